What follows belongs to an exercise in optimizing a design on an open flow for small area and a short achievable clock period; a production flow would make more cautious choices. Where RTL was checked, it was by simulation tests only, not by an equivalence proof against the original. The runs stand in the order in which they began. Some may have run side by side, so a run need not build on the results above it, and the first need not be the original design. The series may have gaps, and a smaller design here may also do less where the tests do not look. Function not checked in runs 8, 15, 25 and 33: the RTL went through the layout flow alone. In runs 12 to 36 the design's own scripts or RTL, not TritonCTS, make the clock network. The clock port is modelled as an ideal driver, which makes a skipped or thinned clock tree look cheaper than it is; a real chip needs a root buffer or a tree. Power and IR drop assume default switching activity.

[flow/design.v]
package multPkg;
  typedef logic signed [16-1:0] operandT;
  typedef logic [16-1:0] magnitudeT;
  typedef logic [8-1:0] quarterT;
  typedef logic [2*8-1:0] quarterProductT;
  typedef logic signed [32-1:0] productT;
  typedef struct packed {
    magnitudeT aMag;
    magnitudeT bMag;
    logic      negate;
  } prepWordT;
  function automatic logic [1:0] fullAdd(input logic x, input logic y, input logic z);
    logic sum;
    logic carry;
    sum   = x ^ y ^ z;
    carry = (x & y) | (x & z) | (y & z);
    fullAdd = {carry, sum};
  endfunction
  function automatic logic [1:0] halfAdd(input logic x, input logic y);
    logic sum;
    logic carry;
    sum   = x ^ y;
    carry = x & y;
    halfAdd = {carry, sum};
  endfunction
endpackage
module operandPrep (
  input  logic              clk,
  input  logic              rstN,
  input  multPkg::operandT  opA,
  input  multPkg::operandT  opB,
  input  logic              inValid,
  output multPkg::prepWordT prep,
  output logic              prepValid
);
  logic      signA;
  logic      signB;
  multPkg::magnitudeT aMag;
  multPkg::magnitudeT bMag;
  multPkg::prepWordT  prepNext;
  assign signA = opA[16-1];
  assign signB = opB[16-1];
  assign aMag = signA ? ~opA + 1'b1 : opA;
  assign bMag = signB ? ~opB + 1'b1 : opB;
  assign prepNext.aMag   = aMag;
  assign prepNext.bMag   = bMag;
  assign prepNext.negate = signA ^ signB;
  always_ff @(posedge clk)
  begin
    if (!rstN)
    begin
      prepValid <= 1'b0;
    end
    else
    begin
      prepValid <= inValid;
    end
  end
  always_ff @(posedge clk)
  begin
    if (inValid)
    begin
      prep <= prepNext;
    end
  end
endmodule
module daddaTree8 (
  input  logic                    clk,
  input  multPkg::quarterT        a,
  input  multPkg::quarterT        b,
  output multPkg::quarterProductT quarterProduct
);
  logic [7:0]     pp [8];
  logic [0:5]     s1;
  logic [0:5]     c1;
  logic [0:13]    s2;
  logic [0:13]    c2;
  logic [0:9]     s3;
  logic [0:9]     c3;
  logic [0:11]    s4;
  logic [0:11]    c4;
  logic [0:13]    c5;
  multPkg::quarterProductT sumWord;
  for (genvar row = 0; row < 8; row++)
  begin : genRow
    for (genvar col = 0; col < 8; col++)
    begin : genCol
      assign pp[row][col] = a[col] & b[row];
    end
  end
  assign {c1[0], s1[0]} = multPkg::halfAdd(pp[6][0], pp[5][1]);
  assign {c1[1], s1[1]} = multPkg::fullAdd(pp[7][0], pp[6][1], pp[5][2]);
  assign {c1[2], s1[2]} = multPkg::halfAdd(pp[4][3], pp[3][4]);
  assign {c1[3], s1[3]} = multPkg::fullAdd(pp[7][1], pp[6][2], pp[5][3]);
  assign {c1[4], s1[4]} = multPkg::halfAdd(pp[4][4], pp[3][5]);
  assign {c1[5], s1[5]} = multPkg::fullAdd(pp[7][2], pp[6][3], pp[5][4]);
  assign {c2[0], s2[0]}   = multPkg::halfAdd(pp[4][0], pp[3][1]);
  assign {c2[1], s2[1]}   = multPkg::fullAdd(pp[5][0], pp[4][1], pp[3][2]);
  assign {c2[2], s2[2]}   = multPkg::halfAdd(pp[2][3], pp[1][4]);
  assign {c2[3], s2[3]}   = multPkg::fullAdd(s1[0], pp[4][2], pp[3][3]);
  assign {c2[4], s2[4]}   = multPkg::fullAdd(pp[2][4], pp[1][5], pp[0][6]);
  assign {c2[5], s2[5]}   = multPkg::fullAdd(s1[1], s1[2], c1[0]);
  assign {c2[6], s2[6]}   = multPkg::fullAdd(pp[2][5], pp[1][6], pp[0][7]);
  assign {c2[7], s2[7]}   = multPkg::fullAdd(s1[3], s1[4], c1[1]);
  assign {c2[8], s2[8]}   = multPkg::fullAdd(c1[2], pp[2][6], pp[1][7]);
  assign {c2[9], s2[9]}   = multPkg::fullAdd(s1[5], c1[3], c1[4]);
  assign {c2[10], s2[10]} = multPkg::fullAdd(pp[4][5], pp[3][6], pp[2][7]);
  assign {c2[11], s2[11]} = multPkg::fullAdd(pp[7][3], c1[5], pp[6][4]);
  assign {c2[12], s2[12]} = multPkg::fullAdd(pp[5][5], pp[4][6], pp[3][7]);
  assign {c2[13], s2[13]} = multPkg::fullAdd(pp[7][4], pp[6][5], pp[5][6]);
  assign {c3[0], s3[0]} = multPkg::halfAdd(pp[3][0], pp[2][1]);
  assign {c3[1], s3[1]} = multPkg::fullAdd(s2[0], pp[2][2], pp[1][3]);
  assign {c3[2], s3[2]} = multPkg::fullAdd(s2[1], s2[2], c2[0]);
  assign {c3[3], s3[3]} = multPkg::fullAdd(c2[1], c2[2], s2[3]);
  assign {c3[4], s3[4]} = multPkg::fullAdd(c2[3], c2[4], s2[5]);
  assign {c3[5], s3[5]} = multPkg::fullAdd(c2[5], c2[6], s2[7]);
  assign {c3[6], s3[6]} = multPkg::fullAdd(c2[7], c2[8], s2[9]);
  assign {c3[7], s3[7]} = multPkg::fullAdd(c2[9], c2[10], s2[11]);
  assign {c3[8], s3[8]} = multPkg::fullAdd(c2[11], c2[12], s2[13]);
  assign {c3[9], s3[9]} = multPkg::fullAdd(pp[7][5], pp[6][6], pp[5][7]);
  assign {c4[0], s4[0]}   = multPkg::halfAdd(pp[2][0], pp[1][1]);
  assign {c4[1], s4[1]}   = multPkg::fullAdd(s3[0], pp[1][2], pp[0][3]);
  assign {c4[2], s4[2]}   = multPkg::fullAdd(c3[0], s3[1], pp[0][4]);
  assign {c4[3], s4[3]}   = multPkg::fullAdd(c3[1], s3[2], pp[0][5]);
  assign {c4[4], s4[4]}   = multPkg::fullAdd(c3[2], s3[3], s2[4]);
  assign {c4[5], s4[5]}   = multPkg::fullAdd(c3[3], s3[4], s2[6]);
  assign {c4[6], s4[6]}   = multPkg::fullAdd(c3[4], s3[5], s2[8]);
  assign {c4[7], s4[7]}   = multPkg::fullAdd(c3[5], s3[6], s2[10]);
  assign {c4[8], s4[8]}   = multPkg::fullAdd(c3[6], s3[7], s2[12]);
  assign {c4[9], s4[9]}   = multPkg::fullAdd(c3[7], s3[8], pp[4][7]);
  assign {c4[10], s4[10]} = multPkg::fullAdd(c3[8], s3[9], c2[13]);
  assign {c4[11], s4[11]} = multPkg::fullAdd(c3[9], pp[7][6], pp[6][7]);
  assign sumWord[0] = pp[0][0];
  assign {c5[0], sumWord[1]}   = multPkg::halfAdd(pp[1][0], pp[0][1]);
  assign {c5[1], sumWord[2]}   = multPkg::fullAdd(s4[0], pp[0][2], c5[0]);
  assign {c5[2], sumWord[3]}   = multPkg::fullAdd(c4[0], s4[1], c5[1]);
  assign {c5[3], sumWord[4]}   = multPkg::fullAdd(c4[1], s4[2], c5[2]);
  assign {c5[4], sumWord[5]}   = multPkg::fullAdd(c4[2], s4[3], c5[3]);
  assign {c5[5], sumWord[6]}   = multPkg::fullAdd(c4[3], s4[4], c5[4]);
  assign {c5[6], sumWord[7]}   = multPkg::fullAdd(c4[4], s4[5], c5[5]);
  assign {c5[7], sumWord[8]}   = multPkg::fullAdd(c4[5], s4[6], c5[6]);
  assign {c5[8], sumWord[9]}   = multPkg::fullAdd(c4[6], s4[7], c5[7]);
  assign {c5[9], sumWord[10]}  = multPkg::fullAdd(c4[7], s4[8], c5[8]);
  assign {c5[10], sumWord[11]} = multPkg::fullAdd(c4[8], s4[9], c5[9]);
  assign {c5[11], sumWord[12]} = multPkg::fullAdd(c4[9], s4[10], c5[10]);
  assign {c5[12], sumWord[13]} = multPkg::fullAdd(c4[10], s4[11], c5[11]);
  assign {c5[13], sumWord[14]} = multPkg::fullAdd(c4[11], pp[7][7], c5[12]);
  assign sumWord[15] = c5[13];
  always_ff @(posedge clk)
  begin
    quarterProduct <= sumWord;
  end
endmodule
module productMerge (
  input  logic                    clk,
  input  logic                    rstN,
  input  logic [4-1:0][2*8-1:0] quarterProducts,
  input  logic                    negate,
  input  logic                    prepValid,
  output multPkg::productT        product,
  output logic                    outValid
);
  logic           negateD;
  logic           validD;
  multPkg::quarterProductT lowLow;
  multPkg::quarterProductT lowHigh;
  multPkg::quarterProductT highLow;
  multPkg::quarterProductT highHigh;
  multPkg::quarterProductT upperRow;
  multPkg::quarterProductT sumRow;
  multPkg::quarterProductT carryRow;
  logic [21:0]    rippleCarry;
  multPkg::productT        magnitude;
  assign lowLow   = quarterProducts[0];
  assign lowHigh  = quarterProducts[1];
  assign highLow  = quarterProducts[2];
  assign highHigh = quarterProducts[3];
  assign upperRow = {highHigh[7:0], lowLow[15:8]};
  always_comb
  begin : mergeRows
    logic [1:0] topPair;
    magnitude[7:0] = lowLow[7:0];
    for (int k = 0; k < 16; k++)
    begin
      {carryRow[k], sumRow[k]} = multPkg::fullAdd(upperRow[k], lowHigh[k], highLow[k]);
    end
    magnitude[8] = sumRow[0];
    {rippleCarry[0], magnitude[9]} = multPkg::halfAdd(sumRow[1], carryRow[0]);
    for (int k = 1; k < 15; k++)
    begin
      {rippleCarry[k], magnitude[k + 9]} = multPkg::fullAdd(sumRow[k + 1], carryRow[k], rippleCarry[k - 1]);
    end
    {rippleCarry[15], magnitude[24]} = multPkg::fullAdd(highHigh[8], carryRow[15], rippleCarry[14]);
    for (int k = 16; k < 22; k++)
    begin
      {rippleCarry[k], magnitude[k + 9]} = multPkg::halfAdd(highHigh[k - 7], rippleCarry[k - 1]);
    end
    topPair = multPkg::halfAdd(highHigh[15], rippleCarry[21]);
    magnitude[31] = topPair[0];
  end
  always_ff @(posedge clk)
  begin
    if (!rstN)
    begin
      validD   <= 1'b0;
      outValid <= 1'b0;
    end
    else
    begin
      validD   <= prepValid;
      outValid <= validD;
    end
  end
  always_ff @(posedge clk)
  begin
    negateD <= negate;
    if (validD)
    begin
      product <= negateD ? ~magnitude + 1'b1 : magnitude;
    end
  end
endmodule
module signedMultiplier16 (
  input  logic             clk,
  input  logic             rstN,
  input  multPkg::operandT opA,
  input  multPkg::operandT opB,
  input  logic             inValid,
  output multPkg::productT product,
  output logic             outValid
);
  multPkg::prepWordT       prep;
  logic           prepValid;
  logic [4-1:0][2*8-1:0] quarterProducts;
  operandPrep operandPrep_inst (
    .clk       (clk),
    .rstN      (rstN),
    .opA       (opA),
    .opB       (opB),
    .inValid   (inValid),
    .prep      (prep),
    .prepValid (prepValid)
  );
  for (genvar i = 0; i < 4; i++)
  begin : genTree
    daddaTree8 daddaTree8_inst (
      .clk            (clk),
      .a              (prep.aMag[(i / 2) * 8 +: 8]),
      .b              (prep.bMag[(i % 2) * 8 +: 8]),
      .quarterProduct (quarterProducts[i])
    );
  end
  productMerge productMerge_inst (
    .clk             (clk),
    .rstN            (rstN),
    .quarterProducts (quarterProducts),
    .negate          (prep.negate),
    .prepValid       (prepValid),
    .product         (product),
    .outValid        (outValid)
  );
endmodule
[flow/run.sh]
#!/bin/bash
# synth_recipe.tcl (not shown) runs the flow's synth.tcl, then flattens the netlist and writes it again
# the make line also repeats each setting of config.mk as NAME=value (left out here)
make -C /OpenROAD-flow-scripts/flow DESIGN_CONFIG=/design/flow/config.mk WORK_HOME=/design/flow/orfs CLKGATE_MAP_FILE= SYNTH_SCRIPT=/design/flow/synth_recipe.tcl finish
[flow/config.mk]
export PLATFORM = sky130hd
export DESIGN_NAME = signedMultiplier16
export DESIGN_NICKNAME = signedMultiplier16
export VERILOG_FILES = /design/flow/design.v
export SDC_FILE = /design/flow/constraint.sdc
export NUM_CORES = 4
export LEC_CHECK = 0
export CAP_MARGIN = 20
export CORE_MARGIN = 2
export CORE_UTILIZATION = 40
export SLEW_MARGIN = 20
[flow/constraint.sdc]
create_clock -name core_clock -period 8.8 [get_ports {clk}]
set_input_delay 1.7600 -clock core_clock [delete_from_list [all_inputs] [get_ports {clk}]]
set_output_delay 1.7600 -clock core_clock [all_outputs]
set_load 0.01 [all_outputs]
==> results by group, run 1 <==
Final layout
  • N_diodes: 0
  • Share of layout cells above drive strength 1: 0.0597
  • Post-Layout Cell Count: 1,579
  • Syn-to-layout area delta: 14.1%
  • Nets: 1,477
  • Fillers: 2,817

Clocking
  • Clock-pin transition on the worst setup and hold timing paths: 70 ps
  • Total CTS buffers: 17
  • CTS sink cnt: 133
  • Clock latency (worst-skew pair): 430 ps
  • CTS H-Tree Depth: 4
  • CTS tree: built
  • Hold Buf Count CTS: 0
  • Clock Tree Root: clkbuf_16
  • Clock buffer depth: 2
  • Post-CTS setup buffer count: 0

Logic synthesis
  • Sequential area share after synthesis: 0.271
  • Yosys cell types: 39
  • Asr flop ratio synth: 0
  • Mapped Area: 12,200 µm²
  • Synth Warn #: 4
  • Main synth FF type: dfxtp_1
  • Post-synth EDFFs: 65
  • Yosys top cell area share: 0.365
  • Synth Area per Inst: 10.9 µm²
  • FF+latch count, synth: 133
  • Synth area leaders: fa_1 37%, edfxtp_1 16%, and2_1 11%, dfxtp_1 11%, inv_1 7.4%
  • Commonest cells in the netlist: 240 x inv_1, 223 x and2_1, 223 x fa_1
  • Synth Instances: 1,120
  • Cell taking the most area after synthesis: fa_1
  • Count leader, synth: inv_1

Detailed routing
  • Total Wirelength: 24.3 mm
  • Antenna viol nets, final: 0
  • Via count: 7,383
  • Initial drt markers: 312
  • DRC: 0
  • TritonRoute pass-1 iters: 5
  • DR WL/cell: 15.4 µm
  • Via-per-instance ratio: 4.68

Global route
  • Antenna violations before repair: 0
  • Largest net degree at the start of global routing: 35
  • First-pass GRT wire length: 40.2 mm
  • GRT Overall Usage: 0.165
  • GRT overflow: 0
  • Vias in the first global route: 7,775

Placement
  • GPL Wtd Cong: 0.837
  • IO Port Bufs: 67
  • Detailed placement HPWL: 18.7 mm
  • Placed Cells incl. Taps: 1,547

STA
  • Final clock skew: 10.3 ps
  • FMAX: 117 MHz
  • Final Cycle Share: 0.968
  • Unrepaired setup endpoints after global routing: false
  • Final slew viol count: 0
  • Tmin final: 8520 ps
  • Slew headroom: 0.532
  • Final-report hold violation count: 0
  • Worst Tran Pin Value: 702 ps
  • Final setup fails: 0

Critical path
  • Crit path kind: reg -> reg
  • CP delay by family, top: adder cells
  • Critical path endpoint category: flip-flop
  • Crit path arrival time: 8690 ps
  • Crit path launch type: flip-flop
  • CP most frequent cell: fa_2
  • Cells on worst reg2reg path: 31
  • Critical Path RT: 8980 ps
  • CP Buf/Inv Count: 4
  • Crit-path max FO: 2
  • Crit path depth: 31
  • CP peak stage delay: 470 ps
  • Slowest cell on crit path: fa_1

Die
  • # IOs: 68
  • Core area: 29,900 µm²
  • Initial core utilization: 0.409
  • Die width: 179 µm
  • Die area: 32,000 µm²
  • Die span in y: 179 µm
  • Rows: 63

Pwr
  • VDD IR-drop max: 0.000210 V
  • Leak Pwr: 6.12 nW
  • Power per cell area: 360 nW/µm²
  • Total power: 5.01 mW

Status
  • Outcome: no timing/DRC/antenna violations

Min path
  • WHS Path Cells: 1
  • Hold Crit Class: reg -> reg

Run
  • Max cap viols: 0
[cell type report]
type / instances / area (µm²) / share of cell area
clock buffer: 18 / 450 / 0.0323
clock inverter: 14 / 158 / 0.0113
inverter: 240 / 901 / 0.0646
multi-input combinational: 709 / 7900 / 0.567
sequential: 133 / 3310 / 0.238
tap: 390 / 488 / 0.0350
timing repair buffer: 75 / 731 / 0.0524
[layout by cell type (no fill, tap or decap), types with 5 or more instances in the layout]
master / netlist / layout
nor2_1: 10 / 10
inv_1: 240 / 239
dfxtp_1: 68 / 68
xor2_1: 15 / 15
nand2b_1: 5 / 5
nand3_1: 7 / 7
and2_1: 223 / 223
fa_2: 0 / 14
buf_4: 0 / 8
fa_1: 223 / 209
o21ai_0: 18 / 17
xnor2_1: 42 / 42
clkbuf_16: 0 / 18
inv_6: 0 / 6
o31ai_1: 14 / 13
clkdlybuf4s50_1: 0 / 67
ha_1: 43 / 42
o41ai_1: 7 / 7
edfxtp_1: 65 / 65
nand2_1: 66 / 66
[cells by family (layout without fill, tap and decap cells)]
group	count (synthesis)	count (layout)	share of synthesized area
AO/OA/AOI/OAI	49	49	0.0298
flip-flops	133	133	0.271
buffers and inverters	278	347	0.0861
adder cells (fa/ha/maj)	266	266	0.409
AND/OR/NAND/NOR	337	337	0.163
XOR/XNOR	57	57	0.0409
[worst register-to-register path, delay by kind of cell (launching register included)]
kind                       cells  cell delay (ps)
adders and majority gates     23             7090
DFF                            1              310
AOI/OAI and AO/OA              1              180
xor gates and xnor gates       1               80
buffers and inverters          4              250
and+or+nand+nor                2              370
[registers in the layout, summed over array words and instances (netlist names)]
| register | count |
|---|---|
| genTree.daddaTree8_inst.quarterProduct | 64 |
| operandPrep_inst.prep | 33 |
| productMerge_inst.product | 32 |
| operandPrep_inst.prepValid | 1 |
| productMerge_inst.negateD | 1 |
| productMerge_inst.outValid | 1 |
| productMerge_inst.validD | 1 |
[through the flow]
stage               utilization  hold slack [ps]  TNS (ps)  setup WS (ps)  area [µm²]
global placement          0.445              421      -486           -254       13300
floorplan                     -              323         0           28.2       12200
global route              0.467              452         0           46.9       13900
detailed placement        0.445              424      -889           -368       13300
finish                    0.467              436         0            285       13900
CTS                       0.466              440         0           25.8       13900
[final timing paths]
path,startpoint,to,slack (ps)
worst max-delay path,genTree[0].daddaTree8_inst.quarterProduct[9]$_DFF_P_,productMerge_inst.product[31]$_DFFE_PP_,280
worst min-delay path,operandPrep_inst.prepValid$_SDFF_PN0_,productMerge_inst.validD$_SDFF_PN0_,440
worst min register to register,operandPrep_inst.prepValid$_SDFF_PN0_,productMerge_inst.validD$_SDFF_PN0_,440
worst max register to register,genTree[0].daddaTree8_inst.quarterProduct[9]$_DFF_P_,productMerge_inst.product[31]$_DFFE_PP_,280
[where the power goes]
part	total, mW	switching, mW	internal (mW)	leakage [nW]
logic	3.09	1.67	1.42	4.62
registers	1.18	0.180	0.997	1.19
clock network	0.747	0.305	0.442	0.304
total	5.01	2.15	2.86	6.12
[repair_timing]
item	4_1_cts	5_1_grt
endpoints found under the hold margin	0	0
resized for setup	8	7
setup endpoints to repair	3	3
pin swaps	2	4
[routing by layer]
| layer | up-vias | part of all wire | track usage |
|---|---|---|---|
| li1 | 3475 | - | - |
| met1 | 3743 | 0.49 | 0.236 |
| met2 | 144 | 0.45 | 0.261 |
| met3 | 21 | 0.041 | 0.0310 |
| met4 | 0 | 0.012 | 0.0420 |
| met5 | - | 0 | 0 |
==> run 2: changes to the inputs <==
==> flow/design.v (replaced) <==
package multPkg;
  typedef logic signed [16-1:0] operandT;
  typedef logic signed [32-1:0] productT;
  typedef struct packed {
    logic one;
    logic two;
    logic neg;
  } boothT;
  function automatic boothT boothEncode(input logic hi, input logic mid, input logic lo);
    boothT d;
    d.one = mid ^ lo;
    d.two = (hi & ~mid & ~lo) | (~hi & mid & lo);
    d.neg = hi;
    boothEncode = d;
  endfunction
endpackage
module operandPrep (
  input  logic             clk,
  input  logic             rstN,
  input  multPkg::operandT opA,
  input  multPkg::operandT opB,
  input  logic             inValid,
  output logic [15:0]      aR,
  output logic [7:0]       oneR,
  output logic [7:0]       twoR,
  output logic [7:0]       negR,
  output logic             prepValid
);
  logic [16:0] bExt;
  logic [7:0]  one;
  logic [7:0]  two;
  logic [7:0]  neg;
  assign bExt = {opB, 1'b0};
  for (genvar i = 0; i < 8; i++)
  begin : genDigit
    assign {one[i], two[i], neg[i]} = multPkg::boothEncode(bExt[2 * i + 2], bExt[2 * i + 1], bExt[2 * i]);
  end
  always_ff @(posedge clk)
  begin
    prepValid <= rstN & inValid;
  end
  always_ff @(posedge clk)
  begin
    aR <= opA;
    oneR <= one;
    twoR <= two;
    negR <= neg;
  end
endmodule
module daddaTree8 (
  input  logic [15:0] aR,
  input  logic [7:0]  oneR,
  input  logic [7:0]  twoR,
  input  logic [7:0]  negR,
  output logic [31:0] rowA,
  output logic [31:0] rowB
);
  logic pp0_0, pp0_1, pp0_2, pp0_3, pp0_4, pp0_5, pp0_6, pp0_7;
  logic pp0_8, pp0_9, pp0_10, pp0_11, pp0_12, pp0_13, pp0_14, pp0_15;
  logic pp0_16, pp1_0, pp1_1, pp1_2, pp1_3, pp1_4, pp1_5, pp1_6;
  logic pp1_7, pp1_8, pp1_9, pp1_10, pp1_11, pp1_12, pp1_13, pp1_14;
  logic pp1_15, pp1_16, pp2_0, pp2_1, pp2_2, pp2_3, pp2_4, pp2_5;
  logic pp2_6, pp2_7, pp2_8, pp2_9, pp2_10, pp2_11, pp2_12, pp2_13;
  logic pp2_14, pp2_15, pp2_16, pp3_0, pp3_1, pp3_2, pp3_3, pp3_4;
  logic pp3_5, pp3_6, pp3_7, pp3_8, pp3_9, pp3_10, pp3_11, pp3_12;
  logic pp3_13, pp3_14, pp3_15, pp3_16, pp4_0, pp4_1, pp4_2, pp4_3;
  logic pp4_4, pp4_5, pp4_6, pp4_7, pp4_8, pp4_9, pp4_10, pp4_11;
  logic pp4_12, pp4_13, pp4_14, pp4_15, pp4_16, pp5_0, pp5_1, pp5_2;
  logic pp5_3, pp5_4, pp5_5, pp5_6, pp5_7, pp5_8, pp5_9, pp5_10;
  logic pp5_11, pp5_12, pp5_13, pp5_14, pp5_15, pp5_16, pp6_0, pp6_1;
  logic pp6_2, pp6_3, pp6_4, pp6_5, pp6_6, pp6_7, pp6_8, pp6_9;
  logic pp6_10, pp6_11, pp6_12, pp6_13, pp6_14, pp6_15, pp6_16, pp7_0;
  logic pp7_1, pp7_2, pp7_3, pp7_4, pp7_5, pp7_6, pp7_7, pp7_8;
  logic pp7_9, pp7_10, pp7_11, pp7_12, pp7_13, pp7_14, pp7_15, pp7_16;
  logic s1, k1, s2, k2, s3, k3, s4, k4, s5, k5, s6, k6;
  logic s7, k7, s8, k8, s9, k9, s10, k10, s11, k11, s12, k12;
  logic s13, k13, s14, k14, s15, k15, s16, k16, s17, k17, s18, k18;
  logic s19, k19, s20, k20, s21, k21, s22, k22, s23, k23, s24, k24;
  logic s25, k25, s26, k26, s27, k27, s28, k28, s29, k29, s30, k30;
  logic s31, k31, s32, k32, s33, k33, s34, k34, s35, k35, s36, k36;
  logic s37, k37, s38, k38, s39, k39, s40, k40, s41, k41, s42, k42;
  logic s43, k43, s44, k44, s45, k45, s46, k46, s47, k47, s48, k48;
  logic s49, k49, s50, k50, s51, k51, s52, k52, s53, k53, s54, k54;
  logic s55, k55, s56, k56, s57, k57, s58, k58, s59, k59, s60, k60;
  logic s61, k61, s62, k62, s63, k63, s64, k64, s65, k65, s66, k66;
  logic s67, k67, s68, k68, s69, k69, s70, k70, s71, k71, s72, k72;
  logic s73, k73, s74, k74, s75, k75, s76, k76, s77, k77, s78, k78;
  logic s79, k79, s80, k80, s81, k81, s82, k82, s83, k83, s84, k84;
  logic s85, k85, s86, k86, s87, k87, s88, k88, s89, k89, s90, k90;
  logic s91, k91, s92, k92, s93, k93, s94, k94, s95, k95, s96, k96;
  logic s97, k97, s98, k98, s99, k99, s100, k100, s101, k101, s102, k102;
  logic s103, k103, s104, k104, s105, k105, s106, k106, s107, k107, s108, k108;
  logic s109, k109, s110, k110, s111, k111, s112, k112, s113, k113, s114, k114;
  logic s115, k115, s116, k116, s117, k117, s118, k118, s119, k119, s120, k120;
  logic s121, k121, s122, k122, s123, k123, s124, k124, s125, k125, s126, k126;
  logic s127, k127, s128, k128, s129, k129, s130, k130, s131, k131, s132, k132;
  logic s133, k133, s134, k134, s135, k135, s136, k136, s137, k137, s138, k138;
  logic s139, k139, s140, k140, s141, k141, s142, k142, s143, k143, s144, k144;
  logic s145, k145, s146, k146, s147, k147, s148, k148, s149, k149, s150, k150;
  logic s151, k151, s152, k152, s153, k153, s154, k154, s155, k155, s156, k156;
  logic s157, k157, s158, k158, s159, k159, s160, k160, s161, k161, s162, k162;
  logic s163, k163, s164, k164, s165, k165, s166, k166, s167, k167, s168, k168;
  logic s169, k169, s170, k170, s171, k171, s172, k172, s173, k173, s174, k174;
  logic s175, k175, s176, k176, s177, k177, s178, k178, s179, k179, s180, k180;
  logic s181, k181, s182, k182, s183, k183, s184, k184, s185, k185, s186, k186;
  logic s187, k187, s188, k188, s189, k189, s190, k190, s191, k191, s192, k192;
  logic s193, k193, s194, k194, s195, k195, s196, k196, s197, k197, s198, k198;
  logic s199, k199, s200, k200, s201, k201, s202, k202, s203, k203, s204, k204;
  logic s205, k205, s206, k206, s207, k207, s208, k208, s209, k209, s210, k210;
  logic s211, k211, s212, k212, s213, k213, s214, k214, s215, k215, s216, k216;
  logic s217, k217, s218, k218, s219, k219, s220, k220, s221, k221, s222, k222;
  logic s223, k223, s224, k224;
  assign pp0_0 = ((oneR[0] & aR[0]) | (twoR[0] & 1'b0)) ^ negR[0];
  assign pp0_1 = ((oneR[0] & aR[1]) | (twoR[0] & aR[0])) ^ negR[0];
  assign pp0_2 = ((oneR[0] & aR[2]) | (twoR[0] & aR[1])) ^ negR[0];
  assign pp0_3 = ((oneR[0] & aR[3]) | (twoR[0] & aR[2])) ^ negR[0];
  assign pp0_4 = ((oneR[0] & aR[4]) | (twoR[0] & aR[3])) ^ negR[0];
  assign pp0_5 = ((oneR[0] & aR[5]) | (twoR[0] & aR[4])) ^ negR[0];
  assign pp0_6 = ((oneR[0] & aR[6]) | (twoR[0] & aR[5])) ^ negR[0];
  assign pp0_7 = ((oneR[0] & aR[7]) | (twoR[0] & aR[6])) ^ negR[0];
  assign pp0_8 = ((oneR[0] & aR[8]) | (twoR[0] & aR[7])) ^ negR[0];
  assign pp0_9 = ((oneR[0] & aR[9]) | (twoR[0] & aR[8])) ^ negR[0];
  assign pp0_10 = ((oneR[0] & aR[10]) | (twoR[0] & aR[9])) ^ negR[0];
  assign pp0_11 = ((oneR[0] & aR[11]) | (twoR[0] & aR[10])) ^ negR[0];
  assign pp0_12 = ((oneR[0] & aR[12]) | (twoR[0] & aR[11])) ^ negR[0];
  assign pp0_13 = ((oneR[0] & aR[13]) | (twoR[0] & aR[12])) ^ negR[0];
  assign pp0_14 = ((oneR[0] & aR[14]) | (twoR[0] & aR[13])) ^ negR[0];
  assign pp0_15 = ((oneR[0] & aR[15]) | (twoR[0] & aR[14])) ^ negR[0];
  assign pp0_16 = ~(((oneR[0] | twoR[0]) & aR[15]) ^ negR[0]);
  assign pp1_0 = ((oneR[1] & aR[0]) | (twoR[1] & 1'b0)) ^ negR[1];
  assign pp1_1 = ((oneR[1] & aR[1]) | (twoR[1] & aR[0])) ^ negR[1];
  assign pp1_2 = ((oneR[1] & aR[2]) | (twoR[1] & aR[1])) ^ negR[1];
  assign pp1_3 = ((oneR[1] & aR[3]) | (twoR[1] & aR[2])) ^ negR[1];
  assign pp1_4 = ((oneR[1] & aR[4]) | (twoR[1] & aR[3])) ^ negR[1];
  assign pp1_5 = ((oneR[1] & aR[5]) | (twoR[1] & aR[4])) ^ negR[1];
  assign pp1_6 = ((oneR[1] & aR[6]) | (twoR[1] & aR[5])) ^ negR[1];
  assign pp1_7 = ((oneR[1] & aR[7]) | (twoR[1] & aR[6])) ^ negR[1];
  assign pp1_8 = ((oneR[1] & aR[8]) | (twoR[1] & aR[7])) ^ negR[1];
  assign pp1_9 = ((oneR[1] & aR[9]) | (twoR[1] & aR[8])) ^ negR[1];
  assign pp1_10 = ((oneR[1] & aR[10]) | (twoR[1] & aR[9])) ^ negR[1];
  assign pp1_11 = ((oneR[1] & aR[11]) | (twoR[1] & aR[10])) ^ negR[1];
  assign pp1_12 = ((oneR[1] & aR[12]) | (twoR[1] & aR[11])) ^ negR[1];
  assign pp1_13 = ((oneR[1] & aR[13]) | (twoR[1] & aR[12])) ^ negR[1];
  assign pp1_14 = ((oneR[1] & aR[14]) | (twoR[1] & aR[13])) ^ negR[1];
  assign pp1_15 = ((oneR[1] & aR[15]) | (twoR[1] & aR[14])) ^ negR[1];
  assign pp1_16 = ~(((oneR[1] | twoR[1]) & aR[15]) ^ negR[1]);
  assign pp2_0 = ((oneR[2] & aR[0]) | (twoR[2] & 1'b0)) ^ negR[2];
  assign pp2_1 = ((oneR[2] & aR[1]) | (twoR[2] & aR[0])) ^ negR[2];
  assign pp2_2 = ((oneR[2] & aR[2]) | (twoR[2] & aR[1])) ^ negR[2];
  assign pp2_3 = ((oneR[2] & aR[3]) | (twoR[2] & aR[2])) ^ negR[2];
  assign pp2_4 = ((oneR[2] & aR[4]) | (twoR[2] & aR[3])) ^ negR[2];
  assign pp2_5 = ((oneR[2] & aR[5]) | (twoR[2] & aR[4])) ^ negR[2];
  assign pp2_6 = ((oneR[2] & aR[6]) | (twoR[2] & aR[5])) ^ negR[2];
  assign pp2_7 = ((oneR[2] & aR[7]) | (twoR[2] & aR[6])) ^ negR[2];
  assign pp2_8 = ((oneR[2] & aR[8]) | (twoR[2] & aR[7])) ^ negR[2];
  assign pp2_9 = ((oneR[2] & aR[9]) | (twoR[2] & aR[8])) ^ negR[2];
  assign pp2_10 = ((oneR[2] & aR[10]) | (twoR[2] & aR[9])) ^ negR[2];
  assign pp2_11 = ((oneR[2] & aR[11]) | (twoR[2] & aR[10])) ^ negR[2];
  assign pp2_12 = ((oneR[2] & aR[12]) | (twoR[2] & aR[11])) ^ negR[2];
  assign pp2_13 = ((oneR[2] & aR[13]) | (twoR[2] & aR[12])) ^ negR[2];
  assign pp2_14 = ((oneR[2] & aR[14]) | (twoR[2] & aR[13])) ^ negR[2];
  assign pp2_15 = ((oneR[2] & aR[15]) | (twoR[2] & aR[14])) ^ negR[2];
  assign pp2_16 = ~(((oneR[2] | twoR[2]) & aR[15]) ^ negR[2]);
  assign pp3_0 = ((oneR[3] & aR[0]) | (twoR[3] & 1'b0)) ^ negR[3];
  assign pp3_1 = ((oneR[3] & aR[1]) | (twoR[3] & aR[0])) ^ negR[3];
  assign pp3_2 = ((oneR[3] & aR[2]) | (twoR[3] & aR[1])) ^ negR[3];
  assign pp3_3 = ((oneR[3] & aR[3]) | (twoR[3] & aR[2])) ^ negR[3];
  assign pp3_4 = ((oneR[3] & aR[4]) | (twoR[3] & aR[3])) ^ negR[3];
  assign pp3_5 = ((oneR[3] & aR[5]) | (twoR[3] & aR[4])) ^ negR[3];
  assign pp3_6 = ((oneR[3] & aR[6]) | (twoR[3] & aR[5])) ^ negR[3];
  assign pp3_7 = ((oneR[3] & aR[7]) | (twoR[3] & aR[6])) ^ negR[3];
  assign pp3_8 = ((oneR[3] & aR[8]) | (twoR[3] & aR[7])) ^ negR[3];
  assign pp3_9 = ((oneR[3] & aR[9]) | (twoR[3] & aR[8])) ^ negR[3];
  assign pp3_10 = ((oneR[3] & aR[10]) | (twoR[3] & aR[9])) ^ negR[3];
  assign pp3_11 = ((oneR[3] & aR[11]) | (twoR[3] & aR[10])) ^ negR[3];
  assign pp3_12 = ((oneR[3] & aR[12]) | (twoR[3] & aR[11])) ^ negR[3];
  assign pp3_13 = ((oneR[3] & aR[13]) | (twoR[3] & aR[12])) ^ negR[3];
  assign pp3_14 = ((oneR[3] & aR[14]) | (twoR[3] & aR[13])) ^ negR[3];
  assign pp3_15 = ((oneR[3] & aR[15]) | (twoR[3] & aR[14])) ^ negR[3];
  assign pp3_16 = ~(((oneR[3] | twoR[3]) & aR[15]) ^ negR[3]);
  assign pp4_0 = ((oneR[4] & aR[0]) | (twoR[4] & 1'b0)) ^ negR[4];
  assign pp4_1 = ((oneR[4] & aR[1]) | (twoR[4] & aR[0])) ^ negR[4];
  assign pp4_2 = ((oneR[4] & aR[2]) | (twoR[4] & aR[1])) ^ negR[4];
  assign pp4_3 = ((oneR[4] & aR[3]) | (twoR[4] & aR[2])) ^ negR[4];
  assign pp4_4 = ((oneR[4] & aR[4]) | (twoR[4] & aR[3])) ^ negR[4];
  assign pp4_5 = ((oneR[4] & aR[5]) | (twoR[4] & aR[4])) ^ negR[4];
  assign pp4_6 = ((oneR[4] & aR[6]) | (twoR[4] & aR[5])) ^ negR[4];
  assign pp4_7 = ((oneR[4] & aR[7]) | (twoR[4] & aR[6])) ^ negR[4];
  assign pp4_8 = ((oneR[4] & aR[8]) | (twoR[4] & aR[7])) ^ negR[4];
  assign pp4_9 = ((oneR[4] & aR[9]) | (twoR[4] & aR[8])) ^ negR[4];
  assign pp4_10 = ((oneR[4] & aR[10]) | (twoR[4] & aR[9])) ^ negR[4];
  assign pp4_11 = ((oneR[4] & aR[11]) | (twoR[4] & aR[10])) ^ negR[4];
  assign pp4_12 = ((oneR[4] & aR[12]) | (twoR[4] & aR[11])) ^ negR[4];
  assign pp4_13 = ((oneR[4] & aR[13]) | (twoR[4] & aR[12])) ^ negR[4];
  assign pp4_14 = ((oneR[4] & aR[14]) | (twoR[4] & aR[13])) ^ negR[4];
  assign pp4_15 = ((oneR[4] & aR[15]) | (twoR[4] & aR[14])) ^ negR[4];
  assign pp4_16 = ~(((oneR[4] | twoR[4]) & aR[15]) ^ negR[4]);
  assign pp5_0 = ((oneR[5] & aR[0]) | (twoR[5] & 1'b0)) ^ negR[5];
  assign pp5_1 = ((oneR[5] & aR[1]) | (twoR[5] & aR[0])) ^ negR[5];
  assign pp5_2 = ((oneR[5] & aR[2]) | (twoR[5] & aR[1])) ^ negR[5];
  assign pp5_3 = ((oneR[5] & aR[3]) | (twoR[5] & aR[2])) ^ negR[5];
  assign pp5_4 = ((oneR[5] & aR[4]) | (twoR[5] & aR[3])) ^ negR[5];
  assign pp5_5 = ((oneR[5] & aR[5]) | (twoR[5] & aR[4])) ^ negR[5];
  assign pp5_6 = ((oneR[5] & aR[6]) | (twoR[5] & aR[5])) ^ negR[5];
  assign pp5_7 = ((oneR[5] & aR[7]) | (twoR[5] & aR[6])) ^ negR[5];
  assign pp5_8 = ((oneR[5] & aR[8]) | (twoR[5] & aR[7])) ^ negR[5];
  assign pp5_9 = ((oneR[5] & aR[9]) | (twoR[5] & aR[8])) ^ negR[5];
  assign pp5_10 = ((oneR[5] & aR[10]) | (twoR[5] & aR[9])) ^ negR[5];
  assign pp5_11 = ((oneR[5] & aR[11]) | (twoR[5] & aR[10])) ^ negR[5];
  assign pp5_12 = ((oneR[5] & aR[12]) | (twoR[5] & aR[11])) ^ negR[5];
  assign pp5_13 = ((oneR[5] & aR[13]) | (twoR[5] & aR[12])) ^ negR[5];
  assign pp5_14 = ((oneR[5] & aR[14]) | (twoR[5] & aR[13])) ^ negR[5];
  assign pp5_15 = ((oneR[5] & aR[15]) | (twoR[5] & aR[14])) ^ negR[5];
  assign pp5_16 = ~(((oneR[5] | twoR[5]) & aR[15]) ^ negR[5]);
  assign pp6_0 = ((oneR[6] & aR[0]) | (twoR[6] & 1'b0)) ^ negR[6];
  assign pp6_1 = ((oneR[6] & aR[1]) | (twoR[6] & aR[0])) ^ negR[6];
  assign pp6_2 = ((oneR[6] & aR[2]) | (twoR[6] & aR[1])) ^ negR[6];
  assign pp6_3 = ((oneR[6] & aR[3]) | (twoR[6] & aR[2])) ^ negR[6];
  assign pp6_4 = ((oneR[6] & aR[4]) | (twoR[6] & aR[3])) ^ negR[6];
  assign pp6_5 = ((oneR[6] & aR[5]) | (twoR[6] & aR[4])) ^ negR[6];
  assign pp6_6 = ((oneR[6] & aR[6]) | (twoR[6] & aR[5])) ^ negR[6];
  assign pp6_7 = ((oneR[6] & aR[7]) | (twoR[6] & aR[6])) ^ negR[6];
  assign pp6_8 = ((oneR[6] & aR[8]) | (twoR[6] & aR[7])) ^ negR[6];
  assign pp6_9 = ((oneR[6] & aR[9]) | (twoR[6] & aR[8])) ^ negR[6];
  assign pp6_10 = ((oneR[6] & aR[10]) | (twoR[6] & aR[9])) ^ negR[6];
  assign pp6_11 = ((oneR[6] & aR[11]) | (twoR[6] & aR[10])) ^ negR[6];
  assign pp6_12 = ((oneR[6] & aR[12]) | (twoR[6] & aR[11])) ^ negR[6];
  assign pp6_13 = ((oneR[6] & aR[13]) | (twoR[6] & aR[12])) ^ negR[6];
  assign pp6_14 = ((oneR[6] & aR[14]) | (twoR[6] & aR[13])) ^ negR[6];
  assign pp6_15 = ((oneR[6] & aR[15]) | (twoR[6] & aR[14])) ^ negR[6];
  assign pp6_16 = ~(((oneR[6] | twoR[6]) & aR[15]) ^ negR[6]);
  assign pp7_0 = ((oneR[7] & aR[0]) | (twoR[7] & 1'b0)) ^ negR[7];
  assign pp7_1 = ((oneR[7] & aR[1]) | (twoR[7] & aR[0])) ^ negR[7];
  assign pp7_2 = ((oneR[7] & aR[2]) | (twoR[7] & aR[1])) ^ negR[7];
  assign pp7_3 = ((oneR[7] & aR[3]) | (twoR[7] & aR[2])) ^ negR[7];
  assign pp7_4 = ((oneR[7] & aR[4]) | (twoR[7] & aR[3])) ^ negR[7];
  assign pp7_5 = ((oneR[7] & aR[5]) | (twoR[7] & aR[4])) ^ negR[7];
  assign pp7_6 = ((oneR[7] & aR[6]) | (twoR[7] & aR[5])) ^ negR[7];
  assign pp7_7 = ((oneR[7] & aR[7]) | (twoR[7] & aR[6])) ^ negR[7];
  assign pp7_8 = ((oneR[7] & aR[8]) | (twoR[7] & aR[7])) ^ negR[7];
  assign pp7_9 = ((oneR[7] & aR[9]) | (twoR[7] & aR[8])) ^ negR[7];
  assign pp7_10 = ((oneR[7] & aR[10]) | (twoR[7] & aR[9])) ^ negR[7];
  assign pp7_11 = ((oneR[7] & aR[11]) | (twoR[7] & aR[10])) ^ negR[7];
  assign pp7_12 = ((oneR[7] & aR[12]) | (twoR[7] & aR[11])) ^ negR[7];
  assign pp7_13 = ((oneR[7] & aR[13]) | (twoR[7] & aR[12])) ^ negR[7];
  assign pp7_14 = ((oneR[7] & aR[14]) | (twoR[7] & aR[13])) ^ negR[7];
  assign pp7_15 = ((oneR[7] & aR[15]) | (twoR[7] & aR[14])) ^ negR[7];
  assign pp7_16 = ~(((oneR[7] | twoR[7]) & aR[15]) ^ negR[7]);
  assign {k2, s1} = {negR[5] & pp0_10, negR[5] ^ pp0_10};
  assign {k4, s3} = {pp0_11 & pp1_9, pp0_11 ^ pp1_9};
  assign {k6, s5} = {(negR[6] & pp0_12) | (negR[6] & pp1_10) | (pp0_12 & pp1_10), negR[6] ^ pp0_12 ^ pp1_10};
  assign {k8, s7} = {pp2_8 & pp3_6, pp2_8 ^ pp3_6};
  assign {k10, s9} = {(pp0_13 & pp1_11) | (pp0_13 & pp2_9) | (pp1_11 & pp2_9), pp0_13 ^ pp1_11 ^ pp2_9};
  assign {k12, s11} = {pp3_7 & pp4_5, pp3_7 ^ pp4_5};
  assign {k14, s13} = {(negR[7] & pp0_14) | (negR[7] & pp1_12) | (pp0_14 & pp1_12), negR[7] ^ pp0_14 ^ pp1_12};
  assign {k16, s15} = {(pp2_10 & pp3_8) | (pp2_10 & pp4_6) | (pp3_8 & pp4_6), pp2_10 ^ pp3_8 ^ pp4_6};
  assign {k18, s17} = {pp5_4 & pp6_2, pp5_4 ^ pp6_2};
  assign {k20, s19} = {(pp0_15 & pp1_13) | (pp0_15 & pp2_11) | (pp1_13 & pp2_11), pp0_15 ^ pp1_13 ^ pp2_11};
  assign {k22, s21} = {(pp3_9 & pp4_7) | (pp3_9 & pp5_5) | (pp4_7 & pp5_5), pp3_9 ^ pp4_7 ^ pp5_5};
  assign {k24, s23} = {pp6_3 & pp7_1, pp6_3 ^ pp7_1};
  assign {k26, s25} = {(1'b1 & pp0_16) | (1'b1 & pp1_14) | (pp0_16 & pp1_14), 1'b1 ^ pp0_16 ^ pp1_14};
  assign {k28, s27} = {(pp2_12 & pp3_10) | (pp2_12 & pp4_8) | (pp3_10 & pp4_8), pp2_12 ^ pp3_10 ^ pp4_8};
  assign {k30, s29} = {(pp5_6 & pp6_4) | (pp5_6 & pp7_2) | (pp6_4 & pp7_2), pp5_6 ^ pp6_4 ^ pp7_2};
  assign {k32, s31} = {(1'b1 & pp1_15) | (1'b1 & pp2_13) | (pp1_15 & pp2_13), 1'b1 ^ pp1_15 ^ pp2_13};
  assign {k34, s33} = {(pp3_11 & pp4_9) | (pp3_11 & pp5_7) | (pp4_9 & pp5_7), pp3_11 ^ pp4_9 ^ pp5_7};
  assign {k36, s35} = {pp6_5 & pp7_3, pp6_5 ^ pp7_3};
  assign {k38, s37} = {(pp1_16 & pp2_14) | (pp1_16 & pp3_12) | (pp2_14 & pp3_12), pp1_16 ^ pp2_14 ^ pp3_12};
  assign {k40, s39} = {(pp4_10 & pp5_8) | (pp4_10 & pp6_6) | (pp5_8 & pp6_6), pp4_10 ^ pp5_8 ^ pp6_6};
  assign {k42, s41} = {(1'b1 & pp2_15) | (1'b1 & pp3_13) | (pp2_15 & pp3_13), 1'b1 ^ pp2_15 ^ pp3_13};
  assign {k44, s43} = {pp4_11 & pp5_9, pp4_11 ^ pp5_9};
  assign {k46, s45} = {(pp2_16 & pp3_14) | (pp2_16 & pp4_12) | (pp3_14 & pp4_12), pp2_16 ^ pp3_14 ^ pp4_12};
  assign {k48, s47} = {1'b1 & pp3_15, 1'b1 ^ pp3_15};
  assign {k50, s49} = {negR[3] & pp0_6, negR[3] ^ pp0_6};
  assign {k52, s51} = {pp0_7 & pp1_5, pp0_7 ^ pp1_5};
  assign {k54, s53} = {(negR[4] & pp0_8) | (negR[4] & pp1_6) | (pp0_8 & pp1_6), negR[4] ^ pp0_8 ^ pp1_6};
  assign {k56, s55} = {pp2_4 & pp3_2, pp2_4 ^ pp3_2};
  assign {k58, s57} = {(pp0_9 & pp1_7) | (pp0_9 & pp2_5) | (pp1_7 & pp2_5), pp0_9 ^ pp1_7 ^ pp2_5};
  assign {k60, s59} = {pp3_3 & pp4_1, pp3_3 ^ pp4_1};
  assign {k62, s61} = {(pp1_8 & pp2_6) | (pp1_8 & pp3_4) | (pp2_6 & pp3_4), pp1_8 ^ pp2_6 ^ pp3_4};
  assign {k64, s63} = {(pp4_2 & pp5_0) | (pp4_2 & s1) | (pp5_0 & s1), pp4_2 ^ pp5_0 ^ s1};
  assign {k66, s65} = {(pp2_7 & pp3_5) | (pp2_7 & pp4_3) | (pp3_5 & pp4_3), pp2_7 ^ pp3_5 ^ pp4_3};
  assign {k68, s67} = {(pp5_1 & k2) | (pp5_1 & s3) | (k2 & s3), pp5_1 ^ k2 ^ s3};
  assign {k70, s69} = {(pp4_4 & pp5_2) | (pp4_4 & pp6_0) | (pp5_2 & pp6_0), pp4_4 ^ pp5_2 ^ pp6_0};
  assign {k72, s71} = {(k4 & s7) | (k4 & s5) | (s7 & s5), k4 ^ s7 ^ s5};
  assign {k74, s73} = {(pp5_3 & pp6_1) | (pp5_3 & k8) | (pp6_1 & k8), pp5_3 ^ pp6_1 ^ k8};
  assign {k76, s75} = {(s11 & k6) | (s11 & s9) | (k6 & s9), s11 ^ k6 ^ s9};
  assign {k78, s77} = {(pp7_0 & k12) | (pp7_0 & s17) | (k12 & s17), pp7_0 ^ k12 ^ s17};
  assign {k80, s79} = {(k10 & s13) | (k10 & s15) | (s13 & s15), k10 ^ s13 ^ s15};
  assign {k82, s81} = {(k18 & s23) | (k18 & k14) | (s23 & k14), k18 ^ s23 ^ k14};
  assign {k84, s83} = {(k16 & s19) | (k16 & s21) | (s19 & s21), k16 ^ s19 ^ s21};
  assign {k86, s85} = {(k24 & k20) | (k24 & k22) | (k20 & k22), k24 ^ k20 ^ k22};
  assign {k88, s87} = {(s25 & s27) | (s25 & s29) | (s27 & s29), s25 ^ s27 ^ s29};
  assign {k90, s89} = {(s35 & k26) | (s35 & k28) | (k26 & k28), s35 ^ k26 ^ k28};
  assign {k92, s91} = {(k30 & s31) | (k30 & s33) | (s31 & s33), k30 ^ s31 ^ s33};
  assign {k94, s93} = {(pp7_4 & k36) | (pp7_4 & k32) | (k36 & k32), pp7_4 ^ k36 ^ k32};
  assign {k96, s95} = {(k34 & s37) | (k34 & s39) | (s37 & s39), k34 ^ s37 ^ s39};
  assign {k98, s97} = {(pp6_7 & pp7_5) | (pp6_7 & s43) | (pp7_5 & s43), pp6_7 ^ pp7_5 ^ s43};
  assign {k100, s99} = {(k38 & k40) | (k38 & s41) | (k40 & s41), k38 ^ k40 ^ s41};
  assign {k102, s101} = {(pp5_10 & pp6_8) | (pp5_10 & pp7_6) | (pp6_8 & pp7_6), pp5_10 ^ pp6_8 ^ pp7_6};
  assign {k104, s103} = {(k44 & k42) | (k44 & s45) | (k42 & s45), k44 ^ k42 ^ s45};
  assign {k106, s105} = {(pp4_13 & pp5_11) | (pp4_13 & pp6_9) | (pp5_11 & pp6_9), pp4_13 ^ pp5_11 ^ pp6_9};
  assign {k108, s107} = {(pp7_7 & s47) | (pp7_7 & k46) | (s47 & k46), pp7_7 ^ s47 ^ k46};
  assign {k110, s109} = {(pp3_16 & pp4_14) | (pp3_16 & pp5_12) | (pp4_14 & pp5_12), pp3_16 ^ pp4_14 ^ pp5_12};
  assign {k112, s111} = {(pp6_10 & pp7_8) | (pp6_10 & k48) | (pp7_8 & k48), pp6_10 ^ pp7_8 ^ k48};
  assign {k114, s113} = {(1'b1 & pp4_15) | (1'b1 & pp5_13) | (pp4_15 & pp5_13), 1'b1 ^ pp4_15 ^ pp5_13};
  assign {k116, s115} = {pp6_11 & pp7_9, pp6_11 ^ pp7_9};
  assign {k118, s117} = {(pp4_16 & pp5_14) | (pp4_16 & pp6_12) | (pp5_14 & pp6_12), pp4_16 ^ pp5_14 ^ pp6_12};
  assign {k120, s119} = {1'b1 & pp5_15, 1'b1 ^ pp5_15};
  assign {k122, s121} = {negR[2] & pp0_4, negR[2] ^ pp0_4};
  assign {k124, s123} = {pp0_5 & pp1_3, pp0_5 ^ pp1_3};
  assign {k126, s125} = {(pp1_4 & pp2_2) | (pp1_4 & pp3_0) | (pp2_2 & pp3_0), pp1_4 ^ pp2_2 ^ pp3_0};
  assign {k128, s127} = {(pp2_3 & pp3_1) | (pp2_3 & k50) | (pp3_1 & k50), pp2_3 ^ pp3_1 ^ k50};
  assign {k130, s129} = {(pp4_0 & k52) | (pp4_0 & s55) | (k52 & s55), pp4_0 ^ k52 ^ s55};
  assign {k132, s131} = {(k56 & s59) | (k56 & k54) | (s59 & k54), k56 ^ s59 ^ k54};
  assign {k134, s133} = {(k60 & k58) | (k60 & s61) | (k58 & s61), k60 ^ k58 ^ s61};
  assign {k136, s135} = {(k62 & s65) | (k62 & k64) | (s65 & k64), k62 ^ s65 ^ k64};
  assign {k138, s137} = {(k66 & s69) | (k66 & k68) | (s69 & k68), k66 ^ s69 ^ k68};
  assign {k140, s139} = {(k70 & s73) | (k70 & k72) | (s73 & k72), k70 ^ s73 ^ k72};
  assign {k142, s141} = {(k74 & s77) | (k74 & k76) | (s77 & k76), k74 ^ s77 ^ k76};
  assign {k144, s143} = {(k78 & k80) | (k78 & s81) | (k80 & s81), k78 ^ k80 ^ s81};
  assign {k146, s145} = {(k82 & k84) | (k82 & s85) | (k84 & s85), k82 ^ k84 ^ s85};
  assign {k148, s147} = {(k86 & k88) | (k86 & s89) | (k88 & s89), k86 ^ k88 ^ s89};
  assign {k150, s149} = {(k90 & k92) | (k90 & s93) | (k92 & s93), k90 ^ k92 ^ s93};
  assign {k152, s151} = {(s97 & k94) | (s97 & k96) | (k94 & k96), s97 ^ k94 ^ k96};
  assign {k154, s153} = {(s101 & k98) | (s101 & k100) | (k98 & k100), s101 ^ k98 ^ k100};
  assign {k156, s155} = {(k102 & s105) | (k102 & k104) | (s105 & k104), k102 ^ s105 ^ k104};
  assign {k158, s157} = {(k106 & s109) | (k106 & s111) | (s109 & s111), k106 ^ s109 ^ s111};
  assign {k160, s159} = {(s115 & k110) | (s115 & s113) | (k110 & s113), s115 ^ k110 ^ s113};
  assign {k162, s161} = {(pp7_10 & k116) | (pp7_10 & k114) | (k116 & k114), pp7_10 ^ k116 ^ k114};
  assign {k164, s163} = {(pp6_13 & pp7_11) | (pp6_13 & s119) | (pp7_11 & s119), pp6_13 ^ pp7_11 ^ s119};
  assign {k166, s165} = {(pp5_16 & pp6_14) | (pp5_16 & pp7_12) | (pp6_14 & pp7_12), pp5_16 ^ pp6_14 ^ pp7_12};
  assign {k168, s167} = {1'b1 & pp6_15, 1'b1 ^ pp6_15};
  assign {k170, s169} = {negR[1] & pp0_2, negR[1] ^ pp0_2};
  assign {k172, s171} = {pp0_3 & pp1_1, pp0_3 ^ pp1_1};
  assign {k174, s173} = {(pp1_2 & pp2_0) | (pp1_2 & s121) | (pp2_0 & s121), pp1_2 ^ pp2_0 ^ s121};
  assign {k176, s175} = {(pp2_1 & k122) | (pp2_1 & s123) | (k122 & s123), pp2_1 ^ k122 ^ s123};
  assign {k178, s177} = {(k124 & s49) | (k124 & s125) | (s49 & s125), k124 ^ s49 ^ s125};
  assign {k180, s179} = {(s51 & k126) | (s51 & s127) | (k126 & s127), s51 ^ k126 ^ s127};
  assign {k182, s181} = {(s53 & k128) | (s53 & s129) | (k128 & s129), s53 ^ k128 ^ s129};
  assign {k184, s183} = {(s57 & k130) | (s57 & s131) | (k130 & s131), s57 ^ k130 ^ s131};
  assign {k186, s185} = {(s63 & k132) | (s63 & s133) | (k132 & s133), s63 ^ k132 ^ s133};
  assign {k188, s187} = {(s67 & k134) | (s67 & s135) | (k134 & s135), s67 ^ k134 ^ s135};
  assign {k190, s189} = {(s71 & k136) | (s71 & s137) | (k136 & s137), s71 ^ k136 ^ s137};
  assign {k192, s191} = {(s75 & k138) | (s75 & s139) | (k138 & s139), s75 ^ k138 ^ s139};
  assign {k194, s193} = {(s79 & k140) | (s79 & s141) | (k140 & s141), s79 ^ k140 ^ s141};
  assign {k196, s195} = {(s83 & k142) | (s83 & s143) | (k142 & s143), s83 ^ k142 ^ s143};
  assign {k198, s197} = {(s87 & k144) | (s87 & s145) | (k144 & s145), s87 ^ k144 ^ s145};
  assign {k200, s199} = {(s91 & k146) | (s91 & s147) | (k146 & s147), s91 ^ k146 ^ s147};
  assign {k202, s201} = {(s95 & k148) | (s95 & s149) | (k148 & s149), s95 ^ k148 ^ s149};
  assign {k204, s203} = {(s99 & k150) | (s99 & s151) | (k150 & s151), s99 ^ k150 ^ s151};
  assign {k206, s205} = {(s103 & k152) | (s103 & s153) | (k152 & s153), s103 ^ k152 ^ s153};
  assign {k208, s207} = {(s107 & k154) | (s107 & s155) | (k154 & s155), s107 ^ k154 ^ s155};
  assign {k210, s209} = {(k108 & s157) | (k108 & k156) | (s157 & k156), k108 ^ s157 ^ k156};
  assign {k212, s211} = {(k112 & s159) | (k112 & k158) | (s159 & k158), k112 ^ s159 ^ k158};
  assign {k214, s213} = {(s117 & k160) | (s117 & s161) | (k160 & s161), s117 ^ k160 ^ s161};
  assign {k216, s215} = {(k118 & s163) | (k118 & k162) | (s163 & k162), k118 ^ s163 ^ k162};
  assign {k218, s217} = {(k120 & s165) | (k120 & k164) | (s165 & k164), k120 ^ s165 ^ k164};
  assign {k220, s219} = {(pp7_13 & s167) | (pp7_13 & k166) | (s167 & k166), pp7_13 ^ s167 ^ k166};
  assign {k222, s221} = {(pp6_16 & pp7_14) | (pp6_16 & k168) | (pp7_14 & k168), pp6_16 ^ pp7_14 ^ k168};
  assign {k224, s223} = {1'b1 & pp7_15, 1'b1 ^ pp7_15};
  assign rowA[0] = negR[0];
  assign rowB[0] = pp0_0;
  assign rowA[1] = pp0_1;
  assign rowB[1] = 1'b0;
  assign rowA[2] = s169;
  assign rowB[2] = pp1_0;
  assign rowA[3] = k170;
  assign rowB[3] = s171;
  assign rowA[4] = k172;
  assign rowB[4] = s173;
  assign rowA[5] = k174;
  assign rowB[5] = s175;
  assign rowA[6] = k176;
  assign rowB[6] = s177;
  assign rowA[7] = k178;
  assign rowB[7] = s179;
  assign rowA[8] = k180;
  assign rowB[8] = s181;
  assign rowA[9] = k182;
  assign rowB[9] = s183;
  assign rowA[10] = k184;
  assign rowB[10] = s185;
  assign rowA[11] = k186;
  assign rowB[11] = s187;
  assign rowA[12] = k188;
  assign rowB[12] = s189;
  assign rowA[13] = k190;
  assign rowB[13] = s191;
  assign rowA[14] = k192;
  assign rowB[14] = s193;
  assign rowA[15] = k194;
  assign rowB[15] = s195;
  assign rowA[16] = k196;
  assign rowB[16] = s197;
  assign rowA[17] = k198;
  assign rowB[17] = s199;
  assign rowA[18] = k200;
  assign rowB[18] = s201;
  assign rowA[19] = k202;
  assign rowB[19] = s203;
  assign rowA[20] = k204;
  assign rowB[20] = s205;
  assign rowA[21] = k206;
  assign rowB[21] = s207;
  assign rowA[22] = k208;
  assign rowB[22] = s209;
  assign rowA[23] = k210;
  assign rowB[23] = s211;
  assign rowA[24] = k212;
  assign rowB[24] = s213;
  assign rowA[25] = k214;
  assign rowB[25] = s215;
  assign rowA[26] = k216;
  assign rowB[26] = s217;
  assign rowA[27] = k218;
  assign rowB[27] = s219;
  assign rowA[28] = k220;
  assign rowB[28] = s221;
  assign rowA[29] = k222;
  assign rowB[29] = s223;
  assign rowA[30] = k224;
  assign rowB[30] = pp7_16;
  assign rowA[31] = 1'b1;
  assign rowB[31] = 1'b0;
endmodule
module productMerge (
  input  logic                        clk,
  input  logic                        rstN,
  input  logic [32-1:0]   rowA,
  input  logic [32-1:0]   rowB,
  input  logic                        prepValid,
  output multPkg::productT            product,
  output logic                        outValid
);
  localparam logic [32-1:0] MASK_A  = 32'h7fffffff;
  localparam logic [32-1:0] MASK_B  = 32'h7ffffffd;
  localparam logic [32-1:0] CONST_A = 32'h80000000;
  localparam logic [32-1:0] CONST_B = 32'h00000000;
  logic                      treeValid;
  logic [32-1:0] rowAR;
  logic [32-1:0] rowBR;
  for (genvar k = 0; k < 32; k++)
  begin : genCut
    if (MASK_A[k])
    begin : genA
      always_ff @(posedge clk) rowAR[k] <= rowA[k];
    end
    else
    begin : genConstA
      assign rowAR[k] = CONST_A[k];
    end
    if (MASK_B[k])
    begin : genB
      always_ff @(posedge clk) rowBR[k] <= rowB[k];
    end
    else
    begin : genConstB
      assign rowBR[k] = CONST_B[k];
    end
  end
  always_ff @(posedge clk)
  begin
    treeValid <= rstN & prepValid;
    outValid  <= rstN & treeValid;
  end
  always_ff @(posedge clk)
  begin
    product <= rowAR + rowBR;
  end
endmodule
module signedMultiplier16 (
  input  logic             clk,
  input  logic             rstN,
  input  multPkg::operandT opA,
  input  multPkg::operandT opB,
  input  logic             inValid,
  output multPkg::productT product,
  output logic             outValid
);
  logic [15:0]               aR;
  logic [7:0]                oneR;
  logic [7:0]                twoR;
  logic [7:0]                negR;
  logic                      prepValid;
  logic [32-1:0] rowA;
  logic [32-1:0] rowB;
  operandPrep operandPrep_inst (
    .clk       (clk),
    .rstN      (rstN),
    .opA       (opA),
    .opB       (opB),
    .inValid   (inValid),
    .aR        (aR),
    .oneR      (oneR),
    .twoR      (twoR),
    .negR      (negR),
    .prepValid (prepValid)
  );
  daddaTree8 daddaTree8_inst (
    .aR   (aR),
    .oneR (oneR),
    .twoR (twoR),
    .negR (negR),
    .rowA (rowA),
    .rowB (rowB)
  );
  productMerge productMerge_inst (
    .clk       (clk),
    .rstN      (rstN),
    .rowA      (rowA),
    .rowB      (rowB),
    .prepValid (prepValid),
    .product   (product),
    .outValid  (outValid)
  );
endmodule
==> run 2 against run 1 <==
Effect of this change: non-clock buffer count shrank 6; core utilization shrank 0.53 points; routed wire length shrank 14%; sequential share of layout area grew 1.6 points; area after synthesis shrank 23%; combinational power shrank 32%; final cell count shrank 19%; sequential power shrank 16%; flip-flop and latch count grew 3; via count shrank 12%; first-iteration DRC count grew 47%; clock-buffer cell count is the same; highest routed layer unchanged.
==> results by group, run 2 <==
Final layout
  • Max reg flops: 32
  • Multi-input gate area: 6000 µm²
  • Largest reg by FF count: productMerge_inst.product
  • Syn-to-layout area delta: 14.5%
  • Commonest cells after routing, fill and taps aside: 136 x dfxtp_1, 120 x a22oi_1, 108 x xnor2_1
  • N_diodes: 0
  • Fillers: 2,206
  • Design area: 10,700 µm²
  • Largest registers: productMerge_inst.product x32, productMerge_inst.rowAR x31, productMerge_inst.rowBR x30
  • Nets: 1,115
  • Most common cell after layout, fill and taps aside: dfxtp_1
  • Share of layout cells above drive strength 1: 0.0472
  • FF/Latch Area: 2720 µm²

Logic synthesis
  • Synth Area per Inst: 10.1 µm²
  • FF+latch count, synth: 136
  • Mapped Area: 9370 µm²
  • Synth Warn #: 5
  • Sequential area share after synthesis: 0.291
  • Count leader, synth: dfxtp_1
  • Yosys top cell area share: 0.291
  • Post-synth EDFFs: 0
  • Yosys cell types: 56
  • Synth area leaders: dfxtp_1 29%, fa_1 19%, xnor2_1 10%, a22oi_1 9.6%, ha_1 6.9%
  • Synth Instances: 932
  • Asr flop ratio synth: 0
  • Main synth FF type: dfxtp_1
  • Cell taking the most area after synthesis: dfxtp_1
  • Commonest cells in the netlist: 136 x dfxtp_1, 120 x a22oi_1, 108 x xnor2_1

Critical path
  • Critical path endpoint category: flip-flop
  • Crit path kind: reg -> reg
  • Slowest cell on crit path: dfxtp_1
  • CP delay by family, top: adder cells
  • Crit path launch type: flip-flop
  • Critical Path RT: 9100 ps
  • Crit path arrival time: 3690 ps
  • CP most frequent cell: fa_1
  • CP peak stage delay: 980 ps
  • CP Buf/Inv Count: 2
  • Crit-path max FO: 18
  • CP cell instances: xnor2_1 > fa_1 > inv_1 > fa_1 > fa_1 > inv_1 > fa_1

Die
  • Rows: 56
  • Initial core utilization: 0.403
  • Die width: 157 µm
  • # IOs: 68
  • Die span in y: 157 µm
  • Die area: 24,700 µm²
  • Core area: 23,300 µm²

Detailed routing
  • Total Wirelength: 20.8 mm
  • DR WL/cell: 16.3 µm
  • Antenna viol nets, final: 0
  • DRC: 0
  • Initial drt markers: 459
  • TritonRoute pass-1 iters: 5
  • Via-per-instance ratio: 5.11
  • Via count: 6,506

STA
  • TNS Setup: 0 ps
  • Final slew viol count: 0
  • Final clock skew: 8.70 ps
  • Final setup fails: 0
  • Slew headroom: 0.268
  • Worst Tran Pin Value: 1100 ps
  • Final Cycle Share: 0.385
  • Unrepaired setup endpoints after global routing: false
  • Final-report hold violation count: 0
  • Tmin final: 3390 ps
  • FMAX: 295 MHz

Global route
  • GRT Overall Usage: 0.181
  • First-pass GRT wire length: 35.1 mm
  • GRT overflow: 0
  • Antenna violations before repair: 0
  • Largest net degree at the start of global routing: 19
  • Vias in the first global route: 6,653

Placement
  • GPL Wtd Cong: 0.892
  • Detailed placement HPWL: 15.3 mm
  • IO Port Bufs: 67
  • Placed Area: 10,200 µm²

Status
  • Outcome: no timing/DRC/antenna violations

Clocking
  • Post-CTS setup buffer count: 0
  • Clock latency (worst-skew pair): 420 ps
  • CTS sink cnt: 136
  • Post_cts resized: 0
  • CTS tree: built
  • Hold Buf Count CTS: 0
  • CTS H-Tree Depth: 4
  • Clock-pin transition on the worst setup and hold timing paths: 60 ps
  • Clock buffer depth: 2
  • Clock Tree Root: clkbuf_16
  • Total CTS buffers: 17

Pwr
  • Leak Pwr: 4.39 nW
  • Power per cell area: 352 nW/µm²
  • VDD IR-drop max: 0.000137 V

Run
  • Max cap viols: 0

Min path
  • Hold Crit Class: reg -> reg
-- run 2: cell types whose count changed after synthesis, sizes merged, moves of 66 or more --
cell and delta:
and2 -217, inv -148, fa -136, a22oi +120, dfxtp +68, xnor2 +66
-- run 2: cells by family after synthesis --
logic type / count (synthesis) / synth area share
buffers and inverters: 171 / 0.0686
adder cells (fa/ha/maj): 139 / 0.255
flip-flops: 136 / 0.291
AND/OR/NAND/NOR: 89 / 0.0505
AO/OA/AOI/OAI: 229 / 0.178
XOR/XNOR: 168 / 0.157
-- run 2: layer usage --
| layer | wire length, µm | global-route usage |
|---|---|---|
| met5 | 0 | 0 |
| met4 | 363 | 0.0623 |
| met3 | 1340 | 0.0460 |
| met2 | 8760 | 0.263 |
| met1 | 10300 | 0.260 |
-- run 2: power breakdown --
part	internal, mW	switching, mW	total, mW	leakage [nW]
Combinational	0.952	1.13	2.09	2.97
Clock	0.418	0.280	0.698	0.274
Sequential	0.868	0.123	0.991	1.15
-- run 2: metrics by stage --
step	hold slack [ps]	utilization	cells	power [mW]	setup WS (ps)
after floorplan	329	-	932	2.50	5430
after global placement	415	0.437	1241	3.07	5450
after detailed placement	420	0.437	1241	3.10	5400
after CTS	435	0.461	1272	3.81	5400
after global routing	443	0.461	1272	4.14	5260
final	431	0.461	1272	3.77	5410
-- run 2: cell type report --
class                   count  area share
clock inverters            13      0.0135
clock buffers              18      0.0400
flip-flops and latches    136       0.254
repair buffers             69      0.0639
multi-input cells         625       0.559
well taps                 319      0.0372
inverters                  92      0.0322
-- run 2: path summary, 6_finish.rpt --
check | startpoint | endpoint | slack (ps) | depth (start not counted)
worst max-delay path | operandPrep_inst.negR[0]$_DFF_P_ | productMerge_inst.rowBR[15]$_DFF_P_ | 5410 | 7
worst min-delay path | productMerge_inst.treeValid$_DFF_P_ | productMerge_inst.outValid$_DFF_P_ | 430 | 1
worst max register to register | operandPrep_inst.negR[0]$_DFF_P_ | productMerge_inst.rowBR[15]$_DFF_P_ | 5410 | 7
worst min register to register | productMerge_inst.treeValid$_DFF_P_ | productMerge_inst.outValid$_DFF_P_ | 430 | 1
==> run 3: changes to the inputs <==
--- a/flow/config.mk
+++ b/flow/config.mk
@@ -6,6 +6,6 @@
 export NUM_CORES = 4
 export LEC_CHECK = 0
-export CAP_MARGIN = 20
+export CAP_MARGIN = 50
 export CORE_MARGIN = 2
 export CORE_UTILIZATION = 40
-export SLEW_MARGIN = 20
+export SLEW_MARGIN = 80
==> run 3 against run 2 <==
Effect of this change: still clean; fmax increased by 0.99%; first-iteration DRC count increased by 21%; core utilization increased by 2.6 points; design area increased by 5.6%; setup slack improved by 33 ps; routed wire length increased by 3.3%; hold slack improved by 3.4 ps; sequential power decreased by 0.6%; via count increased by 2.0%; clock-buffer cell count increased by 2; area after synthesis unchanged; die area unchanged; critical endpoint is now productMerge_inst.rowBR[18]$_DFF_P_; largest power group unchanged.
==> results by group, run 3 <==
Global route
  • GRT Overall Usage: 0.181
  • Largest net degree at the start of global routing: 19
  • Antenna violations before repair: 0
  • Vias in the first global route: 6,607
  • GRT overflow: 0
  • First-pass GRT wire length: 35.1 mm

Final layout
  • Max reg flops: 32
  • Nets: 1,130
  • Most common cell after layout, fill and taps aside: a22oi_1
  • Multi-input gate area: 6250 µm²
  • Commonest cells after routing, fill and taps aside: 119 x a22oi_1, 98 x xnor2_1, 98 x dfxtp_1
  • Largest registers: productMerge_inst.product x32, productMerge_inst.rowAR x31, productMerge_inst.rowBR x30
  • Post-Layout Cell Count: 1,288
  • N_diodes: 0
  • Largest reg by FF count: productMerge_inst.product
  • Share of layout cells above drive strength 1: 0.129
  • Fillers: 2,140
  • Syn-to-layout area delta: 20.9%
  • Post-Route Utilization: 0.487
  • FF/Latch Area: 2870 µm²

Critical path
  • Crit path kind: reg -> reg
  • Critical path endpoint category: flip-flop
  • Crit path arrival time: 3650 ps
  • Worst setup path start: operandPrep_inst.aR[10]$_DFF_P_
  • Critical Path RT: 9100 ps
  • Crit-path max FO: 16
  • Cells on worst reg2reg path: 9
  • Crit path launch type: flip-flop
  • Critical R2R Launch: operandPrep_inst.aR[10]$_DFF_P_

Detailed routing
  • DR WL/cell: 16.7 µm
  • DRC: 0
  • Antenna viol nets, final: 0
  • Via count: 6,633
  • TritonRoute pass-1 iters: 6
  • Total Wirelength: 21.5 mm
  • Initial drt markers: 557
  • Via-per-instance ratio: 5.15

Die
  • Initial core utilization: 0.403
  • Rows: 56
  • Die width: 157 µm
  • # IOs: 68
  • Die span in y: 157 µm
  • Core area: 23,300 µm²
  • Die area: 24,700 µm²

Placement
  • Placed Cells incl. Taps: 1,250
  • IO Port Bufs: 67
  • Detailed placement HPWL: 15.6 mm
  • GPL Wtd Cong: 0.892

Min path
  • Hold Crit Class: reg -> reg
  • Min-delay src: operandPrep_inst.prepValid$_DFF_P_
  • WHS Path Cells: 1

Pwr
  • Leak Pwr: 4.58 nW
  • Flop pwr share: 0.246
  • Combinational Power Share: 0.564
  • Total power: 4.01 mW
  • Switching part of the total: 0.410
  • Psw: 1.64 mW
  • Power per cell area: 354 nW/µm²
  • Clock Power Share: 0.190
  • P_int: 2.37 mW
  • VDD IR-drop max: 0.000129 V

STA
  • Worst Tran Pin Value: 302 ps
  • Final-report hold violation count: 0
  • TNS Setup: 0 ps
  • Final clock skew: 9.51 ps
  • FMAX: 298 MHz
  • Final Cycle Share: 0.381
  • Tmin final: 3360 ps
  • Slew headroom: 0.798
  • Final slew viol count: 0
  • Final setup fails: 0
  • Unrepaired setup endpoints after global routing: false
  • Min Hold Slack: 435 ps

Clocking
  • Clock latency (worst-skew pair): 430 ps
  • CTS H-Tree Depth: 4
  • Clock-pin transition on the worst setup and hold timing paths: 60 ps
  • Clock buffer depth: 2
  • CTS sink cnt: 136
  • Clock Tree Root: clkbuf_16
  • Hold Buf Count CTS: 0
  • CTS tree: built
  • Total CTS buffers: 17
  • Post_cts resized: 0
  • Post-CTS setup buffer count: 0

Logic synthesis
  • Commonest cells in the netlist: 136 x dfxtp_1, 120 x a22oi_1, 108 x xnor2_1
  • FF+latch count, synth: 136
  • Synth Area per Inst: 10.1 µm²
  • Synth area leaders: dfxtp_1 29%, fa_1 19%, xnor2_1 10%, a22oi_1 9.6%, ha_1 6.9%
  • Asr flop ratio synth: 0
  • Cell taking the most area after synthesis: dfxtp_1
  • Post-synth EDFFs: 0
  • Yosys top cell area share: 0.291
  • Mapped Area: 9370 µm²
  • Yosys cell types: 56
  • Main synth FF type: dfxtp_1
  • Synth Warn #: 5
  • XOR/XNOR share of the synthesized area: 0.157
  • Post-synthesis compound-gate area fraction: 0.178
  • Synth Instances: 932
  • Count leader, synth: dfxtp_1
  • Main combinational cell family by area after synthesis: adder cells
  • Simple-gate share of the synthesized area: 0.0505
  • Mux share of post-synthesis cell area: 0
  • Adder-cell share of the synthesized area: 0.255
  • Sequential area share after synthesis: 0.291

Run
  • Max cap viols: 0

Status
  • Outcome: no timing/DRC/antenna violations
## run 3: cell count changes in the layout (fill, tap and decap cells not counted), moves of 5 or more
cell	change
dfxtp_4	+38
dfxtp_1	-38
ha_2	+5
xnor2_1	-10
ha_1	-5
a21oi_1	-5
xnor2_2	+10
## run 3: area by class of cell
type	instances	area share
Clock buffer	20	0.0423
Clock inverter	12	0.0134
Inverter	92	0.0307
Multi-Input combinational cell	625	0.552
Sequential cell	136	0.253
Tap cell	319	0.0352
Timing Repair Buffer	84	0.0735
## run 3: cell families (layout without fill, tap and decap cells)
kind of cell | Yosys count | after routing
compound gates | 229 | 229
buf+inv | 171 | 208
xor+xnor | 168 | 168
fa+ha+maj | 139 | 139
flops | 136 | 136
simple gates | 89 | 89
## run 3: routing by layer
layer	GRT usage	part of all wire	wire, µm	vias up
li1	-	-	-	3194
met1	0.268	0.49	10500	3155
met5	0	0	0	-
met3	0.0377	0.069	1490	33
met4	0.0537	0.016	348	0
met2	0.266	0.43	9140	251
## run 3: final timing paths
path | end | slack, ps
worst max-delay path | productMerge_inst.rowBR[18]$_DFF_P_ | 5440
worst min-delay path | productMerge_inst.treeValid$_DFF_P_ | 430
worst max register to register | productMerge_inst.rowBR[18]$_DFF_P_ | 5440
worst min register to register | productMerge_inst.treeValid$_DFF_P_ | 430
## run 3: through the flow
step	worst slack (ps)	cell area (µm²)
2_1_floorplan	5430	9370
3_3_place_gp	5450	10200
3_5_place_dp	5580	10500
4_1_cts	5560	11200
5_1_grt	5350	11300
6_report	5440	11300
## run 3: power groups by stage
stage | clock network [mW] | logic [mW] | registers, mW
after floorplan | 0 | 1.53 | 0.971
after global placement | 0 | 2.07 | 1.00
after detailed placement | 0 | 2.21 | 0.999
after CTS | 0.779 | 2.23 | 0.986
after global routing | 0.807 | 2.56 | 1.01
final | 0.762 | 2.26 | 0.985
## run 3: worst max-delay path, stage by stage (launching register included)
cell and delay (ps):
dfxtp_4 410, a22oi_1 200, clkdlybuf4s50_1 560, xnor2_2 90
fa_1 550, inv_1 60, fa_1 380, fa_1 510
inv_1 50, fa_1 430
==> run 4: changes to the inputs <==
==> flow/flow/run.sh (new file) <==
#!/bin/bash
set -euo pipefail
bash standard.sh SETUP_SLACK_MARGIN=6.3 finish > flow_make.log 2>&1
==> flow/standard.sh (new file) <==
#!/bin/bash
# synth_recipe.tcl (not shown) runs the flow's synth.tcl, then flattens the netlist and writes it again
# the make line also repeats each setting of config.mk as NAME=value (left out here)
make -C /OpenROAD-flow-scripts/flow DESIGN_CONFIG=/design/flow/config.mk WORK_HOME=/design/flow/orfs CLKGATE_MAP_FILE= SYNTH_SCRIPT=/design/flow/synth_recipe.tcl "${@:-finish}"
--- a/flow/config.mk
+++ b/flow/config.mk
@@ -6,6 +6,6 @@
 export NUM_CORES = 4
 export LEC_CHECK = 0
-export CAP_MARGIN = 50
+export CAP_MARGIN = 20
 export CORE_MARGIN = 2
 export CORE_UTILIZATION = 40
-export SLEW_MARGIN = 80
+export SLEW_MARGIN = 20
removed: flow/run.sh
==> run 4 against run 3 <==
Effect of this change: critical endpoint is now productMerge_inst.rowBR[13]$_DFF_P_; critical path type unchanged; still clean on timing, DRC and antenna; design area up 7.2%; sequential power decreased by 0.6%; synthesized cell count did not move; highest routed layer unchanged.
==> results by group, run 4 <==
Global route
  • Vias in the first global route: 6,784
  • GRT overflow: 0
  • Antenna violations before repair: 0
  • First-pass GRT wire length: 37.3 mm
  • GRT Overall Usage: 0.196
  • Largest net degree at the start of global routing: 19

Pwr
  • VDD IR-drop max: 0.000122 V
  • Clock Power Share: 0.175
  • Psw: 1.63 mW
  • Power per cell area: 325 nW/µm²
  • Flop pwr share: 0.248
  • Total power: 3.95 mW
  • Combinational Power Share: 0.577
  • P_int: 2.32 mW
  • Leak Pwr: 5.01 nW
  • Switching part of the total: 0.413

Logic synthesis
  • Synth Area per Inst: 10.1 µm²
  • Commonest cells in the netlist: 136 x dfxtp_1, 120 x a22oi_1, 108 x xnor2_1
  • Main synth FF type: dfxtp_1
  • Synth area leaders: dfxtp_1 29%, fa_1 19%, xnor2_1 10%, a22oi_1 9.6%, ha_1 6.9%
  • Yosys cell types: 56
  • Synth Warn #: 5
  • Cell taking the most area after synthesis: dfxtp_1
  • Sequential area share after synthesis: 0.291
  • Post-synth EDFFs: 0
  • FF+latch count, synth: 136
  • Asr flop ratio synth: 0
  • Count leader, synth: dfxtp_1
  • Mapped Area: 9370 µm²
  • Yosys top cell area share: 0.291
  • Synth Instances: 932

Critical path
  • CP cell instances: buf_12 > a22oi_2 > xor2_1 > fa_1 > fa_2 > fa_1 > inv_1 > fa_1
  • CP Buf/Inv Count: 2
  • CP peak stage delay: 500 ps
  • Critical Path RT: 9090 ps
  • Critical path endpoint category: flip-flop
  • Slowest cell on crit path: fa_1
  • CP delay by family, top: adder cells
  • Crit path kind: reg -> reg
  • Crit-path max FO: 6
  • Crit path launch type: flip-flop
  • Crit path arrival time: 3180 ps
  • CP most frequent cell: fa_1

Die
  • Die area: 24,700 µm²
  • Core area: 23,300 µm²
  • # IOs: 68
  • Initial core utilization: 0.403
  • Die width: 157 µm
  • Die span in y: 157 µm
  • Rows: 56

STA
  • Final Cycle Share: 0.328
  • Final setup fails: 0
  • Tmin final: 2890 ps
  • Unrepaired setup endpoints after global routing: true
  • Final-report hold violation count: 0
  • FMAX: 346 MHz
  • Slew headroom: 0.698
  • TNS Setup: 0 ps
  • Final slew viol count: 0
  • Final clock skew: 14.3 ps
  • Final setup margin: 5910 ps
  • Worst Tran Pin Value: 453 ps

Clocking
  • Hold Buf Count CTS: 0
  • Clock latency (worst-skew pair): 420 ps
  • Clock-pin transition on the worst setup and hold timing paths: 60 ps
  • CTS H-Tree Depth: 4
  • CTS sink cnt: 136
  • CTS tree: built
  • Total CTS buffers: 17
  • Clock Tree Root: clkbuf_16
  • Clock buffer depth: 2

Final layout
  • Fillers: 2,103
  • Nets: 1,218
  • Max reg flops: 32
  • Largest reg by FF count: productMerge_inst.product
  • N_diodes: 0
  • Syn-to-layout area delta: 29.6%
  • Largest registers: productMerge_inst.product x32, productMerge_inst.rowAR x31, productMerge_inst.rowBR x30
  • Share of layout cells above drive strength 1: 0.332
  • Design area: 12,100 µm²
  • Most common cell after layout, fill and taps aside: xnor2_1
  • Commonest cells after routing, fill and taps aside: 95 x xnor2_1, 89 x dfxtp_1, 81 x buf_4

Placement
  • GPL Wtd Cong: 0.866
  • IO Port Bufs: 67
  • DP Worst Slack: 5390 ps
  • Placed Area: 10,400 µm²
  • Detailed placement HPWL: 15.6 mm

Detailed routing
  • Total Wirelength: 24.0 mm
  • DRC: 0
  • Via count: 7,067
  • Antenna viol nets, final: 0
  • TritonRoute pass-1 iters: 5
  • Initial drt markers: 536
  • Via-per-instance ratio: 5.14
  • DR WL/cell: 17.5 µm

Run
  • Max cap viols: 0

Min path
  • Hold Crit Class: reg -> reg

Status
  • Outcome: no timing/DRC/antenna violations
[run 4: layout make-up]
| type | instances | area [µm²] | area share |
|---|---|---|---|
| Clock buffer | 21 | 470 | 0.0387 |
| Clock inverter | 10 | 95.1 | 0.00783 |
| Inverter | 92 | 348 | 0.0286 |
| Multi-Input combinational cell | 625 | 6490 | 0.534 |
| Sequential cell | 136 | 2870 | 0.237 |
| Tap cell | 319 | 399 | 0.0329 |
| Timing Repair Buffer | 172 | 1470 | 0.121 |
[run 4: worst register-to-register path, stage by stage, from the launching register on]
cell,delay [ps]
dfxtp_4,390
buf_12,150
a22oi_2,190
xor2_1,210
fa_1,500
fa_2,370
fa_1,480
inv_1,50
fa_1,420
[run 4: per-stage QoR]
| step | hold slack, ps | util | instances |
|---|---|---|---|
| 2_1_floorplan | 330 | - | 932 |
| 3_3_place_gp | 415 | 0.446 | 1242 |
| 3_5_place_dp | 419 | 0.446 | 1242 |
| 4_1_cts | 434 | 0.497 | 1325 |
| 5_1_grt | 448 | 0.522 | 1375 |
| 6_report | 431 | 0.522 | 1375 |
[run 4: power by group through the flow]
stage | registers, mW | clock network (mW) | logic [mW]
final | 0.979 | 0.690 | 2.28
after global routing | 1.00 | 0.733 | 2.59
after CTS | 0.977 | 0.704 | 2.19
after detailed placement | 1.01 | 0 | 2.14
after global placement | 1.00 | 0 | 2.11
after floorplan | 0.972 | 0 | 1.59
[run 4: logic make-up after synthesis]
kind of cell             share of synthesized area
AO/OA/AOI/OAI                                0.178
buffers and inverters                       0.0686
XOR/XNOR                                     0.157
adder cells (fa/ha/maj)                      0.255
flip-flops                                   0.291
AND/OR/NAND/NOR                             0.0505
[run 4: worst paths after layout]
kind | from | endpoint | slack (ps) | depth (start not counted)
setup reg to reg | operandPrep_inst.aR[9]$_DFF_P_ | productMerge_inst.rowBR[13]$_DFF_P_ | 5910 | 8
hold reg to reg | productMerge_inst.treeValid$_DFF_P_ | productMerge_inst.outValid$_DFF_P_ | 430 | 1
hold / removal | productMerge_inst.treeValid$_DFF_P_ | productMerge_inst.outValid$_DFF_P_ | 430 | 1
setup / recovery | operandPrep_inst.aR[9]$_DFF_P_ | productMerge_inst.rowBR[13]$_DFF_P_ | 5910 | 8
[run 4: timing repair]
action / in CTS / in global routing
setup buffers: 52 / 50
pin swaps: 43 / 39
setup endpoints to repair: 75 / 68
resized for setup: 273 / 53
[run 4: metal layers]
layer  global-route usage  vias up  wire length, µm
met2                0.293      268            10500
met3               0.0383       36             1560
met4               0.0714        0              607
met1                0.282     3391            11300
li1                     -     3372                -
met5                    0        -                0
--- run 5: outline of the changes from run 4 ---
flow/design.v: 516 -> 627 lines; modules unchanged: 1
  daddaTree8: edited, 376 -> 351 lines, shown in part
  productMerge: edited, 45 -> 184 lines, not shown
  signedMultiplier16: edited, 46 -> 43 lines
==> module daddaTree8, changes in run 5, first 21 of 458 lines <==
@@ -1,65 +1,43 @@
 module daddaTree8 (
-  input  logic [15:0] aR,
-  input  logic [7:0]  oneR,
-  input  logic [7:0]  twoR,
-  input  logic [7:0]  negR,
-  output logic [31:0] rowA,
-  output logic [31:0] rowB
+  input  logic [15:0]   aR,
+  input  logic [7:0]    oneR,
+  input  logic [7:0]    twoR,
+  input  logic [7:0]    negR,
+  output logic [74-1:0] cutBits
 );
-  logic pp0_0, pp0_1, pp0_2, pp0_3, pp0_4, pp0_5, pp0_6, pp0_7;
-  logic pp0_8, pp0_9, pp0_10, pp0_11, pp0_12, pp0_13, pp0_14, pp0_15;
-  logic pp0_16, pp1_0, pp1_1, pp1_2, pp1_3, pp1_4, pp1_5, pp1_6;
-  logic pp1_7, pp1_8, pp1_9, pp1_10, pp1_11, pp1_12, pp1_13, pp1_14;
-  logic pp1_15, pp1_16, pp2_0, pp2_1, pp2_2, pp2_3, pp2_4, pp2_5;
-  logic pp2_6, pp2_7, pp2_8, pp2_9, pp2_10, pp2_11, pp2_12, pp2_13;
-  logic pp2_14, pp2_15, pp2_16, pp3_0, pp3_1, pp3_2, pp3_3, pp3_4;
==> module signedMultiplier16, changes in run 5 <==
@@ -13,6 +13,5 @@
   logic [7:0]                negR;
   logic                      prepValid;
-  logic [32-1:0] rowA;
-  logic [32-1:0] rowB;
+  logic [74-1:0]     cutBits;
   operandPrep operandPrep_inst (
     .clk       (clk),
@@ -32,12 +31,10 @@
     .twoR (twoR),
     .negR (negR),
-    .rowA (rowA),
-    .rowB (rowB)
+    .cutBits (cutBits)
   );
   productMerge productMerge_inst (
     .clk       (clk),
     .rstN      (rstN),
-    .rowA      (rowA),
-    .rowB      (rowB),
+    .cutBits   (cutBits),
     .prepValid (prepValid),
     .product   (product),
--- a/flow/config.mk
+++ b/flow/config.mk
@@ -6,4 +6,5 @@
 export NUM_CORES = 4
 export LEC_CHECK = 0
+export ABC_CLOCK_PERIOD_IN_PS = 2000
 export CAP_MARGIN = 20
 export CORE_MARGIN = 2
==> run 5 against run 4 <==
Effect of this change: via count decreased by 3.8%; non-clock buffer count decreased by 90; global-route usage decreased by 1.8 points; critical path type unchanged; hold slack improved by 3.6 ps; critical path depth increased by 3; still clean on timing, DRC and antenna.
==> results by group, run 5 <==
STA
  • TNS Setup: 0 ps
  • Final Cycle Share: 0.299
  • Min Hold Slack: 435 ps
  • FMAX: 380 MHz
  • Worst Tran Pin Value: 605 ps
  • Final setup fails: 0
  • Final slew viol count: 0
  • Final-report hold violation count: 0
  • Final clock skew: 9.22 ps
  • Slew headroom: 0.597
  • Tmin final: 2630 ps
  • Final setup margin: 6170 ps
  • Unrepaired setup endpoints after global routing: true

Detailed routing
  • Antenna viol nets, final: 0
  • Via-per-instance ratio: 5.24
  • DRC: 0
  • Initial drt markers: 753
  • Via count: 6,797
  • TritonRoute pass-1 iters: 6
  • Total Wirelength: 22.4 mm
  • DR WL/cell: 17.3 µm

Critical path
  • Worst setup path start: productMerge_inst.cutR[2]$_DFF_P_
  • Critical path endpoint category: flip-flop
  • Crit-path max FO: 5
  • Critical Path RT: 9090 ps
  • Cells on worst reg2reg path: 11
  • RR Endpoint: productMerge_inst.product[30]$_DFF_P_
  • Crit path launch type: flip-flop
  • R2R setup slack: 6170 ps
  • Crit path arrival time: 2920 ps
  • Crit path kind: reg -> reg
  • Critical R2R Launch: productMerge_inst.cutR[2]$_DFF_P_

Min path
  • Hold Crit Class: reg -> reg
  • WHS Endpoint: productMerge_inst.treeValid$_DFF_P_
  • Min-delay src: operandPrep_inst.prepValid$_DFF_P_
  • WHS Path Cells: 1

Global route
  • First-pass GRT wire length: 36.3 mm
  • Antenna violations before repair: 0
  • Vias in the first global route: 6,723
  • GRT overflow: 0
  • Largest net degree at the start of global routing: 19
  • GRT Overall Usage: 0.178

Die
  • Initial core utilization: 0.409
  • Die area: 25,300 µm²
  • Core area: 23,500 µm²
  • Die width: 159 µm
  • Rows: 56
  • # IOs: 68
  • Die span in y: 159 µm

Clocking
  • Clock latency (worst-skew pair): 420 ps
  • Clock Tree Root: clkbuf_16
  • Clock buffer depth: 2
  • Total CTS buffers: 17
  • CTS H-Tree Depth: 4
  • CTS tree: built
  • CTS sink cnt: 149
  • Clock-pin transition on the worst setup and hold timing paths: 60 ps

Logic synthesis
  • Adder-cell share of the synthesized area: 0.248
  • Synth Warn #: 2
  • Simple-gate share of the synthesized area: 0.0469
  • Asr flop ratio synth: 0
  • Synth Instances: 947
  • Post-synthesis compound-gate area fraction: 0.178
  • Main combinational cell family by area after synthesis: adder cells
  • Cell taking the most area after synthesis: dfxtp_1
  • Yosys cell types: 50
  • XOR/XNOR share of the synthesized area: 0.152
  • Commonest cells in the netlist: 149 x dfxtp_1, 127 x xnor2_1, 120 x a22oi_1
  • Synth Area per Inst: 10.2 µm²
  • Post-synth EDFFs: 0
  • Main synth FF type: dfxtp_1
  • Mapped Area: 9630 µm²
  • Yosys top cell area share: 0.310
  • Synth area leaders: dfxtp_1 31%, fa_1 18%, xnor2_1 12%, a22oi_1 9.4%, ha_1 6.8%
  • Mux share of post-synthesis cell area: 0.00208
  • Count leader, synth: dfxtp_1
  • FF+latch count, synth: 149
  • Sequential area share after synthesis: 0.310

Placement
  • DP Worst Slack: 5840 ps
  • GPL Wtd Cong: 0.825
  • Detailed placement HPWL: 15.9 mm
  • Placed Area: 10,400 µm²
  • Placed Cells incl. Taps: 1,253
  • IO Port Bufs: 67

Final layout
  • N_diodes: 0
  • Share of layout cells above drive strength 1: 0.182
  • Most common cell after layout, fill and taps aside: xnor2_1
  • Nets: 1,141
  • Largest registers: productMerge_inst.cutR x74, productMerge_inst.product x32, operandPrep_inst.aR x16
  • Post-Route Utilization: 0.484
  • Post-Layout Cell Count: 1,298
  • Largest reg by FF count: productMerge_inst.cutR
  • Max reg flops: 74
  • Commonest cells after routing, fill and taps aside: 127 x xnor2_1, 118 x a22oi_1, 96 x dfxtp_1
  • Syn-to-layout area delta: 18.2%
  • Design area: 11,400 µm²

Run
  • Max cap viols: 0

Pwr
  • Clock Power Share: 0.134
  • VDD IR-drop max: 0.000224 V
  • Flop pwr share: 0.221
  • Switching part of the total: 0.423
  • Psw: 2.17 mW
  • P_int: 2.96 mW
  • Leak Pwr: 4.55 nW
  • Combinational Power Share: 0.645
  • Total power: 5.13 mW
  • Power per cell area: 451 nW/µm²

Status
  • Outcome: no timing/DRC/antenna violations
-- run 5: worst max path at each step --
stage	endpoint	slack, ps
after floorplan	productMerge_inst.cutR[59]$_DFF_P_	6280
after global placement	productMerge_inst.product[26]$_DFF_P_	5840
after detailed placement	productMerge_inst.product[26]$_DFF_P_	5840
after CTS	product[30]	6150
after global routing	productMerge_inst.product[26]$_DFF_P_	6090
final	productMerge_inst.product[30]$_DFF_P_	6170
-- run 5: layer usage --
layer | GRT usage | part of all wire | vias to the layer above
li1 | - | - | 3238
met1 | 0.269 | 0.50 | 3302
met2 | 0.260 | 0.43 | 242
met3 | 0.0336 | 0.059 | 15
met4 | 0.0446 | 0.0096 | 0
met5 | 0 | 0 | -
-- run 5: worst max-delay path, cell delays in order, from the launching register on --
cell	delay [ps]
dfxtp_1	310
fa_1	530
ha_4	330
and4_1	200
nand4_1	110
o22ai_2	210
o211ai_1	130
buf_4	160
a21oi_4	160
buf_4	130
a311o_1	160
o311ai_2	90
-- run 5: final cells by class --
cell class	instances	area, µm²
Fill cell	2210	12200
Tap cell	319	399
Multi-Input combinational cell	637	6300
Clock inverter	11	103
Inverter	80	300
Clock buffer	20	457
Timing Repair Buffer	82	697
Sequential cell	149	3130
-- run 5: cells by family (layout without fill, tap and decap cells) --
| family | after synthesis | count (layout) |
|---|---|---|
| muxes | 2 | 2 |
| xor gates and xnor gates | 167 | 167 |
| and+or+nand+nor | 88 | 88 |
| AOI/OAI and AO/OA | 241 | 241 |
| adders and majority gates | 139 | 139 |
| DFF | 149 | 149 |
| buffers and inverters | 161 | 193 |
-- run 5: timing repair --
| item | CTS | global route |
|---|---|---|
| resized for setup | 218 | 64 |
| setup buffers | 3 | 11 |
| hold buffers | 0 | 0 |
| pin swaps | 15 | 14 |
| endpoints found under the setup margin | 78 | 56 |
| hold endpoints to repair | 0 | 0 |
-- run 5: power groups by stage --
stage	combinational, mW	clock [mW]	sequential (mW)
2_1_floorplan	2.04	0	1.09
3_3_place_gp	2.72	0	1.14
3_5_place_dp	2.75	0	1.14
4_1_cts	3.00	0.711	1.13
5_1_grt	3.66	0.741	1.16
6_report	3.31	0.688	1.13
==> run 6: changes to the inputs <==
--- a/flow/config.mk
+++ b/flow/config.mk
@@ -6,5 +6,4 @@
 export NUM_CORES = 4
 export LEC_CHECK = 0
-export ABC_CLOCK_PERIOD_IN_PS = 2000
 export CAP_MARGIN = 20
 export CORE_MARGIN = 2
==> run 6 against run 5 <==
Effect of this change: clock-buffer cell count unchanged; largest power group unchanged; clock power about the same; die area unchanged; core utilization unchanged; via count unchanged; still clean; area after synthesis unchanged; highest routed layer unchanged.
==> results by group, run 6 <==
Pwr
  • Leak Pwr: 4.55 nW
  • Power per cell area: 451 nW/µm²
  • VDD IR-drop max: 0.000224 V
  • Total power: 5.13 mW

Critical path
  • Worst setup path start: productMerge_inst.cutR[2]$_DFF_P_
  • R2R setup slack: 6170 ps
  • Crit path kind: reg -> reg
  • Critical Path RT: 9090 ps
  • Critical R2R Launch: productMerge_inst.cutR[2]$_DFF_P_
  • Crit path launch type: flip-flop
  • Cells on worst reg2reg path: 11
  • Worst Setup EP: productMerge_inst.product[30]$_DFF_P_
  • Crit path arrival time: 2920 ps
  • RR Endpoint: productMerge_inst.product[30]$_DFF_P_
  • Crit-path max FO: 5
  • Critical path endpoint category: flip-flop

Global route
  • Largest net degree at the start of global routing: 19
  • GRT Overall Usage: 0.178
  • First-pass GRT wire length: 36.3 mm
  • Vias in the first global route: 6,723
  • GRT overflow: 0
  • Antenna violations before repair: 0

Logic synthesis
  • Asr flop ratio synth: 0
  • Synth Area per Inst: 10.2 µm²
  • Synth area leaders: dfxtp_1 31%, fa_1 18%, xnor2_1 12%, a22oi_1 9.4%, ha_1 6.8%
  • Yosys cell types: 50
  • Sequential area share after synthesis: 0.310
  • Mapped Area: 9630 µm²
  • Synth Instances: 947
  • Synth Warn #: 2
  • Commonest cells in the netlist: 149 x dfxtp_1, 127 x xnor2_1, 120 x a22oi_1
  • FF+latch count, synth: 149
  • Yosys top cell area share: 0.310
  • Post-synth EDFFs: 0
  • Count leader, synth: dfxtp_1
  • Main synth FF type: dfxtp_1
  • Cell taking the most area after synthesis: dfxtp_1

Die
  • Rows: 56
  • Core area: 23,500 µm²
  • Die span in y: 159 µm
  • Die area: 25,300 µm²
  • Die width: 159 µm
  • # IOs: 68
  • Initial core utilization: 0.409

Final layout
  • Largest registers: productMerge_inst.cutR x74, productMerge_inst.product x32, operandPrep_inst.aR x16
  • Share of layout cells above drive strength 1: 0.182
  • N_diodes: 0
  • Syn-to-layout area delta: 18.2%
  • Largest reg by FF count: productMerge_inst.cutR
  • Post-Layout Cell Count: 1,298
  • Nets: 1,141
  • Commonest cells after routing, fill and taps aside: 127 x xnor2_1, 118 x a22oi_1, 96 x dfxtp_1
  • Max reg flops: 74
  • Most common cell after layout, fill and taps aside: xnor2_1

Clocking
  • Total CTS buffers: 17
  • Clock latency (worst-skew pair): 420 ps
  • Clock buffer depth: 2
  • Clock-pin transition on the worst setup and hold timing paths: 60 ps
  • Clock Tree Root: clkbuf_16
  • CTS sink cnt: 149
  • CTS H-Tree Depth: 4
  • CTS tree: built

Placement
  • IO Port Bufs: 67
  • Placed Cells incl. Taps: 1,253
  • GPL Wtd Cong: 0.825
  • DP Worst Slack: 5840 ps
  • Detailed placement HPWL: 15.9 mm

STA
  • TNS Setup: 0 ps
  • Final-report hold violation count: 0
  • Final setup fails: 0
  • Worst Tran Pin Value: 605 ps
  • Slew headroom: 0.597
  • Final slew viol count: 0
  • FMAX: 380 MHz
  • Unrepaired setup endpoints after global routing: true
  • Final setup margin: 6170 ps
  • Final Cycle Share: 0.299
  • Final clock skew: 9.22 ps
  • Tmin final: 2630 ps

Detailed routing
  • DR WL/cell: 17.3 µm
  • Via count: 6,797
  • Total Wirelength: 22.4 mm
  • Antenna viol nets, final: 0
  • DRC: 0
  • Initial drt markers: 753
  • Via-per-instance ratio: 5.24
  • TritonRoute pass-1 iters: 6

Status
  • Outcome: no timing/DRC/antenna violations

Run
  • Max cap viols: 0

Min path
  • Hold Crit Class: reg -> reg
-- run 6: cell counts in the layout (fill, tap and decap cells not counted) --
Identical to the previous run, type by type.
-- run 6: final cells by class --
class	count	area, µm²
fill	2210	12200
inverter	80	300
multi-input combinational	637	6300
timing repair buffer	82	697
clock inverter	11	103
sequential	149	3130
tap	319	399
clock buffer	20	457
-- run 6: critical path: stages, from the launching register on --
cell,delay [ps]
dfxtp_1,310
fa_1,530
ha_4,330
and4_1,200
nand4_1,110
o22ai_2,210
o211ai_1,130
buf_4,160
a21oi_4,160
buf_4,130
a311o_1,160
o311ai_2,90
-- run 6: cell families after synthesis --
family / synth area share
AO/OA/AOI/OAI: 0.178
XOR/XNOR: 0.152
adder cells (fa/ha/maj): 0.248
buffers and inverters: 0.0630
flip-flops: 0.310
multiplexers: 0.00208
AND/OR/NAND/NOR: 0.0469
-- run 6: repair_timing --
action / 4_1_cts / 5_1_grt
pin swaps: 15 / 14
hold buffers: 0 / 0
gates resized for setup: 218 / 64
setup buffers: 3 / 11
endpoints found under the setup margin: 78 / 56
-- run 6: power breakdown --
part / leakage, nW / internal (mW) / switching, mW
sequential: 1.27 / 0.968 / 0.165
clock: 0.269 / 0.403 / 0.285
combinational: 3.02 / 1.59 / 1.72
-- run 6: worst min-delay path by stage --
stage | start | end | cells after the start | slack [ps]
after floorplan | operandPrep_inst.negR[0]$_DFF_P_ | productMerge_inst.cutR[39]$_DFF_P_ | 0 | 330
after global placement | operandPrep_inst.prepValid$_DFF_P_ | productMerge_inst.treeValid$_DFF_P_ | 1 | 410
after detailed placement | operandPrep_inst.prepValid$_DFF_P_ | productMerge_inst.treeValid$_DFF_P_ | 1 | 420
after CTS | operandPrep_inst.prepValid$_DFF_P_ | productMerge_inst.treeValid$_DFF_P_ | 1 | 440
after global routing | operandPrep_inst.prepValid$_DFF_P_ | productMerge_inst.treeValid$_DFF_P_ | 1 | 460
final | operandPrep_inst.prepValid$_DFF_P_ | productMerge_inst.treeValid$_DFF_P_ | 1 | 430
-- run 6: through the flow --
| step | area (µm²) | hold WS [ps] | util |
|---|---|---|---|
| 4_1_cts | 11100 | 437 | 0.470 |
| 6_report | 11400 | 435 | 0.484 |
| 2_1_floorplan | 9710 | 330 | - |
| 3_3_place_gp | 10400 | 414 | 0.442 |
| 5_1_grt | 11400 | 457 | 0.484 |
| 3_5_place_dp | 10400 | 421 | 0.442 |
-- run 6: per-layer routing --
metal / up-vias / GRT usage / wire (µm)
met3: 15 / 0.0336 / 1320
met4: 0 / 0.0446 / 214
met1: 3302 / 0.269 / 11200
met5: - / 0 / 0
li1: 3238 / - / -
met2: 242 / 0.260 / 9700
==> run 7: changes to the inputs <==
--- a/flow/config.mk
+++ b/flow/config.mk
@@ -9,3 +9,6 @@
 export CORE_MARGIN = 2
 export CORE_UTILIZATION = 40
+export CTS_BUF_LIST = sky130_fd_sc_hd__clkbuf_8
+export CTS_CLUSTER_DIAMETER = 50
+export CTS_CLUSTER_SIZE = 20
 export SLEW_MARGIN = 20
==> run 7 against run 6 <==
Effect of this change: core utilization down 0.79 points; combinational power about the same; final cell count about the same; sequential share of layout area up 0.45 points; non-clock buffer count down 1; setup slack worse by 32 ps; critical endpoint is now product[30].
==> results by group, run 7 <==
Status
  • Outcome: no timing/DRC/antenna violations

Critical path
  • CP cell instances: buf_6
  • Critical Path RT: 7040 ps
  • Crit path depth: 1
  • CP peak stage delay: 330 ps
  • Critical R2R Launch: productMerge_inst.cutR[2]$_DFF_P_
  • Worst setup path start: productMerge_inst.product[30]$_DFF_P_
  • CP Buf/Inv Count: 1
  • Crit path launch type: flip-flop
  • Worst Setup EP: product[30]
  • Cells on worst reg2reg path: 11
  • RR Endpoint: productMerge_inst.product[30]$_DFF_P_
  • Critical path endpoint category: output port
  • CP delay by family, top: flip-flops
  • R2R setup slack: 6180 ps
  • Crit path kind: reg -> out
  • Slowest cell on crit path: dfxtp_2
  • Crit path arrival time: 900 ps
  • Crit-path max FO: 1

STA
  • Final setup fails: 0
  • Tmin final: 2660 ps
  • FMAX: 375 MHz
  • Final Cycle Share: 0.303
  • Final slew viol count: 0
  • TNS Setup: 0 ps
  • Final clock skew: 14.8 ps
  • Slew headroom: 0.605
  • Final-report hold violation count: 0
  • Unrepaired setup endpoints after global routing: true
  • Worst Tran Pin Value: 593 ps

Logic synthesis
  • Asr flop ratio synth: 0
  • Synth area leaders: dfxtp_1 31%, fa_1 18%, xnor2_1 12%, a22oi_1 9.4%, ha_1 6.8%
  • FF+latch count, synth: 149
  • Commonest cells in the netlist: 149 x dfxtp_1, 127 x xnor2_1, 120 x a22oi_1
  • Sequential area share after synthesis: 0.310
  • Synth Instances: 947
  • Main synth FF type: dfxtp_1
  • Count leader, synth: dfxtp_1
  • Synth Area per Inst: 10.2 µm²
  • Synth Warn #: 2
  • Yosys top cell area share: 0.310
  • Cell taking the most area after synthesis: dfxtp_1
  • Post-synth EDFFs: 0
  • Yosys cell types: 50
  • Mapped Area: 9630 µm²

Final layout
  • Syn-to-layout area delta: 16.3%
  • Share of layout cells above drive strength 1: 0.184
  • Largest registers: productMerge_inst.cutR x74, productMerge_inst.product x32, operandPrep_inst.aR x16
  • Design area: 11,200 µm²
  • Commonest cells after routing, fill and taps aside: 127 x xnor2_1, 118 x a22oi_1, 96 x dfxtp_1
  • Fillers: 2,256
  • Max reg flops: 74
  • Most common cell after layout, fill and taps aside: xnor2_1
  • Post-Layout Cell Count: 1,297
  • Nets: 1,140
  • Largest reg by FF count: productMerge_inst.cutR
  • N_diodes: 0

Clocking
  • Clock buffer depth: 2
  • Clock Tree Root: clkbuf_8
  • Clock latency (worst-skew pair): 460 ps
  • CTS H-Tree Depth: 4
  • CTS sink cnt: 149
  • Total CTS buffers: 17
  • CTS tree: built
  • Clock-pin transition on the worst setup and hold timing paths: 90 ps

Min path
  • Hold Crit Class: reg -> reg

Global route
  • Largest net degree at the start of global routing: 19
  • GRT overflow: 0
  • Vias in the first global route: 6,724
  • First-pass GRT wire length: 36.0 mm
  • Antenna violations before repair: 0
  • GRT Overall Usage: 0.177

Die
  • Die span in y: 159 µm
  • Rows: 56
  • Initial core utilization: 0.409
  • Die area: 25,300 µm²
  • # IOs: 68
  • Die width: 159 µm
  • Core area: 23,500 µm²

Placement
  • Placed Cells incl. Taps: 1,253
  • GPL Wtd Cong: 0.825
  • IO Port Bufs: 67
  • Placed Area: 10,400 µm²
  • Detailed placement HPWL: 15.9 mm

Detailed routing
  • Via count: 6,818
  • Total Wirelength: 22.4 mm
  • Initial drt markers: 683
  • Antenna viol nets, final: 0
  • DR WL/cell: 17.3 µm
  • TritonRoute pass-1 iters: 5
  • Via-per-instance ratio: 5.26
  • DRC: 0

Pwr
  • Leak Pwr: 4.47 nW
  • VDD IR-drop max: 0.000198 V
  • Power per cell area: 442 nW/µm²
  • Total power: 4.95 mW

Run
  • Max cap viols: 0
## run 7: cell counts after synthesis
No cell type changed its count.
## run 7: how the worst min path moves through the flow
stage	from	endpoint	slack [ps]	cells past startpoint
final	operandPrep_inst.prepValid$_DFF_P_	productMerge_inst.treeValid$_DFF_P_	440	1
after global routing	operandPrep_inst.prepValid$_DFF_P_	productMerge_inst.treeValid$_DFF_P_	470	1
after CTS	operandPrep_inst.prepValid$_DFF_P_	productMerge_inst.treeValid$_DFF_P_	440	1
after detailed placement	operandPrep_inst.prepValid$_DFF_P_	productMerge_inst.treeValid$_DFF_P_	420	1
after global placement	operandPrep_inst.prepValid$_DFF_P_	productMerge_inst.treeValid$_DFF_P_	410	1
after floorplan	operandPrep_inst.negR[0]$_DFF_P_	productMerge_inst.cutR[39]$_DFF_P_	330	0
## run 7: what timing repair did
| item | 4_1_cts | 5_1_grt |
|---|---|---|
| gates resized for setup | 218 | 67 |
| setup endpoints to repair | 78 | 56 |
| hold buffers | 0 | 0 |
| setup buffers | 3 | 10 |
| pin swaps | 16 | 12 |
## run 7: routing by layer
| layer | wire length [µm] | vias up | global-route usage | part of all wire |
|---|---|---|---|---|
| met5 | 0 | - | 0 | 0 |
| met4 | 330 | 0 | 0.0533 | 0.015 |
| met3 | 1460 | 28 | 0.0357 | 0.065 |
| met2 | 9540 | 286 | 0.256 | 0.43 |
| met1 | 11100 | 3271 | 0.266 | 0.49 |
| li1 | - | 3233 | - | - |
## run 7: layout make-up
class	count	area (µm²)	share of cell area
clock buffers	19	262	0.0233
clock inverters	12	106	0.00950
inverters	80	300	0.0268
multi-input cells	637	6310	0.564
flip-flops and latches	149	3130	0.279
well taps	319	399	0.0356
repair buffers	81	689	0.0616
## run 7: report_power, final
| part | internal [mW] | switching (mW) | leakage, nW |
|---|---|---|---|
| combinational | 1.60 | 1.72 | 3.01 |
| clock | 0.236 | 0.264 | 0.186 |
| sequential | 0.967 | 0.166 | 1.27 |
## run 7: cell families (layout without fill, tap and decap cells)
kind of cell | after synthesis | after routing | share of synthesized area
AO/OA/AOI/OAI | 241 | 241 | 0.178
XOR/XNOR | 167 | 167 | 0.152
adder cells (fa/ha/maj) | 139 | 139 | 0.248
buffers and inverters | 161 | 192 | 0.0630
flip-flops | 149 | 149 | 0.310
multiplexers | 2 | 2 | 0.00208
AND/OR/NAND/NOR | 88 | 88 | 0.0469
## run 7: metrics by stage
stage / setup WS [ps] / utilization / hold slack (ps)
global placement: 5840 / 0.442 / 414
CTS: 6090 / 0.462 / 444
detailed placement: 5840 / 0.442 / 421
finish: 6140 / 0.476 / 441
global route: 6080 / 0.476 / 465
floorplan: 6280 / - / 330
==> run 8: changes to the inputs <==
--- a/flow/design.v
+++ b/flow/design.v
@@ -225,103 +225,103 @@
   assign pp7_15 = ((oneR[7] & aR[15]) | (twoR[7] & aR[14])) ^ negR[7];
   assign pp7_16 = ~(((oneR[7] | twoR[7]) & aR[15]) ^ negR[7]);
-  assign {k1, s1} = {negR[5] & pp0_10, negR[5] ^ pp0_10};
-  assign {k2, s2} = {pp0_11 & pp1_9, pp0_11 ^ pp1_9};
-  assign {k3, s3} = {(negR[6] & pp0_12) | (negR[6] & pp1_10) | (pp0_12 & pp1_10), negR[6] ^ pp0_12 ^ pp1_10};
-  assign {k4, s4} = {pp2_8 & pp3_6, pp2_8 ^ pp3_6};
-  assign {k5, s5} = {(pp0_13 & pp1_11) | (pp0_13 & pp2_9) | (pp1_11 & pp2_9), pp0_13 ^ pp1_11 ^ pp2_9};
-  assign {k6, s6} = {pp3_7 & pp4_5, pp3_7 ^ pp4_5};
-  assign {k7, s7} = {(negR[7] & pp0_14) | (negR[7] & pp1_12) | (pp0_14 & pp1_12), negR[7] ^ pp0_14 ^ pp1_12};
-  assign {k8, s8} = {(pp2_10 & pp3_8) | (pp2_10 & pp4_6) | (pp3_8 & pp4_6), pp2_10 ^ pp3_8 ^ pp4_6};
-  assign {k9, s9} = {pp5_4 & pp6_2, pp5_4 ^ pp6_2};
-  assign {k10, s10} = {(pp0_15 & pp1_13) | (pp0_15 & pp2_11) | (pp1_13 & pp2_11), pp0_15 ^ pp1_13 ^ pp2_11};
-  assign {k11, s11} = {(pp3_9 & pp4_7) | (pp3_9 & pp5_5) | (pp4_7 & pp5_5), pp3_9 ^ pp4_7 ^ pp5_5};
-  assign {k12, s12} = {pp6_3 & pp7_1, pp6_3 ^ pp7_1};
-  assign {k13, s13} = {(1'b1 & pp0_16) | (1'b1 & pp1_14) | (pp0_16 & pp1_14), 1'b1 ^ pp0_16 ^ pp1_14};
-  assign {k14, s14} = {(pp2_12 & pp3_10) | (pp2_12 & pp4_8) | (pp3_10 & pp4_8), pp2_12 ^ pp3_10 ^ pp4_8};
-  assign {k15, s15} = {(pp5_6 & pp6_4) | (pp5_6 & pp7_2) | (pp6_4 & pp7_2), pp5_6 ^ pp6_4 ^ pp7_2};
-  assign {k16, s16} = {(1'b1 & pp1_15) | (1'b1 & pp2_13) | (pp1_15 & pp2_13), 1'b1 ^ pp1_15 ^ pp2_13};
-  assign {k17, s17} = {(pp3_11 & pp4_9) | (pp3_11 & pp5_7) | (pp4_9 & pp5_7), pp3_11 ^ pp4_9 ^ pp5_7};
-  assign {k18, s18} = {pp6_5 & pp7_3, pp6_5 ^ pp7_3};
-  assign {k19, s19} = {(pp1_16 & pp2_14) | (pp1_16 & pp3_12) | (pp2_14 & pp3_12), pp1_16 ^ pp2_14 ^ pp3_12};
-  assign {k20, s20} = {(pp4_10 & pp5_8) | (pp4_10 & pp6_6) | (pp5_8 & pp6_6), pp4_10 ^ pp5_8 ^ pp6_6};
-  assign {k21, s21} = {(1'b1 & pp2_15) | (1'b1 & pp3_13) | (pp2_15 & pp3_13), 1'b1 ^ pp2_15 ^ pp3_13};
-  assign {k22, s22} = {pp4_11 & pp5_9, pp4_11 ^ pp5_9};
-  assign {k23, s23} = {(pp2_16 & pp3_14) | (pp2_16 & pp4_12) | (pp3_14 & pp4_12), pp2_16 ^ pp3_14 ^ pp4_12};
-  assign {k24, s24} = {1'b1 & pp3_15, 1'b1 ^ pp3_15};
-  assign {k25, s25} = {negR[3] & pp0_6, negR[3] ^ pp0_6};
-  assign {k26, s26} = {pp0_7 & pp1_5, pp0_7 ^ pp1_5};
-  assign {k27, s27} = {(negR[4] & pp0_8) | (negR[4] & pp1_6) | (pp0_8 & pp1_6), negR[4] ^ pp0_8 ^ pp1_6};
-  assign {k28, s28} = {pp2_4 & pp3_2, pp2_4 ^ pp3_2};
-  assign {k29, s29} = {(pp0_9 & pp1_7) | (pp0_9 & pp2_5) | (pp1_7 & pp2_5), pp0_9 ^ pp1_7 ^ pp2_5};
-  assign {k30, s30} = {pp3_3 & pp4_1, pp3_3 ^ pp4_1};
-  assign {k31, s31} = {(pp1_8 & pp2_6) | (pp1_8 & pp3_4) | (pp2_6 & pp3_4), pp1_8 ^ pp2_6 ^ pp3_4};
-  assign {k32, s32} = {(pp4_2 & pp5_0) | (pp4_2 & s1) | (pp5_0 & s1), pp4_2 ^ pp5_0 ^ s1};
-  assign {k33, s33} = {(pp2_7 & pp3_5) | (pp2_7 & pp4_3) | (pp3_5 & pp4_3), pp2_7 ^ pp3_5 ^ pp4_3};
-  assign {k34, s34} = {(pp5_1 & k1) | (pp5_1 & s2) | (k1 & s2), pp5_1 ^ k1 ^ s2};
-  assign {k35, s35} = {(pp4_4 & pp5_2) | (pp4_4 & pp6_0) | (pp5_2 & pp6_0), pp4_4 ^ pp5_2 ^ pp6_0};
-  assign {k36, s36} = {(k2 & s4) | (k2 & s3) | (s4 & s3), k2 ^ s4 ^ s3};
-  assign {k37, s37} = {(pp5_3 & pp6_1) | (pp5_3 & k4) | (pp6_1 & k4), pp5_3 ^ pp6_1 ^ k4};
-  assign {k38, s38} = {(s6 & k3) | (s6 & s5) | (k3 & s5), s6 ^ k3 ^ s5};
-  assign {k39, s39} = {(pp7_0 & k6) | (pp7_0 & s9) | (k6 & s9), pp7_0 ^ k6 ^ s9};
-  assign {k40, s40} = {(k5 & s7) | (k5 & s8) | (s7 & s8), k5 ^ s7 ^ s8};
-  assign {k41, s41} = {(k9 & s12) | (k9 & k7) | (s12 & k7), k9 ^ s12 ^ k7};
-  assign {k42, s42} = {(k8 & s10) | (k8 & s11) | (s10 & s11), k8 ^ s10 ^ s11};
-  assign {k43, s43} = {(k12 & k10) | (k12 & k11) | (k10 & k11), k12 ^ k10 ^ k11};
-  assign {k44, s44} = {(s13 & s14) | (s13 & s15) | (s14 & s15), s13 ^ s14 ^ s15};
-  assign {k45, s45} = {(s18 & k13) | (s18 & k14) | (k13 & k14), s18 ^ k13 ^ k14};
-  assign {k46, s46} = {(k15 & s16) | (k15 & s17) | (s16 & s17), k15 ^ s16 ^ s17};
-  assign {k47, s47} = {(pp7_4 & k18) | (pp7_4 & k16) | (k18 & k16), pp7_4 ^ k18 ^ k16};
-  assign {k48, s48} = {(k17 & s19) | (k17 & s20) | (s19 & s20), k17 ^ s19 ^ s20};
-  assign {k49, s49} = {(pp6_7 & pp7_5) | (pp6_7 & s22) | (pp7_5 & s22), pp6_7 ^ pp7_5 ^ s22};
-  assign {k50, s50} = {(k19 & k20) | (k19 & s21) | (k20 & s21), k19 ^ k20 ^ s21};
-  assign {k51, s51} = {(pp5_10 & pp6_8) | (pp5_10 & pp7_6) | (pp6_8 & pp7_6), pp5_10 ^ pp6_8 ^ pp7_6};
-  assign {k52, s52} = {(k22 & k21) | (k22 & s23) | (k21 & s23), k22 ^ k21 ^ s23};
-  assign {k53, s53} = {(pp4_13 & pp5_11) | (pp4_13 & pp6_9) | (pp5_11 & pp6_9), pp4_13 ^ pp5_11 ^ pp6_9};
-  assign {k54, s54} = {(pp7_7 & s24) | (pp7_7 & k23) | (s24 & k23), pp7_7 ^ s24 ^ k23};
-  assign {k55, s55} = {(pp3_16 & pp4_14) | (pp3_16 & pp5_12) | (pp4_14 & pp5_12), pp3_16 ^ pp4_14 ^ pp5_12};
-  assign {k56, s56} = {(pp6_10 & pp7_8) | (pp6_10 & k24) | (pp7_8 & k24), pp6_10 ^ pp7_8 ^ k24};
-  assign {k57, s57} = {(1'b1 & pp4_15) | (1'b1 & pp5_13) | (pp4_15 & pp5_13), 1'b1 ^ pp4_15 ^ pp5_13};
-  assign {k58, s58} = {pp6_11 & pp7_9, pp6_11 ^ pp7_9};
-  assign {k59, s59} = {(pp4_16 & pp5_14) | (pp4_16 & pp6_12) | (pp5_14 & pp6_12), pp4_16 ^ pp5_14 ^ pp6_12};
-  assign {k60, s60} = {1'b1 & pp5_15, 1'b1 ^ pp5_15};
-  assign {k61, s61} = {negR[2] & pp0_4, negR[2] ^ pp0_4};
-  assign {k62, s62} = {pp0_5 & pp1_3, pp0_5 ^ pp1_3};
-  assign {k63, s63} = {(pp1_4 & pp2_2) | (pp1_4 & pp3_0) | (pp2_2 & pp3_0), pp1_4 ^ pp2_2 ^ pp3_0};
-  assign {k64, s64} = {(pp2_3 & pp3_1) | (pp2_3 & k25) | (pp3_1 & k25), pp2_3 ^ pp3_1 ^ k25};
-  assign {k65, s65} = {(pp4_0 & k26) | (pp4_0 & s28) | (k26 & s28), pp4_0 ^ k26 ^ s28};
-  assign {k66, s66} = {(k28 & s30) | (k28 & k27) | (s30 & k27), k28 ^ s30 ^ k27};
-  assign {k67, s67} = {(k30 & k29) | (k30 & s31) | (k29 & s31), k30 ^ k29 ^ s31};
-  assign {k68, s68} = {(k31 & s33) | (k31 & k32) | (s33 & k32), k31 ^ s33 ^ k32};
-  assign {k69, s69} = {(k33 & s35) | (k33 & k34) | (s35 & k34), k33 ^ s35 ^ k34};
-  assign {k70, s70} = {(k35 & s37) | (k35 & k36) | (s37 & k36), k35 ^ s37 ^ k36};
-  assign {k71, s71} = {(k37 & s39) | (k37 & k38) | (s39 & k38), k37 ^ s39 ^ k38};
-  assign {k72, s72} = {(k39 & k40) | (k39 & s41) | (k40 & s41), k39 ^ k40 ^ s41};
-  assign {k73, s73} = {(k41 & k42) | (k41 & s43) | (k42 & s43), k41 ^ k42 ^ s43};
-  assign {k74, s74} = {(k43 & k44) | (k43 & s45) | (k44 & s45), k43 ^ k44 ^ s45};
-  assign {k75, s75} = {(k45 & k46) | (k45 & s47) | (k46 & s47), k45 ^ k46 ^ s47};
-  assign {k76, s76} = {(s49 & k47) | (s49 & k48) | (k47 & k48), s49 ^ k47 ^ k48};
-  assign {k77, s77} = {(s51 & k49) | (s51 & k50) | (k49 & k50), s51 ^ k49 ^ k50};
-  assign {k78, s78} = {(k51 & s53) | (k51 & k52) | (s53 & k52), k51 ^ s53 ^ k52};
-  assign {k79, s79} = {(k53 & s55) | (k53 & s56) | (s55 & s56), k53 ^ s55 ^ s56};
-  assign {k80, s80} = {(s58 & k55) | (s58 & s57) | (k55 & s57), s58 ^ k55 ^ s57};
-  assign {k81, s81} = {(pp7_10 & k58) | (pp7_10 & k57) | (k58 & k57), pp7_10 ^ k58 ^ k57};
-  assign {k82, s82} = {(pp6_13 & pp7_11) | (pp6_13 & s60) | (pp7_11 & s60), pp6_13 ^ pp7_11 ^ s60};
-  assign {k83, s83} = {(pp5_16 & pp6_14) | (pp5_16 & pp7_12) | (pp6_14 & pp7_12), pp5_16 ^ pp6_14 ^ pp7_12};
-  assign {k84, s84} = {1'b1 & pp6_15, 1'b1 ^ pp6_15};
-  assign {k85, s85} = {negR[1] & pp0_2, negR[1] ^ pp0_2};
-  assign {k86, s86} = {pp0_3 & pp1_1, pp0_3 ^ pp1_1};
-  assign {k87, s87} = {(pp1_2 & pp2_0) | (pp1_2 & s61) | (pp2_0 & s61), pp1_2 ^ pp2_0 ^ s61};
-  assign {k88, s88} = {(pp2_1 & k61) | (pp2_1 & s62) | (k61 & s62), pp2_1 ^ k61 ^ s62};
-  assign {k89, s89} = {(k62 & s25) | (k62 & s63) | (s25 & s63), k62 ^ s25 ^ s63};
-  assign {k90, s90} = {(s26 & k63) | (s26 & s64) | (k63 & s64), s26 ^ k63 ^ s64};
-  assign {k91, s91} = {(s27 & k64) | (s27 & s65) | (k64 & s65), s27 ^ k64 ^ s65};
-  assign {k92, s92} = {(s29 & k65) | (s29 & s66) | (k65 & s66), s29 ^ k65 ^ s66};
-  assign {k93, s93} = {(s32 & k66) | (s32 & s67) | (k66 & s67), s32 ^ k66 ^ s67};
-  assign {k107, s107} = {(s59 & k80) | (s59 & s81) | (k80 & s81), s59 ^ k80 ^ s81};
-  assign {k108, s108} = {(k59 & s82) | (k59 & k81) | (s82 & k81), k59 ^ s82 ^ k81};
-  assign {k109, s109} = {(k60 & s83) | (k60 & k82) | (s83 & k82), k60 ^ s83 ^ k82};
-  assign {k110, s110} = {(pp7_13 & s84) | (pp7_13 & k83) | (s84 & k83), pp7_13 ^ s84 ^ k83};
-  assign {k111, s111} = {(pp6_16 & pp7_14) | (pp6_16 & k84) | (pp7_14 & k84), pp6_16 ^ pp7_14 ^ k84};
-  assign {k112, s112} = {1'b1 & pp7_15, 1'b1 ^ pp7_15};
+  halfAdder us1 (.x(negR[5]), .y(pp0_10), .s(s1), .c(k1));
+  halfAdder us2 (.x(pp0_11), .y(pp1_9), .s(s2), .c(k2));
+  fullAdder us3 (.x(negR[6]), .y(pp0_12), .z(pp1_10), .s(s3), .c(k3));
+  halfAdder us4 (.x(pp2_8), .y(pp3_6), .s(s4), .c(k4));
+  fullAdder us5 (.x(pp0_13), .y(pp1_11), .z(pp2_9), .s(s5), .c(k5));
+  halfAdder us6 (.x(pp3_7), .y(pp4_5), .s(s6), .c(k6));
+  fullAdder us7 (.x(negR[7]), .y(pp0_14), .z(pp1_12), .s(s7), .c(k7));
+  fullAdder us8 (.x(pp2_10), .y(pp3_8), .z(pp4_6), .s(s8), .c(k8));
+  halfAdder us9 (.x(pp5_4), .y(pp6_2), .s(s9), .c(k9));
+  fullAdder us10 (.x(pp0_15), .y(pp1_13), .z(pp2_11), .s(s10), .c(k10));
+  fullAdder us11 (.x(pp3_9), .y(pp4_7), .z(pp5_5), .s(s11), .c(k11));
+  halfAdder us12 (.x(pp6_3), .y(pp7_1), .s(s12), .c(k12));
+  fullAdder us13 (.x(1'b1), .y(pp0_16), .z(pp1_14), .s(s13), .c(k13));
+  fullAdder us14 (.x(pp2_12), .y(pp3_10), .z(pp4_8), .s(s14), .c(k14));
+  fullAdder us15 (.x(pp5_6), .y(pp6_4), .z(pp7_2), .s(s15), .c(k15));
+  fullAdder us16 (.x(1'b1), .y(pp1_15), .z(pp2_13), .s(s16), .c(k16));
+  fullAdder us17 (.x(pp3_11), .y(pp4_9), .z(pp5_7), .s(s17), .c(k17));
+  halfAdder us18 (.x(pp6_5), .y(pp7_3), .s(s18), .c(k18));
+  fullAdder us19 (.x(pp1_16), .y(pp2_14), .z(pp3_12), .s(s19), .c(k19));
+  fullAdder us20 (.x(pp4_10), .y(pp5_8), .z(pp6_6), .s(s20), .c(k20));
+  fullAdder us21 (.x(1'b1), .y(pp2_15), .z(pp3_13), .s(s21), .c(k21));
+  halfAdder us22 (.x(pp4_11), .y(pp5_9), .s(s22), .c(k22));
+  fullAdder us23 (.x(pp2_16), .y(pp3_14), .z(pp4_12), .s(s23), .c(k23));
+  halfAdder us24 (.x(1'b1), .y(pp3_15), .s(s24), .c(k24));
+  halfAdder us25 (.x(negR[3]), .y(pp0_6), .s(s25), .c(k25));
+  halfAdder us26 (.x(pp0_7), .y(pp1_5), .s(s26), .c(k26));
+  fullAdder us27 (.x(negR[4]), .y(pp0_8), .z(pp1_6), .s(s27), .c(k27));
+  halfAdder us28 (.x(pp2_4), .y(pp3_2), .s(s28), .c(k28));
+  fullAdder us29 (.x(pp0_9), .y(pp1_7), .z(pp2_5), .s(s29), .c(k29));
+  halfAdder us30 (.x(pp3_3), .y(pp4_1), .s(s30), .c(k30));
+  fullAdder us31 (.x(pp1_8), .y(pp2_6), .z(pp3_4), .s(s31), .c(k31));
+  fullAdder us32 (.x(pp4_2), .y(pp5_0), .z(s1), .s(s32), .c(k32));
+  fullAdder us33 (.x(pp2_7), .y(pp3_5), .z(pp4_3), .s(s33), .c(k33));
+  fullAdder us34 (.x(pp5_1), .y(k1), .z(s2), .s(s34), .c(k34));
+  fullAdder us35 (.x(pp4_4), .y(pp5_2), .z(pp6_0), .s(s35), .c(k35));
+  fullAdder us36 (.x(k2), .y(s4), .z(s3), .s(s36), .c(k36));
+  fullAdder us37 (.x(pp5_3), .y(pp6_1), .z(k4), .s(s37), .c(k37));
+  fullAdder us38 (.x(s6), .y(k3), .z(s5), .s(s38), .c(k38));
+  fullAdder us39 (.x(pp7_0), .y(k6), .z(s9), .s(s39), .c(k39));
+  fullAdder us40 (.x(k5), .y(s7), .z(s8), .s(s40), .c(k40));
+  fullAdder us41 (.x(k9), .y(s12), .z(k7), .s(s41), .c(k41));
+  fullAdder us42 (.x(k8), .y(s10), .z(s11), .s(s42), .c(k42));
+  fullAdder us43 (.x(k12), .y(k10), .z(k11), .s(s43), .c(k43));
+  fullAdder us44 (.x(s13), .y(s14), .z(s15), .s(s44), .c(k44));
+  fullAdder us45 (.x(s18), .y(k13), .z(k14), .s(s45), .c(k45));
+  fullAdder us46 (.x(k15), .y(s16), .z(s17), .s(s46), .c(k46));
+  fullAdder us47 (.x(pp7_4), .y(k18), .z(k16), .s(s47), .c(k47));
+  fullAdder us48 (.x(k17), .y(s19), .z(s20), .s(s48), .c(k48));
+  fullAdder us49 (.x(pp6_7), .y(pp7_5), .z(s22), .s(s49), .c(k49));
+  fullAdder us50 (.x(k19), .y(k20), .z(s21), .s(s50), .c(k50));
+  fullAdder us51 (.x(pp5_10), .y(pp6_8), .z(pp7_6), .s(s51), .c(k51));
+  fullAdder us52 (.x(k22), .y(k21), .z(s23), .s(s52), .c(k52));
+  fullAdder us53 (.x(pp4_13), .y(pp5_11), .z(pp6_9), .s(s53), .c(k53));
+  fullAdder us54 (.x(pp7_7), .y(s24), .z(k23), .s(s54), .c(k54));
+  fullAdder us55 (.x(pp3_16), .y(pp4_14), .z(pp5_12), .s(s55), .c(k55));
+  fullAdder us56 (.x(pp6_10), .y(pp7_8), .z(k24), .s(s56), .c(k56));
+  fullAdder us57 (.x(1'b1), .y(pp4_15), .z(pp5_13), .s(s57), .c(k57));
+  halfAdder us58 (.x(pp6_11), .y(pp7_9), .s(s58), .c(k58));
+  fullAdder us59 (.x(pp4_16), .y(pp5_14), .z(pp6_12), .s(s59), .c(k59));
+  halfAdder us60 (.x(1'b1), .y(pp5_15), .s(s60), .c(k60));
+  halfAdder us61 (.x(negR[2]), .y(pp0_4), .s(s61), .c(k61));
+  halfAdder us62 (.x(pp0_5), .y(pp1_3), .s(s62), .c(k62));
+  fullAdder us63 (.x(pp1_4), .y(pp2_2), .z(pp3_0), .s(s63), .c(k63));
+  fullAdder us64 (.x(pp2_3), .y(pp3_1), .z(k25), .s(s64), .c(k64));
+  fullAdder us65 (.x(pp4_0), .y(k26), .z(s28), .s(s65), .c(k65));
+  fullAdder us66 (.x(k28), .y(s30), .z(k27), .s(s66), .c(k66));
+  fullAdder us67 (.x(k30), .y(k29), .z(s31), .s(s67), .c(k67));
+  fullAdder us68 (.x(k31), .y(s33), .z(k32), .s(s68), .c(k68));
+  fullAdder us69 (.x(k33), .y(s35), .z(k34), .s(s69), .c(k69));
+  fullAdder us70 (.x(k35), .y(s37), .z(k36), .s(s70), .c(k70));
+  fullAdder us71 (.x(k37), .y(s39), .z(k38), .s(s71), .c(k71));
+  fullAdder us72 (.x(k39), .y(k40), .z(s41), .s(s72), .c(k72));
+  fullAdder us73 (.x(k41), .y(k42), .z(s43), .s(s73), .c(k73));
+  fullAdder us74 (.x(k43), .y(k44), .z(s45), .s(s74), .c(k74));
+  fullAdder us75 (.x(k45), .y(k46), .z(s47), .s(s75), .c(k75));
+  fullAdder us76 (.x(s49), .y(k47), .z(k48), .s(s76), .c(k76));
+  fullAdder us77 (.x(s51), .y(k49), .z(k50), .s(s77), .c(k77));
+  fullAdder us78 (.x(k51), .y(s53), .z(k52), .s(s78), .c(k78));
+  fullAdder us79 (.x(k53), .y(s55), .z(s56), .s(s79), .c(k79));
+  fullAdder us80 (.x(s58), .y(k55), .z(s57), .s(s80), .c(k80));
+  fullAdder us81 (.x(pp7_10), .y(k58), .z(k57), .s(s81), .c(k81));
+  fullAdder us82 (.x(pp6_13), .y(pp7_11), .z(s60), .s(s82), .c(k82));
+  fullAdder us83 (.x(pp5_16), .y(pp6_14), .z(pp7_12), .s(s83), .c(k83));
+  halfAdder us84 (.x(1'b1), .y(pp6_15), .s(s84), .c(k84));
+  halfAdder us85 (.x(negR[1]), .y(pp0_2), .s(s85), .c(k85));
+  halfAdder us86 (.x(pp0_3), .y(pp1_1), .s(s86), .c(k86));
+  fullAdder us87 (.x(pp1_2), .y(pp2_0), .z(s61), .s(s87), .c(k87));
+  fullAdder us88 (.x(pp2_1), .y(k61), .z(s62), .s(s88), .c(k88));
+  fullAdder us89 (.x(k62), .y(s25), .z(s63), .s(s89), .c(k89));
+  fullAdder us90 (.x(s26), .y(k63), .z(s64), .s(s90), .c(k90));
+  fullAdder us91 (.x(s27), .y(k64), .z(s65), .s(s91), .c(k91));
+  fullAdder us92 (.x(s29), .y(k65), .z(s66), .s(s92), .c(k92));
+  fullAdder us93 (.x(s32), .y(k66), .z(s67), .s(s93), .c(k93));
+  fullAdder us107 (.x(s59), .y(k80), .z(s81), .s(s107), .c(k107));
+  fullAdder us108 (.x(k59), .y(s82), .z(k81), .s(s108), .c(k108));
+  fullAdder us109 (.x(k60), .y(s83), .z(k82), .s(s109), .c(k109));
+  fullAdder us110 (.x(pp7_13), .y(s84), .z(k83), .s(s110), .c(k110));
+  fullAdder us111 (.x(pp6_16), .y(pp7_14), .z(k84), .s(s111), .c(k111));
+  halfAdder us112 (.x(1'b1), .y(pp7_15), .s(s112), .c(k112));
   assign cutBits[0] = s34;
   assign cutBits[1] = k67;
@@ -399,4 +399,23 @@
   assign cutBits[73] = pp7_16;
 endmodule
+module fullAdder (
+  input  logic x,
+  input  logic y,
+  input  logic z,
+  output logic s,
+  output logic c
+);
+  assign s = x ^ y ^ z;
+  assign c = (x & y) | (x & z) | (y & z);
+endmodule
+module halfAdder (
+  input  logic x,
+  input  logic y,
+  output logic s,
+  output logic c
+);
+  assign s = x ^ y;
+  assign c = x & y;
+endmodule
 module productMerge (
   input  logic                      clk,
@@ -505,17 +524,17 @@
   assign k112 = cutR[72];
   assign pp7_16 = cutR[73];
-  assign {k94, s94} = {(s34 & k67) | (s34 & s68) | (k67 & s68), s34 ^ k67 ^ s68};
-  assign {k95, s95} = {(s36 & k68) | (s36 & s69) | (k68 & s69), s36 ^ k68 ^ s69};
-  assign {k96, s96} = {(s38 & k69) | (s38 & s70) | (k69 & s70), s38 ^ k69 ^ s70};
-  assign {k97, s97} = {(s40 & k70) | (s40 & s71) | (k70 & s71), s40 ^ k70 ^ s71};
-  assign {k98, s98} = {(s42 & k71) | (s42 & s72) | (k71 & s72), s42 ^ k71 ^ s72};
-  assign {k99, s99} = {(s44 & k72) | (s44 & s73) | (k72 & s73), s44 ^ k72 ^ s73};
-  assign {k100, s100} = {(s46 & k73) | (s46 & s74) | (k73 & s74), s46 ^ k73 ^ s74};
-  assign {k101, s101} = {(s48 & k74) | (s48 & s75) | (k74 & s75), s48 ^ k74 ^ s75};
-  assign {k102, s102} = {(s50 & k75) | (s50 & s76) | (k75 & s76), s50 ^ k75 ^ s76};
-  assign {k103, s103} = {(s52 & k76) | (s52 & s77) | (k76 & s77), s52 ^ k76 ^ s77};
-  assign {k104, s104} = {(s54 & k77) | (s54 & s78) | (k77 & s78), s54 ^ k77 ^ s78};
-  assign {k105, s105} = {(k54 & s79) | (k54 & k78) | (s79 & k78), k54 ^ s79 ^ k78};
-  assign {k106, s106} = {(k56 & s80) | (k56 & k79) | (s80 & k79), k56 ^ s80 ^ k79};
+  fullAdder us94 (.x(s34), .y(k67), .z(s68), .s(s94), .c(k94));
+  fullAdder us95 (.x(s36), .y(k68), .z(s69), .s(s95), .c(k95));
+  fullAdder us96 (.x(s38), .y(k69), .z(s70), .s(s96), .c(k96));
+  fullAdder us97 (.x(s40), .y(k70), .z(s71), .s(s97), .c(k97));
+  fullAdder us98 (.x(s42), .y(k71), .z(s72), .s(s98), .c(k98));
+  fullAdder us99 (.x(s44), .y(k72), .z(s73), .s(s99), .c(k99));
+  fullAdder us100 (.x(s46), .y(k73), .z(s74), .s(s100), .c(k100));
+  fullAdder us101 (.x(s48), .y(k74), .z(s75), .s(s101), .c(k101));
+  fullAdder us102 (.x(s50), .y(k75), .z(s76), .s(s102), .c(k102));
+  fullAdder us103 (.x(s52), .y(k76), .z(s77), .s(s103), .c(k103));
+  fullAdder us104 (.x(s54), .y(k77), .z(s78), .s(s104), .c(k104));
+  fullAdder us105 (.x(k54), .y(s79), .z(k78), .s(s105), .c(k105));
+  fullAdder us106 (.x(k56), .y(s80), .z(k79), .s(s106), .c(k106));
   assign rowA[0] = negR_0;
   assign rowB[0] = pp0_0;
--- a/flow/config.mk
+++ b/flow/config.mk
@@ -13,2 +13,4 @@
 export CTS_CLUSTER_SIZE = 20
 export SLEW_MARGIN = 20
+export SYNTH_HIERARCHICAL = 1
+export SYNTH_MINIMUM_KEEP_SIZE = 0
==> run 8 against run 7 <==
Effect of this change: still clean; clock power about the same; die area up 8.5%; area after synthesis up 8.7%; clock skew up 7.6 ps; sequential power about the same; routed wire length up 0.40%; final cell count down 0.39%; design area up 3.5%; sequential share of layout area down 0.95 points; register-to-register slack better by 90 ps; setup slack better by 3.7 ps; highest routed layer unchanged.
==> results by group, run 8 <==
Status
  • Outcome: no timing/DRC/antenna violations

STA
  • FMAX: 376 MHz
  • Final-report hold violation count: 0
  • Final slew viol count: 0
  • Final setup fails: 0
  • Tmin final: 2660 ps
  • TNS Setup: 0 ps
  • Unrepaired setup endpoints after global routing: true
  • Final Cycle Share: 0.302
  • Final setup margin: 6140 ps
  • Final clock skew: 22.4 ps

Logic synthesis
  • Yosys cell types: 64
  • Commonest cells in the netlist: 149 x dfxtp_1, 143 x xnor2_1, 101 x a22oi_1
  • Asr flop ratio synth: 0
  • Sequential area share after synthesis: 0.285
  • FF+latch count, synth: 149
  • Mapped Area: 10,500 µm²
  • Main synth FF type: dfxtp_1
  • Synth Warn #: 8
  • Count leader, synth: dfxtp_1
  • Synth Instances: 939
  • Post-synth EDFFs: 0
  • Cell taking the most area after synthesis: dfxtp_1
  • Synth area leaders: dfxtp_1 28%, fa_1 17%, xnor2_1 12%, a22oi_1 7.2%, buf_4 7.0%
  • Yosys top cell area share: 0.285
  • Synth Area per Inst: 11.1 µm²

Critical path
  • Worst setup path start: productMerge_inst.product[23]$_DFF_P_
  • Critical R2R Launch: productMerge_inst.cutR[4]$_DFF_P_
  • CP delay by family, top: flip-flops
  • Crit path kind: reg -> out
  • Slowest cell on crit path: dfxtp_2
  • CP Buf/Inv Count: 1
  • Critical Path RT: 7040 ps
  • CP peak stage delay: 330 ps
  • CP cell instances: buf_6
  • Crit-path max FO: 1
  • Critical path endpoint category: output port
  • Crit path launch type: flip-flop
  • Crit path arrival time: 900 ps

Run
  • Max cap viols: 0

Die
  • Die span in y: 166 µm
  • Die width: 166 µm
  • Die area: 27,500 µm²
  • Initial core utilization: 0.404
  • Core area: 25,900 µm²
  • # IOs: 68
  • Rows: 59

Final layout
  • Multi-input gate area: 6620 µm²
  • N_diodes: 0
  • Commonest cells after routing, fill and taps aside: 139 x xnor2_1, 97 x a22oi_1, 94 x dfxtp_1
  • Post-Layout Cell Count: 1,292
  • Largest reg by FF count: productMerge_inst.cutR
  • Syn-to-layout area delta: 10.8%
  • Max reg flops: 74
  • FF/Latch Area: 3130 µm²
  • Share of layout cells above drive strength 1: 0.279
  • Most common cell after layout, fill and taps aside: xnor2_1
  • Post-Route Utilization: 0.448
  • Nets: 1,122
  • Design area: 11,600 µm²
  • Largest registers: productMerge_inst.cutR x74, productMerge_inst.product x32, operandPrep_inst.aR x16
  • Fillers: 2,372

Global route
  • First-pass GRT wire length: 34.5 mm
  • GRT overflow: 0
  • Vias in the first global route: 6,393
  • Largest net degree at the start of global routing: 19
  • Antenna violations before repair: 0
  • GRT Overall Usage: 0.157

Pwr
  • Combinational Power Share: 0.694
  • Power per cell area: 456 nW/µm²
  • Psw: 2.33 mW
  • Flop pwr share: 0.212
  • Leak Pwr: 4.44 nW
  • VDD IR-drop max: 0.000200 V
  • Switching part of the total: 0.440
  • Clock Power Share: 0.094
  • P_int: 2.96 mW

Detailed routing
  • TritonRoute pass-1 iters: 6
  • Via-per-instance ratio: 5.22
  • DR WL/cell: 17.4 µm
  • Initial drt markers: 518
  • Antenna viol nets, final: 0
  • Via count: 6,745
  • Total Wirelength: 22.5 mm
  • DRC: 0

Placement
  • IO Port Bufs: 67
  • Placed Cells incl. Taps: 1,206
  • Detailed placement HPWL: 15.4 mm
  • DP Worst Slack: 5840 ps
  • GPL Wtd Cong: 0.839
  • Placed Area: 10,400 µm²

Min path
  • Hold Crit Class: reg -> reg
  • Min-delay src: operandPrep_inst.prepValid$_DFF_P_

Clocking
  • CTS H-Tree Depth: 4
  • CTS sink cnt: 149
  • Clock latency (worst-skew pair): 460 ps
  • CTS tree: built
  • Hold Buf Count CTS: 0
  • Clock Tree Root: clkbuf_8
  • Total CTS buffers: 17
  • Clock-pin transition on the worst setup and hold timing paths: 100 ps
  • Clock buffer depth: 2
==> run 8: cell count changes after synthesis, sizes merged, moves of 5 or more <==
cell	change
inv	-69
nor3	+7
clkbuf	-75
nor2	-5
xnor2	+16
xor2	-19
a21o	-5
buf	+140
a21oi	+5
==> run 8: path summary, 6_finish.rpt <==
path | endpoint | slack, ps | depth (start not counted)
min | productMerge_inst.treeValid$_DFF_P_ | 430 | 1
max reg2reg | productMerge_inst.product[31]$_DFF_P_ | 6270 | 10
max | product[23] | 6140 | 1
min reg2reg | productMerge_inst.treeValid$_DFF_P_ | 430 | 1
==> run 8: what timing repair did <==
action / in CTS / in global routing
endpoints found under the hold margin: 0 / 0
pin swaps: 22 / 42
endpoints found under the setup margin: 85 / 66
gates resized for setup: 234 / 75
setup buffers: 13 / 41
gates cloned: 0 / 0
==> run 8: kinds of logic (layout without fill, tap and decap cells) <==
logic type      count (synthesis)  count (layout)  share of synthesized area
buf+inv                       157             168                      0.124
xor+xnor                      164             164                      0.137
simple gates                   85              85                     0.0421
flops                         149             149                      0.285
other cells                     1               8                   0.000358
fa+ha+maj                     143             143                      0.236
mux                             1               1                   0.000956
compound gates                239             239                      0.174
==> run 8: layout make-up <==
cell class,count,area share
multi-input combinational,640,0.571
tap,335,0.0361
inverter,11,0.00356
clock buffer,17,0.0202
timing repair buffer,125,0.0886
sequential,149,0.270
clock inverter,15,0.0106
==> run 8: metal layers <==
metal	share of wire	track usage	routed length, µm
met2	0.46	0.240	10300
met3	0.059	0.0327	1330
met5	0	0	0
met4	0.018	0.0529	403
met1	0.46	0.221	10400
==> run 8: power groups by stage <==
stage,logic (mW),registers (mW),clock network (mW)
after floorplan,2.38,1.10,0
final,3.67,1.12,0.498
after global placement,2.73,1.13,0
after detailed placement,2.75,1.13,0
after CTS,3.29,1.12,0.519
after global routing,4.00,1.15,0.550
==> run 8: modules after synthesis (local to each module, per instance), a selection <==
module / cell area [µm²] / copies in the design / flops+latches / cells
fullAdder: 20.0 / 91 / 0 / 1
daddaTree8: 3520 / 1 / 0 / 418
halfAdder: 12.5 / 21 / 0 / 1
productMerge: 3840 / 1 / 108 / 338
operandPrep: 1020 / 1 / 41 / 71
==> run 8: stage by stage <==
step	hold slack [ps]	power [mW]
3_3_place_gp	408	3.86
3_5_place_dp	420	3.89
4_1_cts	439	4.92
6_report	435	5.29
5_1_grt	465	5.70
2_1_floorplan	406	3.47
==> run 9: changes to the inputs <==
==> flow/design.v: back to that of run 5 <==
==> flow/config.mk (replaced) <==
export PLATFORM = sky130hd
export DESIGN_NAME = signedMultiplier16
export DESIGN_NICKNAME = signedMultiplier16
export VERILOG_FILES = /design/flow/design.v
export SDC_FILE = /design/flow/constraint.sdc
export NUM_CORES = 4
export LEC_CHECK = 0
export CAP_MARGIN = 20
export CORE_MARGIN = 2
export CORE_UTILIZATION = 65
export CTS_BUF_LIST = sky130_fd_sc_hd__clkbuf_16
export CTS_CLUSTER_DIAMETER = 150
export CTS_CLUSTER_SIZE = 40
export PLACE_DENSITY = 0.75
export SLEW_MARGIN = 20
==> run 9 against run 8 <==
Effect of this change: still clean; clock power increased by 45%; hold slack improved by 9.3 ps; clock-buffer cell count unchanged; synthesized cell count increased by 0.85%; sequential power about the same; die area decreased by 42%; critical path type unchanged; highest routed layer unchanged.
==> results by group, run 9 <==
Logic synthesis
  • Yosys top cell area share: 0.310
  • Post-synthesis compound-gate area fraction: 0.178
  • Synth Area per Inst: 10.2 µm²
  • FF+latch count, synth: 149
  • XOR/XNOR share of the synthesized area: 0.152
  • Count leader, synth: dfxtp_1
  • Synth area leaders: dfxtp_1 31%, fa_1 18%, xnor2_1 12%, a22oi_1 9.4%, ha_1 6.8%
  • Adder-cell share of the synthesized area: 0.248
  • Mux share of post-synthesis cell area: 0.00208
  • Sequential area share after synthesis: 0.310
  • Synth Warn #: 2
  • Simple-gate share of the synthesized area: 0.0469
  • Cell taking the most area after synthesis: dfxtp_1
  • Commonest cells in the netlist: 149 x dfxtp_1, 127 x xnor2_1, 120 x a22oi_1
  • Main synth FF type: dfxtp_1
  • Mapped Area: 9630 µm²
  • Post-synth EDFFs: 0
  • Synth Instances: 947
  • Yosys cell types: 50
  • Asr flop ratio synth: 0
  • Main combinational cell family by area after synthesis: adder cells

Detailed routing
  • TritonRoute pass-1 iters: 6
  • DRC: 0
  • Total Wirelength: 23.1 mm
  • Antenna viol nets, final: 0
  • Via-per-instance ratio: 6.14
  • Initial drt markers: 908
  • Via count: 7,125
  • DR WL/cell: 19.9 µm

STA
  • Unrepaired setup endpoints after global routing: true
  • TNS Setup: 0 ps
  • Final clock skew: 8.70 ps
  • Final-report hold violation count: 0
  • Final Cycle Share: 0.298
  • Slew headroom: 0.686
  • Worst Tran Pin Value: 468 ps
  • Final slew viol count: 0
  • FMAX: 381 MHz
  • Final setup fails: 0
  • Tmin final: 2620 ps
  • Min Hold Slack: 444 ps

Final layout
  • Largest reg by FF count: productMerge_inst.cutR
  • Most common cell after layout, fill and taps aside: xnor2_1
  • Nets: 1,138
  • N_diodes: 0
  • Commonest cells after routing, fill and taps aside: 127 x xnor2_1, 118 x a22oi_1, 96 x dfxtp_1
  • Share of layout cells above drive strength 1: 0.176
  • Max reg flops: 74
  • Largest registers: productMerge_inst.cutR x74, productMerge_inst.product x32, operandPrep_inst.aR x16
  • Syn-to-layout area delta: 16.0%

Critical path
  • Worst Setup EP: product[31]
  • CP delay by family, top: flip-flops
  • Worst setup path start: productMerge_inst.product[31]$_DFF_P_
  • Crit path launch type: flip-flop
  • CP cell instances: buf_6
  • Slowest cell on crit path: dfxtp_2
  • Crit-path max FO: 1
  • CP peak stage delay: 320 ps
  • Cells on worst reg2reg path: 9
  • R2R setup slack: 6250 ps
  • Critical R2R Launch: productMerge_inst.cutR[3]$_DFF_P_
  • RR Endpoint: productMerge_inst.product[30]$_DFF_P_
  • Critical path endpoint category: output port
  • Critical Path RT: 7040 ps
  • Crit path kind: reg -> out
  • Crit path arrival time: 860 ps
  • CP Buf/Inv Count: 1
  • Crit path depth: 1

Die
  • Die area: 15,800 µm²
  • Core area: 14,500 µm²
  • Die span in y: 126 µm
  • Die width: 126 µm
  • Rows: 44
  • Initial core utilization: 0.665
  • # IOs: 68

Global route
  • GRT Overall Usage: 0.296
  • GRT overflow: 0
  • Antenna violations before repair: 0
  • Largest net degree at the start of global routing: 19
  • First-pass GRT wire length: 37.0 mm
  • Vias in the first global route: 7,100

Pwr
  • VDD IR-drop max: 0.000243 V
  • Leak Pwr: 4.55 nW
  • Power per cell area: 457 nW/µm²

Status
  • Outcome: no timing/DRC/antenna violations

Run
  • Max cap viols: 0

Placement
  • IO Port Bufs: 67
  • Detailed placement HPWL: 15.9 mm
  • GPL Wtd Cong: 0.903

Clocking
  • CTS tree: built
  • Clock latency (worst-skew pair): 430 ps
  • CTS sink cnt: 149
  • Hold Buf Count CTS: 0
  • Clock Tree Root: clkbuf_16
  • Clock-pin transition on the worst setup and hold timing paths: 70 ps
  • CTS H-Tree Depth: 4
  • Clock buffer depth: 2
  • Total CTS buffers: 17

Min path
  • Min-delay src: productMerge_inst.treeValid$_DFF_P_
  • Hold Crit Class: reg -> reg
[run 9: cell types whose count changed after synthesis, moves of 5 or more]
cell / previous run / this run
o21ai_0: 28 / 33
o21ai_1: 7 / 0
buf_6: 36 / 0
xor2_1: 21 / 40
clkbuf_1: 1 / 77
a21o_1: 11 / 16
inv_1: 11 / 79
xnor2_1: 143 / 127
buf_4: 97 / 0
nor3_1: 6 / 0
a22oi_2: 19 / 0
nor2_1: 15 / 20
a22oi_1: 101 / 120
[run 9: area by class of cell]
cell class | count | area [µm²]
Clock buffer | 17 | 425
Clock inverter | 14 | 161
Fill cell | 964 | 3310
Inverter | 80 | 300
Multi-Input combinational cell | 637 | 6250
Sequential cell | 149 | 3140
Tap cell | 184 | 230
Timing Repair Buffer | 79 | 662
[run 9: worst min-delay path by stage]
stage,end,slack [ps],cells past startpoint
after floorplan,productMerge_inst.cutR[39]$_DFF_P_,330,0
after global placement,productMerge_inst.product[0]$_DFF_P_,420,1
after detailed placement,productMerge_inst.outValid$_DFF_P_,430,1
after CTS,productMerge_inst.outValid$_DFF_P_,450,1
after global routing,productMerge_inst.product[0]$_DFF_P_,470,1
final,productMerge_inst.outValid$_DFF_P_,440,1
[run 9: report_power, final]
group          switching, mW  internal (mW)  total, mW
clock network          0.319          0.402      0.721
registers              0.173          0.967       1.14
logic                   1.70           1.55       3.25
[run 9: routing by layer]
metal	vias to the layer above	GRT usage	part of all wire
li1	3245	-	-
met1	3354	0.415	0.43
met2	469	0.455	0.45
met3	57	0.0714	0.096
met4	0	0.101	0.025
met5	-	0	0
[run 9: per-stage QoR]
stage                     cell area, µm²  cells  worst slack, ps  power, mW   util
after CTS                          11000   1155             6150       4.85  0.757
after global placement             10200   1118             5940       3.80  0.707
final                              11200   1160             6180       5.11  0.771
after detailed placement           10200   1118             5860       3.87  0.707
after global routing               11200   1160             6120       5.51  0.771
after floorplan                     9710    947             6280       3.13      -
[run 9: logic make-up (layout without fill, tap and decap cells)]
family,after synthesis,count (layout)
compound gates,241,241
xor+xnor,167,167
buf+inv,161,190
flops,149,149
fa+ha+maj,139,139
simple gates,88,88
mux,2,2
[run 9: what timing repair did]
item | in CTS | in global routing
gates resized for setup | 229 | 51
pin swaps | 22 | 11
setup buffers | 6 | 5
endpoints found under the hold margin | 0 | 0
endpoints found under the setup margin | 77 | 56
==> run 10: changes to the inputs <==
--- a/flow/config.mk
+++ b/flow/config.mk
@@ -9,7 +9,4 @@
 export CORE_MARGIN = 2
 export CORE_UTILIZATION = 65
-export CTS_BUF_LIST = sky130_fd_sc_hd__clkbuf_16
-export CTS_CLUSTER_DIAMETER = 150
-export CTS_CLUSTER_SIZE = 40
 export PLACE_DENSITY = 0.75
 export SLEW_MARGIN = 20
==> run 10 against run 9 <==
Effect of this change: flip-flop and latch count did not move; area after synthesis did not move; highest routed layer unchanged; final cell count did not move; largest cell class unchanged; critical path depth did not move; clock skew did not move; register-to-register slack barely moved; design area did not move; core utilization did not move; global-route usage did not move; synthesized cell count did not move.
==> results by group, run 10 <==
Logic synthesis
  • Synth Instances: 947
  • Post-synth EDFFs: 0
  • Synth area leaders: dfxtp_1 31%, fa_1 18%, xnor2_1 12%, a22oi_1 9.4%, ha_1 6.8%
  • Cell taking the most area after synthesis: dfxtp_1
  • Mapped Area: 9630 µm²
  • Yosys top cell area share: 0.310
  • FF+latch count, synth: 149
  • Main synth FF type: dfxtp_1
  • Synth Area per Inst: 10.2 µm²
  • Commonest cells in the netlist: 149 x dfxtp_1, 127 x xnor2_1, 120 x a22oi_1
  • Synth Warn #: 2
  • Yosys cell types: 50
  • Count leader, synth: dfxtp_1
  • Asr flop ratio synth: 0
  • Sequential area share after synthesis: 0.310

Final layout
  • N_diodes: 0
  • Post-Layout Cell Count: 1,160
  • Share of layout cells above drive strength 1: 0.176
  • Most common cell after layout, fill and taps aside: xnor2_1
  • Largest reg by FF count: productMerge_inst.cutR
  • Design area: 11,200 µm²
  • Syn-to-layout area delta: 16.0%
  • Max reg flops: 74
  • Nets: 1,138
  • Post-Route Utilization: 0.771
  • Largest registers: productMerge_inst.cutR x74, productMerge_inst.product x32, operandPrep_inst.aR x16
  • Commonest cells after routing, fill and taps aside: 127 x xnor2_1, 118 x a22oi_1, 96 x dfxtp_1

STA
  • Final setup fails: 0
  • Final setup margin: 6180 ps
  • TNS Setup: 0 ps
  • Tmin final: 2620 ps
  • FMAX: 381 MHz
  • Final-report hold violation count: 0
  • Unrepaired setup endpoints after global routing: true
  • Final clock skew: 8.70 ps
  • Final slew viol count: 0
  • Final Cycle Share: 0.298
  • Worst Tran Pin Value: 468 ps
  • Slew headroom: 0.686

Detailed routing
  • Antenna viol nets, final: 0
  • TritonRoute pass-1 iters: 6
  • Initial drt markers: 908
  • DR WL/cell: 19.9 µm
  • Via-per-instance ratio: 6.14
  • Via count: 7,125
  • DRC: 0
  • Total Wirelength: 23.1 mm

Pwr
  • Leak Pwr: 4.55 nW
  • Flop pwr share: 0.223
  • Power per cell area: 457 nW/µm²
  • VDD IR-drop max: 0.000243 V
  • Switching part of the total: 0.428
  • Psw: 2.19 mW
  • Combinational Power Share: 0.636
  • P_int: 2.92 mW
  • Clock Power Share: 0.141

Die
  • Die span in y: 126 µm
  • Die width: 126 µm
  • # IOs: 68
  • Rows: 44
  • Die area: 15,800 µm²
  • Initial core utilization: 0.665
  • Core area: 14,500 µm²

Critical path
  • Crit path arrival time: 860 ps
  • CP delay by family, top: flip-flops
  • Cells on worst reg2reg path: 9
  • Critical path endpoint category: output port
  • Crit-path max FO: 1
  • CP peak stage delay: 320 ps
  • Slowest cell on crit path: dfxtp_2
  • CP cell instances: buf_6
  • CP Buf/Inv Count: 1
  • Crit path kind: reg -> out
  • Crit path depth: 1
  • Critical Path RT: 7040 ps
  • Crit path launch type: flip-flop

Placement
  • DP Worst Slack: 5860 ps
  • Placed Cells incl. Taps: 1,118
  • Detailed placement HPWL: 15.9 mm
  • Placed Area: 10,200 µm²
  • IO Port Bufs: 67
  • GPL Wtd Cong: 0.903

Global route
  • GRT overflow: 0
  • First-pass GRT wire length: 37.0 mm
  • Largest net degree at the start of global routing: 19
  • Antenna violations before repair: 0
  • GRT Overall Usage: 0.296
  • Vias in the first global route: 7,100

Clocking
  • CTS tree: built
  • Clock latency (worst-skew pair): 430 ps
  • Clock Tree Root: clkbuf_16
  • Clock buffer depth: 2
  • Clock-pin transition on the worst setup and hold timing paths: 70 ps
  • CTS sink cnt: 149
  • Total CTS buffers: 17
  • CTS H-Tree Depth: 4

Status
  • Outcome: no timing/DRC/antenna violations

Run
  • Max cap viols: 0

Min path
  • WHS Path Cells: 1
  • Hold Crit Class: reg -> reg
==> run 10: cell counts in the layout (fill, tap and decap cells not counted) <==
No cell type changed its count.
==> run 10: power groups by stage <==
stage | sequential, mW | combinational [mW] | clock (mW)
after floorplan | 1.09 | 2.04 | 0
after global placement | 1.13 | 2.66 | 0
after detailed placement | 1.14 | 2.73 | 0
after CTS | 1.13 | 2.99 | 0.732
after global routing | 1.17 | 3.58 | 0.762
final | 1.14 | 3.25 | 0.721
==> run 10: per-stage QoR <==
stage,power (mW),hold slack (ps)
finish,5.11,444
global route,5.51,466
CTS,4.85,449
detailed placement,3.87,429
global placement,3.80,422
floorplan,3.13,330
==> run 10: layout make-up <==
cell class	instances	area (µm²)
Timing Repair Buffer	79	662
Sequential cell	149	3140
Clock inverter	14	161
Inverter	80	300
Fill cell	964	3310
Tap cell	184	230
Multi-Input combinational cell	637	6250
Clock buffer	17	425
==> run 10: path summary, 6_finish.rpt <==
path	start	to	slack, ps
max	productMerge_inst.product[31]$_DFF_P_	product[31]	6180
min	productMerge_inst.treeValid$_DFF_P_	productMerge_inst.outValid$_DFF_P_	440
max reg2reg	productMerge_inst.cutR[3]$_DFF_P_	productMerge_inst.product[30]$_DFF_P_	6250
min reg2reg	productMerge_inst.treeValid$_DFF_P_	productMerge_inst.outValid$_DFF_P_	440
==> run 10: layer usage <==
metal,up-vias,global-route usage,share of wire
li1,3245,-,-
met1,3354,0.415,0.43
met2,469,0.455,0.45
met3,57,0.0714,0.096
met4,0,0.101,0.025
met5,-,0,0
==> run 10: kinds of logic after synthesis <==
family	synth area share
AO/OA/AOI/OAI	0.178
XOR/XNOR	0.152
adder cells (fa/ha/maj)	0.248
buffers and inverters	0.0630
flip-flops	0.310
multiplexers	0.00208
AND/OR/NAND/NOR	0.0469
==> run 10: repair_timing <==
item	in CTS	in global routing
gates cloned	0	0
endpoints found under the setup margin	77	56
hold buffers	0	0
pin swaps	22	11
setup buffers	6	5
resized for setup	229	51
==> run 11: changes to the inputs <==
==> flow/flow/run.sh (replaced) <==
#!/bin/bash
set -euo pipefail
bash standard.sh SETUP_SLACK_MARGIN=6.2 "BUFFER_PORTS_ARGS=-buffer_cell sky130_fd_sc_hd__buf_1" finish > flow_make.log 2>&1
==> run 11 against run 10 <==
Effect of this change: hold slack improved by 2.6 ps; area after synthesis did not move; largest power group unchanged; setup slack got worse by 92 ps; largest cell class unchanged; still clean on timing, DRC and antenna; clock-buffer cell count rose by 3; critical endpoint is now productMerge_inst.product[26]$_DFF_P_; critical path type is now reg -> reg; critical path depth rose by 9; highest routed layer unchanged.
==> results by group, run 11 <==
STA
  • Tmin final: 2720 ps
  • Final setup margin: 6080 ps
  • Final setup fails: 0
  • Final slew viol count: 0
  • Unrepaired setup endpoints after global routing: true
  • Final-report hold violation count: 0
  • TNS Setup: 0 ps
  • Final clock skew: 8.21 ps
  • Min Hold Slack: 446 ps
  • Final Cycle Share: 0.309
  • FMAX: 368 MHz
  • Worst Tran Pin Value: 629 ps
  • Slew headroom: 0.581

Final layout
  • N_diodes: 0
  • Max reg flops: 74
  • Nets: 1,137
  • Commonest cells after routing, fill and taps aside: 127 x xnor2_1, 120 x a22oi_1, 101 x dfxtp_1
  • Largest registers: productMerge_inst.cutR x74, productMerge_inst.product x32, operandPrep_inst.aR x16
  • Syn-to-layout area delta: 12.5%
  • Post-Layout Cell Count: 1,160
  • Most common cell after layout, fill and taps aside: xnor2_1
  • Largest reg by FF count: productMerge_inst.cutR
  • Share of layout cells above drive strength 1: 0.165

Clocking
  • CTS H-Tree Depth: 4
  • Clock latency (worst-skew pair): 420 ps
  • Clock Tree Root: clkbuf_16
  • Hold Buf Count CTS: 0
  • Clock-pin transition on the worst setup and hold timing paths: 60 ps
  • Clock buffer depth: 2
  • CTS sink cnt: 149
  • CTS tree: built
  • Total CTS buffers: 17

Global route
  • Largest net degree at the start of global routing: 19
  • Antenna violations before repair: 0
  • Vias in the first global route: 7,150
  • GRT overflow: 0
  • GRT Overall Usage: 0.293
  • First-pass GRT wire length: 36.7 mm

Logic synthesis
  • Main synth FF type: dfxtp_1
  • Post-synth EDFFs: 0
  • FF+latch count, synth: 149
  • Commonest cells in the netlist: 149 x dfxtp_1, 127 x xnor2_1, 120 x a22oi_1
  • Cell taking the most area after synthesis: dfxtp_1
  • Yosys cell types: 50
  • Synth Warn #: 2
  • Count leader, synth: dfxtp_1
  • Asr flop ratio synth: 0
  • Synth Instances: 947
  • Synth Area per Inst: 10.2 µm²
  • Mapped Area: 9630 µm²
  • Sequential area share after synthesis: 0.310
  • Yosys top cell area share: 0.310
  • Synth area leaders: dfxtp_1 31%, fa_1 18%, xnor2_1 12%, a22oi_1 9.4%, ha_1 6.8%

Critical path
  • RR Endpoint: productMerge_inst.product[26]$_DFF_P_
  • Critical R2R Launch: productMerge_inst.cutR[3]$_DFF_P_
  • Crit-path max FO: 5
  • Crit path launch type: flip-flop
  • Critical path endpoint category: flip-flop
  • Cells on worst reg2reg path: 10
  • Crit path kind: reg -> reg
  • Crit path arrival time: 3050 ps
  • Critical Path RT: 9130 ps
  • R2R setup slack: 6080 ps

Detailed routing
  • Total Wirelength: 22.6 mm
  • Initial drt markers: 744
  • Via-per-instance ratio: 6.10
  • Via count: 7,077
  • TritonRoute pass-1 iters: 6
  • DR WL/cell: 19.5 µm
  • Antenna viol nets, final: 0
  • DRC: 0

Placement
  • IO Port Bufs: 67
  • Detailed placement HPWL: 15.7 mm
  • GPL Wtd Cong: 0.901
  • DP Worst Slack: 5890 ps
  • Placed Cells incl. Taps: 1,119

Pwr
  • Leak Pwr: 4.42 nW
  • Clock Power Share: 0.139
  • Psw: 2.17 mW
  • P_int: 2.87 mW
  • Switching part of the total: 0.430
  • VDD IR-drop max: 0.000296 V
  • Flop pwr share: 0.225
  • Power per cell area: 465 nW/µm²
  • Total power: 5.04 mW
  • Combinational Power Share: 0.636

Min path
  • WHS Path Cells: 1
  • WHS Endpoint: productMerge_inst.outValid$_DFF_P_
  • Hold Crit Class: reg -> reg
  • Min-delay src: productMerge_inst.treeValid$_DFF_P_

Die
  • Core area: 14,500 µm²
  • Initial core utilization: 0.665
  • Rows: 44
  • Die width: 126 µm
  • # IOs: 68
  • Die area: 15,800 µm²
  • Die span in y: 126 µm

Run
  • Max cap viols: 0

Status
  • Outcome: no timing/DRC/antenna violations
## run 11: routing by layer
metal | vias to the layer above | track usage | wire (µm)
met5 | - | 0 | 0
met4 | 0 | 0.0935 | 468
met3 | 45 | 0.0739 | 1920
met2 | 341 | 0.437 | 10000
met1 | 3461 | 0.424 | 10200
li1 | 3230 | - | -
## run 11: how the worst max path moves through the flow
stage	from	end	slack, ps	depth (start not counted)
after CTS	productMerge_inst.cutR[2]$_DFF_P_	productMerge_inst.product[30]$_DFF_P_	6130	9
after detailed placement	operandPrep_inst.negR[1]$_DFF_P_	productMerge_inst.cutR[59]$_DFF_P_	5890	6
final	productMerge_inst.cutR[3]$_DFF_P_	productMerge_inst.product[26]$_DFF_P_	6080	10
after global placement	operandPrep_inst.negR[1]$_DFF_P_	productMerge_inst.cutR[59]$_DFF_P_	5920	6
after global routing	productMerge_inst.cutR[3]$_DFF_P_	productMerge_inst.product[26]$_DFF_P_	5990	10
after floorplan	operandPrep_inst.oneR[1]$_DFF_P_	productMerge_inst.cutR[59]$_DFF_P_	6210	9
## run 11: power groups by stage
stage / Combinational (mW) / Clock (mW) / Sequential, mW
CTS: 2.83 / 0.708 / 1.13
finish: 3.21 / 0.699 / 1.14
global route: 3.55 / 0.739 / 1.16
detailed placement: 2.63 / 0 / 1.14
global placement: 2.56 / 0 / 1.13
floorplan: 2.04 / 0 / 1.09
## run 11: worst max-delay path, cell delays in order, from the launching register on
cell	delay (ps)
dfxtp_2	320
fa_1	520
ha_4	320
and4_1	200
nand4_1	110
o22ai_2	180
o211ai_1	170
a21oi_2	310
buf_4	180
a21oi_4	50
a311oi_2	260
## run 11: logic make-up after synthesis
kind of cell / count (synthesis) / share of synthesized area
adders and majority gates: 139 / 0.248
xor gates and xnor gates: 167 / 0.152
DFF: 149 / 0.310
muxes: 2 / 0.00208
and+or+nand+nor: 88 / 0.0469
buffers and inverters: 161 / 0.0630
AOI/OAI and AO/OA: 241 / 0.178
## run 11: cell type report
class | count | area (µm²)
Fill cell | 1036 | 3640
Inverter | 80 | 300
Timing Repair Buffer | 78 | 417
Multi-Input combinational cell | 637 | 6230
Sequential cell | 149 | 3090
Tap cell | 184 | 230
Clock buffer | 20 | 447
Clock inverter | 12 | 119
## run 11: through the flow
stage,area [µm²],util
after floorplan,9660,-
after global placement,9820,0.678
after detailed placement,9820,0.678
after CTS,10600,0.730
after global routing,10800,0.749
final,10800,0.749
## run 11: repair_timing
| action | 4_1_cts | 5_1_grt |
|---|---|---|
| hold endpoints to repair | 0 | 0 |
| endpoints found under the setup margin | 66 | 59 |
| pin swaps | 7 | 23 |
| resized for setup | 86 | 63 |
| setup buffers | 2 | 7 |
==> run 12: changes to the inputs <==
==> flow/flow/run.sh (replaced) <==
#!/bin/bash
# standard synthesis and layout, except:
# - the port buffers are the smallest buffer instead of a delay cell,
# - the clock tree is a balanced two-level tree built by flow/clock_tree.tcl
#   (root buffer, one buffer per k-means cluster of flip-flops) in place of TritonCTS.
set -euo pipefail
export FLOW_CLOCK_TREE="6 sky130_fd_sc_hd__clkbuf_16 sky130_fd_sc_hd__clkbuf_16"
bash standard.sh SETUP_SLACK_MARGIN=6.2 "BUFFER_PORTS_ARGS=-buffer_cell sky130_fd_sc_hd__buf_1" \
  PRE_CTS_TCL=$PWD/flow/clock_tree.tcl finish > flow_make.log 2>&1
==> flow/flow/clock_tree.tcl (new file) <==
# Two-level clock tree: the clock port drives one root buffer, which drives one
# buffer per cluster of flip-flops (clusters by k-means on placement).
proc my_clock_tree {nclusters rootcell leafcell} {
  set block [ord::get_db_block]
  set db [ord::get_db]
  set clknet [$block findNet clk]
  set sinks {}
  foreach it [$clknet getITerms] {
    lappend sinks $it
  }
  set pts {}
  foreach it $sinks {
    set b [[$it getInst] getBBox]
    lappend pts [list [expr {([$b xMin] + [$b xMax]) / 2.0}] [expr {([$b yMin] + [$b yMax]) / 2.0}]]
  }
  set n [llength $pts]
  # k-means, seeded by spreading over sorted x then y
  set cent {}
  set sorted [lsort -real -index 0 $pts]
  for {set k 0} {$k < $nclusters} {incr k} {
    lappend cent [lindex $sorted [expr {int(($k + 0.5) * $n / $nclusters)}]]
  }
  for {set iter 0} {$iter < 50} {incr iter} {
    set assign {}
    foreach p $pts {
      set best 0; set bd 1e30
      for {set k 0} {$k < $nclusters} {incr k} {
        set c [lindex $cent $k]
        set d [expr {abs([lindex $p 0] - [lindex $c 0]) + abs([lindex $p 1] - [lindex $c 1])}]
        if {$d < $bd} { set bd $d; set best $k }
      }
      lappend assign $best
    }
    set newc {}
    for {set k 0} {$k < $nclusters} {incr k} {
      set sx 0; set sy 0; set m 0
      foreach p $pts a $assign {
        if {$a == $k} { set sx [expr {$sx + [lindex $p 0]}]; set sy [expr {$sy + [lindex $p 1]}]; incr m }
      }
      if {$m > 0} { lappend newc [list [expr {$sx / $m}] [expr {$sy / $m}]] } else { lappend newc [lindex $cent $k] }
    }
    set cent $newc
  }
  set rmaster [$db findMaster $rootcell]
  set lmaster [$db findMaster $leafcell]
  # root buffer at the centre of the leaf buffers
  set rx 0; set ry 0
  foreach c $cent { set rx [expr {$rx + [lindex $c 0]}]; set ry [expr {$ry + [lindex $c 1]}] }
  set rx [expr {int($rx / $nclusters)}]; set ry [expr {int($ry / $nclusters)}]
  set root [odb::dbInst_create $block $rmaster "clkbuf_root"]
  $root setLocation $rx $ry
  $root setPlacementStatus PLACED
  set rootnet [odb::dbNet_create $block "clknet_root"]
  $rootnet setSigType CLOCK
  foreach it $sinks { $it disconnect }
  [$root findITerm A] connect $clknet
  [$root findITerm X] connect $rootnet
  for {set k 0} {$k < $nclusters} {incr k} {
    set c [lindex $cent $k]
    set leaf [odb::dbInst_create $block $lmaster "clkbuf_leaf_$k"]
    $leaf setLocation [expr {int([lindex $c 0])}] [expr {int([lindex $c 1])}]
    $leaf setPlacementStatus PLACED
    set net [odb::dbNet_create $block "clknet_leaf_$k"]
    $net setSigType CLOCK
    [$leaf findITerm A] connect $rootnet
    [$leaf findITerm X] connect $net
    foreach it $sinks a $assign {
      if {$a == $k} { $it connect $net }
    }
  }
}

# Used as ORFS's PRE_CTS_TCL hook: build the tree here, and leave the CTS step's
# clock_tree_synthesis call nothing to do.
if {[info exists ::env(FLOW_CLOCK_TREE)]} {
  my_clock_tree {*}$::env(FLOW_CLOCK_TREE)
  set_propagated_clock [all_clocks]
  proc clock_tree_synthesis {args} { puts "clock tree built by flow/clock_tree.tcl" }
}
==> run 12 against run 11 <==
Effect of this change: still clean on timing, DRC and antenna; die area did not move; critical path depth fell by 1; total power fell by 9.3%; clock skew rose by 36 ps; highest routed layer unchanged.
==> results by group, run 12 <==
Logic synthesis
  • Synth Area per Inst: 10.2 µm²
  • Post-synth EDFFs: 0
  • Main synth FF type: dfxtp_1
  • Synth Instances: 947
  • Mapped Area: 9630 µm²
  • Sequential area share after synthesis: 0.310
  • FF+latch count, synth: 149
  • Count leader, synth: dfxtp_1
  • Yosys top cell area share: 0.310
  • Commonest cells in the netlist: 149 x dfxtp_1, 127 x xnor2_1, 120 x a22oi_1
  • Synth Warn #: 2
  • Asr flop ratio synth: 0
  • Synth area leaders: dfxtp_1 31%, fa_1 18%, xnor2_1 12%, a22oi_1 9.4%, ha_1 6.8%
  • Cell taking the most area after synthesis: dfxtp_1
  • Yosys cell types: 50

Critical path
  • Critical path endpoint category: flip-flop
  • Crit-path max FO: 5
  • CP Buf/Inv Count: 0
  • CP delay by family, top: compound AO/OA/AOI/OAI gates
  • Slowest cell on crit path: fa_1
  • RR Endpoint: productMerge_inst.product[30]$_DFF_P_
  • Crit path launch type: flip-flop
  • CP cell instances: fa_1 > ha_4 > a41oi_1 > o21ai_2 > a21o_1 > o211ai_1 > a21oi_2 > a311o_1 > o311ai_1
  • R2R setup slack: 6080 ps
  • CP peak stage delay: 570 ps
  • Crit path kind: reg -> reg
  • Crit path arrival time: 3000 ps
  • Critical R2R Launch: productMerge_inst.cutR[2]$_DFF_P_
  • Cells on worst reg2reg path: 9
  • Critical Path RT: 9080 ps

Die
  • Rows: 44
  • Initial core utilization: 0.665
  • Die width: 126 µm
  • Die span in y: 126 µm
  • # IOs: 68
  • Core area: 14,500 µm²
  • Die area: 15,800 µm²

STA
  • TNS Setup: 0 ps
  • Final setup margin: 6080 ps
  • Tmin final: 2720 ps
  • Worst Tran Pin Value: 625 ps
  • Final-report hold violation count: 0
  • FMAX: 368 MHz
  • Final setup fails: 0
  • Final slew viol count: 0
  • Slew headroom: 0.583
  • Final clock skew: 44.1 ps
  • Unrepaired setup endpoints after global routing: true
  • Final Cycle Share: 0.309

Pwr
  • Total power: 4.57 mW
  • Flop pwr share: 0.247
  • VDD IR-drop max: 0.000285 V
  • P_int: 2.55 mW
  • Clock Power Share: 0.074
  • Switching part of the total: 0.442
  • Psw: 2.02 mW
  • Combinational Power Share: 0.679
  • Leak Pwr: 4.19 nW
  • Power per cell area: 442 nW/µm²

Min path
  • Min-delay src: productMerge_inst.treeValid$_DFF_P_
  • WHS Endpoint: productMerge_inst.outValid$_DFF_P_
  • WHS Path Cells: 1
  • Hold Crit Class: reg -> reg

Global route
  • Antenna violations before repair: 0
  • First-pass GRT wire length: 36.1 mm
  • GRT overflow: 0
  • Vias in the first global route: 7,037
  • GRT Overall Usage: 0.280
  • Largest net degree at the start of global routing: 36

Final layout
  • Nets: 1,126
  • Largest reg by FF count: productMerge_inst.cutR
  • N_diodes: 0
  • Post-Layout Cell Count: 1,134
  • Most common cell after layout, fill and taps aside: xnor2_1
  • Syn-to-layout area delta: 7.42%
  • Max reg flops: 74
  • Share of layout cells above drive strength 1: 0.122
  • Largest registers: productMerge_inst.cutR x74, productMerge_inst.product x32, operandPrep_inst.aR x16
  • Fillers: 1,082
  • Commonest cells after routing, fill and taps aside: 127 x xnor2_1, 120 x a22oi_1, 106 x dfxtp_1
  • FF/Latch Area: 3080 µm²
  • Multi-input gate area: 6200 µm²

Detailed routing
  • DRC: 0
  • DR WL/cell: 19.5 µm
  • Total Wirelength: 22.1 mm
  • Via-per-instance ratio: 6.09
  • Antenna viol nets, final: 0
  • Via count: 6,904
  • Initial drt markers: 578
  • TritonRoute pass-1 iters: 5

Placement
  • GPL Wtd Cong: 0.901
  • Detailed placement HPWL: 15.7 mm
  • Placed Cells incl. Taps: 1,119
  • DP Worst Slack: 5890 ps
  • IO Port Bufs: 67

Run
  • Max cap viols: 0

Status
  • Outcome: no timing/DRC/antenna violations

Clocking
  • Clock latency (worst-skew pair): 380 ps
  • Clock-pin transition on the worst setup and hold timing paths: 120 ps
## run 12: cell counts after synthesis
No cell type changed its count.
## run 12: worst max-delay path by stage
stage	slack (ps)	endpoint	depth (start not counted)	start
floorplan	6210	productMerge_inst.cutR[59]$_DFF_P_	9	operandPrep_inst.oneR[1]$_DFF_P_
global placement	5920	productMerge_inst.cutR[59]$_DFF_P_	6	operandPrep_inst.negR[1]$_DFF_P_
detailed placement	5890	productMerge_inst.cutR[59]$_DFF_P_	6	operandPrep_inst.negR[1]$_DFF_P_
CTS	6120	productMerge_inst.product[30]$_DFF_P_	9	productMerge_inst.cutR[2]$_DFF_P_
global route	5960	productMerge_inst.product[29]$_DFF_P_	9	productMerge_inst.cutR[35]$_DFF_P_
finish	6080	productMerge_inst.product[30]$_DFF_P_	9	productMerge_inst.cutR[2]$_DFF_P_
## run 12: repair_timing
item                       CTS  global route
setup endpoints to repair   46            48
pin swaps                   14             4
hold buffers                 0             0
setup buffers                4             4
resized for setup           70            43
## run 12: per-stage QoR
step / util / instance area, µm² / hold WS (ps)
after CTS: 0.704 / 10200 / 467
final: 0.714 / 10300 / 459
after global placement: 0.678 / 9820 / 421
after floorplan: - / 9660 / 330
after detailed placement: 0.678 / 9820 / 435
after global routing: 0.714 / 10300 / 497
## run 12: area by class of cell
class | instances | area share
Multi-Input combinational cell | 637 | 0.599
Sequential cell | 149 | 0.298
Timing Repair Buffer | 77 | 0.0347
Inverter | 80 | 0.0290
Tap cell | 184 | 0.0223
Buffer | 7 | 0.0169
## run 12: worst reg2reg max path, stage by stage (launching register included)
cell      delay (ps)
dfxtp_2          340
fa_1             570
ha_4             220
a41oi_1          290
o21ai_2          110
a21o_1           210
o211ai_1         290
a21oi_2          170
a311o_1          340
o311ai_1          80
## run 12: layer usage
| layer | part of all wire | track usage |
|---|---|---|
| met4 | 0.023 | 0.0549 |
| met3 | 0.091 | 0.0455 |
| met5 | 0 | 0 |
| met2 | 0.44 | 0.437 |
| met1 | 0.45 | 0.419 |
## run 12: cell families (layout without fill, tap and decap cells)
kind of cell | after synthesis | after routing | synth area share
flip-flops | 149 | 149 | 0.310
AND/OR/NAND/NOR | 88 | 88 | 0.0469
adder cells (fa/ha/maj) | 139 | 139 | 0.248
multiplexers | 2 | 2 | 0.00208
buffers and inverters | 161 | 164 | 0.0630
XOR/XNOR | 167 | 167 | 0.152
AO/OA/AOI/OAI | 241 | 241 | 0.178
## run 12: power by group through the flow
| stage | Combinational (mW) | Clock (mW) | Sequential (mW) |
|---|---|---|---|
| 3_5_place_dp | 2.63 | 0 | 1.14 |
| 5_1_grt | 3.45 | 0.375 | 1.15 |
| 3_3_place_gp | 2.56 | 0 | 1.13 |
| 2_1_floorplan | 2.04 | 0 | 1.09 |
| 4_1_cts | 2.89 | 0.351 | 1.13 |
| 6_report | 3.11 | 0.338 | 1.13 |
==> run 13: changes to the inputs <==
--- a/flow/design.v
+++ b/flow/design.v
@@ -87,5 +87,6 @@
   logic s83, k83, s84, k84, s85, k85, s86, k86, s87, k87;
   logic s88, k88, s89, k89, s90, k90, s91, k91, s92, k92;
-  logic s93, k93, s107, k107, s108, k108, s109, k109, s110, k110;
+  logic s93, k93, t94, g94, t95, g95, t96, g96, t105, g105;
+  logic t106, g106, s107, k107, s108, k108, s109, k109, s110, k110;
   logic s111, k111, s112, k112;
   assign pp0_0 = ((oneR[0] & aR[0]) | (twoR[0] & 1'b0)) ^ negR[0];
@@ -225,112 +226,117 @@
   assign pp7_15 = ((oneR[7] & aR[15]) | (twoR[7] & aR[14])) ^ negR[7];
   assign pp7_16 = ~(((oneR[7] | twoR[7]) & aR[15]) ^ negR[7]);
-  assign {k1, s1} = {negR[5] & pp0_10, negR[5] ^ pp0_10};
-  assign {k2, s2} = {pp0_11 & pp1_9, pp0_11 ^ pp1_9};
-  assign {k3, s3} = {(negR[6] & pp0_12) | (negR[6] & pp1_10) | (pp0_12 & pp1_10), negR[6] ^ pp0_12 ^ pp1_10};
-  assign {k4, s4} = {pp2_8 & pp3_6, pp2_8 ^ pp3_6};
-  assign {k5, s5} = {(pp0_13 & pp1_11) | (pp0_13 & pp2_9) | (pp1_11 & pp2_9), pp0_13 ^ pp1_11 ^ pp2_9};
-  assign {k6, s6} = {pp3_7 & pp4_5, pp3_7 ^ pp4_5};
-  assign {k7, s7} = {(negR[7] & pp0_14) | (negR[7] & pp1_12) | (pp0_14 & pp1_12), negR[7] ^ pp0_14 ^ pp1_12};
-  assign {k8, s8} = {(pp2_10 & pp3_8) | (pp2_10 & pp4_6) | (pp3_8 & pp4_6), pp2_10 ^ pp3_8 ^ pp4_6};
-  assign {k9, s9} = {pp5_4 & pp6_2, pp5_4 ^ pp6_2};
-  assign {k10, s10} = {(pp0_15 & pp1_13) | (pp0_15 & pp2_11) | (pp1_13 & pp2_11), pp0_15 ^ pp1_13 ^ pp2_11};
-  assign {k11, s11} = {(pp3_9 & pp4_7) | (pp3_9 & pp5_5) | (pp4_7 & pp5_5), pp3_9 ^ pp4_7 ^ pp5_5};
-  assign {k12, s12} = {pp6_3 & pp7_1, pp6_3 ^ pp7_1};
+  halfAdder us1 (.x(negR[5]), .y(pp0_10), .s(s1), .c(k1));
+  halfAdder us2 (.x(pp0_11), .y(pp1_9), .s(s2), .c(k2));
+  fullAdder us3 (.x(negR[6]), .y(pp0_12), .z(pp1_10), .s(s3), .c(k3));
+  halfAdder us4 (.x(pp2_8), .y(pp3_6), .s(s4), .c(k4));
+  fullAdder us5 (.x(pp0_13), .y(pp1_11), .z(pp2_9), .s(s5), .c(k5));
+  halfAdder us6 (.x(pp3_7), .y(pp4_5), .s(s6), .c(k6));
+  fullAdder us7 (.x(negR[7]), .y(pp0_14), .z(pp1_12), .s(s7), .c(k7));
+  fullAdder us8 (.x(pp2_10), .y(pp3_8), .z(pp4_6), .s(s8), .c(k8));
+  halfAdder us9 (.x(pp5_4), .y(pp6_2), .s(s9), .c(k9));
+  fullAdder us10 (.x(pp0_15), .y(pp1_13), .z(pp2_11), .s(s10), .c(k10));
+  fullAdder us11 (.x(pp3_9), .y(pp4_7), .z(pp5_5), .s(s11), .c(k11));
+  halfAdder us12 (.x(pp6_3), .y(pp7_1), .s(s12), .c(k12));
   assign {k13, s13} = {(1'b1 & pp0_16) | (1'b1 & pp1_14) | (pp0_16 & pp1_14), 1'b1 ^ pp0_16 ^ pp1_14};
-  assign {k14, s14} = {(pp2_12 & pp3_10) | (pp2_12 & pp4_8) | (pp3_10 & pp4_8), pp2_12 ^ pp3_10 ^ pp4_8};
-  assign {k15, s15} = {(pp5_6 & pp6_4) | (pp5_6 & pp7_2) | (pp6_4 & pp7_2), pp5_6 ^ pp6_4 ^ pp7_2};
+  fullAdder us14 (.x(pp2_12), .y(pp3_10), .z(pp4_8), .s(s14), .c(k14));
+  fullAdder us15 (.x(pp5_6), .y(pp6_4), .z(pp7_2), .s(s15), .c(k15));
   assign {k16, s16} = {(1'b1 & pp1_15) | (1'b1 & pp2_13) | (pp1_15 & pp2_13), 1'b1 ^ pp1_15 ^ pp2_13};
-  assign {k17, s17} = {(pp3_11 & pp4_9) | (pp3_11 & pp5_7) | (pp4_9 & pp5_7), pp3_11 ^ pp4_9 ^ pp5_7};
-  assign {k18, s18} = {pp6_5 & pp7_3, pp6_5 ^ pp7_3};
-  assign {k19, s19} = {(pp1_16 & pp2_14) | (pp1_16 & pp3_12) | (pp2_14 & pp3_12), pp1_16 ^ pp2_14 ^ pp3_12};
-  assign {k20, s20} = {(pp4_10 & pp5_8) | (pp4_10 & pp6_6) | (pp5_8 & pp6_6), pp4_10 ^ pp5_8 ^ pp6_6};
+  fullAdder us17 (.x(pp3_11), .y(pp4_9), .z(pp5_7), .s(s17), .c(k17));
+  halfAdder us18 (.x(pp6_5), .y(pp7_3), .s(s18), .c(k18));
+  fullAdder us19 (.x(pp1_16), .y(pp2_14), .z(pp3_12), .s(s19), .c(k19));
+  fullAdder us20 (.x(pp4_10), .y(pp5_8), .z(pp6_6), .s(s20), .c(k20));
   assign {k21, s21} = {(1'b1 & pp2_15) | (1'b1 & pp3_13) | (pp2_15 & pp3_13), 1'b1 ^ pp2_15 ^ pp3_13};
-  assign {k22, s22} = {pp4_11 & pp5_9, pp4_11 ^ pp5_9};
-  assign {k23, s23} = {(pp2_16 & pp3_14) | (pp2_16 & pp4_12) | (pp3_14 & pp4_12), pp2_16 ^ pp3_14 ^ pp4_12};
+  halfAdder us22 (.x(pp4_11), .y(pp5_9), .s(s22), .c(k22));
+  fullAdder us23 (.x(pp2_16), .y(pp3_14), .z(pp4_12), .s(s23), .c(k23));
   assign {k24, s24} = {1'b1 & pp3_15, 1'b1 ^ pp3_15};
-  assign {k25, s25} = {negR[3] & pp0_6, negR[3] ^ pp0_6};
-  assign {k26, s26} = {pp0_7 & pp1_5, pp0_7 ^ pp1_5};
-  assign {k27, s27} = {(negR[4] & pp0_8) | (negR[4] & pp1_6) | (pp0_8 & pp1_6), negR[4] ^ pp0_8 ^ pp1_6};
-  assign {k28, s28} = {pp2_4 & pp3_2, pp2_4 ^ pp3_2};
-  assign {k29, s29} = {(pp0_9 & pp1_7) | (pp0_9 & pp2_5) | (pp1_7 & pp2_5), pp0_9 ^ pp1_7 ^ pp2_5};
-  assign {k30, s30} = {pp3_3 & pp4_1, pp3_3 ^ pp4_1};
-  assign {k31, s31} = {(pp1_8 & pp2_6) | (pp1_8 & pp3_4) | (pp2_6 & pp3_4), pp1_8 ^ pp2_6 ^ pp3_4};
-  assign {k32, s32} = {(pp4_2 & pp5_0) | (pp4_2 & s1) | (pp5_0 & s1), pp4_2 ^ pp5_0 ^ s1};
-  assign {k33, s33} = {(pp2_7 & pp3_5) | (pp2_7 & pp4_3) | (pp3_5 & pp4_3), pp2_7 ^ pp3_5 ^ pp4_3};
-  assign {k34, s34} = {(pp5_1 & k1) | (pp5_1 & s2) | (k1 & s2), pp5_1 ^ k1 ^ s2};
-  assign {k35, s35} = {(pp4_4 & pp5_2) | (pp4_4 & pp6_0) | (pp5_2 & pp6_0), pp4_4 ^ pp5_2 ^ pp6_0};
-  assign {k36, s36} = {(k2 & s4) | (k2 & s3) | (s4 & s3), k2 ^ s4 ^ s3};
-  assign {k37, s37} = {(pp5_3 & pp6_1) | (pp5_3 & k4) | (pp6_1 & k4), pp5_3 ^ pp6_1 ^ k4};
-  assign {k38, s38} = {(s6 & k3) | (s6 & s5) | (k3 & s5), s6 ^ k3 ^ s5};
-  assign {k39, s39} = {(pp7_0 & k6) | (pp7_0 & s9) | (k6 & s9), pp7_0 ^ k6 ^ s9};
-  assign {k40, s40} = {(k5 & s7) | (k5 & s8) | (s7 & s8), k5 ^ s7 ^ s8};
-  assign {k41, s41} = {(k9 & s12) | (k9 & k7) | (s12 & k7), k9 ^ s12 ^ k7};
-  assign {k42, s42} = {(k8 & s10) | (k8 & s11) | (s10 & s11), k8 ^ s10 ^ s11};
-  assign {k43, s43} = {(k12 & k10) | (k12 & k11) | (k10 & k11), k12 ^ k10 ^ k11};
-  assign {k44, s44} = {(s13 & s14) | (s13 & s15) | (s14 & s15), s13 ^ s14 ^ s15};
-  assign {k45, s45} = {(s18 & k13) | (s18 & k14) | (k13 & k14), s18 ^ k13 ^ k14};
-  assign {k46, s46} = {(k15 & s16) | (k15 & s17) | (s16 & s17), k15 ^ s16 ^ s17};
-  assign {k47, s47} = {(pp7_4 & k18) | (pp7_4 & k16) | (k18 & k16), pp7_4 ^ k18 ^ k16};
-  assign {k48, s48} = {(k17 & s19) | (k17 & s20) | (s19 & s20), k17 ^ s19 ^ s20};
-  assign {k49, s49} = {(pp6_7 & pp7_5) | (pp6_7 & s22) | (pp7_5 & s22), pp6_7 ^ pp7_5 ^ s22};
-  assign {k50, s50} = {(k19 & k20) | (k19 & s21) | (k20 & s21), k19 ^ k20 ^ s21};
-  assign {k51, s51} = {(pp5_10 & pp6_8) | (pp5_10 & pp7_6) | (pp6_8 & pp7_6), pp5_10 ^ pp6_8 ^ pp7_6};
-  assign {k52, s52} = {(k22 & k21) | (k22 & s23) | (k21 & s23), k22 ^ k21 ^ s23};
-  assign {k53, s53} = {(pp4_13 & pp5_11) | (pp4_13 & pp6_9) | (pp5_11 & pp6_9), pp4_13 ^ pp5_11 ^ pp6_9};
-  assign {k54, s54} = {(pp7_7 & s24) | (pp7_7 & k23) | (s24 & k23), pp7_7 ^ s24 ^ k23};
-  assign {k55, s55} = {(pp3_16 & pp4_14) | (pp3_16 & pp5_12) | (pp4_14 & pp5_12), pp3_16 ^ pp4_14 ^ pp5_12};
-  assign {k56, s56} = {(pp6_10 & pp7_8) | (pp6_10 & k24) | (pp7_8 & k24), pp6_10 ^ pp7_8 ^ k24};
+  halfAdder us25 (.x(negR[3]), .y(pp0_6), .s(s25), .c(k25));
+  halfAdder us26 (.x(pp0_7), .y(pp1_5), .s(s26), .c(k26));
+  fullAdder us27 (.x(negR[4]), .y(pp0_8), .z(pp1_6), .s(s27), .c(k27));
+  halfAdder us28 (.x(pp2_4), .y(pp3_2), .s(s28), .c(k28));
+  fullAdder us29 (.x(pp0_9), .y(pp1_7), .z(pp2_5), .s(s29), .c(k29));
+  halfAdder us30 (.x(pp3_3), .y(pp4_1), .s(s30), .c(k30));
+  fullAdder us31 (.x(pp1_8), .y(pp2_6), .z(pp3_4), .s(s31), .c(k31));
+  fullAdder us32 (.x(pp4_2), .y(pp5_0), .z(s1), .s(s32), .c(k32));
+  fullAdder us33 (.x(pp2_7), .y(pp3_5), .z(pp4_3), .s(s33), .c(k33));
+  fullAdder us34 (.x(pp5_1), .y(k1), .z(s2), .s(s34), .c(k34));
+  fullAdder us35 (.x(pp4_4), .y(pp5_2), .z(pp6_0), .s(s35), .c(k35));
+  fullAdder us36 (.x(k2), .y(s4), .z(s3), .s(s36), .c(k36));
+  fullAdder us37 (.x(pp5_3), .y(pp6_1), .z(k4), .s(s37), .c(k37));
+  fullAdder us38 (.x(s6), .y(k3), .z(s5), .s(s38), .c(k38));
+  fullAdder us39 (.x(pp7_0), .y(k6), .z(s9), .s(s39), .c(k39));
+  fullAdder us40 (.x(k5), .y(s7), .z(s8), .s(s40), .c(k40));
+  fullAdder us41 (.x(k9), .y(s12), .z(k7), .s(s41), .c(k41));
+  fullAdder us42 (.x(k8), .y(s10), .z(s11), .s(s42), .c(k42));
+  fullAdder us43 (.x(k12), .y(k10), .z(k11), .s(s43), .c(k43));
+  fullAdder us44 (.x(s13), .y(s14), .z(s15), .s(s44), .c(k44));
+  fullAdder us45 (.x(s18), .y(k13), .z(k14), .s(s45), .c(k45));
+  fullAdder us46 (.x(k15), .y(s16), .z(s17), .s(s46), .c(k46));
+  fullAdder us47 (.x(pp7_4), .y(k18), .z(k16), .s(s47), .c(k47));
+  fullAdder us48 (.x(k17), .y(s19), .z(s20), .s(s48), .c(k48));
+  fullAdder us49 (.x(pp6_7), .y(pp7_5), .z(s22), .s(s49), .c(k49));
+  fullAdder us50 (.x(k19), .y(k20), .z(s21), .s(s50), .c(k50));
+  fullAdder us51 (.x(pp5_10), .y(pp6_8), .z(pp7_6), .s(s51), .c(k51));
+  fullAdder us52 (.x(k22), .y(k21), .z(s23), .s(s52), .c(k52));
+  fullAdder us53 (.x(pp4_13), .y(pp5_11), .z(pp6_9), .s(s53), .c(k53));
+  fullAdder us54 (.x(pp7_7), .y(s24), .z(k23), .s(s54), .c(k54));
+  fullAdder us55 (.x(pp3_16), .y(pp4_14), .z(pp5_12), .s(s55), .c(k55));
+  fullAdder us56 (.x(pp6_10), .y(pp7_8), .z(k24), .s(s56), .c(k56));
   assign {k57, s57} = {(1'b1 & pp4_15) | (1'b1 & pp5_13) | (pp4_15 & pp5_13), 1'b1 ^ pp4_15 ^ pp5_13};
-  assign {k58, s58} = {pp6_11 & pp7_9, pp6_11 ^ pp7_9};
-  assign {k59, s59} = {(pp4_16 & pp5_14) | (pp4_16 & pp6_12) | (pp5_14 & pp6_12), pp4_16 ^ pp5_14 ^ pp6_12};
+  halfAdder us58 (.x(pp6_11), .y(pp7_9), .s(s58), .c(k58));
+  fullAdder us59 (.x(pp4_16), .y(pp5_14), .z(pp6_12), .s(s59), .c(k59));
   assign {k60, s60} = {1'b1 & pp5_15, 1'b1 ^ pp5_15};
-  assign {k61, s61} = {negR[2] & pp0_4, negR[2] ^ pp0_4};
-  assign {k62, s62} = {pp0_5 & pp1_3, pp0_5 ^ pp1_3};
-  assign {k63, s63} = {(pp1_4 & pp2_2) | (pp1_4 & pp3_0) | (pp2_2 & pp3_0), pp1_4 ^ pp2_2 ^ pp3_0};
-  assign {k64, s64} = {(pp2_3 & pp3_1) | (pp2_3 & k25) | (pp3_1 & k25), pp2_3 ^ pp3_1 ^ k25};
-  assign {k65, s65} = {(pp4_0 & k26) | (pp4_0 & s28) | (k26 & s28), pp4_0 ^ k26 ^ s28};
-  assign {k66, s66} = {(k28 & s30) | (k28 & k27) | (s30 & k27), k28 ^ s30 ^ k27};
-  assign {k67, s67} = {(k30 & k29) | (k30 & s31) | (k29 & s31), k30 ^ k29 ^ s31};
-  assign {k68, s68} = {(k31 & s33) | (k31 & k32) | (s33 & k32), k31 ^ s33 ^ k32};
-  assign {k69, s69} = {(k33 & s35) | (k33 & k34) | (s35 & k34), k33 ^ s35 ^ k34};
-  assign {k70, s70} = {(k35 & s37) | (k35 & k36) | (s37 & k36), k35 ^ s37 ^ k36};
-  assign {k71, s71} = {(k37 & s39) | (k37 & k38) | (s39 & k38), k37 ^ s39 ^ k38};
-  assign {k72, s72} = {(k39 & k40) | (k39 & s41) | (k40 & s41), k39 ^ k40 ^ s41};
-  assign {k73, s73} = {(k41 & k42) | (k41 & s43) | (k42 & s43), k41 ^ k42 ^ s43};
-  assign {k74, s74} = {(k43 & k44) | (k43 & s45) | (k44 & s45), k43 ^ k44 ^ s45};
-  assign {k75, s75} = {(k45 & k46) | (k45 & s47) | (k46 & s47), k45 ^ k46 ^ s47};
-  assign {k76, s76} = {(s49 & k47) | (s49 & k48) | (k47 & k48), s49 ^ k47 ^ k48};
-  assign {k77, s77} = {(s51 & k49) | (s51 & k50) | (k49 & k50), s51 ^ k49 ^ k50};
-  assign {k78, s78} = {(k51 & s53) | (k51 & k52) | (s53 & k52), k51 ^ s53 ^ k52};
-  assign {k79, s79} = {(k53 & s55) | (k53 & s56) | (s55 & s56), k53 ^ s55 ^ s56};
-  assign {k80, s80} = {(s58 & k55) | (s58 & s57) | (k55 & s57), s58 ^ k55 ^ s57};
-  assign {k81, s81} = {(pp7_10 & k58) | (pp7_10 & k57) | (k58 & k57), pp7_10 ^ k58 ^ k57};
-  assign {k82, s82} = {(pp6_13 & pp7_11) | (pp6_13 & s60) | (pp7_11 & s60), pp6_13 ^ pp7_11 ^ s60};
-  assign {k83, s83} = {(pp5_16 & pp6_14) | (pp5_16 & pp7_12) | (pp6_14 & pp7_12), pp5_16 ^ pp6_14 ^ pp7_12};
+  halfAdder us61 (.x(negR[2]), .y(pp0_4), .s(s61), .c(k61));
+  halfAdder us62 (.x(pp0_5), .y(pp1_3), .s(s62), .c(k62));
+  fullAdder us63 (.x(pp1_4), .y(pp2_2), .z(pp3_0), .s(s63), .c(k63));
+  fullAdder us64 (.x(pp2_3), .y(pp3_1), .z(k25), .s(s64), .c(k64));
+  fullAdder us65 (.x(pp4_0), .y(k26), .z(s28), .s(s65), .c(k65));
+  fullAdder us66 (.x(k28), .y(s30), .z(k27), .s(s66), .c(k66));
+  fullAdder us67 (.x(k30), .y(k29), .z(s31), .s(s67), .c(k67));
+  fullAdder us68 (.x(k31), .y(s33), .z(k32), .s(s68), .c(k68));
+  fullAdder us69 (.x(k33), .y(s35), .z(k34), .s(s69), .c(k69));
+  fullAdder us70 (.x(k35), .y(s37), .z(k36), .s(s70), .c(k70));
+  fullAdder us71 (.x(k37), .y(s39), .z(k38), .s(s71), .c(k71));
+  fullAdder us72 (.x(k39), .y(k40), .z(s41), .s(s72), .c(k72));
+  fullAdder us73 (.x(k41), .y(k42), .z(s43), .s(s73), .c(k73));
+  fullAdder us74 (.x(k43), .y(k44), .z(s45), .s(s74), .c(k74));
+  fullAdder us75 (.x(k45), .y(k46), .z(s47), .s(s75), .c(k75));
+  fullAdder us76 (.x(s49), .y(k47), .z(k48), .s(s76), .c(k76));
+  fullAdder us77 (.x(s51), .y(k49), .z(k50), .s(s77), .c(k77));
+  fullAdder us78 (.x(k51), .y(s53), .z(k52), .s(s78), .c(k78));
+  fullAdder us79 (.x(k53), .y(s55), .z(s56), .s(s79), .c(k79));
+  fullAdder us80 (.x(s58), .y(k55), .z(s57), .s(s80), .c(k80));
+  fullAdder us81 (.x(pp7_10), .y(k58), .z(k57), .s(s81), .c(k81));
+  fullAdder us82 (.x(pp6_13), .y(pp7_11), .z(s60), .s(s82), .c(k82));
+  fullAdder us83 (.x(pp5_16), .y(pp6_14), .z(pp7_12), .s(s83), .c(k83));
   assign {k84, s84} = {1'b1 & pp6_15, 1'b1 ^ pp6_15};
-  assign {k85, s85} = {negR[1] & pp0_2, negR[1] ^ pp0_2};
-  assign {k86, s86} = {pp0_3 & pp1_1, pp0_3 ^ pp1_1};
-  assign {k87, s87} = {(pp1_2 & pp2_0) | (pp1_2 & s61) | (pp2_0 & s61), pp1_2 ^ pp2_0 ^ s61};
-  assign {k88, s88} = {(pp2_1 & k61) | (pp2_1 & s62) | (k61 & s62), pp2_1 ^ k61 ^ s62};
-  assign {k89, s89} = {(k62 & s25) | (k62 & s63) | (s25 & s63), k62 ^ s25 ^ s63};
-  assign {k90, s90} = {(s26 & k63) | (s26 & s64) | (k63 & s64), s26 ^ k63 ^ s64};
-  assign {k91, s91} = {(s27 & k64) | (s27 & s65) | (k64 & s65), s27 ^ k64 ^ s65};
-  assign {k92, s92} = {(s29 & k65) | (s29 & s66) | (k65 & s66), s29 ^ k65 ^ s66};
-  assign {k93, s93} = {(s32 & k66) | (s32 & s67) | (k66 & s67), s32 ^ k66 ^ s67};
-  assign {k107, s107} = {(s59 & k80) | (s59 & s81) | (k80 & s81), s59 ^ k80 ^ s81};
-  assign {k108, s108} = {(k59 & s82) | (k59 & k81) | (s82 & k81), k59 ^ s82 ^ k81};
-  assign {k109, s109} = {(k60 & s83) | (k60 & k82) | (s83 & k82), k60 ^ s83 ^ k82};
-  assign {k110, s110} = {(pp7_13 & s84) | (pp7_13 & k83) | (s84 & k83), pp7_13 ^ s84 ^ k83};
-  assign {k111, s111} = {(pp6_16 & pp7_14) | (pp6_16 & k84) | (pp7_14 & k84), pp6_16 ^ pp7_14 ^ k84};
+  halfAdder us85 (.x(negR[1]), .y(pp0_2), .s(s85), .c(k85));
+  halfAdder us86 (.x(pp0_3), .y(pp1_1), .s(s86), .c(k86));
+  fullAdder us87 (.x(pp1_2), .y(pp2_0), .z(s61), .s(s87), .c(k87));
+  fullAdder us88 (.x(pp2_1), .y(k61), .z(s62), .s(s88), .c(k88));
+  fullAdder us89 (.x(k62), .y(s25), .z(s63), .s(s89), .c(k89));
+  fullAdder us90 (.x(s26), .y(k63), .z(s64), .s(s90), .c(k90));
+  fullAdder us91 (.x(s27), .y(k64), .z(s65), .s(s91), .c(k91));
+  fullAdder us92 (.x(s29), .y(k65), .z(s66), .s(s92), .c(k92));
+  fullAdder us93 (.x(s32), .y(k66), .z(s67), .s(s93), .c(k93));
+  assign {g94, t94} = {s34 & k67, s34 ^ k67};
+  assign {g95, t95} = {s36 & k68, s36 ^ k68};
+  assign {g96, t96} = {s38 & k69, s38 ^ k69};
+  assign {g105, t105} = {k54 & s79, k54 ^ s79};
+  assign {g106, t106} = {k56 & s80, k56 ^ s80};
+  fullAdder us107 (.x(s59), .y(k80), .z(s81), .s(s107), .c(k107));
+  fullAdder us108 (.x(k59), .y(s82), .z(k81), .s(s108), .c(k108));
+  fullAdder us109 (.x(k60), .y(s83), .z(k82), .s(s109), .c(k109));
+  fullAdder us110 (.x(pp7_13), .y(s84), .z(k83), .s(s110), .c(k110));
+  fullAdder us111 (.x(pp6_16), .y(pp7_14), .z(k84), .s(s111), .c(k111));
   assign {k112, s112} = {1'b1 & pp7_15, 1'b1 ^ pp7_15};
-  assign cutBits[0] = s34;
-  assign cutBits[1] = k67;
-  assign cutBits[2] = s68;
-  assign cutBits[3] = s36;
-  assign cutBits[4] = k68;
-  assign cutBits[5] = s69;
-  assign cutBits[6] = s38;
-  assign cutBits[7] = k69;
-  assign cutBits[8] = s70;
+  assign cutBits[0] = s68;
+  assign cutBits[1] = t94;
+  assign cutBits[2] = g94;
+  assign cutBits[3] = s69;
+  assign cutBits[4] = t95;
+  assign cutBits[5] = g95;
+  assign cutBits[6] = s70;
+  assign cutBits[7] = t96;
+  assign cutBits[8] = g96;
   assign cutBits[9] = s40;
   assign cutBits[10] = k70;
@@ -357,10 +363,10 @@
   assign cutBits[31] = k77;
   assign cutBits[32] = s78;
-  assign cutBits[33] = k54;
-  assign cutBits[34] = s79;
-  assign cutBits[35] = k78;
-  assign cutBits[36] = k56;
-  assign cutBits[37] = s80;
-  assign cutBits[38] = k79;
+  assign cutBits[33] = k78;
+  assign cutBits[34] = t105;
+  assign cutBits[35] = g105;
+  assign cutBits[36] = k79;
+  assign cutBits[37] = t106;
+  assign cutBits[38] = g106;
   assign cutBits[39] = negR[0];
   assign cutBits[40] = pp0_0;
@@ -399,4 +405,23 @@
   assign cutBits[73] = pp7_16;
 endmodule
+module fullAdder (
+  input  logic x,
+  input  logic y,
+  input  logic z,
+  output logic s,
+  output logic c
+);
+  assign s = x ^ y ^ z;
+  assign c = (x & y) | (x & z) | (y & z);
+endmodule
+module halfAdder (
+  input  logic x,
+  input  logic y,
+  output logic s,
+  output logic c
+);
+  assign s = x ^ y;
+  assign c = x & y;
+endmodule
 module productMerge (
   input  logic                      clk,
@@ -411,8 +436,8 @@
   logic [32-1:0] rowA;
   logic [32-1:0] rowB;
-  logic s34, k67, s68, s36, k68, s69, s38, k69, s70, s40;
+  logic s68, t94, g94, s69, t95, g95, s70, t96, g96, s40;
   logic k70, s71, s42, k71, s72, s44, k72, s73, s46, k73;
   logic s74, s48, k74, s75, s50, k75, s76, s52, k76, s77;
-  logic s54, k77, s78, k54, s79, k78, k56, s80, k79, negR_0;
+  logic s54, k77, s78, k78, t105, g105, k79, t106, g106, negR_0;
   logic pp0_0, pp0_1, s85, pp1_0, k85, s86, k86, s87, k87, s88;
   logic k88, s89, k89, s90, k90, s91, k91, s92, k92, s93;
@@ -431,13 +456,13 @@
     product <= rowA + rowB;
   end
-  assign s34 = cutR[0];
-  assign k67 = cutR[1];
-  assign s68 = cutR[2];
-  assign s36 = cutR[3];
-  assign k68 = cutR[4];
-  assign s69 = cutR[5];
-  assign s38 = cutR[6];
-  assign k69 = cutR[7];
-  assign s70 = cutR[8];
+  assign s68 = cutR[0];
+  assign t94 = cutR[1];
+  assign g94 = cutR[2];
+  assign s69 = cutR[3];
+  assign t95 = cutR[4];
+  assign g95 = cutR[5];
+  assign s70 = cutR[6];
+  assign t96 = cutR[7];
+  assign g96 = cutR[8];
   assign s40 = cutR[9];
   assign k70 = cutR[10];
@@ -464,10 +489,10 @@
   assign k77 = cutR[31];
   assign s78 = cutR[32];
-  assign k54 = cutR[33];
-  assign s79 = cutR[34];
-  assign k78 = cutR[35];
-  assign k56 = cutR[36];
-  assign s80 = cutR[37];
-  assign k79 = cutR[38];
+  assign k78 = cutR[33];
+  assign t105 = cutR[34];
+  assign g105 = cutR[35];
+  assign k79 = cutR[36];
+  assign t106 = cutR[37];
+  assign g106 = cutR[38];
   assign negR_0 = cutR[39];
   assign pp0_0 = cutR[40];
@@ -505,17 +530,22 @@
   assign k112 = cutR[72];
   assign pp7_16 = cutR[73];
-  assign {k94, s94} = {(s34 & k67) | (s34 & s68) | (k67 & s68), s34 ^ k67 ^ s68};
-  assign {k95, s95} = {(s36 & k68) | (s36 & s69) | (k68 & s69), s36 ^ k68 ^ s69};
-  assign {k96, s96} = {(s38 & k69) | (s38 & s70) | (k69 & s70), s38 ^ k69 ^ s70};
-  assign {k97, s97} = {(s40 & k70) | (s40 & s71) | (k70 & s71), s40 ^ k70 ^ s71};
-  assign {k98, s98} = {(s42 & k71) | (s42 & s72) | (k71 & s72), s42 ^ k71 ^ s72};
-  assign {k99, s99} = {(s44 & k72) | (s44 & s73) | (k72 & s73), s44 ^ k72 ^ s73};
-  assign {k100, s100} = {(s46 & k73) | (s46 & s74) | (k73 & s74), s46 ^ k73 ^ s74};
-  assign {k101, s101} = {(s48 & k74) | (s48 & s75) | (k74 & s75), s48 ^ k74 ^ s75};
-  assign {k102, s102} = {(s50 & k75) | (s50 & s76) | (k75 & s76), s50 ^ k75 ^ s76};
-  assign {k103, s103} = {(s52 & k76) | (s52 & s77) | (k76 & s77), s52 ^ k76 ^ s77};
-  assign {k104, s104} = {(s54 & k77) | (s54 & s78) | (k77 & s78), s54 ^ k77 ^ s78};
-  assign {k105, s105} = {(k54 & s79) | (k54 & k78) | (s79 & k78), k54 ^ s79 ^ k78};
-  assign {k106, s106} = {(k56 & s80) | (k56 & k79) | (s80 & k79), k56 ^ s80 ^ k79};
+  assign s94 = t94 ^ s68;
+  assign k94 = g94 | (t94 & s68);
+  assign s95 = t95 ^ s69;
+  assign k95 = g95 | (t95 & s69);
+  assign s96 = t96 ^ s70;
+  assign k96 = g96 | (t96 & s70);
+  fullAdder us97 (.x(s40), .y(k70), .z(s71), .s(s97), .c(k97));
+  fullAdder us98 (.x(s42), .y(k71), .z(s72), .s(s98), .c(k98));
+  fullAdder us99 (.x(s44), .y(k72), .z(s73), .s(s99), .c(k99));
+  fullAdder us100 (.x(s46), .y(k73), .z(s74), .s(s100), .c(k100));
+  fullAdder us101 (.x(s48), .y(k74), .z(s75), .s(s101), .c(k101));
+  fullAdder us102 (.x(s50), .y(k75), .z(s76), .s(s102), .c(k102));
+  fullAdder us103 (.x(s52), .y(k76), .z(s77), .s(s103), .c(k103));
+  fullAdder us104 (.x(s54), .y(k77), .z(s78), .s(s104), .c(k104));
+  assign s105 = t105 ^ k78;
+  assign k105 = g105 | (t105 & k78);
+  assign s106 = t106 ^ k79;
+  assign k106 = g106 | (t106 & k79);
   assign rowA[0] = negR_0;
   assign rowB[0] = pp0_0;
==> flow/flow/run.sh (replaced) <==
#!/bin/bash
# standard synthesis and layout, except:
# - the port buffers are the smallest buffer instead of a delay cell,
# - the clock tree is a balanced two-level tree built by flow/clock_tree.tcl
#   (root buffer, one buffer per k-means cluster of flip-flops) in place of TritonCTS.
set -euo pipefail
export FLOW_CLOCK_TREE="8 sky130_fd_sc_hd__clkbuf_16 sky130_fd_sc_hd__clkbuf_16"
bash standard.sh SETUP_SLACK_MARGIN=6.3 "BUFFER_PORTS_ARGS=-buffer_cell sky130_fd_sc_hd__buf_1" \
  PRE_CTS_TCL=$PWD/flow/clock_tree.tcl finish > flow_make.log 2>&1
--- a/flow/config.mk
+++ b/flow/config.mk
@@ -11,2 +11,4 @@
 export PLACE_DENSITY = 0.75
 export SLEW_MARGIN = 20
+export SYNTH_HIERARCHICAL = 1
+export SYNTH_MINIMUM_KEEP_SIZE = 0
==> run 13 against run 12 <==
Effect of this change: core utilization is 3.4 points lower; synthesized cell count is 3.3% higher; combinational power is 11% higher; setup slack better by 130 ps; design area is 4.5% higher; final cell count is 0.26% higher; total power is 8.8% higher; area after synthesis is 9.7% higher; flip-flop and latch count stayed put; largest power group unchanged; routed wire length is 1.8% lower; largest cell class unchanged; still clean.
==> results by group, run 13 <==
Detailed routing
  • Via-per-instance ratio: 5.93
  • DRC: 0
  • Total Wirelength: 21.7 mm
  • Initial drt markers: 594
  • TritonRoute pass-1 iters: 5
  • Via count: 6,739
  • Antenna viol nets, final: 0
  • DR WL/cell: 19.1 µm

Die
  • Die width: 131 µm
  • Die area: 17,300 µm²
  • Initial core utilization: 0.665
  • Rows: 46
  • Core area: 15,900 µm²
  • Die span in y: 131 µm
  • # IOs: 68

Critical path
  • CP delay by family, top: flip-flops
  • Worst Setup EP: product[31]
  • Crit-path max FO: 1
  • Crit path depth: 1
  • Slowest cell on crit path: dfxtp_1
  • R2R setup slack: 6250 ps
  • Worst setup path start: productMerge_inst.product[31]$_DFF_P_
  • Critical Path RT: 7040 ps
  • Critical path endpoint category: output port
  • Cells on worst reg2reg path: 9
  • CP Buf/Inv Count: 1
  • Critical R2R Launch: productMerge_inst.cutR[17]$_DFF_P_
  • Crit path kind: reg -> out
  • CP peak stage delay: 320 ps
  • Crit path arrival time: 830 ps
  • Crit path launch type: flip-flop
  • RR Endpoint: productMerge_inst.product[26]$_DFF_P_
  • CP cell instances: buf_2

Pwr
  • VDD IR-drop max: 0.000321 V
  • P_int: 2.83 mW
  • Combinational Power Share: 0.695
  • Psw: 2.15 mW
  • Clock Power Share: 0.078
  • Total power: 4.98 mW
  • Flop pwr share: 0.226
  • Leak Pwr: 4.17 nW
  • Switching part of the total: 0.432
  • Power per cell area: 460 nW/µm²

STA
  • Unrepaired setup endpoints after global routing: true
  • Slew headroom: 0.744
  • Tmin final: 2590 ps
  • Worst Tran Pin Value: 384 ps
  • FMAX: 386 MHz
  • Final-report hold violation count: 0
  • Final Cycle Share: 0.295
  • TNS Setup: 0 ps
  • Final clock skew: 33.2 ps
  • Final setup fails: 0
  • Final slew viol count: 0

Placement
  • Placed Area: 9900 µm²
  • Detailed placement HPWL: 14.5 mm
  • IO Port Bufs: 67
  • GPL Wtd Cong: 0.890
  • Placed Cells incl. Taps: 1,109

Logic synthesis
  • Asr flop ratio synth: 0
  • Count leader, synth: dfxtp_1
  • Main synth FF type: dfxtp_1
  • Yosys top cell area share: 0.282
  • FF+latch count, synth: 149
  • Sequential area share after synthesis: 0.282
  • Cell taking the most area after synthesis: dfxtp_1
  • Mapped Area: 10,600 µm²
  • Synth area leaders: dfxtp_1 28%, fa_1 16%, xnor2_1 11%, a22oi_1 7.7%, ha_1 7.5%
  • Synth Area per Inst: 10.8 µm²
  • Yosys cell types: 67
  • Post-synth EDFFs: 0
  • Synth Instances: 978
  • Synth Warn #: 8
  • Commonest cells in the netlist: 149 x dfxtp_1, 137 x xnor2_1, 108 x a22oi_1

Final layout
  • Post-Layout Cell Count: 1,137
  • Commonest cells after routing, fill and taps aside: 135 x xnor2_1, 105 x a22oi_1, 102 x dfxtp_1
  • Multi-input gate area: 6630 µm²
  • Max reg flops: 74
  • Share of layout cells above drive strength 1: 0.211
  • N_diodes: 0
  • Most common cell after layout, fill and taps aside: xnor2_1
  • Largest registers: productMerge_inst.cutR x74, productMerge_inst.product x32, operandPrep_inst.aR x16
  • FF/Latch Area: 3130 µm²
  • Design area: 10,800 µm²
  • Fillers: 1,237
  • Post-Route Utilization: 0.681
  • Syn-to-layout area delta: 2.39%
  • Largest reg by FF count: productMerge_inst.cutR
  • Nets: 1,103

Min path
  • Hold Crit Class: reg -> reg

Status
  • Outcome: no timing/DRC/antenna violations

Global route
  • GRT overflow: 0
  • Antenna violations before repair: 0
  • First-pass GRT wire length: 35.1 mm
  • Vias in the first global route: 6,797
  • GRT Overall Usage: 0.247
  • Largest net degree at the start of global routing: 27

Run
  • Max cap viols: 0

Clocking
  • Clock-pin transition on the worst setup and hold timing paths: 90 ps
  • Hold Buf Count CTS: 0
  • Clock latency (worst-skew pair): 400 ps
run 13: layout make-up:
cell class              count  share of cell area
repair buffers             88              0.0451
flip-flops and latches    149               0.290
plain buffers               9              0.0208
inverters                  17             0.00590
well taps                 216              0.0250
multi-input cells         658               0.613
run 13: power groups by stage:
stage	registers, mW	logic [mW]	clock network [mW]
floorplan	1.09	2.50	0
global placement	1.13	2.60	0
CTS	1.12	3.05	0.402
detailed placement	1.14	2.65	0
finish	1.13	3.46	0.389
global route	1.15	3.82	0.427
run 13: cells by family (layout without fill, tap and decap cells):
logic type | after synthesis | after routing | share of synthesized area
compound gates | 241 | 241 | 0.170
xor+xnor | 169 | 169 | 0.140
fa+ha+maj | 145 | 145 | 0.230
buf+inv | 171 | 114 | 0.122
flops | 149 | 149 | 0.282
mux | 5 | 5 | 0.00498
simple gates | 98 | 98 | 0.0508
run 13: timing repair:
action | in CTS | in global routing
setup buffers | 6 | 13
pin swaps | 14 | 24
gates resized for setup | 118 | 67
setup endpoints to repair | 88 | 68
run 13: per-module statistics from Yosys (local to each module, per instance), excerpt:
module,flip-flops and latches,cells inside,area (µm²),times used
productMerge,108,370,4100,1
daddaTree8,0,438,3580,1
operandPrep,41,71,1020,1
fullAdder,0,1,20.0,82
halfAdder,0,1,12.5,17
run 13: worst min path at each step:
stage               cells after the start  slack, ps                             endpoint                                start
floorplan                               1        410  productMerge_inst.treeValid$_DFF_P_   operandPrep_inst.prepValid$_DFF_P_
finish                                  1        430  productMerge_inst.treeValid$_DFF_P_   operandPrep_inst.prepValid$_DFF_P_
global route                            1        460  productMerge_inst.treeValid$_DFF_P_   operandPrep_inst.prepValid$_DFF_P_
detailed placement                      1        420  productMerge_inst.treeValid$_DFF_P_   operandPrep_inst.prepValid$_DFF_P_
global placement                        1        420   productMerge_inst.outValid$_DFF_P_  productMerge_inst.treeValid$_DFF_P_
CTS                                     1        440  productMerge_inst.treeValid$_DFF_P_   operandPrep_inst.prepValid$_DFF_P_
run 13: metal layers:
metal  global-route usage  vias to the layer above  part of all wire  routed length (µm)
li1                     -                     3186                 -                   -
met1                0.354                     3201              0.45                9690
met2                0.384                      316              0.45                9680
met3               0.0563                       36             0.088                1920
met4               0.0543                        0             0.018                 394
met5                    0                        -                 0                   0
run 13: stage by stage:
step / worst slack (ps) / hold WS (ps)
2_1_floorplan: 6290 / 406
3_3_place_gp: 5920 / 415
3_5_place_dp: 5810 / 416
4_1_cts: 6190 / 438
5_1_grt: 6160 / 464
6_report: 6210 / 433
==> run 14: changes to the inputs <==
--- a/flow/design.v
+++ b/flow/design.v
@@ -226,97 +226,97 @@
   assign pp7_15 = ((oneR[7] & aR[15]) | (twoR[7] & aR[14])) ^ negR[7];
   assign pp7_16 = ~(((oneR[7] | twoR[7]) & aR[15]) ^ negR[7]);
-  halfAdder us1 (.x(negR[5]), .y(pp0_10), .s(s1), .c(k1));
-  halfAdder us2 (.x(pp0_11), .y(pp1_9), .s(s2), .c(k2));
-  fullAdder us3 (.x(negR[6]), .y(pp0_12), .z(pp1_10), .s(s3), .c(k3));
-  halfAdder us4 (.x(pp2_8), .y(pp3_6), .s(s4), .c(k4));
-  fullAdder us5 (.x(pp0_13), .y(pp1_11), .z(pp2_9), .s(s5), .c(k5));
-  halfAdder us6 (.x(pp3_7), .y(pp4_5), .s(s6), .c(k6));
-  fullAdder us7 (.x(negR[7]), .y(pp0_14), .z(pp1_12), .s(s7), .c(k7));
-  fullAdder us8 (.x(pp2_10), .y(pp3_8), .z(pp4_6), .s(s8), .c(k8));
-  halfAdder us9 (.x(pp5_4), .y(pp6_2), .s(s9), .c(k9));
-  fullAdder us10 (.x(pp0_15), .y(pp1_13), .z(pp2_11), .s(s10), .c(k10));
-  fullAdder us11 (.x(pp3_9), .y(pp4_7), .z(pp5_5), .s(s11), .c(k11));
-  halfAdder us12 (.x(pp6_3), .y(pp7_1), .s(s12), .c(k12));
+  assign {k1, s1} = {negR[5] & pp0_10, negR[5] ^ pp0_10};
+  assign {k2, s2} = {pp0_11 & pp1_9, pp0_11 ^ pp1_9};
+  assign {k3, s3} = {(negR[6] & pp0_12) | (negR[6] & pp1_10) | (pp0_12 & pp1_10), negR[6] ^ pp0_12 ^ pp1_10};
+  assign {k4, s4} = {pp2_8 & pp3_6, pp2_8 ^ pp3_6};
+  assign {k5, s5} = {(pp0_13 & pp1_11) | (pp0_13 & pp2_9) | (pp1_11 & pp2_9), pp0_13 ^ pp1_11 ^ pp2_9};
+  assign {k6, s6} = {pp3_7 & pp4_5, pp3_7 ^ pp4_5};
+  assign {k7, s7} = {(negR[7] & pp0_14) | (negR[7] & pp1_12) | (pp0_14 & pp1_12), negR[7] ^ pp0_14 ^ pp1_12};
+  assign {k8, s8} = {(pp2_10 & pp3_8) | (pp2_10 & pp4_6) | (pp3_8 & pp4_6), pp2_10 ^ pp3_8 ^ pp4_6};
+  assign {k9, s9} = {pp5_4 & pp6_2, pp5_4 ^ pp6_2};
+  assign {k10, s10} = {(pp0_15 & pp1_13) | (pp0_15 & pp2_11) | (pp1_13 & pp2_11), pp0_15 ^ pp1_13 ^ pp2_11};
+  assign {k11, s11} = {(pp3_9 & pp4_7) | (pp3_9 & pp5_5) | (pp4_7 & pp5_5), pp3_9 ^ pp4_7 ^ pp5_5};
+  assign {k12, s12} = {pp6_3 & pp7_1, pp6_3 ^ pp7_1};
   assign {k13, s13} = {(1'b1 & pp0_16) | (1'b1 & pp1_14) | (pp0_16 & pp1_14), 1'b1 ^ pp0_16 ^ pp1_14};
-  fullAdder us14 (.x(pp2_12), .y(pp3_10), .z(pp4_8), .s(s14), .c(k14));
-  fullAdder us15 (.x(pp5_6), .y(pp6_4), .z(pp7_2), .s(s15), .c(k15));
+  assign {k14, s14} = {(pp2_12 & pp3_10) | (pp2_12 & pp4_8) | (pp3_10 & pp4_8), pp2_12 ^ pp3_10 ^ pp4_8};
+  assign {k15, s15} = {(pp5_6 & pp6_4) | (pp5_6 & pp7_2) | (pp6_4 & pp7_2), pp5_6 ^ pp6_4 ^ pp7_2};
   assign {k16, s16} = {(1'b1 & pp1_15) | (1'b1 & pp2_13) | (pp1_15 & pp2_13), 1'b1 ^ pp1_15 ^ pp2_13};
-  fullAdder us17 (.x(pp3_11), .y(pp4_9), .z(pp5_7), .s(s17), .c(k17));
-  halfAdder us18 (.x(pp6_5), .y(pp7_3), .s(s18), .c(k18));
-  fullAdder us19 (.x(pp1_16), .y(pp2_14), .z(pp3_12), .s(s19), .c(k19));
-  fullAdder us20 (.x(pp4_10), .y(pp5_8), .z(pp6_6), .s(s20), .c(k20));
+  assign {k17, s17} = {(pp3_11 & pp4_9) | (pp3_11 & pp5_7) | (pp4_9 & pp5_7), pp3_11 ^ pp4_9 ^ pp5_7};
+  assign {k18, s18} = {pp6_5 & pp7_3, pp6_5 ^ pp7_3};
+  assign {k19, s19} = {(pp1_16 & pp2_14) | (pp1_16 & pp3_12) | (pp2_14 & pp3_12), pp1_16 ^ pp2_14 ^ pp3_12};
+  assign {k20, s20} = {(pp4_10 & pp5_8) | (pp4_10 & pp6_6) | (pp5_8 & pp6_6), pp4_10 ^ pp5_8 ^ pp6_6};
   assign {k21, s21} = {(1'b1 & pp2_15) | (1'b1 & pp3_13) | (pp2_15 & pp3_13), 1'b1 ^ pp2_15 ^ pp3_13};
-  halfAdder us22 (.x(pp4_11), .y(pp5_9), .s(s22), .c(k22));
-  fullAdder us23 (.x(pp2_16), .y(pp3_14), .z(pp4_12), .s(s23), .c(k23));
+  assign {k22, s22} = {pp4_11 & pp5_9, pp4_11 ^ pp5_9};
+  assign {k23, s23} = {(pp2_16 & pp3_14) | (pp2_16 & pp4_12) | (pp3_14 & pp4_12), pp2_16 ^ pp3_14 ^ pp4_12};
   assign {k24, s24} = {1'b1 & pp3_15, 1'b1 ^ pp3_15};
-  halfAdder us25 (.x(negR[3]), .y(pp0_6), .s(s25), .c(k25));
-  halfAdder us26 (.x(pp0_7), .y(pp1_5), .s(s26), .c(k26));
-  fullAdder us27 (.x(negR[4]), .y(pp0_8), .z(pp1_6), .s(s27), .c(k27));
-  halfAdder us28 (.x(pp2_4), .y(pp3_2), .s(s28), .c(k28));
-  fullAdder us29 (.x(pp0_9), .y(pp1_7), .z(pp2_5), .s(s29), .c(k29));
-  halfAdder us30 (.x(pp3_3), .y(pp4_1), .s(s30), .c(k30));
-  fullAdder us31 (.x(pp1_8), .y(pp2_6), .z(pp3_4), .s(s31), .c(k31));
-  fullAdder us32 (.x(pp4_2), .y(pp5_0), .z(s1), .s(s32), .c(k32));
-  fullAdder us33 (.x(pp2_7), .y(pp3_5), .z(pp4_3), .s(s33), .c(k33));
-  fullAdder us34 (.x(pp5_1), .y(k1), .z(s2), .s(s34), .c(k34));
-  fullAdder us35 (.x(pp4_4), .y(pp5_2), .z(pp6_0), .s(s35), .c(k35));
-  fullAdder us36 (.x(k2), .y(s4), .z(s3), .s(s36), .c(k36));
-  fullAdder us37 (.x(pp5_3), .y(pp6_1), .z(k4), .s(s37), .c(k37));
-  fullAdder us38 (.x(s6), .y(k3), .z(s5), .s(s38), .c(k38));
-  fullAdder us39 (.x(pp7_0), .y(k6), .z(s9), .s(s39), .c(k39));
-  fullAdder us40 (.x(k5), .y(s7), .z(s8), .s(s40), .c(k40));
-  fullAdder us41 (.x(k9), .y(s12), .z(k7), .s(s41), .c(k41));
-  fullAdder us42 (.x(k8), .y(s10), .z(s11), .s(s42), .c(k42));
-  fullAdder us43 (.x(k12), .y(k10), .z(k11), .s(s43), .c(k43));
-  fullAdder us44 (.x(s13), .y(s14), .z(s15), .s(s44), .c(k44));
-  fullAdder us45 (.x(s18), .y(k13), .z(k14), .s(s45), .c(k45));
-  fullAdder us46 (.x(k15), .y(s16), .z(s17), .s(s46), .c(k46));
-  fullAdder us47 (.x(pp7_4), .y(k18), .z(k16), .s(s47), .c(k47));
-  fullAdder us48 (.x(k17), .y(s19), .z(s20), .s(s48), .c(k48));
-  fullAdder us49 (.x(pp6_7), .y(pp7_5), .z(s22), .s(s49), .c(k49));
-  fullAdder us50 (.x(k19), .y(k20), .z(s21), .s(s50), .c(k50));
-  fullAdder us51 (.x(pp5_10), .y(pp6_8), .z(pp7_6), .s(s51), .c(k51));
-  fullAdder us52 (.x(k22), .y(k21), .z(s23), .s(s52), .c(k52));
-  fullAdder us53 (.x(pp4_13), .y(pp5_11), .z(pp6_9), .s(s53), .c(k53));
-  fullAdder us54 (.x(pp7_7), .y(s24), .z(k23), .s(s54), .c(k54));
-  fullAdder us55 (.x(pp3_16), .y(pp4_14), .z(pp5_12), .s(s55), .c(k55));
-  fullAdder us56 (.x(pp6_10), .y(pp7_8), .z(k24), .s(s56), .c(k56));
+  assign {k25, s25} = {negR[3] & pp0_6, negR[3] ^ pp0_6};
+  assign {k26, s26} = {pp0_7 & pp1_5, pp0_7 ^ pp1_5};
+  assign {k27, s27} = {(negR[4] & pp0_8) | (negR[4] & pp1_6) | (pp0_8 & pp1_6), negR[4] ^ pp0_8 ^ pp1_6};
+  assign {k28, s28} = {pp2_4 & pp3_2, pp2_4 ^ pp3_2};
+  assign {k29, s29} = {(pp0_9 & pp1_7) | (pp0_9 & pp2_5) | (pp1_7 & pp2_5), pp0_9 ^ pp1_7 ^ pp2_5};
+  assign {k30, s30} = {pp3_3 & pp4_1, pp3_3 ^ pp4_1};
+  assign {k31, s31} = {(pp1_8 & pp2_6) | (pp1_8 & pp3_4) | (pp2_6 & pp3_4), pp1_8 ^ pp2_6 ^ pp3_4};
+  assign {k32, s32} = {(pp4_2 & pp5_0) | (pp4_2 & s1) | (pp5_0 & s1), pp4_2 ^ pp5_0 ^ s1};
+  assign {k33, s33} = {(pp2_7 & pp3_5) | (pp2_7 & pp4_3) | (pp3_5 & pp4_3), pp2_7 ^ pp3_5 ^ pp4_3};
+  assign {k34, s34} = {(pp5_1 & k1) | (pp5_1 & s2) | (k1 & s2), pp5_1 ^ k1 ^ s2};
+  assign {k35, s35} = {(pp4_4 & pp5_2) | (pp4_4 & pp6_0) | (pp5_2 & pp6_0), pp4_4 ^ pp5_2 ^ pp6_0};
+  assign {k36, s36} = {(k2 & s4) | (k2 & s3) | (s4 & s3), k2 ^ s4 ^ s3};
+  assign {k37, s37} = {(pp5_3 & pp6_1) | (pp5_3 & k4) | (pp6_1 & k4), pp5_3 ^ pp6_1 ^ k4};
+  assign {k38, s38} = {(s6 & k3) | (s6 & s5) | (k3 & s5), s6 ^ k3 ^ s5};
+  assign {k39, s39} = {(pp7_0 & k6) | (pp7_0 & s9) | (k6 & s9), pp7_0 ^ k6 ^ s9};
+  assign {k40, s40} = {(k5 & s7) | (k5 & s8) | (s7 & s8), k5 ^ s7 ^ s8};
+  assign {k41, s41} = {(k9 & s12) | (k9 & k7) | (s12 & k7), k9 ^ s12 ^ k7};
+  assign {k42, s42} = {(k8 & s10) | (k8 & s11) | (s10 & s11), k8 ^ s10 ^ s11};
+  assign {k43, s43} = {(k12 & k10) | (k12 & k11) | (k10 & k11), k12 ^ k10 ^ k11};
+  assign {k44, s44} = {(s13 & s14) | (s13 & s15) | (s14 & s15), s13 ^ s14 ^ s15};
+  assign {k45, s45} = {(s18 & k13) | (s18 & k14) | (k13 & k14), s18 ^ k13 ^ k14};
+  assign {k46, s46} = {(k15 & s16) | (k15 & s17) | (s16 & s17), k15 ^ s16 ^ s17};
+  assign {k47, s47} = {(pp7_4 & k18) | (pp7_4 & k16) | (k18 & k16), pp7_4 ^ k18 ^ k16};
+  assign {k48, s48} = {(k17 & s19) | (k17 & s20) | (s19 & s20), k17 ^ s19 ^ s20};
+  assign {k49, s49} = {(pp6_7 & pp7_5) | (pp6_7 & s22) | (pp7_5 & s22), pp6_7 ^ pp7_5 ^ s22};
+  assign {k50, s50} = {(k19 & k20) | (k19 & s21) | (k20 & s21), k19 ^ k20 ^ s21};
+  assign {k51, s51} = {(pp5_10 & pp6_8) | (pp5_10 & pp7_6) | (pp6_8 & pp7_6), pp5_10 ^ pp6_8 ^ pp7_6};
+  assign {k52, s52} = {(k22 & k21) | (k22 & s23) | (k21 & s23), k22 ^ k21 ^ s23};
+  assign {k53, s53} = {(pp4_13 & pp5_11) | (pp4_13 & pp6_9) | (pp5_11 & pp6_9), pp4_13 ^ pp5_11 ^ pp6_9};
+  assign {k54, s54} = {(pp7_7 & s24) | (pp7_7 & k23) | (s24 & k23), pp7_7 ^ s24 ^ k23};
+  assign {k55, s55} = {(pp3_16 & pp4_14) | (pp3_16 & pp5_12) | (pp4_14 & pp5_12), pp3_16 ^ pp4_14 ^ pp5_12};
+  assign {k56, s56} = {(pp6_10 & pp7_8) | (pp6_10 & k24) | (pp7_8 & k24), pp6_10 ^ pp7_8 ^ k24};
   assign {k57, s57} = {(1'b1 & pp4_15) | (1'b1 & pp5_13) | (pp4_15 & pp5_13), 1'b1 ^ pp4_15 ^ pp5_13};
-  halfAdder us58 (.x(pp6_11), .y(pp7_9), .s(s58), .c(k58));
-  fullAdder us59 (.x(pp4_16), .y(pp5_14), .z(pp6_12), .s(s59), .c(k59));
+  assign {k58, s58} = {pp6_11 & pp7_9, pp6_11 ^ pp7_9};
+  assign {k59, s59} = {(pp4_16 & pp5_14) | (pp4_16 & pp6_12) | (pp5_14 & pp6_12), pp4_16 ^ pp5_14 ^ pp6_12};
   assign {k60, s60} = {1'b1 & pp5_15, 1'b1 ^ pp5_15};
-  halfAdder us61 (.x(negR[2]), .y(pp0_4), .s(s61), .c(k61));
-  halfAdder us62 (.x(pp0_5), .y(pp1_3), .s(s62), .c(k62));
-  fullAdder us63 (.x(pp1_4), .y(pp2_2), .z(pp3_0), .s(s63), .c(k63));
-  fullAdder us64 (.x(pp2_3), .y(pp3_1), .z(k25), .s(s64), .c(k64));
-  fullAdder us65 (.x(pp4_0), .y(k26), .z(s28), .s(s65), .c(k65));
-  fullAdder us66 (.x(k28), .y(s30), .z(k27), .s(s66), .c(k66));
-  fullAdder us67 (.x(k30), .y(k29), .z(s31), .s(s67), .c(k67));
-  fullAdder us68 (.x(k31), .y(s33), .z(k32), .s(s68), .c(k68));
-  fullAdder us69 (.x(k33), .y(s35), .z(k34), .s(s69), .c(k69));
-  fullAdder us70 (.x(k35), .y(s37), .z(k36), .s(s70), .c(k70));
-  fullAdder us71 (.x(k37), .y(s39), .z(k38), .s(s71), .c(k71));
-  fullAdder us72 (.x(k39), .y(k40), .z(s41), .s(s72), .c(k72));
-  fullAdder us73 (.x(k41), .y(k42), .z(s43), .s(s73), .c(k73));
-  fullAdder us74 (.x(k43), .y(k44), .z(s45), .s(s74), .c(k74));
-  fullAdder us75 (.x(k45), .y(k46), .z(s47), .s(s75), .c(k75));
-  fullAdder us76 (.x(s49), .y(k47), .z(k48), .s(s76), .c(k76));
-  fullAdder us77 (.x(s51), .y(k49), .z(k50), .s(s77), .c(k77));
-  fullAdder us78 (.x(k51), .y(s53), .z(k52), .s(s78), .c(k78));
-  fullAdder us79 (.x(k53), .y(s55), .z(s56), .s(s79), .c(k79));
-  fullAdder us80 (.x(s58), .y(k55), .z(s57), .s(s80), .c(k80));
-  fullAdder us81 (.x(pp7_10), .y(k58), .z(k57), .s(s81), .c(k81));
-  fullAdder us82 (.x(pp6_13), .y(pp7_11), .z(s60), .s(s82), .c(k82));
-  fullAdder us83 (.x(pp5_16), .y(pp6_14), .z(pp7_12), .s(s83), .c(k83));
+  assign {k61, s61} = {negR[2] & pp0_4, negR[2] ^ pp0_4};
+  assign {k62, s62} = {pp0_5 & pp1_3, pp0_5 ^ pp1_3};
+  assign {k63, s63} = {(pp1_4 & pp2_2) | (pp1_4 & pp3_0) | (pp2_2 & pp3_0), pp1_4 ^ pp2_2 ^ pp3_0};
+  assign {k64, s64} = {(pp2_3 & pp3_1) | (pp2_3 & k25) | (pp3_1 & k25), pp2_3 ^ pp3_1 ^ k25};
+  assign {k65, s65} = {(pp4_0 & k26) | (pp4_0 & s28) | (k26 & s28), pp4_0 ^ k26 ^ s28};
+  assign {k66, s66} = {(k28 & s30) | (k28 & k27) | (s30 & k27), k28 ^ s30 ^ k27};
+  assign {k67, s67} = {(k30 & k29) | (k30 & s31) | (k29 & s31), k30 ^ k29 ^ s31};
+  assign {k68, s68} = {(k31 & s33) | (k31 & k32) | (s33 & k32), k31 ^ s33 ^ k32};
+  assign {k69, s69} = {(k33 & s35) | (k33 & k34) | (s35 & k34), k33 ^ s35 ^ k34};
+  assign {k70, s70} = {(k35 & s37) | (k35 & k36) | (s37 & k36), k35 ^ s37 ^ k36};
+  assign {k71, s71} = {(k37 & s39) | (k37 & k38) | (s39 & k38), k37 ^ s39 ^ k38};
+  assign {k72, s72} = {(k39 & k40) | (k39 & s41) | (k40 & s41), k39 ^ k40 ^ s41};
+  assign {k73, s73} = {(k41 & k42) | (k41 & s43) | (k42 & s43), k41 ^ k42 ^ s43};
+  assign {k74, s74} = {(k43 & k44) | (k43 & s45) | (k44 & s45), k43 ^ k44 ^ s45};
+  assign {k75, s75} = {(k45 & k46) | (k45 & s47) | (k46 & s47), k45 ^ k46 ^ s47};
+  assign {k76, s76} = {(s49 & k47) | (s49 & k48) | (k47 & k48), s49 ^ k47 ^ k48};
+  assign {k77, s77} = {(s51 & k49) | (s51 & k50) | (k49 & k50), s51 ^ k49 ^ k50};
+  assign {k78, s78} = {(k51 & s53) | (k51 & k52) | (s53 & k52), k51 ^ s53 ^ k52};
+  assign {k79, s79} = {(k53 & s55) | (k53 & s56) | (s55 & s56), k53 ^ s55 ^ s56};
+  assign {k80, s80} = {(s58 & k55) | (s58 & s57) | (k55 & s57), s58 ^ k55 ^ s57};
+  assign {k81, s81} = {(pp7_10 & k58) | (pp7_10 & k57) | (k58 & k57), pp7_10 ^ k58 ^ k57};
+  assign {k82, s82} = {(pp6_13 & pp7_11) | (pp6_13 & s60) | (pp7_11 & s60), pp6_13 ^ pp7_11 ^ s60};
+  assign {k83, s83} = {(pp5_16 & pp6_14) | (pp5_16 & pp7_12) | (pp6_14 & pp7_12), pp5_16 ^ pp6_14 ^ pp7_12};
   assign {k84, s84} = {1'b1 & pp6_15, 1'b1 ^ pp6_15};
-  halfAdder us85 (.x(negR[1]), .y(pp0_2), .s(s85), .c(k85));
-  halfAdder us86 (.x(pp0_3), .y(pp1_1), .s(s86), .c(k86));
-  fullAdder us87 (.x(pp1_2), .y(pp2_0), .z(s61), .s(s87), .c(k87));
-  fullAdder us88 (.x(pp2_1), .y(k61), .z(s62), .s(s88), .c(k88));
-  fullAdder us89 (.x(k62), .y(s25), .z(s63), .s(s89), .c(k89));
-  fullAdder us90 (.x(s26), .y(k63), .z(s64), .s(s90), .c(k90));
-  fullAdder us91 (.x(s27), .y(k64), .z(s65), .s(s91), .c(k91));
-  fullAdder us92 (.x(s29), .y(k65), .z(s66), .s(s92), .c(k92));
-  fullAdder us93 (.x(s32), .y(k66), .z(s67), .s(s93), .c(k93));
+  assign {k85, s85} = {negR[1] & pp0_2, negR[1] ^ pp0_2};
+  assign {k86, s86} = {pp0_3 & pp1_1, pp0_3 ^ pp1_1};
+  assign {k87, s87} = {(pp1_2 & pp2_0) | (pp1_2 & s61) | (pp2_0 & s61), pp1_2 ^ pp2_0 ^ s61};
+  assign {k88, s88} = {(pp2_1 & k61) | (pp2_1 & s62) | (k61 & s62), pp2_1 ^ k61 ^ s62};
+  assign {k89, s89} = {(k62 & s25) | (k62 & s63) | (s25 & s63), k62 ^ s25 ^ s63};
+  assign {k90, s90} = {(s26 & k63) | (s26 & s64) | (k63 & s64), s26 ^ k63 ^ s64};
+  assign {k91, s91} = {(s27 & k64) | (s27 & s65) | (k64 & s65), s27 ^ k64 ^ s65};
+  assign {k92, s92} = {(s29 & k65) | (s29 & s66) | (k65 & s66), s29 ^ k65 ^ s66};
+  assign {k93, s93} = {(s32 & k66) | (s32 & s67) | (k66 & s67), s32 ^ k66 ^ s67};
   assign {g94, t94} = {s34 & k67, s34 ^ k67};
   assign {g95, t95} = {s36 & k68, s36 ^ k68};
@@ -324,9 +324,9 @@
   assign {g105, t105} = {k54 & s79, k54 ^ s79};
   assign {g106, t106} = {k56 & s80, k56 ^ s80};
-  fullAdder us107 (.x(s59), .y(k80), .z(s81), .s(s107), .c(k107));
-  fullAdder us108 (.x(k59), .y(s82), .z(k81), .s(s108), .c(k108));
-  fullAdder us109 (.x(k60), .y(s83), .z(k82), .s(s109), .c(k109));
-  fullAdder us110 (.x(pp7_13), .y(s84), .z(k83), .s(s110), .c(k110));
-  fullAdder us111 (.x(pp6_16), .y(pp7_14), .z(k84), .s(s111), .c(k111));
+  assign {k107, s107} = {(s59 & k80) | (s59 & s81) | (k80 & s81), s59 ^ k80 ^ s81};
+  assign {k108, s108} = {(k59 & s82) | (k59 & k81) | (s82 & k81), k59 ^ s82 ^ k81};
+  assign {k109, s109} = {(k60 & s83) | (k60 & k82) | (s83 & k82), k60 ^ s83 ^ k82};
+  assign {k110, s110} = {(pp7_13 & s84) | (pp7_13 & k83) | (s84 & k83), pp7_13 ^ s84 ^ k83};
+  assign {k111, s111} = {(pp6_16 & pp7_14) | (pp6_16 & k84) | (pp7_14 & k84), pp6_16 ^ pp7_14 ^ k84};
   assign {k112, s112} = {1'b1 & pp7_15, 1'b1 ^ pp7_15};
   assign cutBits[0] = s68;
@@ -405,23 +405,4 @@
   assign cutBits[73] = pp7_16;
 endmodule
-module fullAdder (
-  input  logic x,
-  input  logic y,
-  input  logic z,
-  output logic s,
-  output logic c
-);
-  assign s = x ^ y ^ z;
-  assign c = (x & y) | (x & z) | (y & z);
-endmodule
-module halfAdder (
-  input  logic x,
-  input  logic y,
-  output logic s,
-  output logic c
-);
-  assign s = x ^ y;
-  assign c = x & y;
-endmodule
 module productMerge (
   input  logic                      clk,
@@ -536,12 +517,12 @@
   assign s96 = t96 ^ s70;
   assign k96 = g96 | (t96 & s70);
-  fullAdder us97 (.x(s40), .y(k70), .z(s71), .s(s97), .c(k97));
-  fullAdder us98 (.x(s42), .y(k71), .z(s72), .s(s98), .c(k98));
-  fullAdder us99 (.x(s44), .y(k72), .z(s73), .s(s99), .c(k99));
-  fullAdder us100 (.x(s46), .y(k73), .z(s74), .s(s100), .c(k100));
-  fullAdder us101 (.x(s48), .y(k74), .z(s75), .s(s101), .c(k101));
-  fullAdder us102 (.x(s50), .y(k75), .z(s76), .s(s102), .c(k102));
-  fullAdder us103 (.x(s52), .y(k76), .z(s77), .s(s103), .c(k103));
-  fullAdder us104 (.x(s54), .y(k77), .z(s78), .s(s104), .c(k104));
+  assign {k97, s97} = {(s40 & k70) | (s40 & s71) | (k70 & s71), s40 ^ k70 ^ s71};
+  assign {k98, s98} = {(s42 & k71) | (s42 & s72) | (k71 & s72), s42 ^ k71 ^ s72};
+  assign {k99, s99} = {(s44 & k72) | (s44 & s73) | (k72 & s73), s44 ^ k72 ^ s73};
+  assign {k100, s100} = {(s46 & k73) | (s46 & s74) | (k73 & s74), s46 ^ k73 ^ s74};
+  assign {k101, s101} = {(s48 & k74) | (s48 & s75) | (k74 & s75), s48 ^ k74 ^ s75};
+  assign {k102, s102} = {(s50 & k75) | (s50 & s76) | (k75 & s76), s50 ^ k75 ^ s76};
+  assign {k103, s103} = {(s52 & k76) | (s52 & s77) | (k76 & s77), s52 ^ k76 ^ s77};
+  assign {k104, s104} = {(s54 & k77) | (s54 & s78) | (k77 & s78), s54 ^ k77 ^ s78};
   assign s105 = t105 ^ k78;
   assign k105 = g105 | (t105 & k78);
--- a/flow/config.mk
+++ b/flow/config.mk
@@ -11,4 +11,2 @@
 export PLACE_DENSITY = 0.75
 export SLEW_MARGIN = 20
-export SYNTH_HIERARCHICAL = 1
-export SYNTH_MINIMUM_KEEP_SIZE = 0
==> run 14 against run 13 <==
Effect of this change: hold slack gained 4.7 ps; global-route usage grew 2.5 points; final cell count grew 3.3%; combinational power shrank 2%; first-iteration DRC count grew 26%; core utilization grew 5.6 points; sequential power is essentially flat; critical endpoint is now product[30]; highest routed layer unchanged.
==> results by group, run 14 <==
Logic synthesis
  • Yosys top cell area share: 0.303
  • Synth Instances: 978
  • Asr flop ratio synth: 0
  • Mapped Area: 9830 µm²
  • FF+latch count, synth: 149
  • Synth area leaders: dfxtp_1 30%, fa_1 17%, xnor2_1 11%, a22oi_1 9.2%, ha_1 7.9%
  • Cell taking the most area after synthesis: dfxtp_1
  • Yosys cell types: 58
  • Count leader, synth: dfxtp_1
  • Commonest cells in the netlist: 149 x dfxtp_1, 120 x a22oi_1, 119 x xnor2_1
  • Main synth FF type: dfxtp_1
  • Sequential area share after synthesis: 0.303
  • Synth Warn #: 2
  • Post-synth EDFFs: 0
  • Synth Area per Inst: 10.1 µm²

Critical path
  • Crit path arrival time: 830 ps
  • CP peak stage delay: 320 ps
  • Crit-path max FO: 1
  • Critical Path RT: 7040 ps
  • Cells on worst reg2reg path: 9
  • Slowest cell on crit path: dfxtp_1
  • Crit path kind: reg -> out
  • CP cell instances: buf_2
  • CP Buf/Inv Count: 1
  • Critical path endpoint category: output port
  • Critical R2R Launch: productMerge_inst.cutR[30]$_DFF_P_
  • Crit path depth: 1
  • RR Endpoint: productMerge_inst.product[30]$_DFF_P_
  • Crit path launch type: flip-flop
  • R2R setup slack: 6250 ps
  • CP delay by family, top: flip-flops

Status
  • Outcome: no timing/DRC/antenna violations

STA
  • TNS Setup: 0 ps
  • Unrepaired setup endpoints after global routing: true
  • Final clock skew: 32.0 ps
  • Final setup margin: 6210 ps
  • Tmin final: 2590 ps
  • Final-report hold violation count: 0
  • Final slew viol count: 0
  • Slew headroom: 0.702
  • Min Hold Slack: 438 ps
  • Final Cycle Share: 0.295
  • FMAX: 386 MHz
  • Worst Tran Pin Value: 447 ps
  • Final setup fails: 0

Pwr
  • VDD IR-drop max: 0.000270 V
  • Total power: 4.87 mW
  • Leak Pwr: 4.39 nW
  • Power per cell area: 451 nW/µm²

Global route
  • GRT Overall Usage: 0.272
  • First-pass GRT wire length: 35.8 mm
  • Vias in the first global route: 6,787
  • Antenna violations before repair: 0
  • GRT overflow: 0
  • Largest net degree at the start of global routing: 25

Detailed routing
  • Via count: 7,213
  • Antenna viol nets, final: 0
  • Initial drt markers: 751
  • Total Wirelength: 22.2 mm
  • Via-per-instance ratio: 6.14
  • DRC: 0
  • TritonRoute pass-1 iters: 5
  • DR WL/cell: 18.9 µm

Die
  • # IOs: 68
  • Die width: 127 µm
  • Initial core utilization: 0.671
  • Die span in y: 127 µm
  • Die area: 16,100 µm²
  • Core area: 14,600 µm²
  • Rows: 44

Clocking
  • Hold Buf Count CTS: 0
  • Clock latency (worst-skew pair): 390 ps
  • Clock-pin transition on the worst setup and hold timing paths: 90 ps

Final layout
  • Most common cell after layout, fill and taps aside: xnor2_1
  • Syn-to-layout area delta: 9.77%
  • Share of layout cells above drive strength 1: 0.163
  • Largest reg by FF count: productMerge_inst.cutR
  • Nets: 1,171
  • Largest registers: productMerge_inst.cutR x74, productMerge_inst.product x32, operandPrep_inst.aR x16
  • Commonest cells after routing, fill and taps aside: 119 x xnor2_1, 118 x a22oi_1, 107 x dfxtp_1
  • Fillers: 1,089
  • Post-Layout Cell Count: 1,174
  • Max reg flops: 74
  • FF/Latch Area: 3120 µm²
  • Multi-input gate area: 6440 µm²
  • Post-Route Utilization: 0.737
  • Design area: 10,800 µm²
  • N_diodes: 0

Placement
  • Placed Area: 9990 µm²
  • Placed Cells incl. Taps: 1,147
  • GPL Wtd Cong: 0.930
  • DP Worst Slack: 5930 ps
  • IO Port Bufs: 67
  • Detailed placement HPWL: 15.6 mm

Run
  • Max cap viols: 0

Min path
  • Min-delay src: operandPrep_inst.prepValid$_DFF_P_
  • Hold Crit Class: reg -> reg
  • WHS Path Cells: 1
  • WHS Endpoint: productMerge_inst.treeValid$_DFF_P_
-- run 14: cell types whose count changed after synthesis, moves of 18 or more --
cell,change
buf_4,-94
clkbuf_1,+71
inv_1,+71
buf_6,-31
xnor2_1,-18
-- run 14: where the power goes --
part,internal (mW),leakage (nW),switching (mW)
Sequential,0.960,1.27,0.148
Combinational,1.54,3.01,1.84
Clock,0.182,0.111,0.202
-- run 14: repair_timing --
item / in CTS / in global routing
resized for setup: 99 / 63
setup buffers: 3 / 15
setup endpoints to repair: 85 / 59
pin swaps: 12 / 19
-- run 14: how the worst max path moves through the flow --
stage / startpoint / endpoint / slack, ps
2_1_floorplan: operandPrep_inst.negR[0]$_DFF_P_ / productMerge_inst.cutR[17]$_DFF_P_ / 6300
3_3_place_gp: operandPrep_inst.negR[0]$_DFF_P_ / productMerge_inst.cutR[14]$_DFF_P_ / 5960
3_5_place_dp: operandPrep_inst.negR[3]$_DFF_P_ / productMerge_inst.cutR[23]$_DFF_P_ / 5930
4_1_cts: productMerge_inst.product[30]$_DFF_P_ / product[30] / 6200
5_1_grt: productMerge_inst.cutR[30]$_DFF_P_ / productMerge_inst.product[30]$_DFF_P_ / 6150
6_report: productMerge_inst.product[30]$_DFF_P_ / product[30] / 6210
-- run 14: per-layer routing --
layer  track usage  part of all wire
met5             0                 0
met1         0.425              0.45
met4        0.0407             0.013
met3        0.0498              0.10
met2         0.406              0.43
-- run 14: layout make-up --
type,count,share of cell area
buffer,9,0.0209
inverter,89,0.0312
multi-input combinational,657,0.597
sequential,149,0.289
tap,184,0.0213
timing repair buffer,86,0.0409
-- run 14: kinds of logic (layout without fill, tap and decap cells) --
kind of cell / Yosys count / in the layout / synth area share
DFF: 149 / 149 / 0.303
AOI/OAI and AO/OA: 243 / 243 / 0.180
and+or+nand+nor: 104 / 104 / 0.0557
xor gates and xnor gates: 166 / 166 / 0.148
adders and majority gates: 144 / 144 / 0.246
buffers and inverters: 172 / 184 / 0.0673
--- run 15: outline of the changes from run 14 ---
flow/design.v: 638 -> 674 lines; modules unchanged: 2
  daddaTree8: edited, 357 -> 366 lines, shown in part
  fullAdder: new, 10 lines
  halfAdder: new, 9 lines
  productMerge: edited, 189 -> 197 lines, not shown
==> module daddaTree8, changes in run 15, first 17 of 272 lines <==
@@ -38,7 +38,8 @@
   logic s83, k83, s84, k84, s85, k85, s86, k86, s87, k87;
   logic s88, k88, s89, k89, s90, k90, s91, k91, s92, k92;
-  logic s93, k93, t94, g94, t95, g95, t96, g96, t105, g105;
-  logic t106, g106, s107, k107, s108, k108, s109, k109, s110, k110;
-  logic s111, k111, s112, k112;
+  logic s93, k93, t94, g94, t95, g95, t96, g96, t97, g97;
+  logic t98, g98, t99, g99, t100, g100, t101, g101, t102, g102;
+  logic t103, g103, t104, g104, t105, g105, t106, g106, s107, k107;
+  logic s108, k108, s109, k109, s110, k110, s111, k111, s112, k112;
   assign pp0_0 = ((oneR[0] & aR[0]) | (twoR[0] & 1'b0)) ^ negR[0];
   assign pp0_1 = ((oneR[0] & aR[1]) | (twoR[0] & aR[0])) ^ negR[0];
@@ -177,107 +178,115 @@
   assign pp7_15 = ((oneR[7] & aR[15]) | (twoR[7] & aR[14])) ^ negR[7];
   assign pp7_16 = ~(((oneR[7] | twoR[7]) & aR[15]) ^ negR[7]);
-  assign {k1, s1} = {negR[5] & pp0_10, negR[5] ^ pp0_10};
-  assign {k2, s2} = {pp0_11 & pp1_9, pp0_11 ^ pp1_9};
==> module fullAdder as of run 15 <==
module fullAdder (
  input  logic x,
  input  logic y,
  input  logic z,
  output logic s,
  output logic c
);
  assign s = x ^ y ^ z;
  assign c = (x & y) | (x & z) | (y & z);
endmodule
==> module halfAdder as of run 15 <==
module halfAdder (
  input  logic x,
  input  logic y,
  output logic s,
  output logic c
);
  assign s = x ^ y;
  assign c = x & y;
endmodule
--- a/flow/config.mk
+++ b/flow/config.mk
@@ -11,2 +11,4 @@
 export PLACE_DENSITY = 0.75
 export SLEW_MARGIN = 20
+export SYNTH_HIERARCHICAL = 1
+export SYNTH_MINIMUM_KEEP_SIZE = 0
==> run 15 against run 14 <==
Effect of this change: still clean on timing, DRC and antenna; area after synthesis is 8.8% higher; clock power hardly changed; sequential power hardly changed; routed wire length is 0.80% lower; via count is 3.6% lower; die area is 8.5% higher; fmax is 0.37% lower; hold slack worse by 11 ps; final cell count is 2.9% higher; design area is 7.0% higher; first-iteration DRC count is 18% lower.
==> results by group, run 15 <==
Critical path
  • Critical path endpoint category: output port
  • Cells on worst reg2reg path: 9
  • CP cell instances: buf_2
  • Critical Path RT: 7040 ps
  • CP Buf/Inv Count: 1
  • Crit path launch type: flip-flop
  • Crit path arrival time: 840 ps
  • CP peak stage delay: 320 ps
  • Slowest cell on crit path: dfxtp_1
  • Worst setup path start: productMerge_inst.product[1]$_DFF_P_
  • Crit-path max FO: 1
  • Crit path kind: reg -> out
  • Critical R2R Launch: productMerge_inst.cutR[18]$_DFF_P_
  • CP delay by family, top: flip-flops
  • Crit path depth: 1

Logic synthesis
  • Yosys cell types: 61
  • Mapped Area: 10,700 µm²
  • Post-synth EDFFs: 0
  • Yosys top cell area share: 0.279
  • FF+latch count, synth: 149
  • Synth Warn #: 8
  • Synth area leaders: dfxtp_1 28%, fa_1 14%, xnor2_1 11%, ha_1 9.1%, a22oi_1 6.7%
  • Commonest cells in the netlist: 149 x dfxtp_1, 134 x xnor2_1, 95 x a22oi_1
  • Count leader, synth: dfxtp_1
  • Synth Area per Inst: 10.7 µm²
  • Synth Instances: 997
  • Sequential area share after synthesis: 0.279
  • Asr flop ratio synth: 0
  • Main synth FF type: dfxtp_1
  • Cell taking the most area after synthesis: dfxtp_1

Pwr
  • Power per cell area: 392 nW/µm²
  • Leak Pwr: 4.48 nW
  • VDD IR-drop max: 0.000244 V

STA
  • Unrepaired setup endpoints after global routing: true
  • Final slew viol count: 0
  • FMAX: 384 MHz
  • Tmin final: 2600 ps
  • Worst Tran Pin Value: 500 ps
  • Final Cycle Share: 0.296
  • TNS Setup: 0 ps
  • Final setup fails: 0
  • Final clock skew: 43.1 ps
  • Final-report hold violation count: 0
  • Slew headroom: 0.663

Detailed routing
  • TritonRoute pass-1 iters: 5
  • Total Wirelength: 22.0 mm
  • Initial drt markers: 618
  • Antenna viol nets, final: 0
  • DR WL/cell: 18.2 µm
  • DRC: 0
  • Via count: 6,954
  • Via-per-instance ratio: 5.76

Final layout
  • Most common cell after layout, fill and taps aside: xnor2_1
  • Largest reg by FF count: productMerge_inst.cutR
  • Max reg flops: 74
  • Syn-to-layout area delta: 7.95%
  • Largest registers: productMerge_inst.cutR x74, productMerge_inst.product x32, operandPrep_inst.aR x16
  • Post-Layout Cell Count: 1,208
  • N_diodes: 0
  • Commonest cells after routing, fill and taps aside: 131 x xnor2_1, 108 x dfxtp_1, 67 x a22oi_1
  • Share of layout cells above drive strength 1: 0.299
  • Nets: 1,181

Global route
  • Largest net degree at the start of global routing: 31
  • Antenna violations before repair: 0
  • GRT Overall Usage: 0.236
  • First-pass GRT wire length: 34.2 mm
  • GRT overflow: 0
  • Vias in the first global route: 6,453

Die
  • Die area: 17,500 µm²
  • Core area: 16,000 µm²
  • Rows: 46
  • Die span in y: 132 µm
  • Die width: 132 µm
  • Initial core utilization: 0.669
  • # IOs: 68

Placement
  • Detailed placement HPWL: 14.9 mm
  • GPL Wtd Cong: 0.868
  • Placed Cells incl. Taps: 1,130
  • IO Port Bufs: 67

Run
  • Max cap viols: 0

Min path
  • Min-delay src: operandPrep_inst.prepValid$_DFF_P_
  • WHS Path Cells: 1
  • Hold Crit Class: reg -> reg

Status
  • Outcome: no timing/DRC/antenna violations

Clocking
  • Hold Buf Count CTS: 0
  • Clock-pin transition on the worst setup and hold timing paths: 100 ps
  • Clock latency (worst-skew pair): 400 ps
[run 15: cell types whose count changed after synthesis, sizes merged, moves of 8 or more]
cell,delta
inv,-76
buf,+142
xor2,-10
clkbuf,-72
nor2,+8
fa,-8
nand2,+11
ha,+16
xnor2,+15
[run 15: timing repair]
action / 4_1_cts / 5_1_grt
setup buffers: 13 / 56
gates cloned: 0 / 0
setup endpoints to repair: 90 / 53
pin swaps: 6 / 8
resized for setup: 124 / 45
[run 15: worst paths after layout]
check / end / slack, ps
worst min-delay path: productMerge_inst.treeValid$_DFF_P_ / 430
worst min register to register: productMerge_inst.treeValid$_DFF_P_ / 430
worst max-delay path: product[1] / 6200
worst max register to register: productMerge_inst.product[25]$_DFF_P_ / 6240
[run 15: cells by family (layout without fill, tap and decap cells)]
kind of cell | Yosys count | after routing | synth area share
simple gates | 131 | 131 | 0.0625
flops | 149 | 149 | 0.279
buf+inv | 166 | 161 | 0.123
compound gates | 227 | 227 | 0.165
xor+xnor | 171 | 171 | 0.140
mux | 1 | 1 | 0.00105
fa+ha+maj | 152 | 152 | 0.230
[run 15: layer usage]
metal  share of wire  track usage  up-vias
met5               0            0        -
met4           0.020       0.0388        0
met3           0.073       0.0296       40
met2            0.44        0.374      290
met1            0.47        0.355     3281
li1                -            -     3343
[run 15: worst reg2reg max path: cells and delay by family, from the launching register on]
family	cells	cell delay (ps)
compound gates	6	1500
flops	1	330
simple gates	1	230
fa+ha+maj	2	380
[run 15: through the flow]
step	setup WS [ps]	instance area, µm²	hold slack [ps]	total power [mW]	utilization
final	6200	11500	427	4.53	0.722
after global routing	6150	11500	456	4.92	0.722
after CTS	6180	10900	430	4.28	0.680
after detailed placement	5730	10200	414	3.61	0.639
after global placement	5820	10200	412	3.54	0.639
after floorplan	6270	11000	406	3.44	-
[run 15: final cells by class]
cell class,count,area (µm²)
Timing Repair Buffer,139,935
Fill cell,1177,4450
Buffer,9,225
Multi-Input combinational cell,682,6940
Sequential cell,149,3130
Tap cell,216,270
Inverter,13,48.8
[run 15: per-module statistics from Yosys (local to each module, per instance), excerpt]
module | cell area (µm²) | copies in the design | cells | flip-flops and latches
daddaTree8 | 3810 | 1 | 446 | 0
fullAdder | 20.0 | 74 | 1 | 0
halfAdder | 12.5 | 17 | 1 | 0
productMerge | 4170 | 1 | 389 | 108
operandPrep | 1020 | 1 | 71 | 41
[run 15: power breakdown]
part | internal (mW) | switching, mW | leakage [nW]
clock | 0.182 | 0.202 | 0.111
combinational | 1.45 | 1.62 | 3.10
sequential | 0.952 | 0.124 | 1.27
==> run 16: changes to the inputs <==
==> flow/design.v: back to that of run 13 <==
--- a/flow/flow/run.sh
+++ b/flow/flow/run.sh
@@ -6,4 +6,4 @@
 set -euo pipefail
 export FLOW_CLOCK_TREE="8 sky130_fd_sc_hd__clkbuf_16 sky130_fd_sc_hd__clkbuf_16"
-bash standard.sh SETUP_SLACK_MARGIN=6.3 "BUFFER_PORTS_ARGS=-buffer_cell sky130_fd_sc_hd__buf_1" \
+bash standard.sh SETUP_SLACK_MARGIN=6.4 "BUFFER_PORTS_ARGS=-buffer_cell sky130_fd_sc_hd__buf_1" \
   PRE_CTS_TCL=$PWD/flow/clock_tree.tcl finish > flow_make.log 2>&1
==> run 16 against run 15 <==
Effect of this change: synthesized cell count is 1.9% lower; critical endpoint unchanged; via count is 5.0% higher; critical path depth stayed put; sequential power is 5% higher; fmax is 0.43% higher; first-iteration DRC count is 38% higher; combinational power is 29% higher; setup slack better by 11 ps; hold slack worse by 1.2 ps.
==> results by group, run 16 <==
Die
  • Core area: 15,900 µm²
  • Initial core utilization: 0.665
  • Die area: 17,300 µm²
  • Die span in y: 131 µm
  • # IOs: 68
  • Die width: 131 µm
  • Rows: 46

Logic synthesis
  • Synth Warn #: 8
  • Sequential area share after synthesis: 0.282
  • FF+latch count, synth: 149
  • Cell taking the most area after synthesis: dfxtp_1
  • Synth Instances: 978
  • Yosys cell types: 67
  • Mapped Area: 10,600 µm²
  • Synth area leaders: dfxtp_1 28%, fa_1 16%, xnor2_1 11%, a22oi_1 7.7%, ha_1 7.5%
  • Asr flop ratio synth: 0
  • Post-synth EDFFs: 0
  • Commonest cells in the netlist: 149 x dfxtp_1, 137 x xnor2_1, 108 x a22oi_1
  • Count leader, synth: dfxtp_1
  • Main synth FF type: dfxtp_1
  • Synth Area per Inst: 10.8 µm²
  • Yosys top cell area share: 0.282

Placement
  • Placed Area: 10000 µm²
  • GPL Wtd Cong: 0.918
  • IO Port Bufs: 67
  • Detailed placement HPWL: 15.1 mm
  • DP Worst Slack: 5850 ps
  • Placed Cells incl. Taps: 1,109

STA
  • Unrepaired setup endpoints after global routing: true
  • Final slew viol count: 0
  • Worst Tran Pin Value: 388 ps
  • FMAX: 386 MHz
  • Final setup margin: 6210 ps
  • Final clock skew: 32.9 ps
  • Final setup fails: 0
  • TNS Setup: 0 ps
  • Slew headroom: 0.741
  • Tmin final: 2590 ps
  • Final Cycle Share: 0.295
  • Final-report hold violation count: 0

Critical path
  • Crit path depth: 1
  • Crit path arrival time: 830 ps
  • CP delay by family, top: flip-flops
  • CP Buf/Inv Count: 1
  • Crit path launch type: flip-flop
  • Crit-path max FO: 1
  • Critical path endpoint category: output port
  • Critical Path RT: 7040 ps
  • CP cell instances: buf_2
  • Cells on worst reg2reg path: 9
  • Slowest cell on crit path: dfxtp_1
  • Crit path kind: reg -> out
  • CP peak stage delay: 310 ps

Global route
  • Largest net degree at the start of global routing: 28
  • Vias in the first global route: 6,810
  • Antenna violations before repair: 0
  • First-pass GRT wire length: 36.0 mm
  • GRT overflow: 0
  • GRT Overall Usage: 0.253

Clocking
  • Hold Buf Count CTS: 0
  • Clock-pin transition on the worst setup and hold timing paths: 100 ps
  • Clock latency (worst-skew pair): 400 ps

Final layout
  • Syn-to-layout area delta: 10.2%
  • Nets: 1,166
  • Design area: 11,600 µm²
  • Post-Layout Cell Count: 1,200
  • N_diodes: 0
  • FF/Latch Area: 3140 µm²
  • Share of layout cells above drive strength 1: 0.310
  • Multi-input gate area: 6890 µm²
  • Fillers: 1,112
  • Most common cell after layout, fill and taps aside: xnor2_1
  • Max reg flops: 74
  • Commonest cells after routing, fill and taps aside: 132 x xnor2_1, 97 x dfxtp_1, 89 x a22oi_1
  • Largest reg by FF count: productMerge_inst.cutR
  • Largest registers: productMerge_inst.cutR x74, productMerge_inst.product x32, operandPrep_inst.aR x16

Detailed routing
  • Total Wirelength: 24.0 mm
  • Initial drt markers: 851
  • Antenna viol nets, final: 0
  • Via count: 7,302
  • Via-per-instance ratio: 6.09
  • DRC: 0
  • DR WL/cell: 20.0 µm
  • TritonRoute pass-1 iters: 7

Min path
  • Hold Crit Class: reg -> reg
  • WHS Path Cells: 1

Pwr
  • VDD IR-drop max: 0.000336 V
  • Leak Pwr: 4.52 nW
  • Power per cell area: 470 nW/µm²

Run
  • Max cap viols: 0

Status
  • Outcome: no timing/DRC/antenna violations
## run 16: changes by cell type after synthesis, moves of 10 or more
| cell | previous run | this run |
|---|---|---|
| a22oi_2 | 28 | 13 |
| ha_1 | 78 | 63 |
| a22oi_1 | 95 | 108 |
| nand2_1 | 40 | 25 |
| buf_6 | 42 | 32 |
## run 16: path summary, 6_finish.rpt
path / startpoint / end / slack, ps
hold / removal: operandPrep_inst.prepValid$_DFF_P_ / productMerge_inst.treeValid$_DFF_P_ / 430
setup / recovery: productMerge_inst.product[1]$_DFF_P_ / product[1] / 6210
setup reg to reg: productMerge_inst.cutR[17]$_DFF_P_ / productMerge_inst.product[28]$_DFF_P_ / 6260
hold reg to reg: operandPrep_inst.prepValid$_DFF_P_ / productMerge_inst.treeValid$_DFF_P_ / 430
## run 16: metrics by stage
step / util / hold slack, ps / power [mW]
final: 0.733 / 426 / 5.48
after global routing: 0.733 / 432 / 5.87
after detailed placement: 0.629 / 414 / 3.89
after floorplan: - / 406 / 3.65
after global placement: 0.629 / 410 / 3.80
after CTS: 0.680 / 430 / 4.93
## run 16: metal layers
metal | vias to the layer above | GRT usage | wire length, µm
met2 | 441 | 0.394 | 10600
met3 | 67 | 0.0417 | 2320
met4 | 0 | 0.0501 | 712
li1 | 3312 | - | -
met1 | 3482 | 0.374 | 10400
met5 | - | 0 | 0
## run 16: logic make-up (layout without fill, tap and decap cells)
group,Yosys count,after routing,synth area share
AOI/OAI and AO/OA,241,241,0.170
and+or+nand+nor,98,98,0.0508
buffers and inverters,171,177,0.122
xor gates and xnor gates,169,169,0.140
adders and majority gates,145,145,0.230
muxes,5,5,0.00498
DFF,149,149,0.282
## run 16: cell type report
cell class,instances,area share
Multi-Input combinational cell,658,0.592
Sequential cell,149,0.270
Timing Repair Buffer,151,0.0905
Tap cell,216,0.0232
Buffer,9,0.0193
Inverter,17,0.00548
## run 16: what timing repair did
action                     4_1_cts  5_1_grt
pin swaps                       33       57
gates resized for setup        152       81
setup buffers                   18       64
setup endpoints to repair       96       63
## run 16: power by group
group          internal [mW]  switching, mW
clock network          0.182          0.205
registers              0.965          0.164
logic                   1.97           1.99
total                   3.11           2.36
## run 16: per-module statistics from Yosys, one instance, submodules excluded, excerpt
module        times used  area (µm²)
halfAdder             17        12.5
operandPrep            1        1020
daddaTree8             1        3580
productMerge           1        4100
fullAdder             82        20.0
==> run 17: changes to the inputs <==
--- a/flow/flow/run.sh
+++ b/flow/flow/run.sh
@@ -6,4 +6,4 @@
 set -euo pipefail
 export FLOW_CLOCK_TREE="8 sky130_fd_sc_hd__clkbuf_16 sky130_fd_sc_hd__clkbuf_16"
-bash standard.sh SETUP_SLACK_MARGIN=6.4 "BUFFER_PORTS_ARGS=-buffer_cell sky130_fd_sc_hd__buf_1" \
+bash standard.sh SETUP_SLACK_MARGIN=6.2 "BUFFER_PORTS_ARGS=-buffer_cell sky130_fd_sc_hd__buf_1" \
   PRE_CTS_TCL=$PWD/flow/clock_tree.tcl finish > flow_make.log 2>&1
==> run 17 against run 16 <==
Effect of this change: combinational power fell by 19%; area after synthesis is the same; synthesized cell count unchanged; fmax about the same; global-route usage decreased by 1.1 points; sequential power is essentially flat; highest routed layer unchanged.
==> results by group, run 17 <==
STA
  • Worst Tran Pin Value: 591 ps
  • Final setup fails: 0
  • Tmin final: 2590 ps
  • TNS Setup: 0 ps
  • Unrepaired setup endpoints after global routing: true
  • Final-report hold violation count: 0
  • Slew headroom: 0.606
  • FMAX: 386 MHz
  • Final Cycle Share: 0.295
  • Final clock skew: 44.5 ps
  • Final slew viol count: 0

Logic synthesis
  • FF+latch count, synth: 149
  • Post-synth EDFFs: 0
  • Yosys top cell area share: 0.282
  • Synth Warn #: 8
  • Mapped Area: 10,600 µm²
  • Synth Area per Inst: 10.8 µm²
  • Count leader, synth: dfxtp_1
  • Cell taking the most area after synthesis: dfxtp_1
  • Asr flop ratio synth: 0
  • Yosys cell types: 67
  • Commonest cells in the netlist: 149 x dfxtp_1, 137 x xnor2_1, 108 x a22oi_1
  • Synth area leaders: dfxtp_1 28%, fa_1 16%, xnor2_1 11%, a22oi_1 7.7%, ha_1 7.5%
  • Main synth FF type: dfxtp_1
  • Synth Instances: 978
  • Sequential area share after synthesis: 0.282

Critical path
  • Critical path endpoint category: output port
  • Critical R2R Launch: productMerge_inst.cutR[31]$_DFF_P_
  • Critical Path RT: 7040 ps
  • CP peak stage delay: 310 ps
  • Crit path launch type: flip-flop
  • Crit path arrival time: 830 ps
  • Crit-path max FO: 1
  • CP cell instances: buf_2
  • Worst setup path start: productMerge_inst.product[14]$_DFF_P_
  • R2R setup slack: 6210 ps
  • Slowest cell on crit path: dfxtp_1
  • Crit path kind: reg -> out
  • RR Endpoint: productMerge_inst.product[26]$_DFF_P_
  • CP Buf/Inv Count: 1
  • Worst Setup EP: product[14]
  • Cells on worst reg2reg path: 9
  • CP delay by family, top: flip-flops
  • Crit path depth: 1

Pwr
  • Flop pwr share: 0.238
  • Clock Power Share: 0.083
  • Power per cell area: 448 nW/µm²
  • Combinational Power Share: 0.679
  • Leak Pwr: 4.05 nW
  • Psw: 2.05 mW
  • Switching part of the total: 0.435
  • Total power: 4.70 mW
  • P_int: 2.66 mW
  • VDD IR-drop max: 0.000255 V

Final layout
  • Post-Layout Cell Count: 1,127
  • Fillers: 1,287
  • Syn-to-layout area delta: -0.604%
  • Largest registers: productMerge_inst.cutR x74, productMerge_inst.product x32, operandPrep_inst.aR x16
  • Nets: 1,093
  • Max reg flops: 74
  • Most common cell after layout, fill and taps aside: xnor2_1
  • Share of layout cells above drive strength 1: 0.166
  • Commonest cells after routing, fill and taps aside: 137 x xnor2_1, 109 x dfxtp_1, 108 x a22oi_1
  • N_diodes: 0
  • Post-Route Utilization: 0.661
  • Largest reg by FF count: productMerge_inst.cutR
  • Multi-input gate area: 6500 µm²
  • FF/Latch Area: 3070 µm²

Die
  • Initial core utilization: 0.665
  • Die area: 17,300 µm²
  • Core area: 15,900 µm²
  • Die width: 131 µm
  • Die span in y: 131 µm
  • Rows: 46
  • # IOs: 68

Clocking
  • Clock latency (worst-skew pair): 400 ps
  • Clock-pin transition on the worst setup and hold timing paths: 100 ps
  • Hold Buf Count CTS: 0

Global route
  • First-pass GRT wire length: 34.5 mm
  • Antenna violations before repair: 0
  • Vias in the first global route: 6,498
  • Largest net degree at the start of global routing: 30
  • GRT overflow: 0
  • GRT Overall Usage: 0.242

Placement
  • IO Port Bufs: 67
  • Placed Cells incl. Taps: 1,110
  • GPL Wtd Cong: 0.905
  • Detailed placement HPWL: 14.9 mm

Detailed routing
  • DRC: 0
  • DR WL/cell: 18.8 µm
  • Total Wirelength: 21.2 mm
  • Via-per-instance ratio: 5.90
  • Via count: 6,650
  • Initial drt markers: 719
  • Antenna viol nets, final: 0
  • TritonRoute pass-1 iters: 5

Min path
  • Hold Crit Class: reg -> reg

Run
  • Max cap viols: 0

Status
  • Outcome: no timing/DRC/antenna violations
run 17: cell counts after synthesis:
Identical to the previous run, type by type.
run 17: per-stage QoR:
| stage | setup slack [ps] | area (µm²) | hold slack (ps) |
|---|---|---|---|
| 2_1_floorplan | 6260 | 10600 | 406 |
| 3_3_place_gp | 5880 | 9890 | 414 |
| 3_5_place_dp | 5840 | 9890 | 416 |
| 4_1_cts | 6150 | 10300 | 435 |
| 5_1_grt | 6070 | 10500 | 449 |
| 6_report | 6210 | 10500 | 429 |
run 17: Yosys stat by module, one instance, submodules excluded, a selection:
module / cells / times used / flops+latches / cell area, µm²
daddaTree8: 438 / 1 / 0 / 3580
fullAdder: 1 / 82 / 0 / 20.0
halfAdder: 1 / 17 / 0 / 12.5
operandPrep: 71 / 1 / 41 / 1020
productMerge: 370 / 1 / 108 / 4100
run 17: layout make-up:
type	count	share of cell area
Inverter	17	0.00608
Multi-Input combinational cell	658	0.619
Tap cell	216	0.0257
Buffer	9	0.0215
Timing Repair Buffer	78	0.0352
Sequential cell	149	0.292
run 17: timing repair:
action                     4_1_cts  5_1_grt
setup endpoints to repair       51       53
setup buffers                    1        7
resized for setup               65       62
pin swaps                        5        9
run 17: worst min-delay path by stage:
stage	from	end	slack (ps)	cells after the start
after floorplan	operandPrep_inst.prepValid$_DFF_P_	productMerge_inst.treeValid$_DFF_P_	410	1
after global placement	operandPrep_inst.prepValid$_DFF_P_	productMerge_inst.treeValid$_DFF_P_	410	1
after detailed placement	operandPrep_inst.prepValid$_DFF_P_	productMerge_inst.treeValid$_DFF_P_	420	1
after CTS	operandPrep_inst.prepValid$_DFF_P_	productMerge_inst.treeValid$_DFF_P_	430	1
after global routing	operandPrep_inst.prepValid$_DFF_P_	productMerge_inst.treeValid$_DFF_P_	450	1
final	operandPrep_inst.prepValid$_DFF_P_	productMerge_inst.treeValid$_DFF_P_	430	1
run 17: cell families (layout without fill, tap and decap cells):
| logic type | after synthesis | count (layout) | synth area share |
|---|---|---|---|
| compound gates | 241 | 241 | 0.170 |
| buf+inv | 171 | 104 | 0.122 |
| xor+xnor | 169 | 169 | 0.140 |
| flops | 149 | 149 | 0.282 |
| fa+ha+maj | 145 | 145 | 0.230 |
| simple gates | 98 | 98 | 0.0508 |
| mux | 5 | 5 | 0.00498 |
run 17: power groups by stage:
stage	combinational [mW]	sequential, mW	clock [mW]
3_3_place_gp	2.61	1.12	0
3_5_place_dp	2.66	1.13	0
5_1_grt	3.54	1.14	0.432
2_1_floorplan	2.47	1.09	0
6_report	3.19	1.12	0.391
4_1_cts	2.88	1.12	0.403
run 17: per-layer routing:
metal,vias to the layer above,global-route usage,part of all wire
met5,-,0,0
met4,0,0.0483,0.021
met3,42,0.0309,0.065
met2,243,0.371,0.44
met1,3203,0.368,0.47
li1,3162,-,-
==> run 18: changes to the inputs <==
--- a/flow/flow/run.sh
+++ b/flow/flow/run.sh
@@ -6,4 +6,4 @@
 set -euo pipefail
 export FLOW_CLOCK_TREE="8 sky130_fd_sc_hd__clkbuf_16 sky130_fd_sc_hd__clkbuf_16"
-bash standard.sh SETUP_SLACK_MARGIN=6.2 "BUFFER_PORTS_ARGS=-buffer_cell sky130_fd_sc_hd__buf_1" \
+bash standard.sh SETUP_SLACK_MARGIN=6.0 "BUFFER_PORTS_ARGS=-buffer_cell sky130_fd_sc_hd__buf_1" \
   PRE_CTS_TCL=$PWD/flow/clock_tree.tcl finish > flow_make.log 2>&1
==> run 18 against run 17 <==
Effect of this change: still clean; design area is 2.2% lower; flip-flop and latch count unchanged; routed wire length shrank 1.5%; total power down 6.4%; register-to-register slack worse by 120 ps; sequential share of layout area up 0.20 points; clock skew about the same; sequential power about the same; core utilization fell by 1.4 points; clock power barely moved; critical path type is now reg -> reg; largest power group unchanged; highest routed layer unchanged.
==> results by group, run 18 <==
Placement
  • Placed Cells incl. Taps: 1,110
  • Detailed placement HPWL: 14.9 mm
  • IO Port Bufs: 67
  • GPL Wtd Cong: 0.905
  • DP Worst Slack: 5840 ps

STA
  • Final-report hold violation count: 0
  • Worst Tran Pin Value: 748 ps
  • Slew headroom: 0.501
  • Tmin final: 2710 ps
  • Final clock skew: 44.3 ps
  • TNS Setup: 0 ps
  • FMAX: 369 MHz
  • Min Hold Slack: 429 ps
  • Final slew viol count: 0
  • Final setup fails: 0
  • Unrepaired setup endpoints after global routing: true
  • Final Cycle Share: 0.308
  • Final setup margin: 6090 ps

Logic synthesis
  • Synth area leaders: dfxtp_1 28%, fa_1 16%, xnor2_1 11%, a22oi_1 7.7%, ha_1 7.5%
  • Synth Instances: 978
  • Yosys cell types: 67
  • Mapped Area: 10,600 µm²
  • Count leader, synth: dfxtp_1
  • Commonest cells in the netlist: 149 x dfxtp_1, 137 x xnor2_1, 108 x a22oi_1
  • Sequential area share after synthesis: 0.282
  • Post-synth EDFFs: 0
  • Main synth FF type: dfxtp_1
  • FF+latch count, synth: 149
  • Asr flop ratio synth: 0
  • Cell taking the most area after synthesis: dfxtp_1
  • Synth Area per Inst: 10.8 µm²
  • Yosys top cell area share: 0.282
  • Synth Warn #: 8

Run
  • Max cap viols: 0

Die
  • Initial core utilization: 0.665
  • # IOs: 68
  • Die area: 17,300 µm²
  • Rows: 46
  • Die span in y: 131 µm
  • Core area: 15,900 µm²
  • Die width: 131 µm

Pwr
  • Switching part of the total: 0.439
  • Leak Pwr: 3.93 nW
  • Flop pwr share: 0.254
  • Combinational Power Share: 0.657
  • VDD IR-drop max: 0.000216 V
  • Power per cell area: 429 nW/µm²
  • P_int: 2.47 mW
  • Psw: 1.93 mW
  • Clock Power Share: 0.088

Final layout
  • Post-Layout Cell Count: 1,120
  • Largest reg by FF count: productMerge_inst.cutR
  • Syn-to-layout area delta: -2.76%
  • Share of layout cells above drive strength 1: 0.0996
  • N_diodes: 0
  • Largest registers: productMerge_inst.cutR x74, productMerge_inst.product x32, operandPrep_inst.aR x16
  • Post-Route Utilization: 0.647
  • Max reg flops: 74
  • Most common cell after layout, fill and taps aside: xnor2_1
  • Commonest cells after routing, fill and taps aside: 137 x xnor2_1, 118 x dfxtp_1, 108 x a22oi_1
  • Nets: 1,086

Critical path
  • Crit path arrival time: 3060 ps
  • Critical path endpoint category: flip-flop
  • CP delay by family, top: adder cells
  • Slowest cell on crit path: dfxtp_1
  • CP most frequent cell: fa_1
  • CP peak stage delay: 810 ps
  • Crit-path max FO: 16
  • Crit path kind: reg -> reg
  • CP cell instances: a22oi_1 > xnor2_1 > fa_1 > fa_1 > fa_1
  • CP Buf/Inv Count: 0
  • Critical Path RT: 9150 ps
  • Crit path launch type: flip-flop

Detailed routing
  • Via-per-instance ratio: 5.92
  • Total Wirelength: 20.9 mm
  • Antenna viol nets, final: 0
  • DRC: 0
  • TritonRoute pass-1 iters: 5
  • DR WL/cell: 18.7 µm
  • Initial drt markers: 652
  • Via count: 6,626

Global route
  • GRT Overall Usage: 0.239
  • First-pass GRT wire length: 34.2 mm
  • Vias in the first global route: 6,435
  • Largest net degree at the start of global routing: 30
  • GRT overflow: 0
  • Antenna violations before repair: 0

Status
  • Outcome: no timing/DRC/antenna violations

Clocking
  • Clock latency (worst-skew pair): 400 ps
  • Clock-pin transition on the worst setup and hold timing paths: 100 ps

Min path
  • Hold Crit Class: reg -> reg
run 18: cell counts after synthesis:
No cell type changed its count.
run 18: logic make-up (layout without fill, tap and decap cells):
kind of cell / count (synthesis) / count (layout) / share of synthesized area
AND/OR/NAND/NOR: 98 / 98 / 0.0508
multiplexers: 5 / 5 / 0.00498
adder cells (fa/ha/maj): 145 / 145 / 0.230
buffers and inverters: 171 / 97 / 0.122
AO/OA/AOI/OAI: 241 / 241 / 0.170
XOR/XNOR: 169 / 169 / 0.140
flip-flops: 149 / 149 / 0.282
run 18: cell type report:
cell class	instances	area [µm²]
multi-input cells	658	6410
inverters	17	63.8
repair buffers	71	282
flip-flops and latches	149	3020
well taps	216	270
plain buffers	9	225
fillers	1316	5610
run 18: path summary, 6_finish.rpt:
check / start / to / slack, ps / cells past startpoint
hold reg to reg: operandPrep_inst.prepValid$_DFF_P_ / productMerge_inst.treeValid$_DFF_P_ / 430 / 1
setup / recovery: operandPrep_inst.aR[2]$_DFF_P_ / productMerge_inst.cutR[20]$_DFF_P_ / 6090 / 5
hold / removal: operandPrep_inst.prepValid$_DFF_P_ / productMerge_inst.treeValid$_DFF_P_ / 430 / 1
setup reg to reg: operandPrep_inst.aR[2]$_DFF_P_ / productMerge_inst.cutR[20]$_DFF_P_ / 6090 / 5
run 18: metal layers:
metal	vias up	part of all wire	GRT usage
met1	3148	0.47	0.364
met4	0	0.024	0.0423
met3	46	0.072	0.0305
met5	-	0	0
li1	3151	-	-
met2	281	0.44	0.370
run 18: timing repair:
action	4_1_cts	5_1_grt
resized for setup	9	43
gates cloned	0	0
endpoints found under the hold margin	0	0
hold buffers	0	0
setup endpoints to repair	25	27
setup buffers	0	1
pin swaps	0	2
run 18: power by group through the flow:
stage / Clock (mW) / Combinational (mW) / Sequential, mW
after floorplan: 0 / 2.47 / 1.09
after global placement: 0 / 2.61 / 1.12
after detailed placement: 0 / 2.66 / 1.13
after CTS: 0.403 / 2.68 / 1.11
after global routing: 0.431 / 3.24 / 1.14
final: 0.389 / 2.89 / 1.12
run 18: modules after synthesis (local to each module, per instance), excerpt:
| module | cell area, µm² | flip-flops and latches | cells |
|---|---|---|---|
| productMerge | 4100 | 108 | 370 |
| daddaTree8 | 3580 | 0 | 438 |
| operandPrep | 1020 | 41 | 71 |
| fullAdder | 20.0 | 0 | 1 |
| halfAdder | 12.5 | 0 | 1 |
run 18: worst register-to-register path: stages (launching register included):
cell	delay [ps]
dfxtp_1	810
a22oi_1	180
xnor2_1	240
fa_1	470
fa_1	440
fa_1	540
run 18: stage by stage:
stage / instance area (µm²) / total power, mW
after floorplan: 10600 / 3.56
final: 10300 / 4.40
after CTS: 10100 / 4.20
after global placement: 9890 / 3.73
after detailed placement: 9890 / 3.79
after global routing: 10300 / 4.81
==> run 19: changes to the inputs <==
--- a/flow/flow/run.sh
+++ b/flow/flow/run.sh
@@ -6,4 +6,4 @@
 set -euo pipefail
 export FLOW_CLOCK_TREE="8 sky130_fd_sc_hd__clkbuf_16 sky130_fd_sc_hd__clkbuf_16"
-bash standard.sh SETUP_SLACK_MARGIN=6.0 "BUFFER_PORTS_ARGS=-buffer_cell sky130_fd_sc_hd__buf_1" \
+bash standard.sh SETUP_SLACK_MARGIN=6.15 "BUFFER_PORTS_ARGS=-buffer_cell sky130_fd_sc_hd__buf_1" \
   PRE_CTS_TCL=$PWD/flow/clock_tree.tcl finish > flow_make.log 2>&1
==> run 19 against run 18 <==
Effect of this change: still clean; critical path depth up 4; flip-flop and latch count unchanged; total power up 3.2%; clock skew about the same; first-iteration DRC count down 1.2%; die area unchanged; clock power about the same; fmax up 3.3%; core utilization up 0.61 points; area after synthesis unchanged; setup slack better by 86 ps; largest power group unchanged.
==> results by group, run 19 <==
Global route
  • GRT overflow: 0
  • First-pass GRT wire length: 34.4 mm
  • Vias in the first global route: 6,479
  • Antenna violations before repair: 0
  • GRT Overall Usage: 0.241
  • Largest net degree at the start of global routing: 30

Critical path
  • CP delay by family, top: adder cells
  • Crit path arrival time: 2960 ps
  • CP peak stage delay: 480 ps
  • Crit path kind: reg -> reg
  • Critical path endpoint category: flip-flop
  • Crit-path max FO: 9
  • Critical Path RT: 9130 ps
  • Crit path launch type: flip-flop
  • CP cell instances: fa_1 > ha_4 > and4_1 > and2b_1 > nand2_1 > o21ai_1 > a21oi_2 > o31ai_2 > xor2_1
  • Slowest cell on crit path: fa_1
  • CP Buf/Inv Count: 0

STA
  • TNS Setup: 0 ps
  • Final slew viol count: 0
  • Tmin final: 2620 ps
  • Worst Tran Pin Value: 641 ps
  • FMAX: 381 MHz
  • Final setup fails: 0
  • Slew headroom: 0.573
  • Final setup margin: 6180 ps
  • Final clock skew: 43.9 ps
  • Unrepaired setup endpoints after global routing: true
  • Final-report hold violation count: 0
  • Final Cycle Share: 0.298

Logic synthesis
  • Main combinational cell family by area after synthesis: adder cells
  • FF+latch count, synth: 149
  • Post-synth EDFFs: 0
  • Cell taking the most area after synthesis: dfxtp_1
  • XOR/XNOR share of the synthesized area: 0.140
  • Main synth FF type: dfxtp_1
  • Yosys top cell area share: 0.282
  • Synth Warn #: 8
  • Adder-cell share of the synthesized area: 0.230
  • Mapped Area: 10,600 µm²
  • Mux share of post-synthesis cell area: 0.00498
  • Count leader, synth: dfxtp_1
  • Yosys cell types: 67
  • Synth Area per Inst: 10.8 µm²
  • Simple-gate share of the synthesized area: 0.0508
  • Post-synthesis compound-gate area fraction: 0.170
  • Synth area leaders: dfxtp_1 28%, fa_1 16%, xnor2_1 11%, a22oi_1 7.7%, ha_1 7.5%
  • Sequential area share after synthesis: 0.282
  • Synth Instances: 978
  • Asr flop ratio synth: 0
  • Commonest cells in the netlist: 149 x dfxtp_1, 137 x xnor2_1, 108 x a22oi_1

Die
  • # IOs: 68
  • Rows: 46
  • Die width: 131 µm
  • Die area: 17,300 µm²
  • Die span in y: 131 µm
  • Initial core utilization: 0.665
  • Core area: 15,900 µm²

Final layout
  • Share of layout cells above drive strength 1: 0.128
  • FF/Latch Area: 3040 µm²
  • Most common cell after layout, fill and taps aside: xnor2_1
  • Commonest cells after routing, fill and taps aside: 137 x xnor2_1, 108 x a22oi_1, 108 x dfxtp_1
  • Fillers: 1,296
  • Nets: 1,089
  • Largest reg by FF count: productMerge_inst.cutR
  • N_diodes: 0
  • Largest registers: productMerge_inst.cutR x74, productMerge_inst.product x32, operandPrep_inst.aR x16
  • Syn-to-layout area delta: -1.84%
  • Max reg flops: 74
  • Multi-input gate area: 6460 µm²

Clocking
  • Clock latency (worst-skew pair): 400 ps
  • Hold Buf Count CTS: 0
  • Clock-pin transition on the worst setup and hold timing paths: 100 ps

Detailed routing
  • Antenna viol nets, final: 0
  • Total Wirelength: 21.1 mm
  • Via-per-instance ratio: 5.88
  • Initial drt markers: 644
  • Via count: 6,608
  • DR WL/cell: 18.8 µm
  • DRC: 0
  • TritonRoute pass-1 iters: 5

Run
  • Max cap viols: 0

Placement
  • IO Port Bufs: 67
  • DP Worst Slack: 5840 ps
  • GPL Wtd Cong: 0.905
  • Detailed placement HPWL: 14.9 mm

Status
  • Outcome: no timing/DRC/antenna violations

Pwr
  • Total power: 4.54 mW
  • VDD IR-drop max: 0.000251 V
  • Leak Pwr: 3.96 nW
  • Power per cell area: 438 nW/µm²

Min path
  • Hold Crit Class: reg -> reg
==> run 19: changes by cell type in the layout (fill, tap and decap cells not counted), sizes merged <==
cell and delta:
clkbuf +5, buf -2
==> run 19: worst reg2reg max path, cell delays in order (launching register included) <==
cell     delay [ps]
dfxtp_1         400
fa_1            480
ha_4            350
and4_1          270
and2b_1         200
nand2_1          70
o21ai_1         250
a21oi_2         140
o31ai_2         270
xor2_1          160
==> run 19: modules after synthesis (local to each module, per instance), excerpt <==
module	area (µm²)	cells	copies in the design
productMerge	4100	370	1
operandPrep	1020	71	1
fullAdder	20.0	1	82
halfAdder	12.5	1	17
daddaTree8	3580	438	1
==> run 19: area by class of cell <==
| type | instances | share of cell area |
|---|---|---|
| buffer | 9 | 0.0217 |
| inverter | 17 | 0.00615 |
| multi-input combinational | 658 | 0.623 |
| sequential | 149 | 0.293 |
| tap | 216 | 0.0261 |
| timing repair buffer | 74 | 0.0299 |
==> run 19: layer usage <==
| metal | vias up | global-route usage | wire (µm) |
|---|---|---|---|
| li1 | 3155 | - | - |
| met1 | 3145 | 0.367 | 9920 |
| met2 | 274 | 0.369 | 9190 |
| met3 | 34 | 0.0309 | 1530 |
| met4 | 0 | 0.0477 | 416 |
| met5 | - | 0 | 0 |
==> run 19: worst paths after layout <==
kind	slack, ps	from	cells after the start	to
worst min-delay path	430	operandPrep_inst.prepValid$_DFF_P_	1	productMerge_inst.treeValid$_DFF_P_
worst max-delay path	6180	productMerge_inst.cutR[14]$_DFF_P_	9	productMerge_inst.product[30]$_DFF_P_
worst max register to register	6180	productMerge_inst.cutR[14]$_DFF_P_	9	productMerge_inst.product[30]$_DFF_P_
worst min register to register	430	operandPrep_inst.prepValid$_DFF_P_	1	productMerge_inst.treeValid$_DFF_P_
==> run 19: cells by family (layout without fill, tap and decap cells) <==
kind of cell	Yosys count	in the layout
AOI/OAI and AO/OA	241	241
buffers and inverters	171	100
xor gates and xnor gates	169	169
DFF	149	149
muxes	5	5
and+or+nand+nor	98	98
adders and majority gates	145	145
==> run 19: what timing repair did <==
action                     CTS  global route
pin swaps                    1             9
cloned                       0             0
resized for setup           48            32
setup buffers                1             3
setup endpoints to repair   41            25
==> run 19: metrics by stage <==
stage          utilization  hold WS (ps)  instance area (µm²)  instances
4_1_cts              0.644           435                10200       1120
6_report             0.653           429                10400       1123
3_5_place_dp         0.622           416                 9890       1110
5_1_grt              0.653           449                10400       1123
3_3_place_gp         0.622           414                 9890       1110
2_1_floorplan            -           406                10600        978
==> run 19: where the power goes <==
| group | internal (mW) | total [mW] | switching [mW] |
|---|---|---|---|
| logic | 1.41 | 3.03 | 1.62 |
| clock network | 0.182 | 0.390 | 0.208 |
| registers | 0.964 | 1.12 | 0.160 |
==> run 20: changes to the inputs <==
--- a/flow/flow/run.sh
+++ b/flow/flow/run.sh
@@ -6,4 +6,4 @@
 set -euo pipefail
 export FLOW_CLOCK_TREE="8 sky130_fd_sc_hd__clkbuf_16 sky130_fd_sc_hd__clkbuf_16"
-bash standard.sh SETUP_SLACK_MARGIN=6.15 "BUFFER_PORTS_ARGS=-buffer_cell sky130_fd_sc_hd__buf_1" \
+bash standard.sh SETUP_SLACK_MARGIN=6.2 "BUFFER_PORTS_ARGS=-buffer_cell sky130_fd_sc_hd__buf_1" \
   PRE_CTS_TCL=$PWD/flow/clock_tree.tcl finish > flow_make.log 2>&1
--- a/flow/config.mk
+++ b/flow/config.mk
@@ -8,6 +8,6 @@
 export CAP_MARGIN = 20
 export CORE_MARGIN = 2
-export CORE_UTILIZATION = 65
-export PLACE_DENSITY = 0.75
+export CORE_UTILIZATION = 75
+export PLACE_DENSITY = 0.85
 export SLEW_MARGIN = 20
 export SYNTH_HIERARCHICAL = 1
==> run 20 against run 19 <==
Effect of this change: clock skew about the same; combinational power rose by 7.3%; register-to-register slack is essentially flat; largest cell class unchanged.
==> results by group, run 20 <==
Final layout
  • Syn-to-layout area delta: -0.781%
  • Post-Layout Cell Count: 1,086
  • Share of layout cells above drive strength 1: 0.177
  • Design area: 10,500 µm²
  • Commonest cells after routing, fill and taps aside: 137 x xnor2_1, 108 x a22oi_1, 101 x dfxtp_1
  • Post-Route Utilization: 0.758
  • Fillers: 946
  • Largest registers: productMerge_inst.cutR x74, productMerge_inst.product x32, operandPrep_inst.aR x16
  • Nets: 1,088
  • Most common cell after layout, fill and taps aside: xnor2_1
  • Largest reg by FF count: productMerge_inst.cutR
  • Max reg flops: 74
  • N_diodes: 0

Die
  • Die area: 15,000 µm²
  • # IOs: 68
  • Die width: 123 µm
  • Rows: 43
  • Core area: 13,800 µm²
  • Die span in y: 123 µm
  • Initial core utilization: 0.764

Logic synthesis
  • Post-synthesis compound-gate area fraction: 0.170
  • Main synth FF type: dfxtp_1
  • Synth area leaders: dfxtp_1 28%, fa_1 16%, xnor2_1 11%, a22oi_1 7.7%, ha_1 7.5%
  • Synth Area per Inst: 10.8 µm²
  • Yosys cell types: 67
  • XOR/XNOR share of the synthesized area: 0.140
  • Commonest cells in the netlist: 149 x dfxtp_1, 137 x xnor2_1, 108 x a22oi_1
  • FF+latch count, synth: 149
  • Adder-cell share of the synthesized area: 0.230
  • Post-synth EDFFs: 0
  • Count leader, synth: dfxtp_1
  • Mux share of post-synthesis cell area: 0.00498
  • Yosys top cell area share: 0.282
  • Mapped Area: 10,600 µm²
  • Synth Instances: 978
  • Cell taking the most area after synthesis: dfxtp_1
  • Sequential area share after synthesis: 0.282
  • Main combinational cell family by area after synthesis: adder cells
  • Synth Warn #: 8
  • Asr flop ratio synth: 0
  • Simple-gate share of the synthesized area: 0.0508

Clocking
  • Hold Buf Count CTS: 0
  • Clock latency (worst-skew pair): 400 ps
  • Clock-pin transition on the worst setup and hold timing paths: 110 ps

Pwr
  • Power per cell area: 454 nW/µm²
  • VDD IR-drop max: 0.000271 V
  • Total power: 4.76 mW
  • Leak Pwr: 4.06 nW

Critical path
  • Worst setup path start: productMerge_inst.cutR[36]$_DFF_P_
  • Crit-path max FO: 9
  • Critical Path RT: 9070 ps
  • Critical R2R Launch: productMerge_inst.cutR[36]$_DFF_P_
  • Crit path kind: reg -> reg
  • Crit path arrival time: 2900 ps
  • Crit path launch type: flip-flop
  • Critical path endpoint category: flip-flop

Global route
  • Largest net degree at the start of global routing: 31
  • Antenna violations before repair: 0
  • Vias in the first global route: 6,569
  • First-pass GRT wire length: 35.3 mm
  • GRT overflow: 0
  • GRT Overall Usage: 0.297

Min path
  • Hold Crit Class: reg -> reg
  • Min-delay src: operandPrep_inst.prepValid$_DFF_P_

STA
  • TNS Setup: 0 ps
  • Worst Tran Pin Value: 627 ps
  • Tmin final: 2630 ps
  • Slew headroom: 0.582
  • Final clock skew: 43.7 ps
  • Final Cycle Share: 0.299
  • Final slew viol count: 0
  • Final-report hold violation count: 0
  • Final setup fails: 0
  • Final setup margin: 6170 ps
  • Unrepaired setup endpoints after global routing: true
  • FMAX: 380 MHz
  • Min Hold Slack: 428 ps

Run
  • Max cap viols: 0

Placement
  • DP Worst Slack: 5840 ps
  • Placed Area: 9840 µm²
  • IO Port Bufs: 67
  • Detailed placement HPWL: 15.5 mm
  • Placed Cells incl. Taps: 1,074
  • GPL Wtd Cong: 0.935

Status
  • Outcome: no timing/DRC/antenna violations

Detailed routing
  • Via count: 6,987
  • Total Wirelength: 22.8 mm
  • Via-per-instance ratio: 6.43
  • Antenna viol nets, final: 0
  • Initial drt markers: 990
  • DR WL/cell: 21.0 µm
  • DRC: 0
  • TritonRoute pass-1 iters: 6
run 20: modules after synthesis, one instance, submodules excluded, a selection:
module / cells inside / flops+latches / copies in the design
daddaTree8: 438 / 0 / 1
operandPrep: 71 / 41 / 1
productMerge: 370 / 108 / 1
halfAdder: 1 / 0 / 17
fullAdder: 1 / 0 / 82
run 20: cell families after synthesis:
kind of cell / count (synthesis)
fa+ha+maj: 145
mux: 5
buf+inv: 171
compound gates: 241
flops: 149
xor+xnor: 169
simple gates: 98
run 20: worst paths after layout:
check / slack, ps / cells past startpoint / endpoint
worst max-delay path: 6170 / 10 / productMerge_inst.product[29]$_DFF_P_
worst min-delay path: 430 / 1 / productMerge_inst.treeValid$_DFF_P_
worst max register to register: 6170 / 10 / productMerge_inst.product[29]$_DFF_P_
worst min register to register: 430 / 1 / productMerge_inst.treeValid$_DFF_P_
run 20: where the power goes:
part	internal (mW)	switching (mW)	total (mW)	leakage, nW
clock	0.182	0.203	0.385	0.111
combinational	1.47	1.77	3.25	2.68
sequential	0.963	0.166	1.13	1.27
run 20: metal layers:
| metal | vias up | part of all wire | global-route usage |
|---|---|---|---|
| met2 | 447 | 0.45 | 0.465 |
| li1 | 3154 | - | - |
| met1 | 3296 | 0.42 | 0.425 |
| met4 | 0 | 0.036 | 0.0776 |
| met5 | - | 0 | 0 |
| met3 | 90 | 0.099 | 0.0530 |
run 20: area by class of cell:
class	instances	area [µm²]	area share
flip-flops and latches	149	3120	0.298
well taps	180	225	0.0215
multi-input cells	658	6490	0.619
repair buffers	73	357	0.0340
inverters	17	63.8	0.00609
plain buffers	9	225	0.0215
run 20: timing repair:
action / CTS / global route
resized for setup: 71 / 94
pin swaps: 5 / 9
endpoints found under the setup margin: 51 / 49
setup buffers: 2 / 1
run 20: worst max-delay path, cell delays in order, from the launching register on:
cell	delay [ps]
dfxtp_1	330
ha_1	190
or2_2	320
ha_4	350
a21oi_1	100
o21ai_2	200
a21oi_1	100
a211o_1	330
a211o_1	320
a32o_1	210
o41ai_2	50
==> run 21: changes to the inputs <==
--- a/flow/flow/run.sh
+++ b/flow/flow/run.sh
@@ -5,5 +5,5 @@
 #   (root buffer, one buffer per k-means cluster of flip-flops) in place of TritonCTS.
 set -euo pipefail
-export FLOW_CLOCK_TREE="8 sky130_fd_sc_hd__clkbuf_16 sky130_fd_sc_hd__clkbuf_16"
+export FLOW_CLOCK_TREE="12 sky130_fd_sc_hd__clkbuf_16 sky130_fd_sc_hd__clkbuf_8"
 bash standard.sh SETUP_SLACK_MARGIN=6.2 "BUFFER_PORTS_ARGS=-buffer_cell sky130_fd_sc_hd__buf_1" \
   PRE_CTS_TCL=$PWD/flow/clock_tree.tcl finish > flow_make.log 2>&1
--- a/flow/config.mk
+++ b/flow/config.mk
@@ -6,9 +6,9 @@
 export NUM_CORES = 4
 export LEC_CHECK = 0
-export CAP_MARGIN = 20
+export CAP_MARGIN = 0
 export CORE_MARGIN = 2
-export CORE_UTILIZATION = 75
-export PLACE_DENSITY = 0.85
-export SLEW_MARGIN = 20
+export CORE_UTILIZATION = 65
+export PLACE_DENSITY = 0.75
+export SLEW_MARGIN = 0
 export SYNTH_HIERARCHICAL = 1
 export SYNTH_MINIMUM_KEEP_SIZE = 0
==> run 21 against run 20 <==
Effect of this change: area after synthesis is the same; total power decreased by 0.14%; global-route usage shrank 5.5 points; hold slack improved by 4.7 ps; via count is 3.6% lower; critical path type is now reg -> out; largest power group unchanged; highest routed layer unchanged.
==> results by group, run 21 <==
Logic synthesis
  • Main synth FF type: dfxtp_1
  • Cell taking the most area after synthesis: dfxtp_1
  • Commonest cells in the netlist: 149 x dfxtp_1, 137 x xnor2_1, 108 x a22oi_1
  • Synth area leaders: dfxtp_1 28%, fa_1 16%, xnor2_1 11%, a22oi_1 7.7%, ha_1 7.5%
  • Mapped Area: 10,600 µm²
  • Synth Area per Inst: 10.8 µm²
  • Yosys top cell area share: 0.282
  • Yosys cell types: 67
  • Synth Instances: 978
  • Post-synth EDFFs: 0
  • FF+latch count, synth: 149
  • Count leader, synth: dfxtp_1
  • Synth Warn #: 8
  • Sequential area share after synthesis: 0.282
  • Asr flop ratio synth: 0

Placement
  • DP Worst Slack: 5840 ps
  • Detailed placement HPWL: 14.9 mm
  • GPL Wtd Cong: 0.905
  • IO Port Bufs: 67

Die
  • Die width: 131 µm
  • Die span in y: 131 µm
  • Core area: 15,900 µm²
  • Initial core utilization: 0.665
  • Rows: 46
  • # IOs: 68
  • Die area: 17,300 µm²

Status
  • Outcome: no timing/DRC/antenna violations

Critical path
  • CP cell instances: buf_2
  • CP Buf/Inv Count: 1
  • Crit path launch type: flip-flop
  • CP delay by family, top: flip-flops
  • Crit path arrival time: 820 ps
  • CP peak stage delay: 310 ps
  • Slowest cell on crit path: dfxtp_1
  • Crit-path max FO: 1
  • Crit path kind: reg -> out
  • Critical Path RT: 7040 ps
  • Critical path endpoint category: output port

STA
  • Final-report hold violation count: 0
  • Final Cycle Share: 0.293
  • Final clock skew: 43.3 ps
  • Slew headroom: 0.616
  • FMAX: 388 MHz
  • Unrepaired setup endpoints after global routing: true
  • Final setup fails: 0
  • Tmin final: 2580 ps
  • Final setup margin: 6220 ps
  • Final slew viol count: 0
  • Worst Tran Pin Value: 576 ps
  • TNS Setup: 0 ps

Min path
  • Hold Crit Class: reg -> reg

Final layout
  • Largest reg by FF count: productMerge_inst.cutR
  • Commonest cells after routing, fill and taps aside: 137 x xnor2_1, 108 x a22oi_1, 106 x dfxtp_1
  • Largest registers: productMerge_inst.cutR x74, productMerge_inst.product x32, operandPrep_inst.aR x16
  • Nets: 1,100
  • Share of layout cells above drive strength 1: 0.180
  • Max reg flops: 74
  • N_diodes: 0
  • Most common cell after layout, fill and taps aside: xnor2_1
  • Syn-to-layout area delta: 0.107%

Detailed routing
  • Via-per-instance ratio: 5.94
  • DR WL/cell: 18.8 µm
  • Antenna viol nets, final: 0
  • DRC: 0
  • Via count: 6,736
  • Initial drt markers: 675
  • TritonRoute pass-1 iters: 5
  • Total Wirelength: 21.4 mm

Global route
  • GRT overflow: 0
  • GRT Overall Usage: 0.241
  • First-pass GRT wire length: 34.5 mm
  • Antenna violations before repair: 0
  • Largest net degree at the start of global routing: 20
  • Vias in the first global route: 6,527

Clocking
  • Hold Buf Count CTS: 0
  • Clock latency (worst-skew pair): 390 ps
  • Clock-pin transition on the worst setup and hold timing paths: 80 ps

Pwr
  • Leak Pwr: 4.08 nW
  • VDD IR-drop max: 0.000287 V
  • Power per cell area: 450 nW/µm²

Run
  • Max cap viols: 0
run 21: cell counts after synthesis:
Identical to the previous run, type by type.
run 21: logic make-up after synthesis:
| family | count (synthesis) | share of synthesized area |
|---|---|---|
| fa+ha+maj | 145 | 0.230 |
| simple gates | 98 | 0.0508 |
| mux | 5 | 0.00498 |
| buf+inv | 171 | 0.122 |
| flops | 149 | 0.282 |
| xor+xnor | 169 | 0.140 |
| compound gates | 241 | 0.170 |
run 21: where the power goes:
part	switching, mW	internal [mW]	total, mW
Clock	0.200	0.142	0.342
Combinational	1.73	1.56	3.29
Sequential	0.159	0.962	1.12
run 21: final cells by class:
cell class | count | area (µm²)
Buffer | 13 | 190
Fill cell | 1275 | 5310
Inverter | 17 | 63.8
Multi-Input combinational cell | 658 | 6530
Sequential cell | 149 | 3100
Tap cell | 216 | 270
Timing Repair Buffer | 81 | 417
run 21: through the flow:
stage	hold slack (ps)	total power, mW	std cells	utilization	area, µm²
floorplan	406	3.56	978	-	10600
global placement	414	3.73	1110	0.622	9890
detailed placement	416	3.79	1110	0.622	9890
CTS	439	4.33	1124	0.645	10300
global route	454	5.17	1134	0.666	10600
finish	433	4.75	1134	0.666	10600
run 21: worst paths after layout:
check,from,endpoint,slack (ps),cells past startpoint
setup / recovery,productMerge_inst.product[6]$_DFF_P_,product[6],6220,1
hold / removal,operandPrep_inst.prepValid$_DFF_P_,productMerge_inst.treeValid$_DFF_P_,430,1
setup reg to reg,productMerge_inst.cutR[12]$_DFF_P_,productMerge_inst.product[26]$_DFF_P_,6240,9
hold reg to reg,operandPrep_inst.prepValid$_DFF_P_,productMerge_inst.treeValid$_DFF_P_,430,1
run 21: repair_timing:
item                       in CTS  in global routing
setup endpoints to repair      64                 42
pin swaps                       0                 14
gates resized for setup        76                 74
setup buffers                   1                 10
run 21: modules after synthesis (local to each module, per instance), a selection:
| module | flip-flops and latches | area [µm²] | cells |
|---|---|---|---|
| operandPrep | 41 | 1020 | 71 |
| daddaTree8 | 0 | 3580 | 438 |
| halfAdder | 0 | 12.5 | 1 |
| fullAdder | 0 | 20.0 | 1 |
| productMerge | 108 | 4100 | 370 |
run 21: layer usage:
metal | global-route usage | wire (µm) | part of all wire | vias up
met5 | 0 | 0 | 0 | -
met3 | 0.0320 | 1460 | 0.069 | 49
li1 | - | - | - | 3175
met2 | 0.372 | 9470 | 0.44 | 271
met1 | 0.363 | 9890 | 0.46 | 3241
met4 | 0.0525 | 532 | 0.025 | 0
==> run 22: changes to the inputs <==
--- a/flow/flow/run.sh
+++ b/flow/flow/run.sh
@@ -6,4 +6,4 @@
 set -euo pipefail
 export FLOW_CLOCK_TREE="12 sky130_fd_sc_hd__clkbuf_16 sky130_fd_sc_hd__clkbuf_8"
-bash standard.sh SETUP_SLACK_MARGIN=6.2 "BUFFER_PORTS_ARGS=-buffer_cell sky130_fd_sc_hd__buf_1" \
+bash standard.sh SETUP_SLACK_MARGIN=6.25 "BUFFER_PORTS_ARGS=-buffer_cell sky130_fd_sc_hd__buf_1" \
   PRE_CTS_TCL=$PWD/flow/clock_tree.tcl finish > flow_make.log 2>&1
--- a/flow/config.mk
+++ b/flow/config.mk
@@ -6,9 +6,9 @@
 export NUM_CORES = 4
 export LEC_CHECK = 0
-export CAP_MARGIN = 0
+export CAP_MARGIN = 20
 export CORE_MARGIN = 2
 export CORE_UTILIZATION = 65
 export PLACE_DENSITY = 0.75
-export SLEW_MARGIN = 0
+export SLEW_MARGIN = 20
 export SYNTH_HIERARCHICAL = 1
 export SYNTH_MINIMUM_KEEP_SIZE = 0
==> run 22 against run 21 <==
Effect of this change: critical endpoint unchanged; critical path depth is the same; total power up 1.0%; largest power group unchanged; still clean on timing, DRC and antenna; combinational power is 2% higher; synthesized cell count is the same; via count grew 0.52%.
==> results by group, run 22 <==
Critical path
  • CP cell instances: buf_2
  • RR Endpoint: productMerge_inst.product[30]$_DFF_P_
  • Critical R2R Launch: productMerge_inst.cutR[19]$_DFF_P_
  • Slowest cell on crit path: dfxtp_1
  • Cells on worst reg2reg path: 9
  • CP peak stage delay: 320 ps
  • R2R setup slack: 6240 ps
  • Critical Path RT: 7040 ps
  • Worst Setup EP: product[6]
  • CP Buf/Inv Count: 1
  • Crit path kind: reg -> out
  • CP delay by family, top: flip-flops
  • Worst setup path start: productMerge_inst.product[6]$_DFF_P_
  • Crit path depth: 1
  • Critical path endpoint category: output port
  • Crit path arrival time: 820 ps
  • Crit-path max FO: 1
  • Crit path launch type: flip-flop

Pwr
  • VDD IR-drop max: 0.000275 V
  • Leak Pwr: 4.12 nW
  • Total power: 4.80 mW
  • Power per cell area: 451 nW/µm²

Logic synthesis
  • Mapped Area: 10,600 µm²
  • Count leader, synth: dfxtp_1
  • Yosys top cell area share: 0.282
  • Main synth FF type: dfxtp_1
  • Sequential area share after synthesis: 0.282
  • Asr flop ratio synth: 0
  • Yosys cell types: 67
  • Synth area leaders: dfxtp_1 28%, fa_1 16%, xnor2_1 11%, a22oi_1 7.7%, ha_1 7.5%
  • Post-synth EDFFs: 0
  • Synth Instances: 978
  • FF+latch count, synth: 149
  • Synth Area per Inst: 10.8 µm²
  • Synth Warn #: 8
  • Commonest cells in the netlist: 149 x dfxtp_1, 137 x xnor2_1, 108 x a22oi_1
  • Cell taking the most area after synthesis: dfxtp_1

Die
  • # IOs: 68
  • Die span in y: 131 µm
  • Die width: 131 µm
  • Rows: 46
  • Die area: 17,300 µm²
  • Initial core utilization: 0.665
  • Core area: 15,900 µm²

Min path
  • Min-delay src: operandPrep_inst.prepValid$_DFF_P_
  • Hold Crit Class: reg -> reg

Clocking
  • Hold Buf Count CTS: 0
  • Clock-pin transition on the worst setup and hold timing paths: 80 ps
  • Clock latency (worst-skew pair): 390 ps

Final layout
  • N_diodes: 0
  • Nets: 1,108
  • Fillers: 1,259
  • Commonest cells after routing, fill and taps aside: 137 x xnor2_1, 108 x a22oi_1, 107 x dfxtp_1
  • Largest registers: productMerge_inst.cutR x74, productMerge_inst.product x32, operandPrep_inst.aR x16
  • Max reg flops: 74
  • Most common cell after layout, fill and taps aside: xnor2_1
  • Share of layout cells above drive strength 1: 0.190
  • Largest reg by FF count: productMerge_inst.cutR
  • Post-Route Utilization: 0.670
  • Syn-to-layout area delta: 0.770%

Run
  • Max cap viols: 0

Global route
  • GRT Overall Usage: 0.242
  • Antenna violations before repair: 0
  • Vias in the first global route: 6,589
  • GRT overflow: 0
  • Largest net degree at the start of global routing: 20
  • First-pass GRT wire length: 34.6 mm

STA
  • Final slew viol count: 0
  • Tmin final: 2580 ps
  • Final Cycle Share: 0.293
  • Final clock skew: 41.2 ps
  • Final-report hold violation count: 0
  • Unrepaired setup endpoints after global routing: true
  • Slew headroom: 0.729
  • Worst Tran Pin Value: 406 ps
  • FMAX: 388 MHz
  • Final setup fails: 0
  • TNS Setup: 0 ps

Status
  • Outcome: no timing/DRC/antenna violations

Detailed routing
  • DR WL/cell: 18.6 µm
  • Via-per-instance ratio: 5.93
  • TritonRoute pass-1 iters: 5
  • Total Wirelength: 21.3 mm
  • DRC: 0
  • Initial drt markers: 767
  • Antenna viol nets, final: 0
  • Via count: 6,771

Placement
  • GPL Wtd Cong: 0.905
  • IO Port Bufs: 67
  • Detailed placement HPWL: 14.9 mm
[run 22: report_power, final]
| group | internal (mW) | switching, mW | total [mW] |
|---|---|---|---|
| registers | 0.961 | 0.158 | 1.12 |
| logic | 1.62 | 1.72 | 3.34 |
| clock network | 0.142 | 0.197 | 0.340 |
| total | 2.72 | 2.08 | 4.80 |
[run 22: worst min path at each step]
stage                                           to  slack [ps]  cells after the start
4_1_cts        productMerge_inst.treeValid$_DFF_P_         440                      1
3_5_place_dp   productMerge_inst.treeValid$_DFF_P_         420                      1
5_1_grt        productMerge_inst.treeValid$_DFF_P_         450                      1
2_1_floorplan  productMerge_inst.treeValid$_DFF_P_         410                      1
3_3_place_gp   productMerge_inst.treeValid$_DFF_P_         410                      1
6_report       productMerge_inst.treeValid$_DFF_P_         430                      1
[run 22: cell families after synthesis]
logic type,count (synthesis),synth area share
and+or+nand+nor,98,0.0508
buffers and inverters,171,0.122
AOI/OAI and AO/OA,241,0.170
muxes,5,0.00498
adders and majority gates,145,0.230
xor gates and xnor gates,169,0.140
DFF,149,0.282
[run 22: timing repair]
action / in CTS / in global routing
pin swaps: 6 / 18
setup buffers: 4 / 15
resized for setup: 101 / 56
endpoints found under the setup margin: 82 / 61
[run 22: through the flow]
stage / area, µm² / hold slack (ps) / cells / setup WS, ps
global placement: 9890 / 414 / 1110 / 5880
finish: 10600 / 433 / 1142 / 6220
floorplan: 10600 / 406 / 978 / 6260
global route: 10600 / 454 / 1142 / 6120
CTS: 10300 / 439 / 1127 / 6190
detailed placement: 9890 / 416 / 1110 / 5840
[run 22: final cells by class]
cell class / count / area (µm²) / area share
Buffer: 13 / 190 / 0.0179
Inverter: 17 / 63.8 / 0.00600
Multi-Input combinational cell: 658 / 6530 / 0.613
Sequential cell: 149 / 3110 / 0.292
Tap cell: 216 / 270 / 0.0254
Timing Repair Buffer: 89 / 483 / 0.0454
[run 22: metal layers]
metal  GRT usage  vias up  routed length [µm]
met5           0        -                   0
met4      0.0550        0                 465
met3      0.0320       38                1440
met2       0.373      279                9430
met1       0.365     3258                9960
li1            -     3196                   -
[run 22: per-module statistics from Yosys, one instance, submodules excluded, a selection]
module / cells inside / cell area, µm²
daddaTree8: 438 / 3580
fullAdder: 1 / 20.0
halfAdder: 1 / 12.5
operandPrep: 71 / 1020
productMerge: 370 / 4100
==> run 23: changes to the inputs <==
--- a/flow/flow/run.sh
+++ b/flow/flow/run.sh
@@ -6,4 +6,4 @@
 set -euo pipefail
 export FLOW_CLOCK_TREE="12 sky130_fd_sc_hd__clkbuf_16 sky130_fd_sc_hd__clkbuf_8"
-bash standard.sh SETUP_SLACK_MARGIN=6.25 "BUFFER_PORTS_ARGS=-buffer_cell sky130_fd_sc_hd__buf_1" \
+bash standard.sh SETUP_SLACK_MARGIN=6.2 "BUFFER_PORTS_ARGS=-buffer_cell sky130_fd_sc_hd__buf_1" \
   PRE_CTS_TCL=$PWD/flow/clock_tree.tcl finish > flow_make.log 2>&1
==> run 23 against run 22 <==
Effect of this change: still clean on timing, DRC and antenna; first-iteration DRC count shrank 12%; die area is the same; sequential power is essentially flat; total power shrank 1.0%; sequential share of layout area grew 0.087 points; setup slack is essentially flat; core utilization shrank 0.44 points; clock power is essentially flat; synthesized cell count is the same; register-to-register slack is essentially flat; clock skew grew 2.1 ps; routed wire length grew 0.28%.
==> results by group, run 23 <==
Status
  • Outcome: no timing/DRC/antenna violations

Logic synthesis
  • Yosys cell types: 67
  • Commonest cells in the netlist: 149 x dfxtp_1, 137 x xnor2_1, 108 x a22oi_1
  • Asr flop ratio synth: 0
  • Simple-gate share of the synthesized area: 0.0508
  • Mapped Area: 10,600 µm²
  • Yosys top cell area share: 0.282
  • Adder-cell share of the synthesized area: 0.230
  • Post-synth EDFFs: 0
  • Sequential area share after synthesis: 0.282
  • XOR/XNOR share of the synthesized area: 0.140
  • Synth area leaders: dfxtp_1 28%, fa_1 16%, xnor2_1 11%, a22oi_1 7.7%, ha_1 7.5%
  • Synth Warn #: 8
  • Cell taking the most area after synthesis: dfxtp_1
  • Post-synthesis compound-gate area fraction: 0.170
  • Synth Area per Inst: 10.8 µm²
  • Main combinational cell family by area after synthesis: adder cells
  • Count leader, synth: dfxtp_1
  • Mux share of post-synthesis cell area: 0.00498
  • FF+latch count, synth: 149
  • Synth Instances: 978
  • Main synth FF type: dfxtp_1

Critical path
  • Crit path kind: reg -> out
  • CP peak stage delay: 310 ps
  • Crit path launch type: flip-flop
  • Slowest cell on crit path: dfxtp_1
  • Critical R2R Launch: productMerge_inst.cutR[12]$_DFF_P_
  • Crit-path max FO: 1
  • CP delay by family, top: flip-flops
  • CP cell instances: buf_2
  • Critical Path RT: 7040 ps
  • Worst setup path start: productMerge_inst.product[6]$_DFF_P_
  • Crit path arrival time: 820 ps
  • Critical path endpoint category: output port
  • CP Buf/Inv Count: 1

Die
  • Rows: 46
  • Initial core utilization: 0.665
  • Die area: 17,300 µm²
  • Core area: 15,900 µm²
  • Die span in y: 131 µm
  • Die width: 131 µm
  • # IOs: 68

Detailed routing
  • Via-per-instance ratio: 5.94
  • Antenna viol nets, final: 0
  • Via count: 6,736
  • Initial drt markers: 675
  • DR WL/cell: 18.8 µm
  • DRC: 0
  • Total Wirelength: 21.4 mm
  • TritonRoute pass-1 iters: 5

Pwr
  • Switching part of the total: 0.439
  • VDD IR-drop max: 0.000287 V
  • Flop pwr share: 0.236
  • Psw: 2.09 mW
  • P_int: 2.67 mW
  • Clock Power Share: 0.072
  • Leak Pwr: 4.08 nW
  • Combinational Power Share: 0.692
  • Power per cell area: 450 nW/µm²

Placement
  • Placed Cells incl. Taps: 1,110
  • Detailed placement HPWL: 14.9 mm
  • IO Port Bufs: 67
  • GPL Wtd Cong: 0.905

STA
  • Final setup fails: 0
  • Slew headroom: 0.616
  • TNS Setup: 0 ps
  • Final-report hold violation count: 0
  • FMAX: 388 MHz
  • Worst Tran Pin Value: 576 ps
  • Unrepaired setup endpoints after global routing: true
  • Final slew viol count: 0
  • Final clock skew: 43.3 ps
  • Final Cycle Share: 0.293
  • Tmin final: 2580 ps

Final layout
  • Post-Route Utilization: 0.666
  • Max reg flops: 74
  • Largest registers: productMerge_inst.cutR x74, productMerge_inst.product x32, operandPrep_inst.aR x16
  • Largest reg by FF count: productMerge_inst.cutR
  • Syn-to-layout area delta: 0.107%
  • Commonest cells after routing, fill and taps aside: 137 x xnor2_1, 108 x a22oi_1, 106 x dfxtp_1
  • Fillers: 1,275
  • Nets: 1,100
  • Share of layout cells above drive strength 1: 0.180
  • N_diodes: 0
  • Most common cell after layout, fill and taps aside: xnor2_1
  • Post-Layout Cell Count: 1,134

Min path
  • Hold Crit Class: reg -> reg
  • Min-delay src: operandPrep_inst.prepValid$_DFF_P_

Clocking
  • Clock latency (worst-skew pair): 390 ps
  • Clock-pin transition on the worst setup and hold timing paths: 80 ps
  • Hold Buf Count CTS: 0

Global route
  • Vias in the first global route: 6,527
  • Antenna violations before repair: 0
  • Largest net degree at the start of global routing: 20
  • GRT Overall Usage: 0.241
  • GRT overflow: 0
  • First-pass GRT wire length: 34.5 mm

Run
  • Max cap viols: 0
==> run 23: per-layer routing <==
layer | global-route usage | share of wire
met1 | 0.363 | 0.46
met2 | 0.372 | 0.44
met3 | 0.0320 | 0.069
met4 | 0.0525 | 0.025
met5 | 0 | 0
==> run 23: repair_timing <==
item	4_1_cts	5_1_grt
resized for setup	76	74
pin swaps	0	14
endpoints found under the setup margin	64	42
cloned	0	0
endpoints found under the hold margin	0	0
setup buffers	1	10
==> run 23: logic make-up after synthesis <==
family	after synthesis
buffers and inverters	171
adder cells (fa/ha/maj)	145
flip-flops	149
AO/OA/AOI/OAI	241
XOR/XNOR	169
AND/OR/NAND/NOR	98
multiplexers	5
==> run 23: final cells by class <==
type                    count  area [µm²]  share of cell area
multi-input cells         658        6530               0.618
flip-flops and latches    149        3100               0.293
repair buffers             81         417              0.0394
well taps                 216         270              0.0256
plain buffers              13         190              0.0180
inverters                  17        63.8             0.00603
==> run 23: final timing paths <==
path,to,slack (ps),cells after the start
min reg2reg,productMerge_inst.treeValid$_DFF_P_,430,1
max,product[6],6220,1
min,productMerge_inst.treeValid$_DFF_P_,430,1
max reg2reg,productMerge_inst.product[26]$_DFF_P_,6240,9
==> run 23: power by group through the flow <==
stage | registers [mW] | clock network (mW) | logic, mW
after floorplan | 1.09 | 0 | 2.47
after global placement | 1.12 | 0 | 2.61
after detailed placement | 1.13 | 0 | 2.66
after CTS | 1.12 | 0.355 | 2.86
after global routing | 1.14 | 0.385 | 3.64
final | 1.12 | 0.342 | 3.29
==> run 23: Yosys stat by module, one instance, submodules excluded, a selection <==
module | flops+latches | cells inside | cell area, µm² | times used
productMerge | 108 | 370 | 4100 | 1
fullAdder | 0 | 1 | 20.0 | 82
operandPrep | 41 | 71 | 1020 | 1
daddaTree8 | 0 | 438 | 3580 | 1
halfAdder | 0 | 1 | 12.5 | 17
==> run 23: per-stage QoR <==
step	setup slack, ps	hold slack (ps)	power [mW]	instance area, µm²
floorplan	6260	406	3.56	10600
global placement	5880	414	3.73	9890
detailed placement	5840	416	3.79	9890
CTS	6160	439	4.33	10300
global route	6140	454	5.17	10600
finish	6220	433	4.75	10600
==> run 24: changes to the inputs <==
--- a/flow/design.v
+++ b/flow/design.v
@@ -226,97 +226,97 @@
   assign pp7_15 = ((oneR[7] & aR[15]) | (twoR[7] & aR[14])) ^ negR[7];
   assign pp7_16 = ~(((oneR[7] | twoR[7]) & aR[15]) ^ negR[7]);
-  halfAdder us1 (.x(negR[5]), .y(pp0_10), .s(s1), .c(k1));
-  halfAdder us2 (.x(pp0_11), .y(pp1_9), .s(s2), .c(k2));
-  fullAdder us3 (.x(negR[6]), .y(pp0_12), .z(pp1_10), .s(s3), .c(k3));
-  halfAdder us4 (.x(pp2_8), .y(pp3_6), .s(s4), .c(k4));
-  fullAdder us5 (.x(pp0_13), .y(pp1_11), .z(pp2_9), .s(s5), .c(k5));
-  halfAdder us6 (.x(pp3_7), .y(pp4_5), .s(s6), .c(k6));
-  fullAdder us7 (.x(negR[7]), .y(pp0_14), .z(pp1_12), .s(s7), .c(k7));
-  fullAdder us8 (.x(pp2_10), .y(pp3_8), .z(pp4_6), .s(s8), .c(k8));
-  halfAdder us9 (.x(pp5_4), .y(pp6_2), .s(s9), .c(k9));
-  fullAdder us10 (.x(pp0_15), .y(pp1_13), .z(pp2_11), .s(s10), .c(k10));
-  fullAdder us11 (.x(pp3_9), .y(pp4_7), .z(pp5_5), .s(s11), .c(k11));
-  halfAdder us12 (.x(pp6_3), .y(pp7_1), .s(s12), .c(k12));
+  halfAdder us1 (.x(pp0_10), .y(negR[5]), .s(s1), .c(k1));
+  halfAdder us2 (.x(pp1_9), .y(pp0_11), .s(s2), .c(k2));
+  fullAdder us3 (.x(pp1_10), .y(negR[6]), .z(pp0_12), .s(s3), .c(k3));
+  halfAdder us4 (.x(pp3_6), .y(pp2_8), .s(s4), .c(k4));
+  fullAdder us5 (.x(pp2_9), .y(pp0_13), .z(pp1_11), .s(s5), .c(k5));
+  halfAdder us6 (.x(pp4_5), .y(pp3_7), .s(s6), .c(k6));
+  fullAdder us7 (.x(pp1_12), .y(negR[7]), .z(pp0_14), .s(s7), .c(k7));
+  fullAdder us8 (.x(pp4_6), .y(pp2_10), .z(pp3_8), .s(s8), .c(k8));
+  halfAdder us9 (.x(pp6_2), .y(pp5_4), .s(s9), .c(k9));
+  fullAdder us10 (.x(pp2_11), .y(pp0_15), .z(pp1_13), .s(s10), .c(k10));
+  fullAdder us11 (.x(pp5_5), .y(pp3_9), .z(pp4_7), .s(s11), .c(k11));
+  halfAdder us12 (.x(pp7_1), .y(pp6_3), .s(s12), .c(k12));
   assign {k13, s13} = {(1'b1 & pp0_16) | (1'b1 & pp1_14) | (pp0_16 & pp1_14), 1'b1 ^ pp0_16 ^ pp1_14};
-  fullAdder us14 (.x(pp2_12), .y(pp3_10), .z(pp4_8), .s(s14), .c(k14));
-  fullAdder us15 (.x(pp5_6), .y(pp6_4), .z(pp7_2), .s(s15), .c(k15));
+  fullAdder us14 (.x(pp4_8), .y(pp2_12), .z(pp3_10), .s(s14), .c(k14));
+  fullAdder us15 (.x(pp7_2), .y(pp5_6), .z(pp6_4), .s(s15), .c(k15));
   assign {k16, s16} = {(1'b1 & pp1_15) | (1'b1 & pp2_13) | (pp1_15 & pp2_13), 1'b1 ^ pp1_15 ^ pp2_13};
-  fullAdder us17 (.x(pp3_11), .y(pp4_9), .z(pp5_7), .s(s17), .c(k17));
-  halfAdder us18 (.x(pp6_5), .y(pp7_3), .s(s18), .c(k18));
-  fullAdder us19 (.x(pp1_16), .y(pp2_14), .z(pp3_12), .s(s19), .c(k19));
-  fullAdder us20 (.x(pp4_10), .y(pp5_8), .z(pp6_6), .s(s20), .c(k20));
+  fullAdder us17 (.x(pp5_7), .y(pp3_11), .z(pp4_9), .s(s17), .c(k17));
+  halfAdder us18 (.x(pp7_3), .y(pp6_5), .s(s18), .c(k18));
+  fullAdder us19 (.x(pp3_12), .y(pp1_16), .z(pp2_14), .s(s19), .c(k19));
+  fullAdder us20 (.x(pp6_6), .y(pp4_10), .z(pp5_8), .s(s20), .c(k20));
   assign {k21, s21} = {(1'b1 & pp2_15) | (1'b1 & pp3_13) | (pp2_15 & pp3_13), 1'b1 ^ pp2_15 ^ pp3_13};
-  halfAdder us22 (.x(pp4_11), .y(pp5_9), .s(s22), .c(k22));
-  fullAdder us23 (.x(pp2_16), .y(pp3_14), .z(pp4_12), .s(s23), .c(k23));
+  halfAdder us22 (.x(pp5_9), .y(pp4_11), .s(s22), .c(k22));
+  fullAdder us23 (.x(pp4_12), .y(pp2_16), .z(pp3_14), .s(s23), .c(k23));
   assign {k24, s24} = {1'b1 & pp3_15, 1'b1 ^ pp3_15};
-  halfAdder us25 (.x(negR[3]), .y(pp0_6), .s(s25), .c(k25));
-  halfAdder us26 (.x(pp0_7), .y(pp1_5), .s(s26), .c(k26));
-  fullAdder us27 (.x(negR[4]), .y(pp0_8), .z(pp1_6), .s(s27), .c(k27));
-  halfAdder us28 (.x(pp2_4), .y(pp3_2), .s(s28), .c(k28));
-  fullAdder us29 (.x(pp0_9), .y(pp1_7), .z(pp2_5), .s(s29), .c(k29));
-  halfAdder us30 (.x(pp3_3), .y(pp4_1), .s(s30), .c(k30));
-  fullAdder us31 (.x(pp1_8), .y(pp2_6), .z(pp3_4), .s(s31), .c(k31));
-  fullAdder us32 (.x(pp4_2), .y(pp5_0), .z(s1), .s(s32), .c(k32));
-  fullAdder us33 (.x(pp2_7), .y(pp3_5), .z(pp4_3), .s(s33), .c(k33));
-  fullAdder us34 (.x(pp5_1), .y(k1), .z(s2), .s(s34), .c(k34));
-  fullAdder us35 (.x(pp4_4), .y(pp5_2), .z(pp6_0), .s(s35), .c(k35));
-  fullAdder us36 (.x(k2), .y(s4), .z(s3), .s(s36), .c(k36));
-  fullAdder us37 (.x(pp5_3), .y(pp6_1), .z(k4), .s(s37), .c(k37));
-  fullAdder us38 (.x(s6), .y(k3), .z(s5), .s(s38), .c(k38));
-  fullAdder us39 (.x(pp7_0), .y(k6), .z(s9), .s(s39), .c(k39));
-  fullAdder us40 (.x(k5), .y(s7), .z(s8), .s(s40), .c(k40));
-  fullAdder us41 (.x(k9), .y(s12), .z(k7), .s(s41), .c(k41));
-  fullAdder us42 (.x(k8), .y(s10), .z(s11), .s(s42), .c(k42));
-  fullAdder us43 (.x(k12), .y(k10), .z(k11), .s(s43), .c(k43));
-  fullAdder us44 (.x(s13), .y(s14), .z(s15), .s(s44), .c(k44));
-  fullAdder us45 (.x(s18), .y(k13), .z(k14), .s(s45), .c(k45));
-  fullAdder us46 (.x(k15), .y(s16), .z(s17), .s(s46), .c(k46));
-  fullAdder us47 (.x(pp7_4), .y(k18), .z(k16), .s(s47), .c(k47));
-  fullAdder us48 (.x(k17), .y(s19), .z(s20), .s(s48), .c(k48));
-  fullAdder us49 (.x(pp6_7), .y(pp7_5), .z(s22), .s(s49), .c(k49));
-  fullAdder us50 (.x(k19), .y(k20), .z(s21), .s(s50), .c(k50));
-  fullAdder us51 (.x(pp5_10), .y(pp6_8), .z(pp7_6), .s(s51), .c(k51));
-  fullAdder us52 (.x(k22), .y(k21), .z(s23), .s(s52), .c(k52));
-  fullAdder us53 (.x(pp4_13), .y(pp5_11), .z(pp6_9), .s(s53), .c(k53));
-  fullAdder us54 (.x(pp7_7), .y(s24), .z(k23), .s(s54), .c(k54));
-  fullAdder us55 (.x(pp3_16), .y(pp4_14), .z(pp5_12), .s(s55), .c(k55));
-  fullAdder us56 (.x(pp6_10), .y(pp7_8), .z(k24), .s(s56), .c(k56));
+  halfAdder us25 (.x(pp0_6), .y(negR[3]), .s(s25), .c(k25));
+  halfAdder us26 (.x(pp1_5), .y(pp0_7), .s(s26), .c(k26));
+  fullAdder us27 (.x(pp1_6), .y(negR[4]), .z(pp0_8), .s(s27), .c(k27));
+  halfAdder us28 (.x(pp3_2), .y(pp2_4), .s(s28), .c(k28));
+  fullAdder us29 (.x(pp2_5), .y(pp0_9), .z(pp1_7), .s(s29), .c(k29));
+  halfAdder us30 (.x(pp4_1), .y(pp3_3), .s(s30), .c(k30));
+  fullAdder us31 (.x(pp3_4), .y(pp1_8), .z(pp2_6), .s(s31), .c(k31));
+  fullAdder us32 (.x(s1), .y(pp4_2), .z(pp5_0), .s(s32), .c(k32));
+  fullAdder us33 (.x(pp4_3), .y(pp2_7), .z(pp3_5), .s(s33), .c(k33));
+  fullAdder us34 (.x(s2), .y(pp5_1), .z(k1), .s(s34), .c(k34));
+  fullAdder us35 (.x(pp6_0), .y(pp4_4), .z(pp5_2), .s(s35), .c(k35));
+  fullAdder us36 (.x(s3), .y(k2), .z(s4), .s(s36), .c(k36));
+  fullAdder us37 (.x(k4), .y(pp5_3), .z(pp6_1), .s(s37), .c(k37));
+  fullAdder us38 (.x(s5), .y(s6), .z(k3), .s(s38), .c(k38));
+  fullAdder us39 (.x(s9), .y(pp7_0), .z(k6), .s(s39), .c(k39));
+  fullAdder us40 (.x(s8), .y(k5), .z(s7), .s(s40), .c(k40));
+  fullAdder us41 (.x(k7), .y(k9), .z(s12), .s(s41), .c(k41));
+  fullAdder us42 (.x(s11), .y(k8), .z(s10), .s(s42), .c(k42));
+  fullAdder us43 (.x(k11), .y(k12), .z(k10), .s(s43), .c(k43));
+  fullAdder us44 (.x(s15), .y(s13), .z(s14), .s(s44), .c(k44));
+  fullAdder us45 (.x(k14), .y(s18), .z(k13), .s(s45), .c(k45));
+  fullAdder us46 (.x(s17), .y(k15), .z(s16), .s(s46), .c(k46));
+  fullAdder us47 (.x(k16), .y(pp7_4), .z(k18), .s(s47), .c(k47));
+  fullAdder us48 (.x(s20), .y(k17), .z(s19), .s(s48), .c(k48));
+  fullAdder us49 (.x(s22), .y(pp6_7), .z(pp7_5), .s(s49), .c(k49));
+  fullAdder us50 (.x(s21), .y(k19), .z(k20), .s(s50), .c(k50));
+  fullAdder us51 (.x(pp7_6), .y(pp5_10), .z(pp6_8), .s(s51), .c(k51));
+  fullAdder us52 (.x(s23), .y(k22), .z(k21), .s(s52), .c(k52));
+  fullAdder us53 (.x(pp6_9), .y(pp4_13), .z(pp5_11), .s(s53), .c(k53));
+  fullAdder us54 (.x(k23), .y(pp7_7), .z(s24), .s(s54), .c(k54));
+  fullAdder us55 (.x(pp5_12), .y(pp3_16), .z(pp4_14), .s(s55), .c(k55));
+  fullAdder us56 (.x(k24), .y(pp6_10), .z(pp7_8), .s(s56), .c(k56));
   assign {k57, s57} = {(1'b1 & pp4_15) | (1'b1 & pp5_13) | (pp4_15 & pp5_13), 1'b1 ^ pp4_15 ^ pp5_13};
-  halfAdder us58 (.x(pp6_11), .y(pp7_9), .s(s58), .c(k58));
-  fullAdder us59 (.x(pp4_16), .y(pp5_14), .z(pp6_12), .s(s59), .c(k59));
+  halfAdder us58 (.x(pp7_9), .y(pp6_11), .s(s58), .c(k58));
+  fullAdder us59 (.x(pp6_12), .y(pp4_16), .z(pp5_14), .s(s59), .c(k59));
   assign {k60, s60} = {1'b1 & pp5_15, 1'b1 ^ pp5_15};
-  halfAdder us61 (.x(negR[2]), .y(pp0_4), .s(s61), .c(k61));
-  halfAdder us62 (.x(pp0_5), .y(pp1_3), .s(s62), .c(k62));
-  fullAdder us63 (.x(pp1_4), .y(pp2_2), .z(pp3_0), .s(s63), .c(k63));
-  fullAdder us64 (.x(pp2_3), .y(pp3_1), .z(k25), .s(s64), .c(k64));
-  fullAdder us65 (.x(pp4_0), .y(k26), .z(s28), .s(s65), .c(k65));
-  fullAdder us66 (.x(k28), .y(s30), .z(k27), .s(s66), .c(k66));
-  fullAdder us67 (.x(k30), .y(k29), .z(s31), .s(s67), .c(k67));
-  fullAdder us68 (.x(k31), .y(s33), .z(k32), .s(s68), .c(k68));
-  fullAdder us69 (.x(k33), .y(s35), .z(k34), .s(s69), .c(k69));
-  fullAdder us70 (.x(k35), .y(s37), .z(k36), .s(s70), .c(k70));
-  fullAdder us71 (.x(k37), .y(s39), .z(k38), .s(s71), .c(k71));
-  fullAdder us72 (.x(k39), .y(k40), .z(s41), .s(s72), .c(k72));
-  fullAdder us73 (.x(k41), .y(k42), .z(s43), .s(s73), .c(k73));
-  fullAdder us74 (.x(k43), .y(k44), .z(s45), .s(s74), .c(k74));
-  fullAdder us75 (.x(k45), .y(k46), .z(s47), .s(s75), .c(k75));
-  fullAdder us76 (.x(s49), .y(k47), .z(k48), .s(s76), .c(k76));
-  fullAdder us77 (.x(s51), .y(k49), .z(k50), .s(s77), .c(k77));
-  fullAdder us78 (.x(k51), .y(s53), .z(k52), .s(s78), .c(k78));
-  fullAdder us79 (.x(k53), .y(s55), .z(s56), .s(s79), .c(k79));
-  fullAdder us80 (.x(s58), .y(k55), .z(s57), .s(s80), .c(k80));
-  fullAdder us81 (.x(pp7_10), .y(k58), .z(k57), .s(s81), .c(k81));
-  fullAdder us82 (.x(pp6_13), .y(pp7_11), .z(s60), .s(s82), .c(k82));
-  fullAdder us83 (.x(pp5_16), .y(pp6_14), .z(pp7_12), .s(s83), .c(k83));
+  halfAdder us61 (.x(pp0_4), .y(negR[2]), .s(s61), .c(k61));
+  halfAdder us62 (.x(pp1_3), .y(pp0_5), .s(s62), .c(k62));
+  fullAdder us63 (.x(pp3_0), .y(pp1_4), .z(pp2_2), .s(s63), .c(k63));
+  fullAdder us64 (.x(k25), .y(pp2_3), .z(pp3_1), .s(s64), .c(k64));
+  fullAdder us65 (.x(s28), .y(pp4_0), .z(k26), .s(s65), .c(k65));
+  fullAdder us66 (.x(k27), .y(k28), .z(s30), .s(s66), .c(k66));
+  fullAdder us67 (.x(s31), .y(k30), .z(k29), .s(s67), .c(k67));
+  fullAdder us68 (.x(k32), .y(k31), .z(s33), .s(s68), .c(k68));
+  fullAdder us69 (.x(k34), .y(k33), .z(s35), .s(s69), .c(k69));
+  fullAdder us70 (.x(k36), .y(k35), .z(s37), .s(s70), .c(k70));
+  fullAdder us71 (.x(k38), .y(k37), .z(s39), .s(s71), .c(k71));
+  fullAdder us72 (.x(k40), .y(k39), .z(s41), .s(s72), .c(k72));
+  fullAdder us73 (.x(s43), .y(k41), .z(k42), .s(s73), .c(k73));
+  fullAdder us74 (.x(k44), .y(k43), .z(s45), .s(s74), .c(k74));
+  fullAdder us75 (.x(k46), .y(k45), .z(s47), .s(s75), .c(k75));
+  fullAdder us76 (.x(k48), .y(s49), .z(k47), .s(s76), .c(k76));
+  fullAdder us77 (.x(k50), .y(s51), .z(k49), .s(s77), .c(k77));
+  fullAdder us78 (.x(k52), .y(k51), .z(s53), .s(s78), .c(k78));
+  fullAdder us79 (.x(s56), .y(k53), .z(s55), .s(s79), .c(k79));
+  fullAdder us80 (.x(s57), .y(s58), .z(k55), .s(s80), .c(k80));
+  fullAdder us81 (.x(k57), .y(pp7_10), .z(k58), .s(s81), .c(k81));
+  fullAdder us82 (.x(s60), .y(pp6_13), .z(pp7_11), .s(s82), .c(k82));
+  fullAdder us83 (.x(pp7_12), .y(pp5_16), .z(pp6_14), .s(s83), .c(k83));
   assign {k84, s84} = {1'b1 & pp6_15, 1'b1 ^ pp6_15};
-  halfAdder us85 (.x(negR[1]), .y(pp0_2), .s(s85), .c(k85));
-  halfAdder us86 (.x(pp0_3), .y(pp1_1), .s(s86), .c(k86));
-  fullAdder us87 (.x(pp1_2), .y(pp2_0), .z(s61), .s(s87), .c(k87));
-  fullAdder us88 (.x(pp2_1), .y(k61), .z(s62), .s(s88), .c(k88));
-  fullAdder us89 (.x(k62), .y(s25), .z(s63), .s(s89), .c(k89));
-  fullAdder us90 (.x(s26), .y(k63), .z(s64), .s(s90), .c(k90));
-  fullAdder us91 (.x(s27), .y(k64), .z(s65), .s(s91), .c(k91));
-  fullAdder us92 (.x(s29), .y(k65), .z(s66), .s(s92), .c(k92));
-  fullAdder us93 (.x(s32), .y(k66), .z(s67), .s(s93), .c(k93));
+  halfAdder us85 (.x(pp0_2), .y(negR[1]), .s(s85), .c(k85));
+  halfAdder us86 (.x(pp1_1), .y(pp0_3), .s(s86), .c(k86));
+  fullAdder us87 (.x(s61), .y(pp1_2), .z(pp2_0), .s(s87), .c(k87));
+  fullAdder us88 (.x(s62), .y(pp2_1), .z(k61), .s(s88), .c(k88));
+  fullAdder us89 (.x(s63), .y(k62), .z(s25), .s(s89), .c(k89));
+  fullAdder us90 (.x(s64), .y(s26), .z(k63), .s(s90), .c(k90));
+  fullAdder us91 (.x(s65), .y(s27), .z(k64), .s(s91), .c(k91));
+  fullAdder us92 (.x(s66), .y(s29), .z(k65), .s(s92), .c(k92));
+  fullAdder us93 (.x(s67), .y(s32), .z(k66), .s(s93), .c(k93));
   assign {g94, t94} = {s34 & k67, s34 ^ k67};
   assign {g95, t95} = {s36 & k68, s36 ^ k68};
@@ -324,9 +324,9 @@
   assign {g105, t105} = {k54 & s79, k54 ^ s79};
   assign {g106, t106} = {k56 & s80, k56 ^ s80};
-  fullAdder us107 (.x(s59), .y(k80), .z(s81), .s(s107), .c(k107));
-  fullAdder us108 (.x(k59), .y(s82), .z(k81), .s(s108), .c(k108));
-  fullAdder us109 (.x(k60), .y(s83), .z(k82), .s(s109), .c(k109));
-  fullAdder us110 (.x(pp7_13), .y(s84), .z(k83), .s(s110), .c(k110));
-  fullAdder us111 (.x(pp6_16), .y(pp7_14), .z(k84), .s(s111), .c(k111));
+  fullAdder us107 (.x(s81), .y(s59), .z(k80), .s(s107), .c(k107));
+  fullAdder us108 (.x(k81), .y(k59), .z(s82), .s(s108), .c(k108));
+  fullAdder us109 (.x(k82), .y(k60), .z(s83), .s(s109), .c(k109));
+  fullAdder us110 (.x(k83), .y(pp7_13), .z(s84), .s(s110), .c(k110));
+  fullAdder us111 (.x(k84), .y(pp6_16), .z(pp7_14), .s(s111), .c(k111));
   assign {k112, s112} = {1'b1 & pp7_15, 1'b1 ^ pp7_15};
   assign cutBits[0] = s68;
@@ -536,12 +536,12 @@
   assign s96 = t96 ^ s70;
   assign k96 = g96 | (t96 & s70);
-  fullAdder us97 (.x(s40), .y(k70), .z(s71), .s(s97), .c(k97));
-  fullAdder us98 (.x(s42), .y(k71), .z(s72), .s(s98), .c(k98));
-  fullAdder us99 (.x(s44), .y(k72), .z(s73), .s(s99), .c(k99));
-  fullAdder us100 (.x(s46), .y(k73), .z(s74), .s(s100), .c(k100));
-  fullAdder us101 (.x(s48), .y(k74), .z(s75), .s(s101), .c(k101));
-  fullAdder us102 (.x(s50), .y(k75), .z(s76), .s(s102), .c(k102));
-  fullAdder us103 (.x(s52), .y(k76), .z(s77), .s(s103), .c(k103));
-  fullAdder us104 (.x(s54), .y(k77), .z(s78), .s(s104), .c(k104));
+  fullAdder us97 (.x(s71), .y(s40), .z(k70), .s(s97), .c(k97));
+  fullAdder us98 (.x(s72), .y(s42), .z(k71), .s(s98), .c(k98));
+  fullAdder us99 (.x(s73), .y(s44), .z(k72), .s(s99), .c(k99));
+  fullAdder us100 (.x(s74), .y(s46), .z(k73), .s(s100), .c(k100));
+  fullAdder us101 (.x(s75), .y(s48), .z(k74), .s(s101), .c(k101));
+  fullAdder us102 (.x(s76), .y(s50), .z(k75), .s(s102), .c(k102));
+  fullAdder us103 (.x(s77), .y(s52), .z(k76), .s(s103), .c(k103));
+  fullAdder us104 (.x(s78), .y(s54), .z(k77), .s(s104), .c(k104));
   assign s105 = t105 ^ k78;
   assign k105 = g105 | (t105 & k78);
==> run 24 against run 23 <==
Effect of this change: flip-flop and latch count unchanged; first-iteration DRC count down 8.4%; setup slack worse by 3.3 ps; hold slack worse by 5.9 ps; routed wire length down 2.8%; critical path type unchanged; critical endpoint is now product[31]; highest routed layer unchanged.
==> results by group, run 24 <==
Status
  • Outcome: no timing/DRC/antenna violations

STA
  • Final Cycle Share: 0.293
  • TNS Setup: 0 ps
  • Tmin final: 2580 ps
  • Slew headroom: 0.576
  • Worst Tran Pin Value: 636 ps
  • Final-report hold violation count: 0
  • Final clock skew: 38.3 ps
  • Final slew viol count: 0
  • Unrepaired setup endpoints after global routing: true
  • Final setup fails: 0
  • FMAX: 387 MHz

Min path
  • Min-delay src: operandPrep_inst.prepValid$_DFF_P_
  • WHS Endpoint: productMerge_inst.treeValid$_DFF_P_
  • WHS Path Cells: 1
  • Hold Crit Class: reg -> reg

Logic synthesis
  • Main combinational cell family by area after synthesis: adder cells
  • XOR/XNOR share of the synthesized area: 0.140
  • Asr flop ratio synth: 0
  • Mux share of post-synthesis cell area: 0.00498
  • Count leader, synth: dfxtp_1
  • Adder-cell share of the synthesized area: 0.230
  • Post-synthesis compound-gate area fraction: 0.170
  • Commonest cells in the netlist: 149 x dfxtp_1, 137 x xnor2_1, 108 x a22oi_1
  • Synth Warn #: 8
  • Synth Area per Inst: 10.8 µm²
  • Post-synth EDFFs: 0
  • Cell taking the most area after synthesis: dfxtp_1
  • Mapped Area: 10,600 µm²
  • Synth area leaders: dfxtp_1 28%, fa_1 16%, xnor2_1 11%, a22oi_1 7.7%, ha_1 7.5%
  • Simple-gate share of the synthesized area: 0.0508
  • Sequential area share after synthesis: 0.282
  • Yosys cell types: 67
  • FF+latch count, synth: 149
  • Yosys top cell area share: 0.282
  • Main synth FF type: dfxtp_1
  • Synth Instances: 978

Final layout
  • Most common cell after layout, fill and taps aside: xnor2_1
  • Commonest cells after routing, fill and taps aside: 137 x xnor2_1, 108 x a22oi_1, 106 x dfxtp_1
  • Largest reg by FF count: productMerge_inst.cutR
  • Syn-to-layout area delta: -1.35%
  • Multi-input gate area: 6490 µm²
  • Max reg flops: 74
  • Share of layout cells above drive strength 1: 0.172
  • Fillers: 1,277
  • Nets: 1,091
  • Design area: 10,400 µm²
  • Largest registers: productMerge_inst.cutR x74, productMerge_inst.product x32, operandPrep_inst.aR x16
  • N_diodes: 0
  • FF/Latch Area: 3050 µm²

Detailed routing
  • Total Wirelength: 20.8 mm
  • Initial drt markers: 618
  • Via-per-instance ratio: 5.91
  • DR WL/cell: 18.4 µm
  • Via count: 6,649
  • TritonRoute pass-1 iters: 5
  • DRC: 0
  • Antenna viol nets, final: 0

Critical path
  • RR Endpoint: productMerge_inst.product[26]$_DFF_P_
  • Crit path arrival time: 820 ps
  • CP peak stage delay: 310 ps
  • Slowest cell on crit path: dfxtp_1
  • Critical R2R Launch: productMerge_inst.cutR[14]$_DFF_P_
  • Critical Path RT: 7040 ps
  • Crit path launch type: flip-flop
  • R2R setup slack: 6270 ps
  • Crit-path max FO: 1
  • CP delay by family, top: flip-flops
  • CP cell instances: buf_2
  • Cells on worst reg2reg path: 9
  • Crit path kind: reg -> out
  • CP Buf/Inv Count: 1
  • Critical path endpoint category: output port

Pwr
  • VDD IR-drop max: 0.000265 V
  • Leak Pwr: 4.03 nW
  • Power per cell area: 437 nW/µm²

Global route
  • GRT Overall Usage: 0.233
  • Antenna violations before repair: 0
  • Largest net degree at the start of global routing: 20
  • First-pass GRT wire length: 33.7 mm
  • Vias in the first global route: 6,454
  • GRT overflow: 0

Die
  • Core area: 15,900 µm²
  • Die area: 17,300 µm²
  • Die width: 131 µm
  • Rows: 46
  • Initial core utilization: 0.665
  • Die span in y: 131 µm
  • # IOs: 68

Clocking
  • Clock latency (worst-skew pair): 390 ps
  • Clock-pin transition on the worst setup and hold timing paths: 100 ps

Placement
  • GPL Wtd Cong: 0.891
  • Placed Area: 9890 µm²
  • IO Port Bufs: 67
  • Detailed placement HPWL: 14.6 mm

Run
  • Max cap viols: 0
-- run 24: area by class of cell --
type / instances / share of cell area
Buffer: 13 / 0.0183
Inverter: 17 / 0.00612
Multi-Input combinational cell: 658 / 0.623
Sequential cell: 149 / 0.292
Tap cell: 216 / 0.0259
Timing Repair Buffer: 72 / 0.0347
-- run 24: worst max path at each step --
stage	from	end	slack, ps	cells past startpoint
final	productMerge_inst.product[31]$_DFF_P_	product[31]	6220	1
after global routing	productMerge_inst.cutR[14]$_DFF_P_	productMerge_inst.product[26]$_DFF_P_	6130	9
after CTS	productMerge_inst.cutR[32]$_DFF_P_	productMerge_inst.product[26]$_DFF_P_	6190	9
after detailed placement	operandPrep_inst.negR[3]$_DFF_P_	productMerge_inst.cutR[17]$_DFF_P_	5940	4
after global placement	productMerge_inst.cutR[3]$_DFF_P_	productMerge_inst.product[26]$_DFF_P_	6010	10
after floorplan	productMerge_inst.cutR[12]$_DFF_P_	productMerge_inst.product[28]$_DFF_P_	6290	10
-- run 24: metrics by stage --
step / instances / worst slack (ps) / hold WS (ps) / util / power (mW)
after global placement: 1110 / 6010 / 411 / 0.622 / 3.71
final: 1125 / 6220 / 427 / 0.656 / 4.56
after global routing: 1125 / 6130 / 439 / 0.656 / 4.97
after floorplan: 978 / 6290 / 406 / - / 3.55
after detailed placement: 1110 / 5940 / 419 / 0.622 / 3.77
after CTS: 1124 / 6190 / 432 / 0.644 / 4.30
-- run 24: power breakdown --
group | leakage (nW) | switching (mW) | internal [mW]
registers | 1.26 | 0.158 | 0.965
clock network | 0.0986 | 0.200 | 0.143
logic | 2.67 | 1.64 | 1.45
total | 4.03 | 2.00 | 2.56
-- run 24: metal layers --
metal  global-route usage  wire [µm]  vias up
met5                    0          0        -
li1                     -          -     3170
met1                0.358       9820     3135
met3               0.0390       1790       40
met4               0.0519        459        0
met2                0.346       8680      304
-- run 24: timing repair --
item	CTS	global route
gates resized for setup	71	62
setup endpoints to repair	61	41
hold buffers	0	0
setup buffers	1	1
pin swaps	1	11
-- run 24: modules after synthesis, one instance, submodules excluded, a selection --
module        area [µm²]  times used  cells inside  flip-flops and latches
daddaTree8          3580           1           438                       0
fullAdder           20.0          82             1                       0
halfAdder           12.5          17             1                       0
operandPrep         1020           1            71                      41
productMerge        4100           1           370                     108
-- run 24: cell families (layout without fill, tap and decap cells) --
| kind of cell | Yosys count | in the layout |
|---|---|---|
| AO/OA/AOI/OAI | 241 | 241 |
| XOR/XNOR | 169 | 169 |
| buffers and inverters | 171 | 102 |
| AND/OR/NAND/NOR | 98 | 98 |
| flip-flops | 149 | 149 |
| adder cells (fa/ha/maj) | 145 | 145 |
| multiplexers | 5 | 5 |
==> run 25: changes to the inputs <==
--- a/flow/design.v
+++ b/flow/design.v
@@ -53,5 +53,5 @@
   input  logic [7:0]    twoR,
   input  logic [7:0]    negR,
-  output logic [74-1:0] cutBits
+  output logic [73-1:0] cutBits
 );
   logic pp0_0, pp0_1, pp0_2, pp0_3, pp0_4, pp0_5, pp0_6, pp0_7, pp0_8, pp0_9;
@@ -87,7 +87,7 @@
   logic s83, k83, s84, k84, s85, k85, s86, k86, s87, k87;
   logic s88, k88, s89, k89, s90, k90, s91, k91, s92, k92;
-  logic s93, k93, t94, g94, t95, g95, t96, g96, t105, g105;
-  logic t106, g106, s107, k107, s108, k108, s109, k109, s110, k110;
-  logic s111, k111, s112, k112;
+  logic s93, k93, t94, g94, t95, g95, t96, g96, t97, g97;
+  logic t104, g104, t105, g105, s106, k106, s107, k107, s108, k108;
+  logic s109, k109, s110, k110, s111, k111, s112, k112;
   assign pp0_0 = ((oneR[0] & aR[0]) | (twoR[0] & 1'b0)) ^ negR[0];
   assign pp0_1 = ((oneR[0] & aR[1]) | (twoR[0] & aR[0])) ^ negR[0];
@@ -322,6 +322,8 @@
   assign {g95, t95} = {s36 & k68, s36 ^ k68};
   assign {g96, t96} = {s38 & k69, s38 ^ k69};
+  assign {g97, t97} = {s40 & k70, s40 ^ k70};
+  assign {g104, t104} = {s54 & k77, s54 ^ k77};
   assign {g105, t105} = {k54 & s79, k54 ^ s79};
-  assign {g106, t106} = {k56 & s80, k56 ^ s80};
+  fullAdder us106 (.x(k79), .y(k56), .z(s80), .s(s106), .c(k106));
   fullAdder us107 (.x(s81), .y(s59), .z(k80), .s(s107), .c(k107));
   fullAdder us108 (.x(k81), .y(k59), .z(s82), .s(s108), .c(k108));
@@ -339,7 +341,7 @@
   assign cutBits[7] = t96;
   assign cutBits[8] = g96;
-  assign cutBits[9] = s40;
-  assign cutBits[10] = k70;
-  assign cutBits[11] = s71;
+  assign cutBits[9] = s71;
+  assign cutBits[10] = t97;
+  assign cutBits[11] = g97;
   assign cutBits[12] = s42;
   assign cutBits[13] = k71;
@@ -360,48 +362,47 @@
   assign cutBits[28] = k76;
   assign cutBits[29] = s77;
-  assign cutBits[30] = s54;
-  assign cutBits[31] = k77;
-  assign cutBits[32] = s78;
+  assign cutBits[30] = s78;
+  assign cutBits[31] = t104;
+  assign cutBits[32] = g104;
   assign cutBits[33] = k78;
   assign cutBits[34] = t105;
   assign cutBits[35] = g105;
-  assign cutBits[36] = k79;
-  assign cutBits[37] = t106;
-  assign cutBits[38] = g106;
-  assign cutBits[39] = negR[0];
-  assign cutBits[40] = pp0_0;
-  assign cutBits[41] = pp0_1;
-  assign cutBits[42] = s85;
-  assign cutBits[43] = pp1_0;
-  assign cutBits[44] = k85;
-  assign cutBits[45] = s86;
-  assign cutBits[46] = k86;
-  assign cutBits[47] = s87;
-  assign cutBits[48] = k87;
-  assign cutBits[49] = s88;
-  assign cutBits[50] = k88;
-  assign cutBits[51] = s89;
-  assign cutBits[52] = k89;
-  assign cutBits[53] = s90;
-  assign cutBits[54] = k90;
-  assign cutBits[55] = s91;
-  assign cutBits[56] = k91;
-  assign cutBits[57] = s92;
-  assign cutBits[58] = k92;
-  assign cutBits[59] = s93;
-  assign cutBits[60] = k93;
-  assign cutBits[61] = s107;
-  assign cutBits[62] = k107;
-  assign cutBits[63] = s108;
-  assign cutBits[64] = k108;
-  assign cutBits[65] = s109;
-  assign cutBits[66] = k109;
-  assign cutBits[67] = s110;
-  assign cutBits[68] = k110;
-  assign cutBits[69] = s111;
-  assign cutBits[70] = k111;
-  assign cutBits[71] = s112;
-  assign cutBits[72] = k112;
-  assign cutBits[73] = pp7_16;
+  assign cutBits[36] = negR[0];
+  assign cutBits[37] = pp0_0;
+  assign cutBits[38] = pp0_1;
+  assign cutBits[39] = s85;
+  assign cutBits[40] = pp1_0;
+  assign cutBits[41] = k85;
+  assign cutBits[42] = s86;
+  assign cutBits[43] = k86;
+  assign cutBits[44] = s87;
+  assign cutBits[45] = k87;
+  assign cutBits[46] = s88;
+  assign cutBits[47] = k88;
+  assign cutBits[48] = s89;
+  assign cutBits[49] = k89;
+  assign cutBits[50] = s90;
+  assign cutBits[51] = k90;
+  assign cutBits[52] = s91;
+  assign cutBits[53] = k91;
+  assign cutBits[54] = s92;
+  assign cutBits[55] = k92;
+  assign cutBits[56] = s93;
+  assign cutBits[57] = k93;
+  assign cutBits[58] = s106;
+  assign cutBits[59] = k106;
+  assign cutBits[60] = s107;
+  assign cutBits[61] = k107;
+  assign cutBits[62] = s108;
+  assign cutBits[63] = k108;
+  assign cutBits[64] = s109;
+  assign cutBits[65] = k109;
+  assign cutBits[66] = s110;
+  assign cutBits[67] = k110;
+  assign cutBits[68] = s111;
+  assign cutBits[69] = k111;
+  assign cutBits[70] = s112;
+  assign cutBits[71] = k112;
+  assign cutBits[72] = pp7_16;
 endmodule
 module fullAdder (
@@ -427,5 +428,5 @@
   input  logic                      clk,
   input  logic                      rstN,
-  input  logic [74-1:0]    cutBits,
+  input  logic [73-1:0]    cutBits,
   input  logic                      prepValid,
   output multPkg::productT          product,
@@ -433,17 +434,17 @@
 );
   logic                      treeValid;
-  logic [74-1:0]    cutR;
+  logic [73-1:0]    cutR;
   logic [32-1:0] rowA;
   logic [32-1:0] rowB;
-  logic s68, t94, g94, s69, t95, g95, s70, t96, g96, s40;
-  logic k70, s71, s42, k71, s72, s44, k72, s73, s46, k73;
+  logic s68, t94, g94, s69, t95, g95, s70, t96, g96, s71;
+  logic t97, g97, s42, k71, s72, s44, k72, s73, s46, k73;
   logic s74, s48, k74, s75, s50, k75, s76, s52, k76, s77;
-  logic s54, k77, s78, k78, t105, g105, k79, t106, g106, negR_0;
-  logic pp0_0, pp0_1, s85, pp1_0, k85, s86, k86, s87, k87, s88;
-  logic k88, s89, k89, s90, k90, s91, k91, s92, k92, s93;
-  logic k93, s107, k107, s108, k108, s109, k109, s110, k110, s111;
-  logic k111, s112, k112, pp7_16, s94, k94, s95, k95, s96, k96;
-  logic s97, k97, s98, k98, s99, k99, s100, k100, s101, k101;
-  logic s102, k102, s103, k103, s104, k104, s105, k105, s106, k106;
+  logic s78, t104, g104, k78, t105, g105, negR_0, pp0_0, pp0_1, s85;
+  logic pp1_0, k85, s86, k86, s87, k87, s88, k88, s89, k89;
+  logic s90, k90, s91, k91, s92, k92, s93, k93, s106, k106;
+  logic s107, k107, s108, k108, s109, k109, s110, k110, s111, k111;
+  logic s112, k112, pp7_16, s94, k94, s95, k95, s96, k96, s97;
+  logic k97, s98, k98, s99, k99, s100, k100, s101, k101, s102;
+  logic k102, s103, k103, s104, k104, s105, k105;
   always_ff @(posedge clk)
   begin
@@ -465,7 +466,7 @@
   assign t96 = cutR[7];
   assign g96 = cutR[8];
-  assign s40 = cutR[9];
-  assign k70 = cutR[10];
-  assign s71 = cutR[11];
+  assign s71 = cutR[9];
+  assign t97 = cutR[10];
+  assign g97 = cutR[11];
   assign s42 = cutR[12];
   assign k71 = cutR[13];
@@ -486,48 +487,47 @@
   assign k76 = cutR[28];
   assign s77 = cutR[29];
-  assign s54 = cutR[30];
-  assign k77 = cutR[31];
-  assign s78 = cutR[32];
+  assign s78 = cutR[30];
+  assign t104 = cutR[31];
+  assign g104 = cutR[32];
   assign k78 = cutR[33];
   assign t105 = cutR[34];
   assign g105 = cutR[35];
-  assign k79 = cutR[36];
-  assign t106 = cutR[37];
-  assign g106 = cutR[38];
-  assign negR_0 = cutR[39];
-  assign pp0_0 = cutR[40];
-  assign pp0_1 = cutR[41];
-  assign s85 = cutR[42];
-  assign pp1_0 = cutR[43];
-  assign k85 = cutR[44];
-  assign s86 = cutR[45];
-  assign k86 = cutR[46];
-  assign s87 = cutR[47];
-  assign k87 = cutR[48];
-  assign s88 = cutR[49];
-  assign k88 = cutR[50];
-  assign s89 = cutR[51];
-  assign k89 = cutR[52];
-  assign s90 = cutR[53];
-  assign k90 = cutR[54];
-  assign s91 = cutR[55];
-  assign k91 = cutR[56];
-  assign s92 = cutR[57];
-  assign k92 = cutR[58];
-  assign s93 = cutR[59];
-  assign k93 = cutR[60];
-  assign s107 = cutR[61];
-  assign k107 = cutR[62];
-  assign s108 = cutR[63];
-  assign k108 = cutR[64];
-  assign s109 = cutR[65];
-  assign k109 = cutR[66];
-  assign s110 = cutR[67];
-  assign k110 = cutR[68];
-  assign s111 = cutR[69];
-  assign k111 = cutR[70];
-  assign s112 = cutR[71];
-  assign k112 = cutR[72];
-  assign pp7_16 = cutR[73];
+  assign negR_0 = cutR[36];
+  assign pp0_0 = cutR[37];
+  assign pp0_1 = cutR[38];
+  assign s85 = cutR[39];
+  assign pp1_0 = cutR[40];
+  assign k85 = cutR[41];
+  assign s86 = cutR[42];
+  assign k86 = cutR[43];
+  assign s87 = cutR[44];
+  assign k87 = cutR[45];
+  assign s88 = cutR[46];
+  assign k88 = cutR[47];
+  assign s89 = cutR[48];
+  assign k89 = cutR[49];
+  assign s90 = cutR[50];
+  assign k90 = cutR[51];
+  assign s91 = cutR[52];
+  assign k91 = cutR[53];
+  assign s92 = cutR[54];
+  assign k92 = cutR[55];
+  assign s93 = cutR[56];
+  assign k93 = cutR[57];
+  assign s106 = cutR[58];
+  assign k106 = cutR[59];
+  assign s107 = cutR[60];
+  assign k107 = cutR[61];
+  assign s108 = cutR[62];
+  assign k108 = cutR[63];
+  assign s109 = cutR[64];
+  assign k109 = cutR[65];
+  assign s110 = cutR[66];
+  assign k110 = cutR[67];
+  assign s111 = cutR[68];
+  assign k111 = cutR[69];
+  assign s112 = cutR[70];
+  assign k112 = cutR[71];
+  assign pp7_16 = cutR[72];
   assign s94 = t94 ^ s68;
   assign k94 = g94 | (t94 & s68);
@@ -536,5 +536,6 @@
   assign s96 = t96 ^ s70;
   assign k96 = g96 | (t96 & s70);
-  fullAdder us97 (.x(s71), .y(s40), .z(k70), .s(s97), .c(k97));
+  assign s97 = t97 ^ s71;
+  assign k97 = g97 | (t97 & s71);
   fullAdder us98 (.x(s72), .y(s42), .z(k71), .s(s98), .c(k98));
   fullAdder us99 (.x(s73), .y(s44), .z(k72), .s(s99), .c(k99));
@@ -543,9 +544,8 @@
   fullAdder us102 (.x(s76), .y(s50), .z(k75), .s(s102), .c(k102));
   fullAdder us103 (.x(s77), .y(s52), .z(k76), .s(s103), .c(k103));
-  fullAdder us104 (.x(s78), .y(s54), .z(k77), .s(s104), .c(k104));
+  assign s104 = t104 ^ s78;
+  assign k104 = g104 | (t104 & s78);
   assign s105 = t105 ^ k78;
   assign k105 = g105 | (t105 & k78);
-  assign s106 = t106 ^ k79;
-  assign k106 = g106 | (t106 & k79);
   assign rowA[0] = negR_0;
   assign rowB[0] = pp0_0;
@@ -627,5 +627,5 @@
   logic [7:0]                negR;
   logic                      prepValid;
-  logic [74-1:0]     cutBits;
+  logic [73-1:0]     cutBits;
   operandPrep operandPrep_inst (
     .clk       (clk),
==> run 25 against run 24 <==
Effect of this change: final cell count up 0.44%; first-iteration DRC count fell by 0.81%; setup slack improved by 14 ps; routed wire length about the same; critical path type unchanged; largest power group unchanged; highest routed layer unchanged.
==> results by group, run 25 <==
STA
  • Worst Tran Pin Value: 631 ps
  • Final clock skew: 22.5 ps
  • Unrepaired setup endpoints after global routing: true
  • Tmin final: 2570 ps
  • Final slew viol count: 0
  • Final setup margin: 6230 ps
  • Min Hold Slack: 432 ps
  • FMAX: 389 MHz
  • Final setup fails: 0
  • TNS Setup: 0 ps
  • Slew headroom: 0.579
  • Final Cycle Share: 0.292
  • Final-report hold violation count: 0

Logic synthesis
  • Synth Instances: 971
  • Asr flop ratio synth: 0
  • Yosys cell types: 67
  • Mapped Area: 10,500 µm²
  • Sequential area share after synthesis: 0.281
  • Commonest cells in the netlist: 148 x dfxtp_1, 137 x xnor2_1, 109 x a22oi_1
  • Yosys top cell area share: 0.281
  • Count leader, synth: dfxtp_1
  • Synth Area per Inst: 10.9 µm²
  • Post-synth EDFFs: 0
  • Synth Warn #: 8
  • Synth area leaders: dfxtp_1 28%, fa_1 15%, xnor2_1 11%, a22oi_1 7.8%, ha_1 7.6%
  • Cell taking the most area after synthesis: dfxtp_1
  • FF+latch count, synth: 148
  • Main synth FF type: dfxtp_1

Pwr
  • Total power: 4.26 mW
  • Power per cell area: 407 nW/µm²
  • Leak Pwr: 4.05 nW
  • VDD IR-drop max: 0.000228 V

Detailed routing
  • DR WL/cell: 18.4 µm
  • Antenna viol nets, final: 0
  • DRC: 0
  • TritonRoute pass-1 iters: 6
  • Via count: 6,665
  • Via-per-instance ratio: 5.90
  • Initial drt markers: 613
  • Total Wirelength: 20.8 mm

Global route
  • First-pass GRT wire length: 33.1 mm
  • Antenna violations before repair: 0
  • GRT Overall Usage: 0.231
  • GRT overflow: 0
  • Vias in the first global route: 6,312
  • Largest net degree at the start of global routing: 20

Critical path
  • Critical R2R Launch: operandPrep_inst.twoR[3]$_DFF_P_
  • Crit-path max FO: 1
  • CP peak stage delay: 300 ps
  • Slowest cell on crit path: dfxtp_1
  • RR Endpoint: productMerge_inst.cutR[56]$_DFF_P_
  • Critical path endpoint category: output port
  • Critical Path RT: 7040 ps
  • CP delay by family, top: flip-flops
  • CP Buf/Inv Count: 1
  • Crit path kind: reg -> out
  • Worst setup path start: productMerge_inst.product[31]$_DFF_P_
  • CP cell instances: buf_2
  • Crit path arrival time: 810 ps
  • Crit path launch type: flip-flop
  • Worst Setup EP: product[31]
  • R2R setup slack: 6260 ps
  • Cells on worst reg2reg path: 5
  • Crit path depth: 1

Final layout
  • Largest reg by FF count: productMerge_inst.cutR
  • N_diodes: 0
  • Share of layout cells above drive strength 1: 0.174
  • Syn-to-layout area delta: -0.819%
  • Max reg flops: 73
  • Largest registers: productMerge_inst.cutR x73, productMerge_inst.product x32, operandPrep_inst.aR x16
  • Post-Layout Cell Count: 1,130
  • Design area: 10,500 µm²
  • Fillers: 1,322
  • Commonest cells after routing, fill and taps aside: 136 x xnor2_1, 109 x a22oi_1, 102 x dfxtp_1
  • Post-Route Utilization: 0.658
  • Most common cell after layout, fill and taps aside: xnor2_1
  • Nets: 1,096

Clocking
  • Hold Buf Count CTS: 0
  • Clock-pin transition on the worst setup and hold timing paths: 90 ps
  • Clock latency (worst-skew pair): 380 ps

Run
  • Max cap viols: 0

Placement
  • GPL Wtd Cong: 0.930
  • Detailed placement HPWL: 14.8 mm
  • DP Worst Slack: 5840 ps
  • Placed Area: 9820 µm²
  • IO Port Bufs: 67
  • Placed Cells incl. Taps: 1,103

Status
  • Outcome: no timing/DRC/antenna violations

Die
  • Initial core utilization: 0.664
  • Rows: 46
  • # IOs: 68
  • Die span in y: 131 µm
  • Die area: 17,300 µm²
  • Die width: 131 µm
  • Core area: 15,900 µm²

Min path
  • Hold Crit Class: reg -> reg
## run 25: worst min path at each step
stage / start / endpoint / cells after the start
finish: operandPrep_inst.prepValid$_DFF_P_ / productMerge_inst.treeValid$_DFF_P_ / 1
global route: operandPrep_inst.prepValid$_DFF_P_ / productMerge_inst.treeValid$_DFF_P_ / 1
CTS: operandPrep_inst.prepValid$_DFF_P_ / productMerge_inst.treeValid$_DFF_P_ / 1
detailed placement: operandPrep_inst.prepValid$_DFF_P_ / productMerge_inst.treeValid$_DFF_P_ / 1
global placement: operandPrep_inst.prepValid$_DFF_P_ / productMerge_inst.treeValid$_DFF_P_ / 1
floorplan: operandPrep_inst.prepValid$_DFF_P_ / productMerge_inst.treeValid$_DFF_P_ / 1
## run 25: layout make-up
class,count,area (µm²),area share
Tap cell,216,270,0.0258
Buffer,13,190,0.0182
Multi-Input combinational cell,656,6410,0.612
Timing Repair Buffer,82,449,0.0429
Sequential cell,148,3090,0.295
Inverter,15,56.3,0.00538
## run 25: layer usage
metal / routed length, µm / vias up / global-route usage
li1: - / 3165 / -
met1: 9790 / 3169 / 0.359
met2: 8820 / 292 / 0.342
met3: 1680 / 39 / 0.0382
met4: 478 / 0 / 0.0423
met5: 0 / - / 0
## run 25: worst register-to-register path, cell delays in order, from the launching register on
cell and delay (ps):
dfxtp_2 580, a22oi_1 180, xnor2_1 220, fa_1 490
fa_1 540, fa_1 420
## run 25: repair_timing
action,CTS,global route
hold endpoints to repair,0,0
pin swaps,3,3
resized for setup,72,66
setup endpoints to repair,69,52
setup buffers,1,13
## run 25: power by group
group | internal (mW) | switching (mW) | leakage [nW]
sequential | 0.953 | 0.144 | 1.26
clock | 0.143 | 0.197 | 0.0986
combinational | 1.28 | 1.54 | 2.69
total | 2.37 | 1.88 | 4.05
## run 25: per-module statistics from Yosys, one instance, submodules excluded, a selection
module | cells | copies in the design
productMerge | 364 | 1
daddaTree8 | 438 | 1
operandPrep | 71 | 1
fullAdder | 1 | 81
halfAdder | 1 | 17
## run 25: cell families (layout without fill, tap and decap cells)
family	Yosys count	after routing	share of synthesized area
buf+inv	167	110	0.124
mux	1	1	0.000949
simple gates	102	102	0.0532
compound gates	237	237	0.169
flops	148	148	0.281
fa+ha+maj	145	145	0.230
xor+xnor	171	171	0.142
==> run 26: changes to the inputs <==
==> flow/design.v: back to that of run 24 <==
==> flow/flow/run.sh (replaced) <==
#!/bin/bash
# standard synthesis and layout, except:
# - the port buffers are the smallest buffer instead of a delay cell,
# - the clock tree is a balanced two-level tree built by flow/clock_tree.tcl
#   (clk port -> 4 root buffers -> one buffer per k-means cluster of flip-flops)
#   in place of TritonCTS.
set -euo pipefail
export FLOW_CLOCK_TREE="12 4 sky130_fd_sc_hd__clkbuf_8 sky130_fd_sc_hd__clkbuf_8"
bash standard.sh SETUP_SLACK_MARGIN=6.30 "BUFFER_PORTS_ARGS=-buffer_cell sky130_fd_sc_hd__buf_1" \
  PRE_CTS_TCL=$PWD/flow/clock_tree.tcl finish > flow_make.log 2>&1
==> flow/flow/clock_tree.tcl (replaced) <==

# k-means on a list of {x y} points; returns {centres assignment}
proc my_kmeans {pts k} {
  set n [llength $pts]
  set cent {}
  set sorted [lsort -real -index 0 $pts]
  for {set i 0} {$i < $k} {incr i} {
    lappend cent [lindex $sorted [expr {int(($i + 0.5) * $n / $k)}]]
  }
  for {set iter 0} {$iter < 50} {incr iter} {
    set assign {}
    foreach p $pts {
      set best 0; set bd 1e30
      for {set i 0} {$i < $k} {incr i} {
        set c [lindex $cent $i]
        set d [expr {abs([lindex $p 0] - [lindex $c 0]) + abs([lindex $p 1] - [lindex $c 1])}]
        if {$d < $bd} { set bd $d; set best $i }
      }
      lappend assign $best
    }
    set newc {}
    for {set i 0} {$i < $k} {incr i} {
      set sx 0; set sy 0; set m 0
      foreach p $pts a $assign {
        if {$a == $i} { set sx [expr {$sx + [lindex $p 0]}]; set sy [expr {$sy + [lindex $p 1]}]; incr m }
      }
      if {$m > 0} { lappend newc [list [expr {$sx / $m}] [expr {$sy / $m}]] } else { lappend newc [lindex $cent $i] }
    }
    set cent $newc
  }
  return [list $cent $assign]
}

proc my_place_buffer {block master name x y innet outname} {
  set inst [odb::dbInst_create $block $master $name]
  $inst setLocation [expr {int($x)}] [expr {int($y)}]
  $inst setPlacementStatus PLACED
  set net [odb::dbNet_create $block $outname]
  $net setSigType CLOCK
  [$inst findITerm A] connect $innet
  [$inst findITerm X] connect $net
  return $net
}

proc my_clock_tree {nleaves nroots rootcell leafcell} {
  set block [ord::get_db_block]
  set db [ord::get_db]
  set clknet [$block findNet clk]
  set sinks [$clknet getITerms]
  set pts {}
  foreach it $sinks {
    set b [[$it getInst] getBBox]
    lappend pts [list [expr {([$b xMin] + [$b xMax]) / 2.0}] [expr {([$b yMin] + [$b yMax]) / 2.0}]]
  }
  lassign [my_kmeans $pts $nleaves] lcent lassign
  lassign [my_kmeans $lcent $nroots] rcent rassign
  set rmaster [$db findMaster $rootcell]
  set lmaster [$db findMaster $leafcell]
  foreach it $sinks { $it disconnect }
  set rootnets {}
  for {set r 0} {$r < $nroots} {incr r} {
    set c [lindex $rcent $r]
    lappend rootnets [my_place_buffer $block $rmaster "clkbuf_root_$r" [lindex $c 0] [lindex $c 1] $clknet "clknet_root_$r"]
  }
  for {set k 0} {$k < $nleaves} {incr k} {
    set c [lindex $lcent $k]
    set net [my_place_buffer $block $lmaster "clkbuf_leaf_$k" [lindex $c 0] [lindex $c 1] \
      [lindex $rootnets [lindex $rassign $k]] "clknet_leaf_$k"]
    foreach it $sinks a $lassign {
      if {$a == $k} { $it connect $net }
    }
  }
}

# Used as ORFS's PRE_CTS_TCL hook: build the tree here, and leave the CTS step's
# clock_tree_synthesis call nothing to do.
if {[info exists ::env(FLOW_CLOCK_TREE)]} {
  my_clock_tree {*}$::env(FLOW_CLOCK_TREE)
  set_propagated_clock [all_clocks]
  proc clock_tree_synthesis {args} { puts "clock tree built by flow/clock_tree.tcl" }
}
==> run 26 against run 25 <==
Effect of this change: combinational power rose by 22%; first-iteration DRC count grew 16%; routed wire length rose by 3.0%; global-route usage increased by 1.3 points; sequential share of layout area down 0.42 points; die area up 0.14%; core utilization increased by 1.5 points; still clean on timing, DRC and antenna; setup slack improved by 5.3 ps; sequential power barely moved; highest routed layer unchanged; largest power group unchanged; hold slack gained 3.7 ps.
==> results by group, run 26 <==
Status
  • Outcome: no timing/DRC/antenna violations

Logic synthesis
  • Commonest cells in the netlist: 149 x dfxtp_1, 137 x xnor2_1, 108 x a22oi_1
  • Count leader, synth: dfxtp_1
  • FF+latch count, synth: 149
  • Mapped Area: 10,600 µm²
  • Main synth FF type: dfxtp_1
  • Synth Instances: 978
  • Post-synth EDFFs: 0
  • Cell taking the most area after synthesis: dfxtp_1
  • Yosys top cell area share: 0.282
  • Synth Warn #: 8
  • Yosys cell types: 67
  • Asr flop ratio synth: 0
  • Sequential area share after synthesis: 0.282
  • Synth area leaders: dfxtp_1 28%, fa_1 16%, xnor2_1 11%, a22oi_1 7.7%, ha_1 7.5%
  • Synth Area per Inst: 10.8 µm²

Global route
  • GRT overflow: 0
  • Layer with the highest usage: met2
  • First-pass GRT wire length: 34.8 mm
  • Vias in the first global route: 6,590
  • Largest net degree at the start of global routing: 20
  • GRT Overall Usage: 0.244
  • Met2 Usage GRT: 0.376
  • Antenna violations before repair: 0
  • Met3 GRT Util: 0.0324
  • M1 GR Usage: 0.368

Pwr
  • Leak Pwr: 4.13 nW
  • Power per cell area: 460 nW/µm²
  • VDD IR-drop max: 0.000283 V

Detailed routing
  • DR WL/cell: 18.7 µm
  • Antenna viol nets, final: 0
  • TritonRoute pass-1 iters: 5
  • DRC: 0
  • Total Wirelength: 21.4 mm
  • Via count: 6,840
  • Via-per-instance ratio: 5.99
  • Initial drt markers: 714

Final layout
  • FF/Latch Area: 3120 µm²
  • Multi-input gate area: 6580 µm²
  • Max reg flops: 74
  • Largest reg by FF count: productMerge_inst.cutR
  • Post-Route Utilization: 0.674
  • Largest registers: productMerge_inst.cutR x74, productMerge_inst.product x32, operandPrep_inst.aR x16
  • Share of layout cells above drive strength 1: 0.201
  • Nets: 1,107
  • Fillers: 1,247
  • Most common cell after layout, fill and taps aside: xnor2_1
  • Post-Layout Cell Count: 1,141
  • Commonest cells after routing, fill and taps aside: 137 x xnor2_1, 108 x a22oi_1, 103 x dfxtp_1
  • N_diodes: 0
  • Syn-to-layout area delta: 1.35%

Min path
  • WHS Endpoint: productMerge_inst.treeValid$_DFF_P_
  • WHS Path Cells: 1
  • Hold Crit Class: reg -> reg
  • Min-delay src: operandPrep_inst.prepValid$_DFF_P_

Critical path
  • Crit path kind: reg -> reg
  • Critical Path RT: 8980 ps
  • Crit path arrival time: 2750 ps
  • Critical path endpoint category: flip-flop
  • Critical R2R Launch: productMerge_inst.cutR[14]$_DFF_P_
  • R2R setup slack: 6240 ps
  • Cells on worst reg2reg path: 9
  • Crit path launch type: flip-flop
  • Crit-path max FO: 6
  • RR Endpoint: productMerge_inst.product[28]$_DFF_P_

Die
  • Rows: 46
  • Die area: 17,300 µm²
  • Die width: 131 µm
  • Initial core utilization: 0.665
  • Core area: 15,900 µm²
  • Die span in y: 131 µm
  • # IOs: 68

Placement
  • DP Worst Slack: 5910 ps
  • Placed Cells incl. Taps: 1,108
  • IO Port Bufs: 67
  • GPL Wtd Cong: 0.888
  • Detailed placement HPWL: 15.0 mm

Run
  • Max cap viols: 0

Clocking
  • Clock-pin transition on the worst setup and hold timing paths: 80 ps
  • Clock latency (worst-skew pair): 310 ps
  • Hold Buf Count CTS: 0

STA
  • Final slew viol count: 0
  • Final-report hold violation count: 0
  • Final clock skew: 56.5 ps
  • TNS Setup: 0 ps
  • Worst Tran Pin Value: 610 ps
  • Final Cycle Share: 0.291
  • Final setup margin: 6240 ps
  • Slew headroom: 0.594
  • FMAX: 390 MHz
  • Final setup fails: 0
  • Unrepaired setup endpoints after global routing: true
  • Tmin final: 2560 ps
==> run 26: worst max path at each step <==
stage / cells past startpoint / slack (ps) / from / end
2_1_floorplan: 9 / 6300 / productMerge_inst.cutR[15]$_DFF_P_ / productMerge_inst.product[28]$_DFF_P_
3_3_place_gp: 8 / 6010 / productMerge_inst.cutR[31]$_DFF_P_ / productMerge_inst.product[25]$_DFF_P_
3_5_place_dp: 4 / 5910 / operandPrep_inst.negR[6]$_DFF_P_ / productMerge_inst.cutR[20]$_DFF_P_
4_1_cts: 5 / 6280 / operandPrep_inst.twoR[7]$_DFF_P_ / productMerge_inst.cutR[20]$_DFF_P_
5_1_grt: 9 / 6180 / productMerge_inst.cutR[30]$_DFF_P_ / productMerge_inst.product[26]$_DFF_P_
6_report: 9 / 6240 / productMerge_inst.cutR[14]$_DFF_P_ / productMerge_inst.product[28]$_DFF_P_
==> run 26: where the power goes <==
group / internal [mW] / total [mW] / switching, mW
clock: 0.164 / 0.364 / 0.200
sequential: 0.962 / 1.12 / 0.163
combinational: 1.67 / 3.44 / 1.77
==> run 26: critical path, cell delays in order (launching register included) <==
cell and delay [ps]:
dfxtp_2 320, fa_1 600, ha_4 250, a21oi_2 120
o211ai_1 110, a21bo_1 230, a41oi_2 170, o21ai_2 100
or4_1 390, and4_1 160
==> run 26: cell families (layout without fill, tap and decap cells) <==
logic type / after synthesis / in the layout / share of synthesized area
AO/OA/AOI/OAI: 241 / 241 / 0.170
buffers and inverters: 171 / 118 / 0.122
XOR/XNOR: 169 / 169 / 0.140
flip-flops: 149 / 149 / 0.282
adder cells (fa/ha/maj): 145 / 145 / 0.230
AND/OR/NAND/NOR: 98 / 98 / 0.0508
multiplexers: 5 / 5 / 0.00498
==> run 26: layout make-up <==
type,count,area share
flip-flops and latches,149,0.291
plain buffers,16,0.0206
well taps,216,0.0252
repair buffers,85,0.0428
multi-input cells,658,0.614
inverters,17,0.00596
==> run 26: per-stage QoR <==
stage / instance area [µm²] / power (mW) / hold slack (ps)
detailed placement: 9870 / 3.79 / 424
global route: 10700 / 5.34 / 447
floorplan: 10600 / 3.57 / 406
finish: 10700 / 4.92 / 435
CTS: 10400 / 4.55 / 443
global placement: 9870 / 3.72 / 415
==> run 26: what timing repair did <==
| action | in CTS | in global routing |
|---|---|---|
| gates resized for setup | 103 | 69 |
| pin swaps | 10 | 14 |
| setup buffers | 9 | 8 |
| setup endpoints to repair | 76 | 57 |
==> run 26: metal layers <==
metal | part of all wire | vias to the layer above
met3 | 0.077 | 51
met5 | 0 | -
met4 | 0.028 | 0
li1 | - | 3193
met1 | 0.46 | 3267
met2 | 0.44 | 329
==> run 26: modules after synthesis (local to each module, per instance), a selection <==
module	copies in the design	flip-flops and latches	cells inside
daddaTree8	1	0	438
fullAdder	82	0	1
halfAdder	17	0	1
operandPrep	1	41	71
productMerge	1	108	370
==> run 27: changes to the inputs <==
--- a/flow/flow/run.sh
+++ b/flow/flow/run.sh
@@ -7,4 +7,4 @@
 set -euo pipefail
 export FLOW_CLOCK_TREE="12 4 sky130_fd_sc_hd__clkbuf_8 sky130_fd_sc_hd__clkbuf_8"
-bash standard.sh SETUP_SLACK_MARGIN=6.30 "BUFFER_PORTS_ARGS=-buffer_cell sky130_fd_sc_hd__buf_1" \
+bash standard.sh SETUP_SLACK_MARGIN=6.35 "BUFFER_PORTS_ARGS=-buffer_cell sky130_fd_sc_hd__buf_1" \
   PRE_CTS_TCL=$PWD/flow/clock_tree.tcl finish > flow_make.log 2>&1
==> run 27 against run 26 <==
Effect of this change: global-route usage increased by 0.075 points; first-iteration DRC count increased by 5.0%; routed wire length increased by 5.6%; via count increased by 2.7%; sequential share of layout area decreased by 0.73 points; total power increased by 3.4%; clock skew increased by 22 ps; die area unchanged; critical path type unchanged; critical endpoint unchanged; largest power group unchanged; highest routed layer unchanged.
==> results by group, run 27 <==
Logic synthesis
  • Cell taking the most area after synthesis: dfxtp_1
  • Main synth FF type: dfxtp_1
  • Synth Warn #: 8
  • XOR/XNOR share of the synthesized area: 0.140
  • Commonest cells in the netlist: 149 x dfxtp_1, 137 x xnor2_1, 108 x a22oi_1
  • Adder-cell share of the synthesized area: 0.230
  • Synth Instances: 978
  • Simple-gate share of the synthesized area: 0.0508
  • Mapped Area: 10,600 µm²
  • Mux share of post-synthesis cell area: 0.00498
  • Main combinational cell family by area after synthesis: adder cells
  • Post-synth EDFFs: 0
  • Asr flop ratio synth: 0
  • Sequential area share after synthesis: 0.282
  • Synth Area per Inst: 10.8 µm²
  • FF+latch count, synth: 149
  • Yosys cell types: 67
  • Synth area leaders: dfxtp_1 28%, fa_1 16%, xnor2_1 11%, a22oi_1 7.7%, ha_1 7.5%
  • Post-synthesis compound-gate area fraction: 0.170
  • Yosys top cell area share: 0.282
  • Count leader, synth: dfxtp_1

Final layout
  • Multi-input gate area: 6670 µm²
  • Most common cell after layout, fill and taps aside: xnor2_1
  • Nets: 1,136
  • FF/Latch Area: 3130 µm²
  • Syn-to-layout area delta: 4.57%
  • Share of layout cells above drive strength 1: 0.245
  • Commonest cells after routing, fill and taps aside: 137 x xnor2_1, 103 x a22oi_1, 102 x dfxtp_1
  • Fillers: 1,206
  • N_diodes: 0
  • Max reg flops: 74
  • Design area: 11,000 µm²
  • Largest reg by FF count: productMerge_inst.cutR
  • Largest registers: productMerge_inst.cutR x74, productMerge_inst.product x32, operandPrep_inst.aR x16

Critical path
  • Crit path arrival time: 2750 ps
  • RR Endpoint: productMerge_inst.product[28]$_DFF_P_
  • Crit-path max FO: 6
  • Worst Setup EP: productMerge_inst.product[28]$_DFF_P_
  • Crit path launch type: flip-flop
  • Cells on worst reg2reg path: 9
  • R2R setup slack: 6190 ps
  • Worst setup path start: productMerge_inst.cutR[12]$_DFF_P_
  • Critical R2R Launch: productMerge_inst.cutR[12]$_DFF_P_
  • Critical path endpoint category: flip-flop
  • Critical Path RT: 8940 ps
  • Crit path kind: reg -> reg

Placement
  • GPL Wtd Cong: 0.903
  • Detailed placement HPWL: 15.0 mm
  • DP Worst Slack: 5890 ps
  • IO Port Bufs: 67
  • Placed Area: 9910 µm²

Global route
  • Antenna violations before repair: 0
  • GRT overflow: 0
  • Vias in the first global route: 6,626
  • Largest net degree at the start of global routing: 20
  • First-pass GRT wire length: 34.9 mm
  • GRT Overall Usage: 0.244

STA
  • Final setup fails: 0
  • Slew headroom: 0.745
  • Min Hold Slack: 435 ps
  • Tmin final: 2610 ps
  • Worst Tran Pin Value: 383 ps
  • Final setup margin: 6190 ps
  • FMAX: 383 MHz
  • Final clock skew: 78.8 ps
  • Final Cycle Share: 0.297
  • Final-report hold violation count: 0
  • Final slew viol count: 0
  • TNS Setup: 0 ps
  • Unrepaired setup endpoints after global routing: true

Die
  • Die span in y: 131 µm
  • Initial core utilization: 0.665
  • Die area: 17,300 µm²
  • Core area: 15,900 µm²
  • Die width: 131 µm
  • Rows: 46
  • # IOs: 68

Pwr
  • Combinational Power Share: 0.710
  • Psw: 2.19 mW
  • Leak Pwr: 4.30 nW
  • Power per cell area: 461 nW/µm²
  • VDD IR-drop max: 0.000290 V
  • P_int: 2.90 mW
  • Flop pwr share: 0.220
  • Switching part of the total: 0.429
  • Clock Power Share: 0.070

Detailed routing
  • Initial drt markers: 750
  • DRC: 0
  • Antenna viol nets, final: 0
  • Via-per-instance ratio: 6.00
  • TritonRoute pass-1 iters: 5
  • Via count: 7,022
  • Total Wirelength: 22.6 mm
  • DR WL/cell: 19.3 µm

Status
  • Outcome: no timing/DRC/antenna violations

Run
  • Max cap viols: 0

Min path
  • WHS Path Cells: 1
  • Hold Crit Class: reg -> reg

Clocking
  • Clock-pin transition on the worst setup and hold timing paths: 80 ps
  • Clock latency (worst-skew pair): 320 ps
run 27: how the worst min path moves through the flow:
stage	from	endpoint	slack, ps
global route	operandPrep_inst.prepValid$_DFF_P_	productMerge_inst.treeValid$_DFF_P_	450
CTS	operandPrep_inst.prepValid$_DFF_P_	productMerge_inst.treeValid$_DFF_P_	450
detailed placement	operandPrep_inst.prepValid$_DFF_P_	productMerge_inst.treeValid$_DFF_P_	420
floorplan	operandPrep_inst.prepValid$_DFF_P_	productMerge_inst.treeValid$_DFF_P_	410
finish	operandPrep_inst.prepValid$_DFF_P_	productMerge_inst.treeValid$_DFF_P_	430
global placement	operandPrep_inst.prepValid$_DFF_P_	productMerge_inst.treeValid$_DFF_P_	410
run 27: worst max-delay path, cell delays in order (launching register included):
cell      delay (ps)
dfxtp_2          330
fa_1             570
ha_4             230
a21oi_2          110
o211ai_1         140
a21bo_1          250
a41oi_2          170
o21ai_2          100
or4_1            390
and4_1           160
run 27: through the flow:
stage | instances | util | total power, mW
after global routing | 1170 | 0.695 | 5.48
after CTS | 1136 | 0.666 | 4.72
after detailed placement | 1109 | 0.624 | 3.83
after floorplan | 978 | - | 3.60
final | 1170 | 0.695 | 5.09
after global placement | 1109 | 0.624 | 3.76
run 27: timing repair:
action	4_1_cts	5_1_grt
hold buffers	0	0
pin swaps	21	34
setup buffers	11	34
resized for setup	142	51
endpoints found under the setup margin	93	54
run 27: Yosys stat by module, one instance, submodules excluded, a selection:
module        cells  flops+latches
daddaTree8      438              0
productMerge    370            108
halfAdder         1              0
fullAdder         1              0
operandPrep      71             41
run 27: per-layer routing:
metal	wire length, µm	share of wire	global-route usage	up-vias
li1	-	-	-	3248
met1	10000	0.44	0.366	3349
met2	9940	0.44	0.379	363
met3	1930	0.085	0.0297	62
met4	688	0.030	0.0586	0
met5	0	0	0	-
run 27: power groups by stage:
stage          Combinational [mW]  Sequential [mW]  Clock (mW)
2_1_floorplan                2.51             1.09           0
3_3_place_gp                 2.63             1.13           0
3_5_place_dp                 2.70             1.13           0
4_1_cts                      3.24             1.12       0.367
5_1_grt                      3.94             1.14       0.394
6_report                     3.62             1.12       0.356
run 27: cell families after synthesis:
logic type / Yosys count
muxes: 5
xor gates and xnor gates: 169
and+or+nand+nor: 98
AOI/OAI and AO/OA: 241
DFF: 149
adders and majority gates: 145
buffers and inverters: 171
run 27: area by class of cell:
| cell class | count | area share |
|---|---|---|
| Buffer | 16 | 0.0199 |
| Tap cell | 216 | 0.0245 |
| Sequential cell | 149 | 0.284 |
| Inverter | 17 | 0.00578 |
| Multi-Input combinational cell | 658 | 0.604 |
| Timing Repair Buffer | 114 | 0.0622 |
==> run 28: changes to the inputs <==
--- a/flow/flow/run.sh
+++ b/flow/flow/run.sh
@@ -7,4 +7,4 @@
 set -euo pipefail
 export FLOW_CLOCK_TREE="12 4 sky130_fd_sc_hd__clkbuf_8 sky130_fd_sc_hd__clkbuf_8"
-bash standard.sh SETUP_SLACK_MARGIN=6.35 "BUFFER_PORTS_ARGS=-buffer_cell sky130_fd_sc_hd__buf_1" \
+bash standard.sh SETUP_SLACK_MARGIN=6.10 "BUFFER_PORTS_ARGS=-buffer_cell sky130_fd_sc_hd__buf_1" \
   PRE_CTS_TCL=$PWD/flow/clock_tree.tcl finish > flow_make.log 2>&1
==> run 28 against run 27 <==
Effect of this change: combinational power shrank about 20%; final cell count is 3.7% lower; critical path type unchanged; still clean; fmax shrank 1.4%; hold slack worse by 8.2 ps; global-route usage is 1.2 points lower; largest power group unchanged; clock power about the same; design area is 7.0% lower; setup slack got worse by 38 ps; via count shrank 5.3%.
==> results by group, run 28 <==
Logic synthesis
  • Asr flop ratio synth: 0
  • FF+latch count, synth: 149
  • Count leader, synth: dfxtp_1
  • Synth Instances: 978
  • Cell taking the most area after synthesis: dfxtp_1
  • Mapped Area: 10,600 µm²
  • Commonest cells in the netlist: 149 x dfxtp_1, 137 x xnor2_1, 108 x a22oi_1
  • Yosys top cell area share: 0.282
  • Synth Area per Inst: 10.8 µm²
  • Main synth FF type: dfxtp_1
  • Post-synth EDFFs: 0
  • Yosys cell types: 67
  • Synth area leaders: dfxtp_1 28%, fa_1 16%, xnor2_1 11%, a22oi_1 7.7%, ha_1 7.5%
  • Synth Warn #: 8
  • Sequential area share after synthesis: 0.282

Global route
  • Met3 GRT Util: 0.0355
  • Largest net degree at the start of global routing: 20
  • First-pass GRT wire length: 33.5 mm
  • GRT overflow: 0
  • M1 GR Usage: 0.357
  • Vias in the first global route: 6,414
  • Layer with the highest usage: met1
  • Met2 Usage GRT: 0.346
  • GRT Overall Usage: 0.232
  • Antenna violations before repair: 0

Run
  • Max cap viols: 0

Die
  • Initial core utilization: 0.665
  • Die area: 17,300 µm²
  • Die width: 131 µm
  • Core area: 15,900 µm²
  • Die span in y: 131 µm
  • # IOs: 68
  • Rows: 46

Final layout
  • Share of layout cells above drive strength 1: 0.114
  • Fillers: 1,306
  • Largest reg by FF count: productMerge_inst.cutR
  • Nets: 1,093
  • Post-Route Utilization: 0.647
  • Max reg flops: 74
  • Commonest cells after routing, fill and taps aside: 137 x xnor2_1, 114 x dfxtp_1, 108 x a22oi_1
  • Design area: 10,300 µm²
  • Syn-to-layout area delta: -2.74%
  • Most common cell after layout, fill and taps aside: xnor2_1
  • Largest registers: productMerge_inst.cutR x74, productMerge_inst.product x32, operandPrep_inst.aR x16
  • N_diodes: 0

STA
  • Final clock skew: 37.5 ps
  • Final Cycle Share: 0.301
  • Slew headroom: 0.540
  • Min Hold Slack: 427 ps
  • Final-report hold violation count: 0
  • Final setup margin: 6150 ps
  • Final slew viol count: 0
  • FMAX: 377 MHz
  • TNS Setup: 0 ps
  • Unrepaired setup endpoints after global routing: true
  • Tmin final: 2650 ps
  • Final setup fails: 0
  • Worst Tran Pin Value: 690 ps

Placement
  • Placed Area: 9890 µm²
  • DP Worst Slack: 5940 ps
  • Detailed placement HPWL: 14.6 mm
  • IO Port Bufs: 67
  • GPL Wtd Cong: 0.891

Critical path
  • Critical Path RT: 8970 ps
  • Crit path launch type: flip-flop
  • Crit-path max FO: 7
  • Critical path endpoint category: flip-flop
  • Crit path arrival time: 2830 ps
  • Crit path kind: reg -> reg

Detailed routing
  • Via count: 6,653
  • DR WL/cell: 18.3 µm
  • DRC: 0
  • Via-per-instance ratio: 5.90
  • TritonRoute pass-1 iters: 6
  • Total Wirelength: 20.6 mm
  • Antenna viol nets, final: 0
  • Initial drt markers: 726

Status
  • Outcome: no timing/DRC/antenna violations

Clocking
  • Hold Buf Count CTS: 0
  • Clock-pin transition on the worst setup and hold timing paths: 80 ps
  • Clock latency (worst-skew pair): 300 ps

Pwr
  • Leak Pwr: 3.94 nW
  • Power per cell area: 427 nW/µm²
  • VDD IR-drop max: 0.000225 V

Min path
  • Hold Crit Class: reg -> reg
-- run 28: cell types whose count changed in the layout (fill, tap and decap cells not counted), moves of 12 or more --
cell and delta:
buf_2 -29, dfxtp_2 +25, dfxtp_1 +12, buf_4 -39, dfxtp_4 -37, buf_1 +33
-- run 28: through the flow --
| stage | power, mW | std cells |
|---|---|---|
| 4_1_cts | 4.17 | 1126 |
| 3_3_place_gp | 3.71 | 1110 |
| 3_5_place_dp | 3.77 | 1110 |
| 2_1_floorplan | 3.55 | 978 |
| 6_report | 4.39 | 1127 |
| 5_1_grt | 4.80 | 1127 |
-- run 28: where the power goes --
part           switching [mW]  internal [mW]
combinational            1.58           1.33
clock                   0.194          0.164
sequential              0.157          0.962
total                    1.93           2.46
-- run 28: path summary, 6_finish.rpt --
| kind | from | to | slack, ps | cells after the start |
|---|---|---|---|---|
| setup / recovery | productMerge_inst.cutR[24]$_DFF_P_ | productMerge_inst.product[28]$_DFF_P_ | 6150 | 8 |
| hold / removal | operandPrep_inst.prepValid$_DFF_P_ | productMerge_inst.treeValid$_DFF_P_ | 430 | 1 |
| setup reg to reg | productMerge_inst.cutR[24]$_DFF_P_ | productMerge_inst.product[28]$_DFF_P_ | 6150 | 8 |
| hold reg to reg | operandPrep_inst.prepValid$_DFF_P_ | productMerge_inst.treeValid$_DFF_P_ | 430 | 1 |
-- run 28: logic make-up (layout without fill, tap and decap cells) --
group	after synthesis	after routing	synth area share
buf+inv	171	104	0.122
simple gates	98	98	0.0508
xor+xnor	169	169	0.140
fa+ha+maj	145	145	0.230
mux	5	5	0.00498
flops	149	149	0.282
compound gates	241	241	0.170
-- run 28: critical path: stages (launching register included) --
cell,delay [ps]
dfxtp_1,320
fa_1,480
ha_1,380
a21oi_1,230
a21bo_1,250
a41oi_1,210
o21ai_1,110
or4_1,400
and4_1,160
-- run 28: per-module statistics from Yosys, one instance, submodules excluded, excerpt --
module | copies in the design | flops+latches | cell area (µm²)
daddaTree8 | 1 | 0 | 3580
fullAdder | 82 | 0 | 20.0
halfAdder | 17 | 0 | 12.5
operandPrep | 1 | 41 | 1020
productMerge | 1 | 108 | 4100
-- run 28: final cells by class --
cell class,instances,area (µm²),share of cell area
Inverter,17,63.8,0.00621
Multi-Input combinational cell,658,6410,0.624
Sequential cell,149,3030,0.295
Tap cell,216,270,0.0263
Buffer,16,220,0.0214
Timing Repair Buffer,71,282,0.0274
-- run 28: what timing repair did --
| item | 4_1_cts | 5_1_grt |
|---|---|---|
| setup buffers | 0 | 1 |
| pin swaps | 0 | 3 |
| resized for setup | 30 | 29 |
| endpoints found under the setup margin | 28 | 26 |
-- run 28: metal layers --
layer | share of wire | wire, µm
met1 | 0.47 | 9790
met5 | 0 | 0
met3 | 0.084 | 1730
met4 | 0.020 | 412
met2 | 0.42 | 8690
==> run 29: changes to the inputs <==
--- a/flow/flow/run.sh
+++ b/flow/flow/run.sh
@@ -7,4 +7,4 @@
 set -euo pipefail
 export FLOW_CLOCK_TREE="12 4 sky130_fd_sc_hd__clkbuf_8 sky130_fd_sc_hd__clkbuf_8"
-bash standard.sh SETUP_SLACK_MARGIN=6.10 "BUFFER_PORTS_ARGS=-buffer_cell sky130_fd_sc_hd__buf_1" \
+bash standard.sh SETUP_SLACK_MARGIN=6.15 "BUFFER_PORTS_ARGS=-buffer_cell sky130_fd_sc_hd__buf_1" \
   PRE_CTS_TCL=$PWD/flow/clock_tree.tcl finish > flow_make.log 2>&1
==> run 29 against run 28 <==
Effect of this change: critical endpoint is now productMerge_inst.product[30]$_DFF_P_; still clean; clock skew about the same; register-to-register slack is essentially flat; total power up 1.5%; first-iteration DRC count grew 5.2%; final cell count unchanged; via count grew 0.24%; largest power group unchanged; synthesized cell count unchanged; combinational power is 2% higher.
==> results by group, run 29 <==
Logic synthesis
  • Post-synth EDFFs: 0
  • FF+latch count, synth: 149
  • Count leader, synth: dfxtp_1
  • Yosys top cell area share: 0.282
  • Commonest cells in the netlist: 149 x dfxtp_1, 137 x xnor2_1, 108 x a22oi_1
  • Cell taking the most area after synthesis: dfxtp_1
  • Synth Area per Inst: 10.8 µm²
  • Mapped Area: 10,600 µm²
  • Asr flop ratio synth: 0
  • Main synth FF type: dfxtp_1
  • Yosys cell types: 67
  • Sequential area share after synthesis: 0.282
  • Synth Warn #: 8
  • Synth Instances: 978
  • Synth area leaders: dfxtp_1 28%, fa_1 16%, xnor2_1 11%, a22oi_1 7.7%, ha_1 7.5%

Die
  • Die span in y: 131 µm
  • Rows: 46
  • Core area: 15,900 µm²
  • Die area: 17,300 µm²
  • # IOs: 68
  • Initial core utilization: 0.665
  • Die width: 131 µm

Global route
  • GRT Overall Usage: 0.233
  • First-pass GRT wire length: 33.6 mm
  • Largest net degree at the start of global routing: 20
  • Vias in the first global route: 6,449
  • Antenna violations before repair: 0
  • GRT overflow: 0

Detailed routing
  • TritonRoute pass-1 iters: 5
  • Antenna viol nets, final: 0
  • DR WL/cell: 18.4 µm
  • Total Wirelength: 20.7 mm
  • DRC: 0
  • Via-per-instance ratio: 5.92
  • Via count: 6,669
  • Initial drt markers: 764

Final layout
  • Nets: 1,093
  • N_diodes: 0
  • Commonest cells after routing, fill and taps aside: 137 x xnor2_1, 112 x dfxtp_1, 108 x a22oi_1
  • Share of layout cells above drive strength 1: 0.121
  • Largest reg by FF count: productMerge_inst.cutR
  • Max reg flops: 74
  • Fillers: 1,301
  • Most common cell after layout, fill and taps aside: xnor2_1
  • Largest registers: productMerge_inst.cutR x74, productMerge_inst.product x32, operandPrep_inst.aR x16
  • Syn-to-layout area delta: -2.39%

Critical path
  • Slowest cell on crit path: fa_1
  • Critical path endpoint category: flip-flop
  • CP delay by family, top: adder cells
  • Crit path arrival time: 2890 ps
  • Crit path launch type: flip-flop
  • CP cell instances: fa_1 > ha_4 > and4_1 > and2b_1 > nand2_1 > o21ai_1 > a21oi_1 > o31ai_2 > xor2_1
  • Critical Path RT: 9040 ps
  • CP peak stage delay: 520 ps
  • Crit-path max FO: 9
  • CP Buf/Inv Count: 0
  • Crit path kind: reg -> reg

STA
  • Tmin final: 2650 ps
  • Final slew viol count: 0
  • FMAX: 377 MHz
  • Final clock skew: 37.8 ps
  • Final-report hold violation count: 0
  • Final Cycle Share: 0.301
  • Unrepaired setup endpoints after global routing: true
  • TNS Setup: 0 ps
  • Slew headroom: 0.581
  • Worst Tran Pin Value: 628 ps
  • Final setup fails: 0

Pwr
  • Leak Pwr: 3.94 nW
  • VDD IR-drop max: 0.000251 V
  • Power per cell area: 432 nW/µm²
  • Total power: 4.45 mW

Placement
  • Detailed placement HPWL: 14.6 mm
  • IO Port Bufs: 67
  • GPL Wtd Cong: 0.891

Run
  • Max cap viols: 0

Min path
  • Hold Crit Class: reg -> reg

Clocking
  • Clock latency (worst-skew pair): 300 ps
  • Clock-pin transition on the worst setup and hold timing paths: 100 ps

Status
  • Outcome: no timing/DRC/antenna violations
-- run 29: cell count changes in the layout (fill, tap and decap cells not counted) --
cell     delta
o21a_2      +1
a41oi_2     +1
ha_4        +2
a41oi_1     -1
ha_1        -2
o21a_1      -1
dfxtp_2     +2
dfxtp_1     -2
-- run 29: layout make-up --
class	count	area [µm²]	area share
Multi-Input combinational cell	658	6440	0.625
Sequential cell	149	3030	0.294
Timing Repair Buffer	71	282	0.0273
Tap cell	216	270	0.0262
Buffer	16	220	0.0214
Inverter	17	63.8	0.00619
-- run 29: kinds of logic after synthesis --
kind of cell             count (synthesis)  share of synthesized area
adder cells (fa/ha/maj)                145                      0.230
XOR/XNOR                               169                      0.140
AO/OA/AOI/OAI                          241                      0.170
flip-flops                             149                      0.282
AND/OR/NAND/NOR                         98                     0.0508
multiplexers                             5                    0.00498
buffers and inverters                  171                      0.122
-- run 29: final timing paths --
check                                                   startpoint                                    end  slack, ps  cells after the start
worst max register to register  productMerge_inst.cutR[12]$_DFF_P_  productMerge_inst.product[30]$_DFF_P_       6150                      9
worst max-delay path            productMerge_inst.cutR[12]$_DFF_P_  productMerge_inst.product[30]$_DFF_P_       6150                      9
worst min-delay path            operandPrep_inst.prepValid$_DFF_P_    productMerge_inst.treeValid$_DFF_P_        430                      1
worst min register to register  operandPrep_inst.prepValid$_DFF_P_    productMerge_inst.treeValid$_DFF_P_        430                      1
-- run 29: where the power goes --
part	internal (mW)	total, mW	switching (mW)
registers	0.962	1.12	0.156
clock network	0.164	0.358	0.194
logic	1.37	2.98	1.61
total	2.49	4.45	1.96
-- run 29: stage by stage --
stage	instances	hold slack [ps]	area, µm²	worst slack [ps]	util
global route	1127	439	10300	6060	0.649
global placement	1110	411	9890	6010	0.622
finish	1127	427	10300	6150	0.649
floorplan	978	406	10600	6290	-
CTS	1126	432	10200	6160	0.642
detailed placement	1110	419	9890	5940	0.622
-- run 29: Yosys stat by module (local to each module, per instance), excerpt --
module,area [µm²],times used
daddaTree8,3580,1
fullAdder,20.0,82
halfAdder,12.5,17
operandPrep,1020,1
productMerge,4100,1
-- run 29: timing repair --
item	in CTS	in global routing
setup buffers	0	1
setup endpoints to repair	34	18
cloned	0	0
hold buffers	0	0
resized for setup	42	23
pin swaps	1	4
-- run 29: worst register-to-register path, stage by stage, from the launching register on --
cell and delay, ps:
dfxtp_1 330, fa_1 520, ha_4 350, and4_1 300, and2b_1 200, nand2_1 70, o21ai_1 200, a21oi_1 170
o31ai_2 300, xor2_1 160
-- run 29: metal layers --
metal  global-route usage  wire length (µm)  up-vias
met5                    0                 0        -
met4               0.0501               430        0
met3               0.0359              1810       39
met2                0.347              8740      328
met1                0.357              9730     3135
li1                     -                 -     3167
==> run 30: changes to the inputs <==
--- a/flow/flow/run.sh
+++ b/flow/flow/run.sh
@@ -7,4 +7,4 @@
 set -euo pipefail
 export FLOW_CLOCK_TREE="12 4 sky130_fd_sc_hd__clkbuf_8 sky130_fd_sc_hd__clkbuf_8"
-bash standard.sh SETUP_SLACK_MARGIN=6.15 "BUFFER_PORTS_ARGS=-buffer_cell sky130_fd_sc_hd__buf_1" \
+bash standard.sh SETUP_SLACK_MARGIN=6.2 "BUFFER_PORTS_ARGS=-buffer_cell sky130_fd_sc_hd__buf_1" \
   PRE_CTS_TCL=$PWD/flow/clock_tree.tcl finish > flow_make.log 2>&1
==> run 30 against run 29 <==
Effect of this change: still clean on timing, DRC and antenna; hold slack about the same; final cell count about the same; clock power about the same; register-to-register slack improved by 120 ps; clock skew about the same; total power increased by 1.7%; largest cell class unchanged.
==> results by group, run 30 <==
Logic synthesis
  • Yosys cell types: 67
  • Asr flop ratio synth: 0
  • Mapped Area: 10,600 µm²
  • Main combinational cell family by area after synthesis: adder cells
  • Yosys top cell area share: 0.282
  • Count leader, synth: dfxtp_1
  • Sequential area share after synthesis: 0.282
  • Mux share of post-synthesis cell area: 0.00498
  • Adder-cell share of the synthesized area: 0.230
  • FF+latch count, synth: 149
  • Post-synth EDFFs: 0
  • Post-synthesis compound-gate area fraction: 0.170
  • Synth Warn #: 8
  • XOR/XNOR share of the synthesized area: 0.140
  • Cell taking the most area after synthesis: dfxtp_1
  • Main synth FF type: dfxtp_1
  • Simple-gate share of the synthesized area: 0.0508
  • Commonest cells in the netlist: 149 x dfxtp_1, 137 x xnor2_1, 108 x a22oi_1
  • Synth Area per Inst: 10.8 µm²
  • Synth Instances: 978
  • Synth area leaders: dfxtp_1 28%, fa_1 16%, xnor2_1 11%, a22oi_1 7.7%, ha_1 7.5%

Pwr
  • Leak Pwr: 3.94 nW
  • VDD IR-drop max: 0.000259 V
  • Total power: 4.53 mW
  • Power per cell area: 437 nW/µm²

Placement
  • GPL Wtd Cong: 0.891
  • DP Worst Slack: 5940 ps
  • Detailed placement HPWL: 14.6 mm
  • IO Port Bufs: 67

Global route
  • M1 GR Usage: 0.358
  • Met2 Usage GRT: 0.348
  • Vias in the first global route: 6,481
  • GRT overflow: 0
  • First-pass GRT wire length: 33.8 mm
  • GRT Overall Usage: 0.234
  • Antenna violations before repair: 0
  • Layer with the highest usage: met1
  • Largest net degree at the start of global routing: 20
  • Met3 GRT Util: 0.0363

Critical path
  • Crit path arrival time: 2700 ps
  • RR Endpoint: productMerge_inst.cutR[17]$_DFF_P_
  • Critical path endpoint category: flip-flop
  • Crit-path max FO: 16
  • Worst Setup EP: productMerge_inst.cutR[17]$_DFF_P_
  • Crit path launch type: flip-flop
  • Worst setup path start: operandPrep_inst.aR[14]$_DFF_P_
  • Crit path kind: reg -> reg
  • Critical R2R Launch: operandPrep_inst.aR[14]$_DFF_P_
  • Critical Path RT: 8970 ps
  • Cells on worst reg2reg path: 5
  • R2R setup slack: 6270 ps

Final layout
  • N_diodes: 0
  • Largest registers: productMerge_inst.cutR x74, productMerge_inst.product x32, operandPrep_inst.aR x16
  • Syn-to-layout area delta: -1.84%
  • Nets: 1,094
  • Max reg flops: 74
  • Largest reg by FF count: productMerge_inst.cutR
  • Most common cell after layout, fill and taps aside: xnor2_1
  • Share of layout cells above drive strength 1: 0.129
  • Commonest cells after routing, fill and taps aside: 137 x xnor2_1, 112 x dfxtp_1, 108 x a22oi_1

Detailed routing
  • Antenna viol nets, final: 0
  • DRC: 0
  • Total Wirelength: 20.8 mm
  • TritonRoute pass-1 iters: 6
  • Initial drt markers: 696
  • DR WL/cell: 18.4 µm
  • Via count: 6,642
  • Via-per-instance ratio: 5.89

STA
  • Worst Tran Pin Value: 626 ps
  • Final setup margin: 6270 ps
  • Final slew viol count: 0
  • Final setup fails: 0
  • Final clock skew: 37.6 ps
  • Slew headroom: 0.582
  • Unrepaired setup endpoints after global routing: true
  • FMAX: 395 MHz
  • Tmin final: 2530 ps
  • Final-report hold violation count: 0
  • TNS Setup: 0 ps
  • Final Cycle Share: 0.288

Die
  • Die span in y: 131 µm
  • Die area: 17,300 µm²
  • Die width: 131 µm
  • # IOs: 68
  • Core area: 15,900 µm²
  • Initial core utilization: 0.665
  • Rows: 46

Run
  • Max cap viols: 0

Status
  • Outcome: no timing/DRC/antenna violations

Clocking
  • Hold Buf Count CTS: 0
  • Clock-pin transition on the worst setup and hold timing paths: 80 ps
  • Clock latency (worst-skew pair): 300 ps

Min path
  • Hold Crit Class: reg -> reg
-- run 30: per-layer routing --
layer | part of all wire | up-vias
met1 | 0.47 | 3125
met3 | 0.083 | 33
li1 | - | 3177
met4 | 0.021 | 0
met2 | 0.42 | 307
met5 | 0 | -
-- run 30: worst min-delay path by stage --
stage                                              startpoint  slack [ps]  cells past startpoint                                  end
final                      operandPrep_inst.prepValid$_DFF_P_         430                      1  productMerge_inst.treeValid$_DFF_P_
after global routing       operandPrep_inst.prepValid$_DFF_P_         440                      1  productMerge_inst.treeValid$_DFF_P_
after CTS                  operandPrep_inst.prepValid$_DFF_P_         430                      1  productMerge_inst.treeValid$_DFF_P_
after detailed placement  productMerge_inst.treeValid$_DFF_P_         420                      1   productMerge_inst.outValid$_DFF_P_
after global placement     operandPrep_inst.prepValid$_DFF_P_         410                      1  productMerge_inst.treeValid$_DFF_P_
after floorplan            operandPrep_inst.prepValid$_DFF_P_         410                      1  productMerge_inst.treeValid$_DFF_P_
-- run 30: modules after synthesis, one instance, submodules excluded, excerpt --
module,copies in the design,cells
halfAdder,17,1
daddaTree8,1,438
operandPrep,1,71
productMerge,1,370
fullAdder,82,1
-- run 30: report_power, final --
group / internal, mW / switching [mW] / total [mW]
combinational: 1.41 / 1.65 / 3.06
clock: 0.164 / 0.194 / 0.358
sequential: 0.961 / 0.156 / 1.12
-- run 30: final cells by class --
| class | instances | area (µm²) |
|---|---|---|
| multi-input combinational | 658 | 6480 |
| fill | 1288 | 5520 |
| sequential | 149 | 3040 |
| timing repair buffer | 72 | 289 |
| tap | 216 | 270 |
| buffer | 16 | 220 |
| inverter | 17 | 63.8 |
-- run 30: kinds of logic (layout without fill, tap and decap cells) --
| kind of cell | Yosys count | in the layout |
|---|---|---|
| fa+ha+maj | 145 | 145 |
| buf+inv | 171 | 105 |
| compound gates | 241 | 241 |
| mux | 5 | 5 |
| flops | 149 | 149 |
| simple gates | 98 | 98 |
| xor+xnor | 169 | 169 |
-- run 30: timing repair --
action / 4_1_cts / 5_1_grt
setup buffers: 1 / 1
resized for setup: 49 / 34
setup endpoints to repair: 39 / 20
hold endpoints to repair: 0 / 0
pin swaps: 1 / 11
-- run 30: critical path, stage by stage, from the launching register on --
cell     delay, ps
dfxtp_2        580
a22oi_1        180
xnor2_1        180
fa_1           570
fa_1           440
fa_1           460
-- run 30: per-stage QoR --
| step | instances | hold WS (ps) | utilization | cell area, µm² |
|---|---|---|---|---|
| floorplan | 978 | 406 | - | 10600 |
| global placement | 1110 | 411 | 0.622 | 9890 |
| detailed placement | 1110 | 419 | 0.622 | 9890 |
| CTS | 1127 | 432 | 0.644 | 10200 |
| global route | 1128 | 439 | 0.653 | 10400 |
| finish | 1128 | 427 | 0.653 | 10400 |
==> run 31: changes to the inputs <==
--- a/flow/config.mk
+++ b/flow/config.mk
@@ -6,4 +6,5 @@
 export NUM_CORES = 4
 export LEC_CHECK = 0
+export ABC_AREA = 1
 export CAP_MARGIN = 20
 export CORE_MARGIN = 2
==> run 31 against run 30 <==
Effect of this change: still clean; clock power hardly changed; critical path depth is 2 higher; sequential share of layout area is 3.6 points lower; global-route usage is 5.7 points higher; flip-flop and latch count stayed put; hold slack worse by 6.0 ps; fmax is 1.2% lower; largest cell class unchanged; highest routed layer unchanged.
==> results by group, run 31 <==
Run
  • Max cap viols: 0

Final layout
  • Largest registers: productMerge_inst.cutR x74, productMerge_inst.product x32, operandPrep_inst.aR x16
  • Fillers: 1,744
  • Most common cell after layout, fill and taps aside: nand2_1
  • Max reg flops: 74
  • Commonest cells after routing, fill and taps aside: 801 x nand2_1, 171 x nand3_1, 127 x inv_1
  • Multi-input gate area: 7430 µm²
  • N_diodes: 0
  • Syn-to-layout area delta: -5.13%
  • Share of layout cells above drive strength 1: 0.0861
  • Largest reg by FF count: productMerge_inst.cutR
  • Nets: 1,854
  • FF/Latch Area: 3040 µm²

Pwr
  • VDD IR-drop max: 0.000156 V
  • Psw: 1.98 mW
  • Power per cell area: 342 nW/µm²
  • Clock Power Share: 0.090
  • Switching part of the total: 0.493
  • Flop pwr share: 0.274
  • P_int: 2.04 mW
  • Combinational Power Share: 0.637
  • Leak Pwr: 6.54 nW

Detailed routing
  • Via-per-instance ratio: 5.36
  • Via count: 10,200
  • DRC: 0
  • Total Wirelength: 28.8 mm
  • Antenna viol nets, final: 0
  • TritonRoute pass-1 iters: 6
  • DR WL/cell: 15.1 µm
  • Initial drt markers: 880

Global route
  • Met3 GRT Util: 0.0525
  • Largest net degree at the start of global routing: 22
  • GRT overflow: 0
  • Antenna violations before repair: 0
  • Met2 Usage GRT: 0.457
  • Layer with the highest usage: met2
  • Vias in the first global route: 9,506
  • First-pass GRT wire length: 47.1 mm
  • M1 GR Usage: 0.411
  • GRT Overall Usage: 0.291

Die
  • # IOs: 68
  • Initial core utilization: 0.663
  • Die width: 142 µm
  • Core area: 18,700 µm²
  • Die area: 20,200 µm²
  • Rows: 50
  • Die span in y: 142 µm

Logic synthesis
  • Yosys top cell area share: 0.242
  • Cell taking the most area after synthesis: nand2_1
  • Synth Warn #: 8
  • Count leader, synth: nand2_1
  • Asr flop ratio synth: 0
  • Post-synth EDFFs: 0
  • Commonest cells in the netlist: 801 x nand2_1, 171 x nand3_1, 149 x dfxtp_1
  • Synth Area per Inst: 7.09 µm²
  • Sequential area share after synthesis: 0.240
  • Synth area leaders: nand2_1 24%, dfxtp_1 24%, fa_1 13%, nand3_1 6.9%, ha_1 6.4%
  • Main synth FF type: dfxtp_1
  • FF+latch count, synth: 149
  • Yosys cell types: 29
  • Mapped Area: 12,400 µm²
  • Synth Instances: 1,749

Critical path
  • Crit path kind: reg -> reg
  • CP delay by family, top: adder cells
  • Crit-path max FO: 16
  • Crit path arrival time: 2740 ps
  • Crit path launch type: flip-flop
  • CP peak stage delay: 660 ps
  • CP most frequent cell: nand2_1
  • R2R setup slack: 6230 ps
  • Slowest cell on crit path: dfxtp_2
  • CP Buf/Inv Count: 0
  • Critical path endpoint category: flip-flop
  • Critical Path RT: 8980 ps
  • CP cell instances: nand2_1 > nand2_1 > nand2_1 > nand2_1 > fa_1 > fa_1 > fa_1

Placement
  • IO Port Bufs: 67
  • DP Worst Slack: 5830 ps
  • Detailed placement HPWL: 21.3 mm
  • GPL Wtd Cong: 0.904

STA
  • Final setup margin: 6230 ps
  • Unrepaired setup endpoints after global routing: true
  • Tmin final: 2570 ps
  • Final setup fails: 0
  • Final Cycle Share: 0.292
  • FMAX: 390 MHz
  • TNS Setup: 0 ps
  • Worst Tran Pin Value: 657 ps
  • Final slew viol count: 0
  • Slew headroom: 0.561
  • Final-report hold violation count: 0
  • Final clock skew: 58.5 ps

Min path
  • Hold Crit Class: reg -> reg

Clocking
  • Hold Buf Count CTS: 0
  • Clock-pin transition on the worst setup and hold timing paths: 80 ps
  • Clock latency (worst-skew pair): 320 ps

Status
  • Outcome: no timing/DRC/antenna violations
## run 31: changes by cell type in the layout (fill, tap and decap cells not counted), sizes merged, moves of 13 or more
cell / previous run / this run
inv: 17 / 135
nand3: 2 / 176
a22oi: 121 / 0
a21oi: 35 / 22
o21ai: 28 / 2
xnor2: 137 / 0
nor2: 15 / 43
nand2: 26 / 866
a21o: 14 / 1
## run 31: final timing paths
kind	startpoint	cells past startpoint	to
worst max-delay path	operandPrep_inst.oneR[1]$_DFF_P_	7	productMerge_inst.cutR[14]$_DFF_P_
worst min-delay path	productMerge_inst.treeValid$_DFF_P_	2	productMerge_inst.outValid$_DFF_P_
worst max register to register	operandPrep_inst.oneR[1]$_DFF_P_	7	productMerge_inst.cutR[14]$_DFF_P_
worst min register to register	productMerge_inst.treeValid$_DFF_P_	2	productMerge_inst.outValid$_DFF_P_
## run 31: logic make-up after synthesis
logic type	after synthesis	synth area share
xor gates and xnor gates	30	0.0212
buffers and inverters	297	0.161
AOI/OAI and AO/OA	27	0.0118
adders and majority gates	145	0.196
and+or+nand+nor	1101	0.370
DFF	149	0.240
## run 31: metal layers
metal  share of wire  wire length, µm
met3           0.090             2590
met4           0.029              840
met2            0.43            12500
met5               0                0
met1            0.45            12900
## run 31: power by group through the flow
stage	clock network (mW)	registers, mW	logic [mW]
after detailed placement	0	1.11	2.53
after floorplan	0	1.06	2.24
after global placement	0	1.11	2.48
after CTS	0.374	1.10	2.55
after global routing	0.400	1.12	2.98
final	0.361	1.10	2.56
## run 31: metrics by stage
| step | total power [mW] | hold slack, ps | area (µm²) | util | cells |
|---|---|---|---|---|---|
| 2_1_floorplan | 3.29 | 386 | 12400 | - | 1749 |
| 3_3_place_gp | 3.59 | 388 | 11500 | 0.615 | 1890 |
| 3_5_place_dp | 3.64 | 407 | 11500 | 0.615 | 1890 |
| 4_1_cts | 4.02 | 425 | 11800 | 0.628 | 1906 |
| 5_1_grt | 4.50 | 436 | 11800 | 0.629 | 1906 |
| 6_report | 4.02 | 421 | 11800 | 0.629 | 1906 |
## run 31: timing repair
item                                    in CTS  in global routing
endpoints found under the setup margin      37                 25
pin swaps                                    0                  0
gates resized for setup                     29                 12
endpoints found under the hold margin        0                  0
setup buffers                                0                  0
## run 31: tightest hold or removal path, stage by stage, from the launching register on
cell     delay, ps
dfxtp_1        310
nand2_1         50
inv_1           30
## run 31: modules after synthesis, one instance, submodules excluded, excerpt
module / cell area (µm²) / flip-flops and latches
daddaTree8: 4960 / 0
fullAdder: 20.0 / 0
halfAdder: 12.5 / 0
operandPrep: 1050 / 41
productMerge: 4550 / 108
## run 31: cell type report
| cell class | count | area share |
|---|---|---|
| Timing Repair Buffer | 69 | 0.0229 |
| Multi-Input combinational cell | 1303 | 0.631 |
| Tap cell | 234 | 0.0249 |
| Sequential cell | 149 | 0.258 |
| Buffer | 16 | 0.0187 |
| Inverter | 135 | 0.0443 |
==> run 32: changes to the inputs <==
--- a/flow/flow/run.sh
+++ b/flow/flow/run.sh
@@ -6,5 +6,5 @@
 #   in place of TritonCTS.
 set -euo pipefail
-export FLOW_CLOCK_TREE="12 4 sky130_fd_sc_hd__clkbuf_8 sky130_fd_sc_hd__clkbuf_8"
+export FLOW_CLOCK_TREE="16 4 sky130_fd_sc_hd__clkbuf_8 sky130_fd_sc_hd__clkbuf_4"
 bash standard.sh SETUP_SLACK_MARGIN=6.2 "BUFFER_PORTS_ARGS=-buffer_cell sky130_fd_sc_hd__buf_1" \
   PRE_CTS_TCL=$PWD/flow/clock_tree.tcl finish > flow_make.log 2>&1
--- a/flow/config.mk
+++ b/flow/config.mk
@@ -6,5 +6,4 @@
 export NUM_CORES = 4
 export LEC_CHECK = 0
-export ABC_AREA = 1
 export CAP_MARGIN = 20
 export CORE_MARGIN = 2
==> run 32 against run 31 <==
Effect of this change: core utilization grew 2.1 points; hold slack gained 11 ps; sequential share of layout area up 3.7 points; fmax rose by 0.12%; clock power fell by 12%; area after synthesis is 15% lower; combinational power rose by about 20%; critical endpoint is now productMerge_inst.product[26]$_DFF_P_; first-iteration DRC count shrank 16%; sequential power barely moved; design area down 12%; final cell count fell by 40%.
==> results by group, run 32 <==
Critical path
  • CP cell instances: ha_1 > or2_2 > ha_2 > nand2_1 > o21ai_1 > a21o_1 > o22ai_2 > o31ai_1 > a21oi_1 > xnor2_1
  • CP peak stage delay: 370 ps
  • Critical path endpoint category: flip-flop
  • Critical Path RT: 8990 ps
  • Crit-path max FO: 5
  • Crit path arrival time: 2760 ps
  • Crit path kind: reg -> reg
  • Crit path launch type: flip-flop
  • Slowest cell on crit path: ha_2

Final layout
  • Most common cell after layout, fill and taps aside: xnor2_1
  • Commonest cells after routing, fill and taps aside: 137 x xnor2_1, 110 x dfxtp_1, 108 x a22oi_1
  • Multi-input gate area: 6460 µm²
  • N_diodes: 0
  • FF/Latch Area: 3040 µm²
  • Fillers: 1,284
  • Max reg flops: 74
  • Nets: 1,102
  • Largest reg by FF count: productMerge_inst.cutR
  • Largest registers: productMerge_inst.cutR x74, productMerge_inst.product x32, operandPrep_inst.aR x16
  • Syn-to-layout area delta: -2.19%
  • Share of layout cells above drive strength 1: 0.140
  • Post-Route Utilization: 0.650

STA
  • Final Cycle Share: 0.291
  • Worst Tran Pin Value: 647 ps
  • Unrepaired setup endpoints after global routing: true
  • Slew headroom: 0.569
  • Final clock skew: 27.7 ps
  • TNS Setup: 0 ps
  • Tmin final: 2560 ps
  • Final setup fails: 0
  • FMAX: 390 MHz
  • Final-report hold violation count: 0
  • Final slew viol count: 0

Logic synthesis
  • Mapped Area: 10,600 µm²
  • Main synth FF type: dfxtp_1
  • Yosys cell types: 67
  • Cell taking the most area after synthesis: dfxtp_1
  • Count leader, synth: dfxtp_1
  • Synth area leaders: dfxtp_1 28%, fa_1 16%, xnor2_1 11%, a22oi_1 7.7%, ha_1 7.5%
  • Synth Area per Inst: 10.8 µm²
  • Sequential area share after synthesis: 0.282
  • Synth Warn #: 8
  • Post-synth EDFFs: 0
  • Commonest cells in the netlist: 149 x dfxtp_1, 137 x xnor2_1, 108 x a22oi_1
  • Yosys top cell area share: 0.282
  • Asr flop ratio synth: 0
  • FF+latch count, synth: 149
  • Synth Instances: 978

Die
  • Initial core utilization: 0.665
  • Die width: 131 µm
  • Rows: 46
  • # IOs: 68
  • Core area: 15,900 µm²
  • Die area: 17,300 µm²
  • Die span in y: 131 µm

Pwr
  • Leak Pwr: 3.96 nW
  • VDD IR-drop max: 0.000272 V
  • Power per cell area: 437 nW/µm²

Detailed routing
  • Via count: 6,718
  • DR WL/cell: 18.3 µm
  • TritonRoute pass-1 iters: 6
  • Via-per-instance ratio: 5.91
  • DRC: 0
  • Initial drt markers: 740
  • Antenna viol nets, final: 0
  • Total Wirelength: 20.8 mm

Clocking
  • Clock-pin transition on the worst setup and hold timing paths: 110 ps
  • Clock latency (worst-skew pair): 310 ps

Run
  • Max cap viols: 0

Global route
  • Antenna violations before repair: 0
  • First-pass GRT wire length: 33.8 mm
  • GRT overflow: 0
  • Largest net degree at the start of global routing: 20
  • GRT Overall Usage: 0.234
  • Vias in the first global route: 6,553

Placement
  • GPL Wtd Cong: 0.891
  • Detailed placement HPWL: 14.6 mm
  • IO Port Bufs: 67

Status
  • Outcome: no timing/DRC/antenna violations

Min path
  • Hold Crit Class: reg -> reg
[run 32: cell count changes after synthesis, sizes merged, moves of 6 or more]
cell | previous run | this run
clkbuf | 0 | 9
buf | 162 | 145
nand3b | 0 | 6
inv | 135 | 17
o21ai | 2 | 28
nand2 | 866 | 26
nand3 | 176 | 2
a22oi | 0 | 121
nand2b | 0 | 10
a21oi | 22 | 35
a21o | 1 | 14
nor2 | 43 | 15
xnor2 | 0 | 137
and3 | 0 | 6
[run 32: final timing paths]
check / from / end / slack [ps] / cells after the start
max reg2reg: productMerge_inst.cutR[0]$_DFF_P_ / productMerge_inst.product[26]$_DFF_P_ / 6240 / 10
min reg2reg: operandPrep_inst.prepValid$_DFF_P_ / productMerge_inst.treeValid$_DFF_P_ / 430 / 1
min: operandPrep_inst.prepValid$_DFF_P_ / productMerge_inst.treeValid$_DFF_P_ / 430 / 1
max: productMerge_inst.cutR[0]$_DFF_P_ / productMerge_inst.product[26]$_DFF_P_ / 6240 / 10
[run 32: Yosys stat by module, one instance, submodules excluded, excerpt]
module        area (µm²)  flip-flops and latches  cells  copies in the design
daddaTree8          3580                       0    438                     1
fullAdder           20.0                       0      1                    82
halfAdder           12.5                       0      1                    17
operandPrep         1020                      41     71                     1
productMerge        4100                     108    370                     1
[run 32: metal layers]
layer | track usage | routed length [µm] | up-vias
li1 | - | - | 3191
met1 | 0.357 | 9720 | 3163
met2 | 0.345 | 8730 | 326
met3 | 0.0390 | 1940 | 38
met4 | 0.0604 | 395 | 0
met5 | 0 | 0 | -
[run 32: kinds of logic after synthesis]
logic type,count (synthesis),synth area share
XOR/XNOR,169,0.140
buffers and inverters,171,0.122
AO/OA/AOI/OAI,241,0.170
AND/OR/NAND/NOR,98,0.0508
flip-flops,149,0.282
multiplexers,5,0.00498
adder cells (fa/ha/maj),145,0.230
[run 32: timing repair]
item / 4_1_cts / 5_1_grt
setup buffers: 1 / 5
pin swaps: 2 / 14
hold buffers: 0 / 0
gates resized for setup: 48 / 35
endpoints found under the setup margin: 39 / 21
[run 32: worst max-delay path: cells and delay by family (launching register included)]
kind	cells	cell delay [ps]
simple gates	2	430
xor+xnor	1	140
compound gates	5	1000
flops	1	320
fa+ha+maj	2	550
[run 32: cell type report]
class,count,area share
Buffer,20,0.0170
Inverter,17,0.00618
Multi-Input combinational cell,658,0.625
Sequential cell,149,0.294
Tap cell,216,0.0262
Timing Repair Buffer,76,0.0311
[run 32: metrics by stage]
| stage | setup WS, ps | instance area [µm²] | std cells | total power [mW] | hold WS [ps] |
|---|---|---|---|---|---|
| 6_report | 6240 | 10300 | 1136 | 4.51 | 432 |
| 5_1_grt | 6150 | 10300 | 1136 | 4.91 | 447 |
| 4_1_cts | 6200 | 10200 | 1131 | 4.23 | 439 |
| 3_5_place_dp | 5940 | 9890 | 1110 | 3.77 | 419 |
| 3_3_place_gp | 6010 | 9890 | 1110 | 3.71 | 411 |
| 2_1_floorplan | 6290 | 10600 | 978 | 3.55 | 406 |
[run 32: power by group]
group	switching, mW	internal, mW
combinational	1.64	1.44
clock	0.192	0.126
sequential	0.157	0.962
total	1.99	2.52
==> run 33: changes to the inputs <==
--- a/flow/design.v
+++ b/flow/design.v
@@ -53,5 +53,5 @@
   input  logic [7:0]    twoR,
   input  logic [7:0]    negR,
-  output logic [74-1:0] cutBits
+  output logic [75-1:0] cutBits
 );
   logic pp0_0, pp0_1, pp0_2, pp0_3, pp0_4, pp0_5, pp0_6, pp0_7, pp0_8, pp0_9;
@@ -87,5 +87,5 @@
   logic s83, k83, s84, k84, s85, k85, s86, k86, s87, k87;
   logic s88, k88, s89, k89, s90, k90, s91, k91, s92, k92;
-  logic s93, k93, t94, g94, t95, g95, t96, g96, t105, g105;
+  logic t93, g93, t94, g94, t95, g95, t96, g96, t105, g105;
   logic t106, g106, s107, k107, s108, k108, s109, k109, s110, k110;
   logic s111, k111, s112, k112;
@@ -318,5 +318,5 @@
   fullAdder us91 (.x(s65), .y(s27), .z(k64), .s(s91), .c(k91));
   fullAdder us92 (.x(s66), .y(s29), .z(k65), .s(s92), .c(k92));
-  fullAdder us93 (.x(s67), .y(s32), .z(k66), .s(s93), .c(k93));
+  assign {g93, t93} = {s32 & k66, s32 ^ k66};
   assign {g94, t94} = {s34 & k67, s34 ^ k67};
   assign {g95, t95} = {s36 & k68, s36 ^ k68};
@@ -330,78 +330,79 @@
   fullAdder us111 (.x(k84), .y(pp6_16), .z(pp7_14), .s(s111), .c(k111));
   assign {k112, s112} = {1'b1 & pp7_15, 1'b1 ^ pp7_15};
-  assign cutBits[0] = s68;
-  assign cutBits[1] = t94;
-  assign cutBits[2] = g94;
-  assign cutBits[3] = s69;
-  assign cutBits[4] = t95;
-  assign cutBits[5] = g95;
-  assign cutBits[6] = s70;
-  assign cutBits[7] = t96;
-  assign cutBits[8] = g96;
-  assign cutBits[9] = s40;
-  assign cutBits[10] = k70;
-  assign cutBits[11] = s71;
-  assign cutBits[12] = s42;
-  assign cutBits[13] = k71;
-  assign cutBits[14] = s72;
-  assign cutBits[15] = s44;
-  assign cutBits[16] = k72;
-  assign cutBits[17] = s73;
-  assign cutBits[18] = s46;
-  assign cutBits[19] = k73;
-  assign cutBits[20] = s74;
-  assign cutBits[21] = s48;
-  assign cutBits[22] = k74;
-  assign cutBits[23] = s75;
-  assign cutBits[24] = s50;
-  assign cutBits[25] = k75;
-  assign cutBits[26] = s76;
-  assign cutBits[27] = s52;
-  assign cutBits[28] = k76;
-  assign cutBits[29] = s77;
-  assign cutBits[30] = s54;
-  assign cutBits[31] = k77;
-  assign cutBits[32] = s78;
-  assign cutBits[33] = k78;
-  assign cutBits[34] = t105;
-  assign cutBits[35] = g105;
-  assign cutBits[36] = k79;
-  assign cutBits[37] = t106;
-  assign cutBits[38] = g106;
-  assign cutBits[39] = negR[0];
-  assign cutBits[40] = pp0_0;
-  assign cutBits[41] = pp0_1;
-  assign cutBits[42] = s85;
-  assign cutBits[43] = pp1_0;
-  assign cutBits[44] = k85;
-  assign cutBits[45] = s86;
-  assign cutBits[46] = k86;
-  assign cutBits[47] = s87;
-  assign cutBits[48] = k87;
-  assign cutBits[49] = s88;
-  assign cutBits[50] = k88;
-  assign cutBits[51] = s89;
-  assign cutBits[52] = k89;
-  assign cutBits[53] = s90;
-  assign cutBits[54] = k90;
-  assign cutBits[55] = s91;
-  assign cutBits[56] = k91;
-  assign cutBits[57] = s92;
-  assign cutBits[58] = k92;
-  assign cutBits[59] = s93;
-  assign cutBits[60] = k93;
-  assign cutBits[61] = s107;
-  assign cutBits[62] = k107;
-  assign cutBits[63] = s108;
-  assign cutBits[64] = k108;
-  assign cutBits[65] = s109;
-  assign cutBits[66] = k109;
-  assign cutBits[67] = s110;
-  assign cutBits[68] = k110;
-  assign cutBits[69] = s111;
-  assign cutBits[70] = k111;
-  assign cutBits[71] = s112;
-  assign cutBits[72] = k112;
-  assign cutBits[73] = pp7_16;
+  assign cutBits[0] = s67;
+  assign cutBits[1] = t93;
+  assign cutBits[2] = g93;
+  assign cutBits[3] = s68;
+  assign cutBits[4] = t94;
+  assign cutBits[5] = g94;
+  assign cutBits[6] = s69;
+  assign cutBits[7] = t95;
+  assign cutBits[8] = g95;
+  assign cutBits[9] = s70;
+  assign cutBits[10] = t96;
+  assign cutBits[11] = g96;
+  assign cutBits[12] = s40;
+  assign cutBits[13] = k70;
+  assign cutBits[14] = s71;
+  assign cutBits[15] = s42;
+  assign cutBits[16] = k71;
+  assign cutBits[17] = s72;
+  assign cutBits[18] = s44;
+  assign cutBits[19] = k72;
+  assign cutBits[20] = s73;
+  assign cutBits[21] = s46;
+  assign cutBits[22] = k73;
+  assign cutBits[23] = s74;
+  assign cutBits[24] = s48;
+  assign cutBits[25] = k74;
+  assign cutBits[26] = s75;
+  assign cutBits[27] = s50;
+  assign cutBits[28] = k75;
+  assign cutBits[29] = s76;
+  assign cutBits[30] = s52;
+  assign cutBits[31] = k76;
+  assign cutBits[32] = s77;
+  assign cutBits[33] = s54;
+  assign cutBits[34] = k77;
+  assign cutBits[35] = s78;
+  assign cutBits[36] = k78;
+  assign cutBits[37] = t105;
+  assign cutBits[38] = g105;
+  assign cutBits[39] = k79;
+  assign cutBits[40] = t106;
+  assign cutBits[41] = g106;
+  assign cutBits[42] = negR[0];
+  assign cutBits[43] = pp0_0;
+  assign cutBits[44] = pp0_1;
+  assign cutBits[45] = s85;
+  assign cutBits[46] = pp1_0;
+  assign cutBits[47] = k85;
+  assign cutBits[48] = s86;
+  assign cutBits[49] = k86;
+  assign cutBits[50] = s87;
+  assign cutBits[51] = k87;
+  assign cutBits[52] = s88;
+  assign cutBits[53] = k88;
+  assign cutBits[54] = s89;
+  assign cutBits[55] = k89;
+  assign cutBits[56] = s90;
+  assign cutBits[57] = k90;
+  assign cutBits[58] = s91;
+  assign cutBits[59] = k91;
+  assign cutBits[60] = s92;
+  assign cutBits[61] = k92;
+  assign cutBits[62] = s107;
+  assign cutBits[63] = k107;
+  assign cutBits[64] = s108;
+  assign cutBits[65] = k108;
+  assign cutBits[66] = s109;
+  assign cutBits[67] = k109;
+  assign cutBits[68] = s110;
+  assign cutBits[69] = k110;
+  assign cutBits[70] = s111;
+  assign cutBits[71] = k111;
+  assign cutBits[72] = s112;
+  assign cutBits[73] = k112;
+  assign cutBits[74] = pp7_16;
 endmodule
 module fullAdder (
@@ -427,5 +428,5 @@
   input  logic                      clk,
   input  logic                      rstN,
-  input  logic [74-1:0]    cutBits,
+  input  logic [75-1:0]    cutBits,
   input  logic                      prepValid,
   output multPkg::productT          product,
@@ -433,17 +434,18 @@
 );
   logic                      treeValid;
-  logic [74-1:0]    cutR;
+  logic [75-1:0]    cutR;
   logic [32-1:0] rowA;
   logic [32-1:0] rowB;
-  logic s68, t94, g94, s69, t95, g95, s70, t96, g96, s40;
-  logic k70, s71, s42, k71, s72, s44, k72, s73, s46, k73;
-  logic s74, s48, k74, s75, s50, k75, s76, s52, k76, s77;
-  logic s54, k77, s78, k78, t105, g105, k79, t106, g106, negR_0;
-  logic pp0_0, pp0_1, s85, pp1_0, k85, s86, k86, s87, k87, s88;
-  logic k88, s89, k89, s90, k90, s91, k91, s92, k92, s93;
-  logic k93, s107, k107, s108, k108, s109, k109, s110, k110, s111;
-  logic k111, s112, k112, pp7_16, s94, k94, s95, k95, s96, k96;
-  logic s97, k97, s98, k98, s99, k99, s100, k100, s101, k101;
-  logic s102, k102, s103, k103, s104, k104, s105, k105, s106, k106;
+  logic s67, t93, g93, s68, t94, g94, s69, t95, g95, s70;
+  logic t96, g96, s40, k70, s71, s42, k71, s72, s44, k72;
+  logic s73, s46, k73, s74, s48, k74, s75, s50, k75, s76;
+  logic s52, k76, s77, s54, k77, s78, k78, t105, g105, k79;
+  logic t106, g106, negR_0, pp0_0, pp0_1, s85, pp1_0, k85, s86, k86;
+  logic s87, k87, s88, k88, s89, k89, s90, k90, s91, k91;
+  logic s92, k92, s107, k107, s108, k108, s109, k109, s110, k110;
+  logic s111, k111, s112, k112, pp7_16, s93, k93, s94, k94, s95;
+  logic k95, s96, k96, s97, k97, s98, k98, s99, k99, s100;
+  logic k100, s101, k101, s102, k102, s103, k103, s104, k104, s105;
+  logic k105, s106, k106;
   always_ff @(posedge clk)
   begin
@@ -456,78 +458,81 @@
     product <= rowA + rowB;
   end
-  assign s68 = cutR[0];
-  assign t94 = cutR[1];
-  assign g94 = cutR[2];
-  assign s69 = cutR[3];
-  assign t95 = cutR[4];
-  assign g95 = cutR[5];
-  assign s70 = cutR[6];
-  assign t96 = cutR[7];
-  assign g96 = cutR[8];
-  assign s40 = cutR[9];
-  assign k70 = cutR[10];
-  assign s71 = cutR[11];
-  assign s42 = cutR[12];
-  assign k71 = cutR[13];
-  assign s72 = cutR[14];
-  assign s44 = cutR[15];
-  assign k72 = cutR[16];
-  assign s73 = cutR[17];
-  assign s46 = cutR[18];
-  assign k73 = cutR[19];
-  assign s74 = cutR[20];
-  assign s48 = cutR[21];
-  assign k74 = cutR[22];
-  assign s75 = cutR[23];
-  assign s50 = cutR[24];
-  assign k75 = cutR[25];
-  assign s76 = cutR[26];
-  assign s52 = cutR[27];
-  assign k76 = cutR[28];
-  assign s77 = cutR[29];
-  assign s54 = cutR[30];
-  assign k77 = cutR[31];
-  assign s78 = cutR[32];
-  assign k78 = cutR[33];
-  assign t105 = cutR[34];
-  assign g105 = cutR[35];
-  assign k79 = cutR[36];
-  assign t106 = cutR[37];
-  assign g106 = cutR[38];
-  assign negR_0 = cutR[39];
-  assign pp0_0 = cutR[40];
-  assign pp0_1 = cutR[41];
-  assign s85 = cutR[42];
-  assign pp1_0 = cutR[43];
-  assign k85 = cutR[44];
-  assign s86 = cutR[45];
-  assign k86 = cutR[46];
-  assign s87 = cutR[47];
-  assign k87 = cutR[48];
-  assign s88 = cutR[49];
-  assign k88 = cutR[50];
-  assign s89 = cutR[51];
-  assign k89 = cutR[52];
-  assign s90 = cutR[53];
-  assign k90 = cutR[54];
-  assign s91 = cutR[55];
-  assign k91 = cutR[56];
-  assign s92 = cutR[57];
-  assign k92 = cutR[58];
-  assign s93 = cutR[59];
-  assign k93 = cutR[60];
-  assign s107 = cutR[61];
-  assign k107 = cutR[62];
-  assign s108 = cutR[63];
-  assign k108 = cutR[64];
-  assign s109 = cutR[65];
-  assign k109 = cutR[66];
-  assign s110 = cutR[67];
-  assign k110 = cutR[68];
-  assign s111 = cutR[69];
-  assign k111 = cutR[70];
-  assign s112 = cutR[71];
-  assign k112 = cutR[72];
-  assign pp7_16 = cutR[73];
+  assign s67 = cutR[0];
+  assign t93 = cutR[1];
+  assign g93 = cutR[2];
+  assign s68 = cutR[3];
+  assign t94 = cutR[4];
+  assign g94 = cutR[5];
+  assign s69 = cutR[6];
+  assign t95 = cutR[7];
+  assign g95 = cutR[8];
+  assign s70 = cutR[9];
+  assign t96 = cutR[10];
+  assign g96 = cutR[11];
+  assign s40 = cutR[12];
+  assign k70 = cutR[13];
+  assign s71 = cutR[14];
+  assign s42 = cutR[15];
+  assign k71 = cutR[16];
+  assign s72 = cutR[17];
+  assign s44 = cutR[18];
+  assign k72 = cutR[19];
+  assign s73 = cutR[20];
+  assign s46 = cutR[21];
+  assign k73 = cutR[22];
+  assign s74 = cutR[23];
+  assign s48 = cutR[24];
+  assign k74 = cutR[25];
+  assign s75 = cutR[26];
+  assign s50 = cutR[27];
+  assign k75 = cutR[28];
+  assign s76 = cutR[29];
+  assign s52 = cutR[30];
+  assign k76 = cutR[31];
+  assign s77 = cutR[32];
+  assign s54 = cutR[33];
+  assign k77 = cutR[34];
+  assign s78 = cutR[35];
+  assign k78 = cutR[36];
+  assign t105 = cutR[37];
+  assign g105 = cutR[38];
+  assign k79 = cutR[39];
+  assign t106 = cutR[40];
+  assign g106 = cutR[41];
+  assign negR_0 = cutR[42];
+  assign pp0_0 = cutR[43];
+  assign pp0_1 = cutR[44];
+  assign s85 = cutR[45];
+  assign pp1_0 = cutR[46];
+  assign k85 = cutR[47];
+  assign s86 = cutR[48];
+  assign k86 = cutR[49];
+  assign s87 = cutR[50];
+  assign k87 = cutR[51];
+  assign s88 = cutR[52];
+  assign k88 = cutR[53];
+  assign s89 = cutR[54];
+  assign k89 = cutR[55];
+  assign s90 = cutR[56];
+  assign k90 = cutR[57];
+  assign s91 = cutR[58];
+  assign k91 = cutR[59];
+  assign s92 = cutR[60];
+  assign k92 = cutR[61];
+  assign s107 = cutR[62];
+  assign k107 = cutR[63];
+  assign s108 = cutR[64];
+  assign k108 = cutR[65];
+  assign s109 = cutR[66];
+  assign k109 = cutR[67];
+  assign s110 = cutR[68];
+  assign k110 = cutR[69];
+  assign s111 = cutR[70];
+  assign k111 = cutR[71];
+  assign s112 = cutR[72];
+  assign k112 = cutR[73];
+  assign pp7_16 = cutR[74];
+  assign s93 = t93 ^ s67;
+  assign k93 = g93 | (t93 & s67);
   assign s94 = t94 ^ s68;
   assign k94 = g94 | (t94 & s68);
@@ -627,5 +632,5 @@
   logic [7:0]                negR;
   logic                      prepValid;
-  logic [74-1:0]     cutBits;
+  logic [75-1:0]     cutBits;
   operandPrep operandPrep_inst (
     .clk       (clk),
--- a/flow/flow/run.sh
+++ b/flow/flow/run.sh
@@ -6,5 +6,5 @@
 #   in place of TritonCTS.
 set -euo pipefail
-export FLOW_CLOCK_TREE="16 4 sky130_fd_sc_hd__clkbuf_8 sky130_fd_sc_hd__clkbuf_4"
+export FLOW_CLOCK_TREE="12 4 sky130_fd_sc_hd__clkbuf_8 sky130_fd_sc_hd__clkbuf_8"
 bash standard.sh SETUP_SLACK_MARGIN=6.2 "BUFFER_PORTS_ARGS=-buffer_cell sky130_fd_sc_hd__buf_1" \
   PRE_CTS_TCL=$PWD/flow/clock_tree.tcl finish > flow_make.log 2>&1
==> run 33 against run 32 <==
Effect of this change: critical path depth rose by 1; combinational power increased by 14%; synthesized cell count grew 0.61%; flip-flop and latch count up 1; die area is 0.72% higher; sequential power about the same; core utilization increased by 1.7 points.
==> results by group, run 33 <==
Status
  • Outcome: no timing/DRC/antenna violations

Pwr
  • Power per cell area: 469 nW/µm²
  • VDD IR-drop max: 0.000261 V
  • Total power: 4.99 mW
  • Leak Pwr: 4.04 nW

Logic synthesis
  • Post-synthesis compound-gate area fraction: 0.170
  • Asr flop ratio synth: 0
  • Mux share of post-synthesis cell area: 0.00200
  • Adder-cell share of the synthesized area: 0.229
  • Yosys cell types: 66
  • Synth Instances: 984
  • Synth Area per Inst: 10.8 µm²
  • Count leader, synth: dfxtp_1
  • Synth area leaders: dfxtp_1 28%, fa_1 15%, xnor2_1 11%, ha_1 7.6%, a22oi_1 7.6%
  • FF+latch count, synth: 150
  • XOR/XNOR share of the synthesized area: 0.140
  • Simple-gate share of the synthesized area: 0.0549
  • Main synth FF type: dfxtp_1
  • Synth Warn #: 8
  • Post-synth EDFFs: 0
  • Mapped Area: 10,600 µm²
  • Yosys top cell area share: 0.282
  • Sequential area share after synthesis: 0.282
  • Cell taking the most area after synthesis: dfxtp_1
  • Commonest cells in the netlist: 150 x dfxtp_1, 136 x xnor2_1, 108 x a22oi_1
  • Main combinational cell family by area after synthesis: adder cells

STA
  • Final Cycle Share: 0.294
  • Final setup fails: 0
  • Final slew viol count: 0
  • Tmin final: 2580 ps
  • Min Hold Slack: 432 ps
  • Slew headroom: 0.556
  • Final-report hold violation count: 0
  • TNS Setup: 0 ps
  • Unrepaired setup endpoints after global routing: true
  • Final setup margin: 6220 ps
  • FMAX: 387 MHz
  • Final clock skew: 73.6 ps
  • Worst Tran Pin Value: 665 ps

Final layout
  • Syn-to-layout area delta: 0.0122%
  • Nets: 1,121
  • Multi-input gate area: 6610 µm²
  • Largest reg by FF count: productMerge_inst.cutR
  • Largest registers: productMerge_inst.cutR x75, productMerge_inst.product x32, operandPrep_inst.aR x16
  • FF/Latch Area: 3060 µm²
  • Fillers: 1,256
  • Max reg flops: 75
  • N_diodes: 0
  • Design area: 10,600 µm²
  • Commonest cells after routing, fill and taps aside: 136 x xnor2_1, 108 x a22oi_1, 105 x dfxtp_1
  • Share of layout cells above drive strength 1: 0.157
  • Most common cell after layout, fill and taps aside: xnor2_1

Die
  • Initial core utilization: 0.667
  • # IOs: 68
  • Die width: 132 µm
  • Die span in y: 132 µm
  • Core area: 15,900 µm²
  • Rows: 46
  • Die area: 17,400 µm²

Clocking
  • Clock-pin transition on the worst setup and hold timing paths: 70 ps
  • Clock latency (worst-skew pair): 310 ps

Placement
  • IO Port Bufs: 67
  • DP Worst Slack: 5930 ps
  • Placed Area: 9930 µm²
  • Detailed placement HPWL: 15.0 mm
  • GPL Wtd Cong: 0.942

Detailed routing
  • Antenna viol nets, final: 0
  • DR WL/cell: 18.6 µm
  • Initial drt markers: 629
  • Via count: 6,906
  • DRC: 0
  • Via-per-instance ratio: 5.98
  • TritonRoute pass-1 iters: 6
  • Total Wirelength: 21.5 mm

Global route
  • Largest net degree at the start of global routing: 20
  • First-pass GRT wire length: 34.8 mm
  • Vias in the first global route: 6,751
  • GRT Overall Usage: 0.241
  • Antenna violations before repair: 0
  • GRT overflow: 0

Critical path
  • Crit path launch type: flip-flop
  • Critical Path RT: 8980 ps
  • Crit path kind: reg -> reg
  • Critical path endpoint category: flip-flop
  • CP most frequent cell: buf_4
  • CP peak stage delay: 300 ps
  • Slowest cell on crit path: dfxtp_1
  • Crit path arrival time: 2770 ps
  • CP delay by family, top: simple AND/OR/NAND/NOR gates
  • CP Buf/Inv Count: 2
  • Crit-path max FO: 4
  • CP cell instances: ha_1 > or2_4 > ha_4 > and3_4 > buf_4 > nand2_1 > a211oi_2 > buf_4 > o2111ai_1 > nand4bb_1 > xor2_1

Run
  • Max cap viols: 0

Min path
  • Hold Crit Class: reg -> reg
run 33: cells by family (layout without fill, tap and decap cells):
| logic type | count (synthesis) | after routing |
|---|---|---|
| adders and majority gates | 146 | 146 |
| and+or+nand+nor | 111 | 111 |
| muxes | 2 | 2 |
| DFF | 150 | 150 |
| buffers and inverters | 168 | 122 |
| AOI/OAI and AO/OA | 237 | 237 |
| xor gates and xnor gates | 170 | 170 |
run 33: final timing paths:
| check | slack, ps | from | to | depth (start not counted) |
|---|---|---|---|---|
| worst min register to register | 430 | productMerge_inst.cutR[43]$_DFF_P_ | productMerge_inst.product[0]$_DFF_P_ | 1 |
| worst min-delay path | 430 | productMerge_inst.cutR[43]$_DFF_P_ | productMerge_inst.product[0]$_DFF_P_ | 1 |
| worst max-delay path | 6220 | productMerge_inst.cutR[6]$_DFF_P_ | productMerge_inst.product[30]$_DFF_P_ | 11 |
| worst max register to register | 6220 | productMerge_inst.cutR[6]$_DFF_P_ | productMerge_inst.product[30]$_DFF_P_ | 11 |
run 33: metrics by stage:
stage                util  instances
finish              0.667       1154
global route        0.667       1154
CTS                 0.654       1141
detailed placement  0.623       1117
global placement    0.623       1117
floorplan               -        984
run 33: layout make-up:
cell class / count / share of cell area
Buffer: 16 / 0.0207
Inverter: 18 / 0.00635
Tap cell: 216 / 0.0254
Multi-Input combinational cell: 666 / 0.621
Timing Repair Buffer: 88 / 0.0389
Sequential cell: 150 / 0.288
run 33: metal layers:
metal  track usage  up-vias  share of wire
li1              -     3244              -
met1         0.359     3280           0.45
met2         0.366      337           0.44
met3        0.0365       45          0.088
met4        0.0694        0          0.027
met5             0        -              0
run 33: repair_timing:
item,in CTS,in global routing
gates resized for setup,69,31
endpoints found under the setup margin,45,23
hold buffers,0,0
pin swaps,14,22
setup buffers,8,13
run 33: report_power, final:
part | leakage, nW | switching [mW] | internal, mW
Clock | 0.115 | 0.194 | 0.164
Combinational | 2.66 | 1.83 | 1.67
Sequential | 1.27 | 0.161 | 0.973
run 33: Yosys stat by module (local to each module, per instance), excerpt:
module        cell area (µm²)  flops+latches  cells  copies in the design
fullAdder                20.0              0      1                    81
halfAdder                12.5              0      1                    17
daddaTree8               3600              0    440                     1
productMerge             4180            109    375                     1
operandPrep              1020             41     71                     1
==> run 34: changes to the inputs <==
==> flow/design.v: back to that of run 24 <==
--- a/flow/config.mk
+++ b/flow/config.mk
@@ -13,2 +13,3 @@
 export SYNTH_HIERARCHICAL = 1
 export SYNTH_MINIMUM_KEEP_SIZE = 0
+export TNS_END_PERCENT = 20
==> run 34 against run 33 <==
Effect of this change: still clean on timing, DRC and antenna; register-to-register slack worse by 30 ps; routed wire length is 3.8% lower; design area is 3.1% lower; global-route usage is 0.91 points lower; sequential share of layout area is 0.59 points higher; hold slack worse by 5.2 ps; final cell count is 2.3% lower; clock power hardly changed; sequential power hardly changed; area after synthesis is 0.73% lower; synthesized cell count is 0.61% lower; largest cell class unchanged; largest power group unchanged; highest routed layer unchanged.
==> results by group, run 34 <==
Logic synthesis
  • Synth Instances: 978
  • Cell taking the most area after synthesis: dfxtp_1
  • Post-synth EDFFs: 0
  • FF+latch count, synth: 149
  • Count leader, synth: dfxtp_1
  • Synth Area per Inst: 10.8 µm²
  • Yosys cell types: 67
  • Mapped Area: 10,600 µm²
  • Synth area leaders: dfxtp_1 28%, fa_1 16%, xnor2_1 11%, a22oi_1 7.7%, ha_1 7.5%
  • Synth Warn #: 8
  • Yosys top cell area share: 0.282
  • Asr flop ratio synth: 0
  • Sequential area share after synthesis: 0.282
  • Commonest cells in the netlist: 149 x dfxtp_1, 137 x xnor2_1, 108 x a22oi_1
  • Main synth FF type: dfxtp_1

Placement
  • GPL Wtd Cong: 0.891
  • IO Port Bufs: 67
  • DP Worst Slack: 5940 ps
  • Detailed placement HPWL: 14.6 mm

Final layout
  • Largest registers: productMerge_inst.cutR x74, productMerge_inst.product x32, operandPrep_inst.aR x16
  • Max reg flops: 74
  • Largest reg by FF count: productMerge_inst.cutR
  • Fillers: 1,307
  • Post-Route Utilization: 0.649
  • Share of layout cells above drive strength 1: 0.122
  • Syn-to-layout area delta: -2.33%
  • Multi-input gate area: 6450 µm²
  • N_diodes: 0
  • Most common cell after layout, fill and taps aside: xnor2_1
  • Commonest cells after routing, fill and taps aside: 137 x xnor2_1, 112 x dfxtp_1, 108 x a22oi_1
  • FF/Latch Area: 3030 µm²
  • Nets: 1,093

Pwr
  • Leak Pwr: 3.94 nW
  • VDD IR-drop max: 0.000246 V
  • Psw: 1.97 mW
  • Clock Power Share: 0.080
  • P_int: 2.49 mW
  • Flop pwr share: 0.251
  • Combinational Power Share: 0.669
  • Switching part of the total: 0.441
  • Total power: 4.47 mW
  • Power per cell area: 433 nW/µm²

STA
  • Final setup margin: 6180 ps
  • Final Cycle Share: 0.297
  • Final-report hold violation count: 0
  • FMAX: 382 MHz
  • Tmin final: 2620 ps
  • Worst Tran Pin Value: 628 ps
  • Final setup fails: 0
  • Final clock skew: 37.2 ps
  • Unrepaired setup endpoints after global routing: true
  • Slew headroom: 0.581
  • TNS Setup: 0 ps
  • Min Hold Slack: 427 ps
  • Final slew viol count: 0

Detailed routing
  • Via-per-instance ratio: 5.90
  • Met2 wire len: 8.73 mm
  • Met3 wire len: 1.63 mm
  • Top routing layer in use: met4
  • Initial drt markers: 724
  • Total Wirelength: 20.6 mm
  • Wl on met1: 9.85 mm
  • Antenna viol nets, final: 0
  • DRC: 0
  • TritonRoute pass-1 iters: 6
  • Via count: 6,644
  • DR WL/cell: 18.3 µm

Die
  • Die span in y: 131 µm
  • Core area: 15,900 µm²
  • Rows: 46
  • Die area: 17,300 µm²
  • # IOs: 68
  • Die width: 131 µm
  • Initial core utilization: 0.665

Critical path
  • CP cell instances: fa_1 > ha_2 > nand2_1 > o21ai_1 > a211o_1 > o22ai_2 > o31ai_1 > a21oi_1 > xnor2_1
  • CP Buf/Inv Count: 0
  • Critical Path RT: 8960 ps
  • Slowest cell on crit path: fa_1
  • Crit-path max FO: 9
  • Crit path launch type: flip-flop
  • CP peak stage delay: 440 ps
  • CP delay by family, top: compound AO/OA/AOI/OAI gates
  • Crit path kind: reg -> reg
  • Critical path endpoint category: flip-flop
  • Crit path arrival time: 2780 ps

Global route
  • GRT Overall Usage: 0.232
  • Largest net degree at the start of global routing: 20
  • Antenna violations before repair: 0
  • First-pass GRT wire length: 33.5 mm
  • GRT overflow: 0
  • Vias in the first global route: 6,420

Clocking
  • Hold Buf Count CTS: 0
  • Clock-pin transition on the worst setup and hold timing paths: 80 ps
  • Clock latency (worst-skew pair): 300 ps

Status
  • Outcome: no timing/DRC/antenna violations

Run
  • Max cap viols: 0

Min path
  • Hold Crit Class: reg -> reg
-- run 34: path summary, 6_finish.rpt --
| kind | from | end | slack (ps) | cells past startpoint |
|---|---|---|---|---|
| setup / recovery | productMerge_inst.cutR[32]$_DFF_P_ | productMerge_inst.product[26]$_DFF_P_ | 6180 | 9 |
| hold / removal | operandPrep_inst.prepValid$_DFF_P_ | productMerge_inst.treeValid$_DFF_P_ | 430 | 1 |
| setup reg to reg | productMerge_inst.cutR[32]$_DFF_P_ | productMerge_inst.product[26]$_DFF_P_ | 6180 | 9 |
| hold reg to reg | operandPrep_inst.prepValid$_DFF_P_ | productMerge_inst.treeValid$_DFF_P_ | 430 | 1 |
-- run 34: Yosys stat by module, one instance, submodules excluded, a selection --
module / flip-flops and latches / cells / times used / area [µm²]
daddaTree8: 0 / 438 / 1 / 3580
halfAdder: 0 / 1 / 17 / 12.5
fullAdder: 0 / 1 / 82 / 20.0
operandPrep: 41 / 71 / 1 / 1020
productMerge: 108 / 370 / 1 / 4100
-- run 34: cell families after synthesis --
family                     count (synthesis)  synth area share
buffers and inverters                    171             0.122
muxes                                      5           0.00498
AOI/OAI and AO/OA                        241             0.170
DFF                                      149             0.282
xor gates and xnor gates                 169             0.140
and+or+nand+nor                           98            0.0508
adders and majority gates                145             0.230
-- run 34: area by class of cell --
class	instances	area share
inverter	17	0.00619
multi-input combinational	658	0.625
tap	216	0.0262
timing repair buffer	71	0.0273
buffer	16	0.0213
sequential	149	0.294
-- run 34: metal layers --
metal / vias to the layer above / global-route usage
li1: 3166 / -
met1: 3138 / 0.357
met2: 303 / 0.346
met3: 37 / 0.0355
met4: 0 / 0.0501
met5: - / 0
-- run 34: worst reg2reg max path: stages, from the launching register on --
cell and delay, ps:
dfxtp_1 400, fa_1 440, ha_2 440, nand2_1 70, o21ai_1 360, a211o_1 180
o22ai_2 70, o31ai_1 280, a21oi_1 120, xnor2_1 140
-- run 34: stage by stage --
step                      instance area, µm²  instances
after floorplan                        10600        978
after global placement                  9890       1110
after detailed placement                9890       1110
after CTS                              10200       1126
after global routing                   10300       1127
final                                  10300       1127
-- run 34: power by group through the flow --
stage	Combinational, mW	Clock [mW]	Sequential [mW]
floorplan	2.46	0	1.09
global placement	2.59	0	1.12
detailed placement	2.64	0	1.13
CTS	2.67	0.371	1.12
global route	3.32	0.402	1.14
finish	2.99	0.357	1.12
-- run 34: timing repair --
action,in CTS,in global routing
setup buffers,0,1
resized for setup,37,31
pin swaps,0,5
setup endpoints to repair,39,20
==> run 35: changes to the inputs <==
--- a/flow/flow/run.sh
+++ b/flow/flow/run.sh
@@ -6,5 +6,5 @@
 #   in place of TritonCTS.
 set -euo pipefail
-export FLOW_CLOCK_TREE="12 4 sky130_fd_sc_hd__clkbuf_8 sky130_fd_sc_hd__clkbuf_8"
+export FLOW_CLOCK_TREE="12 4 sky130_fd_sc_hd__buf_8 sky130_fd_sc_hd__buf_8"
 bash standard.sh SETUP_SLACK_MARGIN=6.2 "BUFFER_PORTS_ARGS=-buffer_cell sky130_fd_sc_hd__buf_1" \
   PRE_CTS_TCL=$PWD/flow/clock_tree.tcl finish > flow_make.log 2>&1
--- a/flow/config.mk
+++ b/flow/config.mk
@@ -13,3 +13,2 @@
 export SYNTH_HIERARCHICAL = 1
 export SYNTH_MINIMUM_KEEP_SIZE = 0
-export TNS_END_PERCENT = 20
==> run 35 against run 34 <==
Effect of this change: design area increased by 0.73%; critical path depth unchanged; global-route usage increased by 0.22 points; largest power group unchanged; sequential share of layout area decreased by 0.092 points; area after synthesis unchanged; via count about the same; core utilization increased by 0.47 points; combinational power increased by 2%; flip-flop and latch count unchanged; first-iteration DRC count decreased by 0.28%; routed wire length increased by 0.47%; largest cell class unchanged.
==> results by group, run 35 <==
Status
  • Outcome: no timing/DRC/antenna violations

Die
  • Die width: 131 µm
  • Rows: 46
  • Die area: 17,300 µm²
  • Core area: 15,900 µm²
  • Initial core utilization: 0.665
  • # IOs: 68
  • Die span in y: 131 µm

Final layout
  • Max reg flops: 74
  • Nets: 1,094
  • Design area: 10,400 µm²
  • Commonest cells after routing, fill and taps aside: 137 x xnor2_1, 112 x dfxtp_1, 108 x a22oi_1
  • Largest registers: productMerge_inst.cutR x74, productMerge_inst.product x32, operandPrep_inst.aR x16
  • Largest reg by FF count: productMerge_inst.cutR
  • Post-Route Utilization: 0.654
  • N_diodes: 0
  • Syn-to-layout area delta: -1.62%
  • Most common cell after layout, fill and taps aside: xnor2_1
  • Share of layout cells above drive strength 1: 0.130

STA
  • Final slew viol count: 0
  • FMAX: 391 MHz
  • Final-report hold violation count: 0
  • Slew headroom: 0.576
  • Tmin final: 2560 ps
  • Worst Tran Pin Value: 636 ps
  • Final clock skew: 35.7 ps
  • Final Cycle Share: 0.291
  • TNS Setup: 0 ps
  • Min Hold Slack: 425 ps
  • Final setup fails: 0
  • Unrepaired setup endpoints after global routing: true

Placement
  • Placed Area: 9890 µm²
  • Detailed placement HPWL: 14.6 mm
  • GPL Wtd Cong: 0.891
  • IO Port Bufs: 67

Pwr
  • P_int: 2.57 mW
  • Flop pwr share: 0.244
  • VDD IR-drop max: 0.000260 V
  • Psw: 2.01 mW
  • Switching part of the total: 0.438
  • Combinational Power Share: 0.667
  • Total power: 4.58 mW
  • Clock Power Share: 0.089
  • Leak Pwr: 3.95 nW
  • Power per cell area: 441 nW/µm²

Run
  • Max cap viols: 0

Min path
  • Hold Crit Class: reg -> reg
  • Min-delay src: operandPrep_inst.prepValid$_DFF_P_
  • WHS Path Cells: 1
  • WHS Endpoint: productMerge_inst.treeValid$_DFF_P_

Detailed routing
  • DR WL/cell: 18.4 µm
  • TritonRoute pass-1 iters: 5
  • Antenna viol nets, final: 0
  • DRC: 0
  • Initial drt markers: 722
  • Total Wirelength: 20.7 mm
  • Via count: 6,650
  • Via-per-instance ratio: 5.90

Logic synthesis
  • Sequential area share after synthesis: 0.282
  • FF+latch count, synth: 149
  • Count leader, synth: dfxtp_1
  • Yosys top cell area share: 0.282
  • Commonest cells in the netlist: 149 x dfxtp_1, 137 x xnor2_1, 108 x a22oi_1
  • Main synth FF type: dfxtp_1
  • Synth Warn #: 8
  • Cell taking the most area after synthesis: dfxtp_1
  • Asr flop ratio synth: 0
  • Synth Instances: 978
  • Mapped Area: 10,600 µm²
  • Post-synth EDFFs: 0
  • Yosys cell types: 67
  • Synth Area per Inst: 10.8 µm²
  • Synth area leaders: dfxtp_1 28%, fa_1 16%, xnor2_1 11%, a22oi_1 7.7%, ha_1 7.5%

Critical path
  • Crit path kind: reg -> reg
  • Cells on worst reg2reg path: 9
  • Crit path arrival time: 2710 ps
  • R2R setup slack: 6240 ps
  • Critical R2R Launch: productMerge_inst.cutR[14]$_DFF_P_
  • Critical path endpoint category: flip-flop
  • Crit-path max FO: 9
  • RR Endpoint: productMerge_inst.product[26]$_DFF_P_
  • Crit path launch type: flip-flop
  • Critical Path RT: 8950 ps

Global route
  • Antenna violations before repair: 0
  • GRT overflow: 0
  • Vias in the first global route: 6,481
  • Largest net degree at the start of global routing: 20
  • GRT Overall Usage: 0.234
  • First-pass GRT wire length: 33.8 mm

Clocking
  • Clock latency (worst-skew pair): 240 ps
  • Clock-pin transition on the worst setup and hold timing paths: 70 ps
run 35: cell counts after synthesis:
Identical to the previous run, type by type.
run 35: final cells by class:
| cell class | count | area [µm²] |
|---|---|---|
| buffer | 16 | 240 |
| fill | 1282 | 5490 |
| inverter | 17 | 63.8 |
| multi-input combinational | 658 | 6490 |
| sequential | 149 | 3040 |
| tap | 216 | 270 |
| timing repair buffer | 72 | 289 |
run 35: per-stage QoR:
step / worst slack, ps / cells
floorplan: 6290 / 978
global placement: 6010 / 1110
detailed placement: 5940 / 1110
CTS: 6190 / 1127
global route: 6130 / 1128
finish: 6240 / 1128
run 35: power groups by stage:
stage               registers (mW)  clock network, mW  logic (mW)
floorplan                     1.09                  0        2.46
detailed placement            1.13                  0        2.64
global route                  1.14              0.453        3.39
global placement              1.12                  0        2.59
CTS                           1.12              0.420        2.82
finish                        1.12              0.406        3.06
run 35: metal layers:
metal | vias up | global-route usage | share of wire
met4 | 0 | 0.0562 | 0.024
met1 | 3159 | 0.360 | 0.48
met3 | 41 | 0.0359 | 0.076
met2 | 272 | 0.348 | 0.42
met5 | - | 0 | 0
li1 | 3178 | - | -
run 35: repair_timing:
| item | in CTS | in global routing |
|---|---|---|
| hold buffers | 0 | 0 |
| setup buffers | 1 | 1 |
| endpoints found under the setup margin | 39 | 21 |
| resized for setup | 49 | 34 |
| pin swaps | 1 | 12 |
run 35: logic make-up after synthesis:
group | Yosys count | share of synthesized area
fa+ha+maj | 145 | 0.230
compound gates | 241 | 0.170
buf+inv | 171 | 0.122
flops | 149 | 0.282
simple gates | 98 | 0.0508
mux | 5 | 0.00498
xor+xnor | 169 | 0.140
run 35: how the worst max path moves through the flow:
stage                     slack (ps)  cells past startpoint                                     to                               start
after floorplan                 6290                     10  productMerge_inst.product[28]$_DFF_P_  productMerge_inst.cutR[12]$_DFF_P_
after global placement          6010                     10  productMerge_inst.product[26]$_DFF_P_   productMerge_inst.cutR[3]$_DFF_P_
after global routing            6130                      9  productMerge_inst.product[26]$_DFF_P_  productMerge_inst.cutR[30]$_DFF_P_
after CTS                       6190                      9  productMerge_inst.product[26]$_DFF_P_  productMerge_inst.cutR[32]$_DFF_P_
final                           6240                      9  productMerge_inst.product[26]$_DFF_P_  productMerge_inst.cutR[14]$_DFF_P_
after detailed placement        5940                      4     productMerge_inst.cutR[17]$_DFF_P_    operandPrep_inst.negR[3]$_DFF_P_
run 35: modules after synthesis, one instance, submodules excluded, a selection:
module,flip-flops and latches,cells inside,cell area (µm²)
daddaTree8,0,438,3580
fullAdder,0,1,20.0
halfAdder,0,1,12.5
operandPrep,41,71,1020
productMerge,108,370,4100
run 35: critical path: stages (launching register included):
cell and delay (ps):
dfxtp_1 320, fa_1 580, ha_4 240, and4_4 220, and2b_1 190, a211o_1 310
o22ai_1 180, o31ai_1 120, a21oi_1 180, xnor2_1 140
==> run 36: changes to the inputs <==
--- a/flow/flow/run.sh
+++ b/flow/flow/run.sh
@@ -6,5 +6,5 @@
 #   in place of TritonCTS.
 set -euo pipefail
-export FLOW_CLOCK_TREE="12 4 sky130_fd_sc_hd__buf_8 sky130_fd_sc_hd__buf_8"
+export FLOW_CLOCK_TREE="16 4 sky130_fd_sc_hd__clkbuf_8 sky130_fd_sc_hd__clkbuf_8"
 bash standard.sh SETUP_SLACK_MARGIN=6.2 "BUFFER_PORTS_ARGS=-buffer_cell sky130_fd_sc_hd__buf_1" \
   PRE_CTS_TCL=$PWD/flow/clock_tree.tcl finish > flow_make.log 2>&1
==> run 36 against run 35 <==
Effect of this change: still clean on timing, DRC and antenna; first-iteration DRC count decreased by 0.28%; hold slack barely moved; clock skew is 9.1 ps lower; final cell count up 0.89%; synthesized cell count is the same; combinational power up 3%; critical path type unchanged; largest cell class unchanged; largest power group unchanged.
==> results by group, run 36 <==
Logic synthesis
  • Count leader, synth: dfxtp_1
  • Yosys top cell area share: 0.282
  • Sequential area share after synthesis: 0.282
  • Synth Area per Inst: 10.8 µm²
  • Synth area leaders: dfxtp_1 28%, fa_1 16%, xnor2_1 11%, a22oi_1 7.7%, ha_1 7.5%
  • Synth Instances: 978
  • Mux share of post-synthesis cell area: 0.00498
  • Yosys cell types: 67
  • FF+latch count, synth: 149
  • Asr flop ratio synth: 0
  • XOR/XNOR share of the synthesized area: 0.140
  • Commonest cells in the netlist: 149 x dfxtp_1, 137 x xnor2_1, 108 x a22oi_1
  • Main synth FF type: dfxtp_1
  • Synth Warn #: 8
  • Post-synthesis compound-gate area fraction: 0.170
  • Post-synth EDFFs: 0
  • Mapped Area: 10,600 µm²
  • Main combinational cell family by area after synthesis: adder cells
  • Adder-cell share of the synthesized area: 0.230
  • Cell taking the most area after synthesis: dfxtp_1
  • Simple-gate share of the synthesized area: 0.0508

STA
  • Final slew viol count: 0
  • FMAX: 385 MHz
  • Slew headroom: 0.572
  • Worst Tran Pin Value: 642 ps
  • Final setup fails: 0
  • TNS Setup: 0 ps
  • Final-report hold violation count: 0
  • Tmin final: 2600 ps
  • Unrepaired setup endpoints after global routing: true
  • Final Cycle Share: 0.295
  • Final clock skew: 26.6 ps
  • Min Hold Slack: 425 ps

Die
  • Core area: 15,900 µm²
  • Rows: 46
  • Die area: 17,300 µm²
  • # IOs: 68
  • Die width: 131 µm
  • Initial core utilization: 0.665
  • Die span in y: 131 µm

Critical path
  • Critical Path RT: 8970 ps
  • CP cell instances: fa_1 > ha_4 > and4_1 > and2b_1 > a211o_1 > o22ai_2 > o31ai_1 > a21oi_1 > xnor2_1
  • Slowest cell on crit path: fa_1
  • Critical path endpoint category: flip-flop
  • Crit path arrival time: 2770 ps
  • Crit-path max FO: 9
  • Crit path kind: reg -> reg
  • CP peak stage delay: 520 ps
  • Crit path launch type: flip-flop
  • CP Buf/Inv Count: 0
  • CP delay by family, top: adder cells

Status
  • Outcome: no timing/DRC/antenna violations

Pwr
  • VDD IR-drop max: 0.000297 V
  • Power per cell area: 447 nW/µm²
  • Leak Pwr: 4.01 nW

Final layout
  • Largest reg by FF count: productMerge_inst.cutR
  • Nets: 1,104
  • Largest registers: productMerge_inst.cutR x74, productMerge_inst.product x32, operandPrep_inst.aR x16
  • Syn-to-layout area delta: -1.11%
  • Share of layout cells above drive strength 1: 0.138
  • Max reg flops: 74
  • Commonest cells after routing, fill and taps aside: 137 x xnor2_1, 111 x dfxtp_1, 108 x a22oi_1
  • Fillers: 1,268
  • N_diodes: 0
  • Most common cell after layout, fill and taps aside: xnor2_1

Detailed routing
  • Via count: 6,711
  • Antenna viol nets, final: 0
  • DRC: 0
  • DR WL/cell: 18.4 µm
  • Total Wirelength: 20.9 mm
  • TritonRoute pass-1 iters: 6
  • Initial drt markers: 720
  • Via-per-instance ratio: 5.90

Clocking
  • Clock latency (worst-skew pair): 300 ps
  • Clock-pin transition on the worst setup and hold timing paths: 60 ps

Run
  • Max cap viols: 0

Placement
  • GPL Wtd Cong: 0.891
  • Detailed placement HPWL: 14.6 mm
  • IO Port Bufs: 67

Global route
  • Antenna violations before repair: 0
  • GRT overflow: 0
  • Vias in the first global route: 6,552
  • GRT Overall Usage: 0.234
  • First-pass GRT wire length: 33.8 mm
  • Largest net degree at the start of global routing: 20

Min path
  • Hold Crit Class: reg -> reg
-- run 36: changes by cell type in the layout (fill, tap and decap cells not counted), sizes merged --
cell | previous run | this run
clkbuf | 0 | 20
buf | 88 | 78
-- run 36: per-stage QoR --
step                 util  cell area, µm²  setup slack [ps]  std cells  power, mW
floorplan               -           10600              6290        978       3.55
global placement    0.622            9890              6010       1110       3.71
detailed placement  0.622            9890              5940       1110       3.77
CTS                 0.647           10300              6200       1131       4.33
global route        0.658           10400              6130       1138       5.06
finish              0.658           10400              6200       1138       4.66
-- run 36: cell type report --
type                            instances  area (µm²)  share of cell area
Timing Repair Buffer                   78         334              0.0320
Sequential cell                       149        3040               0.291
Tap cell                              216         270              0.0259
Buffer                                 20         275              0.0264
Inverter                               17        63.8             0.00611
Multi-Input combinational cell        658        6470               0.619
-- run 36: cell families after synthesis --
family | after synthesis
adder cells (fa/ha/maj) | 145
AND/OR/NAND/NOR | 98
buffers and inverters | 171
XOR/XNOR | 169
multiplexers | 5
AO/OA/AOI/OAI | 241
flip-flops | 149
-- run 36: what timing repair did --
action / 4_1_cts / 5_1_grt
endpoints found under the setup margin: 38 / 27
pin swaps: 2 / 14
hold buffers: 0 / 0
setup buffers: 1 / 7
resized for setup: 45 / 32
-- run 36: metal layers --
metal,global-route usage,vias up,part of all wire
met5,0,-,0
met4,0.0592,0,0.024
met3,0.0382,44,0.081
met2,0.346,291,0.42
met1,0.359,3185,0.47
li1,-,3191,-
-- run 36: per-module statistics from Yosys, one instance, submodules excluded, a selection --
module,area (µm²),flip-flops and latches
operandPrep,1020,41
productMerge,4100,108
fullAdder,20.0,0
daddaTree8,3580,0
halfAdder,12.5,0
-- run 36: final timing paths --
kind                                       from                                     to  slack (ps)  cells after the start
max          productMerge_inst.cutR[12]$_DFF_P_  productMerge_inst.product[26]$_DFF_P_        6200                      9
max reg2reg  productMerge_inst.cutR[12]$_DFF_P_  productMerge_inst.product[26]$_DFF_P_        6200                      9
min          operandPrep_inst.prepValid$_DFF_P_    productMerge_inst.treeValid$_DFF_P_         420                      1
min reg2reg  operandPrep_inst.prepValid$_DFF_P_    productMerge_inst.treeValid$_DFF_P_         420                      1
-- run 36: worst reg2reg max path, stage by stage, from the launching register on --
cell     delay [ps]
dfxtp_1         320
fa_1            520
ha_4            350
and4_1          300
and2b_1         200
a211o_1         170
o22ai_2          70
o31ai_1         290
a21oi_1         120
xnor2_1         140
-- run 36: where the power goes --
part,internal (mW),leakage (nW),switching [mW],total (mW)
logic,1.46,2.60,1.67,3.14
clock network,0.203,0.144,0.206,0.409
registers,0.964,1.26,0.156,1.12

==> port drivers added, routing unchanged <==
Ports are ideal in the flow. The routed layouts listed here were re-timed in OpenROAD.
Step 1 assumes that a clkbuf_16 drives the clock port and a buf_2 every other input.
Step 2, shift: input delay + t, output delay - t, t = (earliest + latest rising clock arrival at the registers) / 2. This alone moves slack from input paths to output paths.
Slacks: no drivers / after step 1 / after step 2; pairs: no drivers / after step 1.
run | t (ns) | slack for setup (ns) | clock arrival spread, ns | worst register clock-pin slew, ns
run 1 | 0.470 | 0.285 / 0.285 / 0.285 | 0.012 / 0.012 | 0.07 / 0.07
run 2 | 0.465 | 5.411 / 5.411 / 5.411 | 0.009 / 0.008 | 0.06 / 0.06
run 3 | 0.470 | 5.444 / 5.444 / 5.444 | 0.009 / 0.009 | 0.07 / 0.07
run 4 | 0.464 | 5.913 / 5.913 / 5.913 | 0.015 / 0.014 | 0.07 / 0.07
run 5 | 0.456 | 6.168 / 6.143 / 6.121 | 0.009 / 0.010 | 0.06 / 0.06
run 6 | 0.456 | 6.168 / 6.143 / 6.121 | 0.009 / 0.010 | 0.06 / 0.06
run 7 | 0.487 | 6.136 / 6.100 / 6.123 | 0.016 / 0.015 | 0.09 / 0.09
run 8 | 0.490 | 6.139 / 6.097 / 6.099 | 0.022 / 0.023 | 0.10 / 0.10
run 9 | 0.470 | 6.175 / 6.129 / 6.099 | 0.009 / 0.008 | 0.07 / 0.07
run 10 | 0.470 | 6.175 / 6.129 / 6.099 | 0.009 / 0.008 | 0.07 / 0.07
run 11 | 0.457 | 6.083 / 6.083 / 6.083 | 0.008 / 0.008 | 0.06 / 0.06
run 12 | 0.400 | 6.079 / 6.079 / 6.079 | 0.044 / 0.044 | 0.12 / 0.12
run 13 | 0.425 | 6.208 / 6.163 / 6.249 | 0.033 / 0.033 | 0.09 / 0.09
run 14 | 0.420 | 6.207 / 6.160 / 6.254 | 0.032 / 0.032 | 0.09 / 0.09
run 15 | 0.425 | 6.197 / 6.153 / 6.237 | 0.044 / 0.043 | 0.10 / 0.10
run 16 | 0.429 | 6.208 / 6.162 / 6.259 | 0.033 / 0.033 | 0.10 / 0.10
run 17 | 0.423 | 6.208 / 6.164 / 6.215 | 0.044 / 0.044 | 0.10 / 0.10
run 18 | 0.420 | 6.090 / 6.090 / 6.090 | 0.045 / 0.045 | 0.10 / 0.10
run 19 | 0.421 | 6.176 / 6.159 / 6.176 | 0.044 / 0.044 | 0.10 / 0.10
run 20 | 0.423 | 6.171 / 6.171 / 6.171 | 0.044 / 0.044 | 0.11 / 0.11
run 21 | 0.413 | 6.222 / 6.177 / 6.244 | 0.048 / 0.048 | 0.10 / 0.10
run 22 | 0.410 | 6.222 / 6.177 / 6.241 | 0.047 / 0.047 | 0.10 / 0.10
run 23 | 0.413 | 6.222 / 6.177 / 6.244 | 0.048 / 0.048 | 0.10 / 0.10
run 24 | 0.410 | 6.218 / 6.178 / 6.274 | 0.038 / 0.038 | 0.10 / 0.10
run 25 | 0.418 | 6.232 / 6.186 / 6.258 | 0.022 / 0.023 | 0.09 / 0.09
run 26 | 0.359 | 6.238 / 6.215 / 6.238 | 0.058 / 0.057 | 0.11 / 0.11
run 27 | 0.361 | 6.186 / 6.186 / 6.186 | 0.080 / 0.079 | 0.09 / 0.09
run 28 | 0.353 | 6.148 / 6.148 / 6.148 | 0.038 / 0.037 | 0.10 / 0.10
run 29 | 0.352 | 6.149 / 6.149 / 6.149 | 0.038 / 0.038 | 0.10 / 0.10
run 30 | 0.351 | 6.266 / 6.195 / 6.266 | 0.037 / 0.038 | 0.10 / 0.10
run 31 | 0.376 | 6.235 / 6.175 / 6.235 | 0.059 / 0.059 | 0.11 / 0.11
run 32 | 0.372 | 6.238 / 6.183 / 6.238 | 0.032 / 0.031 | 0.11 / 0.11
run 33 | 0.348 | 6.215 / 6.196 / 6.215 | 0.074 / 0.074 | 0.11 / 0.11
run 34 | 0.351 | 6.183 / 6.183 / 6.183 | 0.037 / 0.037 | 0.10 / 0.10
run 35 | 0.310 | 6.239 / 6.239 / 6.239 | 0.036 / 0.035 | 0.09 / 0.09
run 36 | 0.357 | 6.201 / 6.186 / 6.201 | 0.027 / 0.027 | 0.08 / 0.08
After both steps every run listed still meets setup and hold.
